This design comes from an exercise in tuning for small area, a short achievable clock period and few clock cycles per item on the open sky130 flow, not from production work.
Where RTL was checked, it was by simulation tests only, not by an equivalence proof against the original.
Runs are listed by start time; runs that overlapped did not see each other's results, and the first one shown may already differ from the original design.
Not every run is shown, and edits may drop behaviour that the tests do not exercise.
No functional check of the RTL was part of runs 1 to 9, 17, 19, 20, 22 to 25, 31, 32 and 37 to 40.
The flow treats the clock pin as an ideal source, which a real chip does not have.
Power is estimated from default activity; no workload was simulated.

[design/flow/config.mk]
export PLATFORM = sky130hd
export DESIGN_NAME = cnn_dvcon
export DESIGN_NICKNAME = cnn_dvcon
export VERILOG_FILES = /design/flow/design.v
export SDC_FILE = /design/flow/constraint.sdc
export NUM_CORES = 4
export LEC_CHECK = 0
export CAP_MARGIN = 20
export CORE_MARGIN = 2
export CORE_UTILIZATION = 40
export SLEW_MARGIN = 20
export SYNTH_HIERARCHICAL = 1
[design/flow/constraint.sdc]
create_clock -name core_clock -period 8.0 [get_ports {aclk}]
set_input_delay 1.6000 -clock core_clock [delete_from_list [all_inputs] [get_ports {aclk}]]
set_output_delay 1.6000 -clock core_clock [all_outputs]
set_load 0.01 [all_outputs]
[design/flow/design.v]
package cnn_dvcon_pkg;
  localparam int DATA_W   = 8;
  localparam int TAPS     = 9;
  localparam int ACC_W    = 20;
  localparam int PROD_W   = 2*DATA_W+1;
  localparam int TDATA_W  = 2*TAPS*DATA_W;
  localparam int KER_BASE = TAPS*DATA_W;    
  localparam int IMG_BASE = 0;
  localparam int STAGES   = 3;
endpackage
module cnn_dvcon_fa
(
  input  logic a,
  input  logic b,
  input  logic c,
  output logic s,
  output logic co
);
  assign s  = a ^ b ^ c;
  assign co = (a & b) | (a & c) | (b & c);
endmodule
import cnn_dvcon_pkg::*;
module cnn_dvcon
(
  input  logic               aclk,
  input  logic               aresetn,
  input  logic [cnn_dvcon_pkg::TDATA_W-1:0] s_axis_tdata,
  input  logic               s_axis_tvalid,
  output logic               s_axis_tready,
  output logic [cnn_dvcon_pkg::ACC_W-1:0]   m_axis_tdata,
  output logic               m_axis_tvalid,
  input  logic               m_axis_tready
);
  logic pp_0_0_0;
  logic pp_0_0_1;
  logic pp_0_0_2;
  logic pp_0_0_3;
  logic pp_0_0_4;
  logic pp_0_0_5;
  logic pp_0_0_6;
  logic pp_0_0_7;
  logic pp_0_1_0;
  logic pp_0_1_1;
  logic pp_0_1_2;
  logic pp_0_1_3;
  logic pp_0_1_4;
  logic pp_0_1_5;
  logic pp_0_1_6;
  logic pp_0_1_7;
  logic pp_0_2_0;
  logic pp_0_2_1;
  logic pp_0_2_2;
  logic pp_0_2_3;
  logic pp_0_2_4;
  logic pp_0_2_5;
  logic pp_0_2_6;
  logic pp_0_2_7;
  logic pp_0_3_0;
  logic pp_0_3_1;
  logic pp_0_3_2;
  logic pp_0_3_3;
  logic pp_0_3_4;
  logic pp_0_3_5;
  logic pp_0_3_6;
  logic pp_0_3_7;
  logic pp_0_4_0;
  logic pp_0_4_1;
  logic pp_0_4_2;
  logic pp_0_4_3;
  logic pp_0_4_4;
  logic pp_0_4_5;
  logic pp_0_4_6;
  logic pp_0_4_7;
  logic pp_0_5_0;
  logic pp_0_5_1;
  logic pp_0_5_2;
  logic pp_0_5_3;
  logic pp_0_5_4;
  logic pp_0_5_5;
  logic pp_0_5_6;
  logic pp_0_5_7;
  logic pp_0_6_0;
  logic pp_0_6_1;
  logic pp_0_6_2;
  logic pp_0_6_3;
  logic pp_0_6_4;
  logic pp_0_6_5;
  logic pp_0_6_6;
  logic pp_0_6_7;
  logic pp_0_7_0;
  logic pp_0_7_1;
  logic pp_0_7_2;
  logic pp_0_7_3;
  logic pp_0_7_4;
  logic pp_0_7_5;
  logic pp_0_7_6;
  logic pp_0_7_7;
  logic pp_1_0_0;
  logic pp_1_0_1;
  logic pp_1_0_2;
  logic pp_1_0_3;
  logic pp_1_0_4;
  logic pp_1_0_5;
  logic pp_1_0_6;
  logic pp_1_0_7;
  logic pp_1_1_0;
  logic pp_1_1_1;
  logic pp_1_1_2;
  logic pp_1_1_3;
  logic pp_1_1_4;
  logic pp_1_1_5;
  logic pp_1_1_6;
  logic pp_1_1_7;
  logic pp_1_2_0;
  logic pp_1_2_1;
  logic pp_1_2_2;
  logic pp_1_2_3;
  logic pp_1_2_4;
  logic pp_1_2_5;
  logic pp_1_2_6;
  logic pp_1_2_7;
  logic pp_1_3_0;
  logic pp_1_3_1;
  logic pp_1_3_2;
  logic pp_1_3_3;
  logic pp_1_3_4;
  logic pp_1_3_5;
  logic pp_1_3_6;
  logic pp_1_3_7;
  logic pp_1_4_0;
  logic pp_1_4_1;
  logic pp_1_4_2;
  logic pp_1_4_3;
  logic pp_1_4_4;
  logic pp_1_4_5;
  logic pp_1_4_6;
  logic pp_1_4_7;
  logic pp_1_5_0;
  logic pp_1_5_1;
  logic pp_1_5_2;
  logic pp_1_5_3;
  logic pp_1_5_4;
  logic pp_1_5_5;
  logic pp_1_5_6;
  logic pp_1_5_7;
  logic pp_1_6_0;
  logic pp_1_6_1;
  logic pp_1_6_2;
  logic pp_1_6_3;
  logic pp_1_6_4;
  logic pp_1_6_5;
  logic pp_1_6_6;
  logic pp_1_6_7;
  logic pp_1_7_0;
  logic pp_1_7_1;
  logic pp_1_7_2;
  logic pp_1_7_3;
  logic pp_1_7_4;
  logic pp_1_7_5;
  logic pp_1_7_6;
  logic pp_1_7_7;
  logic pp_2_0_0;
  logic pp_2_0_1;
  logic pp_2_0_2;
  logic pp_2_0_3;
  logic pp_2_0_4;
  logic pp_2_0_5;
  logic pp_2_0_6;
  logic pp_2_0_7;
  logic pp_2_1_0;
  logic pp_2_1_1;
  logic pp_2_1_2;
  logic pp_2_1_3;
  logic pp_2_1_4;
  logic pp_2_1_5;
  logic pp_2_1_6;
  logic pp_2_1_7;
  logic pp_2_2_0;
  logic pp_2_2_1;
  logic pp_2_2_2;
  logic pp_2_2_3;
  logic pp_2_2_4;
  logic pp_2_2_5;
  logic pp_2_2_6;
  logic pp_2_2_7;
  logic pp_2_3_0;
  logic pp_2_3_1;
  logic pp_2_3_2;
  logic pp_2_3_3;
  logic pp_2_3_4;
  logic pp_2_3_5;
  logic pp_2_3_6;
  logic pp_2_3_7;
  logic pp_2_4_0;
  logic pp_2_4_1;
  logic pp_2_4_2;
  logic pp_2_4_3;
  logic pp_2_4_4;
  logic pp_2_4_5;
  logic pp_2_4_6;
  logic pp_2_4_7;
  logic pp_2_5_0;
  logic pp_2_5_1;
  logic pp_2_5_2;
  logic pp_2_5_3;
  logic pp_2_5_4;
  logic pp_2_5_5;
  logic pp_2_5_6;
  logic pp_2_5_7;
  logic pp_2_6_0;
  logic pp_2_6_1;
  logic pp_2_6_2;
  logic pp_2_6_3;
  logic pp_2_6_4;
  logic pp_2_6_5;
  logic pp_2_6_6;
  logic pp_2_6_7;
  logic pp_2_7_0;
  logic pp_2_7_1;
  logic pp_2_7_2;
  logic pp_2_7_3;
  logic pp_2_7_4;
  logic pp_2_7_5;
  logic pp_2_7_6;
  logic pp_2_7_7;
  logic pp_3_0_0;
  logic pp_3_0_1;
  logic pp_3_0_2;
  logic pp_3_0_3;
  logic pp_3_0_4;
  logic pp_3_0_5;
  logic pp_3_0_6;
  logic pp_3_0_7;
  logic pp_3_1_0;
  logic pp_3_1_1;
  logic pp_3_1_2;
  logic pp_3_1_3;
  logic pp_3_1_4;
  logic pp_3_1_5;
  logic pp_3_1_6;
  logic pp_3_1_7;
  logic pp_3_2_0;
  logic pp_3_2_1;
  logic pp_3_2_2;
  logic pp_3_2_3;
  logic pp_3_2_4;
  logic pp_3_2_5;
  logic pp_3_2_6;
  logic pp_3_2_7;
  logic pp_3_3_0;
  logic pp_3_3_1;
  logic pp_3_3_2;
  logic pp_3_3_3;
  logic pp_3_3_4;
  logic pp_3_3_5;
  logic pp_3_3_6;
  logic pp_3_3_7;
  logic pp_3_4_0;
  logic pp_3_4_1;
  logic pp_3_4_2;
  logic pp_3_4_3;
  logic pp_3_4_4;
  logic pp_3_4_5;
  logic pp_3_4_6;
  logic pp_3_4_7;
  logic pp_3_5_0;
  logic pp_3_5_1;
  logic pp_3_5_2;
  logic pp_3_5_3;
  logic pp_3_5_4;
  logic pp_3_5_5;
  logic pp_3_5_6;
  logic pp_3_5_7;
  logic pp_3_6_0;
  logic pp_3_6_1;
  logic pp_3_6_2;
  logic pp_3_6_3;
  logic pp_3_6_4;
  logic pp_3_6_5;
  logic pp_3_6_6;
  logic pp_3_6_7;
  logic pp_3_7_0;
  logic pp_3_7_1;
  logic pp_3_7_2;
  logic pp_3_7_3;
  logic pp_3_7_4;
  logic pp_3_7_5;
  logic pp_3_7_6;
  logic pp_3_7_7;
  logic pp_4_0_0;
  logic pp_4_0_1;
  logic pp_4_0_2;
  logic pp_4_0_3;
  logic pp_4_0_4;
  logic pp_4_0_5;
  logic pp_4_0_6;
  logic pp_4_0_7;
  logic pp_4_1_0;
  logic pp_4_1_1;
  logic pp_4_1_2;
  logic pp_4_1_3;
  logic pp_4_1_4;
  logic pp_4_1_5;
  logic pp_4_1_6;
  logic pp_4_1_7;
  logic pp_4_2_0;
  logic pp_4_2_1;
  logic pp_4_2_2;
  logic pp_4_2_3;
  logic pp_4_2_4;
  logic pp_4_2_5;
  logic pp_4_2_6;
  logic pp_4_2_7;
  logic pp_4_3_0;
  logic pp_4_3_1;
  logic pp_4_3_2;
  logic pp_4_3_3;
  logic pp_4_3_4;
  logic pp_4_3_5;
  logic pp_4_3_6;
  logic pp_4_3_7;
  logic pp_4_4_0;
  logic pp_4_4_1;
  logic pp_4_4_2;
  logic pp_4_4_3;
  logic pp_4_4_4;
  logic pp_4_4_5;
  logic pp_4_4_6;
  logic pp_4_4_7;
  logic pp_4_5_0;
  logic pp_4_5_1;
  logic pp_4_5_2;
  logic pp_4_5_3;
  logic pp_4_5_4;
  logic pp_4_5_5;
  logic pp_4_5_6;
  logic pp_4_5_7;
  logic pp_4_6_0;
  logic pp_4_6_1;
  logic pp_4_6_2;
  logic pp_4_6_3;
  logic pp_4_6_4;
  logic pp_4_6_5;
  logic pp_4_6_6;
  logic pp_4_6_7;
  logic pp_4_7_0;
  logic pp_4_7_1;
  logic pp_4_7_2;
  logic pp_4_7_3;
  logic pp_4_7_4;
  logic pp_4_7_5;
  logic pp_4_7_6;
  logic pp_4_7_7;
  logic pp_5_0_0;
  logic pp_5_0_1;
  logic pp_5_0_2;
  logic pp_5_0_3;
  logic pp_5_0_4;
  logic pp_5_0_5;
  logic pp_5_0_6;
  logic pp_5_0_7;
  logic pp_5_1_0;
  logic pp_5_1_1;
  logic pp_5_1_2;
  logic pp_5_1_3;
  logic pp_5_1_4;
  logic pp_5_1_5;
  logic pp_5_1_6;
  logic pp_5_1_7;
  logic pp_5_2_0;
  logic pp_5_2_1;
  logic pp_5_2_2;
  logic pp_5_2_3;
  logic pp_5_2_4;
  logic pp_5_2_5;
  logic pp_5_2_6;
  logic pp_5_2_7;
  logic pp_5_3_0;
  logic pp_5_3_1;
  logic pp_5_3_2;
  logic pp_5_3_3;
  logic pp_5_3_4;
  logic pp_5_3_5;
  logic pp_5_3_6;
  logic pp_5_3_7;
  logic pp_5_4_0;
  logic pp_5_4_1;
  logic pp_5_4_2;
  logic pp_5_4_3;
  logic pp_5_4_4;
  logic pp_5_4_5;
  logic pp_5_4_6;
  logic pp_5_4_7;
  logic pp_5_5_0;
  logic pp_5_5_1;
  logic pp_5_5_2;
  logic pp_5_5_3;
  logic pp_5_5_4;
  logic pp_5_5_5;
  logic pp_5_5_6;
  logic pp_5_5_7;
  logic pp_5_6_0;
  logic pp_5_6_1;
  logic pp_5_6_2;
  logic pp_5_6_3;
  logic pp_5_6_4;
  logic pp_5_6_5;
  logic pp_5_6_6;
  logic pp_5_6_7;
  logic pp_5_7_0;
  logic pp_5_7_1;
  logic pp_5_7_2;
  logic pp_5_7_3;
  logic pp_5_7_4;
  logic pp_5_7_5;
  logic pp_5_7_6;
  logic pp_5_7_7;
  logic pp_6_0_0;
  logic pp_6_0_1;
  logic pp_6_0_2;
  logic pp_6_0_3;
  logic pp_6_0_4;
  logic pp_6_0_5;
  logic pp_6_0_6;
  logic pp_6_0_7;
  logic pp_6_1_0;
  logic pp_6_1_1;
  logic pp_6_1_2;
  logic pp_6_1_3;
  logic pp_6_1_4;
  logic pp_6_1_5;
  logic pp_6_1_6;
  logic pp_6_1_7;
  logic pp_6_2_0;
  logic pp_6_2_1;
  logic pp_6_2_2;
  logic pp_6_2_3;
  logic pp_6_2_4;
  logic pp_6_2_5;
  logic pp_6_2_6;
  logic pp_6_2_7;
  logic pp_6_3_0;
  logic pp_6_3_1;
  logic pp_6_3_2;
  logic pp_6_3_3;
  logic pp_6_3_4;
  logic pp_6_3_5;
  logic pp_6_3_6;
  logic pp_6_3_7;
  logic pp_6_4_0;
  logic pp_6_4_1;
  logic pp_6_4_2;
  logic pp_6_4_3;
  logic pp_6_4_4;
  logic pp_6_4_5;
  logic pp_6_4_6;
  logic pp_6_4_7;
  logic pp_6_5_0;
  logic pp_6_5_1;
  logic pp_6_5_2;
  logic pp_6_5_3;
  logic pp_6_5_4;
  logic pp_6_5_5;
  logic pp_6_5_6;
  logic pp_6_5_7;
  logic pp_6_6_0;
  logic pp_6_6_1;
  logic pp_6_6_2;
  logic pp_6_6_3;
  logic pp_6_6_4;
  logic pp_6_6_5;
  logic pp_6_6_6;
  logic pp_6_6_7;
  logic pp_6_7_0;
  logic pp_6_7_1;
  logic pp_6_7_2;
  logic pp_6_7_3;
  logic pp_6_7_4;
  logic pp_6_7_5;
  logic pp_6_7_6;
  logic pp_6_7_7;
  logic pp_7_0_0;
  logic pp_7_0_1;
  logic pp_7_0_2;
  logic pp_7_0_3;
  logic pp_7_0_4;
  logic pp_7_0_5;
  logic pp_7_0_6;
  logic pp_7_0_7;
  logic pp_7_1_0;
  logic pp_7_1_1;
  logic pp_7_1_2;
  logic pp_7_1_3;
  logic pp_7_1_4;
  logic pp_7_1_5;
  logic pp_7_1_6;
  logic pp_7_1_7;
  logic pp_7_2_0;
  logic pp_7_2_1;
  logic pp_7_2_2;
  logic pp_7_2_3;
  logic pp_7_2_4;
  logic pp_7_2_5;
  logic pp_7_2_6;
  logic pp_7_2_7;
  logic pp_7_3_0;
  logic pp_7_3_1;
  logic pp_7_3_2;
  logic pp_7_3_3;
  logic pp_7_3_4;
  logic pp_7_3_5;
  logic pp_7_3_6;
  logic pp_7_3_7;
  logic pp_7_4_0;
  logic pp_7_4_1;
  logic pp_7_4_2;
  logic pp_7_4_3;
  logic pp_7_4_4;
  logic pp_7_4_5;
  logic pp_7_4_6;
  logic pp_7_4_7;
  logic pp_7_5_0;
  logic pp_7_5_1;
  logic pp_7_5_2;
  logic pp_7_5_3;
  logic pp_7_5_4;
  logic pp_7_5_5;
  logic pp_7_5_6;
  logic pp_7_5_7;
  logic pp_7_6_0;
  logic pp_7_6_1;
  logic pp_7_6_2;
  logic pp_7_6_3;
  logic pp_7_6_4;
  logic pp_7_6_5;
  logic pp_7_6_6;
  logic pp_7_6_7;
  logic pp_7_7_0;
  logic pp_7_7_1;
  logic pp_7_7_2;
  logic pp_7_7_3;
  logic pp_7_7_4;
  logic pp_7_7_5;
  logic pp_7_7_6;
  logic pp_7_7_7;
  logic pp_8_0_0;
  logic pp_8_0_1;
  logic pp_8_0_2;
  logic pp_8_0_3;
  logic pp_8_0_4;
  logic pp_8_0_5;
  logic pp_8_0_6;
  logic pp_8_0_7;
  logic pp_8_1_0;
  logic pp_8_1_1;
  logic pp_8_1_2;
  logic pp_8_1_3;
  logic pp_8_1_4;
  logic pp_8_1_5;
  logic pp_8_1_6;
  logic pp_8_1_7;
  logic pp_8_2_0;
  logic pp_8_2_1;
  logic pp_8_2_2;
  logic pp_8_2_3;
  logic pp_8_2_4;
  logic pp_8_2_5;
  logic pp_8_2_6;
  logic pp_8_2_7;
  logic pp_8_3_0;
  logic pp_8_3_1;
  logic pp_8_3_2;
  logic pp_8_3_3;
  logic pp_8_3_4;
  logic pp_8_3_5;
  logic pp_8_3_6;
  logic pp_8_3_7;
  logic pp_8_4_0;
  logic pp_8_4_1;
  logic pp_8_4_2;
  logic pp_8_4_3;
  logic pp_8_4_4;
  logic pp_8_4_5;
  logic pp_8_4_6;
  logic pp_8_4_7;
  logic pp_8_5_0;
  logic pp_8_5_1;
  logic pp_8_5_2;
  logic pp_8_5_3;
  logic pp_8_5_4;
  logic pp_8_5_5;
  logic pp_8_5_6;
  logic pp_8_5_7;
  logic pp_8_6_0;
  logic pp_8_6_1;
  logic pp_8_6_2;
  logic pp_8_6_3;
  logic pp_8_6_4;
  logic pp_8_6_5;
  logic pp_8_6_6;
  logic pp_8_6_7;
  logic pp_8_7_0;
  logic pp_8_7_1;
  logic pp_8_7_2;
  logic pp_8_7_3;
  logic pp_8_7_4;
  logic pp_8_7_5;
  logic pp_8_7_6;
  logic pp_8_7_7;
  logic fs_0;
  logic fc_0;
  logic fs_1;
  logic fc_1;
  logic fs_2;
  logic fc_2;
  logic fs_3;
  logic fc_3;
  logic fs_4;
  logic fc_4;
  logic fs_5;
  logic fc_5;
  logic fs_6;
  logic fc_6;
  logic fs_7;
  logic fc_7;
  logic fs_8;
  logic fc_8;
  logic fs_9;
  logic fc_9;
  logic fs_10;
  logic fc_10;
  logic fs_11;
  logic fc_11;
  logic fs_12;
  logic fc_12;
  logic fs_13;
  logic fc_13;
  logic fs_14;
  logic fc_14;
  logic fs_15;
  logic fc_15;
  logic fs_16;
  logic fc_16;
  logic fs_17;
  logic fc_17;
  logic fs_18;
  logic fc_18;
  logic fs_19;
  logic fc_19;
  logic fs_20;
  logic fc_20;
  logic fs_21;
  logic fc_21;
  logic fs_22;
  logic fc_22;
  logic fs_23;
  logic fc_23;
  logic fs_24;
  logic fc_24;
  logic fs_25;
  logic fc_25;
  logic fs_26;
  logic fc_26;
  logic fs_27;
  logic fc_27;
  logic fs_28;
  logic fc_28;
  logic fs_29;
  logic fc_29;
  logic fs_30;
  logic fc_30;
  logic fs_31;
  logic fc_31;
  logic fs_32;
  logic fc_32;
  logic fs_33;
  logic fc_33;
  logic fs_34;
  logic fc_34;
  logic fs_35;
  logic fc_35;
  logic fs_36;
  logic fc_36;
  logic fs_37;
  logic fc_37;
  logic fs_38;
  logic fc_38;
  logic fs_39;
  logic fc_39;
  logic fs_40;
  logic fc_40;
  logic fs_41;
  logic fc_41;
  logic fs_42;
  logic fc_42;
  logic fs_43;
  logic fc_43;
  logic fs_44;
  logic fc_44;
  logic fs_45;
  logic fc_45;
  logic fs_46;
  logic fc_46;
  logic fs_47;
  logic fc_47;
  logic fs_48;
  logic fc_48;
  logic fs_49;
  logic fc_49;
  logic fs_50;
  logic fc_50;
  logic fs_51;
  logic fc_51;
  logic fs_52;
  logic fc_52;
  logic fs_53;
  logic fc_53;
  logic fs_54;
  logic fc_54;
  logic fs_55;
  logic fc_55;
  logic fs_56;
  logic fc_56;
  logic fs_57;
  logic fc_57;
  logic fs_58;
  logic fc_58;
  logic fs_59;
  logic fc_59;
  logic fs_60;
  logic fc_60;
  logic fs_61;
  logic fc_61;
  logic fs_62;
  logic fc_62;
  logic fs_63;
  logic fc_63;
  logic fs_64;
  logic fc_64;
  logic fs_65;
  logic fc_65;
  logic fs_66;
  logic fc_66;
  logic fs_67;
  logic fc_67;
  logic fs_68;
  logic fc_68;
  logic fs_69;
  logic fc_69;
  logic fs_70;
  logic fc_70;
  logic fs_71;
  logic fc_71;
  logic fs_72;
  logic fc_72;
  logic fs_73;
  logic fc_73;
  logic fs_74;
  logic fc_74;
  logic fs_75;
  logic fc_75;
  logic fs_76;
  logic fc_76;
  logic fs_77;
  logic fc_77;
  logic fs_78;
  logic fc_78;
  logic fs_79;
  logic fc_79;
  logic fs_80;
  logic fc_80;
  logic fs_81;
  logic fc_81;
  logic fs_82;
  logic fc_82;
  logic fs_83;
  logic fc_83;
  logic fs_84;
  logic fc_84;
  logic fs_85;
  logic fc_85;
  logic fs_86;
  logic fc_86;
  logic fs_87;
  logic fc_87;
  logic fs_88;
  logic fc_88;
  logic fs_89;
  logic fc_89;
  logic fs_90;
  logic fc_90;
  logic fs_91;
  logic fc_91;
  logic fs_92;
  logic fc_92;
  logic fs_93;
  logic fc_93;
  logic fs_94;
  logic fc_94;
  logic fs_95;
  logic fc_95;
  logic fs_96;
  logic fc_96;
  logic fs_97;
  logic fc_97;
  logic fs_98;
  logic fc_98;
  logic fs_99;
  logic fc_99;
  logic fs_100;
  logic fc_100;
  logic fs_101;
  logic fc_101;
  logic fs_102;
  logic fc_102;
  logic fs_103;
  logic fc_103;
  logic fs_104;
  logic fc_104;
  logic fs_105;
  logic fc_105;
  logic fs_106;
  logic fc_106;
  logic fs_107;
  logic fc_107;
  logic fs_108;
  logic fc_108;
  logic fs_109;
  logic fc_109;
  logic fs_110;
  logic fc_110;
  logic fs_111;
  logic fc_111;
  logic fs_112;
  logic fc_112;
  logic fs_113;
  logic fc_113;
  logic fs_114;
  logic fc_114;
  logic fs_115;
  logic fc_115;
  logic fs_116;
  logic fc_116;
  logic fs_117;
  logic fc_117;
  logic fs_118;
  logic fc_118;
  logic fs_119;
  logic fc_119;
  logic fs_120;
  logic fc_120;
  logic fs_121;
  logic fc_121;
  logic fs_122;
  logic fc_122;
  logic fs_123;
  logic fc_123;
  logic fs_124;
  logic fc_124;
  logic fs_125;
  logic fc_125;
  logic fs_126;
  logic fc_126;
  logic fs_127;
  logic fc_127;
  logic fs_128;
  logic fc_128;
  logic fs_129;
  logic fc_129;
  logic fs_130;
  logic fc_130;
  logic fs_131;
  logic fc_131;
  logic fs_132;
  logic fc_132;
  logic fs_133;
  logic fc_133;
  logic fs_134;
  logic fc_134;
  logic fs_135;
  logic fc_135;
  logic fs_136;
  logic fc_136;
  logic fs_137;
  logic fc_137;
  logic fs_138;
  logic fc_138;
  logic fs_139;
  logic fc_139;
  logic fs_140;
  logic fc_140;
  logic fs_141;
  logic fc_141;
  logic fs_142;
  logic fc_142;
  logic fs_143;
  logic fc_143;
  logic fs_144;
  logic fc_144;
  logic fs_145;
  logic fc_145;
  logic fs_146;
  logic fc_146;
  logic fs_147;
  logic fc_147;
  logic fs_148;
  logic fc_148;
  logic fs_149;
  logic fc_149;
  logic fs_150;
  logic fc_150;
  logic fs_151;
  logic fc_151;
  logic fs_152;
  logic fc_152;
  logic fs_153;
  logic fc_153;
  logic fs_154;
  logic fc_154;
  logic fs_155;
  logic fc_155;
  logic fs_156;
  logic fc_156;
  logic fs_157;
  logic fc_157;
  logic fs_158;
  logic fc_158;
  logic fs_159;
  logic fc_159;
  logic fs_160;
  logic fc_160;
  logic fs_161;
  logic fc_161;
  logic fs_162;
  logic fc_162;
  logic fs_163;
  logic fc_163;
  logic fs_164;
  logic fc_164;
  logic fs_165;
  logic fc_165;
  logic fs_166;
  logic fc_166;
  logic fs_167;
  logic fc_167;
  logic fs_168;
  logic fc_168;
  logic fs_169;
  logic fc_169;
  logic fs_170;
  logic fc_170;
  logic fs_171;
  logic fc_171;
  logic fs_172;
  logic fc_172;
  logic fs_173;
  logic fc_173;
  logic fs_174;
  logic fc_174;
  logic fs_175;
  logic fc_175;
  logic fs_176;
  logic fc_176;
  logic fs_177;
  logic fc_177;
  logic fs_178;
  logic fc_178;
  logic fs_179;
  logic fc_179;
  logic fs_180;
  logic fc_180;
  logic fs_181;
  logic fc_181;
  logic fs_182;
  logic fc_182;
  logic fs_183;
  logic fc_183;
  logic fs_184;
  logic fc_184;
  logic fs_185;
  logic fc_185;
  logic fs_186;
  logic fc_186;
  logic fs_187;
  logic fc_187;
  logic fs_188;
  logic fc_188;
  logic fs_189;
  logic fc_189;
  logic fs_190;
  logic fc_190;
  logic fs_191;
  logic fc_191;
  logic fs_192;
  logic fc_192;
  logic fs_193;
  logic fc_193;
  logic fs_194;
  logic fc_194;
  logic fs_195;
  logic fc_195;
  logic fs_196;
  logic fc_196;
  logic fs_197;
  logic fc_197;
  logic fs_198;
  logic fc_198;
  logic fs_199;
  logic fc_199;
  logic fs_200;
  logic fc_200;
  logic fs_201;
  logic fc_201;
  logic fs_202;
  logic fc_202;
  logic fs_203;
  logic fc_203;
  logic fs_204;
  logic fc_204;
  logic fs_205;
  logic fc_205;
  logic fs_206;
  logic fc_206;
  logic fs_207;
  logic fc_207;
  logic fs_208;
  logic fc_208;
  logic fs_209;
  logic fc_209;
  logic fs_210;
  logic fc_210;
  logic fs_211;
  logic fc_211;
  logic fs_212;
  logic fc_212;
  logic fs_213;
  logic fc_213;
  logic fs_214;
  logic fc_214;
  logic fs_215;
  logic fc_215;
  logic fs_216;
  logic fc_216;
  logic fs_217;
  logic fc_217;
  logic fs_218;
  logic fc_218;
  logic fs_219;
  logic fc_219;
  logic fs_220;
  logic fc_220;
  logic fs_221;
  logic fc_221;
  logic fs_222;
  logic fc_222;
  logic fs_223;
  logic fc_223;
  logic fs_224;
  logic fc_224;
  logic fs_225;
  logic fc_225;
  logic fs_226;
  logic fc_226;
  logic fs_227;
  logic fc_227;
  logic fs_228;
  logic fc_228;
  logic fs_229;
  logic fc_229;
  logic fs_230;
  logic fc_230;
  logic fs_231;
  logic fc_231;
  logic fs_232;
  logic fc_232;
  logic fs_233;
  logic fc_233;
  logic fs_234;
  logic fc_234;
  logic fs_235;
  logic fc_235;
  logic fs_236;
  logic fc_236;
  logic fs_237;
  logic fc_237;
  logic fs_238;
  logic fc_238;
  logic fs_239;
  logic fc_239;
  logic fs_240;
  logic fc_240;
  logic fs_241;
  logic fc_241;
  logic fs_242;
  logic fc_242;
  logic fs_243;
  logic fc_243;
  logic fs_244;
  logic fc_244;
  logic fs_245;
  logic fc_245;
  logic fs_246;
  logic fc_246;
  logic fs_247;
  logic fc_247;
  logic fs_248;
  logic fc_248;
  logic fs_249;
  logic fc_249;
  logic fs_250;
  logic fc_250;
  logic fs_251;
  logic fc_251;
  logic fs_252;
  logic fc_252;
  logic fs_253;
  logic fc_253;
  logic fs_254;
  logic fc_254;
  logic fs_255;
  logic fc_255;
  logic fs_256;
  logic fc_256;
  logic fs_257;
  logic fc_257;
  logic fs_258;
  logic fc_258;
  logic fs_259;
  logic fc_259;
  logic fs_260;
  logic fc_260;
  logic fs_261;
  logic fc_261;
  logic fs_262;
  logic fc_262;
  logic fs_263;
  logic fc_263;
  logic fs_264;
  logic fc_264;
  logic fs_265;
  logic fc_265;
  logic fs_266;
  logic fc_266;
  logic fs_267;
  logic fc_267;
  logic fs_268;
  logic fc_268;
  logic fs_269;
  logic fc_269;
  logic fs_270;
  logic fc_270;
  logic fs_271;
  logic fc_271;
  logic fs_272;
  logic fc_272;
  logic fs_273;
  logic fc_273;
  logic fs_274;
  logic fc_274;
  logic fs_275;
  logic fc_275;
  logic fs_276;
  logic fc_276;
  logic fs_277;
  logic fc_277;
  logic fs_278;
  logic fc_278;
  logic fs_279;
  logic fc_279;
  logic fs_280;
  logic fc_280;
  logic fs_281;
  logic fc_281;
  logic fs_282;
  logic fc_282;
  logic fs_283;
  logic fc_283;
  logic fs_284;
  logic fc_284;
  logic fs_285;
  logic fc_285;
  logic fs_286;
  logic fc_286;
  logic fs_287;
  logic fc_287;
  logic fs_288;
  logic fc_288;
  logic fs_289;
  logic fc_289;
  logic fs_290;
  logic fc_290;
  logic fs_291;
  logic fc_291;
  logic fs_292;
  logic fc_292;
  logic fs_293;
  logic fc_293;
  logic fs_294;
  logic fc_294;
  logic fs_295;
  logic fc_295;
  logic fs_296;
  logic fc_296;
  logic fs_297;
  logic fc_297;
  logic fs_298;
  logic fc_298;
  logic fs_299;
  logic fc_299;
  logic fs_300;
  logic fc_300;
  logic fs_301;
  logic fc_301;
  logic fs_302;
  logic fc_302;
  logic fs_303;
  logic fc_303;
  logic fs_304;
  logic fc_304;
  logic fs_305;
  logic fc_305;
  logic fs_306;
  logic fc_306;
  logic fs_307;
  logic fc_307;
  logic fs_308;
  logic fc_308;
  logic fs_309;
  logic fc_309;
  logic fs_310;
  logic fc_310;
  logic fs_311;
  logic fc_311;
  logic fs_312;
  logic fc_312;
  logic fs_313;
  logic fc_313;
  logic fs_314;
  logic fc_314;
  logic fs_315;
  logic fc_315;
  logic fs_316;
  logic fc_316;
  logic fs_317;
  logic fc_317;
  logic fs_318;
  logic fc_318;
  logic fs_319;
  logic fc_319;
  logic fs_320;
  logic fc_320;
  logic fs_321;
  logic fc_321;
  logic fs_322;
  logic fc_322;
  logic fs_323;
  logic fc_323;
  logic fs_324;
  logic fc_324;
  logic fs_325;
  logic fc_325;
  logic fs_326;
  logic fc_326;
  logic fs_327;
  logic fc_327;
  logic fs_328;
  logic fc_328;
  logic fs_329;
  logic fc_329;
  logic fs_330;
  logic fc_330;
  logic fs_331;
  logic fc_331;
  logic fs_332;
  logic fc_332;
  logic fs_333;
  logic fc_333;
  logic fs_334;
  logic fc_334;
  logic fs_335;
  logic fc_335;
  logic fs_336;
  logic fc_336;
  logic fs_337;
  logic fc_337;
  logic fs_338;
  logic fc_338;
  logic fs_339;
  logic fc_339;
  logic fs_340;
  logic fc_340;
  logic fs_341;
  logic fc_341;
  logic fs_342;
  logic fc_342;
  logic fs_343;
  logic fc_343;
  logic fs_344;
  logic fc_344;
  logic fs_345;
  logic fc_345;
  logic fs_346;
  logic fc_346;
  logic fs_347;
  logic fc_347;
  logic fs_348;
  logic fc_348;
  logic fs_349;
  logic fc_349;
  logic fs_350;
  logic fc_350;
  logic fs_351;
  logic fc_351;
  logic fs_352;
  logic fc_352;
  logic fs_353;
  logic fc_353;
  logic fs_354;
  logic fc_354;
  logic fs_355;
  logic fc_355;
  logic fs_356;
  logic fc_356;
  logic fs_357;
  logic fc_357;
  logic fs_358;
  logic fc_358;
  logic fs_359;
  logic fc_359;
  logic fs_360;
  logic fc_360;
  logic fs_361;
  logic fc_361;
  logic fs_362;
  logic fc_362;
  logic fs_363;
  logic fc_363;
  logic fs_364;
  logic fc_364;
  logic fs_365;
  logic fc_365;
  logic fs_366;
  logic fc_366;
  logic fs_367;
  logic fc_367;
  logic fs_368;
  logic fc_368;
  logic fs_369;
  logic fc_369;
  logic fs_370;
  logic fc_370;
  logic fs_371;
  logic fc_371;
  logic fs_372;
  logic fc_372;
  logic fs_373;
  logic fc_373;
  logic fs_374;
  logic fc_374;
  logic fs_375;
  logic fc_375;
  logic fs_376;
  logic fc_376;
  logic fs_377;
  logic fc_377;
  logic fs_378;
  logic fc_378;
  logic fs_379;
  logic fc_379;
  logic fs_380;
  logic fc_380;
  logic fs_381;
  logic fc_381;
  logic fs_382;
  logic fc_382;
  logic fs_383;
  logic fc_383;
  logic fs_384;
  logic fc_384;
  logic fs_385;
  logic fc_385;
  logic fs_386;
  logic fc_386;
  logic fs_387;
  logic fc_387;
  logic fs_388;
  logic fc_388;
  logic fs_389;
  logic fc_389;
  logic fs_390;
  logic fc_390;
  logic fs_391;
  logic fc_391;
  logic fs_392;
  logic fc_392;
  logic fs_393;
  logic fc_393;
  logic fs_394;
  logic fc_394;
  logic fs_395;
  logic fc_395;
  logic fs_396;
  logic fc_396;
  logic fs_397;
  logic fc_397;
  logic fs_398;
  logic fc_398;
  logic fs_399;
  logic fc_399;
  logic fs_400;
  logic fc_400;
  logic fs_401;
  logic fc_401;
  logic fs_402;
  logic fc_402;
  logic fs_403;
  logic fc_403;
  logic fs_404;
  logic fc_404;
  logic fs_405;
  logic fc_405;
  logic fs_406;
  logic fc_406;
  logic fs_407;
  logic fc_407;
  logic fs_408;
  logic fc_408;
  logic fs_409;
  logic fc_409;
  logic fs_410;
  logic fc_410;
  logic fs_411;
  logic fc_411;
  logic fs_412;
  logic fc_412;
  logic fs_413;
  logic fc_413;
  logic fs_414;
  logic fc_414;
  logic fs_415;
  logic fc_415;
  logic fs_416;
  logic fc_416;
  logic fs_417;
  logic fc_417;
  logic fs_418;
  logic fc_418;
  logic fs_419;
  logic fc_419;
  logic fs_420;
  logic fc_420;
  logic fs_421;
  logic fc_421;
  logic fs_422;
  logic fc_422;
  logic fs_423;
  logic fc_423;
  logic fs_424;
  logic fc_424;
  logic fs_425;
  logic fc_425;
  logic fs_426;
  logic fc_426;
  logic fs_427;
  logic fc_427;
  logic fs_428;
  logic fc_428;
  logic fs_429;
  logic fc_429;
  logic fs_430;
  logic fc_430;
  logic fs_431;
  logic fc_431;
  logic fs_432;
  logic fc_432;
  logic fs_433;
  logic fc_433;
  logic fs_434;
  logic fc_434;
  logic fs_435;
  logic fc_435;
  logic fs_436;
  logic fc_436;
  logic fs_437;
  logic fc_437;
  logic fs_438;
  logic fc_438;
  logic fs_439;
  logic fc_439;
  logic fs_440;
  logic fc_440;
  logic fs_441;
  logic fc_441;
  logic fs_442;
  logic fc_442;
  logic fs_443;
  logic fc_443;
  logic fs_444;
  logic fc_444;
  logic fs_445;
  logic fc_445;
  logic fs_446;
  logic fc_446;
  logic fs_447;
  logic fc_447;
  logic fs_448;
  logic fc_448;
  logic fs_449;
  logic fc_449;
  logic fs_450;
  logic fc_450;
  logic fs_451;
  logic fc_451;
  logic fs_452;
  logic fc_452;
  logic fs_453;
  logic fc_453;
  logic fs_454;
  logic fc_454;
  logic fs_455;
  logic fc_455;
  logic fs_456;
  logic fc_456;
  logic fs_457;
  logic fc_457;
  logic fs_458;
  logic fc_458;
  logic fs_459;
  logic fc_459;
  logic fs_460;
  logic fc_460;
  logic fs_461;
  logic fc_461;
  logic fs_462;
  logic fc_462;
  logic fs_463;
  logic fc_463;
  logic fs_464;
  logic fc_464;
  logic fs_465;
  logic fc_465;
  logic fs_466;
  logic fc_466;
  logic fs_467;
  logic fc_467;
  logic fs_468;
  logic fc_468;
  logic fs_469;
  logic fc_469;
  logic fs_470;
  logic fc_470;
  logic fs_471;
  logic fc_471;
  logic fs_472;
  logic fc_472;
  logic fs_473;
  logic fc_473;
  logic fs_474;
  logic fc_474;
  logic fs_475;
  logic fc_475;
  logic fs_476;
  logic fc_476;
  logic fs_477;
  logic fc_477;
  logic fs_478;
  logic fc_478;
  logic fs_479;
  logic fc_479;
  logic fs_480;
  logic fc_480;
  logic fs_481;
  logic fc_481;
  logic fs_482;
  logic fc_482;
  logic fs_483;
  logic fc_483;
  logic fs_484;
  logic fc_484;
  logic fs_485;
  logic fc_485;
  logic fs_486;
  logic fc_486;
  logic fs_487;
  logic fc_487;
  logic fs_488;
  logic fc_488;
  logic fs_489;
  logic fc_489;
  logic fs_490;
  logic fc_490;
  logic fs_491;
  logic fc_491;
  logic fs_492;
  logic fc_492;
  logic fs_493;
  logic fc_493;
  logic fs_494;
  logic fc_494;
  logic fs_495;
  logic fc_495;
  logic fs_496;
  logic fc_496;
  logic fs_497;
  logic fc_497;
  logic fs_498;
  logic fc_498;
  logic fs_499;
  logic fc_499;
  logic fs_500;
  logic fc_500;
  logic fs_501;
  logic fc_501;
  logic fs_502;
  logic fc_502;
  logic fs_503;
  logic fc_503;
  logic fs_504;
  logic fc_504;
  logic fs_505;
  logic fc_505;
  logic fs_506;
  logic fc_506;
  logic fs_507;
  logic fc_507;
  logic fs_508;
  logic fc_508;
  logic fs_509;
  logic fc_509;
  logic fs_510;
  logic fc_510;
  logic fs_511;
  logic fc_511;
  logic fs_512;
  logic fc_512;
  logic fs_513;
  logic fc_513;
  logic r0_fs_3;
  logic r0_fs_14;
  logic r0_fs_33;
  logic r0_fs_58;
  logic r0_fc_33;
  logic r0_fs_59;
  logic r0_fs_93;
  logic r0_fs_94;
  logic r0_fs_135;
  logic r0_fs_136;
  logic r0_fc_94;
  logic r0_fs_137;
  logic r0_fs_185;
  logic r0_fs_186;
  logic r0_fs_187;
  logic r0_fc_137;
  logic r0_fs_188;
  logic r0_fs_244;
  logic r0_fs_245;
  logic r0_fc_188;
  logic r0_fs_246;
  logic r0_fs_247;
  logic r0_fc_245;
  logic r0_fs_302;
  logic r0_fs_303;
  logic r0_fc_246;
  logic r0_fs_304;
  logic r0_fc_247;
  logic r0_fs_305;
  logic r0_fs_355;
  logic r0_fc_304;
  logic r0_fs_356;
  logic r0_fc_305;
  logic r0_fs_357;
  logic r0_fs_358;
  logic r0_fs_401;
  logic r0_fc_356;
  logic r0_fs_402;
  logic r0_fc_357;
  logic r0_fc_358;
  logic r0_fs_403;
  logic r0_fs_404;
  logic r0_fs_439;
  logic r0_fc_402;
  logic r0_fs_440;
  logic r0_fc_403;
  logic r0_fs_441;
  logic r0_fc_404;
  logic r0_fs_442;
  logic r0_fs_470;
  logic r0_fc_441;
  logic r0_fc_442;
  logic r0_fs_471;
  logic r0_fs_472;
  logic r0_fc_470;
  logic r0_fs_491;
  logic r0_fs_492;
  logic r0_fc_471;
  logic r0_fc_472;
  logic r0_fs_493;
  logic r0_fc_492;
  logic r0_fs_505;
  logic r0_fc_493;
  logic r0_fs_506;
  logic r0_fs_510;
  logic r0_fc_505;
  logic r0_fc_506;
  logic r0_fs_511;
  logic r0_fc_511;
  logic r0_fs_513;
  logic r0_fc_512;
  logic r0_fc_513;
  logic fs_514;
  logic fc_514;
  logic fs_515;
  logic fc_515;
  logic fs_516;
  logic fc_516;
  logic fs_517;
  logic fc_517;
  logic fs_518;
  logic fc_518;
  logic fs_519;
  logic fc_519;
  logic fs_520;
  logic fc_520;
  logic fs_521;
  logic fc_521;
  logic fs_522;
  logic fc_522;
  logic fs_523;
  logic fc_523;
  logic fs_524;
  logic fc_524;
  logic fs_525;
  logic fc_525;
  logic fs_526;
  logic fc_526;
  logic fs_527;
  logic fc_527;
  logic fs_528;
  logic fc_528;
  logic fs_529;
  logic fc_529;
  logic fs_530;
  logic fc_530;
  logic fs_531;
  logic fc_531;
  logic fs_532;
  logic fc_532;
  logic fs_533;
  logic fc_533;
  logic fs_534;
  logic fc_534;
  logic fs_535;
  logic fc_535;
  logic fs_536;
  logic fc_536;
  logic fs_537;
  logic fc_537;
  logic fs_538;
  logic fc_538;
  logic fs_539;
  logic fc_539;
  logic fs_540;
  logic fc_540;
  logic fs_541;
  logic fc_541;
  logic fs_542;
  logic fc_542;
  logic fs_543;
  logic fc_543;
  logic fs_544;
  logic fc_544;
  logic fs_545;
  logic fc_545;
  logic fs_546;
  logic fc_546;
  logic fs_547;
  logic fc_547;
  logic fs_548;
  logic fc_548;
  logic fs_549;
  logic fc_549;
  logic fs_550;
  logic fc_550;
  logic fs_551;
  logic fc_551;
  logic fs_552;
  logic fc_552;
  logic fs_553;
  logic fc_553;
  logic fs_554;
  logic fc_554;
  logic fs_555;
  logic fc_555;
  logic fs_556;
  logic fc_556;
  logic fs_557;
  logic fc_557;
  logic fs_558;
  logic fc_558;
  logic fs_559;
  logic fc_559;
  logic en;
  logic [ACC_W-1:0] rowa, rowb, msum, sum;
  logic [1:1] vld;
  assign en = !m_axis_tvalid || m_axis_tready;
  assign s_axis_tready = en;
  assign m_axis_tvalid = vld[1];
  always_ff @(posedge aclk or negedge aresetn)
    if (!aresetn) vld <= '0;
    else if (en) vld <= s_axis_tvalid;
  assign pp_0_0_0 = ~(s_axis_tdata[64] & s_axis_tdata[136]);
  assign pp_0_0_1 = ~(s_axis_tdata[64] & s_axis_tdata[137]);
  assign pp_0_0_2 = ~(s_axis_tdata[64] & s_axis_tdata[138]);
  assign pp_0_0_3 = ~(s_axis_tdata[64] & s_axis_tdata[139]);
  assign pp_0_0_4 = ~(s_axis_tdata[64] & s_axis_tdata[140]);
  assign pp_0_0_5 = ~(s_axis_tdata[64] & s_axis_tdata[141]);
  assign pp_0_0_6 = ~(s_axis_tdata[64] & s_axis_tdata[142]);
  assign pp_0_0_7 = s_axis_tdata[64] & s_axis_tdata[143];
  assign pp_0_1_0 = ~(s_axis_tdata[65] & s_axis_tdata[136]);
  assign pp_0_1_1 = ~(s_axis_tdata[65] & s_axis_tdata[137]);
  assign pp_0_1_2 = ~(s_axis_tdata[65] & s_axis_tdata[138]);
  assign pp_0_1_3 = ~(s_axis_tdata[65] & s_axis_tdata[139]);
  assign pp_0_1_4 = ~(s_axis_tdata[65] & s_axis_tdata[140]);
  assign pp_0_1_5 = ~(s_axis_tdata[65] & s_axis_tdata[141]);
  assign pp_0_1_6 = ~(s_axis_tdata[65] & s_axis_tdata[142]);
  assign pp_0_1_7 = s_axis_tdata[65] & s_axis_tdata[143];
  assign pp_0_2_0 = ~(s_axis_tdata[66] & s_axis_tdata[136]);
  assign pp_0_2_1 = ~(s_axis_tdata[66] & s_axis_tdata[137]);
  assign pp_0_2_2 = ~(s_axis_tdata[66] & s_axis_tdata[138]);
  assign pp_0_2_3 = ~(s_axis_tdata[66] & s_axis_tdata[139]);
  assign pp_0_2_4 = ~(s_axis_tdata[66] & s_axis_tdata[140]);
  assign pp_0_2_5 = ~(s_axis_tdata[66] & s_axis_tdata[141]);
  assign pp_0_2_6 = ~(s_axis_tdata[66] & s_axis_tdata[142]);
  assign pp_0_2_7 = s_axis_tdata[66] & s_axis_tdata[143];
  assign pp_0_3_0 = ~(s_axis_tdata[67] & s_axis_tdata[136]);
  assign pp_0_3_1 = ~(s_axis_tdata[67] & s_axis_tdata[137]);
  assign pp_0_3_2 = ~(s_axis_tdata[67] & s_axis_tdata[138]);
  assign pp_0_3_3 = ~(s_axis_tdata[67] & s_axis_tdata[139]);
  assign pp_0_3_4 = ~(s_axis_tdata[67] & s_axis_tdata[140]);
  assign pp_0_3_5 = ~(s_axis_tdata[67] & s_axis_tdata[141]);
  assign pp_0_3_6 = ~(s_axis_tdata[67] & s_axis_tdata[142]);
  assign pp_0_3_7 = s_axis_tdata[67] & s_axis_tdata[143];
  assign pp_0_4_0 = ~(s_axis_tdata[68] & s_axis_tdata[136]);
  assign pp_0_4_1 = ~(s_axis_tdata[68] & s_axis_tdata[137]);
  assign pp_0_4_2 = ~(s_axis_tdata[68] & s_axis_tdata[138]);
  assign pp_0_4_3 = ~(s_axis_tdata[68] & s_axis_tdata[139]);
  assign pp_0_4_4 = ~(s_axis_tdata[68] & s_axis_tdata[140]);
  assign pp_0_4_5 = ~(s_axis_tdata[68] & s_axis_tdata[141]);
  assign pp_0_4_6 = ~(s_axis_tdata[68] & s_axis_tdata[142]);
  assign pp_0_4_7 = s_axis_tdata[68] & s_axis_tdata[143];
  assign pp_0_5_0 = ~(s_axis_tdata[69] & s_axis_tdata[136]);
  assign pp_0_5_1 = ~(s_axis_tdata[69] & s_axis_tdata[137]);
  assign pp_0_5_2 = ~(s_axis_tdata[69] & s_axis_tdata[138]);
  assign pp_0_5_3 = ~(s_axis_tdata[69] & s_axis_tdata[139]);
  assign pp_0_5_4 = ~(s_axis_tdata[69] & s_axis_tdata[140]);
  assign pp_0_5_5 = ~(s_axis_tdata[69] & s_axis_tdata[141]);
  assign pp_0_5_6 = ~(s_axis_tdata[69] & s_axis_tdata[142]);
  assign pp_0_5_7 = s_axis_tdata[69] & s_axis_tdata[143];
  assign pp_0_6_0 = ~(s_axis_tdata[70] & s_axis_tdata[136]);
  assign pp_0_6_1 = ~(s_axis_tdata[70] & s_axis_tdata[137]);
  assign pp_0_6_2 = ~(s_axis_tdata[70] & s_axis_tdata[138]);
  assign pp_0_6_3 = ~(s_axis_tdata[70] & s_axis_tdata[139]);
  assign pp_0_6_4 = ~(s_axis_tdata[70] & s_axis_tdata[140]);
  assign pp_0_6_5 = ~(s_axis_tdata[70] & s_axis_tdata[141]);
  assign pp_0_6_6 = ~(s_axis_tdata[70] & s_axis_tdata[142]);
  assign pp_0_6_7 = s_axis_tdata[70] & s_axis_tdata[143];
  assign pp_0_7_0 = ~(s_axis_tdata[71] & s_axis_tdata[136]);
  assign pp_0_7_1 = ~(s_axis_tdata[71] & s_axis_tdata[137]);
  assign pp_0_7_2 = ~(s_axis_tdata[71] & s_axis_tdata[138]);
  assign pp_0_7_3 = ~(s_axis_tdata[71] & s_axis_tdata[139]);
  assign pp_0_7_4 = ~(s_axis_tdata[71] & s_axis_tdata[140]);
  assign pp_0_7_5 = ~(s_axis_tdata[71] & s_axis_tdata[141]);
  assign pp_0_7_6 = ~(s_axis_tdata[71] & s_axis_tdata[142]);
  assign pp_0_7_7 = s_axis_tdata[71] & s_axis_tdata[143];
  assign pp_1_0_0 = ~(s_axis_tdata[56] & s_axis_tdata[128]);
  assign pp_1_0_1 = ~(s_axis_tdata[56] & s_axis_tdata[129]);
  assign pp_1_0_2 = ~(s_axis_tdata[56] & s_axis_tdata[130]);
  assign pp_1_0_3 = ~(s_axis_tdata[56] & s_axis_tdata[131]);
  assign pp_1_0_4 = ~(s_axis_tdata[56] & s_axis_tdata[132]);
  assign pp_1_0_5 = ~(s_axis_tdata[56] & s_axis_tdata[133]);
  assign pp_1_0_6 = ~(s_axis_tdata[56] & s_axis_tdata[134]);
  assign pp_1_0_7 = s_axis_tdata[56] & s_axis_tdata[135];
  assign pp_1_1_0 = ~(s_axis_tdata[57] & s_axis_tdata[128]);
  assign pp_1_1_1 = ~(s_axis_tdata[57] & s_axis_tdata[129]);
  assign pp_1_1_2 = ~(s_axis_tdata[57] & s_axis_tdata[130]);
  assign pp_1_1_3 = ~(s_axis_tdata[57] & s_axis_tdata[131]);
  assign pp_1_1_4 = ~(s_axis_tdata[57] & s_axis_tdata[132]);
  assign pp_1_1_5 = ~(s_axis_tdata[57] & s_axis_tdata[133]);
  assign pp_1_1_6 = ~(s_axis_tdata[57] & s_axis_tdata[134]);
  assign pp_1_1_7 = s_axis_tdata[57] & s_axis_tdata[135];
  assign pp_1_2_0 = ~(s_axis_tdata[58] & s_axis_tdata[128]);
  assign pp_1_2_1 = ~(s_axis_tdata[58] & s_axis_tdata[129]);
  assign pp_1_2_2 = ~(s_axis_tdata[58] & s_axis_tdata[130]);
  assign pp_1_2_3 = ~(s_axis_tdata[58] & s_axis_tdata[131]);
  assign pp_1_2_4 = ~(s_axis_tdata[58] & s_axis_tdata[132]);
  assign pp_1_2_5 = ~(s_axis_tdata[58] & s_axis_tdata[133]);
  assign pp_1_2_6 = ~(s_axis_tdata[58] & s_axis_tdata[134]);
  assign pp_1_2_7 = s_axis_tdata[58] & s_axis_tdata[135];
  assign pp_1_3_0 = ~(s_axis_tdata[59] & s_axis_tdata[128]);
  assign pp_1_3_1 = ~(s_axis_tdata[59] & s_axis_tdata[129]);
  assign pp_1_3_2 = ~(s_axis_tdata[59] & s_axis_tdata[130]);
  assign pp_1_3_3 = ~(s_axis_tdata[59] & s_axis_tdata[131]);
  assign pp_1_3_4 = ~(s_axis_tdata[59] & s_axis_tdata[132]);
  assign pp_1_3_5 = ~(s_axis_tdata[59] & s_axis_tdata[133]);
  assign pp_1_3_6 = ~(s_axis_tdata[59] & s_axis_tdata[134]);
  assign pp_1_3_7 = s_axis_tdata[59] & s_axis_tdata[135];
  assign pp_1_4_0 = ~(s_axis_tdata[60] & s_axis_tdata[128]);
  assign pp_1_4_1 = ~(s_axis_tdata[60] & s_axis_tdata[129]);
  assign pp_1_4_2 = ~(s_axis_tdata[60] & s_axis_tdata[130]);
  assign pp_1_4_3 = ~(s_axis_tdata[60] & s_axis_tdata[131]);
  assign pp_1_4_4 = ~(s_axis_tdata[60] & s_axis_tdata[132]);
  assign pp_1_4_5 = ~(s_axis_tdata[60] & s_axis_tdata[133]);
  assign pp_1_4_6 = ~(s_axis_tdata[60] & s_axis_tdata[134]);
  assign pp_1_4_7 = s_axis_tdata[60] & s_axis_tdata[135];
  assign pp_1_5_0 = ~(s_axis_tdata[61] & s_axis_tdata[128]);
  assign pp_1_5_1 = ~(s_axis_tdata[61] & s_axis_tdata[129]);
  assign pp_1_5_2 = ~(s_axis_tdata[61] & s_axis_tdata[130]);
  assign pp_1_5_3 = ~(s_axis_tdata[61] & s_axis_tdata[131]);
  assign pp_1_5_4 = ~(s_axis_tdata[61] & s_axis_tdata[132]);
  assign pp_1_5_5 = ~(s_axis_tdata[61] & s_axis_tdata[133]);
  assign pp_1_5_6 = ~(s_axis_tdata[61] & s_axis_tdata[134]);
  assign pp_1_5_7 = s_axis_tdata[61] & s_axis_tdata[135];
  assign pp_1_6_0 = ~(s_axis_tdata[62] & s_axis_tdata[128]);
  assign pp_1_6_1 = ~(s_axis_tdata[62] & s_axis_tdata[129]);
  assign pp_1_6_2 = ~(s_axis_tdata[62] & s_axis_tdata[130]);
  assign pp_1_6_3 = ~(s_axis_tdata[62] & s_axis_tdata[131]);
  assign pp_1_6_4 = ~(s_axis_tdata[62] & s_axis_tdata[132]);
  assign pp_1_6_5 = ~(s_axis_tdata[62] & s_axis_tdata[133]);
  assign pp_1_6_6 = ~(s_axis_tdata[62] & s_axis_tdata[134]);
  assign pp_1_6_7 = s_axis_tdata[62] & s_axis_tdata[135];
  assign pp_1_7_0 = ~(s_axis_tdata[63] & s_axis_tdata[128]);
  assign pp_1_7_1 = ~(s_axis_tdata[63] & s_axis_tdata[129]);
  assign pp_1_7_2 = ~(s_axis_tdata[63] & s_axis_tdata[130]);
  assign pp_1_7_3 = ~(s_axis_tdata[63] & s_axis_tdata[131]);
  assign pp_1_7_4 = ~(s_axis_tdata[63] & s_axis_tdata[132]);
  assign pp_1_7_5 = ~(s_axis_tdata[63] & s_axis_tdata[133]);
  assign pp_1_7_6 = ~(s_axis_tdata[63] & s_axis_tdata[134]);
  assign pp_1_7_7 = s_axis_tdata[63] & s_axis_tdata[135];
  assign pp_2_0_0 = ~(s_axis_tdata[48] & s_axis_tdata[120]);
  assign pp_2_0_1 = ~(s_axis_tdata[48] & s_axis_tdata[121]);
  assign pp_2_0_2 = ~(s_axis_tdata[48] & s_axis_tdata[122]);
  assign pp_2_0_3 = ~(s_axis_tdata[48] & s_axis_tdata[123]);
  assign pp_2_0_4 = ~(s_axis_tdata[48] & s_axis_tdata[124]);
  assign pp_2_0_5 = ~(s_axis_tdata[48] & s_axis_tdata[125]);
  assign pp_2_0_6 = ~(s_axis_tdata[48] & s_axis_tdata[126]);
  assign pp_2_0_7 = s_axis_tdata[48] & s_axis_tdata[127];
  assign pp_2_1_0 = ~(s_axis_tdata[49] & s_axis_tdata[120]);
  assign pp_2_1_1 = ~(s_axis_tdata[49] & s_axis_tdata[121]);
  assign pp_2_1_2 = ~(s_axis_tdata[49] & s_axis_tdata[122]);
  assign pp_2_1_3 = ~(s_axis_tdata[49] & s_axis_tdata[123]);
  assign pp_2_1_4 = ~(s_axis_tdata[49] & s_axis_tdata[124]);
  assign pp_2_1_5 = ~(s_axis_tdata[49] & s_axis_tdata[125]);
  assign pp_2_1_6 = ~(s_axis_tdata[49] & s_axis_tdata[126]);
  assign pp_2_1_7 = s_axis_tdata[49] & s_axis_tdata[127];
  assign pp_2_2_0 = ~(s_axis_tdata[50] & s_axis_tdata[120]);
  assign pp_2_2_1 = ~(s_axis_tdata[50] & s_axis_tdata[121]);
  assign pp_2_2_2 = ~(s_axis_tdata[50] & s_axis_tdata[122]);
  assign pp_2_2_3 = ~(s_axis_tdata[50] & s_axis_tdata[123]);
  assign pp_2_2_4 = ~(s_axis_tdata[50] & s_axis_tdata[124]);
  assign pp_2_2_5 = ~(s_axis_tdata[50] & s_axis_tdata[125]);
  assign pp_2_2_6 = ~(s_axis_tdata[50] & s_axis_tdata[126]);
  assign pp_2_2_7 = s_axis_tdata[50] & s_axis_tdata[127];
  assign pp_2_3_0 = ~(s_axis_tdata[51] & s_axis_tdata[120]);
  assign pp_2_3_1 = ~(s_axis_tdata[51] & s_axis_tdata[121]);
  assign pp_2_3_2 = ~(s_axis_tdata[51] & s_axis_tdata[122]);
  assign pp_2_3_3 = ~(s_axis_tdata[51] & s_axis_tdata[123]);
  assign pp_2_3_4 = ~(s_axis_tdata[51] & s_axis_tdata[124]);
  assign pp_2_3_5 = ~(s_axis_tdata[51] & s_axis_tdata[125]);
  assign pp_2_3_6 = ~(s_axis_tdata[51] & s_axis_tdata[126]);
  assign pp_2_3_7 = s_axis_tdata[51] & s_axis_tdata[127];
  assign pp_2_4_0 = ~(s_axis_tdata[52] & s_axis_tdata[120]);
  assign pp_2_4_1 = ~(s_axis_tdata[52] & s_axis_tdata[121]);
  assign pp_2_4_2 = ~(s_axis_tdata[52] & s_axis_tdata[122]);
  assign pp_2_4_3 = ~(s_axis_tdata[52] & s_axis_tdata[123]);
  assign pp_2_4_4 = ~(s_axis_tdata[52] & s_axis_tdata[124]);
  assign pp_2_4_5 = ~(s_axis_tdata[52] & s_axis_tdata[125]);
  assign pp_2_4_6 = ~(s_axis_tdata[52] & s_axis_tdata[126]);
  assign pp_2_4_7 = s_axis_tdata[52] & s_axis_tdata[127];
  assign pp_2_5_0 = ~(s_axis_tdata[53] & s_axis_tdata[120]);
  assign pp_2_5_1 = ~(s_axis_tdata[53] & s_axis_tdata[121]);
  assign pp_2_5_2 = ~(s_axis_tdata[53] & s_axis_tdata[122]);
  assign pp_2_5_3 = ~(s_axis_tdata[53] & s_axis_tdata[123]);
  assign pp_2_5_4 = ~(s_axis_tdata[53] & s_axis_tdata[124]);
  assign pp_2_5_5 = ~(s_axis_tdata[53] & s_axis_tdata[125]);
  assign pp_2_5_6 = ~(s_axis_tdata[53] & s_axis_tdata[126]);
  assign pp_2_5_7 = s_axis_tdata[53] & s_axis_tdata[127];
  assign pp_2_6_0 = ~(s_axis_tdata[54] & s_axis_tdata[120]);
  assign pp_2_6_1 = ~(s_axis_tdata[54] & s_axis_tdata[121]);
  assign pp_2_6_2 = ~(s_axis_tdata[54] & s_axis_tdata[122]);
  assign pp_2_6_3 = ~(s_axis_tdata[54] & s_axis_tdata[123]);
  assign pp_2_6_4 = ~(s_axis_tdata[54] & s_axis_tdata[124]);
  assign pp_2_6_5 = ~(s_axis_tdata[54] & s_axis_tdata[125]);
  assign pp_2_6_6 = ~(s_axis_tdata[54] & s_axis_tdata[126]);
  assign pp_2_6_7 = s_axis_tdata[54] & s_axis_tdata[127];
  assign pp_2_7_0 = ~(s_axis_tdata[55] & s_axis_tdata[120]);
  assign pp_2_7_1 = ~(s_axis_tdata[55] & s_axis_tdata[121]);
  assign pp_2_7_2 = ~(s_axis_tdata[55] & s_axis_tdata[122]);
  assign pp_2_7_3 = ~(s_axis_tdata[55] & s_axis_tdata[123]);
  assign pp_2_7_4 = ~(s_axis_tdata[55] & s_axis_tdata[124]);
  assign pp_2_7_5 = ~(s_axis_tdata[55] & s_axis_tdata[125]);
  assign pp_2_7_6 = ~(s_axis_tdata[55] & s_axis_tdata[126]);
  assign pp_2_7_7 = s_axis_tdata[55] & s_axis_tdata[127];
  assign pp_3_0_0 = ~(s_axis_tdata[40] & s_axis_tdata[112]);
  assign pp_3_0_1 = ~(s_axis_tdata[40] & s_axis_tdata[113]);
  assign pp_3_0_2 = ~(s_axis_tdata[40] & s_axis_tdata[114]);
  assign pp_3_0_3 = ~(s_axis_tdata[40] & s_axis_tdata[115]);
  assign pp_3_0_4 = ~(s_axis_tdata[40] & s_axis_tdata[116]);
  assign pp_3_0_5 = ~(s_axis_tdata[40] & s_axis_tdata[117]);
  assign pp_3_0_6 = ~(s_axis_tdata[40] & s_axis_tdata[118]);
  assign pp_3_0_7 = s_axis_tdata[40] & s_axis_tdata[119];
  assign pp_3_1_0 = ~(s_axis_tdata[41] & s_axis_tdata[112]);
  assign pp_3_1_1 = ~(s_axis_tdata[41] & s_axis_tdata[113]);
  assign pp_3_1_2 = ~(s_axis_tdata[41] & s_axis_tdata[114]);
  assign pp_3_1_3 = ~(s_axis_tdata[41] & s_axis_tdata[115]);
  assign pp_3_1_4 = ~(s_axis_tdata[41] & s_axis_tdata[116]);
  assign pp_3_1_5 = ~(s_axis_tdata[41] & s_axis_tdata[117]);
  assign pp_3_1_6 = ~(s_axis_tdata[41] & s_axis_tdata[118]);
  assign pp_3_1_7 = s_axis_tdata[41] & s_axis_tdata[119];
  assign pp_3_2_0 = ~(s_axis_tdata[42] & s_axis_tdata[112]);
  assign pp_3_2_1 = ~(s_axis_tdata[42] & s_axis_tdata[113]);
  assign pp_3_2_2 = ~(s_axis_tdata[42] & s_axis_tdata[114]);
  assign pp_3_2_3 = ~(s_axis_tdata[42] & s_axis_tdata[115]);
  assign pp_3_2_4 = ~(s_axis_tdata[42] & s_axis_tdata[116]);
  assign pp_3_2_5 = ~(s_axis_tdata[42] & s_axis_tdata[117]);
  assign pp_3_2_6 = ~(s_axis_tdata[42] & s_axis_tdata[118]);
  assign pp_3_2_7 = s_axis_tdata[42] & s_axis_tdata[119];
  assign pp_3_3_0 = ~(s_axis_tdata[43] & s_axis_tdata[112]);
  assign pp_3_3_1 = ~(s_axis_tdata[43] & s_axis_tdata[113]);
  assign pp_3_3_2 = ~(s_axis_tdata[43] & s_axis_tdata[114]);
  assign pp_3_3_3 = ~(s_axis_tdata[43] & s_axis_tdata[115]);
  assign pp_3_3_4 = ~(s_axis_tdata[43] & s_axis_tdata[116]);
  assign pp_3_3_5 = ~(s_axis_tdata[43] & s_axis_tdata[117]);
  assign pp_3_3_6 = ~(s_axis_tdata[43] & s_axis_tdata[118]);
  assign pp_3_3_7 = s_axis_tdata[43] & s_axis_tdata[119];
  assign pp_3_4_0 = ~(s_axis_tdata[44] & s_axis_tdata[112]);
  assign pp_3_4_1 = ~(s_axis_tdata[44] & s_axis_tdata[113]);
  assign pp_3_4_2 = ~(s_axis_tdata[44] & s_axis_tdata[114]);
  assign pp_3_4_3 = ~(s_axis_tdata[44] & s_axis_tdata[115]);
  assign pp_3_4_4 = ~(s_axis_tdata[44] & s_axis_tdata[116]);
  assign pp_3_4_5 = ~(s_axis_tdata[44] & s_axis_tdata[117]);
  assign pp_3_4_6 = ~(s_axis_tdata[44] & s_axis_tdata[118]);
  assign pp_3_4_7 = s_axis_tdata[44] & s_axis_tdata[119];
  assign pp_3_5_0 = ~(s_axis_tdata[45] & s_axis_tdata[112]);
  assign pp_3_5_1 = ~(s_axis_tdata[45] & s_axis_tdata[113]);
  assign pp_3_5_2 = ~(s_axis_tdata[45] & s_axis_tdata[114]);
  assign pp_3_5_3 = ~(s_axis_tdata[45] & s_axis_tdata[115]);
  assign pp_3_5_4 = ~(s_axis_tdata[45] & s_axis_tdata[116]);
  assign pp_3_5_5 = ~(s_axis_tdata[45] & s_axis_tdata[117]);
  assign pp_3_5_6 = ~(s_axis_tdata[45] & s_axis_tdata[118]);
  assign pp_3_5_7 = s_axis_tdata[45] & s_axis_tdata[119];
  assign pp_3_6_0 = ~(s_axis_tdata[46] & s_axis_tdata[112]);
  assign pp_3_6_1 = ~(s_axis_tdata[46] & s_axis_tdata[113]);
  assign pp_3_6_2 = ~(s_axis_tdata[46] & s_axis_tdata[114]);
  assign pp_3_6_3 = ~(s_axis_tdata[46] & s_axis_tdata[115]);
  assign pp_3_6_4 = ~(s_axis_tdata[46] & s_axis_tdata[116]);
  assign pp_3_6_5 = ~(s_axis_tdata[46] & s_axis_tdata[117]);
  assign pp_3_6_6 = ~(s_axis_tdata[46] & s_axis_tdata[118]);
  assign pp_3_6_7 = s_axis_tdata[46] & s_axis_tdata[119];
  assign pp_3_7_0 = ~(s_axis_tdata[47] & s_axis_tdata[112]);
  assign pp_3_7_1 = ~(s_axis_tdata[47] & s_axis_tdata[113]);
  assign pp_3_7_2 = ~(s_axis_tdata[47] & s_axis_tdata[114]);
  assign pp_3_7_3 = ~(s_axis_tdata[47] & s_axis_tdata[115]);
  assign pp_3_7_4 = ~(s_axis_tdata[47] & s_axis_tdata[116]);
  assign pp_3_7_5 = ~(s_axis_tdata[47] & s_axis_tdata[117]);
  assign pp_3_7_6 = ~(s_axis_tdata[47] & s_axis_tdata[118]);
  assign pp_3_7_7 = s_axis_tdata[47] & s_axis_tdata[119];
  assign pp_4_0_0 = ~(s_axis_tdata[32] & s_axis_tdata[104]);
  assign pp_4_0_1 = ~(s_axis_tdata[32] & s_axis_tdata[105]);
  assign pp_4_0_2 = ~(s_axis_tdata[32] & s_axis_tdata[106]);
  assign pp_4_0_3 = ~(s_axis_tdata[32] & s_axis_tdata[107]);
  assign pp_4_0_4 = ~(s_axis_tdata[32] & s_axis_tdata[108]);
  assign pp_4_0_5 = ~(s_axis_tdata[32] & s_axis_tdata[109]);
  assign pp_4_0_6 = ~(s_axis_tdata[32] & s_axis_tdata[110]);
  assign pp_4_0_7 = s_axis_tdata[32] & s_axis_tdata[111];
  assign pp_4_1_0 = ~(s_axis_tdata[33] & s_axis_tdata[104]);
  assign pp_4_1_1 = ~(s_axis_tdata[33] & s_axis_tdata[105]);
  assign pp_4_1_2 = ~(s_axis_tdata[33] & s_axis_tdata[106]);
  assign pp_4_1_3 = ~(s_axis_tdata[33] & s_axis_tdata[107]);
  assign pp_4_1_4 = ~(s_axis_tdata[33] & s_axis_tdata[108]);
  assign pp_4_1_5 = ~(s_axis_tdata[33] & s_axis_tdata[109]);
  assign pp_4_1_6 = ~(s_axis_tdata[33] & s_axis_tdata[110]);
  assign pp_4_1_7 = s_axis_tdata[33] & s_axis_tdata[111];
  assign pp_4_2_0 = ~(s_axis_tdata[34] & s_axis_tdata[104]);
  assign pp_4_2_1 = ~(s_axis_tdata[34] & s_axis_tdata[105]);
  assign pp_4_2_2 = ~(s_axis_tdata[34] & s_axis_tdata[106]);
  assign pp_4_2_3 = ~(s_axis_tdata[34] & s_axis_tdata[107]);
  assign pp_4_2_4 = ~(s_axis_tdata[34] & s_axis_tdata[108]);
  assign pp_4_2_5 = ~(s_axis_tdata[34] & s_axis_tdata[109]);
  assign pp_4_2_6 = ~(s_axis_tdata[34] & s_axis_tdata[110]);
  assign pp_4_2_7 = s_axis_tdata[34] & s_axis_tdata[111];
  assign pp_4_3_0 = ~(s_axis_tdata[35] & s_axis_tdata[104]);
  assign pp_4_3_1 = ~(s_axis_tdata[35] & s_axis_tdata[105]);
  assign pp_4_3_2 = ~(s_axis_tdata[35] & s_axis_tdata[106]);
  assign pp_4_3_3 = ~(s_axis_tdata[35] & s_axis_tdata[107]);
  assign pp_4_3_4 = ~(s_axis_tdata[35] & s_axis_tdata[108]);
  assign pp_4_3_5 = ~(s_axis_tdata[35] & s_axis_tdata[109]);
  assign pp_4_3_6 = ~(s_axis_tdata[35] & s_axis_tdata[110]);
  assign pp_4_3_7 = s_axis_tdata[35] & s_axis_tdata[111];
  assign pp_4_4_0 = ~(s_axis_tdata[36] & s_axis_tdata[104]);
  assign pp_4_4_1 = ~(s_axis_tdata[36] & s_axis_tdata[105]);
  assign pp_4_4_2 = ~(s_axis_tdata[36] & s_axis_tdata[106]);
  assign pp_4_4_3 = ~(s_axis_tdata[36] & s_axis_tdata[107]);
  assign pp_4_4_4 = ~(s_axis_tdata[36] & s_axis_tdata[108]);
  assign pp_4_4_5 = ~(s_axis_tdata[36] & s_axis_tdata[109]);
  assign pp_4_4_6 = ~(s_axis_tdata[36] & s_axis_tdata[110]);
  assign pp_4_4_7 = s_axis_tdata[36] & s_axis_tdata[111];
  assign pp_4_5_0 = ~(s_axis_tdata[37] & s_axis_tdata[104]);
  assign pp_4_5_1 = ~(s_axis_tdata[37] & s_axis_tdata[105]);
  assign pp_4_5_2 = ~(s_axis_tdata[37] & s_axis_tdata[106]);
  assign pp_4_5_3 = ~(s_axis_tdata[37] & s_axis_tdata[107]);
  assign pp_4_5_4 = ~(s_axis_tdata[37] & s_axis_tdata[108]);
  assign pp_4_5_5 = ~(s_axis_tdata[37] & s_axis_tdata[109]);
  assign pp_4_5_6 = ~(s_axis_tdata[37] & s_axis_tdata[110]);
  assign pp_4_5_7 = s_axis_tdata[37] & s_axis_tdata[111];
  assign pp_4_6_0 = ~(s_axis_tdata[38] & s_axis_tdata[104]);
  assign pp_4_6_1 = ~(s_axis_tdata[38] & s_axis_tdata[105]);
  assign pp_4_6_2 = ~(s_axis_tdata[38] & s_axis_tdata[106]);
  assign pp_4_6_3 = ~(s_axis_tdata[38] & s_axis_tdata[107]);
  assign pp_4_6_4 = ~(s_axis_tdata[38] & s_axis_tdata[108]);
  assign pp_4_6_5 = ~(s_axis_tdata[38] & s_axis_tdata[109]);
  assign pp_4_6_6 = ~(s_axis_tdata[38] & s_axis_tdata[110]);
  assign pp_4_6_7 = s_axis_tdata[38] & s_axis_tdata[111];
  assign pp_4_7_0 = ~(s_axis_tdata[39] & s_axis_tdata[104]);
  assign pp_4_7_1 = ~(s_axis_tdata[39] & s_axis_tdata[105]);
  assign pp_4_7_2 = ~(s_axis_tdata[39] & s_axis_tdata[106]);
  assign pp_4_7_3 = ~(s_axis_tdata[39] & s_axis_tdata[107]);
  assign pp_4_7_4 = ~(s_axis_tdata[39] & s_axis_tdata[108]);
  assign pp_4_7_5 = ~(s_axis_tdata[39] & s_axis_tdata[109]);
  assign pp_4_7_6 = ~(s_axis_tdata[39] & s_axis_tdata[110]);
  assign pp_4_7_7 = s_axis_tdata[39] & s_axis_tdata[111];
  assign pp_5_0_0 = ~(s_axis_tdata[24] & s_axis_tdata[96]);
  assign pp_5_0_1 = ~(s_axis_tdata[24] & s_axis_tdata[97]);
  assign pp_5_0_2 = ~(s_axis_tdata[24] & s_axis_tdata[98]);
  assign pp_5_0_3 = ~(s_axis_tdata[24] & s_axis_tdata[99]);
  assign pp_5_0_4 = ~(s_axis_tdata[24] & s_axis_tdata[100]);
  assign pp_5_0_5 = ~(s_axis_tdata[24] & s_axis_tdata[101]);
  assign pp_5_0_6 = ~(s_axis_tdata[24] & s_axis_tdata[102]);
  assign pp_5_0_7 = s_axis_tdata[24] & s_axis_tdata[103];
  assign pp_5_1_0 = ~(s_axis_tdata[25] & s_axis_tdata[96]);
  assign pp_5_1_1 = ~(s_axis_tdata[25] & s_axis_tdata[97]);
  assign pp_5_1_2 = ~(s_axis_tdata[25] & s_axis_tdata[98]);
  assign pp_5_1_3 = ~(s_axis_tdata[25] & s_axis_tdata[99]);
  assign pp_5_1_4 = ~(s_axis_tdata[25] & s_axis_tdata[100]);
  assign pp_5_1_5 = ~(s_axis_tdata[25] & s_axis_tdata[101]);
  assign pp_5_1_6 = ~(s_axis_tdata[25] & s_axis_tdata[102]);
  assign pp_5_1_7 = s_axis_tdata[25] & s_axis_tdata[103];
  assign pp_5_2_0 = ~(s_axis_tdata[26] & s_axis_tdata[96]);
  assign pp_5_2_1 = ~(s_axis_tdata[26] & s_axis_tdata[97]);
  assign pp_5_2_2 = ~(s_axis_tdata[26] & s_axis_tdata[98]);
  assign pp_5_2_3 = ~(s_axis_tdata[26] & s_axis_tdata[99]);
  assign pp_5_2_4 = ~(s_axis_tdata[26] & s_axis_tdata[100]);
  assign pp_5_2_5 = ~(s_axis_tdata[26] & s_axis_tdata[101]);
  assign pp_5_2_6 = ~(s_axis_tdata[26] & s_axis_tdata[102]);
  assign pp_5_2_7 = s_axis_tdata[26] & s_axis_tdata[103];
  assign pp_5_3_0 = ~(s_axis_tdata[27] & s_axis_tdata[96]);
  assign pp_5_3_1 = ~(s_axis_tdata[27] & s_axis_tdata[97]);
  assign pp_5_3_2 = ~(s_axis_tdata[27] & s_axis_tdata[98]);
  assign pp_5_3_3 = ~(s_axis_tdata[27] & s_axis_tdata[99]);
  assign pp_5_3_4 = ~(s_axis_tdata[27] & s_axis_tdata[100]);
  assign pp_5_3_5 = ~(s_axis_tdata[27] & s_axis_tdata[101]);
  assign pp_5_3_6 = ~(s_axis_tdata[27] & s_axis_tdata[102]);
  assign pp_5_3_7 = s_axis_tdata[27] & s_axis_tdata[103];
  assign pp_5_4_0 = ~(s_axis_tdata[28] & s_axis_tdata[96]);
  assign pp_5_4_1 = ~(s_axis_tdata[28] & s_axis_tdata[97]);
  assign pp_5_4_2 = ~(s_axis_tdata[28] & s_axis_tdata[98]);
  assign pp_5_4_3 = ~(s_axis_tdata[28] & s_axis_tdata[99]);
  assign pp_5_4_4 = ~(s_axis_tdata[28] & s_axis_tdata[100]);
  assign pp_5_4_5 = ~(s_axis_tdata[28] & s_axis_tdata[101]);
  assign pp_5_4_6 = ~(s_axis_tdata[28] & s_axis_tdata[102]);
  assign pp_5_4_7 = s_axis_tdata[28] & s_axis_tdata[103];
  assign pp_5_5_0 = ~(s_axis_tdata[29] & s_axis_tdata[96]);
  assign pp_5_5_1 = ~(s_axis_tdata[29] & s_axis_tdata[97]);
  assign pp_5_5_2 = ~(s_axis_tdata[29] & s_axis_tdata[98]);
  assign pp_5_5_3 = ~(s_axis_tdata[29] & s_axis_tdata[99]);
  assign pp_5_5_4 = ~(s_axis_tdata[29] & s_axis_tdata[100]);
  assign pp_5_5_5 = ~(s_axis_tdata[29] & s_axis_tdata[101]);
  assign pp_5_5_6 = ~(s_axis_tdata[29] & s_axis_tdata[102]);
  assign pp_5_5_7 = s_axis_tdata[29] & s_axis_tdata[103];
  assign pp_5_6_0 = ~(s_axis_tdata[30] & s_axis_tdata[96]);
  assign pp_5_6_1 = ~(s_axis_tdata[30] & s_axis_tdata[97]);
  assign pp_5_6_2 = ~(s_axis_tdata[30] & s_axis_tdata[98]);
  assign pp_5_6_3 = ~(s_axis_tdata[30] & s_axis_tdata[99]);
  assign pp_5_6_4 = ~(s_axis_tdata[30] & s_axis_tdata[100]);
  assign pp_5_6_5 = ~(s_axis_tdata[30] & s_axis_tdata[101]);
  assign pp_5_6_6 = ~(s_axis_tdata[30] & s_axis_tdata[102]);
  assign pp_5_6_7 = s_axis_tdata[30] & s_axis_tdata[103];
  assign pp_5_7_0 = ~(s_axis_tdata[31] & s_axis_tdata[96]);
  assign pp_5_7_1 = ~(s_axis_tdata[31] & s_axis_tdata[97]);
  assign pp_5_7_2 = ~(s_axis_tdata[31] & s_axis_tdata[98]);
  assign pp_5_7_3 = ~(s_axis_tdata[31] & s_axis_tdata[99]);
  assign pp_5_7_4 = ~(s_axis_tdata[31] & s_axis_tdata[100]);
  assign pp_5_7_5 = ~(s_axis_tdata[31] & s_axis_tdata[101]);
  assign pp_5_7_6 = ~(s_axis_tdata[31] & s_axis_tdata[102]);
  assign pp_5_7_7 = s_axis_tdata[31] & s_axis_tdata[103];
  assign pp_6_0_0 = ~(s_axis_tdata[16] & s_axis_tdata[88]);
  assign pp_6_0_1 = ~(s_axis_tdata[16] & s_axis_tdata[89]);
  assign pp_6_0_2 = ~(s_axis_tdata[16] & s_axis_tdata[90]);
  assign pp_6_0_3 = ~(s_axis_tdata[16] & s_axis_tdata[91]);
  assign pp_6_0_4 = ~(s_axis_tdata[16] & s_axis_tdata[92]);
  assign pp_6_0_5 = ~(s_axis_tdata[16] & s_axis_tdata[93]);
  assign pp_6_0_6 = ~(s_axis_tdata[16] & s_axis_tdata[94]);
  assign pp_6_0_7 = s_axis_tdata[16] & s_axis_tdata[95];
  assign pp_6_1_0 = ~(s_axis_tdata[17] & s_axis_tdata[88]);
  assign pp_6_1_1 = ~(s_axis_tdata[17] & s_axis_tdata[89]);
  assign pp_6_1_2 = ~(s_axis_tdata[17] & s_axis_tdata[90]);
  assign pp_6_1_3 = ~(s_axis_tdata[17] & s_axis_tdata[91]);
  assign pp_6_1_4 = ~(s_axis_tdata[17] & s_axis_tdata[92]);
  assign pp_6_1_5 = ~(s_axis_tdata[17] & s_axis_tdata[93]);
  assign pp_6_1_6 = ~(s_axis_tdata[17] & s_axis_tdata[94]);
  assign pp_6_1_7 = s_axis_tdata[17] & s_axis_tdata[95];
  assign pp_6_2_0 = ~(s_axis_tdata[18] & s_axis_tdata[88]);
  assign pp_6_2_1 = ~(s_axis_tdata[18] & s_axis_tdata[89]);
  assign pp_6_2_2 = ~(s_axis_tdata[18] & s_axis_tdata[90]);
  assign pp_6_2_3 = ~(s_axis_tdata[18] & s_axis_tdata[91]);
  assign pp_6_2_4 = ~(s_axis_tdata[18] & s_axis_tdata[92]);
  assign pp_6_2_5 = ~(s_axis_tdata[18] & s_axis_tdata[93]);
  assign pp_6_2_6 = ~(s_axis_tdata[18] & s_axis_tdata[94]);
  assign pp_6_2_7 = s_axis_tdata[18] & s_axis_tdata[95];
  assign pp_6_3_0 = ~(s_axis_tdata[19] & s_axis_tdata[88]);
  assign pp_6_3_1 = ~(s_axis_tdata[19] & s_axis_tdata[89]);
  assign pp_6_3_2 = ~(s_axis_tdata[19] & s_axis_tdata[90]);
  assign pp_6_3_3 = ~(s_axis_tdata[19] & s_axis_tdata[91]);
  assign pp_6_3_4 = ~(s_axis_tdata[19] & s_axis_tdata[92]);
  assign pp_6_3_5 = ~(s_axis_tdata[19] & s_axis_tdata[93]);
  assign pp_6_3_6 = ~(s_axis_tdata[19] & s_axis_tdata[94]);
  assign pp_6_3_7 = s_axis_tdata[19] & s_axis_tdata[95];
  assign pp_6_4_0 = ~(s_axis_tdata[20] & s_axis_tdata[88]);
  assign pp_6_4_1 = ~(s_axis_tdata[20] & s_axis_tdata[89]);
  assign pp_6_4_2 = ~(s_axis_tdata[20] & s_axis_tdata[90]);
  assign pp_6_4_3 = ~(s_axis_tdata[20] & s_axis_tdata[91]);
  assign pp_6_4_4 = ~(s_axis_tdata[20] & s_axis_tdata[92]);
  assign pp_6_4_5 = ~(s_axis_tdata[20] & s_axis_tdata[93]);
  assign pp_6_4_6 = ~(s_axis_tdata[20] & s_axis_tdata[94]);
  assign pp_6_4_7 = s_axis_tdata[20] & s_axis_tdata[95];
  assign pp_6_5_0 = ~(s_axis_tdata[21] & s_axis_tdata[88]);
  assign pp_6_5_1 = ~(s_axis_tdata[21] & s_axis_tdata[89]);
  assign pp_6_5_2 = ~(s_axis_tdata[21] & s_axis_tdata[90]);
  assign pp_6_5_3 = ~(s_axis_tdata[21] & s_axis_tdata[91]);
  assign pp_6_5_4 = ~(s_axis_tdata[21] & s_axis_tdata[92]);
  assign pp_6_5_5 = ~(s_axis_tdata[21] & s_axis_tdata[93]);
  assign pp_6_5_6 = ~(s_axis_tdata[21] & s_axis_tdata[94]);
  assign pp_6_5_7 = s_axis_tdata[21] & s_axis_tdata[95];
  assign pp_6_6_0 = ~(s_axis_tdata[22] & s_axis_tdata[88]);
  assign pp_6_6_1 = ~(s_axis_tdata[22] & s_axis_tdata[89]);
  assign pp_6_6_2 = ~(s_axis_tdata[22] & s_axis_tdata[90]);
  assign pp_6_6_3 = ~(s_axis_tdata[22] & s_axis_tdata[91]);
  assign pp_6_6_4 = ~(s_axis_tdata[22] & s_axis_tdata[92]);
  assign pp_6_6_5 = ~(s_axis_tdata[22] & s_axis_tdata[93]);
  assign pp_6_6_6 = ~(s_axis_tdata[22] & s_axis_tdata[94]);
  assign pp_6_6_7 = s_axis_tdata[22] & s_axis_tdata[95];
  assign pp_6_7_0 = ~(s_axis_tdata[23] & s_axis_tdata[88]);
  assign pp_6_7_1 = ~(s_axis_tdata[23] & s_axis_tdata[89]);
  assign pp_6_7_2 = ~(s_axis_tdata[23] & s_axis_tdata[90]);
  assign pp_6_7_3 = ~(s_axis_tdata[23] & s_axis_tdata[91]);
  assign pp_6_7_4 = ~(s_axis_tdata[23] & s_axis_tdata[92]);
  assign pp_6_7_5 = ~(s_axis_tdata[23] & s_axis_tdata[93]);
  assign pp_6_7_6 = ~(s_axis_tdata[23] & s_axis_tdata[94]);
  assign pp_6_7_7 = s_axis_tdata[23] & s_axis_tdata[95];
  assign pp_7_0_0 = ~(s_axis_tdata[8] & s_axis_tdata[80]);
  assign pp_7_0_1 = ~(s_axis_tdata[8] & s_axis_tdata[81]);
  assign pp_7_0_2 = ~(s_axis_tdata[8] & s_axis_tdata[82]);
  assign pp_7_0_3 = ~(s_axis_tdata[8] & s_axis_tdata[83]);
  assign pp_7_0_4 = ~(s_axis_tdata[8] & s_axis_tdata[84]);
  assign pp_7_0_5 = ~(s_axis_tdata[8] & s_axis_tdata[85]);
  assign pp_7_0_6 = ~(s_axis_tdata[8] & s_axis_tdata[86]);
  assign pp_7_0_7 = s_axis_tdata[8] & s_axis_tdata[87];
  assign pp_7_1_0 = ~(s_axis_tdata[9] & s_axis_tdata[80]);
  assign pp_7_1_1 = ~(s_axis_tdata[9] & s_axis_tdata[81]);
  assign pp_7_1_2 = ~(s_axis_tdata[9] & s_axis_tdata[82]);
  assign pp_7_1_3 = ~(s_axis_tdata[9] & s_axis_tdata[83]);
  assign pp_7_1_4 = ~(s_axis_tdata[9] & s_axis_tdata[84]);
  assign pp_7_1_5 = ~(s_axis_tdata[9] & s_axis_tdata[85]);
  assign pp_7_1_6 = ~(s_axis_tdata[9] & s_axis_tdata[86]);
  assign pp_7_1_7 = s_axis_tdata[9] & s_axis_tdata[87];
  assign pp_7_2_0 = ~(s_axis_tdata[10] & s_axis_tdata[80]);
  assign pp_7_2_1 = ~(s_axis_tdata[10] & s_axis_tdata[81]);
  assign pp_7_2_2 = ~(s_axis_tdata[10] & s_axis_tdata[82]);
  assign pp_7_2_3 = ~(s_axis_tdata[10] & s_axis_tdata[83]);
  assign pp_7_2_4 = ~(s_axis_tdata[10] & s_axis_tdata[84]);
  assign pp_7_2_5 = ~(s_axis_tdata[10] & s_axis_tdata[85]);
  assign pp_7_2_6 = ~(s_axis_tdata[10] & s_axis_tdata[86]);
  assign pp_7_2_7 = s_axis_tdata[10] & s_axis_tdata[87];
  assign pp_7_3_0 = ~(s_axis_tdata[11] & s_axis_tdata[80]);
  assign pp_7_3_1 = ~(s_axis_tdata[11] & s_axis_tdata[81]);
  assign pp_7_3_2 = ~(s_axis_tdata[11] & s_axis_tdata[82]);
  assign pp_7_3_3 = ~(s_axis_tdata[11] & s_axis_tdata[83]);
  assign pp_7_3_4 = ~(s_axis_tdata[11] & s_axis_tdata[84]);
  assign pp_7_3_5 = ~(s_axis_tdata[11] & s_axis_tdata[85]);
  assign pp_7_3_6 = ~(s_axis_tdata[11] & s_axis_tdata[86]);
  assign pp_7_3_7 = s_axis_tdata[11] & s_axis_tdata[87];
  assign pp_7_4_0 = ~(s_axis_tdata[12] & s_axis_tdata[80]);
  assign pp_7_4_1 = ~(s_axis_tdata[12] & s_axis_tdata[81]);
  assign pp_7_4_2 = ~(s_axis_tdata[12] & s_axis_tdata[82]);
  assign pp_7_4_3 = ~(s_axis_tdata[12] & s_axis_tdata[83]);
  assign pp_7_4_4 = ~(s_axis_tdata[12] & s_axis_tdata[84]);
  assign pp_7_4_5 = ~(s_axis_tdata[12] & s_axis_tdata[85]);
  assign pp_7_4_6 = ~(s_axis_tdata[12] & s_axis_tdata[86]);
  assign pp_7_4_7 = s_axis_tdata[12] & s_axis_tdata[87];
  assign pp_7_5_0 = ~(s_axis_tdata[13] & s_axis_tdata[80]);
  assign pp_7_5_1 = ~(s_axis_tdata[13] & s_axis_tdata[81]);
  assign pp_7_5_2 = ~(s_axis_tdata[13] & s_axis_tdata[82]);
  assign pp_7_5_3 = ~(s_axis_tdata[13] & s_axis_tdata[83]);
  assign pp_7_5_4 = ~(s_axis_tdata[13] & s_axis_tdata[84]);
  assign pp_7_5_5 = ~(s_axis_tdata[13] & s_axis_tdata[85]);
  assign pp_7_5_6 = ~(s_axis_tdata[13] & s_axis_tdata[86]);
  assign pp_7_5_7 = s_axis_tdata[13] & s_axis_tdata[87];
  assign pp_7_6_0 = ~(s_axis_tdata[14] & s_axis_tdata[80]);
  assign pp_7_6_1 = ~(s_axis_tdata[14] & s_axis_tdata[81]);
  assign pp_7_6_2 = ~(s_axis_tdata[14] & s_axis_tdata[82]);
  assign pp_7_6_3 = ~(s_axis_tdata[14] & s_axis_tdata[83]);
  assign pp_7_6_4 = ~(s_axis_tdata[14] & s_axis_tdata[84]);
  assign pp_7_6_5 = ~(s_axis_tdata[14] & s_axis_tdata[85]);
  assign pp_7_6_6 = ~(s_axis_tdata[14] & s_axis_tdata[86]);
  assign pp_7_6_7 = s_axis_tdata[14] & s_axis_tdata[87];
  assign pp_7_7_0 = ~(s_axis_tdata[15] & s_axis_tdata[80]);
  assign pp_7_7_1 = ~(s_axis_tdata[15] & s_axis_tdata[81]);
  assign pp_7_7_2 = ~(s_axis_tdata[15] & s_axis_tdata[82]);
  assign pp_7_7_3 = ~(s_axis_tdata[15] & s_axis_tdata[83]);
  assign pp_7_7_4 = ~(s_axis_tdata[15] & s_axis_tdata[84]);
  assign pp_7_7_5 = ~(s_axis_tdata[15] & s_axis_tdata[85]);
  assign pp_7_7_6 = ~(s_axis_tdata[15] & s_axis_tdata[86]);
  assign pp_7_7_7 = s_axis_tdata[15] & s_axis_tdata[87];
  assign pp_8_0_0 = ~(s_axis_tdata[0] & s_axis_tdata[72]);
  assign pp_8_0_1 = ~(s_axis_tdata[0] & s_axis_tdata[73]);
  assign pp_8_0_2 = ~(s_axis_tdata[0] & s_axis_tdata[74]);
  assign pp_8_0_3 = ~(s_axis_tdata[0] & s_axis_tdata[75]);
  assign pp_8_0_4 = ~(s_axis_tdata[0] & s_axis_tdata[76]);
  assign pp_8_0_5 = ~(s_axis_tdata[0] & s_axis_tdata[77]);
  assign pp_8_0_6 = ~(s_axis_tdata[0] & s_axis_tdata[78]);
  assign pp_8_0_7 = s_axis_tdata[0] & s_axis_tdata[79];
  assign pp_8_1_0 = ~(s_axis_tdata[1] & s_axis_tdata[72]);
  assign pp_8_1_1 = ~(s_axis_tdata[1] & s_axis_tdata[73]);
  assign pp_8_1_2 = ~(s_axis_tdata[1] & s_axis_tdata[74]);
  assign pp_8_1_3 = ~(s_axis_tdata[1] & s_axis_tdata[75]);
  assign pp_8_1_4 = ~(s_axis_tdata[1] & s_axis_tdata[76]);
  assign pp_8_1_5 = ~(s_axis_tdata[1] & s_axis_tdata[77]);
  assign pp_8_1_6 = ~(s_axis_tdata[1] & s_axis_tdata[78]);
  assign pp_8_1_7 = s_axis_tdata[1] & s_axis_tdata[79];
  assign pp_8_2_0 = ~(s_axis_tdata[2] & s_axis_tdata[72]);
  assign pp_8_2_1 = ~(s_axis_tdata[2] & s_axis_tdata[73]);
  assign pp_8_2_2 = ~(s_axis_tdata[2] & s_axis_tdata[74]);
  assign pp_8_2_3 = ~(s_axis_tdata[2] & s_axis_tdata[75]);
  assign pp_8_2_4 = ~(s_axis_tdata[2] & s_axis_tdata[76]);
  assign pp_8_2_5 = ~(s_axis_tdata[2] & s_axis_tdata[77]);
  assign pp_8_2_6 = ~(s_axis_tdata[2] & s_axis_tdata[78]);
  assign pp_8_2_7 = s_axis_tdata[2] & s_axis_tdata[79];
  assign pp_8_3_0 = ~(s_axis_tdata[3] & s_axis_tdata[72]);
  assign pp_8_3_1 = ~(s_axis_tdata[3] & s_axis_tdata[73]);
  assign pp_8_3_2 = ~(s_axis_tdata[3] & s_axis_tdata[74]);
  assign pp_8_3_3 = ~(s_axis_tdata[3] & s_axis_tdata[75]);
  assign pp_8_3_4 = ~(s_axis_tdata[3] & s_axis_tdata[76]);
  assign pp_8_3_5 = ~(s_axis_tdata[3] & s_axis_tdata[77]);
  assign pp_8_3_6 = ~(s_axis_tdata[3] & s_axis_tdata[78]);
  assign pp_8_3_7 = s_axis_tdata[3] & s_axis_tdata[79];
  assign pp_8_4_0 = ~(s_axis_tdata[4] & s_axis_tdata[72]);
  assign pp_8_4_1 = ~(s_axis_tdata[4] & s_axis_tdata[73]);
  assign pp_8_4_2 = ~(s_axis_tdata[4] & s_axis_tdata[74]);
  assign pp_8_4_3 = ~(s_axis_tdata[4] & s_axis_tdata[75]);
  assign pp_8_4_4 = ~(s_axis_tdata[4] & s_axis_tdata[76]);
  assign pp_8_4_5 = ~(s_axis_tdata[4] & s_axis_tdata[77]);
  assign pp_8_4_6 = ~(s_axis_tdata[4] & s_axis_tdata[78]);
  assign pp_8_4_7 = s_axis_tdata[4] & s_axis_tdata[79];
  assign pp_8_5_0 = ~(s_axis_tdata[5] & s_axis_tdata[72]);
  assign pp_8_5_1 = ~(s_axis_tdata[5] & s_axis_tdata[73]);
  assign pp_8_5_2 = ~(s_axis_tdata[5] & s_axis_tdata[74]);
  assign pp_8_5_3 = ~(s_axis_tdata[5] & s_axis_tdata[75]);
  assign pp_8_5_4 = ~(s_axis_tdata[5] & s_axis_tdata[76]);
  assign pp_8_5_5 = ~(s_axis_tdata[5] & s_axis_tdata[77]);
  assign pp_8_5_6 = ~(s_axis_tdata[5] & s_axis_tdata[78]);
  assign pp_8_5_7 = s_axis_tdata[5] & s_axis_tdata[79];
  assign pp_8_6_0 = ~(s_axis_tdata[6] & s_axis_tdata[72]);
  assign pp_8_6_1 = ~(s_axis_tdata[6] & s_axis_tdata[73]);
  assign pp_8_6_2 = ~(s_axis_tdata[6] & s_axis_tdata[74]);
  assign pp_8_6_3 = ~(s_axis_tdata[6] & s_axis_tdata[75]);
  assign pp_8_6_4 = ~(s_axis_tdata[6] & s_axis_tdata[76]);
  assign pp_8_6_5 = ~(s_axis_tdata[6] & s_axis_tdata[77]);
  assign pp_8_6_6 = ~(s_axis_tdata[6] & s_axis_tdata[78]);
  assign pp_8_6_7 = s_axis_tdata[6] & s_axis_tdata[79];
  assign pp_8_7_0 = ~(s_axis_tdata[7] & s_axis_tdata[72]);
  assign pp_8_7_1 = ~(s_axis_tdata[7] & s_axis_tdata[73]);
  assign pp_8_7_2 = ~(s_axis_tdata[7] & s_axis_tdata[74]);
  assign pp_8_7_3 = ~(s_axis_tdata[7] & s_axis_tdata[75]);
  assign pp_8_7_4 = ~(s_axis_tdata[7] & s_axis_tdata[76]);
  assign pp_8_7_5 = ~(s_axis_tdata[7] & s_axis_tdata[77]);
  assign pp_8_7_6 = ~(s_axis_tdata[7] & s_axis_tdata[78]);
  assign pp_8_7_7 = s_axis_tdata[7] & s_axis_tdata[79];
  cnn_dvcon_fa u_fa0 (.a(pp_0_0_0), .b(pp_1_0_0), .c(pp_2_0_0), .s(fs_0), .co(fc_0));
  cnn_dvcon_fa u_fa1 (.a(pp_3_0_0), .b(pp_4_0_0), .c(pp_5_0_0), .s(fs_1), .co(fc_1));
  cnn_dvcon_fa u_fa2 (.a(pp_6_0_0), .b(pp_7_0_0), .c(pp_8_0_0), .s(fs_2), .co(fc_2));
  cnn_dvcon_fa u_fa3 (.a(fs_0), .b(fs_1), .c(fs_2), .s(fs_3), .co(fc_3));
  assign fs_4 = ~(pp_0_1_0 ^ pp_0_0_1);
  assign fc_4 = pp_0_1_0 | pp_0_0_1;
  cnn_dvcon_fa u_fa5 (.a(pp_1_0_1), .b(pp_1_1_0), .c(pp_2_0_1), .s(fs_5), .co(fc_5));
  cnn_dvcon_fa u_fa6 (.a(pp_2_1_0), .b(pp_3_0_1), .c(pp_3_1_0), .s(fs_6), .co(fc_6));
  cnn_dvcon_fa u_fa7 (.a(pp_4_0_1), .b(pp_4_1_0), .c(pp_5_0_1), .s(fs_7), .co(fc_7));
  cnn_dvcon_fa u_fa8 (.a(pp_5_1_0), .b(pp_6_0_1), .c(pp_6_1_0), .s(fs_8), .co(fc_8));
  cnn_dvcon_fa u_fa9 (.a(pp_7_0_1), .b(pp_7_1_0), .c(pp_8_0_1), .s(fs_9), .co(fc_9));
  cnn_dvcon_fa u_fa10 (.a(pp_8_1_0), .b(fc_0), .c(fc_1), .s(fs_10), .co(fc_10));
  cnn_dvcon_fa u_fa11 (.a(fc_2), .b(fs_4), .c(fs_5), .s(fs_11), .co(fc_11));
  cnn_dvcon_fa u_fa12 (.a(fs_6), .b(fs_7), .c(fs_8), .s(fs_12), .co(fc_12));
  cnn_dvcon_fa u_fa13 (.a(fs_9), .b(fc_3), .c(fs_10), .s(fs_13), .co(fc_13));
  cnn_dvcon_fa u_fa14 (.a(fs_11), .b(fs_12), .c(fs_13), .s(fs_14), .co(fc_14));
  assign fs_15 = ~(pp_0_1_1 ^ pp_0_0_2);
  assign fc_15 = pp_0_1_1 | pp_0_0_2;
  cnn_dvcon_fa u_fa16 (.a(pp_0_2_0), .b(pp_1_0_2), .c(pp_1_1_1), .s(fs_16), .co(fc_16));
  cnn_dvcon_fa u_fa17 (.a(pp_1_2_0), .b(pp_2_0_2), .c(pp_2_1_1), .s(fs_17), .co(fc_17));
  cnn_dvcon_fa u_fa18 (.a(pp_2_2_0), .b(pp_3_0_2), .c(pp_3_1_1), .s(fs_18), .co(fc_18));
  cnn_dvcon_fa u_fa19 (.a(pp_3_2_0), .b(pp_4_0_2), .c(pp_4_1_1), .s(fs_19), .co(fc_19));
  cnn_dvcon_fa u_fa20 (.a(pp_4_2_0), .b(pp_5_0_2), .c(pp_5_1_1), .s(fs_20), .co(fc_20));
  cnn_dvcon_fa u_fa21 (.a(pp_5_2_0), .b(pp_6_0_2), .c(pp_6_1_1), .s(fs_21), .co(fc_21));
  cnn_dvcon_fa u_fa22 (.a(pp_6_2_0), .b(pp_7_0_2), .c(pp_7_1_1), .s(fs_22), .co(fc_22));
  cnn_dvcon_fa u_fa23 (.a(pp_7_2_0), .b(pp_8_0_2), .c(pp_8_1_1), .s(fs_23), .co(fc_23));
  cnn_dvcon_fa u_fa24 (.a(pp_8_2_0), .b(fc_4), .c(fc_5), .s(fs_24), .co(fc_24));
  cnn_dvcon_fa u_fa25 (.a(fc_6), .b(fc_7), .c(fc_8), .s(fs_25), .co(fc_25));
  cnn_dvcon_fa u_fa26 (.a(fc_9), .b(fs_15), .c(fs_16), .s(fs_26), .co(fc_26));
  cnn_dvcon_fa u_fa27 (.a(fs_17), .b(fs_18), .c(fs_19), .s(fs_27), .co(fc_27));
  cnn_dvcon_fa u_fa28 (.a(fs_20), .b(fs_21), .c(fs_22), .s(fs_28), .co(fc_28));
  cnn_dvcon_fa u_fa29 (.a(fs_23), .b(fc_10), .c(fc_11), .s(fs_29), .co(fc_29));
  cnn_dvcon_fa u_fa30 (.a(fc_12), .b(fs_24), .c(fs_25), .s(fs_30), .co(fc_30));
  cnn_dvcon_fa u_fa31 (.a(fs_26), .b(fs_27), .c(fs_28), .s(fs_31), .co(fc_31));
  cnn_dvcon_fa u_fa32 (.a(fc_13), .b(fs_29), .c(fs_30), .s(fs_32), .co(fc_32));
  cnn_dvcon_fa u_fa33 (.a(fs_31), .b(fc_14), .c(fs_32), .s(fs_33), .co(fc_33));
  cnn_dvcon_fa u_fa34 (.a(pp_0_0_3), .b(pp_0_1_2), .c(pp_0_2_1), .s(fs_34), .co(fc_34));
  cnn_dvcon_fa u_fa35 (.a(pp_0_3_0), .b(pp_1_0_3), .c(pp_1_1_2), .s(fs_35), .co(fc_35));
  cnn_dvcon_fa u_fa36 (.a(pp_1_2_1), .b(pp_1_3_0), .c(pp_2_0_3), .s(fs_36), .co(fc_36));
  cnn_dvcon_fa u_fa37 (.a(pp_2_1_2), .b(pp_2_2_1), .c(pp_2_3_0), .s(fs_37), .co(fc_37));
  cnn_dvcon_fa u_fa38 (.a(pp_3_0_3), .b(pp_3_1_2), .c(pp_3_2_1), .s(fs_38), .co(fc_38));
  cnn_dvcon_fa u_fa39 (.a(pp_3_3_0), .b(pp_4_0_3), .c(pp_4_1_2), .s(fs_39), .co(fc_39));
  cnn_dvcon_fa u_fa40 (.a(pp_4_2_1), .b(pp_4_3_0), .c(pp_5_0_3), .s(fs_40), .co(fc_40));
  cnn_dvcon_fa u_fa41 (.a(pp_5_1_2), .b(pp_5_2_1), .c(pp_5_3_0), .s(fs_41), .co(fc_41));
  cnn_dvcon_fa u_fa42 (.a(pp_6_0_3), .b(pp_6_1_2), .c(pp_6_2_1), .s(fs_42), .co(fc_42));
  cnn_dvcon_fa u_fa43 (.a(pp_6_3_0), .b(pp_7_0_3), .c(pp_7_1_2), .s(fs_43), .co(fc_43));
  cnn_dvcon_fa u_fa44 (.a(pp_7_2_1), .b(pp_7_3_0), .c(pp_8_0_3), .s(fs_44), .co(fc_44));
  cnn_dvcon_fa u_fa45 (.a(pp_8_1_2), .b(pp_8_2_1), .c(pp_8_3_0), .s(fs_45), .co(fc_45));
  cnn_dvcon_fa u_fa46 (.a(fc_15), .b(fc_16), .c(fc_17), .s(fs_46), .co(fc_46));
  cnn_dvcon_fa u_fa47 (.a(fc_18), .b(fc_19), .c(fc_20), .s(fs_47), .co(fc_47));
  cnn_dvcon_fa u_fa48 (.a(fc_21), .b(fc_22), .c(fc_23), .s(fs_48), .co(fc_48));
  cnn_dvcon_fa u_fa49 (.a(fs_34), .b(fs_35), .c(fs_36), .s(fs_49), .co(fc_49));
  cnn_dvcon_fa u_fa50 (.a(fs_37), .b(fs_38), .c(fs_39), .s(fs_50), .co(fc_50));
  cnn_dvcon_fa u_fa51 (.a(fs_40), .b(fs_41), .c(fs_42), .s(fs_51), .co(fc_51));
  cnn_dvcon_fa u_fa52 (.a(fs_43), .b(fs_44), .c(fs_45), .s(fs_52), .co(fc_52));
  cnn_dvcon_fa u_fa53 (.a(fc_24), .b(fc_25), .c(fc_26), .s(fs_53), .co(fc_53));
  cnn_dvcon_fa u_fa54 (.a(fc_27), .b(fc_28), .c(fs_46), .s(fs_54), .co(fc_54));
  cnn_dvcon_fa u_fa55 (.a(fs_47), .b(fs_48), .c(fs_49), .s(fs_55), .co(fc_55));
  cnn_dvcon_fa u_fa56 (.a(fs_50), .b(fs_51), .c(fs_52), .s(fs_56), .co(fc_56));
  cnn_dvcon_fa u_fa57 (.a(fc_29), .b(fc_30), .c(fc_31), .s(fs_57), .co(fc_57));
  cnn_dvcon_fa u_fa58 (.a(fs_53), .b(fs_54), .c(fs_55), .s(fs_58), .co(fc_58));
  cnn_dvcon_fa u_fa59 (.a(fs_56), .b(fc_32), .c(fs_57), .s(fs_59), .co(fc_59));
  assign fs_60 = ~(pp_0_1_3 ^ pp_0_0_4);
  assign fc_60 = pp_0_1_3 | pp_0_0_4;
  cnn_dvcon_fa u_fa61 (.a(pp_0_2_2), .b(pp_0_3_1), .c(pp_0_4_0), .s(fs_61), .co(fc_61));
  cnn_dvcon_fa u_fa62 (.a(pp_1_0_4), .b(pp_1_1_3), .c(pp_1_2_2), .s(fs_62), .co(fc_62));
  cnn_dvcon_fa u_fa63 (.a(pp_1_3_1), .b(pp_1_4_0), .c(pp_2_0_4), .s(fs_63), .co(fc_63));
  cnn_dvcon_fa u_fa64 (.a(pp_2_1_3), .b(pp_2_2_2), .c(pp_2_3_1), .s(fs_64), .co(fc_64));
  cnn_dvcon_fa u_fa65 (.a(pp_2_4_0), .b(pp_3_0_4), .c(pp_3_1_3), .s(fs_65), .co(fc_65));
  cnn_dvcon_fa u_fa66 (.a(pp_3_2_2), .b(pp_3_3_1), .c(pp_3_4_0), .s(fs_66), .co(fc_66));
  cnn_dvcon_fa u_fa67 (.a(pp_4_0_4), .b(pp_4_1_3), .c(pp_4_2_2), .s(fs_67), .co(fc_67));
  cnn_dvcon_fa u_fa68 (.a(pp_4_3_1), .b(pp_4_4_0), .c(pp_5_0_4), .s(fs_68), .co(fc_68));
  cnn_dvcon_fa u_fa69 (.a(pp_5_1_3), .b(pp_5_2_2), .c(pp_5_3_1), .s(fs_69), .co(fc_69));
  cnn_dvcon_fa u_fa70 (.a(pp_5_4_0), .b(pp_6_0_4), .c(pp_6_1_3), .s(fs_70), .co(fc_70));
  cnn_dvcon_fa u_fa71 (.a(pp_6_2_2), .b(pp_6_3_1), .c(pp_6_4_0), .s(fs_71), .co(fc_71));
  cnn_dvcon_fa u_fa72 (.a(pp_7_0_4), .b(pp_7_1_3), .c(pp_7_2_2), .s(fs_72), .co(fc_72));
  cnn_dvcon_fa u_fa73 (.a(pp_7_3_1), .b(pp_7_4_0), .c(pp_8_0_4), .s(fs_73), .co(fc_73));
  cnn_dvcon_fa u_fa74 (.a(pp_8_1_3), .b(pp_8_2_2), .c(pp_8_3_1), .s(fs_74), .co(fc_74));
  cnn_dvcon_fa u_fa75 (.a(pp_8_4_0), .b(fc_34), .c(fc_35), .s(fs_75), .co(fc_75));
  cnn_dvcon_fa u_fa76 (.a(fc_36), .b(fc_37), .c(fc_38), .s(fs_76), .co(fc_76));
  cnn_dvcon_fa u_fa77 (.a(fc_39), .b(fc_40), .c(fc_41), .s(fs_77), .co(fc_77));
  cnn_dvcon_fa u_fa78 (.a(fc_42), .b(fc_43), .c(fc_44), .s(fs_78), .co(fc_78));
  cnn_dvcon_fa u_fa79 (.a(fc_45), .b(fs_60), .c(fs_61), .s(fs_79), .co(fc_79));
  cnn_dvcon_fa u_fa80 (.a(fs_62), .b(fs_63), .c(fs_64), .s(fs_80), .co(fc_80));
  cnn_dvcon_fa u_fa81 (.a(fs_65), .b(fs_66), .c(fs_67), .s(fs_81), .co(fc_81));
  cnn_dvcon_fa u_fa82 (.a(fs_68), .b(fs_69), .c(fs_70), .s(fs_82), .co(fc_82));
  cnn_dvcon_fa u_fa83 (.a(fs_71), .b(fs_72), .c(fs_73), .s(fs_83), .co(fc_83));
  cnn_dvcon_fa u_fa84 (.a(fs_74), .b(fc_46), .c(fc_47), .s(fs_84), .co(fc_84));
  cnn_dvcon_fa u_fa85 (.a(fc_48), .b(fc_49), .c(fc_50), .s(fs_85), .co(fc_85));
  cnn_dvcon_fa u_fa86 (.a(fc_51), .b(fc_52), .c(fs_75), .s(fs_86), .co(fc_86));
  cnn_dvcon_fa u_fa87 (.a(fs_76), .b(fs_77), .c(fs_78), .s(fs_87), .co(fc_87));
  cnn_dvcon_fa u_fa88 (.a(fs_79), .b(fs_80), .c(fs_81), .s(fs_88), .co(fc_88));
  cnn_dvcon_fa u_fa89 (.a(fs_82), .b(fs_83), .c(fc_53), .s(fs_89), .co(fc_89));
  cnn_dvcon_fa u_fa90 (.a(fc_54), .b(fs_84), .c(fc_55), .s(fs_90), .co(fc_90));
  cnn_dvcon_fa u_fa91 (.a(fc_56), .b(fs_85), .c(fs_86), .s(fs_91), .co(fc_91));
  cnn_dvcon_fa u_fa92 (.a(fs_87), .b(fs_88), .c(fc_57), .s(fs_92), .co(fc_92));
  cnn_dvcon_fa u_fa93 (.a(fs_89), .b(fc_58), .c(fs_90), .s(fs_93), .co(fc_93));
  cnn_dvcon_fa u_fa94 (.a(fs_91), .b(fc_59), .c(fs_92), .s(fs_94), .co(fc_94));
  assign fs_95 = ~(pp_0_1_4 ^ pp_0_0_5);
  assign fc_95 = pp_0_1_4 | pp_0_0_5;
  cnn_dvcon_fa u_fa96 (.a(pp_0_2_3), .b(pp_0_3_2), .c(pp_0_4_1), .s(fs_96), .co(fc_96));
  cnn_dvcon_fa u_fa97 (.a(pp_0_5_0), .b(pp_1_0_5), .c(pp_1_1_4), .s(fs_97), .co(fc_97));
  cnn_dvcon_fa u_fa98 (.a(pp_1_2_3), .b(pp_1_3_2), .c(pp_1_4_1), .s(fs_98), .co(fc_98));
  cnn_dvcon_fa u_fa99 (.a(pp_1_5_0), .b(pp_2_0_5), .c(pp_2_1_4), .s(fs_99), .co(fc_99));
  cnn_dvcon_fa u_fa100 (.a(pp_2_2_3), .b(pp_2_3_2), .c(pp_2_4_1), .s(fs_100), .co(fc_100));
  cnn_dvcon_fa u_fa101 (.a(pp_2_5_0), .b(pp_3_0_5), .c(pp_3_1_4), .s(fs_101), .co(fc_101));
  cnn_dvcon_fa u_fa102 (.a(pp_3_2_3), .b(pp_3_3_2), .c(pp_3_4_1), .s(fs_102), .co(fc_102));
  cnn_dvcon_fa u_fa103 (.a(pp_3_5_0), .b(pp_4_0_5), .c(pp_4_1_4), .s(fs_103), .co(fc_103));
  cnn_dvcon_fa u_fa104 (.a(pp_4_2_3), .b(pp_4_3_2), .c(pp_4_4_1), .s(fs_104), .co(fc_104));
  cnn_dvcon_fa u_fa105 (.a(pp_4_5_0), .b(pp_5_0_5), .c(pp_5_1_4), .s(fs_105), .co(fc_105));
  cnn_dvcon_fa u_fa106 (.a(pp_5_2_3), .b(pp_5_3_2), .c(pp_5_4_1), .s(fs_106), .co(fc_106));
  cnn_dvcon_fa u_fa107 (.a(pp_5_5_0), .b(pp_6_0_5), .c(pp_6_1_4), .s(fs_107), .co(fc_107));
  cnn_dvcon_fa u_fa108 (.a(pp_6_2_3), .b(pp_6_3_2), .c(pp_6_4_1), .s(fs_108), .co(fc_108));
  cnn_dvcon_fa u_fa109 (.a(pp_6_5_0), .b(pp_7_0_5), .c(pp_7_1_4), .s(fs_109), .co(fc_109));
  cnn_dvcon_fa u_fa110 (.a(pp_7_2_3), .b(pp_7_3_2), .c(pp_7_4_1), .s(fs_110), .co(fc_110));
  cnn_dvcon_fa u_fa111 (.a(pp_7_5_0), .b(pp_8_0_5), .c(pp_8_1_4), .s(fs_111), .co(fc_111));
  cnn_dvcon_fa u_fa112 (.a(pp_8_2_3), .b(pp_8_3_2), .c(pp_8_4_1), .s(fs_112), .co(fc_112));
  cnn_dvcon_fa u_fa113 (.a(pp_8_5_0), .b(fc_60), .c(fc_61), .s(fs_113), .co(fc_113));
  cnn_dvcon_fa u_fa114 (.a(fc_62), .b(fc_63), .c(fc_64), .s(fs_114), .co(fc_114));
  cnn_dvcon_fa u_fa115 (.a(fc_65), .b(fc_66), .c(fc_67), .s(fs_115), .co(fc_115));
  cnn_dvcon_fa u_fa116 (.a(fc_68), .b(fc_69), .c(fc_70), .s(fs_116), .co(fc_116));
  cnn_dvcon_fa u_fa117 (.a(fc_71), .b(fc_72), .c(fc_73), .s(fs_117), .co(fc_117));
  cnn_dvcon_fa u_fa118 (.a(fc_74), .b(fs_95), .c(fs_96), .s(fs_118), .co(fc_118));
  cnn_dvcon_fa u_fa119 (.a(fs_97), .b(fs_98), .c(fs_99), .s(fs_119), .co(fc_119));
  cnn_dvcon_fa u_fa120 (.a(fs_100), .b(fs_101), .c(fs_102), .s(fs_120), .co(fc_120));
  cnn_dvcon_fa u_fa121 (.a(fs_103), .b(fs_104), .c(fs_105), .s(fs_121), .co(fc_121));
  cnn_dvcon_fa u_fa122 (.a(fs_106), .b(fs_107), .c(fs_108), .s(fs_122), .co(fc_122));
  cnn_dvcon_fa u_fa123 (.a(fs_109), .b(fs_110), .c(fs_111), .s(fs_123), .co(fc_123));
  cnn_dvcon_fa u_fa124 (.a(fs_112), .b(fc_75), .c(fc_76), .s(fs_124), .co(fc_124));
  cnn_dvcon_fa u_fa125 (.a(fc_77), .b(fc_78), .c(fc_79), .s(fs_125), .co(fc_125));
  cnn_dvcon_fa u_fa126 (.a(fc_80), .b(fc_81), .c(fc_82), .s(fs_126), .co(fc_126));
  cnn_dvcon_fa u_fa127 (.a(fc_83), .b(fs_113), .c(fs_114), .s(fs_127), .co(fc_127));
  cnn_dvcon_fa u_fa128 (.a(fs_115), .b(fs_116), .c(fs_117), .s(fs_128), .co(fc_128));
  cnn_dvcon_fa u_fa129 (.a(fs_118), .b(fs_119), .c(fs_120), .s(fs_129), .co(fc_129));
  cnn_dvcon_fa u_fa130 (.a(fs_121), .b(fs_122), .c(fs_123), .s(fs_130), .co(fc_130));
  cnn_dvcon_fa u_fa131 (.a(fc_84), .b(fc_85), .c(fc_86), .s(fs_131), .co(fc_131));
  cnn_dvcon_fa u_fa132 (.a(fc_87), .b(fs_124), .c(fc_88), .s(fs_132), .co(fc_132));
  cnn_dvcon_fa u_fa133 (.a(fs_125), .b(fs_126), .c(fs_127), .s(fs_133), .co(fc_133));
  cnn_dvcon_fa u_fa134 (.a(fs_128), .b(fs_129), .c(fs_130), .s(fs_134), .co(fc_134));
  cnn_dvcon_fa u_fa135 (.a(fc_89), .b(fc_90), .c(fc_91), .s(fs_135), .co(fc_135));
  cnn_dvcon_fa u_fa136 (.a(fs_131), .b(fs_132), .c(fs_133), .s(fs_136), .co(fc_136));
  cnn_dvcon_fa u_fa137 (.a(fs_134), .b(fc_92), .c(fc_93), .s(fs_137), .co(fc_137));
  assign fs_138 = ~(pp_0_1_5 ^ pp_0_0_6);
  assign fc_138 = pp_0_1_5 | pp_0_0_6;
  cnn_dvcon_fa u_fa139 (.a(pp_0_2_4), .b(pp_0_3_3), .c(pp_0_4_2), .s(fs_139), .co(fc_139));
  cnn_dvcon_fa u_fa140 (.a(pp_0_5_1), .b(pp_0_6_0), .c(pp_1_0_6), .s(fs_140), .co(fc_140));
  cnn_dvcon_fa u_fa141 (.a(pp_1_1_5), .b(pp_1_2_4), .c(pp_1_3_3), .s(fs_141), .co(fc_141));
  cnn_dvcon_fa u_fa142 (.a(pp_1_4_2), .b(pp_1_5_1), .c(pp_1_6_0), .s(fs_142), .co(fc_142));
  cnn_dvcon_fa u_fa143 (.a(pp_2_0_6), .b(pp_2_1_5), .c(pp_2_2_4), .s(fs_143), .co(fc_143));
  cnn_dvcon_fa u_fa144 (.a(pp_2_3_3), .b(pp_2_4_2), .c(pp_2_5_1), .s(fs_144), .co(fc_144));
  cnn_dvcon_fa u_fa145 (.a(pp_2_6_0), .b(pp_3_0_6), .c(pp_3_1_5), .s(fs_145), .co(fc_145));
  cnn_dvcon_fa u_fa146 (.a(pp_3_2_4), .b(pp_3_3_3), .c(pp_3_4_2), .s(fs_146), .co(fc_146));
  cnn_dvcon_fa u_fa147 (.a(pp_3_5_1), .b(pp_3_6_0), .c(pp_4_0_6), .s(fs_147), .co(fc_147));
  cnn_dvcon_fa u_fa148 (.a(pp_4_1_5), .b(pp_4_2_4), .c(pp_4_3_3), .s(fs_148), .co(fc_148));
  cnn_dvcon_fa u_fa149 (.a(pp_4_4_2), .b(pp_4_5_1), .c(pp_4_6_0), .s(fs_149), .co(fc_149));
  cnn_dvcon_fa u_fa150 (.a(pp_5_0_6), .b(pp_5_1_5), .c(pp_5_2_4), .s(fs_150), .co(fc_150));
  cnn_dvcon_fa u_fa151 (.a(pp_5_3_3), .b(pp_5_4_2), .c(pp_5_5_1), .s(fs_151), .co(fc_151));
  cnn_dvcon_fa u_fa152 (.a(pp_5_6_0), .b(pp_6_0_6), .c(pp_6_1_5), .s(fs_152), .co(fc_152));
  cnn_dvcon_fa u_fa153 (.a(pp_6_2_4), .b(pp_6_3_3), .c(pp_6_4_2), .s(fs_153), .co(fc_153));
  cnn_dvcon_fa u_fa154 (.a(pp_6_5_1), .b(pp_6_6_0), .c(pp_7_0_6), .s(fs_154), .co(fc_154));
  cnn_dvcon_fa u_fa155 (.a(pp_7_1_5), .b(pp_7_2_4), .c(pp_7_3_3), .s(fs_155), .co(fc_155));
  cnn_dvcon_fa u_fa156 (.a(pp_7_4_2), .b(pp_7_5_1), .c(pp_7_6_0), .s(fs_156), .co(fc_156));
  cnn_dvcon_fa u_fa157 (.a(pp_8_0_6), .b(pp_8_1_5), .c(pp_8_2_4), .s(fs_157), .co(fc_157));
  cnn_dvcon_fa u_fa158 (.a(pp_8_3_3), .b(pp_8_4_2), .c(pp_8_5_1), .s(fs_158), .co(fc_158));
  cnn_dvcon_fa u_fa159 (.a(pp_8_6_0), .b(fc_95), .c(fc_96), .s(fs_159), .co(fc_159));
  cnn_dvcon_fa u_fa160 (.a(fc_97), .b(fc_98), .c(fc_99), .s(fs_160), .co(fc_160));
  cnn_dvcon_fa u_fa161 (.a(fc_100), .b(fc_101), .c(fc_102), .s(fs_161), .co(fc_161));
  cnn_dvcon_fa u_fa162 (.a(fc_103), .b(fc_104), .c(fc_105), .s(fs_162), .co(fc_162));
  cnn_dvcon_fa u_fa163 (.a(fc_106), .b(fc_107), .c(fc_108), .s(fs_163), .co(fc_163));
  cnn_dvcon_fa u_fa164 (.a(fc_109), .b(fc_110), .c(fc_111), .s(fs_164), .co(fc_164));
  cnn_dvcon_fa u_fa165 (.a(fc_112), .b(fs_138), .c(fs_139), .s(fs_165), .co(fc_165));
  cnn_dvcon_fa u_fa166 (.a(fs_140), .b(fs_141), .c(fs_142), .s(fs_166), .co(fc_166));
  cnn_dvcon_fa u_fa167 (.a(fs_143), .b(fs_144), .c(fs_145), .s(fs_167), .co(fc_167));
  cnn_dvcon_fa u_fa168 (.a(fs_146), .b(fs_147), .c(fs_148), .s(fs_168), .co(fc_168));
  cnn_dvcon_fa u_fa169 (.a(fs_149), .b(fs_150), .c(fs_151), .s(fs_169), .co(fc_169));
  cnn_dvcon_fa u_fa170 (.a(fs_152), .b(fs_153), .c(fs_154), .s(fs_170), .co(fc_170));
  cnn_dvcon_fa u_fa171 (.a(fs_155), .b(fs_156), .c(fs_157), .s(fs_171), .co(fc_171));
  cnn_dvcon_fa u_fa172 (.a(fs_158), .b(fc_113), .c(fc_114), .s(fs_172), .co(fc_172));
  cnn_dvcon_fa u_fa173 (.a(fc_115), .b(fc_116), .c(fc_117), .s(fs_173), .co(fc_173));
  cnn_dvcon_fa u_fa174 (.a(fc_118), .b(fc_119), .c(fc_120), .s(fs_174), .co(fc_174));
  cnn_dvcon_fa u_fa175 (.a(fc_121), .b(fc_122), .c(fc_123), .s(fs_175), .co(fc_175));
  cnn_dvcon_fa u_fa176 (.a(fs_159), .b(fs_160), .c(fs_161), .s(fs_176), .co(fc_176));
  cnn_dvcon_fa u_fa177 (.a(fs_162), .b(fs_163), .c(fs_164), .s(fs_177), .co(fc_177));
  cnn_dvcon_fa u_fa178 (.a(fs_165), .b(fs_166), .c(fs_167), .s(fs_178), .co(fc_178));
  cnn_dvcon_fa u_fa179 (.a(fs_168), .b(fs_169), .c(fs_170), .s(fs_179), .co(fc_179));
  cnn_dvcon_fa u_fa180 (.a(fs_171), .b(fc_124), .c(fc_125), .s(fs_180), .co(fc_180));
  cnn_dvcon_fa u_fa181 (.a(fc_126), .b(fc_127), .c(fc_128), .s(fs_181), .co(fc_181));
  cnn_dvcon_fa u_fa182 (.a(fs_172), .b(fs_173), .c(fc_129), .s(fs_182), .co(fc_182));
  cnn_dvcon_fa u_fa183 (.a(fc_130), .b(fs_174), .c(fs_175), .s(fs_183), .co(fc_183));
  cnn_dvcon_fa u_fa184 (.a(fs_176), .b(fs_177), .c(fs_178), .s(fs_184), .co(fc_184));
  cnn_dvcon_fa u_fa185 (.a(fs_179), .b(fc_131), .c(fc_132), .s(fs_185), .co(fc_185));
  cnn_dvcon_fa u_fa186 (.a(fc_133), .b(fs_180), .c(fs_181), .s(fs_186), .co(fc_186));
  cnn_dvcon_fa u_fa187 (.a(fc_134), .b(fs_182), .c(fs_183), .s(fs_187), .co(fc_187));
  cnn_dvcon_fa u_fa188 (.a(fs_184), .b(fc_135), .c(fc_136), .s(fs_188), .co(fc_188));
  cnn_dvcon_fa u_fa189 (.a(pp_0_0_7), .b(pp_0_1_6), .c(pp_0_2_5), .s(fs_189), .co(fc_189));
  cnn_dvcon_fa u_fa190 (.a(pp_0_3_4), .b(pp_0_4_3), .c(pp_0_5_2), .s(fs_190), .co(fc_190));
  cnn_dvcon_fa u_fa191 (.a(pp_0_6_1), .b(pp_0_7_0), .c(pp_1_0_7), .s(fs_191), .co(fc_191));
  cnn_dvcon_fa u_fa192 (.a(pp_1_1_6), .b(pp_1_2_5), .c(pp_1_3_4), .s(fs_192), .co(fc_192));
  cnn_dvcon_fa u_fa193 (.a(pp_1_4_3), .b(pp_1_5_2), .c(pp_1_6_1), .s(fs_193), .co(fc_193));
  cnn_dvcon_fa u_fa194 (.a(pp_1_7_0), .b(pp_2_0_7), .c(pp_2_1_6), .s(fs_194), .co(fc_194));
  cnn_dvcon_fa u_fa195 (.a(pp_2_2_5), .b(pp_2_3_4), .c(pp_2_4_3), .s(fs_195), .co(fc_195));
  cnn_dvcon_fa u_fa196 (.a(pp_2_5_2), .b(pp_2_6_1), .c(pp_2_7_0), .s(fs_196), .co(fc_196));
  cnn_dvcon_fa u_fa197 (.a(pp_3_0_7), .b(pp_3_1_6), .c(pp_3_2_5), .s(fs_197), .co(fc_197));
  cnn_dvcon_fa u_fa198 (.a(pp_3_3_4), .b(pp_3_4_3), .c(pp_3_5_2), .s(fs_198), .co(fc_198));
  cnn_dvcon_fa u_fa199 (.a(pp_3_6_1), .b(pp_3_7_0), .c(pp_4_0_7), .s(fs_199), .co(fc_199));
  cnn_dvcon_fa u_fa200 (.a(pp_4_1_6), .b(pp_4_2_5), .c(pp_4_3_4), .s(fs_200), .co(fc_200));
  cnn_dvcon_fa u_fa201 (.a(pp_4_4_3), .b(pp_4_5_2), .c(pp_4_6_1), .s(fs_201), .co(fc_201));
  cnn_dvcon_fa u_fa202 (.a(pp_4_7_0), .b(pp_5_0_7), .c(pp_5_1_6), .s(fs_202), .co(fc_202));
  cnn_dvcon_fa u_fa203 (.a(pp_5_2_5), .b(pp_5_3_4), .c(pp_5_4_3), .s(fs_203), .co(fc_203));
  cnn_dvcon_fa u_fa204 (.a(pp_5_5_2), .b(pp_5_6_1), .c(pp_5_7_0), .s(fs_204), .co(fc_204));
  cnn_dvcon_fa u_fa205 (.a(pp_6_0_7), .b(pp_6_1_6), .c(pp_6_2_5), .s(fs_205), .co(fc_205));
  cnn_dvcon_fa u_fa206 (.a(pp_6_3_4), .b(pp_6_4_3), .c(pp_6_5_2), .s(fs_206), .co(fc_206));
  cnn_dvcon_fa u_fa207 (.a(pp_6_6_1), .b(pp_6_7_0), .c(pp_7_0_7), .s(fs_207), .co(fc_207));
  cnn_dvcon_fa u_fa208 (.a(pp_7_1_6), .b(pp_7_2_5), .c(pp_7_3_4), .s(fs_208), .co(fc_208));
  cnn_dvcon_fa u_fa209 (.a(pp_7_4_3), .b(pp_7_5_2), .c(pp_7_6_1), .s(fs_209), .co(fc_209));
  cnn_dvcon_fa u_fa210 (.a(pp_7_7_0), .b(pp_8_0_7), .c(pp_8_1_6), .s(fs_210), .co(fc_210));
  cnn_dvcon_fa u_fa211 (.a(pp_8_2_5), .b(pp_8_3_4), .c(pp_8_4_3), .s(fs_211), .co(fc_211));
  cnn_dvcon_fa u_fa212 (.a(pp_8_5_2), .b(pp_8_6_1), .c(pp_8_7_0), .s(fs_212), .co(fc_212));
  cnn_dvcon_fa u_fa213 (.a(fc_138), .b(fc_139), .c(fc_140), .s(fs_213), .co(fc_213));
  cnn_dvcon_fa u_fa214 (.a(fc_141), .b(fc_142), .c(fc_143), .s(fs_214), .co(fc_214));
  cnn_dvcon_fa u_fa215 (.a(fc_144), .b(fc_145), .c(fc_146), .s(fs_215), .co(fc_215));
  cnn_dvcon_fa u_fa216 (.a(fc_147), .b(fc_148), .c(fc_149), .s(fs_216), .co(fc_216));
  cnn_dvcon_fa u_fa217 (.a(fc_150), .b(fc_151), .c(fc_152), .s(fs_217), .co(fc_217));
  cnn_dvcon_fa u_fa218 (.a(fc_153), .b(fc_154), .c(fc_155), .s(fs_218), .co(fc_218));
  cnn_dvcon_fa u_fa219 (.a(fc_156), .b(fc_157), .c(fc_158), .s(fs_219), .co(fc_219));
  cnn_dvcon_fa u_fa220 (.a(fs_189), .b(fs_190), .c(fs_191), .s(fs_220), .co(fc_220));
  cnn_dvcon_fa u_fa221 (.a(fs_192), .b(fs_193), .c(fs_194), .s(fs_221), .co(fc_221));
  cnn_dvcon_fa u_fa222 (.a(fs_195), .b(fs_196), .c(fs_197), .s(fs_222), .co(fc_222));
  cnn_dvcon_fa u_fa223 (.a(fs_198), .b(fs_199), .c(fs_200), .s(fs_223), .co(fc_223));
  cnn_dvcon_fa u_fa224 (.a(fs_201), .b(fs_202), .c(fs_203), .s(fs_224), .co(fc_224));
  cnn_dvcon_fa u_fa225 (.a(fs_204), .b(fs_205), .c(fs_206), .s(fs_225), .co(fc_225));
  cnn_dvcon_fa u_fa226 (.a(fs_207), .b(fs_208), .c(fs_209), .s(fs_226), .co(fc_226));
  cnn_dvcon_fa u_fa227 (.a(fs_210), .b(fs_211), .c(fs_212), .s(fs_227), .co(fc_227));
  cnn_dvcon_fa u_fa228 (.a(fc_159), .b(fc_160), .c(fc_161), .s(fs_228), .co(fc_228));
  cnn_dvcon_fa u_fa229 (.a(fc_162), .b(fc_163), .c(fc_164), .s(fs_229), .co(fc_229));
  cnn_dvcon_fa u_fa230 (.a(fc_165), .b(fc_166), .c(fc_167), .s(fs_230), .co(fc_230));
  cnn_dvcon_fa u_fa231 (.a(fc_168), .b(fc_169), .c(fc_170), .s(fs_231), .co(fc_231));
  cnn_dvcon_fa u_fa232 (.a(fc_171), .b(fs_213), .c(fs_214), .s(fs_232), .co(fc_232));
  cnn_dvcon_fa u_fa233 (.a(fs_215), .b(fs_216), .c(fs_217), .s(fs_233), .co(fc_233));
  cnn_dvcon_fa u_fa234 (.a(fs_218), .b(fs_219), .c(fs_220), .s(fs_234), .co(fc_234));
  cnn_dvcon_fa u_fa235 (.a(fs_221), .b(fs_222), .c(fs_223), .s(fs_235), .co(fc_235));
  cnn_dvcon_fa u_fa236 (.a(fs_224), .b(fs_225), .c(fs_226), .s(fs_236), .co(fc_236));
  cnn_dvcon_fa u_fa237 (.a(fs_227), .b(fc_172), .c(fc_173), .s(fs_237), .co(fc_237));
  cnn_dvcon_fa u_fa238 (.a(fc_174), .b(fc_175), .c(fc_176), .s(fs_238), .co(fc_238));
  cnn_dvcon_fa u_fa239 (.a(fc_177), .b(fs_228), .c(fs_229), .s(fs_239), .co(fc_239));
  cnn_dvcon_fa u_fa240 (.a(fc_178), .b(fc_179), .c(fs_230), .s(fs_240), .co(fc_240));
  cnn_dvcon_fa u_fa241 (.a(fs_231), .b(fs_232), .c(fs_233), .s(fs_241), .co(fc_241));
  cnn_dvcon_fa u_fa242 (.a(fs_234), .b(fs_235), .c(fs_236), .s(fs_242), .co(fc_242));
  cnn_dvcon_fa u_fa243 (.a(fc_180), .b(fc_181), .c(fs_237), .s(fs_243), .co(fc_243));
  cnn_dvcon_fa u_fa244 (.a(fc_182), .b(fc_183), .c(fs_238), .s(fs_244), .co(fc_244));
  cnn_dvcon_fa u_fa245 (.a(fs_239), .b(fc_184), .c(fs_240), .s(fs_245), .co(fc_245));
  cnn_dvcon_fa u_fa246 (.a(fs_241), .b(fs_242), .c(fc_185), .s(fs_246), .co(fc_246));
  cnn_dvcon_fa u_fa247 (.a(fc_186), .b(fs_243), .c(fc_187), .s(fs_247), .co(fc_247));
  assign fs_248 = ~(pp_0_2_6 ^ pp_0_1_7);
  assign fc_248 = pp_0_2_6 | pp_0_1_7;
  cnn_dvcon_fa u_fa249 (.a(pp_0_3_5), .b(pp_0_4_4), .c(pp_0_5_3), .s(fs_249), .co(fc_249));
  cnn_dvcon_fa u_fa250 (.a(pp_0_6_2), .b(pp_0_7_1), .c(pp_1_1_7), .s(fs_250), .co(fc_250));
  cnn_dvcon_fa u_fa251 (.a(pp_1_2_6), .b(pp_1_3_5), .c(pp_1_4_4), .s(fs_251), .co(fc_251));
  cnn_dvcon_fa u_fa252 (.a(pp_1_5_3), .b(pp_1_6_2), .c(pp_1_7_1), .s(fs_252), .co(fc_252));
  cnn_dvcon_fa u_fa253 (.a(pp_2_1_7), .b(pp_2_2_6), .c(pp_2_3_5), .s(fs_253), .co(fc_253));
  cnn_dvcon_fa u_fa254 (.a(pp_2_4_4), .b(pp_2_5_3), .c(pp_2_6_2), .s(fs_254), .co(fc_254));
  cnn_dvcon_fa u_fa255 (.a(pp_2_7_1), .b(pp_3_1_7), .c(pp_3_2_6), .s(fs_255), .co(fc_255));
  cnn_dvcon_fa u_fa256 (.a(pp_3_3_5), .b(pp_3_4_4), .c(pp_3_5_3), .s(fs_256), .co(fc_256));
  cnn_dvcon_fa u_fa257 (.a(pp_3_6_2), .b(pp_3_7_1), .c(pp_4_1_7), .s(fs_257), .co(fc_257));
  cnn_dvcon_fa u_fa258 (.a(pp_4_2_6), .b(pp_4_3_5), .c(pp_4_4_4), .s(fs_258), .co(fc_258));
  cnn_dvcon_fa u_fa259 (.a(pp_4_5_3), .b(pp_4_6_2), .c(pp_4_7_1), .s(fs_259), .co(fc_259));
  cnn_dvcon_fa u_fa260 (.a(pp_5_1_7), .b(pp_5_2_6), .c(pp_5_3_5), .s(fs_260), .co(fc_260));
  cnn_dvcon_fa u_fa261 (.a(pp_5_4_4), .b(pp_5_5_3), .c(pp_5_6_2), .s(fs_261), .co(fc_261));
  cnn_dvcon_fa u_fa262 (.a(pp_5_7_1), .b(pp_6_1_7), .c(pp_6_2_6), .s(fs_262), .co(fc_262));
  cnn_dvcon_fa u_fa263 (.a(pp_6_3_5), .b(pp_6_4_4), .c(pp_6_5_3), .s(fs_263), .co(fc_263));
  cnn_dvcon_fa u_fa264 (.a(pp_6_6_2), .b(pp_6_7_1), .c(pp_7_1_7), .s(fs_264), .co(fc_264));
  cnn_dvcon_fa u_fa265 (.a(pp_7_2_6), .b(pp_7_3_5), .c(pp_7_4_4), .s(fs_265), .co(fc_265));
  cnn_dvcon_fa u_fa266 (.a(pp_7_5_3), .b(pp_7_6_2), .c(pp_7_7_1), .s(fs_266), .co(fc_266));
  cnn_dvcon_fa u_fa267 (.a(pp_8_1_7), .b(pp_8_2_6), .c(pp_8_3_5), .s(fs_267), .co(fc_267));
  cnn_dvcon_fa u_fa268 (.a(pp_8_4_4), .b(pp_8_5_3), .c(pp_8_6_2), .s(fs_268), .co(fc_268));
  cnn_dvcon_fa u_fa269 (.a(pp_8_7_1), .b(fc_189), .c(fc_190), .s(fs_269), .co(fc_269));
  cnn_dvcon_fa u_fa270 (.a(fc_191), .b(fc_192), .c(fc_193), .s(fs_270), .co(fc_270));
  cnn_dvcon_fa u_fa271 (.a(fc_194), .b(fc_195), .c(fc_196), .s(fs_271), .co(fc_271));
  cnn_dvcon_fa u_fa272 (.a(fc_197), .b(fc_198), .c(fc_199), .s(fs_272), .co(fc_272));
  cnn_dvcon_fa u_fa273 (.a(fc_200), .b(fc_201), .c(fc_202), .s(fs_273), .co(fc_273));
  cnn_dvcon_fa u_fa274 (.a(fc_203), .b(fc_204), .c(fc_205), .s(fs_274), .co(fc_274));
  cnn_dvcon_fa u_fa275 (.a(fc_206), .b(fc_207), .c(fc_208), .s(fs_275), .co(fc_275));
  cnn_dvcon_fa u_fa276 (.a(fc_209), .b(fc_210), .c(fc_211), .s(fs_276), .co(fc_276));
  cnn_dvcon_fa u_fa277 (.a(fc_212), .b(fs_248), .c(fs_249), .s(fs_277), .co(fc_277));
  cnn_dvcon_fa u_fa278 (.a(fs_250), .b(fs_251), .c(fs_252), .s(fs_278), .co(fc_278));
  cnn_dvcon_fa u_fa279 (.a(fs_253), .b(fs_254), .c(fs_255), .s(fs_279), .co(fc_279));
  cnn_dvcon_fa u_fa280 (.a(fs_256), .b(fs_257), .c(fs_258), .s(fs_280), .co(fc_280));
  cnn_dvcon_fa u_fa281 (.a(fs_259), .b(fs_260), .c(fs_261), .s(fs_281), .co(fc_281));
  cnn_dvcon_fa u_fa282 (.a(fs_262), .b(fs_263), .c(fs_264), .s(fs_282), .co(fc_282));
  cnn_dvcon_fa u_fa283 (.a(fs_265), .b(fs_266), .c(fs_267), .s(fs_283), .co(fc_283));
  cnn_dvcon_fa u_fa284 (.a(fs_268), .b(fc_213), .c(fc_214), .s(fs_284), .co(fc_284));
  cnn_dvcon_fa u_fa285 (.a(fc_215), .b(fc_216), .c(fc_217), .s(fs_285), .co(fc_285));
  cnn_dvcon_fa u_fa286 (.a(fc_218), .b(fc_219), .c(fc_220), .s(fs_286), .co(fc_286));
  cnn_dvcon_fa u_fa287 (.a(fc_221), .b(fc_222), .c(fc_223), .s(fs_287), .co(fc_287));
  cnn_dvcon_fa u_fa288 (.a(fc_224), .b(fc_225), .c(fc_226), .s(fs_288), .co(fc_288));
  cnn_dvcon_fa u_fa289 (.a(fc_227), .b(fs_269), .c(fs_270), .s(fs_289), .co(fc_289));
  cnn_dvcon_fa u_fa290 (.a(fs_271), .b(fs_272), .c(fs_273), .s(fs_290), .co(fc_290));
  cnn_dvcon_fa u_fa291 (.a(fs_274), .b(fs_275), .c(fs_276), .s(fs_291), .co(fc_291));
  cnn_dvcon_fa u_fa292 (.a(fs_277), .b(fs_278), .c(fs_279), .s(fs_292), .co(fc_292));
  cnn_dvcon_fa u_fa293 (.a(fs_280), .b(fs_281), .c(fs_282), .s(fs_293), .co(fc_293));
  cnn_dvcon_fa u_fa294 (.a(fs_283), .b(fc_228), .c(fc_229), .s(fs_294), .co(fc_294));
  cnn_dvcon_fa u_fa295 (.a(fc_230), .b(fc_231), .c(fc_232), .s(fs_295), .co(fc_295));
  cnn_dvcon_fa u_fa296 (.a(fc_233), .b(fs_284), .c(fs_285), .s(fs_296), .co(fc_296));
  cnn_dvcon_fa u_fa297 (.a(fc_234), .b(fc_235), .c(fc_236), .s(fs_297), .co(fc_297));
  cnn_dvcon_fa u_fa298 (.a(fs_286), .b(fs_287), .c(fs_288), .s(fs_298), .co(fc_298));
  cnn_dvcon_fa u_fa299 (.a(fs_289), .b(fs_290), .c(fs_291), .s(fs_299), .co(fc_299));
  cnn_dvcon_fa u_fa300 (.a(fs_292), .b(fs_293), .c(fc_237), .s(fs_300), .co(fc_300));
  cnn_dvcon_fa u_fa301 (.a(fc_238), .b(fc_239), .c(fs_294), .s(fs_301), .co(fc_301));
  cnn_dvcon_fa u_fa302 (.a(fc_240), .b(fc_241), .c(fs_295), .s(fs_302), .co(fc_302));
  cnn_dvcon_fa u_fa303 (.a(fs_296), .b(fc_242), .c(fs_297), .s(fs_303), .co(fc_303));
  cnn_dvcon_fa u_fa304 (.a(fs_298), .b(fs_299), .c(fc_243), .s(fs_304), .co(fc_304));
  cnn_dvcon_fa u_fa305 (.a(fs_300), .b(fc_244), .c(fs_301), .s(fs_305), .co(fc_305));
  cnn_dvcon_fa u_fa306 (.a(pp_0_2_7), .b(pp_0_3_6), .c(pp_0_4_5), .s(fs_306), .co(fc_306));
  cnn_dvcon_fa u_fa307 (.a(pp_0_5_4), .b(pp_0_6_3), .c(pp_0_7_2), .s(fs_307), .co(fc_307));
  cnn_dvcon_fa u_fa308 (.a(pp_1_2_7), .b(pp_1_3_6), .c(pp_1_4_5), .s(fs_308), .co(fc_308));
  cnn_dvcon_fa u_fa309 (.a(pp_1_5_4), .b(pp_1_6_3), .c(pp_1_7_2), .s(fs_309), .co(fc_309));
  cnn_dvcon_fa u_fa310 (.a(pp_2_2_7), .b(pp_2_3_6), .c(pp_2_4_5), .s(fs_310), .co(fc_310));
  cnn_dvcon_fa u_fa311 (.a(pp_2_5_4), .b(pp_2_6_3), .c(pp_2_7_2), .s(fs_311), .co(fc_311));
  cnn_dvcon_fa u_fa312 (.a(pp_3_2_7), .b(pp_3_3_6), .c(pp_3_4_5), .s(fs_312), .co(fc_312));
  cnn_dvcon_fa u_fa313 (.a(pp_3_5_4), .b(pp_3_6_3), .c(pp_3_7_2), .s(fs_313), .co(fc_313));
  cnn_dvcon_fa u_fa314 (.a(pp_4_2_7), .b(pp_4_3_6), .c(pp_4_4_5), .s(fs_314), .co(fc_314));
  cnn_dvcon_fa u_fa315 (.a(pp_4_5_4), .b(pp_4_6_3), .c(pp_4_7_2), .s(fs_315), .co(fc_315));
  cnn_dvcon_fa u_fa316 (.a(pp_5_2_7), .b(pp_5_3_6), .c(pp_5_4_5), .s(fs_316), .co(fc_316));
  cnn_dvcon_fa u_fa317 (.a(pp_5_5_4), .b(pp_5_6_3), .c(pp_5_7_2), .s(fs_317), .co(fc_317));
  cnn_dvcon_fa u_fa318 (.a(pp_6_2_7), .b(pp_6_3_6), .c(pp_6_4_5), .s(fs_318), .co(fc_318));
  cnn_dvcon_fa u_fa319 (.a(pp_6_5_4), .b(pp_6_6_3), .c(pp_6_7_2), .s(fs_319), .co(fc_319));
  cnn_dvcon_fa u_fa320 (.a(pp_7_2_7), .b(pp_7_3_6), .c(pp_7_4_5), .s(fs_320), .co(fc_320));
  cnn_dvcon_fa u_fa321 (.a(pp_7_5_4), .b(pp_7_6_3), .c(pp_7_7_2), .s(fs_321), .co(fc_321));
  cnn_dvcon_fa u_fa322 (.a(pp_8_2_7), .b(pp_8_3_6), .c(pp_8_4_5), .s(fs_322), .co(fc_322));
  cnn_dvcon_fa u_fa323 (.a(pp_8_5_4), .b(pp_8_6_3), .c(pp_8_7_2), .s(fs_323), .co(fc_323));
  cnn_dvcon_fa u_fa324 (.a(fc_248), .b(fc_249), .c(fc_250), .s(fs_324), .co(fc_324));
  cnn_dvcon_fa u_fa325 (.a(fc_251), .b(fc_252), .c(fc_253), .s(fs_325), .co(fc_325));
  cnn_dvcon_fa u_fa326 (.a(fc_254), .b(fc_255), .c(fc_256), .s(fs_326), .co(fc_326));
  cnn_dvcon_fa u_fa327 (.a(fc_257), .b(fc_258), .c(fc_259), .s(fs_327), .co(fc_327));
  cnn_dvcon_fa u_fa328 (.a(fc_260), .b(fc_261), .c(fc_262), .s(fs_328), .co(fc_328));
  cnn_dvcon_fa u_fa329 (.a(fc_263), .b(fc_264), .c(fc_265), .s(fs_329), .co(fc_329));
  cnn_dvcon_fa u_fa330 (.a(fc_266), .b(fc_267), .c(fc_268), .s(fs_330), .co(fc_330));
  cnn_dvcon_fa u_fa331 (.a(fs_306), .b(fs_307), .c(fs_308), .s(fs_331), .co(fc_331));
  cnn_dvcon_fa u_fa332 (.a(fs_309), .b(fs_310), .c(fs_311), .s(fs_332), .co(fc_332));
  cnn_dvcon_fa u_fa333 (.a(fs_312), .b(fs_313), .c(fs_314), .s(fs_333), .co(fc_333));
  cnn_dvcon_fa u_fa334 (.a(fs_315), .b(fs_316), .c(fs_317), .s(fs_334), .co(fc_334));
  cnn_dvcon_fa u_fa335 (.a(fs_318), .b(fs_319), .c(fs_320), .s(fs_335), .co(fc_335));
  cnn_dvcon_fa u_fa336 (.a(fs_321), .b(fs_322), .c(fs_323), .s(fs_336), .co(fc_336));
  cnn_dvcon_fa u_fa337 (.a(fc_269), .b(fc_270), .c(fc_271), .s(fs_337), .co(fc_337));
  cnn_dvcon_fa u_fa338 (.a(fc_272), .b(fc_273), .c(fc_274), .s(fs_338), .co(fc_338));
  cnn_dvcon_fa u_fa339 (.a(fc_275), .b(fc_276), .c(fc_277), .s(fs_339), .co(fc_339));
  cnn_dvcon_fa u_fa340 (.a(fc_278), .b(fc_279), .c(fc_280), .s(fs_340), .co(fc_340));
  cnn_dvcon_fa u_fa341 (.a(fc_281), .b(fc_282), .c(fc_283), .s(fs_341), .co(fc_341));
  cnn_dvcon_fa u_fa342 (.a(fs_324), .b(fs_325), .c(fs_326), .s(fs_342), .co(fc_342));
  cnn_dvcon_fa u_fa343 (.a(fs_327), .b(fs_328), .c(fs_329), .s(fs_343), .co(fc_343));
  cnn_dvcon_fa u_fa344 (.a(fs_330), .b(fs_331), .c(fs_332), .s(fs_344), .co(fc_344));
  cnn_dvcon_fa u_fa345 (.a(fs_333), .b(fs_334), .c(fs_335), .s(fs_345), .co(fc_345));
  cnn_dvcon_fa u_fa346 (.a(fs_336), .b(fc_284), .c(fc_285), .s(fs_346), .co(fc_346));
  cnn_dvcon_fa u_fa347 (.a(fc_286), .b(fc_287), .c(fc_288), .s(fs_347), .co(fc_347));
  cnn_dvcon_fa u_fa348 (.a(fc_289), .b(fc_290), .c(fc_291), .s(fs_348), .co(fc_348));
  cnn_dvcon_fa u_fa349 (.a(fs_337), .b(fs_338), .c(fc_292), .s(fs_349), .co(fc_349));
  cnn_dvcon_fa u_fa350 (.a(fc_293), .b(fs_339), .c(fs_340), .s(fs_350), .co(fc_350));
  cnn_dvcon_fa u_fa351 (.a(fs_341), .b(fs_342), .c(fs_343), .s(fs_351), .co(fc_351));
  cnn_dvcon_fa u_fa352 (.a(fs_344), .b(fs_345), .c(fc_294), .s(fs_352), .co(fc_352));
  cnn_dvcon_fa u_fa353 (.a(fc_295), .b(fc_296), .c(fs_346), .s(fs_353), .co(fc_353));
  cnn_dvcon_fa u_fa354 (.a(fc_297), .b(fc_298), .c(fc_299), .s(fs_354), .co(fc_354));
  cnn_dvcon_fa u_fa355 (.a(fs_347), .b(fs_348), .c(fs_349), .s(fs_355), .co(fc_355));
  cnn_dvcon_fa u_fa356 (.a(fs_350), .b(fs_351), .c(fc_300), .s(fs_356), .co(fc_356));
  cnn_dvcon_fa u_fa357 (.a(fc_301), .b(fs_352), .c(fc_302), .s(fs_357), .co(fc_357));
  cnn_dvcon_fa u_fa358 (.a(fs_353), .b(fc_303), .c(fs_354), .s(fs_358), .co(fc_358));
  assign fs_359 = ~(pp_0_4_6 ^ pp_0_3_7);
  assign fc_359 = pp_0_4_6 | pp_0_3_7;
  cnn_dvcon_fa u_fa360 (.a(pp_0_5_5), .b(pp_0_6_4), .c(pp_0_7_3), .s(fs_360), .co(fc_360));
  cnn_dvcon_fa u_fa361 (.a(pp_1_3_7), .b(pp_1_4_6), .c(pp_1_5_5), .s(fs_361), .co(fc_361));
  cnn_dvcon_fa u_fa362 (.a(pp_1_6_4), .b(pp_1_7_3), .c(pp_2_3_7), .s(fs_362), .co(fc_362));
  cnn_dvcon_fa u_fa363 (.a(pp_2_4_6), .b(pp_2_5_5), .c(pp_2_6_4), .s(fs_363), .co(fc_363));
  cnn_dvcon_fa u_fa364 (.a(pp_2_7_3), .b(pp_3_3_7), .c(pp_3_4_6), .s(fs_364), .co(fc_364));
  cnn_dvcon_fa u_fa365 (.a(pp_3_5_5), .b(pp_3_6_4), .c(pp_3_7_3), .s(fs_365), .co(fc_365));
  cnn_dvcon_fa u_fa366 (.a(pp_4_3_7), .b(pp_4_4_6), .c(pp_4_5_5), .s(fs_366), .co(fc_366));
  cnn_dvcon_fa u_fa367 (.a(pp_4_6_4), .b(pp_4_7_3), .c(pp_5_3_7), .s(fs_367), .co(fc_367));
  cnn_dvcon_fa u_fa368 (.a(pp_5_4_6), .b(pp_5_5_5), .c(pp_5_6_4), .s(fs_368), .co(fc_368));
  cnn_dvcon_fa u_fa369 (.a(pp_5_7_3), .b(pp_6_3_7), .c(pp_6_4_6), .s(fs_369), .co(fc_369));
  cnn_dvcon_fa u_fa370 (.a(pp_6_5_5), .b(pp_6_6_4), .c(pp_6_7_3), .s(fs_370), .co(fc_370));
  cnn_dvcon_fa u_fa371 (.a(pp_7_3_7), .b(pp_7_4_6), .c(pp_7_5_5), .s(fs_371), .co(fc_371));
  cnn_dvcon_fa u_fa372 (.a(pp_7_6_4), .b(pp_7_7_3), .c(pp_8_3_7), .s(fs_372), .co(fc_372));
  cnn_dvcon_fa u_fa373 (.a(pp_8_4_6), .b(pp_8_5_5), .c(pp_8_6_4), .s(fs_373), .co(fc_373));
  cnn_dvcon_fa u_fa374 (.a(pp_8_7_3), .b(fc_306), .c(fc_307), .s(fs_374), .co(fc_374));
  cnn_dvcon_fa u_fa375 (.a(fc_308), .b(fc_309), .c(fc_310), .s(fs_375), .co(fc_375));
  cnn_dvcon_fa u_fa376 (.a(fc_311), .b(fc_312), .c(fc_313), .s(fs_376), .co(fc_376));
  cnn_dvcon_fa u_fa377 (.a(fc_314), .b(fc_315), .c(fc_316), .s(fs_377), .co(fc_377));
  cnn_dvcon_fa u_fa378 (.a(fc_317), .b(fc_318), .c(fc_319), .s(fs_378), .co(fc_378));
  cnn_dvcon_fa u_fa379 (.a(fc_320), .b(fc_321), .c(fc_322), .s(fs_379), .co(fc_379));
  cnn_dvcon_fa u_fa380 (.a(fc_323), .b(fs_359), .c(fs_360), .s(fs_380), .co(fc_380));
  cnn_dvcon_fa u_fa381 (.a(fs_361), .b(fs_362), .c(fs_363), .s(fs_381), .co(fc_381));
  cnn_dvcon_fa u_fa382 (.a(fs_364), .b(fs_365), .c(fs_366), .s(fs_382), .co(fc_382));
  cnn_dvcon_fa u_fa383 (.a(fs_367), .b(fs_368), .c(fs_369), .s(fs_383), .co(fc_383));
  cnn_dvcon_fa u_fa384 (.a(fs_370), .b(fs_371), .c(fs_372), .s(fs_384), .co(fc_384));
  cnn_dvcon_fa u_fa385 (.a(fs_373), .b(fc_324), .c(fc_325), .s(fs_385), .co(fc_385));
  cnn_dvcon_fa u_fa386 (.a(fc_326), .b(fc_327), .c(fc_328), .s(fs_386), .co(fc_386));
  cnn_dvcon_fa u_fa387 (.a(fc_329), .b(fc_330), .c(fc_331), .s(fs_387), .co(fc_387));
  cnn_dvcon_fa u_fa388 (.a(fc_332), .b(fc_333), .c(fc_334), .s(fs_388), .co(fc_388));
  cnn_dvcon_fa u_fa389 (.a(fc_335), .b(fc_336), .c(fs_374), .s(fs_389), .co(fc_389));
  cnn_dvcon_fa u_fa390 (.a(fs_375), .b(fs_376), .c(fs_377), .s(fs_390), .co(fc_390));
  cnn_dvcon_fa u_fa391 (.a(fs_378), .b(fs_379), .c(fs_380), .s(fs_391), .co(fc_391));
  cnn_dvcon_fa u_fa392 (.a(fs_381), .b(fs_382), .c(fs_383), .s(fs_392), .co(fc_392));
  cnn_dvcon_fa u_fa393 (.a(fs_384), .b(fc_337), .c(fc_338), .s(fs_393), .co(fc_393));
  cnn_dvcon_fa u_fa394 (.a(fc_339), .b(fc_340), .c(fc_341), .s(fs_394), .co(fc_394));
  cnn_dvcon_fa u_fa395 (.a(fc_342), .b(fc_343), .c(fs_385), .s(fs_395), .co(fc_395));
  cnn_dvcon_fa u_fa396 (.a(fs_386), .b(fc_344), .c(fc_345), .s(fs_396), .co(fc_396));
  cnn_dvcon_fa u_fa397 (.a(fs_387), .b(fs_388), .c(fs_389), .s(fs_397), .co(fc_397));
  cnn_dvcon_fa u_fa398 (.a(fs_390), .b(fs_391), .c(fs_392), .s(fs_398), .co(fc_398));
  cnn_dvcon_fa u_fa399 (.a(fc_346), .b(fc_347), .c(fc_348), .s(fs_399), .co(fc_399));
  cnn_dvcon_fa u_fa400 (.a(fs_393), .b(fc_349), .c(fc_350), .s(fs_400), .co(fc_400));
  cnn_dvcon_fa u_fa401 (.a(fc_351), .b(fs_394), .c(fs_395), .s(fs_401), .co(fc_401));
  cnn_dvcon_fa u_fa402 (.a(fs_396), .b(fs_397), .c(fc_352), .s(fs_402), .co(fc_402));
  cnn_dvcon_fa u_fa403 (.a(fs_398), .b(fc_353), .c(fc_354), .s(fs_403), .co(fc_403));
  cnn_dvcon_fa u_fa404 (.a(fs_399), .b(fc_355), .c(fs_400), .s(fs_404), .co(fc_404));
  assign fs_405 = ~(pp_0_5_6 ^ pp_0_4_7);
  assign fc_405 = pp_0_5_6 | pp_0_4_7;
  cnn_dvcon_fa u_fa406 (.a(pp_0_6_5), .b(pp_0_7_4), .c(pp_1_4_7), .s(fs_406), .co(fc_406));
  cnn_dvcon_fa u_fa407 (.a(pp_1_5_6), .b(pp_1_6_5), .c(pp_1_7_4), .s(fs_407), .co(fc_407));
  cnn_dvcon_fa u_fa408 (.a(pp_2_4_7), .b(pp_2_5_6), .c(pp_2_6_5), .s(fs_408), .co(fc_408));
  cnn_dvcon_fa u_fa409 (.a(pp_2_7_4), .b(pp_3_4_7), .c(pp_3_5_6), .s(fs_409), .co(fc_409));
  cnn_dvcon_fa u_fa410 (.a(pp_3_6_5), .b(pp_3_7_4), .c(pp_4_4_7), .s(fs_410), .co(fc_410));
  cnn_dvcon_fa u_fa411 (.a(pp_4_5_6), .b(pp_4_6_5), .c(pp_4_7_4), .s(fs_411), .co(fc_411));
  cnn_dvcon_fa u_fa412 (.a(pp_5_4_7), .b(pp_5_5_6), .c(pp_5_6_5), .s(fs_412), .co(fc_412));
  cnn_dvcon_fa u_fa413 (.a(pp_5_7_4), .b(pp_6_4_7), .c(pp_6_5_6), .s(fs_413), .co(fc_413));
  cnn_dvcon_fa u_fa414 (.a(pp_6_6_5), .b(pp_6_7_4), .c(pp_7_4_7), .s(fs_414), .co(fc_414));
  cnn_dvcon_fa u_fa415 (.a(pp_7_5_6), .b(pp_7_6_5), .c(pp_7_7_4), .s(fs_415), .co(fc_415));
  cnn_dvcon_fa u_fa416 (.a(pp_8_4_7), .b(pp_8_5_6), .c(pp_8_6_5), .s(fs_416), .co(fc_416));
  cnn_dvcon_fa u_fa417 (.a(pp_8_7_4), .b(fc_359), .c(fc_360), .s(fs_417), .co(fc_417));
  cnn_dvcon_fa u_fa418 (.a(fc_361), .b(fc_362), .c(fc_363), .s(fs_418), .co(fc_418));
  cnn_dvcon_fa u_fa419 (.a(fc_364), .b(fc_365), .c(fc_366), .s(fs_419), .co(fc_419));
  cnn_dvcon_fa u_fa420 (.a(fc_367), .b(fc_368), .c(fc_369), .s(fs_420), .co(fc_420));
  cnn_dvcon_fa u_fa421 (.a(fc_370), .b(fc_371), .c(fc_372), .s(fs_421), .co(fc_421));
  cnn_dvcon_fa u_fa422 (.a(fc_373), .b(fs_405), .c(fs_406), .s(fs_422), .co(fc_422));
  cnn_dvcon_fa u_fa423 (.a(fs_407), .b(fs_408), .c(fs_409), .s(fs_423), .co(fc_423));
  cnn_dvcon_fa u_fa424 (.a(fs_410), .b(fs_411), .c(fs_412), .s(fs_424), .co(fc_424));
  cnn_dvcon_fa u_fa425 (.a(fs_413), .b(fs_414), .c(fs_415), .s(fs_425), .co(fc_425));
  cnn_dvcon_fa u_fa426 (.a(fs_416), .b(fc_374), .c(fc_375), .s(fs_426), .co(fc_426));
  cnn_dvcon_fa u_fa427 (.a(fc_376), .b(fc_377), .c(fc_378), .s(fs_427), .co(fc_427));
  cnn_dvcon_fa u_fa428 (.a(fc_379), .b(fc_380), .c(fc_381), .s(fs_428), .co(fc_428));
  cnn_dvcon_fa u_fa429 (.a(fc_382), .b(fc_383), .c(fc_384), .s(fs_429), .co(fc_429));
  cnn_dvcon_fa u_fa430 (.a(fs_417), .b(fs_418), .c(fs_419), .s(fs_430), .co(fc_430));
  cnn_dvcon_fa u_fa431 (.a(fs_420), .b(fs_421), .c(fs_422), .s(fs_431), .co(fc_431));
  cnn_dvcon_fa u_fa432 (.a(fs_423), .b(fs_424), .c(fs_425), .s(fs_432), .co(fc_432));
  cnn_dvcon_fa u_fa433 (.a(fc_385), .b(fc_386), .c(fc_387), .s(fs_433), .co(fc_433));
  cnn_dvcon_fa u_fa434 (.a(fc_388), .b(fc_389), .c(fc_390), .s(fs_434), .co(fc_434));
  cnn_dvcon_fa u_fa435 (.a(fs_426), .b(fs_427), .c(fc_391), .s(fs_435), .co(fc_435));
  cnn_dvcon_fa u_fa436 (.a(fc_392), .b(fs_428), .c(fs_429), .s(fs_436), .co(fc_436));
  cnn_dvcon_fa u_fa437 (.a(fs_430), .b(fs_431), .c(fs_432), .s(fs_437), .co(fc_437));
  cnn_dvcon_fa u_fa438 (.a(fc_393), .b(fc_394), .c(fc_395), .s(fs_438), .co(fc_438));
  cnn_dvcon_fa u_fa439 (.a(fc_396), .b(fc_397), .c(fs_433), .s(fs_439), .co(fc_439));
  cnn_dvcon_fa u_fa440 (.a(fs_434), .b(fc_398), .c(fs_435), .s(fs_440), .co(fc_440));
  cnn_dvcon_fa u_fa441 (.a(fs_436), .b(fs_437), .c(fc_399), .s(fs_441), .co(fc_441));
  cnn_dvcon_fa u_fa442 (.a(fc_400), .b(fc_401), .c(fs_438), .s(fs_442), .co(fc_442));
  cnn_dvcon_fa u_fa443 (.a(pp_0_5_7), .b(pp_0_6_6), .c(pp_0_7_5), .s(fs_443), .co(fc_443));
  cnn_dvcon_fa u_fa444 (.a(pp_1_5_7), .b(pp_1_6_6), .c(pp_1_7_5), .s(fs_444), .co(fc_444));
  cnn_dvcon_fa u_fa445 (.a(pp_2_5_7), .b(pp_2_6_6), .c(pp_2_7_5), .s(fs_445), .co(fc_445));
  cnn_dvcon_fa u_fa446 (.a(pp_3_5_7), .b(pp_3_6_6), .c(pp_3_7_5), .s(fs_446), .co(fc_446));
  cnn_dvcon_fa u_fa447 (.a(pp_4_5_7), .b(pp_4_6_6), .c(pp_4_7_5), .s(fs_447), .co(fc_447));
  cnn_dvcon_fa u_fa448 (.a(pp_5_5_7), .b(pp_5_6_6), .c(pp_5_7_5), .s(fs_448), .co(fc_448));
  cnn_dvcon_fa u_fa449 (.a(pp_6_5_7), .b(pp_6_6_6), .c(pp_6_7_5), .s(fs_449), .co(fc_449));
  cnn_dvcon_fa u_fa450 (.a(pp_7_5_7), .b(pp_7_6_6), .c(pp_7_7_5), .s(fs_450), .co(fc_450));
  cnn_dvcon_fa u_fa451 (.a(pp_8_5_7), .b(pp_8_6_6), .c(pp_8_7_5), .s(fs_451), .co(fc_451));
  cnn_dvcon_fa u_fa452 (.a(fc_405), .b(fc_406), .c(fc_407), .s(fs_452), .co(fc_452));
  cnn_dvcon_fa u_fa453 (.a(fc_408), .b(fc_409), .c(fc_410), .s(fs_453), .co(fc_453));
  cnn_dvcon_fa u_fa454 (.a(fc_411), .b(fc_412), .c(fc_413), .s(fs_454), .co(fc_454));
  cnn_dvcon_fa u_fa455 (.a(fc_414), .b(fc_415), .c(fc_416), .s(fs_455), .co(fc_455));
  cnn_dvcon_fa u_fa456 (.a(fs_443), .b(fs_444), .c(fs_445), .s(fs_456), .co(fc_456));
  cnn_dvcon_fa u_fa457 (.a(fs_446), .b(fs_447), .c(fs_448), .s(fs_457), .co(fc_457));
  cnn_dvcon_fa u_fa458 (.a(fs_449), .b(fs_450), .c(fs_451), .s(fs_458), .co(fc_458));
  cnn_dvcon_fa u_fa459 (.a(fc_417), .b(fc_418), .c(fc_419), .s(fs_459), .co(fc_459));
  cnn_dvcon_fa u_fa460 (.a(fc_420), .b(fc_421), .c(fc_422), .s(fs_460), .co(fc_460));
  cnn_dvcon_fa u_fa461 (.a(fc_423), .b(fc_424), .c(fc_425), .s(fs_461), .co(fc_461));
  cnn_dvcon_fa u_fa462 (.a(fs_452), .b(fs_453), .c(fs_454), .s(fs_462), .co(fc_462));
  cnn_dvcon_fa u_fa463 (.a(fs_455), .b(fs_456), .c(fs_457), .s(fs_463), .co(fc_463));
  cnn_dvcon_fa u_fa464 (.a(fs_458), .b(fc_426), .c(fc_427), .s(fs_464), .co(fc_464));
  cnn_dvcon_fa u_fa465 (.a(fc_428), .b(fc_429), .c(fc_430), .s(fs_465), .co(fc_465));
  cnn_dvcon_fa u_fa466 (.a(fs_459), .b(fc_431), .c(fc_432), .s(fs_466), .co(fc_466));
  cnn_dvcon_fa u_fa467 (.a(fs_460), .b(fs_461), .c(fs_462), .s(fs_467), .co(fc_467));
  cnn_dvcon_fa u_fa468 (.a(fs_463), .b(fc_433), .c(fc_434), .s(fs_468), .co(fc_468));
  cnn_dvcon_fa u_fa469 (.a(fs_464), .b(fc_435), .c(fc_436), .s(fs_469), .co(fc_469));
  cnn_dvcon_fa u_fa470 (.a(fs_465), .b(fc_437), .c(fs_466), .s(fs_470), .co(fc_470));
  cnn_dvcon_fa u_fa471 (.a(fs_467), .b(fc_438), .c(fc_439), .s(fs_471), .co(fc_471));
  cnn_dvcon_fa u_fa472 (.a(fs_468), .b(fc_440), .c(fs_469), .s(fs_472), .co(fc_472));
  cnn_dvcon_fa u_fa473 (.a(pp_0_6_7), .b(pp_0_7_6), .c(pp_1_6_7), .s(fs_473), .co(fc_473));
  cnn_dvcon_fa u_fa474 (.a(pp_1_7_6), .b(pp_2_6_7), .c(pp_2_7_6), .s(fs_474), .co(fc_474));
  cnn_dvcon_fa u_fa475 (.a(pp_3_6_7), .b(pp_3_7_6), .c(pp_4_6_7), .s(fs_475), .co(fc_475));
  cnn_dvcon_fa u_fa476 (.a(pp_4_7_6), .b(pp_5_6_7), .c(pp_5_7_6), .s(fs_476), .co(fc_476));
  cnn_dvcon_fa u_fa477 (.a(pp_6_6_7), .b(pp_6_7_6), .c(pp_7_6_7), .s(fs_477), .co(fc_477));
  cnn_dvcon_fa u_fa478 (.a(pp_7_7_6), .b(pp_8_6_7), .c(pp_8_7_6), .s(fs_478), .co(fc_478));
  cnn_dvcon_fa u_fa479 (.a(fc_443), .b(fc_444), .c(fc_445), .s(fs_479), .co(fc_479));
  cnn_dvcon_fa u_fa480 (.a(fc_446), .b(fc_447), .c(fc_448), .s(fs_480), .co(fc_480));
  cnn_dvcon_fa u_fa481 (.a(fc_449), .b(fc_450), .c(fc_451), .s(fs_481), .co(fc_481));
  cnn_dvcon_fa u_fa482 (.a(fs_473), .b(fs_474), .c(fs_475), .s(fs_482), .co(fc_482));
  cnn_dvcon_fa u_fa483 (.a(fs_476), .b(fs_477), .c(fs_478), .s(fs_483), .co(fc_483));
  cnn_dvcon_fa u_fa484 (.a(fc_452), .b(fc_453), .c(fc_454), .s(fs_484), .co(fc_484));
  cnn_dvcon_fa u_fa485 (.a(fc_455), .b(fc_456), .c(fc_457), .s(fs_485), .co(fc_485));
  cnn_dvcon_fa u_fa486 (.a(fc_458), .b(fs_479), .c(fs_480), .s(fs_486), .co(fc_486));
  cnn_dvcon_fa u_fa487 (.a(fs_481), .b(fs_482), .c(fs_483), .s(fs_487), .co(fc_487));
  cnn_dvcon_fa u_fa488 (.a(fc_459), .b(fc_460), .c(fc_461), .s(fs_488), .co(fc_488));
  cnn_dvcon_fa u_fa489 (.a(fc_462), .b(fs_484), .c(fc_463), .s(fs_489), .co(fc_489));
  cnn_dvcon_fa u_fa490 (.a(fs_485), .b(fs_486), .c(fs_487), .s(fs_490), .co(fc_490));
  cnn_dvcon_fa u_fa491 (.a(fc_464), .b(fc_465), .c(fc_466), .s(fs_491), .co(fc_491));
  cnn_dvcon_fa u_fa492 (.a(fc_467), .b(fs_488), .c(fs_489), .s(fs_492), .co(fc_492));
  cnn_dvcon_fa u_fa493 (.a(fs_490), .b(fc_468), .c(fc_469), .s(fs_493), .co(fc_493));
  cnn_dvcon_fa u_fa494 (.a(pp_0_7_7), .b(pp_1_7_7), .c(pp_2_7_7), .s(fs_494), .co(fc_494));
  cnn_dvcon_fa u_fa495 (.a(pp_3_7_7), .b(pp_4_7_7), .c(pp_5_7_7), .s(fs_495), .co(fc_495));
  cnn_dvcon_fa u_fa496 (.a(pp_6_7_7), .b(pp_7_7_7), .c(pp_8_7_7), .s(fs_496), .co(fc_496));
  cnn_dvcon_fa u_fa497 (.a(fc_473), .b(fc_474), .c(fc_475), .s(fs_497), .co(fc_497));
  cnn_dvcon_fa u_fa498 (.a(fc_476), .b(fc_477), .c(fc_478), .s(fs_498), .co(fc_498));
  cnn_dvcon_fa u_fa499 (.a(fs_494), .b(fs_495), .c(fs_496), .s(fs_499), .co(fc_499));
  cnn_dvcon_fa u_fa500 (.a(fc_479), .b(fc_480), .c(fc_481), .s(fs_500), .co(fc_500));
  cnn_dvcon_fa u_fa501 (.a(fc_482), .b(fc_483), .c(fs_497), .s(fs_501), .co(fc_501));
  cnn_dvcon_fa u_fa502 (.a(fs_498), .b(fs_499), .c(fc_484), .s(fs_502), .co(fc_502));
  cnn_dvcon_fa u_fa503 (.a(fc_485), .b(fc_486), .c(fs_500), .s(fs_503), .co(fc_503));
  cnn_dvcon_fa u_fa504 (.a(fc_487), .b(fs_501), .c(fc_488), .s(fs_504), .co(fc_504));
  cnn_dvcon_fa u_fa505 (.a(fs_502), .b(fc_489), .c(fs_503), .s(fs_505), .co(fc_505));
  cnn_dvcon_fa u_fa506 (.a(fc_490), .b(fc_491), .c(fs_504), .s(fs_506), .co(fc_506));
  assign fs_507 = ~(fc_495 ^ fc_494);
  assign fc_507 = fc_495 | fc_494;
  cnn_dvcon_fa u_fa508 (.a(fc_496), .b(fc_497), .c(fc_498), .s(fs_508), .co(fc_508));
  cnn_dvcon_fa u_fa509 (.a(fc_499), .b(fs_507), .c(fc_500), .s(fs_509), .co(fc_509));
  cnn_dvcon_fa u_fa510 (.a(fc_501), .b(fs_508), .c(fc_502), .s(fs_510), .co(fc_510));
  cnn_dvcon_fa u_fa511 (.a(fc_503), .b(fs_509), .c(fc_504), .s(fs_511), .co(fc_511));
  assign fs_512 = ~(fc_508 ^ fc_507);
  assign fc_512 = fc_508 | fc_507;
  cnn_dvcon_fa u_fa513 (.a(fc_509), .b(fs_512), .c(fc_510), .s(fs_513), .co(fc_513));
  cnn_dvcon_fa u_fa514 (.a(r0_fs_58), .b(r0_fc_33), .c(r0_fs_59), .s(fs_514), .co(fc_514));
  cnn_dvcon_fa u_fa515 (.a(r0_fs_93), .b(r0_fs_94), .c(fc_514), .s(fs_515), .co(fc_515));
  cnn_dvcon_fa u_fa516 (.a(r0_fs_135), .b(r0_fs_136), .c(r0_fc_94), .s(fs_516), .co(fc_516));
  cnn_dvcon_fa u_fa517 (.a(r0_fs_137), .b(fs_516), .c(fc_515), .s(fs_517), .co(fc_517));
  cnn_dvcon_fa u_fa518 (.a(r0_fs_185), .b(r0_fs_186), .c(r0_fs_187), .s(fs_518), .co(fc_518));
  cnn_dvcon_fa u_fa519 (.a(r0_fc_137), .b(r0_fs_188), .c(fc_516), .s(fs_519), .co(fc_519));
  cnn_dvcon_fa u_fa520 (.a(fs_518), .b(fs_519), .c(fc_517), .s(fs_520), .co(fc_520));
  cnn_dvcon_fa u_fa521 (.a(r0_fs_244), .b(r0_fs_245), .c(r0_fc_188), .s(fs_521), .co(fc_521));
  cnn_dvcon_fa u_fa522 (.a(r0_fs_246), .b(r0_fs_247), .c(fc_518), .s(fs_522), .co(fc_522));
  cnn_dvcon_fa u_fa523 (.a(fs_521), .b(fc_519), .c(fs_522), .s(fs_523), .co(fc_523));
  cnn_dvcon_fa u_fa524 (.a(r0_fc_245), .b(r0_fs_302), .c(r0_fs_303), .s(fs_524), .co(fc_524));
  cnn_dvcon_fa u_fa525 (.a(r0_fc_246), .b(r0_fs_304), .c(r0_fc_247), .s(fs_525), .co(fc_525));
  cnn_dvcon_fa u_fa526 (.a(r0_fs_305), .b(fc_521), .c(fs_524), .s(fs_526), .co(fc_526));
  cnn_dvcon_fa u_fa527 (.a(fs_525), .b(fc_522), .c(fs_526), .s(fs_527), .co(fc_527));
  cnn_dvcon_fa u_fa528 (.a(r0_fs_355), .b(r0_fc_304), .c(r0_fs_356), .s(fs_528), .co(fc_528));
  cnn_dvcon_fa u_fa529 (.a(r0_fc_305), .b(r0_fs_357), .c(r0_fs_358), .s(fs_529), .co(fc_529));
  cnn_dvcon_fa u_fa530 (.a(fc_524), .b(fc_525), .c(fs_528), .s(fs_530), .co(fc_530));
  cnn_dvcon_fa u_fa531 (.a(fs_529), .b(fc_526), .c(fs_530), .s(fs_531), .co(fc_531));
  cnn_dvcon_fa u_fa532 (.a(r0_fs_401), .b(r0_fc_356), .c(r0_fs_402), .s(fs_532), .co(fc_532));
  cnn_dvcon_fa u_fa533 (.a(r0_fc_357), .b(r0_fc_358), .c(r0_fs_403), .s(fs_533), .co(fc_533));
  cnn_dvcon_fa u_fa534 (.a(r0_fs_404), .b(fc_528), .c(fc_529), .s(fs_534), .co(fc_534));
  cnn_dvcon_fa u_fa535 (.a(fs_532), .b(fs_533), .c(fc_530), .s(fs_535), .co(fc_535));
  cnn_dvcon_fa u_fa536 (.a(fs_534), .b(fc_531), .c(fs_535), .s(fs_536), .co(fc_536));
  cnn_dvcon_fa u_fa537 (.a(r0_fs_439), .b(r0_fc_402), .c(r0_fs_440), .s(fs_537), .co(fc_537));
  cnn_dvcon_fa u_fa538 (.a(r0_fc_403), .b(r0_fs_441), .c(r0_fc_404), .s(fs_538), .co(fc_538));
  cnn_dvcon_fa u_fa539 (.a(r0_fs_442), .b(fc_532), .c(fc_533), .s(fs_539), .co(fc_539));
  cnn_dvcon_fa u_fa540 (.a(fs_537), .b(fs_538), .c(fc_534), .s(fs_540), .co(fc_540));
  cnn_dvcon_fa u_fa541 (.a(fs_539), .b(fc_535), .c(fs_540), .s(fs_541), .co(fc_541));
  cnn_dvcon_fa u_fa542 (.a(r0_fs_470), .b(r0_fc_441), .c(r0_fc_442), .s(fs_542), .co(fc_542));
  cnn_dvcon_fa u_fa543 (.a(r0_fs_471), .b(r0_fs_472), .c(fc_537), .s(fs_543), .co(fc_543));
  cnn_dvcon_fa u_fa544 (.a(fc_538), .b(fs_542), .c(fc_539), .s(fs_544), .co(fc_544));
  cnn_dvcon_fa u_fa545 (.a(fs_543), .b(fc_540), .c(fs_544), .s(fs_545), .co(fc_545));
  cnn_dvcon_fa u_fa546 (.a(r0_fc_470), .b(r0_fs_491), .c(r0_fs_492), .s(fs_546), .co(fc_546));
  cnn_dvcon_fa u_fa547 (.a(r0_fc_471), .b(r0_fc_472), .c(r0_fs_493), .s(fs_547), .co(fc_547));
  cnn_dvcon_fa u_fa548 (.a(fc_542), .b(fs_546), .c(fs_547), .s(fs_548), .co(fc_548));
  cnn_dvcon_fa u_fa549 (.a(fc_543), .b(fs_548), .c(fc_544), .s(fs_549), .co(fc_549));
  cnn_dvcon_fa u_fa550 (.a(r0_fc_492), .b(r0_fs_505), .c(r0_fc_493), .s(fs_550), .co(fc_550));
  cnn_dvcon_fa u_fa551 (.a(r0_fs_506), .b(fc_546), .c(fc_547), .s(fs_551), .co(fc_551));
  cnn_dvcon_fa u_fa552 (.a(fs_550), .b(fc_548), .c(fs_551), .s(fs_552), .co(fc_552));
  cnn_dvcon_fa u_fa553 (.a(r0_fs_510), .b(r0_fc_505), .c(r0_fc_506), .s(fs_553), .co(fc_553));
  cnn_dvcon_fa u_fa554 (.a(r0_fs_511), .b(fc_550), .c(fs_553), .s(fs_554), .co(fc_554));
  cnn_dvcon_fa u_fa555 (.a(fc_551), .b(fs_554), .c(fc_552), .s(fs_555), .co(fc_555));
  cnn_dvcon_fa u_fa556 (.a(r0_fc_511), .b(r0_fs_513), .c(fc_553), .s(fs_556), .co(fc_556));
  cnn_dvcon_fa u_fa557 (.a(fc_554), .b(fs_556), .c(fc_555), .s(fs_557), .co(fc_557));
  assign fs_558 = ~(r0_fc_513 ^ r0_fc_512);
  assign fc_558 = r0_fc_513 | r0_fc_512;
  cnn_dvcon_fa u_fa559 (.a(fs_558), .b(fc_556), .c(fc_557), .s(fs_559), .co(fc_559));
  always_ff @(posedge aclk)
    if (en) begin
      r0_fs_3 <= fs_3;
      r0_fs_14 <= fs_14;
      r0_fs_33 <= fs_33;
      r0_fs_58 <= fs_58;
      r0_fc_33 <= fc_33;
      r0_fs_59 <= fs_59;
      r0_fs_93 <= fs_93;
      r0_fs_94 <= fs_94;
      r0_fs_135 <= fs_135;
      r0_fs_136 <= fs_136;
      r0_fc_94 <= fc_94;
      r0_fs_137 <= fs_137;
      r0_fs_185 <= fs_185;
      r0_fs_186 <= fs_186;
      r0_fs_187 <= fs_187;
      r0_fc_137 <= fc_137;
      r0_fs_188 <= fs_188;
      r0_fs_244 <= fs_244;
      r0_fs_245 <= fs_245;
      r0_fc_188 <= fc_188;
      r0_fs_246 <= fs_246;
      r0_fs_247 <= fs_247;
      r0_fc_245 <= fc_245;
      r0_fs_302 <= fs_302;
      r0_fs_303 <= fs_303;
      r0_fc_246 <= fc_246;
      r0_fs_304 <= fs_304;
      r0_fc_247 <= fc_247;
      r0_fs_305 <= fs_305;
      r0_fs_355 <= fs_355;
      r0_fc_304 <= fc_304;
      r0_fs_356 <= fs_356;
      r0_fc_305 <= fc_305;
      r0_fs_357 <= fs_357;
      r0_fs_358 <= fs_358;
      r0_fs_401 <= fs_401;
      r0_fc_356 <= fc_356;
      r0_fs_402 <= fs_402;
      r0_fc_357 <= fc_357;
      r0_fc_358 <= fc_358;
      r0_fs_403 <= fs_403;
      r0_fs_404 <= fs_404;
      r0_fs_439 <= fs_439;
      r0_fc_402 <= fc_402;
      r0_fs_440 <= fs_440;
      r0_fc_403 <= fc_403;
      r0_fs_441 <= fs_441;
      r0_fc_404 <= fc_404;
      r0_fs_442 <= fs_442;
      r0_fs_470 <= fs_470;
      r0_fc_441 <= fc_441;
      r0_fc_442 <= fc_442;
      r0_fs_471 <= fs_471;
      r0_fs_472 <= fs_472;
      r0_fc_470 <= fc_470;
      r0_fs_491 <= fs_491;
      r0_fs_492 <= fs_492;
      r0_fc_471 <= fc_471;
      r0_fc_472 <= fc_472;
      r0_fs_493 <= fs_493;
      r0_fc_492 <= fc_492;
      r0_fs_505 <= fs_505;
      r0_fc_493 <= fc_493;
      r0_fs_506 <= fs_506;
      r0_fs_510 <= fs_510;
      r0_fc_505 <= fc_505;
      r0_fc_506 <= fc_506;
      r0_fs_511 <= fs_511;
      r0_fc_511 <= fc_511;
      r0_fs_513 <= fs_513;
      r0_fc_512 <= fc_512;
      r0_fc_513 <= fc_513;
    end
  assign rowa = {1'b1, fc_558, fs_559, fs_557, fs_555, fc_549, fc_545, fc_541, fc_536, fs_536, fc_527, fc_523, fc_520, fs_520, fs_517, fs_515, fs_514, r0_fs_33, r0_fs_14, r0_fs_3};
  assign rowb = {1'b0, fc_559, 1'b0, 1'b0, 1'b0, fs_552, fs_549, fs_545, fs_541, 1'b0, fs_531, fs_527, fs_523, 1'b0, 1'b0, 1'b0, 1'b0, 1'b0, 1'b0, 1'b0};
  assign msum = rowa + rowb;
  assign sum = ~msum;
  assign m_axis_tdata = sum;
endmodule
[design/flow/run.sh]
#!/bin/bash
# synth_recipe.tcl (not shown) runs the flow's synth.tcl, then flattens the netlist and writes it again
# the make line also repeats each setting of config.mk as NAME=value (left out here)
make -C /OpenROAD-flow-scripts/flow DESIGN_CONFIG=/design/flow/config.mk WORK_HOME=/design/flow/orfs CLKGATE_MAP_FILE= SYNTH_SCRIPT=/design/flow/synth_recipe.tcl finish
==> metrics.cfg, run 1 <==
[status]
outcome=complete, no violations

[clock_tree]
post_cts_resized=0
cts-root-buf=clkbuf_16
cts_tree=built
clock_latency_ns=0.35
path_clk_slew_ns=0.06
cts_buffer_depth=2
h-tree-depth=3
cts_buffers=9
postCtsSetupBuffers=0
ctsHoldBuffers=0
cts.sinks=73

[synthesis]
ys_seq_elements=73
yosysWarnings=7
async_flop_share_pct=1.37
yosysSeqAreaShare_pct=13.0
syn_inst=1445
synth_nets=2162
synth_edf_count=72
synth_area_um2=16900
ys_types=39
ys.flop_type=edfxtp_1
postSynthAreaPerCell_um2=11.7

[grt]
grt_pass1_wl_um=83400
grt_pass1_vias=13000
antenna_found_initial=0
gr-total-overflow=0
grt_max_degree=67
gr-usage-all-layers_pct=26.6

[worst_setup_path]
cp-end-kind=output pin
critical_path_class=reg -> out
critPathLaunchType=flop
critPathMaxFanout=6
cp.arrival_ns=4.79
required_ns=6.40
reg2reg_slack_ns=6.32

[worst_hold_path]
hold_class=reg -> reg

[floorplanning]
start_util_pct=40.4
die_h_um=209
io_pins=170
dieArea_um2=43800
rows=75
core_um2=41800
die_x_um=209

[layout]
final_area_um2=19100
diodes=0
drive_gt1_share_pct=1.73
fin_util_pct=45.7
fin_nets=2214
synthToLayoutAreaGrowth_pct=13.0

[timing]
finalSetupTns_ns=0
period_needed_ns=6.39
slew_violations=0
finalSetupViolCount=0
clock.fmax_mhz=156
rsz0062_at_grt=false
skew_ns=0.0114
slew_headroom_pct=44.1
hold_viol=0
worst_pin_slew_ns=0.839
min_period_over_period_pct=79.9

[flow_run]
maxCapViolCount=0

[route]
drt_iter0_markers=1169
dr.pass1.iters=7
drc=0
antenna_left=0
wl_per_cell_um=27.2
drt-vias-per-instance=5.66
wl_um=55600
routed-via-count=11600

[place]
place.port_buffers=169
dpl_cell_area_um2=18800
hpwl_um=49200
place.gp.congestion=0.947

[metrics by stage]
step / hold WS [ns] / setup slack, ns / cells
after floorplan: 1.30 / 2.52 / 1445
after global placement: 0.640 / 1.95 / 2025
after detailed placement: 0.644 / 1.94 / 2025
after CTS: 0.665 / 1.56 / 2041
after global routing: 0.692 / 1.39 / 2041
final: 0.642 / 1.61 / 2041
[worst max-delay path, stage by stage (launching register included)]
cell and delay, ns:
edfxtp_1 0.39, fa_1 0.51, fa_1 0.43, fa_1 0.41
fa_1 0.39, fa_1 0.39, fa_1 0.38, ha_1 0.37
or4_4 0.53, o2111ai_2 0.10, a211oi_2 0.06, clkdlybuf4s50_1 0.49
[per-module statistics from Yosys (local to each module, per instance)]
module | area (µm²) | flip-flops and latches | cells inside | times used
cnn_dvcon | 5880 | 73 | 896 | 1
cnn_dvcon_fa | 20.0 | 0 | 1 | 549
[cells by family after synthesis]
logic type               synth area share (%)
AND/OR/NAND/NOR                          15.2
AO/OA/AOI/OAI                           0.935
flip-flops                               13.0
XOR/XNOR                                0.363
adder cells (fa/ha/maj)                  66.7
buffers and inverters                    3.89
[synthesized netlist by cell type (all sizes together), types with 2 or more instances]
cell / n / area (µm²)
xor2: 5 / 43.8
nand2: 498 / 1870
nor2: 3 / 11.3
o2111ai: 3 / 32.5
xnor2: 2 / 17.5
edfxtp: 72 / 2160
a21oi: 5 / 28.8
a31oi: 2 / 12.5
nor3: 2 / 10.0
inv: 43 / 161
fa: 550 / 11000
clkbuf: 127 / 477
a211oi: 2 / 25.0
nand4: 6 / 37.5
and2: 82 / 513
buf: 2 / 18.8
nand2b: 3 / 18.8
or4: 2 / 18.8
nand3: 3 / 20.0
ha: 19 / 238
[final timing paths]
path | from | to | cells past startpoint
max reg2reg | vld | r0_fs_506 | 2
min in group asynchronous | aresetn | vld | 1
min reg2reg | vld | vld | 2
max | r0_fc_470 | m_axis_tdata[18] | 11
max in group asynchronous | aresetn | vld | 1
min | vld | vld | 2
[layout by cell type, fill, tap and decap left out, drive strengths merged]
cell and count:
clkbuf 11, dfrtp 1, or4 2, o2111ai 3
or3 1, nor3b 1, nand3 3, a21o 1
a31oi 2, and2 82, o41ai 1, clkdlybuf4s50 169
clkinvlp 2, xnor2 2, clkinv 1, nor3 2
inv 43, buf 1, nand2 498, fa 550
nor2 3, and4bb 1, a211oi 2, nand2b 3
nor4b 1, o21ai 1, or2b 1, xor2 5
o211ai 1, bufinv 2, nor4 1, nand4 6
a311oi 1, a2111oi 1, ha 19, nand3b 1
edfxtp 72, a21oi 5
[layout make-up]
cell class	instances	area, µm²
clock buffer	11	233
clock inverter	5	80.1
fill	3837	22700
inverter	43	161
multi-input combinational	1200	14000
sequential	73	2190
tap	539	674
timing repair buffer	170	1700
[metal layers]
layer	track usage [%]	routed length [µm]	vias to the layer above	part of all wire (%)
li1	-	-	4434	-
met3	4.17	4980	130	9.0
met2	42.7	26700	764	48
met4	12.0	2820	0	5.1
met5	0	0	-	0
met1	36.2	21100	6228	38
Power of run 1 is not shown: the default activity estimate is doubtful for this run.
==> run 2: too many edits to list; what changed since run 1 <==
design/flow/design.v: 3038 -> 2998 lines; modules unchanged: 1
  cnn_dvcon: edited, 3016 -> 2976 lines, shown in part
==> module cnn_dvcon, changes in run 2, first 74 of 1286 lines <==
@@ -1613,78 +1613,6 @@
   logic fc_512;
   logic fs_513;
   logic fc_513;
-  logic r0_fs_3;
-  logic r0_fs_14;
-  logic r0_fs_33;
-  logic r0_fs_58;
-  logic r0_fc_33;
-  logic r0_fs_59;
-  logic r0_fs_93;
-  logic r0_fs_94;
-  logic r0_fs_135;
-  logic r0_fs_136;
-  logic r0_fc_94;
-  logic r0_fs_137;
-  logic r0_fs_185;
-  logic r0_fs_186;
-  logic r0_fs_187;
-  logic r0_fc_137;
-  logic r0_fs_188;
-  logic r0_fs_244;
-  logic r0_fs_245;
-  logic r0_fc_188;
-  logic r0_fs_246;
-  logic r0_fs_247;
-  logic r0_fc_245;
-  logic r0_fs_302;
-  logic r0_fs_303;
-  logic r0_fc_246;
-  logic r0_fs_304;
-  logic r0_fc_247;
-  logic r0_fs_305;
-  logic r0_fs_355;
-  logic r0_fc_304;
-  logic r0_fs_356;
-  logic r0_fc_305;
-  logic r0_fs_357;
-  logic r0_fs_358;
-  logic r0_fs_401;
-  logic r0_fc_356;
-  logic r0_fs_402;
-  logic r0_fc_357;
-  logic r0_fc_358;
-  logic r0_fs_403;
-  logic r0_fs_404;
-  logic r0_fs_439;
-  logic r0_fc_402;
-  logic r0_fs_440;
-  logic r0_fc_403;
-  logic r0_fs_441;
-  logic r0_fc_404;
-  logic r0_fs_442;
-  logic r0_fs_470;
-  logic r0_fc_441;
-  logic r0_fc_442;
-  logic r0_fs_471;
-  logic r0_fs_472;
-  logic r0_fc_470;
-  logic r0_fs_491;
-  logic r0_fs_492;
-  logic r0_fc_471;
-  logic r0_fc_472;
-  logic r0_fs_493;
-  logic r0_fc_492;
-  logic r0_fs_505;
-  logic r0_fc_493;
-  logic r0_fs_506;
-  logic r0_fs_510;
-  logic r0_fc_505;
-  logic r0_fc_506;
-  logic r0_fs_511;
-  logic r0_fc_511;
-  logic r0_fs_513;
==> run 2 against run 1 <==
  * Final cell count decreased by 2.2%
  * Worst setup slack better by 0.29 ns
  * Clock skew decreased by 0.0043 ns
  * Critical path depth shrank 1
  * Global-route usage increased by 1.6 points
==> metrics.cfg, run 2 <==
[timing]
slew_headroom_pct=45.9  ; +1.8 points
fin_hold_ws_ns=0.946  ; +0.304 ns
finalSetupTns_ns=0  ; unchanged
finalSetupViolCount=0  ; unchanged
rsz0062_at_grt=false
hold_viol=0  ; unchanged
skew_ns=0.00706  ; -0.00434 ns
min_period_over_period_pct=76.2  ; -3.7 points
period_needed_ns=6.10  ; -0.294 ns
clock.fmax_mhz=164  ; +4.8%
slew_violations=0  ; unchanged
worst_pin_slew_ns=0.811  ; -0.0277 ns

[clock_tree]
path_clk_slew_ns=0.07  ; about the same
cts_buffer_depth=2  ; unchanged
clock_latency_ns=0.31  ; -0.04 ns
cts_tree=built
cts.sinks=53  ; -27%
cts_buffers=5  ; -4
cts-root-buf=clkbuf_16
ctsHoldBuffers=0  ; unchanged
postCtsSetupBuffers=0  ; unchanged
post_cts_resized=0  ; unchanged
h-tree-depth=2  ; -1

[worst_setup_path]
critPathMaxFanout=8  ; +2
r2r_start=vld
r2r_end=r0_fc_534
required_ns=8.06  ; +1.66 ns
reg2reg_slack_ns=6.49  ; +0.17 ns
cp-end-kind=flop
cp.arrival_ns=6.16  ; +1.37 ns
critPathLaunchType=primary input
reg2reg_depth=2  ; unchanged
critical_path_class=in -> reg

[synthesis]
muxShareOfSynthArea_pct=0.0616  ; +0.062 points
synth_edf_count=52  ; -28%
ys.flop_type=edfxtp_1
yosysTopAreaCellShare_pct=67.8  ; +2.5 points
yosysMostFrequentCell=fa_1
ys_seq_elements=53  ; -27%
yosys.area.top_type=fa_1
postSynthAreaPerCell_um2=11.4  ; -2.3%
yosysWarnings=7  ; unchanged
synth_comb_area_leader=adder cells
syn_inst=1425  ; -1.4%
synth_xor_area_share_pct=0.377  ; +0.014 points
async_flop_share_pct=1.89  ; +0.52 points
synth_area_um2=16200  ; -3.7%
synth-adder-area-share_pct=69.2  ; +2.5 points
synth_common_cells=550 x fa_1, 498 x nand2_1, 127 x clkbuf_1, 82 x and2_1, 52 x edfxtp_1
yosys.area_share.simple_pct=15.7  ; +0.55 points
yosysSeqAreaShare_pct=9.77  ; -3.2 points
synth_area_leaders=fa_1 68%, nand2_1 12%, edfxtp_1 9.6%
synth_nets=2142  ; -0.93%
synth_compound_area_share_pct=0.832  ; -0.10 points
ys_types=39  ; unchanged

[layout]
drive_gt1_share_pct=0.747  ; -0.98 points
regArea_um2=1590  ; -27%
synthToLayoutAreaGrowth_pct=12.4
n_fill_cell=3740  ; -2.5%
multi_input_area_um2=14000  ; -0.16%
final-instance-count-excl-fill=1997  ; -2.2%
fin_nets=2188  ; -1.2%
diodes=0  ; unchanged
mostFrequentLayoutCell=fa_1
layout_common_cells=550 x fa_1, 498 x nand2_1, 169 x clkdlybuf4s50_1
fin_util_pct=45.8  ; +0.10 points

[place]
place.gp.congestion=0.939  ; -0.87%
place.port_buffers=169  ; unchanged
hpwl_um=50700  ; +3.1%
dp_cells=1989  ; -1.8%

[grt]
grt_pass1_vias=12800  ; -2.0%
gr-total-overflow=0  ; unchanged
globalRouteMet1Util_pct=37.9  ; +1.8 points
grtUsageMet2_pct=44.0  ; +1.4 points
gr-usage-all-layers_pct=28.2  ; +1.6 points
met3_usage_pct=4.80  ; +0.62 points
grt-busiest-layer=met2
antenna_found_initial=0  ; unchanged
grt_max_degree=55  ; -18%
grt_pass1_wl_um=83400  ; about the same

[floorplanning]
die_x_um=206  ; -1.8%
start_util_pct=40.7  ; +0.31 points
die_h_um=206  ; -1.8%
io_pins=170  ; unchanged
dieArea_um2=42200  ; -3.6%
core_um2=39900  ; -4.4%
rows=73  ; -2.7%

[route]
drt_iter0_markers=1038  ; -11%
routed-via-count=11200  ; -2.9%
antenna_left=0  ; unchanged
dr.pass1.iters=7  ; unchanged
drt-vias-per-instance=5.62  ; -0.76%
wl_per_cell_um=28.4  ; +4.1%
drc=0  ; unchanged
wl_um=56700  ; +1.9%

[status]
outcome=complete, no violations

[worst_hold_path]
hold_class=reg -> reg
hp-start=vld
whs_path_depth=3  ; +1
min_to=vld

[flow_run]
maxCapViolCount=0  ; unchanged

run 2: cell type report:
type                       count  share of cell area (%)
multi-input combinational   1201                    76.7
timing repair buffer         170                    9.30
sequential                    53                    8.69
tap                          525                    3.60
inverter                      40                   0.822
clock buffer                   6                   0.706
clock inverter                 2                   0.185
run 2: through the flow:
step	setup slack (ns)	instance area, µm²
2_1_floorplan	2.46	16200
3_3_place_gp	1.65	18100
3_5_place_dp	1.60	18100
4_1_cts	1.94	18300
5_1_grt	1.82	18300
6_report	1.90	18300
run 2: worst max-delay path by stage:
stage,from,slack (ns),end
after floorplan,s_axis_tdata[112],2.46,r0_fs_488
after global placement,s_axis_tdata[99],1.65,r0_fs_488
after detailed placement,s_axis_tdata[125],1.60,r0_fs_488
after CTS,s_axis_tdata[125],1.94,r0_fs_488
after global routing,s_axis_tdata[85],1.82,r0_fs_416
final,s_axis_tdata[125],1.90,r0_fs_488
run 2: cell families after synthesis:
| logic type | Yosys count |
|---|---|
| simple gates | 606 |
| fa+ha+maj | 569 |
| buf+inv | 171 |
| flops | 53 |
| compound gates | 18 |
| xor+xnor | 7 |
| mux | 1 |
run 2: layer usage:
| metal | vias up | routed length, µm | share of wire [%] |
|---|---|---|---|
| met5 | - | 0 | 0 |
| met4 | 0 | 3610 | 6.4 |
| met3 | 122 | 5130 | 9.0 |
| met2 | 722 | 26600 | 47 |
| met1 | 6038 | 21300 | 38 |
| li1 | 4339 | - | - |
run 2: worst max-delay path: stages:
cell             delay [ns]
clkdlybuf4s50_1        0.86
nand2_1                0.17
fa_1                   0.45
fa_1                   0.42
fa_1                   0.47
fa_1                   0.47
fa_1                   0.41
fa_1                   0.41
fa_1                   0.44
fa_1                   0.45
run 2: Yosys stat by module, one instance, submodules excluded:
module / cells / area, µm² / flip-flops and latches / copies in the design
cnn_dvcon_fa: 1 / 20.0 / 0 / 549
cnn_dvcon: 876 / 5260 / 53 / 1
Power of run 2 is not shown: the default activity estimate is doubtful for this run.
==> run 3: changes to the inputs <==
--- a/design/flow/config.mk
+++ b/design/flow/config.mk
@@ -8,5 +8,6 @@
 export CAP_MARGIN = 20
 export CORE_MARGIN = 2
 export CORE_UTILIZATION = 40
+export SETUP_SLACK_MARGIN = 3
 export SLEW_MARGIN = 20
 export SYNTH_HIERARCHICAL = 1
==> run 3 against run 2 <==
  * Die area stayed put
  * Clock-buffer cell count stayed put
  * Cell area is 7.9% higher
  * Clock skew is 0.0058 ns higher
  * Hold slack worse by 0.11 ns
  * Sequential share of layout area is 0.63 points lower
  * Sequential cell count stayed put
  * Global-route usage is 0.18 points higher
  * Critical path type is now reg -> out
  * Critical endpoint is now m_axis_tdata[18]
  * Largest cell class unchanged
==> metrics.cfg, run 3 <==
[status]
outcome=complete, no violations

[layout]
synthToLayoutAreaGrowth_pct=21.3
mostFrequentLayoutCell=nand2_1
layout_common_cells=453 x nand2_1, 304 x fa_2, 246 x fa_1
drive_gt1_share_pct=37.6  ; +37 points
final_area_um2=19700  ; +7.9%

[timing]
final.setup.worst_slack_ns=2.70  ; +0.798 ns
skew_ns=0.0128  ; +0.00578 ns
finalSetupViolCount=0  ; unchanged
slew_headroom_pct=62.1  ; +16 points
worst_pin_slew_ns=0.569  ; -0.242 ns
hold_viol=0  ; unchanged
period_needed_ns=5.30  ; -0.798 ns
slew_violations=0  ; unchanged
finalSetupTns_ns=0  ; unchanged
min_period_over_period_pct=66.2  ; -10 points

[floorplanning]
die_h_um=206  ; unchanged
start_util_pct=40.7  ; unchanged
rows=73  ; unchanged
io_pins=170  ; unchanged
core_um2=39900  ; unchanged
die_x_um=206  ; unchanged
dieArea_um2=42200  ; unchanged

[clock_tree]
h-tree-depth=2  ; unchanged
cts_tree=built
cts_buffer_depth=2  ; unchanged
clock_latency_ns=0.33  ; +0.02 ns
ctsHoldBuffers=0  ; unchanged
cts-root-buf=clkbuf_16

[synthesis]
ys_seq_elements=53  ; unchanged
async_flop_share_pct=1.89  ; unchanged
yosysMostFrequentCell=fa_1
postSynthAreaPerCell_um2=11.4  ; unchanged
syn_inst=1425  ; unchanged
synth_area_um2=16200  ; unchanged
synth_nets=2142  ; unchanged
yosys.area.top_type=fa_1
yosysTopAreaCellShare_pct=67.8  ; unchanged
ys.flop_type=edfxtp_1
synth_area_leaders=fa_1 68%, nand2_1 12%, edfxtp_1 9.6%
synth_common_cells=550 x fa_1, 498 x nand2_1, 127 x clkbuf_1, 82 x and2_1, 52 x edfxtp_1

[route]
drc=0  ; unchanged
drt_iter0_markers=1030  ; -0.77%
wl_um=57600  ; +1.6%
wl_per_cell_um=28.6  ; +0.91%
drt-vias-per-instance=5.63  ; +0.22%
antenna_left=0  ; unchanged
routed-via-count=11300  ; +0.92%
dr.pass1.iters=6  ; -1

[flow_run]
maxCapViolCount=0  ; unchanged

[worst_setup_path]
cp-end-kind=output pin
cp.buffers_inverters=1  ; unchanged
critPathLaunchType=flop
crit_family=adder cells
cp.arrival_ns=3.70  ; -2.46 ns
crit_path_cell_trace=fa_1 > fa_2 > fa_2 > fa_2 > fa_2 > nand3_4 > or3_1 > mux2i_1 > a311oi_2 > buf_2
cpMaxStageDelayCell=fa_2
required_ns=6.40  ; -1.66 ns
critical_path_class=reg -> out
critPathMaxFanout=3  ; -5

[place]
place.port_buffers=169  ; unchanged
place.gp.congestion=0.949  ; +1.1%
dp_cells=1989  ; unchanged
pre_cts_slack_ns=1.68  ; +0.0807 ns
dpl_cell_area_um2=18700  ; +3.5%
hpwl_um=51500  ; +1.5%

[grt]
grt_pass1_wl_um=83200  ; -0.21%
met3_usage_pct=4.21  ; -0.59 points
grt_max_degree=55  ; unchanged
grt_pass1_vias=12600  ; -1.3%
gr-usage-all-layers_pct=28.4  ; +0.18 points

[run 3: changes by cell type in the layout (fill, tap and decap cells not counted), moves of 7 or more]
cell	change
buf_12	+19
nand2_2	+38
and2_4	+19
clkdlybuf4s50_1	-153
and2_1	-19
buf_4	+49
nand2_1	-45
fa_1	-304
buf_8	+17
fa_2	+304
nand2_4	+7
buf_6	+69
[run 3: repair_timing]
item / in CTS / in global routing
pin swaps: 77 / 99
gates resized for setup: 1036 / 160
setup buffers: 8 / 6
setup endpoints to repair: 59 / 23
[run 3: cells by family (layout without fill, tap and decap cells)]
logic type      count (synthesis)  count (layout)  synth area share, %
flops                          53              53                 9.77
xor+xnor                        7               7                0.377
buf+inv                       171             232                 4.03
mux                             1               1               0.0616
compound gates                 18              18                0.832
fa+ha+maj                     569             569                 69.2
simple gates                  606             606                 15.7
[run 3: path summary, 6_finish.rpt]
check | slack [ns] | startpoint | cells after the start | to
max reg2reg | 6.68 | vld | 2 | r0_fc_488
min | 0.83 | vld | 3 | vld
max | 2.70 | r0_fs_524 | 10 | m_axis_tdata[18]
min reg2reg | 0.83 | vld | 3 | vld
min in group asynchronous | 1.42 | aresetn | 1 | vld
max in group asynchronous | 6.48 | aresetn | 1 | vld
[run 3: Yosys stat by module (local to each module, per instance)]
module        flops+latches  cells inside  copies in the design  cell area, µm²
cnn_dvcon                53           876                     1            5260
cnn_dvcon_fa              0             1                   549            20.0
[run 3: stage by stage]
stage	hold slack, ns	util [%]
after detailed placement	0.968	46.9
after floorplan	1.30	-
after global placement	0.951	46.9
after CTS	0.868	47.9
final	0.835	49.4
after global routing	0.892	49.4
[run 3: layout make-up]
class	instances	area [µm²]	share of cell area [%]
multi-input combinational	1201	15100	76.7
timing repair buffer	184	2040	10.3
sequential	53	1590	8.05
tap	525	657	3.33
inverter	40	150	0.762
clock buffer	6	129	0.654
clock inverter	2	33.8	0.171
[run 3: layer usage]
metal / vias to the layer above / part of all wire [%] / wire length, µm
li1: 4367 / - / -
met1: 6144 / 37 / 21300
met2: 689 / 49 / 28200
met3: 124 / 8.3 / 4800
met4: 0 / 5.6 / 3240
met5: - / 0 / 0
Power of run 3 is not shown: the default activity estimate is doubtful for this run.
==> run 4: changes to the inputs <==
--- a/design/flow/config.mk
+++ b/design/flow/config.mk
@@ -8,6 +8,6 @@
 export CAP_MARGIN = 20
 export CORE_MARGIN = 2
 export CORE_UTILIZATION = 40
-export SETUP_SLACK_MARGIN = 3
+export SETUP_SLACK_MARGIN = 5
 export SLEW_MARGIN = 20
 export SYNTH_HIERARCHICAL = 1
==> run 4 against run 3 <==
  * Final cell count up 1.1%
  * Hold slack better by 0.21 ns
  * Critical path type unchanged
  * Synthesized cell count unchanged
  * First-iteration DRC count fell by 2.7%
==> metrics.cfg, run 4 <==
[grt]
antenna_found_initial=0
grt-busiest-layer=met2
grtUsageMet2_pct=48.9
met3_usage_pct=3.23  ; -0.98 points
grt_max_degree=28  ; -49%
grt_pass1_wl_um=86100  ; +3.5%
gr-total-overflow=0
grt_pass1_vias=12800  ; +1.8%
globalRouteMet1Util_pct=39.5
gr-usage-all-layers_pct=29.4  ; +0.95 points

[timing]
final.setup.worst_slack_ns=2.68  ; -0.0251 ns
finalSetupTns_ns=0  ; unchanged
clock.fmax_mhz=188
min_period_over_period_pct=66.6  ; +0.31 points
hold_viol=0  ; unchanged
rsz0062_at_grt=true
finalSetupViolCount=0  ; unchanged
worst_pin_slew_ns=0.838  ; +0.269 ns
slew_headroom_pct=44.1  ; -18 points
fin_hold_ws_ns=1.04  ; +0.209 ns
skew_ns=0.00638  ; -0.00646 ns
slew_violations=0  ; unchanged
period_needed_ns=5.32  ; +0.0251 ns

[layout]
synthToLayoutAreaGrowth_pct=31.1
regArea_um2=1590  ; about the same
mostFrequentLayoutCell=fa_2
final_area_um2=21300  ; +8.1%
final-instance-count-excl-fill=2034
drive_gt1_share_pct=55.5  ; +18 points
n_fill_cell=3349
fin_nets=2225
fin_util_pct=53.4  ; +4.0 points
layout_common_cells=426 x fa_2, 365 x nand2_1, 124 x fa_1
diodes=0
multi_input_area_um2=16000  ; +5.6%

[worst_hold_path]
hp-start=vld
min_to=r0_fc_534
whs_path_depth=2  ; -1
hold_class=reg -> reg

[worst_setup_path]
slowest_delay_ns=0.57
critical_path_class=reg -> out
critPathLaunchType=flop
reg2reg_depth=2  ; unchanged
critPathMaxFanout=5  ; +2
cpMaxStageDelayCell=fa_2
reg2reg_slack_ns=6.42  ; -0.26 ns
r2r_start=vld
cp-end-kind=output pin
cp.arrival_ns=3.72  ; +0.02 ns
crit_family=adder cells
cp.buffers_inverters=1  ; unchanged
cp_common_cell=fa_2
crit_path_cell_trace=fa_1 > fa_2 > fa_2 > fa_2 > fa_2 > nand3_4 > or3_1 > mux2i_1 > a311oi_2 > buf_2
r2r_end=r0_fs_416
required_ns=6.40  ; about the same

[floorplanning]
die_h_um=206  ; unchanged
core_um2=39900  ; unchanged
dieArea_um2=42200  ; unchanged
rows=73  ; unchanged
die_x_um=206  ; unchanged
start_util_pct=40.7  ; unchanged
io_pins=170  ; unchanged

[synthesis]
yosysMostFrequentCell=fa_1
synth_area_leaders=fa_1 68%, nand2_1 12%, edfxtp_1 9.6%
ys.flop_type=edfxtp_1
yosysSeqAreaShare_pct=9.77
yosysWarnings=7
postSynthAreaPerCell_um2=11.4  ; unchanged
synth_common_cells=550 x fa_1, 498 x nand2_1, 127 x clkbuf_1, 82 x and2_1, 52 x edfxtp_1
ys_types=39
syn_inst=1425  ; unchanged
synth_area_um2=16200  ; unchanged
async_flop_share_pct=1.89  ; unchanged
synth_nets=2142  ; unchanged
yosysTopAreaCellShare_pct=67.8  ; unchanged
yosys.area.top_type=fa_1
ys_seq_elements=53  ; unchanged
synth_edf_count=52

[route]
wl_um=59400  ; +3.1%
drc=0  ; unchanged
antenna_left=0  ; unchanged
dr.pass1.iters=5  ; -1
drt_iter0_markers=1002  ; -2.7%
wl_per_cell_um=29.2  ; +2.0%
drt-vias-per-instance=5.59  ; -0.68%
routed-via-count=11400  ; +0.46%

[place]
dpl_cell_area_um2=19200  ; +2.5%
pre_cts_slack_ns=1.69  ; +0.0109 ns
place.gp.congestion=0.926  ; -2.4%
place.port_buffers=169  ; unchanged
hpwl_um=51100  ; -0.73%
dp_cells=1988  ; -0.050%

[flow_run]
maxCapViolCount=0  ; unchanged

[clock_tree]
clock_latency_ns=0.32  ; about the same
h-tree-depth=2  ; unchanged
path_clk_slew_ns=0.08
cts_buffers=5
cts_tree=built
ctsHoldBuffers=0  ; unchanged
cts-root-buf=clkbuf_16
cts.sinks=53
cts_buffer_depth=2  ; unchanged

[status]
outcome=complete, no violations

[run 4: changes by cell type in the layout (fill, tap and decap cells not counted), sizes merged]
| cell | before | now |
|---|---|---|
| clkdlybuf4s50 | 16 | 8 |
| clkbuf | 11 | 6 |
| inv | 40 | 41 |
| dlymetal6s2s | 1 | 0 |
| nand2b | 3 | 5 |
| bufinv | 1 | 2 |
| buf | 160 | 195 |
| clkdlybuf4s15 | 1 | 0 |
| clkinv | 1 | 0 |
[run 4: worst max path at each step]
stage | start | cells past startpoint | endpoint
2_1_floorplan | s_axis_tdata[19] | 9 | r0_fs_488
3_3_place_gp | s_axis_tdata[90] | 9 | r0_fs_368
3_5_place_dp | s_axis_tdata[20] | 9 | r0_fs_368
4_1_cts | r0_fs_524 | 10 | m_axis_tdata[18]
5_1_grt | r0_fc_511 | 10 | m_axis_tdata[18]
6_report | r0_fc_511 | 10 | m_axis_tdata[18]
[run 4: area by class of cell]
cell class	count	area share (%)
Timing Repair Buffer	205	12.9
Clock inverter	3	0.323
Inverter	40	0.705
Clock buffer	5	0.588
Tap cell	525	3.08
Sequential cell	53	7.46
Multi-Input combinational cell	1203	74.9
[run 4: kinds of logic (layout without fill, tap and decap cells)]
group	after synthesis	after routing	share of synthesized area, %
adder cells (fa/ha/maj)	569	569	69.2
XOR/XNOR	7	7	0.377
multiplexers	1	1	0.0616
AO/OA/AOI/OAI	18	18	0.832
AND/OR/NAND/NOR	606	608	15.7
buffers and inverters	171	253	4.03
flip-flops	53	53	9.77
[run 4: tightest hold or removal path, stage by stage (launching register included)]
cell and delay [ns]:
dfrtp_2 0.36, buf_4 0.19, nand2b_2 0.25
[run 4: metal layers]
metal	part of all wire [%]	vias to the layer above	wire length [µm]
met4	5.0	0	2970
li1	-	4419	-
met3	7.3	121	4350
met5	0	-	0
met1	38	6208	22300
met2	50	628	29700
[run 4: what timing repair did]
item,4_1_cts,5_1_grt
resized for setup,1359,146
cloned,2,0
setup buffers,21,15
endpoints found under the setup margin,68,68
pin swaps,222,142
endpoints found under the hold margin,0,0
Power of run 4 is not shown: the default activity estimate is doubtful for this run.
==> run 5: changes to the inputs <==
==> design/flow/flow/run.sh (new file) <==
#!/bin/bash
# Standard layout, except that the port buffers are buf_2 cells rather than
# the delay cells buffer_ports picks by default.
set -e
export BUFFER_PORTS_ARGS="-buffer_cell sky130_fd_sc_hd__buf_2"
bash standard.sh > standard_flow.log 2>&1
==> design/flow/standard.sh (new file) <==
#!/bin/bash
# synth_recipe.tcl (not shown) runs the flow's synth.tcl, then flattens the netlist and writes it again
# the make line also repeats each setting of config.mk as NAME=value (left out here)
make -C /OpenROAD-flow-scripts/flow DESIGN_CONFIG=/design/flow/config.mk WORK_HOME=/design/flow/orfs CLKGATE_MAP_FILE= SYNTH_SCRIPT=/design/flow/synth_recipe.tcl "${@:-finish}"
--- a/design/flow/config.mk
+++ b/design/flow/config.mk
@@ -8,6 +8,5 @@
 export CAP_MARGIN = 20
 export CORE_MARGIN = 2
 export CORE_UTILIZATION = 40
-export SETUP_SLACK_MARGIN = 5
 export SLEW_MARGIN = 20
 export SYNTH_HIERARCHICAL = 1
removed: design/flow/run.sh
==> run 5 against run 4 <==
  * Still clean
  * Critical path depth unchanged
  * Clock-buffer cell count did not move
  * Synthesized area unchanged
  * Final cell count decreased by 1.8%
  * Synthesized cell count stayed put
  * Wire length fell by 6.1%
  * Clock skew down 0.0013 ns
==> metrics.cfg, run 5 <==
[status]
outcome=complete, no violations

[clock_tree]
cts-root-buf=clkbuf_16
postCtsSetupBuffers=0  ; -100%
cts_tree=built
cts_buffers=5  ; unchanged
ctsHoldBuffers=0  ; unchanged
path_clk_slew_ns=0.07  ; about the same
h-tree-depth=2  ; unchanged
clock_latency_ns=0.31  ; about the same
post_cts_resized=0  ; -100%
cts_buffer_depth=2  ; unchanged
cts.sinks=53  ; unchanged

[synthesis]
ys_seq_elements=53  ; unchanged
async_flop_share_pct=1.89  ; unchanged
synth_nets=2142  ; unchanged
yosys.area.top_type=fa_1
yosysMostFrequentCell=fa_1
synth_area_um2=16200  ; unchanged
yosysTopAreaCellShare_pct=67.8  ; unchanged
ys_types=39  ; unchanged
syn_inst=1425  ; unchanged
yosysSeqAreaShare_pct=9.77  ; unchanged
synth_area_leaders=fa_1 68%, nand2_1 12%, edfxtp_1 9.6%
yosysWarnings=7  ; unchanged
ys.flop_type=edfxtp_1
synth_common_cells=550 x fa_1, 498 x nand2_1, 127 x clkbuf_1, 82 x and2_1, 52 x edfxtp_1
synth_edf_count=52  ; unchanged
postSynthAreaPerCell_um2=11.4  ; unchanged

[place]
hpwl_um=50700  ; -0.88%
place.gp.congestion=0.968  ; +4.6%
place.port_buffers=169  ; unchanged
dpl_cell_area_um2=17300  ; -10%

[layout]
synthToLayoutAreaGrowth_pct=7.23
layout_common_cells=550 x fa_1, 498 x nand2_1, 169 x buf_2
fin_nets=2188  ; -1.7%
diodes=0  ; unchanged
n_fill_cell=3781  ; +13%
mostFrequentLayoutCell=fa_1
final_area_um2=17400  ; -18%
drive_gt1_share_pct=12.3  ; -43 points

[timing]
min_period_over_period_pct=69.2  ; +2.6 points
slew_headroom_pct=50.5  ; +6.4 points
rsz0062_at_grt=false
worst_pin_slew_ns=0.742  ; -0.0960 ns
finalSetupViolCount=0  ; unchanged
clock.fmax_mhz=181  ; -3.8%
hold_viol=0  ; unchanged
fin_hold_ws_ns=0.898  ; -0.147 ns
period_needed_ns=5.53  ; +0.209 ns
slew_violations=0  ; unchanged
skew_ns=0.00509  ; -0.00129 ns
finalSetupTns_ns=0  ; unchanged

[route]
drc=0  ; unchanged
routed-via-count=11100  ; -2.2%
wl_per_cell_um=27.9  ; -4.3%
antenna_left=0  ; unchanged
drt-vias-per-instance=5.57  ; -0.39%
wl_um=55800  ; -6.1%
drt_iter0_markers=1137  ; +13%
dr.pass1.iters=9  ; +4

[worst_hold_path]
hold_class=reg -> reg
hp-start=vld

[floorplanning]
start_util_pct=40.7  ; unchanged
io_pins=170  ; unchanged
die_x_um=206  ; unchanged
rows=73  ; unchanged
die_h_um=206  ; unchanged
dieArea_um2=42200  ; unchanged
core_um2=39900  ; unchanged

[worst_setup_path]
critPathMaxFanout=8  ; +3
cp-end-kind=output pin
crit_start=r0_fs_524
r2r_start=vld
required_ns=6.40  ; about the same
cp.arrival_ns=3.93  ; +0.21 ns
critPathLaunchType=flop
critical_path_class=reg -> out

[grt]
grt_pass1_vias=12400  ; -3.6%
grt_pass1_wl_um=81500  ; -5.4%
antenna_found_initial=0  ; unchanged
gr-total-overflow=0  ; unchanged
gr-usage-all-layers_pct=27.8  ; -1.6 points
grt_max_degree=55  ; +96%

[flow_run]
maxCapViolCount=0  ; unchanged

## run 5: critical path: stages (launching register included)
cell and delay (ns):
edfxtp_1 0.41, fa_1 0.51, fa_1 0.39, fa_1 0.38
fa_1 0.40, fa_1 0.39, ha_1 0.42, nor4_1 0.09
a211o_1 0.27, a311oi_1 0.20, buf_2 0.18
## run 5: layout make-up
cell class | count | area, µm² | area share [%]
clock buffer | 5 | 125 | 0.718
inverter | 40 | 150 | 0.862
multi-input combinational | 1201 | 14000 | 80.4
tap | 525 | 657 | 3.77
clock inverter | 3 | 41.3 | 0.237
sequential | 53 | 1590 | 9.11
timing repair buffer | 170 | 853 | 4.90
## run 5: per-stage QoR
stage | instances | setup WS [ns] | utilization, %
3_5_place_dp | 1989 | 2.21 | 43.2
3_3_place_gp | 1989 | 2.22 | 43.2
4_1_cts | 1997 | 2.42 | 43.6
2_1_floorplan | 1425 | 2.46 | -
6_report | 1997 | 2.47 | 43.6
5_1_grt | 1997 | 2.33 | 43.6
## run 5: cells by family after synthesis
kind of cell | synth area share (%)
AOI/OAI and AO/OA | 0.832
xor gates and xnor gates | 0.377
adders and majority gates | 69.2
buffers and inverters | 4.03
DFF | 9.77
muxes | 0.0616
and+or+nand+nor | 15.7
## run 5: final timing paths
path | slack, ns | depth (start not counted) | endpoint
setup reg to reg | 6.57 | 2 | r0_fc_511
max in group asynchronous | 6.87 | 1 | vld
setup / recovery | 2.47 | 10 | m_axis_tdata[18]
hold / removal | 0.90 | 3 | vld
min in group asynchronous | 1.05 | 1 | vld
hold reg to reg | 0.90 | 3 | vld
## run 5: routing by layer
| layer | wire [µm] | GRT usage [%] |
|---|---|---|
| met4 | 3170 | 12.4 |
| met1 | 21200 | 37.7 |
| met3 | 5490 | 5.43 |
| met2 | 25900 | 43.6 |
| met5 | 0 | 0 |
## run 5: Yosys stat by module (local to each module, per instance)
module        area (µm²)  cells
cnn_dvcon           5260    876
cnn_dvcon_fa        20.0      1
Power of run 5 is not shown: the default activity estimate is doubtful for this run.
--- run 6: outline of the changes from run 5 ---
design/flow/design.v: 2998 -> 3275 lines; modules unchanged: 1
  cnn_dvcon_bsel: new, 11 lines
  cnn_dvcon: edited, 2976 -> 3242 lines, not shown
==> module cnn_dvcon_bsel as of run 6 <==
module cnn_dvcon_bsel
(
  input  logic one,
  input  logic two,
  input  logic neg,
  input  logic x1,
  input  logic x0,
  output logic p
);
  assign p = ((one & x1) | (two & x0)) ^ neg;
endmodule
==> design/flow/flow/run.sh (replaced) <==
#!/bin/bash
# Standard layout (standard.sh), except that the port buffers are
# sky130_fd_sc_hd__buf_2 cells rather than the delay cells buffer_ports picks by default.
set -e
export BUFFER_PORTS_ARGS="-buffer_cell sky130_fd_sc_hd__buf_2"
bash standard.sh > standard_flow.log 2>&1
==> run 6 against run 5 <==
  * Still clean
  * Synthesized cell count rose by 9.6%
  * Wire length rose by 15%
  * Register-to-register slack got worse by 3.1 ns
  * Core utilization rose by 0.46 points
  * Non-clock buffer count did not move
  * Fmax rose by 22%
  * Largest cell class unchanged
==> metrics.cfg, run 6 <==
[timing]
skew_ns=0.0126  ; +0.00754 ns
finalSetupTns_ns=0  ; unchanged
slew_violations=0  ; unchanged
rsz0062_at_grt=false
fin_hold_ws_ns=0.435  ; -0.462 ns
period_needed_ns=4.54  ; -0.991 ns
clock.fmax_mhz=220  ; +22%
final.setup.worst_slack_ns=3.46  ; +0.991 ns
hold_viol=0  ; unchanged
finalSetupViolCount=0  ; unchanged
slew_headroom_pct=38.1  ; -12 points
worst_pin_slew_ns=0.929  ; +0.187 ns
min_period_over_period_pct=56.8  ; -12 points

[synthesis]
yosysSeqAreaShare_pct=27.6  ; +18 points
synth_area_leaders=fa_1 54%, edfxtp_1 27%, nand2_1 9.2%
postSynthAreaPerCell_um2=13.0  ; +14%
yosysTopAreaCellShare_pct=54.3  ; -13 points
synth_area_um2=20300  ; +25%
yosysWarnings=7  ; unchanged
yosysMostFrequentCell=fa_1
ys_types=40  ; +2.6%
async_flop_share_pct=1.07  ; -0.82 points
syn_inst=1562  ; +9.6%
synth_edf_count=185  ; +260%
synth_common_cells=550 x fa_1, 498 x nand2_1, 185 x edfxtp_1, 127 x clkbuf_1, 82 x and2_1
synth_nets=2279  ; +6.4%
ys.flop_type=edfxtp_1
ys_seq_elements=187  ; +250%
yosys.area.top_type=fa_1

[flow_run]
maxCapViolCount=0  ; unchanged

[clock_tree]
cts.sinks=187  ; +250%
cts_buffers=17  ; +12
path_clk_slew_ns=0.08  ; about the same
cts-root-buf=clkbuf_16
post_cts_resized=0  ; unchanged
ctsHoldBuffers=0  ; unchanged
cts_buffer_depth=2  ; unchanged
h-tree-depth=4  ; +2
clock_latency_ns=0.45  ; +0.14 ns
cts_tree=built
postCtsSetupBuffers=0  ; unchanged

[layout]
fin_nets=2337  ; +6.8%
final-instance-count-excl-fill=2308  ; +16%
largest_register_ffs=2
layout_common_cells=550 x fa_1, 498 x nand2_1, 185 x edfxtp_1
drive_gt1_share_pct=12.6  ; +0.32 points
n_fill_cell=4631  ; +22%
synthToLayoutAreaGrowth_pct=8.87
mostFrequentLayoutCell=fa_1
regMostFlops=vld

[status]
outcome=complete, no violations

[grt]
grt_max_degree=166  ; +200%
gr-total-overflow=0  ; unchanged
grt_pass1_wl_um=94600  ; +16%
antenna_found_initial=8  ; +8
gr-usage-all-layers_pct=25.2  ; -2.6 points
grt_pass1_vias=14500  ; +17%

[route]
drt-vias-per-instance=5.54  ; -0.61%
routed-via-count=12800  ; +15%
dr.pass1.iters=5  ; -4
antenna_left=0  ; unchanged
drt_iter0_markers=1369  ; +20%
drc=0  ; unchanged
wl_um=64000  ; +15%
wl_per_cell_um=27.7  ; -0.72%

[worst_setup_path]
required_ns=8.19  ; +1.79 ns
cp.arrival_ns=4.73  ; +0.80 ns
critical_path_class=reg -> reg
slowest_delay_ns=0.55  ; +0.04 ns
cp.buffers_inverters=0  ; -1
cpMaxStageDelayCell=fa_1
crit_path_cell_trace=fa_1 > fa_1 > fa_1 > fa_1 > fa_1 > fa_1 > fa_1 > fa_1 > fa_1
crit_family=adder cells
cp-end-kind=flop
critPathMaxFanout=1  ; -7
critPathLaunchType=flop
cp_common_cell=fa_1

[pwr]
powerDensity_nw_per_um2=465
power.leakage_nw=7.85
peakVddDrop_v=0.000490

[worst_hold_path]
hold_class=reg -> reg

[floorplanning]
die_h_um=229  ; +12%
core_um2=50100  ; +25%
io_pins=170  ; unchanged
start_util_pct=40.5  ; -0.19 points
die_x_um=229  ; +12%
dieArea_um2=52500  ; +24%
rows=82  ; +12%

[place]
dp_cells=2273  ; +14%
place.port_buffers=169  ; unchanged
place.gp.congestion=1.00  ; +3.3%
pre_cts_slack_ns=3.43  ; +1.22 ns
hpwl_um=54600  ; +7.9%

[run 6: cell count changes after synthesis]
cell,before,now
dfrtp_1,1,2
edfxtp_1,52,185
inv_1,40,42
mux2_2,0,1
[run 6: path summary, 6_finish.rpt]
kind                           start         end  slack, ns  depth (start not counted)
setup / recovery           r0_fs_339   r1_fs_559       3.46                          9
hold / removal               r0_fs_3  r1_r0_fs_3       0.44                          0
setup reg to reg           r0_fs_339   r1_fs_559       3.46                          9
hold reg to reg              r0_fs_3  r1_r0_fs_3       0.44                          0
max in group asynchronous    aresetn      vld[1]       6.98                          1
min in group asynchronous    aresetn      vld[2]       0.92                          1
[run 6: per-layer routing]
layer  part of all wire [%]  GRT usage (%)
met3                     11           7.84
met2                     48           40.2
met1                     38           32.8
met4                    3.3           8.56
met5                   0.13              0
[run 6: kinds of logic (layout without fill, tap and decap cells)]
family          count (synthesis)  after routing  share of synthesized area (%)
flops                         187            187                           27.6
buf+inv                       173            244                           3.26
simple gates                  606            606                           12.6
compound gates                 18             18                          0.666
other cells                     0              3                              0
mux                             2              2                          0.105
xor+xnor                        7              7                          0.302
fa+ha+maj                     569            569                           55.5
[run 6: area by class of cell]
class,count,area (µm²),share of cell area [%]
multi-input combinational,1202,14000,63.5
sequential,187,5610,25.4
timing repair buffer,170,866,3.92
tap,672,841,3.81
clock buffer,17,425,1.93
inverter,42,158,0.714
clock inverter,15,156,0.708
antenna,3,7.51,0.0340
[run 6: power by group]
part | switching [mW] | internal (mW) | total, mW
Combinational | 3.76 | 3.16 | 6.92
Sequential | 0.220 | 2.29 | 2.51
Clock | 0.401 | 0.441 | 0.842
[run 6: metrics by stage]
stage / util (%) / power, mW / area, µm²
after floorplan: - / 7.16 / 20300
after global placement: 42.9 / 9.44 / 21500
after detailed placement: 42.9 / 9.69 / 21500
after CTS: 44.1 / 10.5 / 22100
after global routing: 44.1 / 11.5 / 22100
final: 44.1 / 10.3 / 22100
[run 6: Yosys stat by module (local to each module, per instance)]
module | copies in the design | flip-flops and latches | cells
cnn_dvcon_fa | 549 | 0 | 1
cnn_dvcon | 1 | 187 | 1013
--- run 7: outline of the changes from run 6 ---
design/flow/design.v: 3275 -> 3215 lines; modules unchanged: 2
  cnn_dvcon: edited, 3242 -> 3182 lines, shown in part
==> module cnn_dvcon as of run 7, first 71 of 3182 lines <==
module cnn_dvcon
(
  input  logic               aclk,
  input  logic               aresetn,
  input  logic [cnn_dvcon_pkg::TDATA_W-1:0] s_axis_tdata,
  input  logic               s_axis_tvalid,
  output logic               s_axis_tready,
  output logic [cnn_dvcon_pkg::ACC_W-1:0]   m_axis_tdata,
  output logic               m_axis_tvalid,
  input  logic               m_axis_tready
);
  logic pp_0_0_0;
  logic pp_0_0_1;
  logic pp_0_0_2;
  logic pp_0_0_3;
  logic pp_0_0_4;
  logic pp_0_0_5;
  logic pp_0_0_6;
  logic pp_0_0_7;
  logic pp_0_1_0;
  logic pp_0_1_1;
  logic pp_0_1_2;
  logic pp_0_1_3;
  logic pp_0_1_4;
  logic pp_0_1_5;
  logic pp_0_1_6;
  logic pp_0_1_7;
  logic pp_0_2_0;
  logic pp_0_2_1;
  logic pp_0_2_2;
  logic pp_0_2_3;
  logic pp_0_2_4;
  logic pp_0_2_5;
  logic pp_0_2_6;
  logic pp_0_2_7;
  logic pp_0_3_0;
  logic pp_0_3_1;
  logic pp_0_3_2;
  logic pp_0_3_3;
  logic pp_0_3_4;
  logic pp_0_3_5;
  logic pp_0_3_6;
  logic pp_0_3_7;
  logic pp_0_4_0;
  logic pp_0_4_1;
  logic pp_0_4_2;
  logic pp_0_4_3;
  logic pp_0_4_4;
  logic pp_0_4_5;
  logic pp_0_4_6;
  logic pp_0_4_7;
  logic pp_0_5_0;
  logic pp_0_5_1;
  logic pp_0_5_2;
  logic pp_0_5_3;
  logic pp_0_5_4;
  logic pp_0_5_5;
  logic pp_0_5_6;
  logic pp_0_5_7;
  logic pp_0_6_0;
  logic pp_0_6_1;
  logic pp_0_6_2;
  logic pp_0_6_3;
  logic pp_0_6_4;
  logic pp_0_6_5;
  logic pp_0_6_6;
  logic pp_0_6_7;
  logic pp_0_7_0;
  logic pp_0_7_1;
  logic pp_0_7_2;
  logic pp_0_7_3;
==> run 7 against run 6 <==
  * Sequential share of layout area shrank 3.1 points
  * Die area shrank 4.4%
  * Synthesized cell count shrank 1.9%
  * First-iteration DRC count fell by 27%
  * Still clean
  * Wire length grew 1.1%
  * Highest routed layer unchanged
  * Final cell count decreased by 3.9%
==> metrics.cfg, run 7 <==
[status]
outcome=complete, no violations

[worst_setup_path]
cp-end-kind=output pin
reg2reg_depth=5  ; -4
r2r_end=r1_fs_527
critPathMaxFanout=8  ; +7
cp.arrival_ns=3.30  ; -1.43 ns
reg2reg_slack_ns=4.93  ; +1.47 ns
required_ns=6.40  ; -1.79 ns

[synthesis]
yosysMostFrequentCell=fa_1
ys_seq_elements=157  ; -16%
synth_nets=2249  ; -1.3%
yosys.area.top_type=fa_1
yosysWarnings=7  ; unchanged
synth_common_cells=550 x fa_1, 498 x nand2_1, 155 x edfxtp_1, 127 x clkbuf_1, 82 x and2_1
synth_area_um2=19400  ; -4.4%
yosysTopAreaCellShare_pct=56.8  ; +2.5 points
synth_area_leaders=fa_1 57%, edfxtp_1 24%, nand2_1 9.6%
ys_types=40  ; unchanged
async_flop_share_pct=1.27  ; +0.20 points

[place]
place.gp.congestion=1.00  ; +0.28%
dp_cells=2187  ; -3.8%
dpl_cell_area_um2=20500  ; -4.5%

[grt]
gr-total-overflow=0  ; unchanged
gr-usage-all-layers_pct=26.9  ; +1.7 points
grt_pass1_wl_um=94000  ; -0.58%
antenna_found_initial=2  ; -6

[clock_tree]
cts_buffers=17  ; unchanged
cts.sinks=157  ; -16%
clock_latency_ns=0.43  ; -0.02 ns
path_clk_slew_ns=0.07  ; about the same
cts_tree=built
post_cts_resized=0  ; unchanged

[layout]
final-instance-count-excl-fill=2219  ; -3.9%
n_fill_cell=4328  ; -6.5%
layout_common_cells=550 x fa_1, 498 x nand2_1, 169 x buf_2
diodes=0  ; -3
final_area_um2=21100  ; -4.3%
largest_register_ffs=2  ; unchanged
fin_nets=2308  ; -1.2%
regMostFlops=vld

[route]
drt_iter0_markers=995  ; -27%
drt-met1-wl_um=25700  ; +4.9%
top_layer=met5
routed-via-count=12200  ; -4.3%
drt-vias-per-instance=5.51  ; -0.44%
wl_per_cell_um=29.2  ; +5.2%
drc=0  ; unchanged

[floorplanning]
die_h_um=224  ; -2.2%
io_pins=170  ; unchanged
rows=80  ; -2.4%
core_um2=47700  ; -4.6%
die_x_um=224  ; -2.2%
start_util_pct=40.6  ; +0.084 points
dieArea_um2=50200  ; -4.4%

[worst_hold_path]
hp-start=r0_fs_3
min_to=r1_r0_fs_3

[pwr]
switching_power_mw=3.72  ; -15%
maxPowerGroup=combinational cells
comb_power_mw=5.72  ; -17%
peakVddDrop_v=0.000282  ; -42%
powerSeq_mw=2.10  ; -16%
internal-power_mw=4.96  ; -16%
switching_share_pct=42.8  ; +0.17 points
powerDensity_nw_per_um2=411  ; -12%

[timing]
clock.fmax_mhz=204  ; -7.3%
fin_hold_ws_ns=0.429  ; -0.00614 ns
slew_headroom_pct=47.9  ; +9.8 points
min_period_over_period_pct=61.2  ; +4.5 points
finalSetupTns_ns=0  ; unchanged
slew_violations=0  ; unchanged

[flow_run]
maxCapViolCount=0  ; unchanged

-- run 7: cell count changes after synthesis --
cell      previous run  this run
edfxtp_1           185       155
-- run 7: critical path, cell delays in order (launching register included) --
cell      delay [ns]
edfxtp_1        0.39
fa_1            0.44
fa_1            0.41
fa_1            0.40
ha_1            0.41
nor4_1          0.09
a211o_1         0.28
a311oi_1        0.26
buf_2           0.20
-- run 7: final cells by class --
type                       instances  area (µm²)  share of cell area (%)
multi-input combinational       1202       14000                    66.4
sequential                       157        4700                    22.3
timing repair buffer             171         861                    4.07
tap                              615         769                    3.64
clock buffer                      19         433                    2.05
clock inverter                    13         186                   0.882
inverter                          42         158                   0.746
-- run 7: logic make-up after synthesis --
kind of cell,Yosys count,synth area share (%)
fa+ha+maj,569,58.0
buf+inv,173,3.41
xor+xnor,7,0.316
compound gates,18,0.697
flops,157,24.3
mux,2,0.110
simple gates,606,13.2
-- run 7: stage by stage --
stage / power (mW) / worst slack, ns / utilization (%)
2_1_floorplan: 5.75 / 0.958 / -
3_3_place_gp: 7.71 / 3.43 / 43.0
3_5_place_dp: 7.98 / 3.38 / 43.0
4_1_cts: 8.86 / 3.05 / 44.3
5_1_grt: 9.61 / 2.88 / 44.3
6_report: 8.68 / 3.10 / 44.3
-- run 7: worst max path at each step --
stage | startpoint | end | slack [ns] | depth (start not counted)
4_1_cts | r1_fc_548 | m_axis_tdata[18] | 3.05 | 8
5_1_grt | r1_fc_548 | m_axis_tdata[18] | 2.88 | 8
2_1_floorplan | m_axis_tready | s_axis_tready | 0.96 | 1
3_3_place_gp | s_axis_tdata[69] | r0_fs_330 | 3.43 | 7
6_report | r1_fc_548 | m_axis_tdata[18] | 3.10 | 8
3_5_place_dp | s_axis_tdata[69] | r0_fs_330 | 3.38 | 7
-- run 7: Yosys stat by module, one instance, submodules excluded --
module	area, µm²	times used	cells inside	flops+latches
cnn_dvcon	8390	1	983	157
cnn_dvcon_fa	20.0	549	1	0
-- run 7: metal layers --
layer | GRT usage [%] | vias up
met5 | 0 | -
met4 | 8.37 | 4
met3 | 6.26 | 134
met2 | 43.8 | 669
met1 | 35.9 | 6620
li1 | - | 4806
## Run 8: large edit since run 7, in outline
design/flow/design.v: 3215 -> 2144 lines; modules unchanged: 2
  cnn_dvcon: edited, 3182 -> 2111 lines, not shown
==> run 8 against run 7 <==
  * Global-route usage shrank 0.97 points
  * Fmax fell by 21%
  * Cell area fell by 12%
  * Non-clock buffer count grew 22
  * Critical endpoint is now r0_fs_99
  * Final cell count decreased by 6.4%
  * Sequential cell count shrank 105
  * Via count shrank 4.1%
  * Sequential share of layout area fell by 14 points
  * Die area fell by 13%
  * Still clean
  * Clock skew decreased by 0.0080 ns
  * Clock-buffer cell count is 14 lower
  * Synthesized area decreased by 13%
==> metrics.cfg, run 8 <==
[synthesis]
postSynthAreaPerCell_um2=12.5
synth-adder-area-share_pct=44.6  ; -13 points
synth_common_cells=368 x fa_1, 301 x xnor2_1, 252 x a22oi_2, 55 x inv_1, 51 x edfxtp_1
yosysTopAreaCellShare_pct=43.6  ; -13 points
async_flop_share_pct=1.92  ; +0.65 points
syn_inst=1356
synth_nets=1885  ; -16%
synth_compound_area_share_pct=22.6  ; +22 points
synth_area_um2=16900  ; -13%
synth_xor_area_share_pct=17.2  ; +17 points
ys.flop_type=edfxtp_1
yosys.area.top_type=fa_1
yosysWarnings=7  ; unchanged
synth_comb_area_leader=adder cells
yosysMostFrequentCell=fa_1
muxShareOfSynthArea_pct=0  ; -0.11 points
ys_types=37  ; -7.5%
ys_seq_elements=52  ; -67%
yosys.area_share.simple_pct=4.76  ; -8.4 points
synth_area_leaders=fa_1 44%, a22oi_2 19%, xnor2_1 16%

[timing]
hold_viol=0
min_period_over_period_pct=77.5  ; +16 points
period_needed_ns=6.20
skew_ns=0.00339
finalSetupViolCount=0
clock.fmax_mhz=161  ; -21%
rsz0062_at_grt=false
final.setup.worst_slack_ns=1.80  ; -1.30 ns
worst_pin_slew_ns=1.13
slew_violations=0  ; unchanged
finalSetupTns_ns=0  ; unchanged
slew_headroom_pct=23.5  ; -24 points

[layout]
multi_input_area_share_pct=80.7  ; +14 points
n_fill_cell=3918  ; -9.5%
regArea_um2=1560  ; -67%
num-nonclk-inverters=55  ; +31%
synthToLayoutAreaGrowth_pct=10.5
final-clk-cell-share_pct=0.824  ; -2.1 points
fin_nets=2066  ; -10%
multi_input_cells=1230  ; +2.3%
seq_cell_count=52  ; -67%
sh_seq_area_pct=8.34  ; -14 points
dominant_cells=multi-input combinational cells
mostFrequentLayoutCell=fa_1
diodes=0  ; unchanged
multi_input_area_um2=15100  ; +7.4%
drive_gt1_share_pct=30.0
final_area_um2=18700  ; -12%
layout_common_cells=368 x fa_1, 301 x xnor2_1, 252 x a22oi_2
buf_share_pct=5.47  ; +1.4 points
nonClockBufferCount=193  ; +13%
n_clock_buffer=5  ; -14

[clock_tree]
cts_buffer_depth=2
h-tree-depth=2
cts_tree=built
cts-root-buf=clkbuf_16
ctsHoldBuffers=0
cts.sinks=52  ; -67%
clock_latency_ns=0.31  ; -0.12 ns
cts_buffers=5  ; -12
postCtsSetupBuffers=0
path_clk_slew_ns=0.07  ; about the same
post_cts_resized=0  ; unchanged

[grt]
gr-total-overflow=0  ; unchanged
globalRouteMet1Util_pct=34.6  ; -1.3 points
grt_max_degree=54
grt_pass1_vias=12300
antenna_found_initial=0  ; -2
grtUsageMet2_pct=41.4  ; -2.3 points
gr-usage-all-layers_pct=25.9  ; -0.97 points
grt-busiest-layer=met2
met3_usage_pct=5.72  ; -0.54 points
grt_pass1_wl_um=81700  ; -13%

[floorplanning]
die_x_um=209  ; -6.5%
start_util_pct=40.4  ; -0.24 points
die_h_um=209  ; -6.5%
dieArea_um2=43900  ; -13%
rows=75  ; -6.3%
tapCellCount=539  ; -12%
core_um2=41900  ; -12%
io_pins=170  ; unchanged

[route]
drt_iter0_markers=968  ; -2.7%
dr.pass1.iters=5
drt-vias-per-instance=5.65  ; +2.5%
wl_um=56000
routed-via-count=11700  ; -4.1%
wl_per_cell_um=27.0  ; -7.5%
drc=0  ; unchanged

[place]
pre_cts_slack_ns=1.43  ; -1.95 ns
dpl_cell_area_um2=18500  ; -9.8%
place.gp.congestion=0.918  ; -8.5%
place.port_buffers=169
hpwl_um=49000

[worst_setup_path]
cp-end-kind=flop
critPathMaxFanout=13  ; +5
critPathLaunchType=primary input
critical_path_class=in -> reg
required_ns=8.05  ; +1.65 ns
cp.arrival_ns=6.25  ; +2.95 ns

[status]
outcome=complete, no violations

[flow_run]
maxCapViolCount=0  ; unchanged

[worst_hold_path]
hold_class=reg -> reg

run 8: changes by cell type after synthesis, moves of 35 or more:
| cell | delta |
|---|---|
| clkbuf_1 | -108 |
| nand2_1 | -456 |
| a21oi_1 | +35 |
| xnor2_1 | +299 |
| edfxtp_1 | -104 |
| fa_1 | -182 |
| a22oi_2 | +252 |
| and2_1 | -82 |
run 8: logic make-up after synthesis:
kind of cell               count (synthesis)
adders and majority gates                381
AOI/OAI and AO/OA                        365
xor gates and xnor gates                 332
and+or+nand+nor                          152
buffers and inverters                     74
DFF                                       52
run 8: worst paths after layout:
| path | start | end | slack, ns | depth (start not counted) |
|---|---|---|---|---|
| worst max-delay path | s_axis_tdata[97] | r0_fs_99 | 1.80 | 11 |
| worst min-delay path | vld | vld | 0.93 | 3 |
| worst max register to register | vld | r0_fs_32 | 6.58 | 2 |
| worst min register to register | vld | vld | 0.93 | 3 |
| max in group asynchronous | aresetn | vld | 6.87 | 1 |
| min in group asynchronous | aresetn | vld | 1.05 | 1 |
run 8: critical path, cell delays in order:
cell	delay [ns]
buf_2	0.34
inv_1	0.27
nor2_1	0.63
a22oi_2	0.12
xnor2_1	0.18
fa_1	0.55
fa_1	0.65
fa_1	0.48
fa_1	0.49
fa_1	0.51
fa_1	0.41
run 8: stage by stage:
| stage | utilization [%] | hold slack (ns) | cells |
|---|---|---|---|
| 6_report | 44.6 | 0.933 | 2077 |
| 5_1_grt | 44.6 | 1.01 | 2077 |
| 4_1_cts | 44.6 | 0.947 | 2075 |
| 3_5_place_dp | 44.2 | 0.929 | 2067 |
| 3_3_place_gp | 44.2 | 0.910 | 2067 |
| 2_1_floorplan | - | 1.30 | 1356 |
run 8: per-module statistics from Yosys (local to each module, per instance):
module / cell area (µm²) / cells
cnn_dvcon: 4160 / 484
cnn_dvcon_bsel: 21.3 / 2
cnn_dvcon_fa: 20.0 / 1
run 8: metal layers:
metal	wire, µm	share of wire [%]
met1	23200	41
met2	26100	47
met3	4290	7.7
met4	2470	4.4
met5	0	0
Power of run 8 is not shown: the default activity estimate is doubtful for this run.
## Run 9: large edit since run 8, in outline
design/flow/design.v: 2144 -> 2158 lines; modules unchanged: 2
  cnn_dvcon: edited, 2111 -> 2125 lines, not shown
==> run 9 against run 8 <==
  * Critical path depth is the same
  * Highest routed layer unchanged
  * Hold slack improved by 0.00059 ns
  * Final cell count is 0.53% higher
  * Clock skew is 0.0044 ns higher
  * Register-to-register slack worse by 0.04 ns
  * Worst setup slack improved by 0.19 ns
  * Still clean on timing, DRC and antenna
  * Critical endpoint is now r0_fs_279
==> metrics.cfg, run 9 <==
[synthesis]
yosysTopAreaCellShare_pct=43.1  ; -0.51 points
synth_nets=1893  ; +0.42%
synth_area_leaders=fa_1 43%, a22oi_2 18%, xnor2_1 15%
synth_area_um2=17100  ; +1.2%
ys.flop_type=edfxtp_1
async_flop_share_pct=1.69  ; -0.23 points
yosys.area.top_type=fa_1
synth_common_cells=368 x fa_1, 299 x xnor2_1, 252 x a22oi_2, 58 x edfxtp_1, 54 x inv_1
ys_types=38  ; +2.7%
yosysMostFrequentCell=fa_1
yosysWarnings=7  ; unchanged
yosysSeqAreaShare_pct=10.3
ys_seq_elements=59  ; +13%
synth_edf_count=58
postSynthAreaPerCell_um2=12.5  ; +0.59%
syn_inst=1364  ; +0.59%

[clock_tree]
post_cts_resized=0  ; unchanged
cts_buffers=9  ; +4
postCtsSetupBuffers=0  ; unchanged
cts_tree=built
cts.sinks=59  ; +13%
h-tree-depth=3  ; +1
cts-root-buf=clkbuf_16
ctsHoldBuffers=0  ; unchanged
cts_buffer_depth=2  ; unchanged
clock_latency_ns=0.33  ; +0.02 ns
path_clk_slew_ns=0.05  ; -0.02 ns

[route]
wl_per_cell_um=27.4  ; +1.5%
drt-vias-per-instance=5.74  ; +1.6%
drt_iter0_markers=1157  ; +20%
antenna_left=0
wl_um=57200  ; +2.0%
routed-via-count=12000  ; +2.1%
drc=0  ; unchanged
dr.pass1.iters=5  ; unchanged

[floorplanning]
rows=75  ; unchanged
io_pins=170  ; unchanged
start_util_pct=40.6  ; +0.30 points
die_h_um=211  ; +0.58%
core_um2=42000  ; +0.45%
die_x_um=211  ; +0.58%
dieArea_um2=44400  ; +1.2%

[timing]
period_needed_ns=6.01  ; -0.189 ns
worst_pin_slew_ns=0.989  ; -0.146 ns
min_period_over_period_pct=75.2  ; -2.4 points
finalSetupTns_ns=0  ; unchanged
clock.fmax_mhz=166  ; +3.1%
rsz0062_at_grt=false
skew_ns=0.00775  ; +0.00436 ns
slew_violations=0  ; unchanged
hold_viol=0  ; unchanged
slew_headroom_pct=33.8  ; +10 points
finalSetupViolCount=0  ; unchanged

[place]
place.gp.congestion=0.934  ; +1.8%
dpl_cell_area_um2=18700  ; +0.89%
dp_cells=2071  ; +0.19%
place.port_buffers=169  ; unchanged
hpwl_um=49500  ; +0.96%

[layout]
fin_util_pct=45.2  ; +0.59 points
final_area_um2=19000  ; +1.8%
diodes=0  ; unchanged
final-instance-count-excl-fill=2088  ; +0.53%
mostFrequentLayoutCell=fa_1
drive_gt1_share_pct=29.8  ; -0.15 points
synthToLayoutAreaGrowth_pct=11.2
layout_common_cells=368 x fa_1, 299 x xnor2_1, 252 x a22oi_2
fin_nets=2073  ; +0.34%

[worst_setup_path]
required_ns=8.07  ; +0.02 ns
cp.arrival_ns=6.08  ; -0.17 ns
critical_path_class=in -> reg
critPathMaxFanout=13  ; unchanged
critPathLaunchType=primary input
cp-end-kind=flop

[status]
outcome=complete, no violations

[grt]
antenna_found_initial=1  ; +1
grt_pass1_wl_um=83400  ; +2.1%
gr-total-overflow=0  ; unchanged
grt_max_degree=61  ; +13%
gr-usage-all-layers_pct=26.2  ; +0.29 points
grt_pass1_vias=12500  ; +1.4%

[flow_run]
maxCapViolCount=0  ; unchanged

[worst_hold_path]
hold_class=reg -> reg

## run 9: cell types whose count changed after synthesis, moves of 2 or more
cell,change
a211oi_1,-2
a21oi_1,-2
edfxtp_1,+7
nand2_1,+3
nand4_4,-2
o21ai_0,+2
o21ai_1,-3
xnor2_1,-2
## run 9: logic make-up after synthesis
kind of cell,share of synthesized area [%]
compound gates,22.2
xor+xnor,17.0
fa+ha+maj,44.1
buf+inv,1.60
flops,10.3
simple gates,4.85
## run 9: path summary, 6_finish.rpt
path                             startpoint        end  slack, ns  cells after the start
max                        s_axis_tdata[81]  r0_fs_279       1.99                     11
min                                     vld        vld       0.93                      3
max reg2reg                             vld    r0_fs_6       6.54                      2
min reg2reg                             vld        vld       0.93                      3
max in group asynchronous           aresetn        vld       6.87                      1
min in group asynchronous           aresetn        vld       1.04                      1
## run 9: layout make-up
class                   count  area [µm²]
well taps                 539         674
clock buffers               9         225
multi-input cells        1232       15100
inverters                  54         203
flip-flops and latches     59        1770
clock inverters             7         100
fillers                  3936       23000
repair buffers            188         981
## run 9: metrics by stage
step | hold slack, ns | setup WS, ns
after CTS | 0.977 | 1.79
after floorplan | 1.30 | 2.10
after detailed placement | 0.959 | 1.43
after global routing | 1.03 | 1.81
final | 0.934 | 1.99
after global placement | 0.931 | 1.46
## run 9: per-layer routing
metal | GRT usage, % | wire length, µm | vias to the layer above | share of wire [%]
met2 | 41.5 | 26700 | 497 | 47
met3 | 4.33 | 4140 | 64 | 7.2
met4 | 8.18 | 2050 | 0 | 3.6
met1 | 36.9 | 24300 | 6250 | 42
met5 | 0 | 0 | - | 0
li1 | - | - | 5167 | -
## run 9: Yosys stat by module (local to each module, per instance)
module,times used,area (µm²),flops+latches,cells
cnn_dvcon,1,4360,59,492
cnn_dvcon_bsel,252,21.3,0,2
cnn_dvcon_fa,368,20.0,0,1
## run 9: critical path, cell delays in order
cell and delay [ns]:
buf_2 0.37, inv_1 0.24, nor2_1 0.71, a22oi_2 0.12, xnor2_1 0.18, fa_1 0.44, fa_1 0.58, fa_1 0.45
fa_1 0.50, fa_1 0.46, fa_1 0.43
Power of run 9 is not shown: the default activity estimate is doubtful for this run.
==> run 10: too many edits to list; what changed since run 9 <==
design/flow/design.v: 2158 -> 3009 lines; modules unchanged: 2
  cnn_dvcon: edited, 2125 -> 2976 lines, not shown
--- a/design/flow/config.mk
+++ b/design/flow/config.mk
@@ -8,5 +8,6 @@
 export CAP_MARGIN = 20
 export CORE_MARGIN = 2
 export CORE_UTILIZATION = 40
+export SETUP_SLACK_MARGIN = 3
 export SLEW_MARGIN = 20
 export SYNTH_HIERARCHICAL = 1
==> run 10 against run 9 <==
  * Sequential cell count decreased by 6
  * Still clean on timing, DRC and antenna
  * Synthesized cell count increased by 4.5%
  * Sequential share of layout area decreased by 1.1 points
  * Clock-buffer cell count decreased by 4
  * Via count decreased by 5.7%
  * Critical endpoint is now m_axis_tdata[18]
  * Global-route usage increased by 2.2 points
  * Hold slack improved by 0.0085 ns
==> metrics.cfg, run 10 <==
[timing]
hold_viol=0  ; unchanged
finalSetupViolCount=0  ; unchanged
clock.fmax_mhz=190  ; +14%
period_needed_ns=5.26  ; -0.752 ns
finalSetupTns_ns=0  ; unchanged
rsz0062_at_grt=true
final.setup.worst_slack_ns=2.74  ; +0.752 ns
skew_ns=0.00452  ; -0.00323 ns
slew_violations=0  ; unchanged
worst_pin_slew_ns=0.788  ; -0.201 ns
fin_hold_ws_ns=0.942  ; +0.00852 ns

[layout]
synthToLayoutAreaGrowth_pct=19.2
fin_util_pct=48.5  ; +3.3 points
drive_gt1_share_pct=37.8  ; +8.0 points
n_fill_cell=3622  ; -8.0%
mostFrequentLayoutCell=nand2_1
layout_common_cells=451 x nand2_1, 295 x fa_2, 255 x fa_1

[floorplanning]
start_util_pct=40.7  ; +0.055 points
core_um2=39900  ; -5.1%
dieArea_um2=42200  ; -4.8%
die_h_um=206  ; -2.4%

[grt]
grt_max_degree=55  ; -9.8%
antenna_found_initial=0  ; -1
grt_pass1_wl_um=83700  ; +0.35%
gr-usage-all-layers_pct=28.4  ; +2.2 points
gr-total-overflow=0  ; unchanged

[route]
wl_per_cell_um=28.8  ; +5.2%
routed-via-count=11300  ; -5.7%
drc=0  ; unchanged
wl_um=57800  ; +1.0%
top_layer=met4
drt-vias-per-instance=5.63  ; -1.8%
antenna_left=0  ; unchanged
met2_length_um=29200  ; +9.3%
drt_iter0_markers=974  ; -16%
wl_met3_um=4530  ; +9.6%
dr.pass1.iters=5  ; unchanged

[place]
pre_cts_slack_ns=2.31  ; +0.876 ns
dp_cells=1989  ; -4.0%
dpl_cell_area_um2=17900  ; -4.2%

[synthesis]
syn_inst=1425  ; +4.5%
synth_comb_area_leader=adder cells
yosysWarnings=7  ; unchanged
async_flop_share_pct=1.89  ; +0.19 points
postSynthAreaPerCell_um2=11.4  ; -9.0%
synth-adder-area-share_pct=69.2  ; +25 points
ys.flop_type=edfxtp_1
ys_seq_elements=53  ; -10%
synth_area_um2=16200  ; -4.9%
yosys.area.top_type=fa_1
synth_xor_area_share_pct=0.377  ; -17 points
ys_types=39  ; +2.6%
muxShareOfSynthArea_pct=0.0616  ; +0.062 points

[worst_setup_path]
critical_path_class=reg -> out
critPathLaunchType=flop
slowest_delay_ns=0.51  ; -0.20 ns
crit_family=adder cells
cp.arrival_ns=3.66  ; -2.42 ns
cpMaxStageDelayCell=fa_1
cp.buffers_inverters=1  ; -1
cp_common_cell=fa_2
crit_path_cell_trace=fa_1 > fa_2 > fa_2 > fa_2 > fa_2 > ha_4 > or3_1 > mux2i_1 > a311oi_2 > buf_2

[clock_tree]
cts_buffer_depth=2  ; unchanged
path_clk_slew_ns=0.08  ; +0.03 ns
ctsHoldBuffers=0  ; unchanged
h-tree-depth=2  ; -1
cts-root-buf=clkbuf_16
cts.sinks=53  ; -10%

[status]
outcome=complete, no violations

[worst_hold_path]
hold_class=reg -> reg

[flow_run]
maxCapViolCount=0  ; unchanged

==> run 10: cell count changes in the layout (fill, tap and decap cells not counted), moves of 34 or more <==
cell / before / now
buf_6: 0 / 82
a22oi_2: 252 / 0
a21oi_1: 38 / 4
buf_2: 172 / 25
fa_2: 0 / 295
and2_1: 0 / 66
xnor2_1: 299 / 2
fa_1: 368 / 255
nand2_1: 45 / 451
nand2_2: 0 / 44
==> run 10: worst paths after layout <==
| kind | from | end | cells past startpoint | slack (ns) |
|---|---|---|---|---|
| max in group asynchronous | aresetn | vld | 1 | 6.87 |
| hold / removal | vld | vld | 3 | 0.94 |
| setup / recovery | r0_fs_524 | m_axis_tdata[18] | 10 | 2.74 |
| min in group asynchronous | aresetn | vld | 1 | 1.04 |
| setup reg to reg | vld | r0_fs_454 | 2 | 6.52 |
| hold reg to reg | vld | vld | 3 | 0.94 |
==> run 10: modules after synthesis, one instance, submodules excluded <==
| module | times used | flip-flops and latches | area (µm²) |
|---|---|---|---|
| cnn_dvcon_fa | 549 | 0 | 20.0 |
| cnn_dvcon | 1 | 53 | 5260 |
==> run 10: area by class of cell <==
class,instances,area [µm²],area share (%)
inverter,40,150,0.775
clock buffer,5,125,0.646
timing repair buffer,179,1790,9.26
multi-input combinational,1201,15000,77.5
tap,525,657,3.39
clock inverter,3,46.3,0.239
sequential,53,1590,8.19
==> run 10: routing by layer <==
metal | global-route usage, % | up-vias
met2 | 47.9 | 652
li1 | - | 4361
met5 | 0 | -
met3 | 3.41 | 101
met4 | 9.35 | 0
met1 | 38.4 | 6181
==> run 10: kinds of logic (layout without fill, tap and decap cells) <==
group | Yosys count | in the layout
mux | 1 | 1
xor+xnor | 7 | 7
buf+inv | 171 | 227
compound gates | 18 | 18
simple gates | 606 | 606
flops | 53 | 53
fa+ha+maj | 569 | 569
==> run 10: tightest hold or removal path: stages, from the launching register on <==
cell      delay, ns
dfrtp_1        0.37
nand2b_2       0.06
buf_4          0.33
nand2b_1       0.16
==> run 10: repair_timing <==
item                       in CTS  in global routing
setup buffers                   9                  0
pin swaps                      75                 98
setup endpoints to repair      31                 20
gates resized for setup       281                127
Testbench counts for the RTL of run 10, summed over its fixed seeds: cycles 16,008, items 16,000.
Power of run 10 is not shown: the default activity estimate is doubtful for this run.
==> run 11: changes to the inputs <==
--- a/design/flow/config.mk
+++ b/design/flow/config.mk
@@ -8,6 +8,6 @@
 export CAP_MARGIN = 20
 export CORE_MARGIN = 2
 export CORE_UTILIZATION = 40
-export SETUP_SLACK_MARGIN = 3
+export SETUP_SLACK_MARGIN = 2
 export SLEW_MARGIN = 20
 export SYNTH_HIERARCHICAL = 1
==> run 11 against run 10 <==
  * Register-to-register slack better by 0.05 ns
  * Global-route usage is 0.64 points lower
  * Fmax is 4.9% lower
  * Wire length is 3.5% lower
  * First-iteration DRC count is 17% higher
  * Critical path depth stayed put
  * Critical path type unchanged
  * Die area stayed put
  * Worst setup slack worse by 0.27 ns
  * Clock-buffer cell count stayed put
==> metrics.cfg, run 11 <==
[status]
outcome=complete, no violations

[worst_setup_path]
cp_common_cell=fa_1
cp.arrival_ns=3.93  ; +0.27 ns
cp.buffers_inverters=1  ; unchanged
critical_path_class=reg -> out
crit_path_cell_trace=fa_1 > fa_1 > fa_1 > fa_1 > fa_1 > ha_1 > nor4_1 > a211o_1 > a311oi_1 > buf_2
slowest_delay_ns=0.51  ; about the same
required_ns=6.40
critPathMaxFanout=8
crit_start=r0_fs_524
cpMaxStageDelayCell=fa_1
r2r_start=vld
critPathLaunchType=flop
cp-end-kind=output pin
crit_family=adder cells

[place]
dpl_cell_area_um2=17300  ; -3.5%
pre_cts_slack_ns=2.21  ; -0.100 ns
place.port_buffers=169
place.gp.congestion=0.968
hpwl_um=50700
dp_cells=1989  ; unchanged

[synthesis]
synth_common_cells=550 x fa_1, 498 x nand2_1, 127 x clkbuf_1, 82 x and2_1, 52 x edfxtp_1
synth_nets=2142
yosysTopAreaCellShare_pct=67.8
async_flop_share_pct=1.89  ; unchanged
ys_seq_elements=53  ; unchanged
ys.flop_type=edfxtp_1
yosysWarnings=7  ; unchanged
syn_inst=1425  ; unchanged
yosysMostFrequentCell=fa_1
synth_edf_count=52
ys_types=39  ; unchanged
synth_area_leaders=fa_1 68%, nand2_1 12%, edfxtp_1 9.6%
postSynthAreaPerCell_um2=11.4  ; unchanged
yosysSeqAreaShare_pct=9.77
yosys.area.top_type=fa_1
synth_area_um2=16200  ; unchanged

[timing]
rsz0062_at_grt=false
finalSetupViolCount=0  ; unchanged
final.setup.worst_slack_ns=2.47  ; -0.271 ns
fin_hold_ws_ns=0.898  ; -0.0447 ns
period_needed_ns=5.53  ; +0.271 ns
skew_ns=0.00509  ; +0.000564 ns
min_period_over_period_pct=69.2
worst_pin_slew_ns=0.742  ; -0.0460 ns
slew_headroom_pct=50.5
clock.fmax_mhz=181  ; -4.9%
slew_violations=0  ; unchanged
finalSetupTns_ns=0  ; unchanged
hold_viol=0  ; unchanged

[route]
drt_iter0_markers=1137  ; +17%
dr.pass1.iters=9  ; +4
drt-vias-per-instance=5.57  ; -1.1%
antenna_left=0  ; unchanged
wl_per_cell_um=27.9  ; -3.0%
drc=0  ; unchanged
wl_um=55800  ; -3.5%
routed-via-count=11100  ; -1.5%

[layout]
n_fill_cell=3781  ; +4.4%
fin_nets=2188
diodes=0
drive_gt1_share_pct=12.3  ; -26 points
multi_input_area_um2=14000  ; -6.7%
final-instance-count-excl-fill=1997
final_area_um2=17400
mostFrequentLayoutCell=fa_1
fin_util_pct=43.6  ; -4.9 points
layout_common_cells=550 x fa_1, 498 x nand2_1, 169 x buf_2
regArea_um2=1590  ; unchanged
synthToLayoutAreaGrowth_pct=7.23

[floorplanning]
die_x_um=206
rows=73
dieArea_um2=42200  ; unchanged
core_um2=39900  ; unchanged
die_h_um=206  ; unchanged
io_pins=170
start_util_pct=40.7  ; unchanged

[grt]
antenna_found_initial=0  ; unchanged
grt_max_degree=55  ; unchanged
grt_pass1_vias=12400
gr-total-overflow=0  ; unchanged
grt_pass1_wl_um=81500  ; -2.7%
gr-usage-all-layers_pct=27.8  ; -0.64 points

[clock_tree]
post_cts_resized=0  ; -100%
h-tree-depth=2  ; unchanged
cts_tree=built
cts_buffers=5
cts.sinks=53  ; unchanged
path_clk_slew_ns=0.07  ; about the same
cts-root-buf=clkbuf_16
postCtsSetupBuffers=0  ; -9
cts_buffer_depth=2  ; unchanged
ctsHoldBuffers=0  ; unchanged
clock_latency_ns=0.31

[flow_run]
maxCapViolCount=0  ; unchanged

[worst_hold_path]
hold_class=reg -> reg
hp-start=vld

run 11: cell types whose count changed in the layout (fill, tap and decap cells not counted), moves of 45 or more:
| cell | change |
|---|---|
| fa_2 | -295 |
| buf_2 | +144 |
| buf_6 | -82 |
| buf_4 | -45 |
| nand2_1 | +47 |
| fa_1 | +295 |
run 11: per-module statistics from Yosys, one instance, submodules excluded:
module,cells inside,cell area [µm²],flip-flops and latches,copies in the design
cnn_dvcon,876,5260,53,1
cnn_dvcon_fa,1,20.0,0,549
run 11: routing by layer:
metal | routed length, µm | track usage [%] | part of all wire (%)
met5 | 0 | 0 | 0
met4 | 3170 | 12.4 | 5.7
met3 | 5490 | 5.43 | 9.8
met2 | 25900 | 43.6 | 46
met1 | 21200 | 37.7 | 38
run 11: final timing paths:
| kind | endpoint | slack (ns) | cells past startpoint |
|---|---|---|---|
| max | m_axis_tdata[18] | 2.47 | 10 |
| min reg2reg | vld | 0.90 | 3 |
| min in group asynchronous | vld | 1.05 | 1 |
| max in group asynchronous | vld | 6.87 | 1 |
| min | vld | 0.90 | 3 |
| max reg2reg | r0_fc_511 | 6.57 | 2 |
run 11: cells by family (layout without fill, tap and decap cells):
kind of cell | Yosys count | in the layout | synth area share (%)
AND/OR/NAND/NOR | 606 | 606 | 15.7
adder cells (fa/ha/maj) | 569 | 569 | 69.2
buffers and inverters | 171 | 218 | 4.03
flip-flops | 53 | 53 | 9.77
AO/OA/AOI/OAI | 18 | 18 | 0.832
XOR/XNOR | 7 | 7 | 0.377
multiplexers | 1 | 1 | 0.0616
run 11: tightest hold or removal path: cells and delay by family (launching register included):
| kind | cells | cell delay, ns |
|---|---|---|
| flops | 1 | 0.35 |
| buf+inv | 1 | 0.31 |
| simple gates | 2 | 0.20 |
run 11: layout make-up:
type / count / share of cell area (%)
multi-input cells: 1201 / 80.4
repair buffers: 170 / 4.90
clock buffers: 5 / 0.718
flip-flops and latches: 53 / 9.11
inverters: 40 / 0.862
well taps: 525 / 3.77
clock inverters: 3 / 0.237
Power of run 11 is not shown: the default activity estimate is doubtful for this run.
==> run 12: changes to the inputs <==
--- a/design/flow/config.mk
+++ b/design/flow/config.mk
@@ -7,7 +7,6 @@
 export LEC_CHECK = 0
 export CAP_MARGIN = 20
 export CORE_MARGIN = 2
-export CORE_UTILIZATION = 40
-export SETUP_SLACK_MARGIN = 2
+export CORE_UTILIZATION = 60
 export SLEW_MARGIN = 20
 export SYNTH_HIERARCHICAL = 1
==> run 12 against run 11 <==
  * Critical path depth unchanged
  * Global-route usage up 12 points
  * Sequential share of layout area up 0.13 points
  * Wire length down 3.6%
  * Critical path type unchanged
  * Cell area down 1.4%
  * Clock skew up 0.0059 ns
  * Critical endpoint unchanged
  * Core utilization up 20 points
  * First-iteration DRC count up 16%
==> metrics.cfg, run 12 <==
[synthesis]
yosysMostFrequentCell=fa_1
synth_common_cells=550 x fa_1, 498 x nand2_1, 127 x clkbuf_1, 82 x and2_1, 52 x edfxtp_1
yosys.area.top_type=fa_1
postSynthAreaPerCell_um2=11.4  ; unchanged
synth_edf_count=52  ; unchanged
async_flop_share_pct=1.89  ; unchanged
synth_area_leaders=fa_1 68%, nand2_1 12%, edfxtp_1 9.6%
ys_seq_elements=53  ; unchanged
ys.flop_type=edfxtp_1
yosysWarnings=7  ; unchanged
ys_types=39  ; unchanged
synth_nets=2142  ; unchanged
yosysSeqAreaShare_pct=9.77  ; unchanged
syn_inst=1425  ; unchanged
yosysTopAreaCellShare_pct=67.8  ; unchanged
synth_area_um2=16200  ; unchanged

[worst_setup_path]
critPathMaxFanout=8  ; unchanged
critical_path_class=reg -> out
cp.arrival_ns=4.03  ; +0.10 ns
critPathLaunchType=flop
reg2reg_depth=2  ; unchanged
cp-end-kind=output pin
reg2reg_slack_ns=6.31  ; -0.26 ns
required_ns=6.40  ; about the same

[timing]
skew_ns=0.0109  ; +0.00586 ns
finalSetupTns_ns=0  ; unchanged
clock.fmax_mhz=178  ; -1.8%
min_period_over_period_pct=70.4  ; +1.2 points
hold_viol=0  ; unchanged
finalSetupViolCount=0  ; unchanged
slew_violations=0  ; unchanged
rsz0062_at_grt=false
worst_pin_slew_ns=0.752  ; +0.00996 ns
period_needed_ns=5.63  ; +0.0989 ns
slew_headroom_pct=49.9  ; -0.66 points

[grt]
antenna_found_initial=0  ; unchanged
grtUsageMet2_pct=61.1  ; +18 points
gr-total-overflow=0  ; unchanged
grt-busiest-layer=met2
globalRouteMet1Util_pct=55.1  ; +17 points
grt_pass1_vias=12500  ; +1.1%
grt_pass1_wl_um=79600  ; -2.3%
met3_usage_pct=7.65  ; +2.2 points
grt_max_degree=54  ; -1.8%
gr-usage-all-layers_pct=40.2  ; +12 points

[place]
dpl_cell_area_um2=17000  ; -1.3%
hpwl_um=47700  ; -5.7%
place.gp.congestion=1.00  ; +3.3%
place.port_buffers=169  ; unchanged

[worst_hold_path]
hold_class=in -> async

[clock_tree]
postCtsSetupBuffers=0  ; unchanged
clock_latency_ns=0.31  ; about the same
path_clk_slew_ns=0.08  ; about the same
cts-root-buf=clkbuf_16
cts_buffer_depth=2  ; unchanged
h-tree-depth=2  ; unchanged
cts_buffers=5  ; unchanged
post_cts_resized=0  ; unchanged
cts_tree=built
ctsHoldBuffers=0  ; unchanged
cts.sinks=53  ; unchanged

[status]
outcome=complete, no violations

[floorplanning]
io_pins=170  ; unchanged
die_x_um=169  ; -18%
die_h_um=169  ; -18%
dieArea_um2=28400  ; -33%
start_util_pct=60.6  ; +20 points
core_um2=26800  ; -33%
rows=60  ; -18%

[layout]
fin_nets=2188  ; unchanged
diodes=0  ; unchanged
mostFrequentLayoutCell=fa_1
layout_common_cells=550 x fa_1, 498 x nand2_1, 169 x buf_2
drive_gt1_share_pct=12.4  ; +0.068 points
synthToLayoutAreaGrowth_pct=5.73
final_area_um2=17200  ; -1.4%

[route]
wl_um=53800  ; -3.6%
drt-vias-per-instance=6.24  ; +12%
routed-via-count=11300  ; +1.7%
antenna_left=0  ; unchanged
drc=0  ; unchanged
wl_per_cell_um=29.7  ; +6.2%
dr.pass1.iters=5  ; -4
drt_iter0_markers=1316  ; +16%

[flow_run]
maxCapViolCount=0  ; unchanged

run 12: cell type report:
type	count	area [µm²]
multi-input cells	1201	14000
clock buffers	6	139
inverters	40	150
fillers	2211	9620
well taps	341	427
repair buffers	170	853
clock inverters	2	13.8
flip-flops and latches	53	1590
run 12: kinds of logic after synthesis:
| kind of cell | Yosys count | synth area share (%) |
|---|---|---|
| compound gates | 18 | 0.832 |
| xor+xnor | 7 | 0.377 |
| fa+ha+maj | 569 | 69.2 |
| buf+inv | 171 | 4.03 |
| flops | 53 | 9.77 |
| mux | 1 | 0.0616 |
| simple gates | 606 | 15.7 |
run 12: path summary, 6_finish.rpt:
kind	endpoint	start
min in group core_clock	vld	vld
worst min-delay path	vld	aresetn
worst min register to register	vld	vld
worst max register to register	r0_fc_525	vld
worst max-delay path	m_axis_tdata[18]	r0_fs_524
max in group asynchronous	vld	aresetn
run 12: Yosys stat by module, one instance, submodules excluded:
| module | cells inside | cell area, µm² |
|---|---|---|
| cnn_dvcon | 876 | 5260 |
| cnn_dvcon_fa | 1 | 20.0 |
run 12: through the flow:
stage	cells	util [%]	setup slack [ns]	hold slack [ns]
2_1_floorplan	1425	-	2.46	1.30
3_3_place_gp	1805	63.5	2.23	1.17
3_5_place_dp	1805	63.5	2.21	1.19
4_1_cts	1813	64.1	2.36	1.04
5_1_grt	1813	64.1	2.21	1.04
6_report	1813	64.1	2.37	1.04
run 12: per-layer routing:
metal | up-vias | wire length [µm]
met5 | - | 0
met4 | 0 | 4090
met3 | 184 | 5940
met2 | 906 | 24800
met1 | 5888 | 19000
li1 | 4341 | -
run 12: critical path, cell delays in order (launching register included):
cell      delay [ns]
edfxtp_1        0.40
fa_1            0.51
fa_1            0.39
fa_1            0.38
fa_1            0.38
fa_1            0.46
ha_1            0.42
or3_1           0.40
mux2i_1         0.15
a311oi_1        0.06
buf_2           0.16
Power of run 12 is not shown: the default activity estimate is doubtful for this run.
==> run 13: changes to the inputs <==
--- a/design/flow/config.mk
+++ b/design/flow/config.mk
@@ -7,6 +7,7 @@
 export LEC_CHECK = 0
 export CAP_MARGIN = 20
 export CORE_MARGIN = 2
-export CORE_UTILIZATION = 60
+export CORE_UTILIZATION = 70
+export PLACE_DENSITY = 0.8
 export SLEW_MARGIN = 20
 export SYNTH_HIERARCHICAL = 1
==> run 13 against run 12 <==
  * Still clean on timing, DRC and antenna
  * Die area fell by 14%
  * Synthesized area did not move
  * First-iteration DRC count rose by 51%
  * Final cell count fell by 2.9%
  * Synthesized cell count did not move
  * Clock skew barely moved
  * Worst setup slack got worse by 0.011 ns
  * Wire length rose by 8.2%
  * Sequential cell count did not move
  * Global-route usage rose by 11 points
==> metrics.cfg, run 13 <==
[synthesis]
synth_area_um2=16200  ; unchanged
yosysTopAreaCellShare_pct=67.8  ; unchanged
async_flop_share_pct=1.89  ; unchanged
yosysWarnings=7  ; unchanged
postSynthAreaPerCell_um2=11.4  ; unchanged
ys.flop_type=edfxtp_1
yosysSeqAreaShare_pct=9.77  ; unchanged
ys_types=39  ; unchanged
yosys.area.top_type=fa_1
synth_nets=2142  ; unchanged
ys_seq_elements=53  ; unchanged
yosysMostFrequentCell=fa_1
syn_inst=1425  ; unchanged
synth_edf_count=52  ; unchanged
synth_common_cells=550 x fa_1, 498 x nand2_1, 127 x clkbuf_1, 82 x and2_1, 52 x edfxtp_1
synth_area_leaders=fa_1 68%, nand2_1 12%, edfxtp_1 9.6%

[grt]
grt_max_degree=54  ; unchanged
gr-usage-all-layers_pct=51.6  ; +11 points
gr-total-overflow=0  ; unchanged
grt_pass1_vias=13700  ; +9.9%
grt_pass1_wl_um=86300  ; +8.4%
antenna_found_initial=4  ; +4

[clock_tree]
h-tree-depth=2  ; unchanged
clock_latency_ns=0.32  ; about the same
cts.sinks=53  ; unchanged
cts_buffer_depth=2  ; unchanged
cts-root-buf=clkbuf_16
cts_tree=built
path_clk_slew_ns=0.07  ; about the same
cts_buffers=5  ; unchanged
ctsHoldBuffers=0  ; unchanged
postCtsSetupBuffers=0  ; unchanged
post_cts_resized=0  ; unchanged

[floorplanning]
core_um2=22700  ; -15%
start_util_pct=71.5  ; +11 points
io_pins=170  ; unchanged
dieArea_um2=24400  ; -14%
die_h_um=156  ; -7.2%
rows=55  ; -8.3%
die_x_um=156  ; -7.2%

[flow_run]
maxCapViolCount=0  ; unchanged

[worst_setup_path]
cpMaxStageDelayCell=fa_1
crit_path_cell_trace=buf_2 > nand2_1 > fa_1 > fa_1 > fa_1 > fa_1 > fa_1 > fa_1 > fa_1
cp-end-kind=flop
critPathMaxFanout=8  ; unchanged
cp.arrival_ns=5.68  ; +1.65 ns
cp.buffers_inverters=1  ; unchanged
critical_path_class=in -> reg
reg2reg_slack_ns=6.42  ; +0.11 ns
slowest_delay_ns=0.66  ; +0.15 ns
cp_common_cell=fa_1
required_ns=8.04  ; +1.64 ns
crit_family=adder cells
critPathLaunchType=primary input

[route]
drt-vias-per-instance=7.04  ; +13%
routed-via-count=12400  ; +9.4%
wl_per_cell_um=33.1  ; +11%
antenna_left=0  ; unchanged
dr.pass1.iters=10  ; +5
wl_um=58200  ; +8.2%
drc=0  ; unchanged
drt_iter0_markers=1987  ; +51%

[layout]
layout_common_cells=550 x fa_1, 498 x nand2_1, 169 x buf_2
drive_gt1_share_pct=12.4  ; unchanged
fin_nets=2188  ; unchanged
n_fill_cell=1475  ; -33%
synthToLayoutAreaGrowth_pct=5.31
mostFrequentLayoutCell=fa_1

[place]
hpwl_um=48900  ; +2.3%
place.gp.congestion=1.06  ; +6.0%
place.port_buffers=169  ; unchanged

[timing]
period_needed_ns=5.64  ; +0.0107 ns
min_period_over_period_pct=70.5  ; +0.13 points
skew_ns=0.0111  ; +0.000185 ns
slew_headroom_pct=50.5  ; +0.61 points
worst_pin_slew_ns=0.743  ; -0.00917 ns
slew_violations=0  ; unchanged
clock.fmax_mhz=177  ; -0.19%
hold_viol=0  ; unchanged
rsz0062_at_grt=false
finalSetupViolCount=0  ; unchanged
finalSetupTns_ns=0  ; unchanged

[status]
outcome=complete, no violations

[worst_hold_path]
hold_class=in -> async

-- run 13: logic make-up (layout without fill, tap and decap cells) --
logic type	after synthesis	in the layout	synth area share (%)
buffers and inverters	171	218	4.03
adder cells (fa/ha/maj)	569	569	69.2
flip-flops	53	53	9.77
multiplexers	1	1	0.0616
AO/OA/AOI/OAI	18	18	0.832
XOR/XNOR	7	7	0.377
AND/OR/NAND/NOR	606	606	15.7
other	0	3	0
-- run 13: modules after synthesis, one instance, submodules excluded --
module | flip-flops and latches | times used
cnn_dvcon_fa | 0 | 549
cnn_dvcon | 53 | 1
-- run 13: per-layer routing --
metal / track usage [%] / up-vias / share of wire, %
li1: - / 4350 / -
met1: 63.4 / 6086 / 29
met2: 73.3 / 1500 / 43
met3: 24.0 / 444 / 18
met4: 35.5 / 2 / 9.9
met5: 1.24 / - / 0.084
-- run 13: worst paths after layout --
check                                  from   endpoint  depth (start not counted)
max reg2reg                             vld  r0_fs_487                          2
min                                 aresetn        vld                          1
min in group core_clock                 vld        vld                          3
max in group asynchronous           aresetn        vld                          1
min reg2reg                             vld        vld                          3
max                        s_axis_tdata[34]  r0_fs_252                          9
-- run 13: cell type report --
class | count | area (µm²) | area share, %
repair buffers | 170 | 853 | 4.99
clock inverters | 3 | 22.5 | 0.132
well taps | 285 | 357 | 2.08
clock buffers | 5 | 125 | 0.731
inverters | 40 | 150 | 0.878
multi-input cells | 1201 | 14000 | 81.9
diodes | 3 | 7.51 | 0.0439
flip-flops and latches | 53 | 1590 | 9.27
-- run 13: metrics by stage --
step	std cells	utilization (%)	setup slack, ns	hold slack [ns]	instance area, µm²
2_1_floorplan	1425	-	2.46	1.30	16200
3_3_place_gp	1749	74.7	2.16	1.05	17000
3_5_place_dp	1749	74.7	2.15	1.07	17000
4_1_cts	1757	75.3	2.41	1.05	17100
5_1_grt	1759	75.3	2.21	1.05	17100
6_report	1760	75.3	2.36	1.05	17100
-- run 13: worst reg2reg max path, cell delays in order, from the launching register on --
cell and delay (ns):
dfrtp_1 0.38, nand2b_2 0.17, buf_4 0.62
Power of run 13 is not shown: the default activity estimate is doubtful for this run.
==> run 14: changes to the inputs <==
--- a/design/flow/config.mk
+++ b/design/flow/config.mk
@@ -7,7 +7,6 @@
 export LEC_CHECK = 0
 export CAP_MARGIN = 20
 export CORE_MARGIN = 2
-export CORE_UTILIZATION = 70
-export PLACE_DENSITY = 0.8
+export CORE_UTILIZATION = 40
 export SLEW_MARGIN = 20
 export SYNTH_HIERARCHICAL = 1
==> run 14 against run 13 <==
  * Die area grew 73%
  * Clock skew shrank 0.0060 ns
  * First-iteration DRC count shrank 43%
  * Fmax grew 2.0%
  * Cell area grew 1.8%
  * Register-to-register slack gained 0.15 ns
  * Critical path depth grew 1
  * Largest cell class unchanged
==> metrics.cfg, run 14 <==
[layout]
mostFrequentLayoutCell=fa_1
synthToLayoutAreaGrowth_pct=7.23
n_fill_cell=3781  ; +160%
multi_input_area_um2=14000  ; unchanged
layout_common_cells=550 x fa_1, 498 x nand2_1, 169 x buf_2
fin_nets=2188  ; unchanged
fin_util_pct=43.6  ; -32 points
diodes=0  ; -3
regArea_um2=1590  ; unchanged
drive_gt1_share_pct=12.3  ; -0.068 points

[floorplanning]
rows=73  ; +33%
die_h_um=206  ; +31%
start_util_pct=40.7  ; -31 points
io_pins=170  ; unchanged
die_x_um=206  ; +31%
dieArea_um2=42200  ; +73%
core_um2=39900  ; +76%

[synthesis]
synth_edf_count=52  ; unchanged
async_flop_share_pct=1.89  ; unchanged
synth_area_um2=16200  ; unchanged
ys_types=39  ; unchanged
yosys.area.top_type=fa_1
synth_comb_area_leader=adder cells
muxShareOfSynthArea_pct=0.0616  ; unchanged
postSynthAreaPerCell_um2=11.4  ; unchanged
ys.flop_type=edfxtp_1
synth-adder-area-share_pct=69.2  ; unchanged
ys_seq_elements=53  ; unchanged
yosysMostFrequentCell=fa_1
yosys.area_share.simple_pct=15.7  ; unchanged
synth_area_leaders=fa_1 68%, nand2_1 12%, edfxtp_1 9.6%
synth_compound_area_share_pct=0.832  ; unchanged
synth_xor_area_share_pct=0.377  ; unchanged
synth_common_cells=550 x fa_1, 498 x nand2_1, 127 x clkbuf_1, 82 x and2_1, 52 x edfxtp_1
yosysWarnings=7  ; unchanged
yosysSeqAreaShare_pct=9.77  ; unchanged
yosysTopAreaCellShare_pct=67.8  ; unchanged
synth_nets=2142  ; unchanged
syn_inst=1425  ; unchanged

[place]
place.port_buffers=169  ; unchanged
hpwl_um=50700  ; +3.7%
place.gp.congestion=0.968  ; -8.6%

[worst_setup_path]
required_ns=6.40  ; -1.64 ns
critPathMaxFanout=8  ; unchanged
cp.arrival_ns=3.93  ; -1.75 ns
reg2reg_slack_ns=6.57  ; +0.15 ns
r2r_start=vld
critical_path_class=reg -> out
cp-end-kind=output pin
critPathLaunchType=flop
reg2reg_depth=2  ; unchanged
r2r_end=r0_fc_511

[route]
drt-met1-wl_um=21200  ; +24%
top_layer=met4
routed-via-count=11100  ; -10%
met2_length_um=25900  ; +3.2%
drc=0  ; unchanged
dr.pass1.iters=9  ; -1
wl_per_cell_um=27.9  ; -16%
drt-vias-per-instance=5.57  ; -21%
drt_iter0_markers=1137  ; -43%
wl_met3_um=5490  ; -46%
antenna_left=0  ; unchanged
wl_um=55800  ; -4.2%

[status]
outcome=complete, no violations

[clock_tree]
cts_tree=built
cts.sinks=53  ; unchanged
cts_buffers=5  ; unchanged
cts-root-buf=clkbuf_16
postCtsSetupBuffers=0  ; unchanged
ctsHoldBuffers=0  ; unchanged
cts_buffer_depth=2  ; unchanged
h-tree-depth=2  ; unchanged
post_cts_resized=0  ; unchanged
clock_latency_ns=0.31  ; about the same
path_clk_slew_ns=0.07  ; about the same

[timing]
min_period_over_period_pct=69.2  ; -1.4 points
skew_ns=0.00509  ; -0.00604 ns
finalSetupTns_ns=0  ; unchanged
slew_violations=0  ; unchanged
worst_pin_slew_ns=0.742  ; -0.000789 ns
hold_viol=0  ; unchanged
rsz0062_at_grt=false
slew_headroom_pct=50.5  ; +0.053 points
period_needed_ns=5.53  ; -0.110 ns
finalSetupViolCount=0  ; unchanged
clock.fmax_mhz=181  ; +2.0%

[worst_hold_path]
hold_class=reg -> reg
whs_path_depth=3
min_to=vld
hp-start=vld

[grt]
gr-total-overflow=0  ; unchanged
grt_max_degree=55  ; +1.9%
gr-usage-all-layers_pct=27.8  ; -24 points
grt_pass1_wl_um=81500  ; -5.6%
grt_pass1_vias=12400  ; -10%
antenna_found_initial=0  ; -4

[flow_run]
maxCapViolCount=0  ; unchanged

run 14: worst max-delay path: stages (launching register included):
cell	delay, ns
edfxtp_1	0.41
fa_1	0.51
fa_1	0.39
fa_1	0.38
fa_1	0.40
fa_1	0.39
ha_1	0.42
nor4_1	0.09
a211o_1	0.27
a311oi_1	0.20
buf_2	0.18
run 14: cell type report:
class | count | share of cell area [%]
Clock buffer | 5 | 0.718
Inverter | 40 | 0.862
Sequential cell | 53 | 9.11
Timing Repair Buffer | 170 | 4.90
Multi-Input combinational cell | 1201 | 80.4
Clock inverter | 3 | 0.237
Tap cell | 525 | 3.77
run 14: per-module statistics from Yosys, one instance, submodules excluded:
module,times used,cells
cnn_dvcon,1,876
cnn_dvcon_fa,549,1
run 14: how the worst max path moves through the flow:
stage / start / to / slack, ns / depth (start not counted)
CTS: r0_fs_524 / m_axis_tdata[18] / 2.42 / 10
global placement: s_axis_tdata[136] / r0_fc_488 / 2.22 / 10
global route: r0_fs_510 / m_axis_tdata[18] / 2.33 / 10
detailed placement: s_axis_tdata[69] / r0_fc_488 / 2.21 / 10
floorplan: s_axis_tdata[112] / r0_fs_488 / 2.46 / 10
finish: r0_fs_524 / m_axis_tdata[18] / 2.47 / 10
run 14: cells by family (layout without fill, tap and decap cells):
| group | Yosys count | in the layout |
|---|---|---|
| XOR/XNOR | 7 | 7 |
| flip-flops | 53 | 53 |
| AO/OA/AOI/OAI | 18 | 18 |
| buffers and inverters | 171 | 218 |
| AND/OR/NAND/NOR | 606 | 606 |
| adder cells (fa/ha/maj) | 569 | 569 |
| multiplexers | 1 | 1 |
run 14: metrics by stage:
step                      instances  hold slack, ns  area [µm²]  worst slack [ns]
after global routing           1997           0.984       17400              2.33
after floorplan                1425            1.30       16200              2.46
after detailed placement       1989           0.929       17300              2.21
after global placement         1989           0.916       17300              2.22
after CTS                      1997           0.947       17400              2.42
final                          1997           0.898       17400              2.47
run 14: layer usage:
metal | vias to the layer above | GRT usage [%]
met3 | 133 | 5.43
li1 | 4343 | -
met1 | 5892 | 37.7
met5 | - | 0
met4 | 0 | 12.4
met2 | 758 | 43.6
Power of run 14 is not shown: the default activity estimate is doubtful for this run.
--- run 15: outline of the changes from run 14 ---
design/flow/design.v: 3009 -> 3207 lines; modules unchanged: 2
  cnn_dvcon: edited, 2976 -> 3174 lines, not shown
--- a/design/flow/config.mk
+++ b/design/flow/config.mk
@@ -5,6 +5,7 @@
 export SDC_FILE = /design/flow/constraint.sdc
 export NUM_CORES = 4
 export LEC_CHECK = 0
+export ABC_CLOCK_PERIOD_IN_PS = 1000
 export CAP_MARGIN = 20
 export CORE_MARGIN = 2
 export CORE_UTILIZATION = 40
==> run 15 against run 14 <==
  * Sequential cell count up 100
  * Sequential share of layout area up 13 points
  * Final cell count up 11%
  * Clock skew up 0.0075 ns
  * Die area up 18%
  * Via count up 7.9%
  * Synthesized cell count up 7.2%
==> metrics.cfg, run 15 <==
[floorplanning]
die_x_um=223  ; +8.7%
start_util_pct=40.4  ; -0.31 points
core_um2=47600  ; +19%
dieArea_um2=49900  ; +18%
io_pins=170  ; unchanged
die_h_um=223  ; +8.7%
rows=80  ; +9.6%

[timing]
hold_viol=0  ; unchanged
slew_headroom_pct=40.5  ; -10 points
skew_ns=0.0126  ; +0.00747 ns
worst_pin_slew_ns=0.893  ; +0.151 ns
period_needed_ns=4.18  ; -1.35 ns
clock.fmax_mhz=239  ; +32%
slew_violations=0  ; unchanged
finalSetupTns_ns=0  ; unchanged
min_period_over_period_pct=52.2  ; -17 points
finalSetupViolCount=0  ; unchanged
fin_hold_ws_ns=0.425  ; -0.473 ns
rsz0062_at_grt=false

[clock_tree]
cts_buffers=17  ; +12
clock_latency_ns=0.44  ; +0.13 ns
h-tree-depth=4  ; +2
post_cts_resized=0  ; unchanged
path_clk_slew_ns=0.06  ; about the same
cts_buffer_depth=2  ; unchanged
ctsHoldBuffers=0  ; unchanged
postCtsSetupBuffers=0  ; unchanged
cts_tree=built
cts.sinks=153  ; +190%
cts-root-buf=clkbuf_16

[synthesis]
yosysTopAreaCellShare_pct=57.2  ; -11 points
synth_nets=2245  ; +4.8%
synth_area_um2=19200  ; +18%
postSynthAreaPerCell_um2=12.6  ; +10%
yosysSeqAreaShare_pct=23.8  ; +14 points
yosysMostFrequentCell=fa_1
async_flop_share_pct=1.31  ; -0.58 points
yosys.area.top_type=fa_1
ys_types=37  ; -5.1%
ys.flop_type=edfxtp_1
syn_inst=1528  ; +7.2%
synth_area_leaders=fa_1 57%, edfxtp_1 24%, nand2_1 9.8%
yosysWarnings=7  ; unchanged
synth_edf_count=151  ; +190%
synth_common_cells=550 x fa_1, 500 x nand2_1, 151 x edfxtp_1, 127 x clkbuf_1, 82 x and2_1
ys_seq_elements=153  ; +190%

[grt]
globalRouteMet1Util_pct=33.2  ; -4.5 points
gr-usage-all-layers_pct=26.6  ; -1.1 points
grt-busiest-layer=met2
gr-total-overflow=0  ; unchanged
met3_usage_pct=9.48  ; +4.1 points
grt_max_degree=152  ; +180%
antenna_found_initial=7  ; +7
grt_pass1_vias=13700  ; +11%
grt_pass1_wl_um=92500  ; +14%
grtUsageMet2_pct=43.7  ; +0.19 points

[layout]
layout_common_cells=550 x fa_1, 500 x nand2_1, 169 x buf_2
synthToLayoutAreaGrowth_pct=9.22
final_area_um2=21000  ; +21%
mostFrequentLayoutCell=fa_1
largest_register_ffs=2
drive_gt1_share_pct=12.7  ; +0.38 points
fin_nets=2305  ; +5.3%

[worst_setup_path]
crit_path_cell_trace=fa_1 > fa_1 > fa_1 > fa_1 > fa_1 > fa_1 > fa_1 > fa_1
cp.buffers_inverters=0  ; -1
cp-end-kind=flop
cp_common_cell=fa_1
crit_family=adder cells
critical_path_class=reg -> reg
required_ns=8.17  ; +1.77 ns
slowest_delay_ns=0.52  ; about the same
critPathLaunchType=flop
critPathMaxFanout=1  ; -7
cp.arrival_ns=4.35  ; +0.42 ns
cpMaxStageDelayCell=fa_1

[worst_hold_path]
hold_class=reg -> reg

[route]
routed-via-count=12000  ; +7.9%
drt_iter0_markers=963  ; -15%
drt-vias-per-instance=5.42  ; -2.8%
drc=0  ; unchanged
wl_per_cell_um=28.7  ; +2.9%
wl_um=63700  ; +14%
antenna_left=0  ; unchanged
dr.pass1.iters=5  ; -4

[pwr]
powerSeq_mw=2.13
powerDensity_nw_per_um2=420
clk-power_uw=872
peakVddDrop_v=0.000293
clkPwrFrac_pct=9.9
maxPowerGroup=combinational cells
comb_power_mw=5.82
switching_power_mw=3.75
combinationalPowerShare_pct=66.0
power_mw=8.82
pwr-share-seq_pct=24.1
switching_share_pct=42.6

[status]
outcome=complete, no violations

[place]
dpl_cell_area_um2=20400  ; +18%
place.gp.congestion=0.943  ; -2.6%
place.port_buffers=169  ; unchanged
hpwl_um=56400  ; +11%

[flow_run]
maxCapViolCount=0  ; unchanged

==> run 15: cell count changes after synthesis, moves of 2 or more <==
cell	delta
nand2_1	+2
nor2b_1	+2
nand3_1	+2
nand4_1	-3
edfxtp_1	+99
o21ai_1	-2
o21ai_0	+2
and3_1	+2
==> run 15: final timing paths <==
kind                       startpoint    endpoint  slack [ns]  depth (start not counted)
setup / recovery            r0_fc_365   r1_fs_559        3.82                          8
hold / removal                r0_fs_3  r1_r0_fs_3        0.42                          0
setup reg to reg            r0_fc_365   r1_fs_559        3.82                          8
hold reg to reg               r0_fs_3  r1_r0_fs_3        0.42                          0
max in group asynchronous     aresetn      vld[1]        6.97                          1
min in group asynchronous     aresetn      vld[1]        0.93                          1
==> run 15: through the flow <==
step | std cells | util (%) | worst slack (ns)
floorplan | 1528 | - | 1.05
finish | 2217 | 44.1 | 3.82
global route | 2216 | 44.1 | 3.64
CTS | 2216 | 44.1 | 3.72
detailed placement | 2184 | 42.8 | 3.39
global placement | 2184 | 42.8 | 3.44
==> run 15: final cells by class <==
type / count / area [µm²]
flip-flops and latches: 153 / 4580
diodes: 1 / 2.50
clock buffers: 19 / 433
multi-input cells: 1205 / 14000
well taps: 615 / 769
repair buffers: 170 / 866
inverters: 41 / 154
clock inverters: 13 / 193
fillers: 4385 / 26600
==> run 15: kinds of logic after synthesis <==
logic type / share of synthesized area [%]
AND/OR/NAND/NOR: 13.2
adder cells (fa/ha/maj): 58.4
buffers and inverters: 3.37
flip-flops: 23.8
AO/OA/AOI/OAI: 0.754
XOR/XNOR: 0.319
multiplexers: 0.0585
==> run 15: per-module statistics from Yosys, one instance, submodules excluded <==
module / cells / flip-flops and latches / copies in the design / cell area (µm²)
cnn_dvcon: 979 / 153 / 1 / 8260
cnn_dvcon_fa: 1 / 0 / 549 / 20.0
==> run 15: routing by layer <==
metal	vias to the layer above	wire length, µm
met5	-	76
met4	12	1970
met3	131	6270
met2	600	30800
met1	6471	24600
li1	4792	-
==> run 15: worst reg2reg max path: cells and delay by family, from the launching register on <==
kind,cells,cell delay (ns)
fa+ha+maj,8,3.50
flops,1,0.41
Testbench counts for the RTL of run 15, summed over its fixed seeds: cycles 16,016, items 16,000.
==> run 16: changes to the inputs <==
--- a/design/flow/config.mk
+++ b/design/flow/config.mk
@@ -5,7 +5,6 @@
 export SDC_FILE = /design/flow/constraint.sdc
 export NUM_CORES = 4
 export LEC_CHECK = 0
-export ABC_CLOCK_PERIOD_IN_PS = 1000
 export CAP_MARGIN = 20
 export CORE_MARGIN = 2
 export CORE_UTILIZATION = 40
==> run 16 against run 15 <==
  * Hold slack stayed put
  * Critical path depth unchanged
  * Global-route usage unchanged
  * Combinational power barely moved
  * Wire length did not move
  * Largest power group unchanged
==> metrics.cfg, run 16 <==
[worst_setup_path]
cp.arrival_ns=4.35  ; about the same
required_ns=8.17  ; about the same
critPathLaunchType=flop
critPathMaxFanout=1  ; unchanged
cp_common_cell=fa_1
critical_path_class=reg -> reg
crit_path_cell_trace=fa_1 > fa_1 > fa_1 > fa_1 > fa_1 > fa_1 > fa_1 > fa_1
slowest_delay_ns=0.52  ; about the same
crit_family=adder cells
cpMaxStageDelayCell=fa_1
cp.buffers_inverters=0  ; unchanged

[timing]
period_needed_ns=4.18  ; unchanged
slew_headroom_pct=40.5  ; unchanged
hold_viol=0  ; unchanged
slew_violations=0  ; unchanged
skew_ns=0.0126  ; unchanged
finalSetupViolCount=0  ; unchanged
clock.fmax_mhz=239  ; unchanged
worst_pin_slew_ns=0.893  ; unchanged
rsz0062_at_grt=false
final.setup.worst_slack_ns=3.82  ; unchanged
min_period_over_period_pct=52.2  ; unchanged
finalSetupTns_ns=0  ; unchanged
fin_hold_ws_ns=0.425  ; unchanged

[clock_tree]
cts.sinks=153  ; unchanged
h-tree-depth=4  ; unchanged
cts-root-buf=clkbuf_16
path_clk_slew_ns=0.06  ; about the same
ctsHoldBuffers=0  ; unchanged
clock_latency_ns=0.44  ; about the same
cts_tree=built
cts_buffer_depth=2  ; unchanged
postCtsSetupBuffers=0  ; unchanged
post_cts_resized=0  ; unchanged

[worst_hold_path]
hold_class=reg -> reg

[route]
drc=0  ; unchanged
wl_um=63700  ; unchanged
drt-vias-per-instance=5.42  ; unchanged
dr.pass1.iters=5  ; unchanged
wl_per_cell_um=28.7  ; unchanged
antenna_left=0  ; unchanged
routed-via-count=12000  ; unchanged

[layout]
fin_nets=2305  ; unchanged
fin_util_pct=44.1  ; unchanged
layout_common_cells=550 x fa_1, 500 x nand2_1, 169 x buf_2
n_fill_cell=4385  ; unchanged
multi_input_area_um2=14000  ; unchanged
drive_gt1_share_pct=12.7  ; unchanged
largest_register_ffs=2  ; unchanged
synthToLayoutAreaGrowth_pct=9.22  ; unchanged
mostFrequentLayoutCell=fa_1
regArea_um2=4580  ; unchanged

[floorplanning]
die_h_um=223  ; unchanged
start_util_pct=40.4  ; unchanged
die_x_um=223  ; unchanged
dieArea_um2=49900  ; unchanged
rows=80  ; unchanged
core_um2=47600  ; unchanged
io_pins=170  ; unchanged

[synthesis]
muxShareOfSynthArea_pct=0.0585  ; unchanged
synth_compound_area_share_pct=0.754  ; unchanged
synth_common_cells=550 x fa_1, 500 x nand2_1, 151 x edfxtp_1, 127 x clkbuf_1, 82 x and2_1
synth_area_leaders=fa_1 57%, edfxtp_1 24%, nand2_1 9.8%
yosys.area_share.simple_pct=13.2  ; unchanged
syn_inst=1528  ; unchanged
yosys.area.top_type=fa_1
synth_xor_area_share_pct=0.319  ; unchanged
yosysTopAreaCellShare_pct=57.2  ; unchanged
synth_area_um2=19200  ; unchanged
async_flop_share_pct=1.31  ; unchanged
yosysMostFrequentCell=fa_1
yosysWarnings=7  ; unchanged
postSynthAreaPerCell_um2=12.6  ; unchanged
synth_nets=2245  ; unchanged
synth_edf_count=151  ; unchanged
synth-adder-area-share_pct=58.4  ; unchanged
synth_comb_area_leader=adder cells
ys_types=37  ; unchanged
ys_seq_elements=153  ; unchanged

[place]
pre_cts_slack_ns=3.39  ; unchanged
hpwl_um=56400  ; unchanged
place.port_buffers=169  ; unchanged
place.gp.congestion=0.943  ; unchanged

[grt]
grt_pass1_wl_um=92500  ; unchanged
gr-total-overflow=0  ; unchanged
antenna_found_initial=7  ; unchanged
gr-usage-all-layers_pct=26.6  ; unchanged
grt_pass1_vias=13700  ; unchanged
grt_max_degree=152  ; unchanged

[pwr]
clk-power_uw=872  ; about the same
pwr-share-seq_pct=24.1  ; about the same
comb_power_mw=5.82  ; about the same
clkPwrFrac_pct=9.9  ; about the same
powerDensity_nw_per_um2=420  ; unchanged
powerSeq_mw=2.13  ; about the same
switching_power_mw=3.75  ; unchanged
peakVddDrop_v=0.000293  ; unchanged
maxPowerGroup=combinational cells
combinationalPowerShare_pct=66.0  ; about the same
switching_share_pct=42.6  ; unchanged

[status]
outcome=complete, no violations

[flow_run]
maxCapViolCount=0  ; unchanged

==> run 16: area by class of cell <==
class / instances / area share [%]
Sequential cell: 153 / 21.8
Antenna cell: 1 / 0.0119
Inverter: 41 / 0.732
Clock inverter: 13 / 0.917
Timing Repair Buffer: 170 / 4.12
Multi-Input combinational cell: 1205 / 66.7
Clock buffer: 19 / 2.06
Tap cell: 615 / 3.66
==> run 16: final timing paths <==
path / endpoint / slack, ns / cells after the start / start
hold / removal: r1_r0_fs_3 / 0.42 / 0 / r0_fs_3
max in group asynchronous: vld[1] / 6.97 / 1 / aresetn
min in group asynchronous: vld[1] / 0.93 / 1 / aresetn
setup / recovery: r1_fs_559 / 3.82 / 8 / r0_fc_365
setup reg to reg: r1_fs_559 / 3.82 / 8 / r0_fc_365
hold reg to reg: r1_r0_fs_3 / 0.42 / 0 / r0_fs_3
==> run 16: cells by family (layout without fill, tap and decap cells) <==
| kind of cell | Yosys count | after routing |
|---|---|---|
| other cells | 0 | 1 |
| fa+ha+maj | 569 | 569 |
| buf+inv | 170 | 243 |
| xor+xnor | 7 | 7 |
| simple gates | 608 | 608 |
| compound gates | 20 | 20 |
| mux | 1 | 1 |
| flops | 153 | 153 |
==> run 16: layer usage <==
metal  global-route usage, %  share of wire, %  vias to the layer above
met5                       0              0.12                        -
li1                        -                 -                     4792
met2                    43.7                48                      600
met1                    33.2                39                     6471
met3                    9.48               9.8                      131
met4                    8.43               3.1                       12
==> run 16: Yosys stat by module (local to each module, per instance) <==
| module | flops+latches | copies in the design | cells | area, µm² |
|---|---|---|---|---|
| cnn_dvcon | 153 | 1 | 979 | 8260 |
| cnn_dvcon_fa | 0 | 549 | 1 | 20.0 |
==> run 16: stage by stage <==
stage	power, mW	instances	area [µm²]
finish	8.82	2217	21000
global route	9.88	2216	21000
CTS	9.02	2216	21000
detailed placement	8.13	2184	20400
global placement	7.94	2184	20400
floorplan	5.90	1528	19200
--- run 17: outline of the changes from run 16 ---
design/flow/design.v: 3207 -> 3193 lines; modules unchanged: 2
  cnn_dvcon: edited, 3174 -> 3160 lines, shown in part
==> module cnn_dvcon, changes in run 17, first 76 of 1108 lines <==
@@ -1509,6 +1509,20 @@
   logic fc_460;
   logic fs_461;
   logic fc_461;
+  logic fs_462;
+  logic fc_462;
+  logic fs_463;
+  logic fc_463;
+  logic fs_464;
+  logic fc_464;
+  logic fs_465;
+  logic fc_465;
+  logic fs_466;
+  logic fc_466;
+  logic fs_467;
+  logic fc_467;
+  logic fs_468;
+  logic fc_468;
   logic r0_fs_3;
   logic r0_fs_14;
   logic r0_fs_31;
@@ -1542,9 +1556,6 @@
   logic r0_fs_174;
   logic r0_fs_175;
   logic r0_fs_176;
-  logic r0_fc_172;
-  logic r0_fc_173;
-  logic r0_fs_225;
   logic r0_fc_174;
   logic r0_fc_175;
   logic r0_fs_226;
@@ -1553,100 +1564,82 @@
   logic r0_fs_228;
   logic r0_fs_229;
   logic r0_fs_230;
-  logic r0_fc_226;
-  logic r0_fc_227;
-  logic r0_fs_277;
+  logic r0_fs_231;
   logic r0_fc_228;
   logic r0_fc_229;
-  logic r0_fs_278;
   logic r0_fs_279;
-  logic r0_fc_230;
   logic r0_fs_280;
+  logic r0_fc_230;
   logic r0_fs_281;
   logic r0_fs_282;
   logic r0_fs_283;
-  logic r0_fc_278;
-  logic r0_fc_279;
-  logic r0_fs_324;
-  logic r0_fc_280;
+  logic r0_fc_231;
+  logic r0_fs_284;
+  logic r0_fs_285;
   logic r0_fc_281;
   logic r0_fc_282;
-  logic r0_fs_325;
-  logic r0_fs_326;
+  logic r0_fc_283;
   logic r0_fs_327;
   logic r0_fs_328;
   logic r0_fs_329;
-  logic r0_fc_283;
   logic r0_fs_330;
-  logic r0_fc_324;
-  logic r0_fc_325;
-  logic r0_fc_326;
-  logic r0_fs_365;
-  logic r0_fc_327;
-  logic r0_fc_328;
-  logic r0_fc_329;
-  logic r0_fs_366;
-  logic r0_fs_367;
+  logic r0_fs_331;
==> run 17 against run 16 <==
  * Still clean
  * Sequential share of layout area is 0.72 points lower
  * Sequential power is 2% lower
  * Cell area is 1.3% lower
  * Clock-buffer cell count is 2 lower
  * Die area is 1.1% lower
  * Global-route usage is 0.42 points higher
  * Worst setup slack worse by 0.17 ns
  * Register-to-register slack worse by 0.02 ns
  * Critical endpoint is now r0_fs_374
  * Largest power group unchanged
  * Highest routed layer unchanged
==> metrics.cfg, run 17 <==
[worst_setup_path]
cp.arrival_ns=4.52  ; +0.17 ns
critPathMaxFanout=8  ; +7
cp_common_cell=fa_1
crit_family=adder cells
cp.buffers_inverters=1  ; +1
cpMaxStageDelayCell=fa_1
reg2reg_slack_ns=3.80  ; -0.02 ns
slowest_delay_ns=0.53  ; about the same
required_ns=8.17  ; about the same
critical_path_class=in -> reg

[layout]
multi_input_area_um2=14000  ; unchanged
final_area_um2=20700  ; -1.3%
regArea_um2=4370  ; -4.6%
fin_util_pct=44.4  ; +0.25 points
n_fill_cell=4288  ; -2.2%
mostFrequentLayoutCell=fa_1
synthToLayoutAreaGrowth_pct=8.96
fin_nets=2299  ; -0.26%
layout_common_cells=550 x fa_1, 500 x nand2_1, 169 x buf_2
drive_gt1_share_pct=12.9  ; +0.17 points
largest_register_ffs=2  ; unchanged

[grt]
antenna_found_initial=4  ; -3
grt_max_degree=77  ; -49%
gr-total-overflow=0  ; unchanged

[floorplanning]
rows=79  ; -1.3%
die_h_um=222  ; -0.54%
io_pins=170  ; unchanged
die_x_um=222  ; -0.54%
start_util_pct=40.7  ; +0.32 points
core_um2=46800  ; -1.9%

[timing]
slew_headroom_pct=33.4  ; -7.1 points
worst_pin_slew_ns=0.999  ; +0.106 ns
clock.fmax_mhz=230  ; -3.9%
finalSetupViolCount=0  ; unchanged
rsz0062_at_grt=false
skew_ns=0.0111  ; -0.00143 ns

[synthesis]
yosysMostFrequentCell=fa_1
postSynthAreaPerCell_um2=12.5  ; -0.64%
syn_inst=1521  ; -0.46%
async_flop_share_pct=1.37  ; +0.063 points
synth_area_leaders=fa_1 58%, edfxtp_1 23%, nand2_1 9.9%
synth_nets=2238  ; -0.31%
ys_seq_elements=146  ; -4.6%
synth_xor_area_share_pct=0.322  ; +0.0035 points
synth_comb_area_leader=adder cells
yosysTopAreaCellShare_pct=57.8  ; +0.63 points
yosys.area.top_type=fa_1
muxShareOfSynthArea_pct=0.0592  ; +0.00065 points
synth-adder-area-share_pct=59.1  ; +0.65 points
synth_compound_area_share_pct=0.762  ; +0.0083 points
yosysWarnings=7  ; unchanged

[clock_tree]
cts_tree=built
post_cts_resized=0  ; unchanged
path_clk_slew_ns=0.06  ; about the same
cts.sinks=146  ; -4.6%
clock_latency_ns=0.45  ; about the same
cts_buffer_depth=2  ; unchanged
postCtsSetupBuffers=0  ; unchanged
h-tree-depth=4  ; unchanged

[pwr]
peakVddDrop_v=0.000264  ; -10%
powerDensity_nw_per_um2=414  ; -1.4%

[place]
place.gp.congestion=1.01  ; +7.5%
hpwl_um=56900  ; +0.86%
dpl_cell_area_um2=20200  ; -1.1%
place.port_buffers=169  ; unchanged

[status]
outcome=complete, no violations

[route]
antenna_left=0  ; unchanged
drt-vias-per-instance=5.53  ; +2.1%
routed-via-count=12200  ; +1.6%
dr.pass1.iters=8  ; +3

[flow_run]
maxCapViolCount=0  ; unchanged

run 17: cell types whose count changed in the layout (fill, tap and decap cells not counted):
cell,change
clkbuf_1,-2
diode_2,+2
inv_8,-1
clkinv_1,+1
bufinv_16,-2
clkinv_2,+5
buf_4,+2
buf_12,-1
edfxtp_1,-7
clkinv_4,-1
run 17: layout make-up:
type,instances,share of cell area (%)
diodes,3,0.0362
clock buffers,17,2.05
clock inverters,15,0.682
inverters,41,0.742
multi-input cells,1205,67.6
flip-flops and latches,146,21.1
well taps,607,3.66
repair buffers,171,4.15
run 17: cell families after synthesis:
| group | after synthesis |
|---|---|
| buffers and inverters | 170 |
| adders and majority gates | 569 |
| and+or+nand+nor | 608 |
| xor gates and xnor gates | 7 |
| DFF | 146 |
| AOI/OAI and AO/OA | 20 |
| muxes | 1 |
run 17: metrics by stage:
stage / worst slack [ns] / hold slack (ns) / std cells
finish: 3.65 / 0.420 / 2205
global route: 3.61 / 0.422 / 2204
CTS: 3.71 / 0.419 / 2202
detailed placement: 3.24 / 0.405 / 2170
global placement: 3.22 / 0.406 / 2170
floorplan: 1.22 / 0.400 / 1521
run 17: worst paths after layout:
path | start | endpoint | cells past startpoint
setup / recovery | s_axis_tdata[39] | r0_fs_374 | 7
min in group asynchronous | aresetn | vld[2] | 1
hold reg to reg | r0_fs_3 | r1_r0_fs_3 | 0
hold / removal | r0_fs_3 | r1_r0_fs_3 | 0
setup reg to reg | r0_fc_371 | r1_fs_559 | 8
max in group asynchronous | aresetn | vld[1] | 1
run 17: modules after synthesis, one instance, submodules excluded:
module,cell area [µm²],flops+latches,copies in the design,cells inside
cnn_dvcon,8050,146,1,972
cnn_dvcon_fa,20.0,0,549,1
run 17: per-layer routing:
layer	up-vias	global-route usage (%)	wire (µm)
li1	4766	-	-
met1	6618	35.4	25000
met2	709	44.9	31700
met3	101	6.61	6110
met4	2	8.20	1930
met5	-	0	15
run 17: power by group:
| group | leakage [nW] | switching, mW | internal [mW] |
|---|---|---|---|
| clock | 0.274 | 0.324 | 0.455 |
| combinational | 5.73 | 3.16 | 2.57 |
| sequential | 1.44 | 0.219 | 1.86 |
==> run 18: changes to the inputs <==
==> design/flow/design.v: back to that of run 15 <==
--- a/design/flow/config.mk
+++ b/design/flow/config.mk
@@ -8,5 +8,6 @@
 export CAP_MARGIN = 20
 export CORE_MARGIN = 2
 export CORE_UTILIZATION = 40
+export SETUP_SLACK_MARGIN = 4.3
 export SLEW_MARGIN = 20
 export SYNTH_HIERARCHICAL = 1
==> run 18 against run 17 <==
  * Worst setup slack better by 0.42 ns
  * Sequential share of layout area down 2.0 points
  * Critical path depth rose by 2
  * Critical endpoint is now m_axis_tdata[13]
  * Highest routed layer unchanged
==> metrics.cfg, run 18 <==
[pwr]
power.leakage_nw=8.23
peakVddDrop_v=0.000337  ; +28%
powerDensity_nw_per_um2=395  ; -4.6%

[worst_setup_path]
slowest_delay_ns=0.37  ; -0.16 ns
endpoint=m_axis_tdata[13]
critPathMaxFanout=3  ; -5
reg2reg_depth=8  ; unchanged
cpMaxStageDelayCell=fa_2
cp-end-kind=output pin
cp.arrival_ns=2.33  ; -2.19 ns
crit_start=r1_fc_480
crit_path_cell_trace=ha_2 > inv_2 > fa_2 > nand2b_4 > a211oi_4 > buf_4 > nor2_4 > xor2_1 > buf_2
critPathLaunchType=flop
critical_path_class=reg -> out
r2r_start=r0_fc_400
reg2reg_slack_ns=4.08  ; +0.28 ns
required_ns=6.40  ; -1.77 ns
r2r_end=r1_fs_559

[route]
wl_met3_um=5950  ; -2.7%
wl_per_cell_um=29.1
drt-met1-wl_um=26300  ; +5.5%
wl_um=65000
dr.pass1.iters=8  ; unchanged
antenna_left=0  ; unchanged
routed-via-count=12200  ; -0.24%
top_layer=met5
drt_iter0_markers=1027
drc=0
drt-vias-per-instance=5.44  ; -1.7%
met2_length_um=31300  ; -1.3%

[grt]
gr-total-overflow=0  ; unchanged
grt_max_degree=83  ; +7.8%
gr-usage-all-layers_pct=27.3
antenna_found_initial=4  ; unchanged
grt_pass1_vias=14100
grt_pass1_wl_um=95400

[timing]
worst_pin_slew_ns=0.869  ; -0.130 ns
hold_viol=0
finalSetupTns_ns=0
skew_ns=0.0119  ; +0.000769 ns
slew_violations=0
clock.fmax_mhz=254  ; +11%
slew_headroom_pct=42.1  ; +8.6 points
min_period_over_period_pct=49.2
period_needed_ns=3.93
rsz0062_at_grt=true
finalSetupViolCount=0  ; unchanged
fin_hold_ws_ns=0.428  ; +0.00820 ns

[layout]
regArea_um2=4580  ; +4.8%
diodes=0  ; -3
largest_register_ffs=2  ; unchanged
layout_common_cells=369 x nand2_1, 366 x fa_2, 184 x fa_1
drive_gt1_share_pct=48.6  ; +36 points
n_fill_cell=4088  ; -4.7%
fin_nets=2326  ; +1.2%
synthToLayoutAreaGrowth_pct=24.9
final-instance-count-excl-fill=2237  ; +1.5%
regMostFlops=vld
multi_input_area_um2=15800  ; +12%
mostFrequentLayoutCell=nand2_1

[synthesis]
ys.flop_type=edfxtp_1
yosysSeqAreaShare_pct=23.8
postSynthAreaPerCell_um2=12.6  ; +0.64%
yosysMostFrequentCell=fa_1
yosys.area.top_type=fa_1
synth_area_leaders=fa_1 57%, edfxtp_1 24%, nand2_1 9.8%
synth_area_um2=19200
yosysTopAreaCellShare_pct=57.2  ; -0.63 points
syn_inst=1528  ; +0.46%
synth_nets=2245  ; +0.31%
ys_types=37
synth_common_cells=550 x fa_1, 500 x nand2_1, 151 x edfxtp_1, 127 x clkbuf_1, 82 x and2_1
yosysWarnings=7  ; unchanged
async_flop_share_pct=1.31  ; -0.063 points
synth_edf_count=151
ys_seq_elements=153  ; +4.8%

[floorplanning]
io_pins=170  ; unchanged
start_util_pct=40.4  ; -0.32 points
dieArea_um2=49900
die_h_um=223  ; +0.54%
rows=80  ; +1.3%
die_x_um=223  ; +0.54%
core_um2=47600  ; +1.9%

[place]
hpwl_um=56200  ; -1.3%
place.port_buffers=169  ; unchanged
place.gp.congestion=0.968  ; -4.5%
dp_cells=2185  ; +0.69%

[clock_tree]
cts.sinks=153  ; +4.8%
cts_tree=built
ctsHoldBuffers=0
cts-root-buf=clkbuf_16
cts_buffer_depth=2  ; unchanged
clock_latency_ns=0.44  ; about the same
cts_buffers=17
path_clk_slew_ns=0.07  ; about the same
h-tree-depth=4  ; unchanged

[flow_run]
maxCapViolCount=0  ; unchanged

[worst_hold_path]
min_to=r1_r0_fs_3
hold_class=reg -> reg
hp-start=r0_fs_3
whs_path_depth=0  ; unchanged

[status]
outcome=complete, no violations

-- run 18: cell types whose count changed after synthesis --
cell	change
edfxtp_1	+7
-- run 18: per-module statistics from Yosys, one instance, submodules excluded --
module	cells	area, µm²	copies in the design	flip-flops and latches
cnn_dvcon_fa	1	20.0	549	0
cnn_dvcon	979	8260	1	153
-- run 18: final cells by class --
cell class / count / share of cell area, %
inverter: 41 / 0.640
timing repair buffer: 191 / 8.91
sequential: 153 / 19.1
clock buffer: 19 / 1.80
multi-input combinational: 1205 / 65.6
tap: 615 / 3.20
clock inverter: 13 / 0.807
-- run 18: worst max-delay path: cells and delay by family, from the launching register on --
| family | cells | cell delay (ns) |
|---|---|---|
| AOI/OAI and AO/OA | 1 | 0.28 |
| xor gates and xnor gates | 1 | 0.14 |
| adders and majority gates | 2 | 0.55 |
| buffers and inverters | 3 | 0.36 |
| DFF | 1 | 0.34 |
| and+or+nand+nor | 2 | 0.23 |
-- run 18: stage by stage --
step	power (mW)	utilization (%)	setup WS, ns	cell area, µm²
floorplan	6.24	-	3.67	22300
CTS	9.53	49.5	3.97	23600
global placement	8.29	45.7	3.58	21800
finish	9.48	50.4	4.07	24000
global route	10.6	50.4	3.96	24000
detailed placement	8.47	45.7	3.57	21800
-- run 18: cells by family (layout without fill, tap and decap cells) --
kind of cell    count (synthesis)  after routing  synth area share (%)
xor+xnor                        7              7                 0.319
fa+ha+maj                     569            569                  58.4
flops                         153            153                  23.8
mux                             1              1                0.0585
simple gates                  608            608                  13.2
buf+inv                       170            264                  3.37
compound gates                 20             20                 0.754
-- run 18: what timing repair did --
item,4_1_cts,5_1_grt
pin swaps,81,78
hold endpoints to repair,0,0
resized for setup,333,99
endpoints found under the setup margin,63,38
setup buffers,11,8
-- run 18: routing by layer --
| layer | GRT usage, % | up-vias |
|---|---|---|
| li1 | - | 4837 |
| met1 | 36.3 | 6640 |
| met2 | 44.1 | 562 |
| met3 | 8.60 | 122 |
| met4 | 6.47 | 6 |
| met5 | 0 | - |
-- run 18: power breakdown --
part | internal [mW] | switching [mW]
logic | 3.09 | 3.38
registers | 1.92 | 0.219
clock network | 0.526 | 0.346
Testbench counts for the RTL of run 18, summed over its fixed seeds: cycles 16,016, items 16,000.
## Run 19: large edit since run 18, in outline
design/flow/design.v: 3207 -> 3031 lines; modules unchanged: 2
  cnn_dvcon_ha: new, 10 lines
  cnn_dvcon: edited, 3174 -> 2988 lines, shown in part
==> module cnn_dvcon_ha as of run 19 <==
module cnn_dvcon_ha
(
  input  logic a,
  input  logic b,
  output logic s,
  output logic co
);
  assign s  = a ^ b;
  assign co = a & b;
endmodule
==> module cnn_dvcon, changes in run 19, first 64 of 1699 lines <==
@@ -591,6 +591,8 @@
   logic fc_1;
   logic fs_2;
   logic fc_2;
+  logic hs_0;
+  logic hc_0;
   logic fs_3;
   logic fc_3;
   logic fs_4;
@@ -611,6 +613,8 @@
   logic fc_11;
   logic fs_12;
   logic fc_12;
+  logic hs_1;
+  logic hc_1;
   logic fs_13;
   logic fc_13;
   logic fs_14;
@@ -647,6 +651,8 @@
   logic fc_29;
   logic fs_30;
   logic fc_30;
+  logic hs_2;
+  logic hc_2;
   logic fs_31;
   logic fc_31;
   logic fs_32;
@@ -699,6 +705,8 @@
   logic fc_55;
   logic fs_56;
   logic fc_56;
+  logic hs_3;
+  logic hc_3;
   logic fs_57;
   logic fc_57;
   logic fs_58;
@@ -769,6 +777,8 @@
   logic fc_90;
   logic fs_91;
   logic fc_91;
+  logic hs_4;
+  logic hc_4;
   logic fs_92;
   logic fc_92;
   logic fs_93;
@@ -857,6 +867,8 @@
   logic fc_134;
   logic fs_135;
   logic fc_135;
+  logic hs_5;
+  logic hc_5;
   logic fs_136;
   logic fc_136;
   logic fs_137;
@@ -1509,130 +1521,6 @@
   logic fc_460;
   logic fs_461;
   logic fc_461;
-  logic r0_fs_3;
-  logic r0_fs_14;
-  logic r0_fs_31;
-  logic r0_fc_14;
-  logic r0_fs_32;
-  logic r0_fs_55;
--- a/design/flow/config.mk
+++ b/design/flow/config.mk
@@ -8,6 +8,5 @@
 export CAP_MARGIN = 20
 export CORE_MARGIN = 2
 export CORE_UTILIZATION = 40
-export SETUP_SLACK_MARGIN = 4.3
 export SLEW_MARGIN = 20
 export SYNTH_HIERARCHICAL = 1
==> run 19 against run 18 <==
  * Clock-buffer cell count decreased by 9
  * Wire length decreased by 14%
  * Sequential cell count decreased by 94
  * Synthesized cell count decreased by 8.4%
  * Cell area decreased by 25%
  * Sequential share of layout area decreased by 9.3 points
  * Fmax decreased by 29%
  * Register-to-register slack improved by 2.2 ns
  * Via count decreased by 4.7%
  * Clock skew decreased by 0.00075 ns
  * Core utilization decreased by 6.0 points
==> metrics.cfg, run 19 <==
[status]
outcome=complete, no violations

[place]
place.port_buffers=169  ; unchanged
hpwl_um=50200  ; -11%
dp_cells=2041  ; -6.6%
place.gp.congestion=0.981  ; +1.4%
dpl_cell_area_um2=17700  ; -19%
pre_cts_slack_ns=2.23  ; -1.34 ns

[synthesis]
synth_nets=2127  ; -5.3%
synth_area_leaders=fa_1 66%, nand2_1 12%, edfxtp_1 11%
synth_comb_area_leader=adder cells
async_flop_share_pct=1.69  ; +0.39 points
synth_xor_area_share_pct=0.961  ; +0.64 points
synth_area_um2=16400  ; -15%
yosys.area.top_type=fa_1
yosysSeqAreaShare_pct=10.8  ; -13 points
ys_seq_elements=59  ; -61%
yosysTopAreaCellShare_pct=65.9  ; +8.7 points
synth_common_cells=540 x fa_1, 504 x nand2_1, 82 x and2_1, 60 x clkbuf_1, 58 x edfxtp_1
yosys.area_share.simple_pct=15.3  ; +2.1 points
yosysWarnings=7  ; unchanged
ys.flop_type=edfxtp_1
syn_inst=1400  ; -8.4%
synth_compound_area_share_pct=1.91  ; +1.2 points
muxShareOfSynthArea_pct=0.0610  ; +0.0025 points
synth_edf_count=58  ; -62%
yosysMostFrequentCell=fa_1
ys_types=37  ; unchanged
postSynthAreaPerCell_um2=11.7  ; -7.0%
synth-adder-area-share_pct=68.9  ; +10 points

[floorplanning]
die_x_um=207  ; -7.5%
rows=74  ; -7.5%
io_pins=170  ; unchanged
core_um2=40600  ; -15%
start_util_pct=40.4  ; about the same
dieArea_um2=42700  ; -14%
die_h_um=207  ; -7.5%

[clock_tree]
cts-root-buf=clkbuf_16
path_clk_slew_ns=0.06  ; about the same
ctsHoldBuffers=0  ; unchanged
cts_buffers=9  ; -8
cts.sinks=59  ; -61%
h-tree-depth=3  ; -1
clock_latency_ns=0.33  ; -0.11 ns
cts_tree=built
postCtsSetupBuffers=0  ; -11
post_cts_resized=0  ; -100%
cts_buffer_depth=2  ; unchanged

[timing]
worst_pin_slew_ns=0.707  ; -0.162 ns
final.setup.worst_slack_ns=2.42  ; -1.65 ns
skew_ns=0.0112  ; -0.000746 ns
finalSetupTns_ns=0  ; unchanged
rsz0062_at_grt=false
hold_viol=0  ; unchanged
slew_headroom_pct=52.2  ; +10 points
slew_violations=0  ; unchanged
finalSetupViolCount=0  ; unchanged
period_needed_ns=5.58  ; +1.65 ns
clock.fmax_mhz=179  ; -29%
min_period_over_period_pct=69.8  ; +21 points
fin_hold_ws_ns=0.810  ; +0.382 ns

[grt]
grt_max_degree=35  ; -58%
grt_pass1_vias=12900  ; -8.5%
gr-total-overflow=0  ; unchanged
antenna_found_initial=0  ; -4
grt_pass1_wl_um=82800  ; -13%
gr-usage-all-layers_pct=27.6  ; +0.31 points

[layout]
synthToLayoutAreaGrowth_pct=9.97
final-instance-count-excl-fill=2057  ; -8.0%
fin_util_pct=44.4  ; -6.0 points
mostFrequentLayoutCell=fa_1
diodes=0  ; unchanged
final_area_um2=18000  ; -25%
n_fill_cell=3815  ; -6.7%
drive_gt1_share_pct=12.6  ; -36 points
fin_nets=2247  ; -3.4%
layout_common_cells=540 x fa_1, 504 x nand2_1, 169 x buf_2

[worst_setup_path]
required_ns=6.40  ; about the same
critPathMaxFanout=7  ; +4
cp-end-kind=output pin
critPathLaunchType=flop
critical_path_class=reg -> out
cp.arrival_ns=3.98  ; +1.65 ns

[route]
drt_iter0_markers=1277  ; +24%
dr.pass1.iters=5  ; -3
antenna_left=0  ; unchanged
routed-via-count=11600  ; -4.7%
wl_per_cell_um=27.3  ; -5.9%
wl_um=56200  ; -14%
drt-vias-per-instance=5.63  ; +3.6%
drc=0  ; unchanged

[flow_run]
maxCapViolCount=0  ; unchanged

[worst_hold_path]
hold_class=reg -> reg

-- run 19: cell types whose count changed in the layout (fill, tap and decap cells not counted), sizes merged, moves of 10 or more --
cell,change
buf,-18
clkbuf,-11
edfxtp,-93
fa,-10
ha,+20
inv,-14
-- run 19: area by class of cell --
| type | count | area [µm²] | area share [%] |
|---|---|---|---|
| Multi-Input combinational cell | 1251 | 14300 | 79.2 |
| Sequential cell | 59 | 1770 | 9.79 |
| Timing Repair Buffer | 171 | 861 | 4.77 |
| Tap cell | 532 | 666 | 3.69 |
| Clock buffer | 10 | 239 | 1.32 |
| Clock inverter | 6 | 111 | 0.617 |
| Inverter | 28 | 105 | 0.582 |
-- run 19: critical path: stages, from the launching register on --
cell and delay (ns):
edfxtp_1 0.39, fa_1 0.44, fa_1 0.49, fa_1 0.39
ha_1 0.40, a21o_1 0.25, a31o_1 0.20, a211oi_2 0.26
o21ai_2 0.12, a311oi_2 0.33, xor2_1 0.22, buf_2 0.16
-- run 19: per-layer routing --
layer  up-vias  track usage [%]  wire (µm)
li1       4540                -          -
met1      6218             38.2      21400
met4         0             11.3       2670
met5         -                0          0
met2       724             43.5      26800
met3       108             4.76       5430
-- run 19: cells by family after synthesis --
logic type | count (synthesis)
DFF | 59
and+or+nand+nor | 606
adders and majority gates | 579
buffers and inverters | 90
AOI/OAI and AO/OA | 47
xor gates and xnor gates | 18
muxes | 1
-- run 19: final timing paths --
kind	startpoint	endpoint	slack (ns)	cells after the start
setup / recovery	r0_fs_409	m_axis_tdata[18]	2.42	11
hold / removal	vld	vld	0.81	3
setup reg to reg	vld	r0_fc_308	6.29	3
hold reg to reg	vld	vld	0.81	3
max in group asynchronous	aresetn	vld	6.89	1
min in group asynchronous	aresetn	vld	1.03	1
-- run 19: per-module statistics from Yosys (local to each module, per instance) --
module	flip-flops and latches	times used
cnn_dvcon	59	1
cnn_dvcon_fa	0	539
cnn_dvcon_ha	0	10
Power of run 19 is not shown: the default activity estimate is doubtful for this run.
## Run 20: large edit since run 19, in outline
design/flow/design.v: 3031 -> 3203 lines; modules unchanged: 3
  cnn_dvcon: edited, 2988 -> 3160 lines, shown in part
==> module cnn_dvcon, changes in run 20, first 79 of 1470 lines <==
@@ -777,8 +777,6 @@
   logic fc_90;
   logic fs_91;
   logic fc_91;
-  logic hs_4;
-  logic hc_4;
   logic fs_92;
   logic fc_92;
   logic fs_93;
@@ -867,8 +865,6 @@
   logic fc_134;
   logic fs_135;
   logic fc_135;
-  logic hs_5;
-  logic hc_5;
   logic fs_136;
   logic fc_136;
   logic fs_137;
@@ -1559,16 +1555,130 @@
   logic fc_479;
   logic fs_480;
   logic fc_480;
+  logic hs_4;
+  logic hc_4;
+  logic hs_5;
+  logic hc_5;
+  logic r0_fs_2;
+  logic r0_hs_0;
+  logic r0_hs_1;
+  logic r0_fs_12;
+  logic r0_hs_2;
+  logic r0_fs_30;
+  logic r0_fs_56;
+  logic r0_hs_3;
+  logic r0_fs_86;
+  logic r0_fc_55;
+  logic r0_fs_87;
+  logic r0_fs_88;
+  logic r0_fc_56;
+  logic r0_hc_3;
+  logic r0_fs_89;
+  logic r0_fs_126;
+  logic r0_fs_127;
+  logic r0_fs_128;
+  logic r0_fs_129;
+  logic r0_fc_89;
+  logic r0_fs_130;
+  logic r0_fc_129;
+  logic r0_fs_175;
+  logic r0_fs_176;
+  logic r0_fs_177;
+  logic r0_fc_130;
+  logic r0_fs_178;
+  logic r0_fs_179;
+  logic r0_fs_230;
+  logic r0_fc_177;
+  logic r0_fs_231;
+  logic r0_fs_232;
+  logic r0_fs_233;
+  logic r0_fc_178;
+  logic r0_fc_179;
+  logic r0_fs_234;
+  logic r0_fs_235;
+  logic r0_fs_284;
+  logic r0_fc_233;
+  logic r0_fs_285;
+  logic r0_fs_286;
+  logic r0_fs_287;
+  logic r0_fc_234;
+  logic r0_fs_288;
+  logic r0_fc_235;
+  logic r0_fs_289;
+  logic r0_fs_290;
+  logic r0_fs_332;
+  logic r0_fs_333;
+  logic r0_fs_334;
+  logic r0_fs_335;
+  logic r0_fs_336;
+  logic r0_fc_288;
==> run 20 against run 19 <==
  * Clock skew rose by 0.0030 ns
  * Critical path type unchanged
  * Critical endpoint is now m_axis_tdata[17]
  * Critical path depth fell by 3
  * Sequential cell count rose by 87
==> metrics.cfg, run 20 <==
[grt]
grt_max_degree=76  ; +120%
grt_pass1_wl_um=90900  ; +9.8%
gr-usage-all-layers_pct=25.9  ; -1.7 points
gr-total-overflow=0  ; unchanged
antenna_found_initial=5  ; +5
grt_pass1_vias=14100  ; +10%

[synthesis]
ys.flop_type=edfxtp_1
synth_common_cells=540 x fa_1, 504 x nand2_1, 144 x edfxtp_1, 82 x and2_1, 60 x clkbuf_1
yosysTopAreaCellShare_pct=56.8  ; -9.1 points
yosysWarnings=7  ; unchanged
postSynthAreaPerCell_um2=12.8  ; +9.1%
synth_area_um2=19000  ; +16%
ys_types=38  ; +2.7%
yosysSeqAreaShare_pct=23.0  ; +12 points
synth_area_leaders=fa_1 57%, edfxtp_1 23%, nand2_1 9.9%
async_flop_share_pct=1.37  ; -0.33 points
synth_nets=2215  ; +4.1%
yosysMostFrequentCell=fa_1
yosys.area.top_type=fa_1
syn_inst=1488  ; +6.3%
ys_seq_elements=146  ; +150%
synth_edf_count=144  ; +150%

[route]
wl_um=61300  ; +9.0%
wl_per_cell_um=27.4  ; +0.20%
drt_iter0_markers=998  ; -22%
drc=0  ; unchanged
dr.pass1.iters=5  ; unchanged
antenna_left=0  ; unchanged
drt-vias-per-instance=5.45  ; -3.3%
routed-via-count=12200  ; +5.1%

[worst_setup_path]
cp_num_cells=8  ; -3
endpoint=m_axis_tdata[17]
cp_common_cell=nand4_1
required_ns=6.40  ; about the same
critical_path_class=reg -> out
reg2reg_depth=5  ; +2
crit_start=r1_r0_hs_1
cpMaxStageDelayCell=a31oi_1
slowest_delay_ns=0.52  ; +0.03 ns
cp.arrival_ns=2.89  ; -1.09 ns
cp.buffers_inverters=1  ; unchanged
reg2reg_slack_ns=4.93  ; -1.36 ns
r2r_start=r0_fc_338
crit_path_cell_trace=ha_1 > a21o_1 > nand4_1 > a31oi_1 > nand4_1 > o22ai_1 > mux2i_1 > buf_2
cp-end-kind=output pin
critPathLaunchType=flop
r2r_end=r1_fs_532
crit_family=compound AO/OA/AOI/OAI gates
critPathMaxFanout=3  ; -4

[timing]
fin_hold_ws_ns=0.419  ; -0.390 ns
finalSetupViolCount=0  ; unchanged
skew_ns=0.0142  ; +0.00305 ns
slew_violations=0  ; unchanged
period_needed_ns=4.49  ; -1.09 ns
min_period_over_period_pct=56.2  ; -14 points
slew_headroom_pct=37.6  ; -15 points
worst_pin_slew_ns=0.937  ; +0.229 ns
finalSetupTns_ns=0  ; unchanged
hold_viol=0  ; unchanged
rsz0062_at_grt=false
clock.fmax_mhz=223  ; +24%

[status]
outcome=complete, no violations

[clock_tree]
cts-root-buf=clkbuf_16
postCtsSetupBuffers=0  ; unchanged
ctsHoldBuffers=0  ; unchanged
h-tree-depth=4  ; +1
path_clk_slew_ns=0.06  ; about the same
cts_tree=built
cts.sinks=146  ; +150%
cts_buffer_depth=2  ; unchanged
cts_buffers=17  ; +8
clock_latency_ns=0.44  ; +0.11 ns
post_cts_resized=0  ; unchanged

[floorplanning]
die_x_um=222  ; +7.5%
io_pins=170  ; unchanged
rows=79  ; +6.8%
die_h_um=222  ; +7.5%
core_um2=46800  ; +15%
dieArea_um2=49300  ; +16%
start_util_pct=40.7  ; +0.33 points

[worst_hold_path]
min_to=r1_r0_fs_2
hold_class=reg -> reg
whs_path_depth=0  ; -3
hp-start=r0_fs_2

[pwr]
powerDensity_nw_per_um2=383
power.leakage_nw=7.59
peakVddDrop_v=0.000194

[place]
place.port_buffers=169  ; unchanged
place.gp.congestion=1.01  ; +2.5%
hpwl_um=54600  ; +8.9%
dpl_cell_area_um2=20400  ; +15%

[layout]
final_area_um2=21000  ; +16%
fin_util_pct=44.9  ; +0.49 points
largest_register_ffs=2
drive_gt1_share_pct=12.7  ; +0.063 points
mostFrequentLayoutCell=fa_1
fin_nets=2343  ; +4.3%
regMostFlops=vld
synthToLayoutAreaGrowth_pct=10.3
n_fill_cell=4308  ; +13%
layout_common_cells=540 x fa_1, 504 x nand2_1, 169 x buf_2

[flow_run]
maxCapViolCount=0  ; unchanged

==> run 20: routing by layer <==
layer | global-route usage, % | wire [µm] | up-vias
met3 | 7.42 | 5390 | 127
li1 | - | - | 4919
met4 | 8.72 | 1810 | 8
met1 | 31.9 | 23700 | 6528
met5 | 0 | 53 | -
met2 | 43.9 | 30300 | 604
==> run 20: layout make-up <==
| type | instances | area, µm² | share of cell area, % |
|---|---|---|---|
| Multi-Input combinational cell | 1252 | 14300 | 68.2 |
| Timing Repair Buffer | 171 | 861 | 4.10 |
| Tap cell | 607 | 759 | 3.62 |
| Clock buffer | 17 | 425 | 2.03 |
| Clock inverter | 14 | 141 | 0.674 |
| Antenna cell | 2 | 5.00 | 0.0239 |
| Inverter | 28 | 105 | 0.501 |
| Sequential cell | 146 | 4370 | 20.8 |
==> run 20: worst register-to-register path, stage by stage (launching register included) <==
cell,delay (ns)
edfxtp_1,0.52
fa_1,0.54
fa_1,0.42
fa_1,0.41
fa_1,0.51
fa_1,0.40
==> run 20: logic make-up (layout without fill, tap and decap cells) <==
group | after synthesis | in the layout | share of synthesized area, %
buffers and inverters | 90 | 230 | 1.83
and+or+nand+nor | 606 | 606 | 13.2
other | 0 | 2 | 0
muxes | 2 | 2 | 0.112
adders and majority gates | 579 | 579 | 59.4
xor gates and xnor gates | 18 | 18 | 0.829
DFF | 146 | 146 | 23.0
AOI/OAI and AO/OA | 47 | 47 | 1.65
==> run 20: per-stage QoR <==
step           power, mW  setup WS [ns]  instances
6_report            8.03           3.51       2237
5_1_grt             8.92           3.32       2236
4_1_cts             8.15           3.41       2235
3_5_place_dp        7.36           3.17       2204
3_3_place_gp        7.22           3.13       2204
2_1_floorplan       5.30           1.22       1488
==> run 20: report_power, final <==
| group | leakage, nW | total [mW] | switching (mW) | internal [mW] |
|---|---|---|---|---|
| Combinational | 5.87 | 5.31 | 2.96 | 2.35 |
| Clock | 0.262 | 0.773 | 0.318 | 0.454 |
| Sequential | 1.45 | 1.95 | 0.185 | 1.76 |
==> run 21: changes to the inputs <==
==> design/flow/design.v: back to that of run 15 <==
--- a/design/flow/config.mk
+++ b/design/flow/config.mk
@@ -8,5 +8,6 @@
 export CAP_MARGIN = 20
 export CORE_MARGIN = 2
 export CORE_UTILIZATION = 40
+export SETUP_SLACK_MARGIN = 4.0
 export SLEW_MARGIN = 20
 export SYNTH_HIERARCHICAL = 1
==> run 21 against run 20 <==
  * Still clean
  * Die area rose by 1.1%
  * Register-to-register slack got worse by 0.84 ns
  * Combinational power rose by 12%
  * Synthesized area rose by 1.2%
  * Final cell count fell by 0.58%
  * Worst setup slack improved by 0.52 ns
  * Sequential cell count rose by 7
  * Clock-buffer cell count did not move
==> metrics.cfg, run 21 <==
[route]
met2_length_um=31300  ; +3.2%
drt-met1-wl_um=25600  ; +8.2%
antenna_left=0  ; unchanged
drt_iter0_markers=1192  ; +19%
wl_per_cell_um=28.8  ; +5.2%
wl_um=64100  ; +4.6%
routed-via-count=12300  ; +1.0%
wl_met3_um=5540  ; +2.9%
drt-vias-per-instance=5.54  ; +1.6%
top_layer=met5

[worst_setup_path]
cpMaxStageDelayCell=fa_1
critPathMaxFanout=8  ; +5
crit_path_cell_trace=buf_2 > nand2_1 > fa_1 > fa_1 > fa_2 > fa_1
required_ns=8.18  ; +1.78 ns
critPathLaunchType=primary input
cp.arrival_ns=4.15  ; +1.26 ns
crit_family=adder cells

[timing]
clock.fmax_mhz=252  ; +13%
fin_hold_ws_ns=0.420  ; +0.000233 ns
worst_pin_slew_ns=0.920  ; -0.0171 ns
finalSetupTns_ns=0  ; unchanged
slew_headroom_pct=38.7  ; +1.1 points
period_needed_ns=3.97  ; -0.520 ns
skew_ns=0.0114  ; -0.00284 ns
hold_viol=0  ; unchanged
min_period_over_period_pct=49.7  ; -6.5 points
slew_violations=0  ; unchanged

[synthesis]
yosysWarnings=7  ; unchanged
ys_seq_elements=153  ; +4.8%
postSynthAreaPerCell_um2=12.6  ; -1.5%
synth_nets=2245  ; +1.4%
async_flop_share_pct=1.31  ; -0.063 points
ys_types=37  ; -2.6%
ys.flop_type=edfxtp_1
yosys.area.top_type=fa_1
yosysSeqAreaShare_pct=23.8  ; +0.83 points
yosysMostFrequentCell=fa_1
synth_area_leaders=fa_1 57%, edfxtp_1 24%, nand2_1 9.8%

[clock_tree]
cts.sinks=153  ; +4.8%
postCtsSetupBuffers=1  ; +1
cts_tree=built
post_cts_resized=17  ; +17
ctsHoldBuffers=0  ; unchanged
cts_buffer_depth=2  ; unchanged
h-tree-depth=4  ; unchanged

[pwr]
internal-power_mw=5.08  ; +11%
power.leakage_nw=7.57  ; -0.29%
maxPowerGroup=combinational cells
clk-power_uw=780  ; +0.9%
clkPwrFrac_pct=8.8  ; -0.8 points
powerSeq_mw=2.13  ; +9%

[place]
pre_cts_slack_ns=3.49  ; +0.317 ns
hpwl_um=55500  ; +1.7%
place.port_buffers=169  ; unchanged

[layout]
drive_gt1_share_pct=21.3  ; +8.7 points
mostFrequentLayoutCell=nand2_1
fin_util_pct=44.9  ; about the same
fin_nets=2311  ; -1.4%
layout_common_cells=487 x nand2_1, 457 x fa_1, 162 x buf_2

[flow_run]
maxCapViolCount=0  ; unchanged

[status]
outcome=complete, no violations

[floorplanning]
rows=80  ; +1.3%
io_pins=170  ; unchanged
dieArea_um2=49900  ; +1.1%
start_util_pct=40.4  ; -0.30 points

[grt]
antenna_found_initial=3  ; -2
gr-usage-all-layers_pct=26.9  ; +1.0 points
grt_max_degree=73  ; -3.9%
grt_pass1_wl_um=94500  ; +3.9%
gr-total-overflow=0  ; unchanged

[worst_hold_path]
hold_class=reg -> reg

-- run 21: cell count changes in the layout (fill, tap and decap cells not counted), moves of 7 or more --
cell / before / now
a21o_1: 7 / 0
ha_1: 39 / 17
nand2_2: 0 / 9
nand2_1: 504 / 487
fa_1: 540 / 457
and2_1: 82 / 62
and2_4: 0 / 21
a21oi_1: 13 / 4
edfxtp_1: 144 / 151
inv_1: 28 / 40
buf_2: 169 / 162
fa_2: 0 / 93
-- run 21: metal layers --
metal | track usage (%) | up-vias
met5 | 0 | -
met4 | 7.25 | 2
met3 | 5.23 | 128
met2 | 44.6 | 659
met1 | 36.7 | 6715
li1 | - | 4807
-- run 21: cell type report --
cell class              instances  area [µm²]
clock buffers                  17         425
flip-flops and latches        153        4580
multi-input cells            1206       14400
well taps                     615         769
clock inverters                15         126
fillers                      4303       26300
inverters                      41         154
repair buffers                175         908
diodes                          2        5.00
-- run 21: worst paths after layout --
path	slack, ns	end	depth (start not counted)	from
worst min-delay path	0.42	r1_r0_fs_14	0	r0_fs_14
min in group asynchronous	0.93	vld[1]	1	aresetn
worst min register to register	0.42	r1_r0_fs_14	0	r0_fs_14
worst max-delay path	4.03	r0_fs_283	6	s_axis_tdata[90]
worst max register to register	4.09	r1_fs_559	8	r0_fs_425
max in group asynchronous	6.97	vld[2]	1	aresetn
-- run 21: logic make-up (layout without fill, tap and decap cells) --
logic type      after synthesis  in the layout  share of synthesized area (%)
other cells                   0              2                              0
mux                           1              1                         0.0585
fa+ha+maj                   569            569                           58.4
xor+xnor                      7              7                          0.319
buf+inv                     170            248                           3.37
flops                       153            153                           23.8
simple gates                608            609                           13.2
compound gates               20             20                          0.754
-- run 21: modules after synthesis, one instance, submodules excluded --
module,area (µm²),flip-flops and latches
cnn_dvcon_fa,20.0,0
cnn_dvcon,8260,153
-- run 21: metrics by stage --
stage / cell area, µm² / total power [mW] / std cells
detailed placement: 20700 / 8.09 / 2185
CTS: 21300 / 8.99 / 2219
floorplan: 20400 / 5.97 / 1528
finish: 21400 / 8.88 / 2224
global placement: 20700 / 7.94 / 2185
global route: 21400 / 9.89 / 2223
Testbench counts for the RTL of run 21, summed over its fixed seeds: cycles 16,016, items 16,000.
==> run 22: changes to the inputs <==
--- a/design/flow/design.v
+++ b/design/flow/design.v
@@ -19,6 +19,16 @@
   assign s  = a ^ b ^ c;
   assign co = (a & b) | (a & c) | (b & c);
 endmodule
+module cnn_dvcon_ha
+(
+  input  logic a,
+  input  logic b,
+  output logic s,
+  output logic co
+);
+  assign s  = a ^ b;
+  assign co = a & b;
+endmodule
 module cnn_dvcon_bsel
 (
   input  logic one,
@@ -1850,6 +1860,8 @@
   logic fc_552;
   logic fs_553;
   logic fc_553;
+  logic hs_0;
+  logic hc_0;
   logic fs_554;
   logic fc_554;
   logic fs_555;
@@ -1858,10 +1870,8 @@
   logic fc_556;
   logic fs_557;
   logic fc_557;
-  logic fs_558;
-  logic fc_558;
-  logic fs_559;
-  logic fc_559;
+  logic hs_1;
+  logic hc_1;
   logic r1_r0_fs_3;
   logic r1_r0_fs_14;
   logic r1_fs_462;
@@ -1884,11 +1894,13 @@
   logic r1_fs_544;
   logic r1_fc_544;
   logic r1_fs_550;
-  logic r1_fs_554;
-  logic r1_fs_557;
-  logic r1_fs_559;
-  logic r1_fc_558;
-  logic r1_fc_559;
+  logic r1_hs_0;
+  logic r1_fc_550;
+  logic r1_fs_556;
+  logic r1_hs_1;
+  logic r1_fc_556;
+  logic r1_fc_557;
+  logic r1_hc_1;
   logic en;
   logic [ACC_W-1:0] rowa, rowb, msum, sum;
   logic [2:1] vld;
@@ -3038,13 +3050,13 @@
   cnn_dvcon_fa u_fa551 (.a(r0_fc_456), .b(r0_fs_459), .c(r0_fs_460), .s(fs_551), .co(fc_551));
   cnn_dvcon_fa u_fa552 (.a(fc_545), .b(fc_546), .c(fs_551), .s(fs_552), .co(fc_552));
   cnn_dvcon_fa u_fa553 (.a(fc_547), .b(fs_552), .c(fc_548), .s(fs_553), .co(fc_553));
-  cnn_dvcon_fa u_fa554 (.a(fc_549), .b(fs_553), .c(fc_550), .s(fs_554), .co(fc_554));
-  cnn_dvcon_fa u_fa555 (.a(r0_fc_459), .b(r0_fs_461), .c(r0_fc_460), .s(fs_555), .co(fc_555));
-  cnn_dvcon_fa u_fa556 (.a(fc_551), .b(fs_555), .c(fc_552), .s(fs_556), .co(fc_556));
-  cnn_dvcon_fa u_fa557 (.a(fs_556), .b(fc_553), .c(fc_554), .s(fs_557), .co(fc_557));
-  assign fs_558 = ~(fc_555 ^ r0_fc_461);
-  assign fc_558 = fc_555 | r0_fc_461;
-  cnn_dvcon_fa u_fa559 (.a(fs_558), .b(fc_556), .c(fc_557), .s(fs_559), .co(fc_559));
+  cnn_dvcon_ha u_ha0 (.a(fc_549), .b(fs_553), .s(hs_0), .co(hc_0));
+  cnn_dvcon_fa u_fa554 (.a(r0_fc_459), .b(r0_fs_461), .c(r0_fc_460), .s(fs_554), .co(fc_554));
+  cnn_dvcon_fa u_fa555 (.a(fc_551), .b(fs_554), .c(fc_552), .s(fs_555), .co(fc_555));
+  cnn_dvcon_fa u_fa556 (.a(fs_555), .b(fc_553), .c(hc_0), .s(fs_556), .co(fc_556));
+  assign fs_557 = ~(fc_554 ^ r0_fc_461);
+  assign fc_557 = fc_554 | r0_fc_461;
+  cnn_dvcon_ha u_ha1 (.a(fs_557), .b(fc_555), .s(hs_1), .co(hc_1));
   always_ff @(posedge aclk)
     if (en) begin
       r0_fs_3 <= fs_3;
@@ -3193,14 +3205,16 @@
       r1_fs_544 <= fs_544;
       r1_fc_544 <= fc_544;
       r1_fs_550 <= fs_550;
-      r1_fs_554 <= fs_554;
-      r1_fs_557 <= fs_557;
-      r1_fs_559 <= fs_559;
-      r1_fc_558 <= fc_558;
-      r1_fc_559 <= fc_559;
+      r1_hs_0 <= hs_0;
+      r1_fc_550 <= fc_550;
+      r1_fs_556 <= fs_556;
+      r1_hs_1 <= hs_1;
+      r1_fc_556 <= fc_556;
+      r1_fc_557 <= fc_557;
+      r1_hc_1 <= hc_1;
     end
-  assign rowa = {1'b1, r1_fc_558, r1_fs_559, r1_fs_557, r1_fs_554, r1_fc_544, r1_fc_537, r1_fc_528, r1_fs_528, r1_fs_518, r1_fc_497, r1_fc_488, r1_fs_488, r1_fs_480, r1_fs_473, r1_fs_468, r1_fs_464, r1_fs_462, r1_r0_fs_14, r1_r0_fs_3};
-  assign rowb = {1'b0, r1_fc_559, 1'b0, 1'b0, 1'b0, r1_fs_550, r1_fs_544, r1_fs_537, r1_fc_518, 1'b0, r1_fs_507, r1_fs_497, r1_fc_480, 1'b0, 1'b0, 1'b0, 1'b0, 1'b0, 1'b0, 1'b0};
+  assign rowa = {1'b1, r1_fc_557, r1_hs_1, r1_fs_556, r1_hs_0, r1_fc_544, r1_fc_537, r1_fc_528, r1_fs_528, r1_fs_518, r1_fc_497, r1_fc_488, r1_fs_488, r1_fs_480, r1_fs_473, r1_fs_468, r1_fs_464, r1_fs_462, r1_r0_fs_14, r1_r0_fs_3};
+  assign rowb = {1'b0, r1_hc_1, r1_fc_556, 1'b0, r1_fc_550, r1_fs_550, r1_fs_544, r1_fs_537, r1_fc_518, 1'b0, r1_fs_507, r1_fs_497, r1_fc_480, 1'b0, 1'b0, 1'b0, 1'b0, 1'b0, 1'b0, 1'b0};
   assign msum = rowa + rowb;
   assign sum = ~msum;
   assign m_axis_tdata = sum;
--- a/design/flow/config.mk
+++ b/design/flow/config.mk
@@ -8,6 +8,5 @@
 export CAP_MARGIN = 20
 export CORE_MARGIN = 2
 export CORE_UTILIZATION = 40
-export SETUP_SLACK_MARGIN = 4.0
 export SLEW_MARGIN = 20
 export SYNTH_HIERARCHICAL = 1
==> run 22 against run 21 <==
  * Via count down 2.3%
  * Sequential power about the same
  * Clock skew up 0.0017 ns
  * Fmax down 5.3%
  * Critical endpoint is now r0_fc_283
  * Highest routed layer unchanged
  * Register-to-register slack better by 0.60 ns
  * Total power down 3.1%
  * Core utilization about the same
==> metrics.cfg, run 22 <==
[worst_setup_path]
critPathLaunchType=primary input
cp.arrival_ns=4.36  ; +0.21 ns
slowest_delay_ns=0.48
cp-end-kind=flop
cpMaxStageDelayCell=fa_1
crit_path_cell_trace=buf_2 > nand2_1 > fa_1 > fa_1 > fa_1 > fa_1 > fa_1
cp_common_cell=fa_1
critical_path_class=in -> reg
crit_family=adder cells
critPathMaxFanout=8  ; unchanged
required_ns=8.16  ; -0.02 ns

[place]
hpwl_um=54400  ; -2.0%
pre_cts_slack_ns=3.41  ; -0.0716 ns
place.gp.congestion=1.03
place.port_buffers=169  ; unchanged
dpl_cell_area_um2=20400  ; -1.3%

[layout]
final_area_um2=21000  ; -1.9%
layout_common_cells=548 x fa_1, 498 x nand2_1, 169 x buf_2
drive_gt1_share_pct=13.0  ; -8.4 points
fin_nets=2303  ; -0.35%
largest_register_ffs=2
mostFrequentLayoutCell=fa_1
fin_util_pct=44.9  ; about the same
diodes=0  ; -2

[synthesis]
ys.flop_type=edfxtp_1
muxShareOfSynthArea_pct=0.0593  ; +0.00075 points
synth-adder-area-share_pct=59.2  ; +0.80 points
synth_comb_area_leader=adder cells
yosysTopAreaCellShare_pct=57.7
async_flop_share_pct=1.29  ; -0.017 points
yosys.area_share.simple_pct=13.1  ; -0.15 points
synth_common_cells=548 x fa_1, 498 x nand2_1, 153 x edfxtp_1, 83 x and2_1, 58 x clkbuf_1
synth_nets=2171  ; -3.3%
yosysWarnings=7  ; unchanged
synth_area_leaders=fa_1 58%, edfxtp_1 24%, nand2_1 9.8%
synth_compound_area_share_pct=0.863  ; +0.11 points
ys_seq_elements=155  ; +1.3%
synth_xor_area_share_pct=0.369  ; +0.050 points
ys_types=34  ; -8.1%
yosysSeqAreaShare_pct=24.4  ; +0.62 points
postSynthAreaPerCell_um2=13.1  ; +3.9%
yosys.area.top_type=fa_1
synth_area_um2=19000
syn_inst=1452
yosysMostFrequentCell=fa_1

[pwr]
powerDensity_nw_per_um2=410
power.leakage_nw=7.54  ; -0.35%
peakVddDrop_v=0.000317
power_mw=8.60  ; -3.1%

[clock_tree]
cts_tree=built
path_clk_slew_ns=0.07
ctsHoldBuffers=0  ; unchanged
postCtsSetupBuffers=0  ; -1
cts.sinks=155  ; +1.3%
cts_buffers=17
cts-root-buf=clkbuf_16
cts_buffer_depth=2  ; unchanged
post_cts_resized=0  ; -17
clock_latency_ns=0.44
h-tree-depth=4  ; unchanged

[timing]
rsz0062_at_grt=false
slew_violations=0  ; unchanged
finalSetupTns_ns=0  ; unchanged
skew_ns=0.0131  ; +0.00171 ns
worst_pin_slew_ns=0.977  ; +0.0574 ns
hold_viol=0  ; unchanged
slew_headroom_pct=34.9  ; -3.8 points
period_needed_ns=4.20  ; +0.223 ns
finalSetupViolCount=0
min_period_over_period_pct=52.5  ; +2.8 points
clock.fmax_mhz=238  ; -5.3%

[status]
outcome=complete, no violations

[floorplanning]
die_h_um=222
dieArea_um2=49300  ; -1.2%
die_x_um=222
start_util_pct=40.6  ; +0.25 points
io_pins=170  ; unchanged
rows=79  ; -1.3%

[grt]
grt-busiest-layer=met2
globalRouteMet1Util_pct=35.1  ; -1.6 points
grt_pass1_wl_um=91900  ; -2.7%
grtUsageMet2_pct=43.7  ; -0.88 points
grt_pass1_vias=13700
antenna_found_initial=12  ; +9
grt_max_degree=72  ; -1.4%
met3_usage_pct=7.30  ; +2.1 points
gr-usage-all-layers_pct=26.3  ; -0.58 points
gr-total-overflow=0  ; unchanged

[route]
wl_per_cell_um=28.2  ; -2.2%
drt-met1-wl_um=24400  ; -4.8%
drt_iter0_markers=1186  ; -0.50%
top_layer=met5
wl_um=62200  ; -3.0%
drc=0
drt-vias-per-instance=5.46  ; -1.4%
routed-via-count=12000  ; -2.3%
antenna_left=0  ; unchanged
met2_length_um=30300  ; -3.3%
wl_met3_um=6220  ; +12%
dr.pass1.iters=6

[worst_hold_path]
hold_class=reg -> reg

[flow_run]
maxCapViolCount=0  ; unchanged

## run 22: cell count changes in the layout (fill, tap and decap cells not counted), moves of 4 or more
cell / previous run / this run
buf_2: 162 / 169
fa_2: 93 / 0
and2_1: 62 / 83
ha_1: 17 / 23
a21oi_1: 4 / 8
and2_4: 21 / 0
fa_1: 457 / 548
nand2_2: 9 / 0
clkbuf_4: 6 / 0
buf_4: 7 / 2
nand2_1: 487 / 498
nand2_4: 4 / 0
## run 22: stage by stage
stage / cells / hold WS [ns]
3_5_place_dp: 2172 / 0.407
2_1_floorplan: 1452 / 0.400
5_1_grt: 2204 / 0.435
6_report: 2204 / 0.425
4_1_cts: 2204 / 0.421
3_3_place_gp: 2172 / 0.405
## run 22: worst paths after layout
kind | startpoint | endpoint | slack, ns | cells after the start
hold reg to reg | r0_fs_14 | r1_r0_fs_14 | 0.42 | 0
setup reg to reg | r0_fc_128 | r1_fs_518 | 4.69 | 6
min in group asynchronous | aresetn | vld[1] | 0.94 | 1
max in group asynchronous | aresetn | vld[2] | 6.97 | 1
setup / recovery | s_axis_tdata[104] | r0_fc_283 | 3.80 | 7
hold / removal | r0_fs_14 | r1_r0_fs_14 | 0.42 | 0
## run 22: modules after synthesis, one instance, submodules excluded
module / flip-flops and latches / cells
cnn_dvcon: 155 / 903
cnn_dvcon_ha: 0 / 1
cnn_dvcon_fa: 0 / 1
## run 22: worst reg2reg max path, cell delays in order (launching register included)
cell and delay [ns]:
edfxtp_1 0.40, fa_1 0.46, fa_1 0.49, fa_1 0.43, fa_1 0.47, fa_1 0.39, fa_1 0.42
## run 22: power breakdown
part	leakage, nW	internal (mW)	switching (mW)
Combinational	5.74	2.56	3.10
Clock	0.277	0.477	0.344
Sequential	1.52	1.92	0.201
## run 22: area by class of cell
cell class | count | area [µm²]
tap | 607 | 759
fill | 4305 | 25800
clock inverter | 10 | 119
inverter | 40 | 150
clock buffer | 22 | 464
multi-input combinational | 1199 | 14000
sequential | 155 | 4640
timing repair buffer | 171 | 861
==> run 23: changes to the inputs <==
--- a/design/flow/design.v
+++ b/design/flow/design.v
@@ -1872,6 +1872,36 @@
   logic fc_557;
   logic hs_1;
   logic hc_1;
+  logic hs_2;
+  logic hc_2;
+  logic hs_3;
+  logic hc_3;
+  logic hs_4;
+  logic hc_4;
+  logic hs_5;
+  logic hc_5;
+  logic hs_6;
+  logic hc_6;
+  logic hs_7;
+  logic hc_7;
+  logic hs_8;
+  logic hc_8;
+  logic hs_9;
+  logic hc_9;
+  logic hs_10;
+  logic hc_10;
+  logic hs_11;
+  logic hc_11;
+  logic r1_hc_2;
+  logic r1_hc_3;
+  logic r1_hc_4;
+  logic r1_hc_5;
+  logic r1_hc_6;
+  logic r1_hc_7;
+  logic r1_hc_8;
+  logic r1_hc_9;
+  logic r1_hc_10;
+  logic r1_hc_11;
   logic r1_r0_fs_3;
   logic r1_r0_fs_14;
   logic r1_fs_462;
@@ -1879,28 +1909,18 @@
   logic r1_fs_468;
   logic r1_fs_473;
   logic r1_fs_480;
-  logic r1_fs_488;
-  logic r1_fc_480;
-  logic r1_fc_488;
-  logic r1_fs_497;
-  logic r1_fc_497;
-  logic r1_fs_507;
+  logic r1_hs_2;
+  logic r1_hs_3;
+  logic r1_hs_4;
   logic r1_fs_518;
-  logic r1_fs_528;
-  logic r1_fc_518;
-  logic r1_fc_528;
-  logic r1_fs_537;
-  logic r1_fc_537;
-  logic r1_fs_544;
-  logic r1_fc_544;
-  logic r1_fs_550;
-  logic r1_hs_0;
-  logic r1_fc_550;
+  logic r1_hs_5;
+  logic r1_hs_6;
+  logic r1_hs_7;
+  logic r1_hs_8;
+  logic r1_hs_9;
   logic r1_fs_556;
-  logic r1_hs_1;
-  logic r1_fc_556;
-  logic r1_fc_557;
-  logic r1_hc_1;
+  logic r1_hs_10;
+  logic r1_hs_11;
   logic en;
   logic [ACC_W-1:0] rowa, rowb, msum, sum;
   logic [2:1] vld;
@@ -3057,6 +3077,16 @@
   assign fs_557 = ~(fc_554 ^ r0_fc_461);
   assign fc_557 = fc_554 | r0_fc_461;
   cnn_dvcon_ha u_ha1 (.a(fs_557), .b(fc_555), .s(hs_1), .co(hc_1));
+  cnn_dvcon_ha u_ha2 (.a(fs_488), .b(fc_480), .s(hs_2), .co(hc_2));
+  cnn_dvcon_ha u_ha3 (.a(fc_488), .b(fs_497), .s(hs_3), .co(hc_3));
+  cnn_dvcon_ha u_ha4 (.a(fc_497), .b(fs_507), .s(hs_4), .co(hc_4));
+  cnn_dvcon_ha u_ha5 (.a(fs_528), .b(fc_518), .s(hs_5), .co(hc_5));
+  cnn_dvcon_ha u_ha6 (.a(fc_528), .b(fs_537), .s(hs_6), .co(hc_6));
+  cnn_dvcon_ha u_ha7 (.a(fc_537), .b(fs_544), .s(hs_7), .co(hc_7));
+  cnn_dvcon_ha u_ha8 (.a(fc_544), .b(fs_550), .s(hs_8), .co(hc_8));
+  cnn_dvcon_ha u_ha9 (.a(hs_0), .b(fc_550), .s(hs_9), .co(hc_9));
+  cnn_dvcon_ha u_ha10 (.a(hs_1), .b(fc_556), .s(hs_10), .co(hc_10));
+  cnn_dvcon_ha u_ha11 (.a(fc_557), .b(hc_1), .s(hs_11), .co(hc_11));
   always_ff @(posedge aclk)
     if (en) begin
       r0_fs_3 <= fs_3;
@@ -3183,6 +3213,16 @@
       r0_fs_461 <= fs_461;
       r0_fc_460 <= fc_460;
       r0_fc_461 <= fc_461;
+      r1_hc_2 <= hc_2;
+      r1_hc_3 <= hc_3;
+      r1_hc_4 <= hc_4;
+      r1_hc_5 <= hc_5;
+      r1_hc_6 <= hc_6;
+      r1_hc_7 <= hc_7;
+      r1_hc_8 <= hc_8;
+      r1_hc_9 <= hc_9;
+      r1_hc_10 <= hc_10;
+      r1_hc_11 <= hc_11;
       r1_r0_fs_3 <= r0_fs_3;
       r1_r0_fs_14 <= r0_fs_14;
       r1_fs_462 <= fs_462;
@@ -3190,32 +3230,133 @@
       r1_fs_468 <= fs_468;
       r1_fs_473 <= fs_473;
       r1_fs_480 <= fs_480;
-      r1_fs_488 <= fs_488;
-      r1_fc_480 <= fc_480;
-      r1_fc_488 <= fc_488;
-      r1_fs_497 <= fs_497;
-      r1_fc_497 <= fc_497;
-      r1_fs_507 <= fs_507;
+      r1_hs_2 <= hs_2;
+      r1_hs_3 <= hs_3;
+      r1_hs_4 <= hs_4;
       r1_fs_518 <= fs_518;
-      r1_fs_528 <= fs_528;
-      r1_fc_518 <= fc_518;
-      r1_fc_528 <= fc_528;
-      r1_fs_537 <= fs_537;
-      r1_fc_537 <= fc_537;
-      r1_fs_544 <= fs_544;
-      r1_fc_544 <= fc_544;
-      r1_fs_550 <= fs_550;
-      r1_hs_0 <= hs_0;
-      r1_fc_550 <= fc_550;
+      r1_hs_5 <= hs_5;
+      r1_hs_6 <= hs_6;
+      r1_hs_7 <= hs_7;
+      r1_hs_8 <= hs_8;
+      r1_hs_9 <= hs_9;
       r1_fs_556 <= fs_556;
-      r1_hs_1 <= hs_1;
-      r1_fc_556 <= fc_556;
-      r1_fc_557 <= fc_557;
-      r1_hc_1 <= hc_1;
+      r1_hs_10 <= hs_10;
+      r1_hs_11 <= hs_11;
     end
-  assign rowa = {1'b1, r1_fc_557, r1_hs_1, r1_fs_556, r1_hs_0, r1_fc_544, r1_fc_537, r1_fc_528, r1_fs_528, r1_fs_518, r1_fc_497, r1_fc_488, r1_fs_488, r1_fs_480, r1_fs_473, r1_fs_468, r1_fs_464, r1_fs_462, r1_r0_fs_14, r1_r0_fs_3};
-  assign rowb = {1'b0, r1_hc_1, r1_fc_556, 1'b0, r1_fc_550, r1_fs_550, r1_fs_544, r1_fs_537, r1_fc_518, 1'b0, r1_fs_507, r1_fs_497, r1_fc_480, 1'b0, 1'b0, 1'b0, 1'b0, 1'b0, 1'b0, 1'b0};
-  assign msum = rowa + rowb;
+  assign rowa = {1'b1, r1_hs_11, r1_hs_10, r1_fs_556, r1_hs_9, r1_hs_8, r1_hs_7, r1_hs_6, r1_hs_5, r1_fs_518, r1_hs_4, r1_hs_3, r1_hs_2, r1_fs_480, r1_fs_473, r1_fs_468, r1_fs_464, r1_fs_462, r1_r0_fs_14, r1_r0_fs_3};
+  assign rowb = {1'b0, 1'b0, 1'b0, 1'b0, 1'b0, 1'b0, 1'b0, 1'b0, 1'b0, 1'b0, 1'b0, 1'b0, 1'b0, 1'b0, 1'b0, 1'b0, 1'b0, 1'b0, 1'b0, 1'b0};
+  logic kg0_8, kp0_8;
+  assign kg0_8 = r1_hc_3 | (r1_hs_3 & r1_hc_2);
+  assign kp0_8 = r1_hs_3 & r1_hs_2;
+  logic kg0_9, kp0_9;
+  assign kg0_9 = r1_hc_4 | (r1_hs_4 & r1_hc_3);
+  assign kp0_9 = r1_hs_4 & r1_hs_3;
+  logic kg0_10, kp0_10;
+  assign kg0_10 = 1'b0 | (r1_fs_518 & r1_hc_4);
+  assign kp0_10 = r1_fs_518 & r1_hs_4;
+  logic kg0_11, kp0_11;
+  assign kg0_11 = r1_hc_5 | (r1_hs_5 & 1'b0);
+  assign kp0_11 = r1_hs_5 & r1_fs_518;
+  logic kg0_12, kp0_12;
+  assign kg0_12 = r1_hc_6 | (r1_hs_6 & r1_hc_5);
+  assign kp0_12 = r1_hs_6 & r1_hs_5;
+  logic kg0_13, kp0_13;
+  assign kg0_13 = r1_hc_7 | (r1_hs_7 & r1_hc_6);
+  assign kp0_13 = r1_hs_7 & r1_hs_6;
+  logic kg0_14, kp0_14;
+  assign kg0_14 = r1_hc_8 | (r1_hs_8 & r1_hc_7);
+  assign kp0_14 = r1_hs_8 & r1_hs_7;
+  logic kg0_15, kp0_15;
+  assign kg0_15 = r1_hc_9 | (r1_hs_9 & r1_hc_8);
+  assign kp0_15 = r1_hs_9 & r1_hs_8;
+  logic kg0_16, kp0_16;
+  assign kg0_16 = 1'b0 | (r1_fs_556 & r1_hc_9);
+  assign kp0_16 = r1_fs_556 & r1_hs_9;
+  logic kg0_17, kp0_17;
+  assign kg0_17 = r1_hc_10 | (r1_hs_10 & 1'b0);
+  assign kp0_17 = r1_hs_10 & r1_fs_556;
+  logic kg0_18, kp0_18;
+  assign kg0_18 = r1_hc_11 | (r1_hs_11 & r1_hc_10);
+  assign kp0_18 = r1_hs_11 & r1_hs_10;
+  logic kg0_19, kp0_19;
+  assign kg0_19 = 1'b0 | (1'b1 & r1_hc_11);
+  assign kp0_19 = 1'b1 & r1_hs_11;
+  logic kg1_9, kp1_9;
+  assign kg1_9 = kg0_9 | (kp0_9 & r1_hc_2);
+  assign kp1_9 = kp0_9 & r1_hs_2;
+  logic kg1_10, kp1_10;
+  assign kg1_10 = kg0_10 | (kp0_10 & kg0_8);
+  assign kp1_10 = kp0_10 & kp0_8;
+  logic kg1_11, kp1_11;
+  assign kg1_11 = kg0_11 | (kp0_11 & kg0_9);
+  assign kp1_11 = kp0_11 & kp0_9;
+  logic kg1_12, kp1_12;
+  assign kg1_12 = kg0_12 | (kp0_12 & kg0_10);
+  assign kp1_12 = kp0_12 & kp0_10;
+  logic kg1_13, kp1_13;
+  assign kg1_13 = kg0_13 | (kp0_13 & kg0_11);
+  assign kp1_13 = kp0_13 & kp0_11;
+  logic kg1_14, kp1_14;
+  assign kg1_14 = kg0_14 | (kp0_14 & kg0_12);
+  assign kp1_14 = kp0_14 & kp0_12;
+  logic kg1_15, kp1_15;
+  assign kg1_15 = kg0_15 | (kp0_15 & kg0_13);
+  assign kp1_15 = kp0_15 & kp0_13;
+  logic kg1_16, kp1_16;
+  assign kg1_16 = kg0_16 | (kp0_16 & kg0_14);
+  assign kp1_16 = kp0_16 & kp0_14;
+  logic kg1_17, kp1_17;
+  assign kg1_17 = kg0_17 | (kp0_17 & kg0_15);
+  assign kp1_17 = kp0_17 & kp0_15;
+  logic kg1_18, kp1_18;
+  assign kg1_18 = kg0_18 | (kp0_18 & kg0_16);
+  assign kp1_18 = kp0_18 & kp0_16;
+  logic kg1_19, kp1_19;
+  assign kg1_19 = kg0_19 | (kp0_19 & kg0_17);
+  assign kp1_19 = kp0_19 & kp0_17;
+  logic kg2_11, kp2_11;
+  assign kg2_11 = kg1_11 | (kp1_11 & r1_hc_2);
+  assign kp2_11 = kp1_11 & r1_hs_2;
+  logic kg2_12, kp2_12;
+  assign kg2_12 = kg1_12 | (kp1_12 & kg0_8);
+  assign kp2_12 = kp1_12 & kp0_8;
+  logic kg2_13, kp2_13;
+  assign kg2_13 = kg1_13 | (kp1_13 & kg1_9);
+  assign kp2_13 = kp1_13 & kp1_9;
+  logic kg2_14, kp2_14;
+  assign kg2_14 = kg1_14 | (kp1_14 & kg1_10);
+  assign kp2_14 = kp1_14 & kp1_10;
+  logic kg2_15, kp2_15;
+  assign kg2_15 = kg1_15 | (kp1_15 & kg1_11);
+  assign kp2_15 = kp1_15 & kp1_11;
+  logic kg2_16, kp2_16;
+  assign kg2_16 = kg1_16 | (kp1_16 & kg1_12);
+  assign kp2_16 = kp1_16 & kp1_12;
+  logic kg2_17, kp2_17;
+  assign kg2_17 = kg1_17 | (kp1_17 & kg1_13);
+  assign kp2_17 = kp1_17 & kp1_13;
+  logic kg2_18, kp2_18;
+  assign kg2_18 = kg1_18 | (kp1_18 & kg1_14);
+  assign kp2_18 = kp1_18 & kp1_14;
+  logic kg2_19, kp2_19;
+  assign kg2_19 = kg1_19 | (kp1_19 & kg1_15);
+  assign kp2_19 = kp1_19 & kp1_15;
+  logic kg3_15, kp3_15;
+  assign kg3_15 = kg2_15 | (kp2_15 & r1_hc_2);
+  assign kp3_15 = kp2_15 & r1_hs_2;
+  logic kg3_16, kp3_16;
+  assign kg3_16 = kg2_16 | (kp2_16 & kg0_8);
+  assign kp3_16 = kp2_16 & kp0_8;
+  logic kg3_17, kp3_17;
+  assign kg3_17 = kg2_17 | (kp2_17 & kg1_9);
+  assign kp3_17 = kp2_17 & kp1_9;
+  logic kg3_18, kp3_18;
+  assign kg3_18 = kg2_18 | (kp2_18 & kg1_10);
+  assign kp3_18 = kp2_18 & kp1_10;
+  logic kg3_19, kp3_19;
+  assign kg3_19 = kg2_19 | (kp2_19 & kg2_11);
+  assign kp3_19 = kp2_19 & kp2_11;
+  assign msum = {(1'b1 ^ kg3_18), (r1_hs_11 ^ kg3_17), (r1_hs_10 ^ kg3_16), (r1_fs_556 ^ kg3_15), (r1_hs_9 ^ kg2_14), (r1_hs_8 ^ kg2_13), (r1_hs_7 ^ kg2_12), (r1_hs_6 ^ kg2_11), (r1_hs_5 ^ kg1_10), (r1_fs_518 ^ kg1_9), (r1_hs_4 ^ kg0_8), (r1_hs_3 ^ r1_hc_2), r1_hs_2, r1_fs_480, r1_fs_473, r1_fs_468, r1_fs_464, r1_fs_462, r1_r0_fs_14, r1_r0_fs_3};
   assign sum = ~msum;
   assign m_axis_tdata = sum;
 endmodule
==> run 23 against run 22 <==
  * Core utilization barely moved
  * Sequential power up about 10%
  * Highest routed layer unchanged
  * Clock power decreased by 3.4%
  * Register-to-register slack worse by 0.28 ns
  * Non-clock buffer count up 1
  * Clock skew grew 0.0026 ns
  * Critical path type unchanged
  * Still clean
  * Synthesized cell count decreased by 0.48%
  * Via count grew 1.2%
==> metrics.cfg, run 23 <==
[route]
dr.pass1.iters=16  ; +10
top_layer=met5
wl_per_cell_um=28.8  ; +2.2%
wl_met3_um=5780  ; -7.1%
antenna_left=0  ; unchanged
drt-met1-wl_um=25300  ; +3.5%
drc=0  ; unchanged
drt-vias-per-instance=5.53  ; +1.4%
routed-via-count=12200  ; +1.2%
wl_um=63400  ; +1.9%

[synthesis]
syn_inst=1445  ; -0.48%
postSynthAreaPerCell_um2=13.1  ; +0.33%
synth_common_cells=547 x fa_1, 495 x nand2_1, 153 x edfxtp_1, 82 x and2_1, 58 x clkbuf_1
yosys.area.top_type=fa_1
yosysMostFrequentCell=fa_1
async_flop_share_pct=1.29  ; unchanged
synth_comb_area_leader=adder cells
ys.flop_type=edfxtp_1
yosysSeqAreaShare_pct=24.5  ; +0.039 points
synth_area_leaders=fa_1 58%, edfxtp_1 24%, nand2_1 9.8%
synth_nets=2164  ; -0.32%
yosysTopAreaCellShare_pct=57.7  ; about the same
synth-adder-area-share_pct=59.3  ; about the same
synth_xor_area_share_pct=0.415  ; +0.047 points
synth_compound_area_share_pct=1.01  ; +0.15 points
yosys.area_share.simple_pct=12.8  ; -0.28 points
ys_seq_elements=155  ; unchanged

[clock_tree]
clock_latency_ns=0.45  ; about the same
postCtsSetupBuffers=0  ; unchanged
post_cts_resized=0  ; unchanged
cts.sinks=155  ; unchanged
cts-root-buf=clkbuf_16
ctsHoldBuffers=0  ; unchanged
h-tree-depth=4  ; unchanged
cts_buffers=17  ; unchanged
cts_tree=built

[pwr]
powerDensity_nw_per_um2=462  ; +13%
power.leakage_nw=7.54  ; about the same

[timing]
min_period_over_period_pct=51.9  ; -0.53 points
finalSetupViolCount=0  ; unchanged
slew_violations=0  ; unchanged
finalSetupTns_ns=0  ; unchanged
worst_pin_slew_ns=1.02  ; +0.0406 ns
clock.fmax_mhz=241  ; +1.0%
period_needed_ns=4.15  ; -0.0425 ns

[worst_setup_path]
cp_common_cell=fa_1
critical_path_class=in -> reg
critPathMaxFanout=8  ; unchanged
crit_path_cell_trace=buf_2 > nand2_1 > fa_1 > fa_1 > fa_1 > fa_1 > fa_1
required_ns=8.19  ; +0.03 ns
critPathLaunchType=primary input
slowest_delay_ns=0.52  ; +0.04 ns
cpMaxStageDelayCell=fa_1

[status]
outcome=complete, no violations

[place]
place.port_buffers=169  ; unchanged
hpwl_um=55300  ; +1.6%
pre_cts_slack_ns=3.37  ; -0.0487 ns
dp_cells=2164  ; -0.37%

[flow_run]
maxCapViolCount=0  ; unchanged

[layout]
mostFrequentLayoutCell=fa_1
largest_register_ffs=2  ; unchanged
fin_nets=2295  ; -0.35%
drive_gt1_share_pct=13.0  ; about the same
layout_common_cells=547 x fa_1, 495 x nand2_1, 169 x buf_2

[grt]
grt_max_degree=76  ; +5.6%
gr-usage-all-layers_pct=26.7  ; +0.39 points
gr-total-overflow=0  ; unchanged

[floorplanning]
rows=79  ; unchanged
die_h_um=222  ; about the same
dieArea_um2=49200  ; -0.16%

[worst_hold_path]
hold_class=reg -> reg

## run 23: changes by cell type after synthesis, sizes merged, moves of 2 or more
cell and delta:
nand2 -3, o21ai +2, xor2 +2, nand3 -2
inv -4, nor2b -3, buf +2, a211oi +2
a21oi -6, and4 +2, a21o +5
## run 23: kinds of logic after synthesis
group	after synthesis
buf+inv	96
compound gates	26
fa+ha+maj	571
mux	1
flops	155
simple gates	587
xor+xnor	9
## run 23: final timing paths
path | startpoint | end | slack (ns) | depth (start not counted)
max | s_axis_tdata[139] | r0_fs_330 | 3.85 | 7
min | r0_fs_3 | r1_r0_fs_3 | 0.43 | 0
max reg2reg | r0_fc_172 | r1_hs_5 | 4.41 | 7
min reg2reg | r0_fs_3 | r1_r0_fs_3 | 0.43 | 0
max in group asynchronous | aresetn | vld[2] | 6.97 | 1
min in group asynchronous | aresetn | vld[1] | 0.93 | 1
## run 23: critical path: cells and delay by family
| kind | cells | cell delay [ns] |
|---|---|---|
| adder cells (fa/ha/maj) | 5 | 2.39 |
| buffers and inverters | 1 | 0.22 |
| AND/OR/NAND/NOR | 1 | 0.12 |
## run 23: layer usage
layer	global-route usage, %	up-vias
met5	0	-
met4	5.51	6
met3	6.04	84
met2	44.8	668
met1	36.1	6662
li1	-	4751
## run 23: where the power goes
part	total, mW	leakage, nW	internal, mW	switching [mW]
combinational	6.55	5.74	2.99	3.56
clock	0.794	0.274	0.454	0.339
sequential	2.34	1.53	2.10	0.238
## run 23: area by class of cell
type	count	area, µm²
flip-flops and latches	155	4640
multi-input cells	1194	14000
diodes	3	7.51
clock inverters	9	90.1
clock buffers	23	478
repair buffers	172	868
well taps	607	759
inverters	36	135
fillers	4295	25700
## run 23: stage by stage
| stage | util [%] | cell area [µm²] | total power, mW | hold WS, ns |
|---|---|---|---|---|
| after floorplan | - | 19000 | 6.47 | 0.400 |
| after global placement | 43.7 | 20400 | 8.82 | 0.401 |
| after detailed placement | 43.7 | 20400 | 9.09 | 0.410 |
| after CTS | 44.9 | 20900 | 9.93 | 0.436 |
| after global routing | 44.9 | 20900 | 10.9 | 0.451 |
| final | 44.9 | 21000 | 9.68 | 0.433 |
## Run 24: large edit since run 23, in outline
design/flow/design.v: 3362 -> 3377 lines; modules unchanged: 3
  cnn_dvcon: edited, 3319 -> 3334 lines, shown in part
==> module cnn_dvcon, changes in run 24, first 78 of 1753 lines <==
@@ -1489,150 +1489,160 @@
   logic fc_450;
   logic fs_451;
   logic fc_451;
-  logic fs_452;
-  logic fc_452;
-  logic fs_453;
-  logic fc_453;
-  logic fs_454;
-  logic fc_454;
-  logic fs_455;
-  logic fc_455;
-  logic fs_456;
-  logic fc_456;
-  logic fs_457;
-  logic fc_457;
-  logic fs_458;
-  logic fc_458;
-  logic fs_459;
-  logic fc_459;
-  logic fs_460;
-  logic fc_460;
-  logic fs_461;
-  logic fc_461;
   logic r0_fs_3;
   logic r0_fs_14;
   logic r0_fs_31;
   logic r0_fc_14;
   logic r0_fs_32;
+  logic r0_fs_52;
+  logic r0_fs_53;
+  logic r0_fs_54;
   logic r0_fs_55;
   logic r0_fc_32;
   logic r0_fs_56;
-  logic r0_fs_57;
+  logic r0_fs_84;
   logic r0_fs_85;
-  logic r0_fs_86;
   logic r0_fc_56;
+  logic r0_fs_86;
   logic r0_fs_87;
-  logic r0_fc_57;
   logic r0_fs_88;
-  logic r0_fs_89;
+  logic r0_fs_122;
+  logic r0_fs_123;
+  logic r0_fs_124;
+  logic r0_fc_86;
   logic r0_fc_87;
   logic r0_fc_88;
-  logic r0_fc_89;
+  logic r0_fs_125;
   logic r0_fs_126;
   logic r0_fs_127;
-  logic r0_fs_128;
-  logic r0_fs_129;
-  logic r0_fs_171;
+  logic r0_fs_166;
+  logic r0_fs_167;
+  logic r0_fs_168;
+  logic r0_fs_169;
+  logic r0_fc_125;
   logic r0_fc_126;
   logic r0_fc_127;
-  logic r0_fc_128;
+  logic r0_fs_170;
+  logic r0_fs_171;
   logic r0_fs_172;
   logic r0_fs_173;
-  logic r0_fc_129;
-  logic r0_fs_174;
-  logic r0_fs_175;
-  logic r0_fs_176;
+  logic r0_fs_219;
+  logic r0_fs_220;
+  logic r0_fs_221;
+  logic r0_fc_170;
==> run 24 against run 23 <==
  * Sequential share of layout area grew 1.0 points
  * Final cell count up 0.77%
  * Non-clock buffer count down 1
  * Clock skew about the same
  * Via count decreased by 1.8%
  * Critical endpoint is now s_axis_tready
  * Sequential power grew 5%
  * First-iteration DRC count is 2.2% lower
  * Core utilization is 0.40 points lower
  * Still clean on timing, DRC and antenna
  * Fmax rose by 4.0%
  * Critical path depth down 4
  * Total power is 2.6% higher
  * Die area grew 1.4%
==> metrics.cfg, run 24 <==
[place]
hpwl_um=55900  ; +1.1%
pre_cts_slack_ns=3.61  ; +0.246 ns
place.gp.congestion=0.991
dpl_cell_area_um2=20700  ; +1.4%
dp_cells=2184  ; +0.92%
place.port_buffers=169  ; unchanged

[floorplanning]
io_pins=170
rows=80  ; +1.3%
dieArea_um2=49900  ; +1.4%
start_util_pct=40.4
core_um2=47600
die_x_um=223
die_h_um=223  ; +0.70%

[clock_tree]
h-tree-depth=4  ; unchanged
clock_latency_ns=0.44  ; about the same
cts.sinks=164  ; +5.8%
post_cts_resized=0  ; unchanged
cts_tree=built
cts_buffers=17  ; unchanged
cts_buffer_depth=2
path_clk_slew_ns=0.07
ctsHoldBuffers=0  ; unchanged
postCtsSetupBuffers=0  ; unchanged
cts-root-buf=clkbuf_16

[timing]
final.setup.worst_slack_ns=4.00
finalSetupViolCount=0  ; unchanged
period_needed_ns=4.00  ; -0.159 ns
slew_headroom_pct=41.6
slew_violations=0  ; unchanged
finalSetupTns_ns=0  ; unchanged
hold_viol=0
clock.fmax_mhz=250  ; +4.0%
rsz0062_at_grt=false
skew_ns=0.0158
min_period_over_period_pct=49.9  ; -2.0 points
fin_hold_ws_ns=0.429  ; -0.00403 ns
worst_pin_slew_ns=0.875  ; -0.142 ns

[worst_setup_path]
critical_path_class=in -> out
reg2reg_depth=7  ; unchanged
critPathMaxFanout=38  ; +30
cp.arrival_ns=2.40
critPathLaunchType=primary input
cp-end-kind=output pin
r2r_start=r0_fs_225
required_ns=6.40  ; -1.79 ns
crit_start=m_axis_tready

[layout]
final_area_um2=21200  ; +1.2%
largest_register_ffs=2  ; unchanged
drive_gt1_share_pct=12.8  ; -0.21 points
regMostFlops=vld
mostFrequentLayoutCell=fa_1
n_fill_cell=4416  ; +2.8%
final-instance-count-excl-fill=2216
fin_util_pct=44.5  ; -0.40 points
layout_common_cells=548 x fa_1, 499 x nand2_1, 169 x buf_2
fin_nets=2306  ; +0.48%
synthToLayoutAreaGrowth_pct=10.2

[synthesis]
yosysSeqAreaShare_pct=25.5  ; +1.1 points
syn_inst=1457  ; +0.83%
yosysMostFrequentCell=fa_1
yosysTopAreaCellShare_pct=57.0  ; -0.71 points
synth_nets=2175  ; +0.51%
ys_seq_elements=164  ; +5.8%
yosysWarnings=7
synth_common_cells=548 x fa_1, 499 x nand2_1, 162 x edfxtp_1, 83 x and2_1, 58 x clkbuf_1
synth_area_leaders=fa_1 57%, edfxtp_1 25%, nand2_1 9.7%
synth_edf_count=162
ys_types=31
ys.flop_type=edfxtp_1
yosys.area.top_type=fa_1
postSynthAreaPerCell_um2=13.2  ; +0.59%
synth_area_um2=19200
async_flop_share_pct=1.22  ; -0.071 points

[grt]
grt_pass1_wl_um=93000
gr-usage-all-layers_pct=26.7  ; -0.027 points
grt_pass1_vias=13600
gr-total-overflow=0  ; unchanged
grt_max_degree=66  ; -13%
antenna_found_initial=6

[pwr]
peakVddDrop_v=0.000371
power.leakage_nw=7.60  ; +0.78%
power_mw=9.93  ; +2.6%
powerDensity_nw_per_um2=468  ; +1.4%

[route]
antenna_left=0  ; unchanged
dr.pass1.iters=5  ; -11
wl_per_cell_um=28.6  ; -0.89%
drt_iter0_markers=1117
drc=0  ; unchanged
routed-via-count=12000  ; -1.8%
drt-vias-per-instance=5.39  ; -2.5%
wl_um=63300  ; -0.12%

[worst_hold_path]
whs_path_depth=0  ; unchanged
hold_class=reg -> reg
hp-start=r0_fs_3

[flow_run]
maxCapViolCount=0  ; unchanged

[status]
outcome=complete, no violations

run 24: worst paths after layout:
path | endpoint | slack (ns)
worst max-delay path | s_axis_tready | 4.00
worst min-delay path | r1_r0_fs_3 | 0.43
max in group asynchronous | vld[1] | 6.96
worst min register to register | r1_r0_fs_3 | 0.43
worst max register to register | r1_hs_4 | 4.24
min in group asynchronous | vld[2] | 0.95
run 24: critical path: stages:
cell,delay (ns)
buf_2,0.07
nand2b_4,0.44
buf_2,0.23
run 24: cells by family (layout without fill, tap and decap cells):
| group | Yosys count | count (layout) | synth area share, % |
|---|---|---|---|
| other | 0 | 2 | 0 |
| muxes | 1 | 1 | 0.0585 |
| DFF | 164 | 164 | 25.5 |
| adders and majority gates | 570 | 570 | 58.4 |
| xor gates and xnor gates | 8 | 8 | 0.364 |
| and+or+nand+nor | 598 | 598 | 12.9 |
| AOI/OAI and AO/OA | 21 | 21 | 0.826 |
| buffers and inverters | 95 | 237 | 1.87 |
run 24: Yosys stat by module (local to each module, per instance):
module	area, µm²	cells	copies in the design	flops+latches
cnn_dvcon_fa	20.0	1	548	0
cnn_dvcon_ha	12.5	1	10	0
cnn_dvcon	8150	899	1	164
run 24: where the power goes:
group | switching, mW | internal, mW
combinational | 3.61 | 3.08
clock | 0.337 | 0.455
sequential | 0.243 | 2.21
run 24: routing by layer:
layer,part of all wire [%],GRT usage (%),vias to the layer above
li1,-,-,4784
met1,41,36.6,6509
met2,49,44.3,592
met3,8.3,6.12,63
met4,1.5,5.20,6
met5,0.057,0,-
run 24: area by class of cell:
type | instances | area, µm² | share of cell area (%)
inverters | 36 | 135 | 0.637
clock inverters | 10 | 110 | 0.519
diodes | 2 | 5.00 | 0.0236
repair buffers | 171 | 861 | 4.06
flip-flops and latches | 164 | 4910 | 23.2
well taps | 615 | 769 | 3.63
multi-input cells | 1198 | 14000 | 65.9
clock buffers | 20 | 437 | 2.06
--- run 25: outline of the changes from run 24 ---
design/flow/design.v: 3377 -> 3438 lines; modules unchanged: 3
  cnn_dvcon_en: new, 8 lines
  cnn_dvcon: edited, 3334 -> 3387 lines, not shown
==> module cnn_dvcon_en as of run 25 <==
module cnn_dvcon_en
(
  input  logic m_valid,
  input  logic m_ready,
  output logic en
);
  assign en = !m_valid || m_ready;
endmodule
==> run 25 against run 24 <==
  * Cell area increased by 4.1%
  * Synthesized area increased by 4.0%
  * Die area increased by 3.9%
  * Non-clock buffer count unchanged
  * Register-to-register slack got worse by 0.25 ns
  * Clock-buffer cell count increased by 1
  * Synthesized cell count increased by 1.6%
  * Highest routed layer unchanged
==> metrics.cfg, run 25 <==
[worst_setup_path]
crit_path_cell_trace=fa_1 > fa_1 > fa_1 > fa_1 > fa_1 > fa_1 > fa_1 > ha_1
cpMaxStageDelayCell=fa_1
cp.arrival_ns=4.20  ; +1.80 ns
required_ns=8.20  ; +1.80 ns
slowest_delay_ns=0.49  ; +0.05 ns
cp_common_cell=fa_1
critPathMaxFanout=1  ; -97%
critical_path_class=reg -> reg

[synthesis]
synth_common_cells=547 x fa_1, 495 x nand2_1, 187 x edfxtp_1, 82 x and2_1, 58 x clkbuf_1
ys_types=32  ; +3.2%
synth_nets=2199  ; +1.1%
synth_edf_count=187  ; +15%
yosysWarnings=7  ; unchanged
synth_area_leaders=fa_1 55%, edfxtp_1 28%, nand2_1 9.3%
syn_inst=1480  ; +1.6%
yosys.area.top_type=fa_1
ys_seq_elements=189  ; +15%
async_flop_share_pct=1.06  ; -0.16 points
yosysTopAreaCellShare_pct=54.7  ; -2.3 points
ys.flop_type=edfxtp_1
yosysSeqAreaShare_pct=28.3  ; +2.8 points
synth_area_um2=20000  ; +4.0%

[grt]
grt_pass1_vias=13900  ; +2.3%
grtUsageMet2_pct=44.3  ; about the same
gr-usage-all-layers_pct=26.8  ; +0.098 points
gr-total-overflow=0  ; unchanged
grt_max_degree=76  ; +15%
globalRouteMet1Util_pct=36.4  ; -0.19 points
grt-busiest-layer=met2
antenna_found_initial=8  ; +2

[layout]
regMostFlops=vld
drive_gt1_share_pct=12.8  ; about the same
mostFrequentLayoutCell=fa_1
layout_common_cells=547 x fa_1, 495 x nand2_1, 187 x edfxtp_1
final-instance-count-excl-fill=2287  ; +3.2%
regArea_um2=5670  ; +15%
multi_input_area_um2=14000  ; about the same
diodes=0  ; -2
fin_util_pct=44.9  ; +0.38 points

[timing]
finalSetupViolCount=0  ; unchanged
min_period_over_period_pct=50.1  ; +0.14 points
worst_pin_slew_ns=1.05  ; +0.178 ns
rsz0062_at_grt=false
slew_violations=0  ; unchanged
skew_ns=0.0123  ; -0.00358 ns
period_needed_ns=4.01  ; +0.0114 ns

[clock_tree]
h-tree-depth=4  ; unchanged
ctsHoldBuffers=0  ; unchanged
postCtsSetupBuffers=0  ; unchanged
cts-root-buf=clkbuf_16
cts_tree=built
clock_latency_ns=0.45  ; about the same

[floorplanning]
die_h_um=228  ; +1.9%
io_pins=170  ; unchanged
die_x_um=228  ; +1.9%
dieArea_um2=51800  ; +3.9%
core_um2=49200  ; +3.2%
start_util_pct=40.7  ; +0.31 points

[route]
wl_per_cell_um=28.8  ; +0.71%
top_layer=met5
antenna_left=0  ; unchanged
wl_met3_um=6010  ; +14%
drc=0  ; unchanged
drt-met1-wl_um=26000  ; +0.41%
dr.pass1.iters=5  ; unchanged
drt-vias-per-instance=5.45  ; +1.0%

[flow_run]
maxCapViolCount=0  ; unchanged

[status]
outcome=complete, no violations

[place]
place.port_buffers=169  ; unchanged
place.gp.congestion=0.983  ; -0.84%

[worst_hold_path]
hold_class=reg -> reg

-- run 25: cell types whose count changed in the layout (fill, tap and decap cells not counted), sizes merged, moves of 3 or more --
cell,change
a21o,+4
clkinvlp,+3
edfxtp,+25
clkinv,-4
nor2,-3
nand2,-4
-- run 25: cell families (layout without fill, tap and decap cells) --
| family | count (synthesis) | after routing | synth area share, % |
|---|---|---|---|
| AND/OR/NAND/NOR | 587 | 587 | 12.2 |
| XOR/XNOR | 9 | 9 | 0.394 |
| buffers and inverters | 96 | 239 | 1.83 |
| flip-flops | 189 | 189 | 28.3 |
| adder cells (fa/ha/maj) | 571 | 571 | 56.2 |
| AO/OA/AOI/OAI | 26 | 26 | 0.957 |
| multiplexers | 2 | 2 | 0.113 |
-- run 25: path summary, 6_finish.rpt --
check | from | end | slack (ns) | depth (start not counted)
max | r0_fc_81 | r1_hs_5 | 3.99 | 8
min | r0_fs_3 | r1_r0_fs_3 | 0.43 | 0
max reg2reg | r0_fc_81 | r1_hs_5 | 3.99 | 8
min reg2reg | r0_fs_3 | r1_r0_fs_3 | 0.43 | 0
max in group asynchronous | aresetn | vld[1] | 6.98 | 1
min in group asynchronous | aresetn | vld[2] | 0.93 | 1
-- run 25: per-module statistics from Yosys, one instance, submodules excluded --
module / area (µm²) / times used
cnn_dvcon_fa: 20.0 / 547
cnn_dvcon_ha: 12.5 / 12
cnn_dvcon: 8890 / 1
cnn_dvcon_en: 6.26 / 2
-- run 25: layout make-up --
cell class / count / share of cell area (%)
clock buffer: 21 / 2.09
clock inverter: 11 / 0.601
inverter: 36 / 0.612
multi-input combinational: 1195 / 63.4
sequential: 189 / 25.7
tap: 664 / 3.76
timing repair buffer: 171 / 3.90
-- run 25: metrics by stage --
stage	cell area, µm²	hold WS [ns]	worst slack [ns]
after global routing	22100	0.430	3.82
final	22100	0.430	3.99
after floorplan	20000	0.400	1.03
after global placement	21500	0.402	3.56
after CTS	22100	0.425	3.93
after detailed placement	21500	0.407	3.60
-- run 25: worst max-delay path, delay by kind of cell (launching register included) --
family,cells,cell delay (ns)
flip-flops,1,0.41
adder cells (fa/ha/maj),8,3.34
Power of run 25 is not shown: the default activity estimate is doubtful for this run.
--- run 26: outline of the changes from run 25 ---
design/flow/design.v: 3438 -> 3385 lines; modules unchanged: 4
  cnn_dvcon: edited, 3387 -> 3334 lines, shown in part
==> module cnn_dvcon as of run 26, first 71 of 3334 lines <==
module cnn_dvcon
(
  input  logic               aclk,
  input  logic               aresetn,
  input  logic [cnn_dvcon_pkg::TDATA_W-1:0] s_axis_tdata,
  input  logic               s_axis_tvalid,
  output logic               s_axis_tready,
  output logic [cnn_dvcon_pkg::ACC_W-1:0]   m_axis_tdata,
  output logic               m_axis_tvalid,
  input  logic               m_axis_tready
);
  logic pp_0_0_0;
  logic pp_0_0_1;
  logic pp_0_0_2;
  logic pp_0_0_3;
  logic pp_0_0_4;
  logic pp_0_0_5;
  logic pp_0_0_6;
  logic pp_0_0_7;
  logic pp_0_1_0;
  logic pp_0_1_1;
  logic pp_0_1_2;
  logic pp_0_1_3;
  logic pp_0_1_4;
  logic pp_0_1_5;
  logic pp_0_1_6;
  logic pp_0_1_7;
  logic pp_0_2_0;
  logic pp_0_2_1;
  logic pp_0_2_2;
  logic pp_0_2_3;
  logic pp_0_2_4;
  logic pp_0_2_5;
  logic pp_0_2_6;
  logic pp_0_2_7;
  logic pp_0_3_0;
  logic pp_0_3_1;
  logic pp_0_3_2;
  logic pp_0_3_3;
  logic pp_0_3_4;
  logic pp_0_3_5;
  logic pp_0_3_6;
  logic pp_0_3_7;
  logic pp_0_4_0;
  logic pp_0_4_1;
  logic pp_0_4_2;
  logic pp_0_4_3;
  logic pp_0_4_4;
  logic pp_0_4_5;
  logic pp_0_4_6;
  logic pp_0_4_7;
  logic pp_0_5_0;
  logic pp_0_5_1;
  logic pp_0_5_2;
  logic pp_0_5_3;
  logic pp_0_5_4;
  logic pp_0_5_5;
  logic pp_0_5_6;
  logic pp_0_5_7;
  logic pp_0_6_0;
  logic pp_0_6_1;
  logic pp_0_6_2;
  logic pp_0_6_3;
  logic pp_0_6_4;
  logic pp_0_6_5;
  logic pp_0_6_6;
  logic pp_0_6_7;
  logic pp_0_7_0;
  logic pp_0_7_1;
  logic pp_0_7_2;
  logic pp_0_7_3;
==> run 26 against run 25 <==
  * Still clean on timing, DRC and antenna
  * Die area decreased by 3.7%
  * Synthesized area decreased by 3.8%
  * Register-to-register slack better by 0.23 ns
  * Global-route usage about the same
  * Via count fell by 2.5%
  * Fmax down 0.86%
  * Sequential share of layout area fell by 2.6 points
  * Clock skew grew 0.0080 ns
  * Sequential cell count down 25
  * Clock-buffer cell count grew 1
==> metrics.cfg, run 26 <==
[synthesis]
yosysSeqAreaShare_pct=25.5  ; -2.8 points
syn_inst=1458  ; -1.5%
synth_nets=2176  ; -1.0%
yosysTopAreaCellShare_pct=57.0  ; +2.2 points
yosys.area.top_type=fa_1
synth_edf_count=162  ; -13%
synth_comb_area_leader=adder cells
synth_area_um2=19300  ; -3.8%
yosys.area_share.simple_pct=12.9  ; +0.74 points
yosysWarnings=7  ; unchanged
ys_types=31  ; -3.1%
synth_common_cells=548 x fa_1, 499 x nand2_1, 162 x edfxtp_1, 83 x and2_1, 58 x clkbuf_1
postSynthAreaPerCell_um2=13.2
synth-adder-area-share_pct=58.4  ; +2.2 points
async_flop_share_pct=1.22  ; +0.16 points
ys_seq_elements=164  ; -13%
synth_compound_area_share_pct=0.825  ; -0.13 points
synth_xor_area_share_pct=0.364  ; -0.030 points
synth_area_leaders=fa_1 57%, edfxtp_1 25%, nand2_1 9.7%
ys.flop_type=edfxtp_1
muxShareOfSynthArea_pct=0.117  ; +0.0044 points

[floorplanning]
core_um2=47600  ; -3.1%
start_util_pct=40.4  ; -0.29 points
die_x_um=223  ; -1.9%
die_h_um=223  ; -1.9%
io_pins=170  ; unchanged
dieArea_um2=49900  ; -3.7%

[layout]
mostFrequentLayoutCell=fa_1
layout_common_cells=548 x fa_1, 499 x nand2_1, 169 x buf_2
multi_input_area_um2=14000  ; about the same
drive_gt1_share_pct=13.0  ; +0.29 points
synthToLayoutAreaGrowth_pct=10.7
regMostFlops=vld
diodes=0  ; unchanged
final_area_um2=21300  ; -3.4%
fin_util_pct=44.7  ; -0.16 points
regArea_um2=4910  ; -13%
n_fill_cell=4344

[clock_tree]
cts_tree=built
postCtsSetupBuffers=0  ; unchanged
ctsHoldBuffers=0  ; unchanged
cts-root-buf=clkbuf_16
path_clk_slew_ns=0.07
clock_latency_ns=0.46  ; about the same
h-tree-depth=4  ; unchanged
cts.sinks=164
cts_buffers=17
post_cts_resized=0

[timing]
skew_ns=0.0202  ; +0.00796 ns
final.setup.worst_slack_ns=3.96  ; -0.0347 ns
finalSetupTns_ns=0
slew_violations=0  ; unchanged
period_needed_ns=4.04  ; +0.0347 ns
min_period_over_period_pct=50.5  ; +0.43 points
rsz0062_at_grt=false
finalSetupViolCount=0  ; unchanged
worst_pin_slew_ns=0.970  ; -0.0834 ns

[worst_setup_path]
required_ns=8.14  ; -0.06 ns
crit_path_cell_trace=buf_2 > nand2_1 > fa_1 > fa_1 > fa_1 > fa_1
critPathMaxFanout=8  ; +7
cp-end-kind=flop
critPathLaunchType=primary input
critical_path_class=in -> reg
cp.arrival_ns=4.18  ; -0.02 ns
cp_common_cell=fa_1
slowest_delay_ns=0.59  ; +0.10 ns
cpMaxStageDelayCell=fa_1

[grt]
antenna_found_initial=4  ; -4
gr-usage-all-layers_pct=26.8  ; -0.045 points
grt_pass1_vias=13700  ; -1.2%
grt_pass1_wl_um=94000
gr-total-overflow=0  ; unchanged
grt_max_degree=69  ; -9.2%

[place]
hpwl_um=55900
dpl_cell_area_um2=20700  ; -3.8%
place.port_buffers=169  ; unchanged
place.gp.congestion=0.987  ; +0.46%
pre_cts_slack_ns=3.60  ; +0.00302 ns

[worst_hold_path]
hold_class=reg -> reg

[pwr]
power.leakage_nw=7.66
pwr-share-seq_pct=24.3
switching_share_pct=42.2
powerDensity_nw_per_um2=482
comb_power_mw=6.86
clkPwrFrac_pct=8.9
power_mw=10.3
combinationalPowerShare_pct=66.7
internal-power_mw=5.95
powerSeq_mw=2.50
switching_power_mw=4.34
maxPowerGroup=combinational cells
clk-power_uw=918

[route]
drt_iter0_markers=1216
routed-via-count=12200
drt-vias-per-instance=5.48  ; +0.57%
wl_um=63600
antenna_left=0  ; unchanged
drc=0  ; unchanged
wl_per_cell_um=28.7  ; -0.32%
dr.pass1.iters=5  ; unchanged

[status]
outcome=complete, no violations

[flow_run]
maxCapViolCount=0  ; unchanged

[run 26: worst max-delay path, delay by kind of cell]
family	cells	cell delay (ns)
buf+inv	1	0.23
simple gates	1	0.13
fa+ha+maj	4	2.22
[run 26: routing by layer]
layer	track usage [%]	part of all wire, %	up-vias
met1	37.0	41	6628
met2	44.0	49	646
met4	5.61	1.9	6
li1	-	-	4794
met5	0	0.050	-
met3	5.65	8.4	77
[run 26: cells by family (layout without fill, tap and decap cells)]
group | Yosys count | after routing
and+or+nand+nor | 598 | 598
buffers and inverters | 95 | 239
DFF | 164 | 164
adders and majority gates | 570 | 570
muxes | 2 | 2
xor gates and xnor gates | 8 | 8
AOI/OAI and AO/OA | 21 | 21
[run 26: worst paths after layout]
kind | startpoint | end | slack (ns) | depth (start not counted)
max in group asynchronous | aresetn | vld[2] | 6.97 | 1
setup reg to reg | r0_fs_225 | r1_hs_4 | 4.22 | 7
hold reg to reg | r0_fs_14 | r1_r0_fs_14 | 0.43 | 0
setup / recovery | s_axis_tdata[116] | r0_fc_225 | 3.96 | 6
hold / removal | r0_fs_14 | r1_r0_fs_14 | 0.43 | 0
min in group asynchronous | aresetn | vld[1] | 0.94 | 1
[run 26: cell type report]
cell class / count / share of cell area (%)
timing repair buffer: 171 / 4.04
multi-input combinational: 1199 / 65.6
sequential: 164 / 23.1
clock inverter: 10 / 0.804
inverter: 36 / 0.634
clock buffer: 22 / 2.22
tap: 615 / 3.61
[run 26: stage by stage]
step / cells / hold slack (ns)
after floorplan: 1458 / 0.400
after global placement: 2185 / 0.405
after detailed placement: 2185 / 0.407
after CTS: 2217 / 0.424
after global routing: 2217 / 0.432
final: 2217 / 0.427
[run 26: Yosys stat by module, one instance, submodules excluded]
module / flops+latches / area [µm²] / copies in the design
cnn_dvcon: 164 / 8150 / 1
cnn_dvcon_en: 0 / 6.26 / 2
cnn_dvcon_fa: 0 / 20.0 / 548
cnn_dvcon_ha: 0 / 12.5 / 10
Testbench counts for the RTL of run 26, summed over its fixed seeds: cycles 16,016, items 16,000.
==> run 27: changes to the inputs <==
--- a/design/flow/config.mk
+++ b/design/flow/config.mk
@@ -8,5 +8,6 @@
 export CAP_MARGIN = 20
 export CORE_MARGIN = 2
 export CORE_UTILIZATION = 40
+export SETUP_SLACK_MARGIN = 4.0
 export SLEW_MARGIN = 20
 export SYNTH_HIERARCHICAL = 1
==> run 27 against run 26 <==
  * Synthesized area stayed put
  * First-iteration DRC count is 9.6% lower
  * Sequential cell count stayed put
  * Non-clock buffer count is 1 higher
  * Synthesized cell count stayed put
  * Via count is 0.76% lower
  * Clock power is 4.5% lower
  * Hold slack better by 0.012 ns
  * Cell area is 0.32% higher
  * Fmax is 2.5% higher
  * Worst setup slack better by 0.099 ns
  * Largest power group unchanged
  * Highest routed layer unchanged
==> metrics.cfg, run 27 <==
[status]
outcome=complete, no violations

[synthesis]
yosysTopAreaCellShare_pct=57.0  ; unchanged
yosysWarnings=7  ; unchanged
yosysMostFrequentCell=fa_1
synth_common_cells=548 x fa_1, 499 x nand2_1, 162 x edfxtp_1, 83 x and2_1, 58 x clkbuf_1
ys_types=31  ; unchanged
async_flop_share_pct=1.22  ; unchanged
synth_area_leaders=fa_1 57%, edfxtp_1 25%, nand2_1 9.7%
ys_seq_elements=164  ; unchanged
yosysSeqAreaShare_pct=25.5  ; unchanged
ys.flop_type=edfxtp_1
synth_area_um2=19300  ; unchanged
postSynthAreaPerCell_um2=13.2  ; unchanged
yosys.area.top_type=fa_1
synth_edf_count=162  ; unchanged
syn_inst=1458  ; unchanged
synth_nets=2176  ; unchanged

[clock_tree]
cts-root-buf=clkbuf_16
path_clk_slew_ns=0.08  ; about the same
clock_latency_ns=0.45  ; about the same
cts_buffers=17  ; unchanged
cts_tree=built
cts.sinks=164  ; unchanged
ctsHoldBuffers=0  ; unchanged
h-tree-depth=4  ; unchanged
cts_buffer_depth=2

[timing]
min_period_over_period_pct=49.3  ; -1.2 points
clock.fmax_mhz=254
period_needed_ns=3.94  ; -0.0993 ns
fin_hold_ws_ns=0.439  ; +0.0124 ns
slew_headroom_pct=39.6
skew_ns=0.0195  ; -0.000689 ns
hold_viol=0
rsz0062_at_grt=false
finalSetupTns_ns=0  ; unchanged
slew_violations=0  ; unchanged
finalSetupViolCount=0  ; unchanged
worst_pin_slew_ns=0.907  ; -0.0631 ns

[grt]
antenna_found_initial=4  ; unchanged
grt_max_degree=82  ; +19%
grt_pass1_vias=13900  ; +1.0%
grt_pass1_wl_um=93800  ; -0.15%
gr-total-overflow=0  ; unchanged
gr-usage-all-layers_pct=27.0  ; +0.23 points

[route]
routed-via-count=12100  ; -0.76%
wl_um=64000  ; +0.60%
drc=0  ; unchanged
drt_iter0_markers=1099  ; -9.6%
drt-vias-per-instance=5.43  ; -0.89%
antenna_left=0  ; unchanged
dr.pass1.iters=6  ; +1
wl_per_cell_um=28.8  ; +0.46%

[floorplanning]
dieArea_um2=49900  ; unchanged
die_x_um=223  ; unchanged
core_um2=47600  ; unchanged
io_pins=170  ; unchanged
die_h_um=223  ; unchanged
start_util_pct=40.4  ; unchanged
rows=80

[flow_run]
maxCapViolCount=0  ; unchanged

[layout]
largest_register_ffs=2
synthToLayoutAreaGrowth_pct=11.0
fin_nets=2308
layout_common_cells=522 x fa_1, 499 x nand2_1, 169 x buf_2
final_area_um2=21400  ; +0.32%
mostFrequentLayoutCell=fa_1
regMostFlops=vld
fin_util_pct=44.9  ; +0.14 points
drive_gt1_share_pct=14.8  ; +1.8 points

[pwr]
power_mw=10.3  ; +0.39%
peakVddDrop_v=0.000639
powerDensity_nw_per_um2=483  ; about the same
power.leakage_nw=7.65  ; -0.16%

[worst_setup_path]
cpMaxStageDelayCell=fa_1
cp.buffers_inverters=1  ; unchanged
cp-end-kind=flop
critical_path_class=in -> reg
crit_family=adder cells
crit_path_cell_trace=buf_2 > nand2_1 > fa_1 > fa_2 > fa_2 > fa_1
crit_start=s_axis_tdata[100]
r2r_start=r0_fs_225
required_ns=8.16  ; +0.02 ns
slowest_delay_ns=0.69  ; +0.10 ns
critPathMaxFanout=8  ; unchanged
cp.arrival_ns=4.10  ; -0.08 ns
critPathLaunchType=primary input

[worst_hold_path]
hold_class=reg -> reg
hp-start=r0_fs_3

[place]
dpl_cell_area_um2=20700  ; +0.30%
place.port_buffers=169  ; unchanged
place.gp.congestion=0.958  ; -3.0%
hpwl_um=56300  ; +0.72%

## run 27: cell counts after synthesis
Identical to the previous run, type by type.
## run 27: through the flow
step / std cells / worst slack, ns
floorplan: 1458 / 4.00
global placement: 2185 / 3.65
detailed placement: 2185 / 3.62
CTS: 2217 / 4.11
global route: 2218 / 4.03
finish: 2220 / 4.06
## run 27: area by class of cell
class | instances | area [µm²]
Clock inverter | 15 | 191
Sequential cell | 164 | 4910
Inverter | 36 | 135
Multi-Input combinational cell | 1199 | 14100
Fill cell | 4382 | 26300
Timing Repair Buffer | 172 | 888
Antenna cell | 2 | 5.00
Clock buffer | 17 | 425
Tap cell | 615 | 769
## run 27: repair_timing
action                                  4_1_cts  5_1_grt
resized for setup                             0        1
endpoints found under the setup margin        0        1
setup buffers                                 0        0
## run 27: path summary, 6_finish.rpt
check,depth (start not counted),slack (ns),endpoint
min in group asynchronous,1,0.93,vld[1]
max reg2reg,7,4.23,r1_hs_4
min reg2reg,0,0.44,r1_r0_fs_3
min,0,0.44,r1_r0_fs_3
max,6,4.06,r0_fs_323
max in group asynchronous,1,6.97,vld[2]
## run 27: power by group
group          internal [mW]  total (mW)  switching, mW
registers               2.24        2.51          0.268
clock network          0.499       0.877          0.378
logic                   3.18        6.93           3.75
total                   5.92        10.3           4.40
## run 27: cells by family (layout without fill, tap and decap cells)
family	after synthesis	count (layout)	share of synthesized area, %
xor gates and xnor gates	8	8	0.364
muxes	2	2	0.117
and+or+nand+nor	598	598	12.9
adders and majority gates	570	570	58.4
AOI/OAI and AO/OA	21	21	0.825
buffers and inverters	95	240	1.87
other	0	2	0
DFF	164	164	25.5
## run 27: per-module statistics from Yosys, one instance, submodules excluded
| module | flops+latches | times used |
|---|---|---|
| cnn_dvcon | 164 | 1 |
| cnn_dvcon_en | 0 | 2 |
| cnn_dvcon_fa | 0 | 548 |
| cnn_dvcon_ha | 0 | 10 |
## run 27: per-layer routing
metal / up-vias / track usage (%) / routed length [µm]
met5: - / 0 / 39
met4: 6 / 6.32 / 1260
met3: 86 / 10.3 / 6860
met2: 617 / 44.0 / 31000
met1: 6554 / 34.3 / 24800
li1: 4796 / - / -
==> run 28: changes to the inputs <==
--- a/design/flow/config.mk
+++ b/design/flow/config.mk
@@ -8,6 +8,6 @@
 export CAP_MARGIN = 20
 export CORE_MARGIN = 2
 export CORE_UTILIZATION = 40
-export SETUP_SLACK_MARGIN = 4.0
+export SETUP_SLACK_MARGIN = 4.15
 export SLEW_MARGIN = 20
 export SYNTH_HIERARCHICAL = 1
==> run 28 against run 27 <==
  * Still clean
  * Final cell count is 0.14% lower
  * Synthesized cell count stayed put
  * Critical path depth stayed put
  * Wire length is 1.1% lower
  * Global-route usage is 0.50 points lower
  * Clock skew is 0.0058 ns lower
  * Combinational power is 1% higher
  * Highest routed layer unchanged
==> metrics.cfg, run 28 <==
[synthesis]
yosysMostFrequentCell=fa_1
synth_edf_count=162  ; unchanged
ys_seq_elements=164  ; unchanged
async_flop_share_pct=1.22  ; unchanged
yosysSeqAreaShare_pct=25.5  ; unchanged
synth_area_leaders=fa_1 57%, edfxtp_1 25%, nand2_1 9.7%
ys_types=31  ; unchanged
yosysTopAreaCellShare_pct=57.0  ; unchanged
synth_nets=2176  ; unchanged
postSynthAreaPerCell_um2=13.2  ; unchanged
yosysWarnings=7  ; unchanged
ys.flop_type=edfxtp_1
syn_inst=1458  ; unchanged

[floorplanning]
io_pins=170  ; unchanged
core_um2=47600  ; unchanged
start_util_pct=40.4  ; unchanged
dieArea_um2=49900  ; unchanged
die_h_um=223  ; unchanged

[grt]
grtUsageMet2_pct=43.6  ; -0.40 points
grt_max_degree=79  ; -3.7%
gr-total-overflow=0  ; unchanged
met3_usage_pct=6.45  ; -3.9 points
gr-usage-all-layers_pct=26.5  ; -0.50 points
grt-busiest-layer=met2
grt_pass1_vias=13600  ; -1.7%

[clock_tree]
ctsHoldBuffers=0  ; unchanged
cts_buffers=17  ; unchanged
h-tree-depth=4  ; unchanged
cts_buffer_depth=2  ; unchanged
path_clk_slew_ns=0.07  ; about the same
cts_tree=built

[place]
pre_cts_slack_ns=3.65  ; +0.0280 ns
hpwl_um=55000  ; -2.4%
place.port_buffers=169  ; unchanged
place.gp.congestion=0.954  ; -0.36%

[route]
wl_um=63300  ; -1.1%
drt_iter0_markers=1114  ; +1.4%
antenna_left=0  ; unchanged
top_layer=met5
met2_length_um=30800  ; -0.62%
wl_met3_um=5340  ; -22%
drt-met1-wl_um=26000  ; +4.7%

[worst_setup_path]
cp.arrival_ns=4.01  ; -0.09 ns
slowest_delay_ns=0.61  ; -0.08 ns
crit_path_cell_trace=buf_2 > nand2_1 > fa_2 > fa_2 > fa_1 > fa_1
required_ns=8.15  ; about the same
cp.buffers_inverters=1  ; unchanged
critPathLaunchType=primary input
critical_path_class=in -> reg
crit_family=adder cells
cpMaxStageDelayCell=fa_2

[layout]
fin_nets=2307  ; -0.043%
multi_input_area_um2=14700  ; +4.8%
largest_register_ffs=2  ; unchanged
drive_gt1_share_pct=28.1  ; +13 points
synthToLayoutAreaGrowth_pct=14.5

[status]
outcome=complete, no violations

[timing]
worst_pin_slew_ns=1.05  ; +0.144 ns
clock.fmax_mhz=259  ; +2.1%
final.setup.worst_slack_ns=4.14  ; +0.0826 ns
period_needed_ns=3.86  ; -0.0826 ns
slew_headroom_pct=30.0  ; -9.6 points
finalSetupViolCount=0  ; unchanged
finalSetupTns_ns=0  ; unchanged
rsz0062_at_grt=true
slew_violations=0  ; unchanged

[pwr]
powerDensity_nw_per_um2=470  ; -2.5%
clkPwrFrac_pct=8.3  ; -0.2 points
peakVddDrop_v=0.000457  ; -29%
switching_share_pct=42.1  ; -0.46 points
internal-power_mw=6.00  ; +1.3%

run 28: worst reg2reg max path, cell delays in order, from the launching register on:
cell,delay (ns)
edfxtp_1,0.46
fa_1,0.53
fa_1,0.46
fa_1,0.46
fa_1,0.40
fa_1,0.51
fa_1,0.41
ha_1,0.28
run 28: logic make-up after synthesis:
| logic type | share of synthesized area, % |
|---|---|
| AND/OR/NAND/NOR | 12.9 |
| adder cells (fa/ha/maj) | 58.4 |
| multiplexers | 0.117 |
| buffers and inverters | 1.87 |
| flip-flops | 25.5 |
| XOR/XNOR | 0.364 |
| AO/OA/AOI/OAI | 0.825 |
run 28: power groups by stage:
stage | registers (mW) | clock network [mW] | logic, mW
final | 2.50 | 0.858 | 7.02
after global routing | 2.55 | 0.905 | 8.17
after CTS | 2.50 | 0.873 | 7.21
after detailed placement | 2.52 | 0 | 7.18
after global placement | 2.51 | 0 | 6.93
after floorplan | 2.45 | 0 | 4.61
run 28: metrics by stage:
stage / hold slack (ns) / std cells / instance area [µm²]
2_1_floorplan: 0.400 / 1458 / 20800
3_3_place_gp: 0.409 / 2185 / 21400
3_5_place_dp: 0.405 / 2185 / 21400
4_1_cts: 0.421 / 2217 / 22000
5_1_grt: 0.446 / 2217 / 22000
6_report: 0.422 / 2217 / 22000
run 28: layout make-up:
| class | instances | share of cell area (%) |
|---|---|---|
| clock buffers | 18 | 1.95 |
| inverters | 36 | 0.613 |
| clock inverters | 14 | 0.800 |
| repair buffers | 171 | 4.02 |
| flip-flops and latches | 164 | 22.3 |
| well taps | 615 | 3.49 |
| multi-input cells | 1199 | 66.8 |
run 28: final timing paths:
| path | startpoint | to | slack [ns] | cells past startpoint |
|---|---|---|---|---|
| setup / recovery | s_axis_tdata[89] | r0_fc_278 | 4.14 | 6 |
| hold / removal | r0_fs_14 | r1_r0_fs_14 | 0.42 | 0 |
| setup reg to reg | r0_fc_225 | r1_hs_4 | 4.23 | 7 |
| hold reg to reg | r0_fs_14 | r1_r0_fs_14 | 0.42 | 0 |
| max in group asynchronous | aresetn | vld[1] | 6.98 | 1 |
| min in group asynchronous | aresetn | vld[2] | 0.93 | 1 |
==> run 29: changes to the inputs <==
--- a/design/flow/config.mk
+++ b/design/flow/config.mk
@@ -8,6 +8,7 @@
 export CAP_MARGIN = 20
 export CORE_MARGIN = 2
 export CORE_UTILIZATION = 40
-export SETUP_SLACK_MARGIN = 4.15
+export CTS_BUF_LIST = sky130_fd_sc_hd__clkbuf_4 sky130_fd_sc_hd__clkbuf_8
+export SETUP_SLACK_MARGIN = 4.0
 export SLEW_MARGIN = 20
 export SYNTH_HIERARCHICAL = 1
==> run 29 against run 28 <==
  * Via count shrank 0.50%
  * Wire length up 1.2%
  * Fmax is 2.0% lower
  * Synthesized cell count did not move
  * Highest routed layer unchanged
  * Clock power down 22%
  * Critical path type unchanged
  * Critical path depth unchanged
  * Still clean
  * Core utilization shrank 1.8 points
  * Combinational power shrank 1%
  * Hold slack gained 0.021 ns
  * Clock skew up 0.017 ns
==> metrics.cfg, run 29 <==
[status]
outcome=complete, no violations

[place]
hpwl_um=56300  ; +2.5%
place.port_buffers=169  ; unchanged
place.gp.congestion=0.958  ; +0.36%
pre_cts_slack_ns=3.62  ; -0.0280 ns

[worst_setup_path]
reg2reg_slack_ns=4.21  ; -0.02 ns
crit_path_cell_trace=buf_2 > nand2_1 > fa_1 > fa_1 > fa_2 > fa_1
r2r_end=r1_hs_4
cp_num_cells=6  ; unchanged
required_ns=8.19  ; +0.04 ns
slowest_delay_ns=0.61  ; about the same
critPathLaunchType=primary input
cp.buffers_inverters=1  ; unchanged
crit_family=adder cells
reg2reg_depth=7  ; unchanged
cpMaxStageDelayCell=fa_1

[route]
wl_per_cell_um=28.8
wl_um=64000  ; +1.2%
antenna_left=0  ; unchanged
drt-vias-per-instance=5.43

[timing]
fin_hold_ws_ns=0.443  ; +0.0209 ns
clock.fmax_mhz=254  ; -2.0%
final.setup.worst_slack_ns=4.06  ; -0.0798 ns
rsz0062_at_grt=false
slew_violations=0  ; unchanged
finalSetupTns_ns=0  ; unchanged
period_needed_ns=3.94  ; +0.0798 ns
worst_pin_slew_ns=0.886  ; -0.165 ns
finalSetupViolCount=0  ; unchanged

[synthesis]
yosysWarnings=7  ; unchanged
synth_comb_area_leader=adder cells
synth_area_leaders=fa_1 57%, edfxtp_1 25%, nand2_1 9.7%
postSynthAreaPerCell_um2=13.2  ; unchanged
synth-adder-area-share_pct=58.4  ; unchanged
synth_edf_count=162  ; unchanged
muxShareOfSynthArea_pct=0.117  ; unchanged
synth_nets=2176  ; unchanged
ys_types=31  ; unchanged
yosys.area_share.simple_pct=12.9  ; unchanged
yosysSeqAreaShare_pct=25.5  ; unchanged
syn_inst=1458  ; unchanged
ys_seq_elements=164  ; unchanged
async_flop_share_pct=1.22  ; unchanged
synth_xor_area_share_pct=0.364  ; unchanged
yosysTopAreaCellShare_pct=57.0  ; unchanged
synth_compound_area_share_pct=0.825  ; unchanged

[worst_hold_path]
whs_path_depth=0  ; unchanged
hp-start=r0_fs_3
hold_class=reg -> reg
min_to=r1_r0_fs_3

[layout]
largest_register_ffs=2  ; unchanged
fin_nets=2308  ; +0.043%
final_area_um2=21200  ; -3.9%
synthToLayoutAreaGrowth_pct=10.1
mostFrequentLayoutCell=fa_1
multi_input_area_um2=14000  ; -4.6%
drive_gt1_share_pct=14.8  ; -13 points

[floorplanning]
core_um2=47600  ; unchanged
dieArea_um2=49900  ; unchanged
start_util_pct=40.4  ; unchanged
die_h_um=223  ; unchanged

[clock_tree]
cts_buffer_depth=2  ; unchanged
h-tree-depth=4  ; unchanged
ctsHoldBuffers=0  ; unchanged
cts_buffers=17  ; unchanged
path_clk_slew_ns=0.11  ; +0.04 ns

[grt]
gr-usage-all-layers_pct=27.0  ; +0.53 points
grt_max_degree=82  ; +3.8%
gr-total-overflow=0  ; unchanged

[pwr]
powerDensity_nw_per_um2=477  ; +1.4%
peakVddDrop_v=0.000636  ; +39%

==> run 29: cell counts after synthesis <==
Identical to the previous run, type by type.
==> run 29: routing by layer <==
metal / part of all wire (%) / global-route usage, % / up-vias
met5: 0.19 / 1.47 / -
met4: 2.1 / 6.58 / 6
met3: 11 / 9.73 / 93
met2: 48 / 44.0 / 642
met1: 39 / 34.6 / 6526
li1: - / - / 4794
==> run 29: worst register-to-register path, cell delays in order, from the launching register on <==
cell and delay, ns:
edfxtp_1 0.49, fa_1 0.50, fa_1 0.45, fa_1 0.53, fa_1 0.43, fa_1 0.41, fa_1 0.40, ha_1 0.31
==> run 29: modules after synthesis (local to each module, per instance) <==
module        flip-flops and latches  times used  cells inside
cnn_dvcon_ha                       0          10             1
cnn_dvcon                        164           1           898
cnn_dvcon_fa                       0         548             1
cnn_dvcon_en                       0           2             1
==> run 29: power by group <==
group / switching (mW) / total [mW] / internal, mW
Combinational: 3.75 / 6.93 / 3.18
Sequential: 0.267 / 2.51 / 2.24
Clock: 0.354 / 0.671 / 0.317
Total: 4.37 / 10.1 / 5.74
==> run 29: worst max-delay path by stage <==
stage,from,to,slack [ns]
after floorplan,s_axis_tdata[125],r0_fs_278,4.00
after global placement,s_axis_tdata[40],r0_fs_278,3.65
after detailed placement,s_axis_tdata[36],r0_fc_225,3.62
after CTS,r1_hs_2,m_axis_tdata[19],4.15
after global routing,s_axis_tdata[36],r0_fc_225,4.02
final,s_axis_tdata[36],r0_fc_225,4.06
==> run 29: final cells by class <==
class | count | area share (%)
Multi-Input combinational cell | 1199 | 66.3
Sequential cell | 164 | 23.2
Clock buffer | 17 | 1.10
Antenna cell | 3 | 0.0354
Inverter | 36 | 0.638
Clock inverter | 15 | 0.903
Timing Repair Buffer | 172 | 4.19
Tap cell | 615 | 3.63
==> run 29: stage by stage <==
| stage | std cells | utilization, % |
|---|---|---|
| 3_3_place_gp | 2185 | 43.5 |
| 5_1_grt | 2218 | 44.5 |
| 3_5_place_dp | 2185 | 43.5 |
| 4_1_cts | 2217 | 44.4 |
| 6_report | 2221 | 44.5 |
| 2_1_floorplan | 1458 | - |
==> run 30: changes to the inputs <==
==> design/flow/flow/run.sh (replaced) <==
#!/bin/bash
# Standard layout (standard.sh), except that the port buffers are
# sky130_fd_sc_hd__buf_2 cells rather than the delay cells buffer_ports picks by default.
set -e
export BUFFER_PORTS_ARGS="-buffer_cell sky130_fd_sc_hd__buf_2"
export CTS_ARGS="-sink_clustering_enable -repair_clock_nets -dont_use_dummy_load -buf_list {sky130_fd_sc_hd__clkbuf_4 sky130_fd_sc_hd__clkbuf_8}"
bash standard.sh > standard_flow.log 2>&1
==> run 30 against run 29 <==
  * Core utilization is 0.45 points lower
  * Fmax is 1.3% higher
  * Clock power is 31% lower
  * Synthesized cell count stayed put
==> metrics.cfg, run 30 <==
[grt]
grt_max_degree=82  ; unchanged
gr-usage-all-layers_pct=26.9  ; -0.085 points
grtUsageMet2_pct=43.8  ; -0.18 points
gr-total-overflow=0  ; unchanged
grt_pass1_vias=13900
grt_pass1_wl_um=93700
globalRouteMet1Util_pct=34.5  ; -0.14 points
antenna_found_initial=4
met3_usage_pct=9.88  ; +0.14 points
grt-busiest-layer=met2

[route]
wl_um=63800  ; -0.30%
top_layer=met5
drt_iter0_markers=1093
drt-vias-per-instance=5.48  ; +0.83%
wl_met3_um=6850  ; +0.48%
wl_per_cell_um=29.0  ; +0.42%
drc=0
met2_length_um=30700  ; -0.57%
antenna_left=0  ; unchanged
drt-met1-wl_um=24800  ; -0.26%
routed-via-count=12100

[status]
outcome=complete, no violations

[layout]
synthToLayoutAreaGrowth_pct=8.95
largest_register_ffs=2  ; unchanged
layout_common_cells=522 x fa_1, 499 x nand2_1, 169 x buf_2
drive_gt1_share_pct=14.0  ; -0.80 points
fin_util_pct=44.0  ; -0.45 points
regMostFlops=vld
mostFrequentLayoutCell=fa_1
n_fill_cell=4417
fin_nets=2307  ; -0.043%

[synthesis]
synth_nets=2176  ; unchanged
synth_area_leaders=fa_1 57%, edfxtp_1 25%, nand2_1 9.7%
ys.flop_type=edfxtp_1
yosysMostFrequentCell=fa_1
synth-adder-area-share_pct=58.4  ; unchanged
synth_comb_area_leader=adder cells
yosys.area.top_type=fa_1
muxShareOfSynthArea_pct=0.117  ; unchanged
yosysTopAreaCellShare_pct=57.0  ; unchanged
synth_xor_area_share_pct=0.364  ; unchanged
yosysWarnings=7  ; unchanged
syn_inst=1458  ; unchanged
yosysSeqAreaShare_pct=25.5  ; unchanged
synth_compound_area_share_pct=0.825  ; unchanged
postSynthAreaPerCell_um2=13.2  ; unchanged
synth_edf_count=162  ; unchanged
synth_area_um2=19300
ys_types=31  ; unchanged
yosys.area_share.simple_pct=12.9  ; unchanged
async_flop_share_pct=1.22  ; unchanged
ys_seq_elements=164  ; unchanged

[worst_setup_path]
cpMaxStageDelayCell=fa_1
cp.arrival_ns=4.09
slowest_delay_ns=0.68  ; +0.07 ns
critPathMaxFanout=8
reg2reg_depth=7  ; unchanged
crit_path_cell_trace=buf_2 > nand2_1 > fa_1 > fa_2 > fa_2 > fa_1
cp-end-kind=flop
critPathLaunchType=primary input
required_ns=8.20  ; about the same

[pwr]
powerDensity_nw_per_um2=472  ; -1.2%
internal-power_mw=5.61  ; -2.3%
switching_power_mw=4.29  ; -2.0%
peakVddDrop_v=0.000618  ; -2.7%
combinationalPowerShare_pct=69.9  ; +1.3 points
switching_share_pct=43.3  ; +0.064 points
power_mw=9.89
pwr-share-seq_pct=25.4  ; +0.6 points
clkPwrFrac_pct=4.7  ; -1.9 points

[timing]
min_period_over_period_pct=48.6
finalSetupViolCount=0  ; unchanged
worst_pin_slew_ns=0.876  ; -0.0102 ns
slew_violations=0  ; unchanged
rsz0062_at_grt=false
finalSetupTns_ns=0  ; unchanged
fin_hold_ws_ns=0.429  ; -0.0132 ns
hold_viol=0
clock.fmax_mhz=257  ; +1.3%
period_needed_ns=3.89  ; -0.0503 ns
final.setup.worst_slack_ns=4.11  ; +0.0503 ns
slew_headroom_pct=41.6

[worst_hold_path]
whs_path_depth=0  ; unchanged
hold_class=reg -> reg

[floorplanning]
dieArea_um2=49900  ; unchanged
rows=80
core_um2=47600  ; unchanged
die_h_um=223  ; unchanged
io_pins=170
start_util_pct=40.4  ; unchanged

[place]
place.gp.congestion=0.958  ; unchanged
pre_cts_slack_ns=3.62  ; unchanged
hpwl_um=56300  ; unchanged
place.port_buffers=169  ; unchanged

[clock_tree]
cts.sinks=164
cts_buffers=17  ; unchanged
cts_tree=built
clock_latency_ns=0.49
cts_buffer_depth=2  ; unchanged
path_clk_slew_ns=0.09  ; -0.02 ns
h-tree-depth=4  ; unchanged

[flow_run]
maxCapViolCount=0

-- run 30: cell counts after synthesis --
Identical to the previous run, type by type.
-- run 30: per-module statistics from Yosys, one instance, submodules excluded --
module,times used,cells inside
cnn_dvcon,1,898
cnn_dvcon_en,2,1
cnn_dvcon_fa,548,1
cnn_dvcon_ha,10,1
-- run 30: worst max-delay path, delay by kind of cell --
kind	cells	cell delay, ns
adders and majority gates	4	2.11
and+or+nand+nor	1	0.13
buffers and inverters	1	0.25
-- run 30: cells by family (layout without fill, tap and decap cells) --
group,count (synthesis),after routing
muxes,2,2
other,0,3
AOI/OAI and AO/OA,21,21
xor gates and xnor gates,8,8
buffers and inverters,95,224
and+or+nand+nor,598,598
DFF,164,164
adders and majority gates,570,570
-- run 30: path summary, 6_finish.rpt --
check                                  start          to  slack (ns)
hold / removal                       r0_fs_3  r1_r0_fs_3        0.43
setup / recovery           s_axis_tdata[100]   r0_fs_323        4.11
hold reg to reg                      r0_fs_3  r1_r0_fs_3        0.43
max in group asynchronous            aresetn      vld[2]        7.01
min in group asynchronous            aresetn      vld[1]        0.89
setup reg to reg                   r0_fs_166     r1_hs_4        4.24
-- run 30: what timing repair did --
action / in CTS / in global routing
setup buffers: 0 / 0
resized for setup: 0 / 1
hold buffers: 0 / 0
setup endpoints to repair: 0 / 1
-- run 30: power by group through the flow --
stage | Clock (mW) | Sequential (mW) | Combinational, mW
after floorplan | 0 | 2.45 | 4.51
after global placement | 0 | 2.51 | 6.90
after detailed placement | 0 | 2.53 | 7.11
after CTS | 0.487 | 2.51 | 7.14
after global routing | 0.512 | 2.56 | 8.14
final | 0.465 | 2.51 | 6.92
-- run 30: through the flow --
step / cell area, µm² / instances
after global placement: 20700 / 2185
after CTS: 21000 / 2202
after detailed placement: 20700 / 2185
after global routing: 21000 / 2202
after floorplan: 19400 / 1458
final: 21000 / 2205
-- run 30: cell type report --
class	instances	area, µm²	area share (%)
multi-input cells	1199	14100	67.0
diodes	3	7.51	0.0358
repair buffers	171	865	4.12
flip-flops and latches	164	4910	23.4
clock buffers	17	234	1.12
well taps	615	769	3.67
inverters	36	135	0.644
## Run 31: large edit since run 30, in outline
design/flow/design.v: 3385 -> 3371 lines; modules unchanged: 4
  cnn_dvcon: edited, 3334 -> 3320 lines, shown in part
==> module cnn_dvcon, changes in run 31, first 77 of 1595 lines <==
@@ -1489,154 +1489,147 @@
   logic fc_450;
   logic fs_451;
   logic fc_451;
+  logic fs_452;
+  logic fc_452;
+  logic fs_453;
+  logic fc_453;
+  logic fs_454;
+  logic fc_454;
+  logic fs_455;
+  logic fc_455;
+  logic fs_456;
+  logic fc_456;
+  logic fs_457;
+  logic fc_457;
+  logic fs_458;
+  logic fc_458;
   logic r0_fs_3;
   logic r0_fs_14;
   logic r0_fs_31;
   logic r0_fc_14;
   logic r0_fs_32;
-  logic r0_fs_52;
-  logic r0_fs_53;
-  logic r0_fs_54;
   logic r0_fs_55;
   logic r0_fc_32;
   logic r0_fs_56;
-  logic r0_fs_84;
+  logic r0_fs_57;
   logic r0_fs_85;
-  logic r0_fc_56;
   logic r0_fs_86;
+  logic r0_fc_56;
   logic r0_fs_87;
   logic r0_fs_88;
-  logic r0_fs_122;
-  logic r0_fs_123;
-  logic r0_fs_124;
-  logic r0_fc_86;
+  logic r0_fs_89;
+  logic r0_fc_57;
   logic r0_fc_87;
   logic r0_fc_88;
-  logic r0_fs_125;
+  logic r0_fc_89;
   logic r0_fs_126;
   logic r0_fs_127;
-  logic r0_fs_166;
-  logic r0_fs_167;
-  logic r0_fs_168;
-  logic r0_fs_169;
-  logic r0_fc_125;
+  logic r0_fs_128;
+  logic r0_fs_129;
+  logic r0_fs_171;
   logic r0_fc_126;
   logic r0_fc_127;
-  logic r0_fs_170;
-  logic r0_fs_171;
+  logic r0_fc_128;
   logic r0_fs_172;
   logic r0_fs_173;
-  logic r0_fs_219;
-  logic r0_fs_220;
-  logic r0_fs_221;
-  logic r0_fc_170;
-  logic r0_fc_171;
-  logic r0_fs_222;
+  logic r0_fs_174;
+  logic r0_fs_175;
+  logic r0_fc_129;
+  logic r0_fs_176;
   logic r0_fc_172;
   logic r0_fc_173;
-  logic r0_fs_223;
==> run 31 against run 30 <==
  * Highest routed layer unchanged
  * Synthesized cell count fell by 0.48%
  * Hold slack got worse by 0.0017 ns
  * Worst setup slack got worse by 0.11 ns
  * Still clean on timing, DRC and antenna
  * Die area fell by 1.1%
  * Largest power group unchanged
  * Wire length rose by 0.83%
  * Total power fell by 5.0%
==> metrics.cfg, run 31 <==
[status]
outcome=complete, no violations

[route]
drt_iter0_markers=1060  ; -3.0%
drt-met1-wl_um=25700  ; +3.7%
wl_met3_um=5860  ; -15%
drc=0  ; unchanged
top_layer=met5
met2_length_um=31800  ; +3.6%
antenna_left=0  ; unchanged
routed-via-count=11900  ; -1.2%

[synthesis]
yosys.area_share.simple_pct=13.0  ; +0.14 points
synth_area_leaders=fa_1 58%, edfxtp_1 24%, nand2_1 9.8%
synth_edf_count=155  ; -4.3%
yosys.area.top_type=fa_1
syn_inst=1451  ; -0.48%
synth_nets=2169  ; -0.32%
ys_types=31  ; unchanged
async_flop_share_pct=1.27  ; +0.054 points
yosysMostFrequentCell=fa_1
synth_xor_area_share_pct=0.368  ; +0.0040 points
ys_seq_elements=157  ; -4.3%
yosysTopAreaCellShare_pct=57.6  ; +0.63 points
postSynthAreaPerCell_um2=13.1  ; -0.61%
synth-adder-area-share_pct=59.0  ; +0.64 points
synth_comb_area_leader=adder cells
ys.flop_type=edfxtp_1

[timing]
slew_violations=0  ; unchanged
min_period_over_period_pct=49.9  ; +1.3 points
final.setup.worst_slack_ns=4.00  ; -0.107 ns
period_needed_ns=4.00  ; +0.107 ns
worst_pin_slew_ns=1.00  ; +0.124 ns
finalSetupViolCount=0  ; unchanged
slew_headroom_pct=33.3  ; -8.3 points

[clock_tree]
cts.sinks=157  ; -4.3%
path_clk_slew_ns=0.10  ; about the same
cts_buffer_depth=2  ; unchanged
postCtsSetupBuffers=0  ; unchanged
clock_latency_ns=0.47  ; -0.02 ns
ctsHoldBuffers=0  ; unchanged
cts_buffers=17  ; unchanged
cts_tree=built

[pwr]
switching_share_pct=43.3  ; about the same
clk-power_uw=467  ; about the same
powerSeq_mw=2.38  ; -5%
switching_power_mw=4.07  ; -5.0%
pwr-share-seq_pct=25.3  ; about the same
combinationalPowerShare_pct=69.8  ; about the same
internal-power_mw=5.33  ; -5.0%
peakVddDrop_v=0.000419  ; -32%
power_mw=9.40  ; -5.0%
maxPowerGroup=combinational cells
comb_power_mw=6.56  ; -5.2%

[worst_setup_path]
crit_path_cell_trace=buf_2 > nand2_1 > fa_1 > fa_1 > fa_1 > fa_1
cp.buffers_inverters=1  ; unchanged
cp-end-kind=flop
critPathLaunchType=primary input
slowest_delay_ns=0.57  ; -0.11 ns
critPathMaxFanout=8  ; unchanged

[place]
pre_cts_slack_ns=3.58  ; -0.0360 ns
hpwl_um=56300  ; about the same
dpl_cell_area_um2=20500  ; -0.98%

[layout]
synthToLayoutAreaGrowth_pct=9.07
multi_input_area_um2=14100  ; +0.12%
largest_register_ffs=2  ; unchanged
fin_nets=2300  ; -0.30%
fin_util_pct=44.4  ; +0.40 points
final_area_um2=20800  ; -0.98%

[grt]
antenna_found_initial=6  ; +2
gr-total-overflow=0  ; unchanged
grt_pass1_wl_um=94300  ; +0.55%
grt_max_degree=75  ; -8.5%

[floorplanning]
dieArea_um2=49400  ; -1.1%

run 31: cell families after synthesis:
| logic type | Yosys count |
|---|---|
| adders and majority gates | 570 |
| AOI/OAI and AO/OA | 21 |
| DFF | 157 |
| buffers and inverters | 95 |
| and+or+nand+nor | 598 |
| xor gates and xnor gates | 8 |
| muxes | 2 |
run 31: per-module statistics from Yosys (local to each module, per instance):
| module | cells | times used |
|---|---|---|
| cnn_dvcon_fa | 1 | 548 |
| cnn_dvcon | 891 | 1 |
| cnn_dvcon_ha | 1 | 10 |
| cnn_dvcon_en | 1 | 2 |
run 31: layout make-up:
cell class                      count  area share [%]
Multi-Input combinational cell   1199            67.7
Sequential cell                   157            22.6
Timing Repair Buffer              171            4.14
Tap cell                          607            3.66
Clock buffer                       17            1.13
Inverter                           36           0.651
Antenna cell                        3          0.0361
run 31: worst register-to-register path, cell delays in order, from the launching register on:
cell and delay (ns):
edfxtp_1 0.42, fa_1 0.54, fa_1 0.50, fa_1 0.47
fa_1 0.39, fa_1 0.51, fa_1 0.42, ha_1 0.28
run 31: layer usage:
layer  GRT usage (%)  vias to the layer above
li1                -                     4745
met1            37.0                     6506
met2            45.4                      603
met3            6.08                       70
met4            4.93                        8
met5               0                        -
run 31: stage by stage:
stage               cells  hold WS (ns)
floorplan            1451         0.400
global placement     2170         0.403
detailed placement   2170         0.405
CTS                  2187         0.430
global route         2189         0.453
finish               2190         0.428
run 31: repair_timing:
action                                  in CTS  in global routing
endpoints found under the setup margin       0                  1
gates resized for setup                      0                  1
endpoints found under the hold margin        0                  0
run 31: path summary, 6_finish.rpt:
path / startpoint / endpoint / slack [ns] / cells after the start
setup / recovery: s_axis_tdata[25] / r0_fc_176 / 4.00 / 6
hold / removal: r0_fs_3 / r1_r0_fs_3 / 0.43 / 0
setup reg to reg: r0_fc_226 / r1_hs_4 / 4.22 / 7
hold reg to reg: r0_fs_3 / r1_r0_fs_3 / 0.43 / 0
max in group asynchronous: aresetn / vld[2] / 7.01 / 1
min in group asynchronous: aresetn / vld[1] / 0.90 / 1
==> run 32: changes to the inputs <==
==> design/flow/flow/run.sh (replaced) <==
#!/bin/bash
# Standard layout (standard.sh) with two changes:
#  - the port buffers are sky130_fd_sc_hd__buf_4 cells rather than the delay cells
#    buffer_ports picks by default;
#  - clock tree synthesis builds from clkbuf_4/clkbuf_8 and adds no dummy
#    load cells (otherwise the same clock_tree_synthesis arguments as ORFS).
set -e
export BUFFER_PORTS_ARGS="-buffer_cell sky130_fd_sc_hd__buf_4"
export CTS_ARGS="-sink_clustering_enable -repair_clock_nets -dont_use_dummy_load -buf_list {sky130_fd_sc_hd__clkbuf_4 sky130_fd_sc_hd__clkbuf_8}"
bash standard.sh > standard_flow.log 2>&1
==> run 32 against run 31 <==
  * Sequential power barely moved
  * Core utilization increased by 0.89 points
  * Critical path depth did not move
  * Via count is 0.74% higher
  * Hold slack worse by 0.0020 ns
  * Total power grew 2.5%
  * Combinational power grew 3.7%
  * First-iteration DRC count increased by 8.2%
  * Sequential cell count stayed put
  * Synthesized area unchanged
  * Wire length up 0.22%
  * Critical endpoint unchanged
  * Largest cell class unchanged
  * Largest power group unchanged
==> metrics.cfg, run 32 <==
[worst_setup_path]
required_ns=8.17
slowest_delay_ns=0.61  ; +0.04 ns
cpMaxStageDelayCell=fa_1
cp_common_cell=fa_1
cp-end-kind=flop
crit_family=adder cells
critPathLaunchType=primary input
critPathMaxFanout=8  ; unchanged
cp.buffers_inverters=1  ; unchanged
cp.arrival_ns=4.08
reg2reg_depth=7  ; unchanged
cp_num_cells=6  ; unchanged
crit_path_cell_trace=buf_4 > nand2_1 > fa_1 > fa_1 > fa_1 > fa_1
critical_path_class=in -> reg

[timing]
slew_headroom_pct=33.1  ; -0.23 points
period_needed_ns=3.91  ; -0.0843 ns
min_period_over_period_pct=48.9  ; -1.1 points
rsz0062_at_grt=false
finalSetupViolCount=0  ; unchanged
skew_ns=0.0315
clock.fmax_mhz=256
worst_pin_slew_ns=1.00  ; +0.00348 ns
slew_violations=0  ; unchanged
hold_viol=0

[worst_hold_path]
hold_class=reg -> reg
whs_path_depth=0  ; unchanged

[synthesis]
ys_types=31  ; unchanged
ys_seq_elements=157  ; unchanged
async_flop_share_pct=1.27  ; unchanged
yosys.area.top_type=fa_1
yosysMostFrequentCell=fa_1
synth_nets=2169  ; unchanged
postSynthAreaPerCell_um2=13.1  ; unchanged
yosysWarnings=7
synth_area_leaders=fa_1 58%, edfxtp_1 24%, nand2_1 9.8%
synth_edf_count=155  ; unchanged
yosysTopAreaCellShare_pct=57.6  ; unchanged
ys.flop_type=edfxtp_1
synth_area_um2=19000
syn_inst=1451  ; unchanged

[route]
drt-met1-wl_um=25400  ; -1.1%
wl_met3_um=6640  ; +13%
wl_per_cell_um=29.5
routed-via-count=12000  ; +0.74%
top_layer=met5
drt_iter0_markers=1147  ; +8.2%
dr.pass1.iters=5
met2_length_um=31100  ; -2.4%
drc=0  ; unchanged
antenna_left=0  ; unchanged

[clock_tree]
post_cts_resized=0  ; unchanged
cts_tree=built
postCtsSetupBuffers=0  ; unchanged
clock_latency_ns=0.48  ; about the same
path_clk_slew_ns=0.08  ; -0.02 ns
cts.sinks=157  ; unchanged
cts_buffers=17  ; unchanged
ctsHoldBuffers=0  ; unchanged

[pwr]
powerDensity_nw_per_um2=455
maxPowerGroup=combinational cells
clkPwrFrac_pct=4.8
combinationalPowerShare_pct=70.6  ; +0.8 points
switching_power_mw=4.19  ; +2.9%
switching_share_pct=43.5  ; +0.18 points
power.leakage_nw=7.59
internal-power_mw=5.44  ; +2.2%
comb_power_mw=6.80  ; +3.7%
clk-power_uw=460  ; -1%
peakVddDrop_v=0.000541  ; +29%
pwr-share-seq_pct=24.7  ; -0.6 points
powerSeq_mw=2.38  ; about the same

[layout]
final_area_um2=21200  ; +2.0%
drive_gt1_share_pct=13.5
regArea_um2=4700
mostFrequentLayoutCell=fa_1
regMostFlops=vld
multi_input_area_um2=14100  ; about the same
layout_common_cells=544 x fa_1, 485 x nand2_1, 171 x buf_4
final-instance-count-excl-fill=2188  ; -0.091%
fin_util_pct=45.3  ; +0.89 points
largest_register_ffs=2  ; unchanged
n_fill_cell=4281
synthToLayoutAreaGrowth_pct=11.2
fin_nets=2300  ; unchanged

[status]
outcome=complete, no violations

[place]
hpwl_um=56000  ; -0.49%
dp_cells=2170  ; unchanged
place.gp.congestion=1.01
dpl_cell_area_um2=21000  ; +2.1%

[floorplanning]
io_pins=170
die_h_um=222
core_um2=46800
dieArea_um2=49400  ; unchanged
die_x_um=222
start_util_pct=40.7
rows=79

[grt]
antenna_found_initial=3  ; -3
grt_pass1_wl_um=93900  ; -0.38%
grt_max_degree=78  ; +4.0%
gr-total-overflow=0  ; unchanged
grt_pass1_vias=13800

[flow_run]
maxCapViolCount=0

run 32: cell families (layout without fill, tap and decap cells):
group / after synthesis / count (layout) / synth area share [%]
simple gates: 598 / 598 / 13.0
fa+ha+maj: 570 / 570 / 59.0
flops: 157 / 157 / 24.7
buf+inv: 95 / 224 / 1.89
compound gates: 21 / 21 / 0.834
xor+xnor: 8 / 8 / 0.368
mux: 2 / 2 / 0.118
other cells: 0 / 1 / 0
run 32: worst register-to-register path: cells and delay by family, from the launching register on:
family     cells  cell delay [ns]
fa+ha+maj      7             3.14
flops          1             0.40
run 32: layout make-up:
cell class	count	share of cell area, %
Tap cell	607	3.58
Antenna cell	1	0.0118
Multi-Input combinational cell	1199	66.4
Inverter	36	0.638
Clock buffer	17	1.10
Sequential cell	157	22.2
Timing Repair Buffer	171	6.06
run 32: worst paths after layout:
| kind | startpoint | end | slack, ns |
|---|---|---|---|
| worst max-delay path | s_axis_tdata[28] | r0_fc_176 | 4.09 |
| worst min-delay path | r0_fs_14 | r1_r0_fs_14 | 0.43 |
| max in group asynchronous | aresetn | vld[1] | 7.03 |
| min in group asynchronous | aresetn | vld[2] | 0.88 |
| worst max register to register | r0_fc_226 | r1_hs_4 | 4.23 |
| worst min register to register | r0_fs_14 | r1_r0_fs_14 | 0.43 |
run 32: metrics by stage:
stage	total power [mW]	hold slack [ns]	setup WS (ns)
6_report	9.64	0.426	4.09
5_1_grt	10.9	0.429	4.08
4_1_cts	9.89	0.430	4.15
3_5_place_dp	9.40	0.414	3.61
3_3_place_gp	9.05	0.404	3.62
2_1_floorplan	6.63	0.400	4.00
run 32: layer usage:
| metal | GRT usage [%] | vias up |
|---|---|---|
| li1 | - | 4741 |
| met1 | 35.7 | 6517 |
| met2 | 44.6 | 666 |
| met3 | 8.15 | 92 |
| met4 | 6.02 | 4 |
| met5 | 0 | - |
run 32: per-module statistics from Yosys (local to each module, per instance):
module,area [µm²],times used
cnn_dvcon_en,6.26,2
cnn_dvcon,7940,1
cnn_dvcon_fa,20.0,548
cnn_dvcon_ha,12.5,10
==> run 33: changes to the inputs <==
==> design/flow/design.v: back to that of run 26 <==
==> design/flow/flow/run.sh (replaced) <==
#!/bin/bash
# Standard layout (standard.sh) with two changes:
#  - the port buffers are sky130_fd_sc_hd__buf_2 cells rather than the delay cells
#    buffer_ports picks by default;
#  - clock tree synthesis builds from clkbuf_4/clkbuf_8 and adds no dummy
#    load cells (otherwise the same clock_tree_synthesis arguments as ORFS).
set -e
export BUFFER_PORTS_ARGS="-buffer_cell sky130_fd_sc_hd__buf_2"
export CTS_ARGS="-sink_clustering_enable -repair_clock_nets -dont_use_dummy_load -buf_list {sky130_fd_sc_hd__clkbuf_4 sky130_fd_sc_hd__clkbuf_8}"
bash standard.sh > standard_flow.log 2>&1
--- a/design/flow/config.mk
+++ b/design/flow/config.mk
@@ -9,6 +9,7 @@
 export CORE_MARGIN = 2
 export CORE_UTILIZATION = 40
 export CTS_BUF_LIST = sky130_fd_sc_hd__clkbuf_4 sky130_fd_sc_hd__clkbuf_8
+export PLACE_DENSITY = 0.75
 export SETUP_SLACK_MARGIN = 4.0
 export SLEW_MARGIN = 20
 export SYNTH_HIERARCHICAL = 1
==> run 33 against run 32 <==
  * Clock skew up 0.0027 ns
  * Largest cell class unchanged
  * Critical endpoint is now r0_fs_420
  * Combinational power increased by 3.1%
  * Fmax up 0.90%
==> metrics.cfg, run 33 <==
[pwr]
powerDensity_nw_per_um2=478  ; +5.1%
internal-power_mw=5.62  ; +3.2%
power_mw=10.0  ; +4.0%
power.leakage_nw=7.46  ; -1.7%
switching_power_mw=4.40  ; +5.0%
switching_share_pct=43.9  ; +0.42 points
clkPwrFrac_pct=4.8  ; about the same
combinationalPowerShare_pct=70.0  ; -0.6 points
pwr-share-seq_pct=25.2  ; +0.5 points
peakVddDrop_v=0.000352  ; -35%

[floorplanning]
start_util_pct=40.4  ; -0.32 points
rows=80  ; +1.3%
dieArea_um2=49900  ; +1.1%
die_x_um=223  ; +0.54%
core_um2=47600  ; +1.9%
die_h_um=223  ; +0.54%
io_pins=170  ; unchanged

[synthesis]
postSynthAreaPerCell_um2=13.2  ; +0.62%
synth_area_um2=19300  ; +1.1%
yosysMostFrequentCell=fa_1
yosysWarnings=7  ; unchanged
ys_seq_elements=164  ; +4.5%
ys_types=31  ; unchanged
async_flop_share_pct=1.22  ; -0.054 points
synth_edf_count=162  ; +4.5%
yosys.area.top_type=fa_1
synth_area_leaders=fa_1 57%, edfxtp_1 25%, nand2_1 9.7%
ys.flop_type=edfxtp_1
yosysSeqAreaShare_pct=25.5
syn_inst=1458  ; +0.48%
synth_nets=2176  ; +0.32%
synth_common_cells=548 x fa_1, 499 x nand2_1, 162 x edfxtp_1, 83 x and2_1, 58 x clkbuf_1
yosysTopAreaCellShare_pct=57.0  ; -0.63 points

[timing]
slew_violations=0  ; unchanged
finalSetupViolCount=0  ; unchanged
skew_ns=0.0342  ; +0.00269 ns
clock.fmax_mhz=258  ; +0.90%
finalSetupTns_ns=0
min_period_over_period_pct=48.5  ; -0.44 points
slew_headroom_pct=23.3  ; -9.8 points
final.setup.worst_slack_ns=4.12  ; +0.0350 ns
hold_viol=0  ; unchanged
rsz0062_at_grt=false
period_needed_ns=3.88  ; -0.0350 ns
fin_hold_ws_ns=0.485  ; +0.0592 ns
worst_pin_slew_ns=1.15  ; +0.147 ns

[worst_setup_path]
cp_common_cell=fa_1
cp.buffers_inverters=1  ; unchanged
critPathLaunchType=primary input
critPathMaxFanout=8  ; unchanged
cpMaxStageDelayCell=fa_1
cp.arrival_ns=4.14  ; +0.06 ns
critical_path_class=in -> reg
cp-end-kind=flop
crit_path_cell_trace=buf_2 > nand2_1 > fa_1 > fa_1 > fa_1 > fa_1
crit_family=adder cells
slowest_delay_ns=0.56  ; -0.05 ns
required_ns=8.26  ; +0.09 ns

[place]
place.gp.congestion=0.958  ; -4.9%
pre_cts_slack_ns=3.61  ; +0.00157 ns
place.port_buffers=169
hpwl_um=56100  ; +0.20%
dpl_cell_area_um2=20700  ; -1.1%
dp_cells=2185  ; +0.69%

[clock_tree]
ctsHoldBuffers=0  ; unchanged
path_clk_slew_ns=0.11  ; +0.03 ns
postCtsSetupBuffers=0  ; unchanged
clock_latency_ns=0.51  ; +0.03 ns
cts_buffers=17  ; unchanged
cts_tree=built
cts.sinks=164  ; +4.5%
post_cts_resized=0  ; unchanged

[route]
drt-met1-wl_um=25300  ; -0.58%
routed-via-count=12300  ; +2.2%
antenna_left=0  ; unchanged
wl_per_cell_um=28.9  ; -2.0%
top_layer=met5
met2_length_um=31800  ; +2.3%
drt_iter0_markers=1097  ; -4.4%
drc=0  ; unchanged
dr.pass1.iters=5  ; unchanged
wl_met3_um=5090  ; -23%
drt-vias-per-instance=5.58
wl_um=63700

[grt]
grt_pass1_vias=13800  ; -0.20%
grt_max_degree=80  ; +2.6%
grt_pass1_wl_um=93500  ; -0.46%
gr-usage-all-layers_pct=26.7
gr-total-overflow=0  ; unchanged
antenna_found_initial=3  ; unchanged

[layout]
final-instance-count-excl-fill=2203  ; +0.69%
final_area_um2=21000  ; -1.0%
n_fill_cell=4310  ; +0.68%
mostFrequentLayoutCell=fa_1
layout_common_cells=523 x fa_1, 499 x nand2_1, 169 x buf_2
regMostFlops=vld
fin_util_pct=44.0  ; -1.3 points
drive_gt1_share_pct=13.9  ; +0.38 points
fin_nets=2307  ; +0.30%
largest_register_ffs=2  ; unchanged
synthToLayoutAreaGrowth_pct=8.89

[flow_run]
maxCapViolCount=0  ; unchanged

[worst_hold_path]
hold_class=reg -> reg

[status]
outcome=complete, no violations

-- run 33: cell type report --
class	count	area, µm²	area share [%]
Timing Repair Buffer	171	861	4.11
Multi-Input combinational cell	1199	14000	67.0
Antenna cell	1	2.50	0.0119
Clock buffer	17	234	1.12
Inverter	36	135	0.645
Tap cell	615	769	3.67
Sequential cell	164	4910	23.4
-- run 33: cells by family after synthesis --
group,after synthesis,synth area share [%]
multiplexers,2,0.117
XOR/XNOR,8,0.364
AND/OR/NAND/NOR,598,12.9
AO/OA/AOI/OAI,21,0.825
flip-flops,164,25.5
adder cells (fa/ha/maj),570,58.4
buffers and inverters,95,1.87
-- run 33: path summary, 6_finish.rpt --
check	startpoint	end	slack, ns	cells after the start
min reg2reg	r0_fs_14	r1_r0_fs_14	0.48	0
max reg2reg	r0_fs_168	r1_hs_4	4.19	7
max	s_axis_tdata[38]	r0_fs_420	4.12	6
min	r0_fs_14	r1_r0_fs_14	0.48	0
min in group asynchronous	aresetn	vld[1]	0.89	1
max in group asynchronous	aresetn	vld[2]	7.02	1
-- run 33: metal layers --
metal | vias up | GRT usage (%)
met5 | - | 0
li1 | 4771 | -
met1 | 6724 | 35.8
met2 | 675 | 45.3
met3 | 114 | 5.11
met4 | 4 | 6.43
-- run 33: power by group through the flow --
stage / registers, mW / clock network, mW / logic, mW
floorplan: 2.45 / 0 / 4.51
global placement: 2.52 / 0 / 6.90
detailed placement: 2.54 / 0 / 7.20
CTS: 2.52 / 0.499 / 7.24
global route: 2.57 / 0.520 / 8.03
finish: 2.52 / 0.486 / 7.01
-- run 33: Yosys stat by module (local to each module, per instance) --
module	cells inside	cell area [µm²]	copies in the design
cnn_dvcon	898	8150	1
cnn_dvcon_fa	1	20.0	548
cnn_dvcon_en	1	6.26	2
cnn_dvcon_ha	1	12.5	10
Testbench counts for the RTL of run 33, summed over its fixed seeds: cycles 16,016, items 16,000.
==> run 34: changes to the inputs <==
--- a/design/flow/config.mk
+++ b/design/flow/config.mk
@@ -7,7 +7,7 @@
 export LEC_CHECK = 0
 export CAP_MARGIN = 20
 export CORE_MARGIN = 2
-export CORE_UTILIZATION = 40
+export CORE_UTILIZATION = 65
 export CTS_BUF_LIST = sky130_fd_sc_hd__clkbuf_4 sky130_fd_sc_hd__clkbuf_8
 export PLACE_DENSITY = 0.75
 export SETUP_SLACK_MARGIN = 4.0
==> run 34 against run 33 <==
  * Still clean on timing, DRC and antenna
  * Final cell count is 10% lower
  * Critical path depth stayed put
  * Wire length is 3.2% lower
  * Core utilization is 26 points higher
  * Clock skew hardly changed
  * Highest routed layer unchanged
==> metrics.cfg, run 34 <==
[timing]
period_needed_ns=3.88  ; +0.00327 ns
finalSetupTns_ns=0  ; unchanged
finalSetupViolCount=0  ; unchanged
rsz0062_at_grt=false
worst_pin_slew_ns=0.858  ; -0.292 ns
skew_ns=0.0342  ; -0.00000840 ns
hold_viol=0  ; unchanged
clock.fmax_mhz=258  ; about the same
min_period_over_period_pct=48.5  ; about the same
slew_violations=0  ; unchanged
slew_headroom_pct=42.8  ; +19 points

[place]
hpwl_um=52900  ; -5.9%
place.gp.congestion=1.04  ; +8.8%
place.port_buffers=169  ; unchanged

[grt]
grt_pass1_vias=13800  ; +0.34%
gr-total-overflow=0  ; unchanged
antenna_found_initial=9  ; +6
grt_pass1_wl_um=89500  ; -4.3%
gr-usage-all-layers_pct=42.2  ; +15 points
grt_max_degree=63  ; -21%

[synthesis]
yosys.area_share.simple_pct=12.9  ; unchanged
ys_seq_elements=164  ; unchanged
yosys.area.top_type=fa_1
synth_common_cells=548 x fa_1, 499 x nand2_1, 162 x edfxtp_1, 83 x and2_1, 58 x clkbuf_1
yosysTopAreaCellShare_pct=57.0  ; unchanged
muxShareOfSynthArea_pct=0.117  ; unchanged
yosysMostFrequentCell=fa_1
synth_nets=2176  ; unchanged
synth_xor_area_share_pct=0.364  ; unchanged
synth_comb_area_leader=adder cells
async_flop_share_pct=1.22  ; unchanged
synth_area_leaders=fa_1 57%, edfxtp_1 25%, nand2_1 9.7%
synth-adder-area-share_pct=58.4  ; unchanged
ys.flop_type=edfxtp_1
synth_edf_count=162  ; unchanged
yosysWarnings=7  ; unchanged
syn_inst=1458  ; unchanged
synth_compound_area_share_pct=0.825  ; unchanged
yosysSeqAreaShare_pct=25.5  ; unchanged
ys_types=31  ; unchanged
synth_area_um2=19300  ; unchanged
postSynthAreaPerCell_um2=13.2  ; unchanged

[worst_setup_path]
cpMaxStageDelayCell=fa_1
required_ns=8.19  ; -0.07 ns
critPathMaxFanout=8  ; unchanged
cp-end-kind=flop
slowest_delay_ns=0.59  ; +0.03 ns
critical_path_class=in -> reg
r2r_start=r0_fs_169
cp_common_cell=fa_1
cp.arrival_ns=4.06  ; -0.08 ns
crit_path_cell_trace=buf_2 > and2_1 > fa_1 > fa_1 > fa_2 > fa_1
crit_start=s_axis_tdata[51]
critPathLaunchType=primary input

[layout]
synthToLayoutAreaGrowth_pct=7.44
regArea_um2=4910  ; unchanged
drive_gt1_share_pct=13.9  ; unchanged
regMostFlops=vld
largest_register_ffs=2  ; unchanged
n_fill_cell=2009  ; -53%
mostFrequentLayoutCell=fa_1
multi_input_area_um2=14000  ; unchanged
layout_common_cells=523 x fa_1, 499 x nand2_1, 169 x buf_2
fin_nets=2307  ; unchanged

[clock_tree]
clock_latency_ns=0.48  ; -0.03 ns
post_cts_resized=0  ; unchanged
postCtsSetupBuffers=0  ; unchanged
cts_buffers=17  ; unchanged
ctsHoldBuffers=0  ; unchanged
path_clk_slew_ns=0.09  ; -0.02 ns
cts.sinks=164  ; unchanged
cts_tree=built

[route]
drt_iter0_markers=1740  ; +59%
drc=0  ; unchanged
drt-vias-per-instance=6.40  ; +15%
wl_per_cell_um=31.1  ; +7.7%
dr.pass1.iters=5  ; unchanged
wl_um=61600  ; -3.2%
routed-via-count=12700  ; +3.1%
antenna_left=0  ; unchanged

[floorplanning]
die_h_um=176  ; -21%
rows=63  ; -21%
core_um2=29400  ; -38%
dieArea_um2=31000  ; -38%
start_util_pct=65.5  ; +25 points
io_pins=170  ; unchanged
die_x_um=176  ; -21%

[worst_hold_path]
hp-start=r0_fs_3
hold_class=reg -> reg

[flow_run]
maxCapViolCount=0  ; unchanged

[status]
outcome=complete, no violations

-- run 34: changes by cell type in the layout (fill, tap and decap cells not counted), sizes merged --
| cell | delta |
|---|---|
| diode | +1 |
-- run 34: cell type report --
cell class                 instances  share of cell area (%)
multi-input combinational       1199                    67.9
sequential                       164                    23.8
timing repair buffer             171                    4.16
tap                              390                    2.36
clock buffer                      17                    1.13
inverter                          36                   0.653
antenna                            2                  0.0242
-- run 34: layer usage --
| metal | up-vias | wire length, µm | track usage, % |
|---|---|---|---|
| met5 | - | 92 | 0 |
| met4 | 16 | 2360 | 14.0 |
| met3 | 208 | 8650 | 15.7 |
| met2 | 1099 | 28100 | 63.3 |
| met1 | 6568 | 22500 | 58.5 |
| li1 | 4774 | - | - |
-- run 34: per-module statistics from Yosys, one instance, submodules excluded --
module / flip-flops and latches / area [µm²] / copies in the design
cnn_dvcon: 164 / 8150 / 1
cnn_dvcon_en: 0 / 6.26 / 2
cnn_dvcon_fa: 0 / 20.0 / 548
cnn_dvcon_ha: 0 / 12.5 / 10
-- run 34: worst paths after layout --
path                              end  slack [ns]  depth (start not counted)
hold reg to reg            r1_r0_fs_3        0.44                          0
max in group asynchronous      vld[2]        7.03                          1
hold / removal             r1_r0_fs_3        0.44                          0
setup / recovery            r0_fs_395        4.12                          6
min in group asynchronous      vld[1]        0.88                          1
setup reg to reg              r1_hs_4        4.22                          7
-- run 34: through the flow --
stage / cell area, µm² / cells / setup slack [ns] / utilization [%] / hold WS (ns)
final: 20700 / 1979 / 4.12 / 70.4 / 0.441
after detailed placement: 20400 / 1960 / 3.65 / 69.5 / 0.416
after global routing: 20700 / 1977 / 4.09 / 70.3 / 0.443
after global placement: 20400 / 1960 / 3.68 / 69.5 / 0.404
after CTS: 20700 / 1977 / 4.16 / 70.3 / 0.435
after floorplan: 19400 / 1458 / 4.00 / - / 0.400
-- run 34: worst max-delay path, delay by kind of cell --
kind,cells,cell delay (ns)
simple gates,1,0.19
buf+inv,1,0.27
fa+ha+maj,4,1.99
Power of run 34 is not shown: the default activity estimate is doubtful for this run.
==> run 35: changes to the inputs <==
--- a/design/flow/config.mk
+++ b/design/flow/config.mk
@@ -7,9 +7,9 @@
 export LEC_CHECK = 0
 export CAP_MARGIN = 20
 export CORE_MARGIN = 2
-export CORE_UTILIZATION = 65
+export CORE_UTILIZATION = 40
 export CTS_BUF_LIST = sky130_fd_sc_hd__clkbuf_4 sky130_fd_sc_hd__clkbuf_8
 export PLACE_DENSITY = 0.75
-export SETUP_SLACK_MARGIN = 4.0
+export SETUP_SLACK_MARGIN = 4.1
 export SLEW_MARGIN = 20
 export SYNTH_HIERARCHICAL = 1
==> run 35 against run 34 <==
  * Hold slack got worse by 0.018 ns
  * Die area increased by 61%
  * Fmax about the same
  * Register-to-register slack about the same
  * Worst setup slack improved by 0.0015 ns
  * First-iteration DRC count decreased by 24%
  * Core utilization decreased by 26 points
  * Via count decreased by 1.6%
  * Cell area increased by 3.1%
  * Critical endpoint is now r0_fs_324
  * Highest routed layer unchanged
==> metrics.cfg, run 35 <==
[status]
outcome=complete, no violations

[worst_setup_path]
cp-end-kind=flop
crit_path_cell_trace=buf_2 > and2_1 > fa_1 > fa_1 > fa_1 > fa_1
required_ns=8.21  ; +0.02 ns
reg2reg_depth=7  ; unchanged
slowest_delay_ns=0.69  ; +0.10 ns
cp_common_cell=fa_1
cp.arrival_ns=4.09  ; +0.03 ns
critPathLaunchType=primary input
critPathMaxFanout=8  ; unchanged
cpMaxStageDelayCell=fa_1
critical_path_class=in -> reg

[route]
drt-vias-per-instance=5.66  ; -12%
wl_per_cell_um=28.4  ; -8.7%
wl_um=62700  ; +1.7%
dr.pass1.iters=6  ; +1
antenna_left=0  ; unchanged
routed-via-count=12500  ; -1.6%
drt_iter0_markers=1320  ; -24%
drc=0  ; unchanged

[floorplanning]
start_util_pct=40.4  ; -25 points
io_pins=170  ; unchanged
dieArea_um2=49900  ; +61%
die_h_um=223  ; +27%
core_um2=47600  ; +62%
die_x_um=223  ; +27%
rows=80  ; +27%

[layout]
largest_register_ffs=2  ; unchanged
fin_util_pct=44.8  ; -26 points
fin_nets=2307  ; unchanged
drive_gt1_share_pct=21.8  ; +7.9 points
layout_common_cells=460 x nand2_1, 438 x fa_1, 169 x buf_2
synthToLayoutAreaGrowth_pct=10.8
final-instance-count-excl-fill=2204  ; +11%
regMostFlops=vld
mostFrequentLayoutCell=nand2_1
final_area_um2=21300  ; +3.1%

[worst_hold_path]
whs_path_depth=0  ; unchanged
hold_class=reg -> reg

[clock_tree]
cts.sinks=164  ; unchanged
ctsHoldBuffers=0  ; unchanged
cts_buffers=17  ; unchanged
postCtsSetupBuffers=0  ; unchanged
clock_latency_ns=0.50  ; +0.02 ns
path_clk_slew_ns=0.11  ; +0.02 ns
cts_tree=built

[synthesis]
yosysMostFrequentCell=fa_1
yosysWarnings=7  ; unchanged
ys.flop_type=edfxtp_1
yosysSeqAreaShare_pct=25.5  ; unchanged
synth_nets=2176  ; unchanged
async_flop_share_pct=1.22  ; unchanged
yosys.area.top_type=fa_1
synth_common_cells=548 x fa_1, 499 x nand2_1, 162 x edfxtp_1, 83 x and2_1, 58 x clkbuf_1
ys_types=31  ; unchanged
synth_edf_count=162  ; unchanged
syn_inst=1458  ; unchanged
synth_area_leaders=fa_1 57%, edfxtp_1 25%, nand2_1 9.7%
ys_seq_elements=164  ; unchanged
synth_area_um2=19300  ; unchanged
postSynthAreaPerCell_um2=13.2  ; unchanged
yosysTopAreaCellShare_pct=57.0  ; unchanged

[timing]
worst_pin_slew_ns=1.05  ; +0.192 ns
min_period_over_period_pct=48.5  ; about the same
finalSetupTns_ns=0  ; unchanged
slew_violations=0  ; unchanged
fin_hold_ws_ns=0.423  ; -0.0180 ns
clock.fmax_mhz=258  ; about the same
rsz0062_at_grt=false
skew_ns=0.0396  ; +0.00538 ns
period_needed_ns=3.88  ; -0.00150 ns
finalSetupViolCount=0  ; unchanged
hold_viol=0  ; unchanged
slew_headroom_pct=30.1  ; -13 points
final.setup.worst_slack_ns=4.12  ; +0.00150 ns

[place]
dp_cells=2185  ; +11%
place.gp.congestion=1.01  ; -3.6%
hpwl_um=54700  ; +3.5%
place.port_buffers=169  ; unchanged
dpl_cell_area_um2=21100  ; +3.1%
pre_cts_slack_ns=3.68  ; +0.0278 ns

[flow_run]
maxCapViolCount=0  ; unchanged

[pwr]
power_mw=9.98
powerDensity_nw_per_um2=468
power.leakage_nw=7.48
peakVddDrop_v=0.000370

[grt]
gr-usage-all-layers_pct=26.1  ; -16 points
antenna_found_initial=6  ; -3
grt_max_degree=81  ; +29%
gr-total-overflow=0  ; unchanged
grt_pass1_wl_um=92600  ; +3.5%
grt_pass1_vias=14000  ; +1.2%

run 35: cells by family after synthesis:
family / share of synthesized area (%)
AO/OA/AOI/OAI: 0.825
XOR/XNOR: 0.364
adder cells (fa/ha/maj): 58.4
buffers and inverters: 1.87
flip-flops: 25.5
multiplexers: 0.117
AND/OR/NAND/NOR: 12.9
run 35: layout make-up:
cell class              count  area (µm²)
repair buffers            171         861
diodes                      2        5.00
well taps                 615         769
flip-flops and latches    164        4910
inverters                  36         135
clock buffers              17         234
fillers                  4317       26300
multi-input cells        1199       14400
run 35: path summary, 6_finish.rpt:
check	slack [ns]	start	end
max	4.12	s_axis_tdata[49]	r0_fs_324
min	0.42	r0_fs_14	r1_r0_fs_14
max reg2reg	4.22	r0_fs_219	r1_hs_4
min reg2reg	0.42	r0_fs_14	r1_r0_fs_14
max in group asynchronous	7.00	aresetn	vld[1]
min in group asynchronous	0.90	aresetn	vld[2]
run 35: timing repair:
action,in CTS,in global routing
resized for setup,0,1
endpoints found under the setup margin,0,1
endpoints found under the hold margin,0,0
run 35: Yosys stat by module, one instance, submodules excluded:
| module | cells | area (µm²) |
|---|---|---|
| cnn_dvcon | 898 | 8150 |
| cnn_dvcon_en | 1 | 6.26 |
| cnn_dvcon_fa | 1 | 20.0 |
| cnn_dvcon_ha | 1 | 12.5 |
run 35: routing by layer:
metal | track usage [%] | vias to the layer above | routed length, µm
met2 | 43.7 | 754 | 30800
met4 | 7.25 | 10 | 1840
met3 | 5.83 | 159 | 5770
li1 | - | 4774 | -
met5 | 0 | - | 69
met1 | 34.6 | 6769 | 24200
run 35: worst max-delay path, delay by kind of cell:
kind | cells | cell delay (ns)
adder cells (fa/ha/maj) | 4 | 2.11
AND/OR/NAND/NOR | 1 | 0.20
buffers and inverters | 1 | 0.18
run 35: where the power goes:
| group | total [mW] | internal [mW] | switching (mW) |
|---|---|---|---|
| clock | 0.471 | 0.188 | 0.284 |
| sequential | 2.50 | 2.24 | 0.257 |
| combinational | 7.01 | 3.24 | 3.76 |
| total | 9.98 | 5.67 | 4.30 |
==> run 36: changes to the inputs <==
--- a/design/flow/design.v
+++ b/design/flow/design.v
@@ -37,17 +37,6 @@
 );
   assign en = !m_valid || m_ready;
 endmodule
-module cnn_dvcon_bsel
-(
-  input  logic one,
-  input  logic two,
-  input  logic neg,
-  input  logic x1,
-  input  logic x0,
-  output logic p
-);
-  assign p = ((one & x1) | (two & x0)) ^ neg;
-endmodule
 import cnn_dvcon_pkg::*;
 module cnn_dvcon
 (
--- a/design/flow/config.mk
+++ b/design/flow/config.mk
@@ -7,9 +7,9 @@
 export LEC_CHECK = 0
 export CAP_MARGIN = 20
 export CORE_MARGIN = 2
-export CORE_UTILIZATION = 40
+export CORE_UTILIZATION = 65
 export CTS_BUF_LIST = sky130_fd_sc_hd__clkbuf_4 sky130_fd_sc_hd__clkbuf_8
 export PLACE_DENSITY = 0.75
-export SETUP_SLACK_MARGIN = 4.1
+export SETUP_SLACK_MARGIN = 4.0
 export SLEW_MARGIN = 20
 export SYNTH_HIERARCHICAL = 1
==> run 36 against run 35 <==
  * Still clean
  * Wire length shrank 1.6%
  * Critical path depth stayed put
  * Non-clock buffer count unchanged
  * Synthesized area unchanged
  * Hold slack improved by 0.018 ns
  * Synthesized cell count did not move
  * Sequential cell count unchanged
  * Cell area decreased by 3.0%
  * Worst setup slack worse by 0.0015 ns
  * Global-route usage is 16 points higher
  * Largest cell class unchanged
==> metrics.cfg, run 36 <==
[worst_setup_path]
cp.arrival_ns=4.06  ; -0.03 ns
critPathLaunchType=primary input
required_ns=8.19  ; -0.02 ns
cp-end-kind=flop
critPathMaxFanout=8  ; unchanged
critical_path_class=in -> reg

[timing]
finalSetupTns_ns=0  ; unchanged
hold_viol=0  ; unchanged
slew_violations=0  ; unchanged
fin_hold_ws_ns=0.441  ; +0.0180 ns
rsz0062_at_grt=false
worst_pin_slew_ns=0.858  ; -0.192 ns
clock.fmax_mhz=258  ; about the same
slew_headroom_pct=42.8  ; +13 points
final.setup.worst_slack_ns=4.12  ; -0.00150 ns
finalSetupViolCount=0  ; unchanged
min_period_over_period_pct=48.5  ; about the same
period_needed_ns=3.88  ; +0.00150 ns
skew_ns=0.0342  ; -0.00538 ns

[floorplanning]
die_x_um=176  ; -21%
rows=63  ; -21%
start_util_pct=65.5  ; +25 points
die_h_um=176  ; -21%
core_um2=29400  ; -38%
io_pins=170  ; unchanged
dieArea_um2=31000  ; -38%

[synthesis]
yosysSeqAreaShare_pct=25.5  ; unchanged
syn_inst=1458  ; unchanged
ys_seq_elements=164  ; unchanged
ys.flop_type=edfxtp_1
yosysWarnings=7  ; unchanged
async_flop_share_pct=1.22  ; unchanged
yosys.area.top_type=fa_1
ys_types=31  ; unchanged
synth_edf_count=162  ; unchanged
synth_area_um2=19300  ; unchanged
yosysTopAreaCellShare_pct=57.0  ; unchanged
yosysMostFrequentCell=fa_1
synth_common_cells=548 x fa_1, 499 x nand2_1, 162 x edfxtp_1, 83 x and2_1, 58 x clkbuf_1
postSynthAreaPerCell_um2=13.2  ; unchanged
synth_area_leaders=fa_1 57%, edfxtp_1 25%, nand2_1 9.7%
synth_nets=2176  ; unchanged

[grt]
antenna_found_initial=9  ; +3
grt_pass1_wl_um=89500  ; -3.4%
grt_pass1_vias=13800  ; -1.2%
grt_max_degree=63  ; -22%
gr-total-overflow=0  ; unchanged
gr-usage-all-layers_pct=42.2  ; +16 points

[layout]
mostFrequentLayoutCell=fa_1
final-instance-count-excl-fill=1979  ; -10%
largest_register_ffs=2  ; unchanged
fin_nets=2307  ; unchanged
final_area_um2=20700  ; -3.0%
synthToLayoutAreaGrowth_pct=7.44
fin_util_pct=70.4  ; +26 points
drive_gt1_share_pct=13.9  ; -7.9 points
regMostFlops=vld
layout_common_cells=523 x fa_1, 499 x nand2_1, 169 x buf_2

[route]
antenna_left=0  ; unchanged
drt-vias-per-instance=6.40  ; +13%
wl_per_cell_um=31.1  ; +9.5%
wl_um=61600  ; -1.6%
drc=0  ; unchanged
routed-via-count=12700  ; +1.6%
drt_iter0_markers=1740  ; +32%
dr.pass1.iters=5  ; -1

[place]
place.gp.congestion=1.04  ; +3.7%
hpwl_um=52900  ; -3.4%
dp_cells=1960  ; -10%
place.port_buffers=169  ; unchanged
dpl_cell_area_um2=20400  ; -3.0%
pre_cts_slack_ns=3.65  ; -0.0278 ns

[clock_tree]
ctsHoldBuffers=0  ; unchanged
post_cts_resized=0  ; unchanged
clock_latency_ns=0.48  ; -0.02 ns
cts.sinks=164  ; unchanged
path_clk_slew_ns=0.09  ; -0.02 ns
postCtsSetupBuffers=0  ; unchanged
cts_buffers=17  ; unchanged
cts_tree=built

[status]
outcome=complete, no violations

[flow_run]
maxCapViolCount=0  ; unchanged

[worst_hold_path]
hold_class=reg -> reg

==> run 36: routing by layer <==
metal  track usage [%]  wire length [µm]  vias to the layer above
li1                  -                 -                     4774
met1              58.5             22500                     6568
met2              63.3             28100                     1099
met3              15.7              8650                      208
met4              14.0              2360                       16
met5                 0                92                        -
==> run 36: worst max-delay path: stages <==
cell    delay [ns]
buf_2         0.27
and2_1        0.19
fa_1          0.43
fa_1          0.59
fa_2          0.43
fa_1          0.54
==> run 36: Yosys stat by module (local to each module, per instance) <==
module | flip-flops and latches | copies in the design | cell area, µm² | cells inside
cnn_dvcon | 164 | 1 | 8150 | 898
cnn_dvcon_en | 0 | 2 | 6.26 | 1
cnn_dvcon_fa | 0 | 548 | 20.0 | 1
cnn_dvcon_ha | 0 | 10 | 12.5 | 1
==> run 36: area by class of cell <==
class	instances	area, µm²
antenna	2	5.00
inverter	36	135
clock buffer	17	234
timing repair buffer	171	861
multi-input combinational	1199	14000
tap	390	488
fill	2009	8710
sequential	164	4910
==> run 36: cells by family (layout without fill, tap and decap cells) <==
group	count (synthesis)	in the layout	share of synthesized area (%)
and+or+nand+nor	598	598	12.9
adders and majority gates	570	570	58.4
DFF	164	164	25.5
buffers and inverters	95	224	1.87
AOI/OAI and AO/OA	21	21	0.825
xor gates and xnor gates	8	8	0.364
muxes	2	2	0.117
other	0	2	0
==> run 36: worst paths after layout <==
| check | start | end | slack (ns) | cells past startpoint |
|---|---|---|---|---|
| setup / recovery | s_axis_tdata[51] | r0_fs_395 | 4.12 | 6 |
| hold / removal | r0_fs_3 | r1_r0_fs_3 | 0.44 | 0 |
| setup reg to reg | r0_fs_169 | r1_hs_4 | 4.22 | 7 |
| hold reg to reg | r0_fs_3 | r1_r0_fs_3 | 0.44 | 0 |
| max in group asynchronous | aresetn | vld[2] | 7.03 | 1 |
| min in group asynchronous | aresetn | vld[1] | 0.88 | 1 |
Testbench counts for the RTL of run 36, summed over its fixed seeds: cycles 16,016, items 16,000.
Power of run 36 is not shown: the default activity estimate is doubtful for this run.
--- run 37: outline of the changes from run 36 ---
design/flow/design.v: 3374 -> 3360 lines; modules unchanged: 3
  cnn_dvcon: edited, 3334 -> 3320 lines, shown in part
==> module cnn_dvcon, changes in run 37, first 77 of 1595 lines <==
@@ -1489,154 +1489,147 @@
   logic fc_450;
   logic fs_451;
   logic fc_451;
+  logic fs_452;
+  logic fc_452;
+  logic fs_453;
+  logic fc_453;
+  logic fs_454;
+  logic fc_454;
+  logic fs_455;
+  logic fc_455;
+  logic fs_456;
+  logic fc_456;
+  logic fs_457;
+  logic fc_457;
+  logic fs_458;
+  logic fc_458;
   logic r0_fs_3;
   logic r0_fs_14;
   logic r0_fs_31;
   logic r0_fc_14;
   logic r0_fs_32;
-  logic r0_fs_52;
-  logic r0_fs_53;
-  logic r0_fs_54;
   logic r0_fs_55;
   logic r0_fc_32;
   logic r0_fs_56;
-  logic r0_fs_84;
+  logic r0_fs_57;
   logic r0_fs_85;
-  logic r0_fc_56;
   logic r0_fs_86;
+  logic r0_fc_56;
   logic r0_fs_87;
   logic r0_fs_88;
-  logic r0_fs_122;
-  logic r0_fs_123;
-  logic r0_fs_124;
-  logic r0_fc_86;
+  logic r0_fs_89;
+  logic r0_fc_57;
   logic r0_fc_87;
   logic r0_fc_88;
-  logic r0_fs_125;
+  logic r0_fc_89;
   logic r0_fs_126;
   logic r0_fs_127;
-  logic r0_fs_166;
-  logic r0_fs_167;
-  logic r0_fs_168;
-  logic r0_fs_169;
-  logic r0_fc_125;
+  logic r0_fs_128;
+  logic r0_fs_129;
+  logic r0_fs_171;
   logic r0_fc_126;
   logic r0_fc_127;
-  logic r0_fs_170;
-  logic r0_fs_171;
+  logic r0_fc_128;
   logic r0_fs_172;
   logic r0_fs_173;
-  logic r0_fs_219;
-  logic r0_fs_220;
-  logic r0_fs_221;
-  logic r0_fc_170;
-  logic r0_fc_171;
-  logic r0_fs_222;
+  logic r0_fs_174;
+  logic r0_fs_175;
+  logic r0_fc_129;
+  logic r0_fs_176;
   logic r0_fc_172;
   logic r0_fc_173;
-  logic r0_fs_223;
==> run 37 against run 36 <==
  * Die area down 1.1%
  * Cell area decreased by 0.89%
  * Critical endpoint is now r0_fs_401
  * Global-route usage shrank 0.18 points
  * Sequential cell count down 7
  * Critical path depth stayed put
  * Highest routed layer unchanged
==> metrics.cfg, run 37 <==
[timing]
clock.fmax_mhz=252  ; -2.3%
slew_headroom_pct=31.0  ; -12 points
worst_pin_slew_ns=1.03  ; +0.177 ns
hold_viol=0  ; unchanged
rsz0062_at_grt=false
finalSetupTns_ns=0  ; unchanged
fin_hold_ws_ns=0.446  ; +0.00513 ns
skew_ns=0.0306  ; -0.00358 ns
min_period_over_period_pct=49.6  ; +1.1 points
slew_violations=0  ; unchanged
finalSetupViolCount=0  ; unchanged
period_needed_ns=3.97  ; +0.0917 ns

[layout]
diodes=0  ; -2
synthToLayoutAreaGrowth_pct=7.65
final_area_um2=20500  ; -0.89%
mostFrequentLayoutCell=fa_1
layout_common_cells=544 x fa_1, 485 x nand2_1, 169 x buf_2
fin_nets=2300  ; -0.30%
drive_gt1_share_pct=13.5  ; -0.38 points
largest_register_ffs=2  ; unchanged
regMostFlops=vld

[synthesis]
yosysWarnings=7  ; unchanged
synth_area_leaders=fa_1 58%, edfxtp_1 24%, nand2_1 9.8%
syn_inst=1451  ; -0.48%
synth_area_um2=19000  ; -1.1%
yosysSeqAreaShare_pct=24.7  ; -0.82 points
ys.flop_type=edfxtp_1
yosys.area.top_type=fa_1
postSynthAreaPerCell_um2=13.1  ; -0.61%
async_flop_share_pct=1.27  ; +0.054 points
synth_common_cells=548 x fa_1, 499 x nand2_1, 155 x edfxtp_1, 83 x and2_1, 58 x clkbuf_1
yosysTopAreaCellShare_pct=57.6  ; +0.63 points
ys_seq_elements=157  ; -4.3%
ys_types=31  ; unchanged
yosysMostFrequentCell=fa_1
synth_nets=2169  ; -0.32%
synth_edf_count=155  ; -4.3%

[floorplanning]
die_x_um=175  ; -0.53%
dieArea_um2=30700  ; -1.1%
core_um2=28800  ; -2.1%
io_pins=170  ; unchanged
die_h_um=175  ; -0.53%
rows=62  ; -1.6%
start_util_pct=66.2  ; +0.68 points

[status]
outcome=complete, no violations

[clock_tree]
postCtsSetupBuffers=0  ; unchanged
cts_tree=built
ctsHoldBuffers=0  ; unchanged
cts_buffers=17  ; unchanged
path_clk_slew_ns=0.08  ; about the same
clock_latency_ns=0.47  ; about the same
cts.sinks=157  ; -4.3%
post_cts_resized=0  ; unchanged

[worst_setup_path]
cpMaxStageDelayCell=fa_1
reg2reg_depth=7  ; unchanged
required_ns=8.18  ; about the same
reg2reg_slack_ns=4.22  ; about the same
crit_path_cell_trace=buf_2 > nand2_1 > fa_1 > fa_1 > fa_1 > fa_1
crit_family=adder cells
cp-end-kind=flop
critPathLaunchType=primary input
r2r_end=r1_hs_4
cp_num_cells=6  ; unchanged
slowest_delay_ns=0.60  ; about the same
critical_path_class=in -> reg
r2r_start=r0_fc_226
cp_common_cell=fa_1
cp.arrival_ns=4.15  ; +0.09 ns
cp.buffers_inverters=1  ; unchanged
critPathMaxFanout=8  ; unchanged

[grt]
gr-total-overflow=0  ; unchanged
grt_pass1_vias=14000  ; +1.0%
antenna_found_initial=4  ; -5
gr-usage-all-layers_pct=42.0  ; -0.18 points
grt_max_degree=85  ; +35%
grt_pass1_wl_um=89100  ; -0.43%

[pwr]
power.leakage_nw=7.45
powerDensity_nw_per_um2=478
peakVddDrop_v=0.000679

[worst_hold_path]
hold_class=reg -> reg
whs_path_depth=0  ; unchanged
min_to=r1_r0_fs_3
hp-start=r0_fs_3

[place]
place.gp.congestion=1.06  ; +1.9%
place.port_buffers=169  ; unchanged
hpwl_um=51900  ; -1.8%
dpl_cell_area_um2=20200  ; -1.0%

[route]
drc=0  ; unchanged
wl_per_cell_um=30.8  ; -1.0%
drt_iter0_markers=1521  ; -13%
wl_um=60500  ; -1.8%
drt-vias-per-instance=6.46  ; +0.94%
antenna_left=0  ; unchanged
routed-via-count=12700  ; +0.17%
dr.pass1.iters=6  ; +1

[flow_run]
maxCapViolCount=0  ; unchanged

## run 37: final cells by class
cell class	instances	area [µm²]
multi-input combinational	1199	14100
fill	1909	8280
sequential	157	4700
timing repair buffer	171	881
tap	384	480
clock buffer	17	234
inverter	36	135
## run 37: worst max path at each step
stage	start	endpoint	slack, ns
after floorplan	s_axis_tdata[94]	r0_fs_401	4.00
after global placement	s_axis_tdata[84]	r0_fc_176	3.56
after detailed placement	s_axis_tdata[28]	r0_fs_401	3.60
after CTS	s_axis_tdata[28]	r0_fs_401	4.08
after global routing	s_axis_tdata[20]	r0_fs_401	4.01
final	s_axis_tdata[37]	r0_fs_401	4.03
## run 37: per-layer routing
layer  global-route usage (%)  vias up  wire, µm  part of all wire [%]
met1                     58.4     6622     22000                    36
met4                     10.9        8      1700                   2.8
met3                     15.0      166      8660                    14
met5                        0        -        52                 0.086
li1                         -     4745         -                     -
met2                     64.6     1146     28200                    46
## run 37: cell families after synthesis
kind of cell               after synthesis  share of synthesized area [%]
AOI/OAI and AO/OA                       21                          0.834
xor gates and xnor gates                 8                          0.368
adders and majority gates              570                           59.0
buffers and inverters                   95                           1.89
DFF                                    157                           24.7
muxes                                    2                          0.118
and+or+nand+nor                        598                           13.0
## run 37: where the power goes
part           leakage [nW]  total (mW)  internal (mW)  switching [mW]
Clock                 0.122       0.463          0.188           0.275
Sequential             1.56        2.40           2.14           0.259
Combinational          5.77        6.94           3.14            3.80
Total                  7.45        9.80           5.47            4.33
## run 37: per-module statistics from Yosys (local to each module, per instance)
module,flip-flops and latches,cell area (µm²),copies in the design,cells
cnn_dvcon_en,0,6.26,2,1
cnn_dvcon_fa,0,20.0,548,1
cnn_dvcon_ha,0,12.5,10,1
cnn_dvcon,157,7940,1,891
## run 37: metrics by stage
step	std cells	setup WS, ns	util, %	power, mW
after floorplan	1451	4.00	-	6.63
after global placement	1946	3.56	70.3	8.73
after detailed placement	1946	3.60	70.3	9.38
after CTS	1963	4.08	71.1	9.86
after global routing	1964	4.01	71.2	10.8
final	1964	4.03	71.2	9.80
## Run 38: large edit since run 37, in outline
design/flow/design.v: 3360 -> 3341 lines; modules unchanged: 3
  cnn_dvcon: edited, 3320 -> 3301 lines, not shown
--- a/design/flow/config.mk
+++ b/design/flow/config.mk
@@ -10,6 +10,6 @@
 export CORE_UTILIZATION = 65
 export CTS_BUF_LIST = sky130_fd_sc_hd__clkbuf_4 sky130_fd_sc_hd__clkbuf_8
 export PLACE_DENSITY = 0.75
-export SETUP_SLACK_MARGIN = 4.0
+export SETUP_SLACK_MARGIN = 4.5
 export SLEW_MARGIN = 20
 export SYNTH_HIERARCHICAL = 1
==> run 38 against run 37 <==
  * Combinational power grew 7.3%
  * Core utilization up 1.3 points
  * Largest power group unchanged
  * Register-to-register slack improved by 0.18 ns
  * Still clean
  * Critical endpoint is now r1_fs_527
  * Highest routed layer unchanged
==> metrics.cfg, run 38 <==
[floorplanning]
io_pins=170  ; unchanged
die_x_um=186  ; +6.0%
rows=66  ; +6.5%
die_h_um=186  ; +6.0%
core_um2=32500  ; +13%

[layout]
final_area_um2=23600  ; +15%
largest_register_ffs=20  ; +18
drive_gt1_share_pct=18.4  ; +4.9 points
mostFrequentLayoutCell=fa_1
layout_common_cells=517 x fa_1, 438 x nand2_1, 234 x edfxtp_1
fin_nets=2409  ; +4.7%
fin_util_pct=72.6  ; +1.3 points

[timing]
slew_headroom_pct=26.3  ; -4.7 points
min_period_over_period_pct=45.0  ; -4.6 points
period_needed_ns=3.60  ; -0.371 ns
clock.fmax_mhz=278  ; +10%
rsz0062_at_grt=true
finalSetupTns_ns=0  ; unchanged
worst_pin_slew_ns=1.10  ; +0.0706 ns

[pwr]
comb_power_mw=7.45  ; +7.3%
combinationalPowerShare_pct=64.4  ; -6.4 points
powerSeq_mw=3.15  ; +31%
power_mw=11.6  ; +18%
clk-power_uw=964  ; +110%
pwr-share-seq_pct=27.2  ; +2.7 points
switching_share_pct=42.6  ; -1.6 points
switching_power_mw=4.93  ; +14%
internal-power_mw=6.64  ; +21%

[worst_setup_path]
crit_path_cell_trace=fa_1 > fa_2 > fa_2 > fa_2 > fa_2 > fa_2 > fa_1
critical_path_class=reg -> reg
cp.arrival_ns=3.88  ; -0.27 ns
cp-end-kind=flop
critPathLaunchType=flop
critPathMaxFanout=1  ; -7
required_ns=8.28  ; +0.10 ns

[synthesis]
async_flop_share_pct=1.27  ; -0.0081 points
yosysWarnings=7  ; unchanged
yosysMostFrequentCell=fa_1
synth_nets=2251  ; +3.8%
postSynthAreaPerCell_um2=14.0  ; +6.6%
synth_area_leaders=fa_1 51%, edfxtp_1 33%, nand2_1 8.7%
yosys.area.top_type=fa_1
synth_area_um2=21400  ; +13%
yosysSeqAreaShare_pct=33.1  ; +8.4 points
syn_inst=1533  ; +5.7%
yosysTopAreaCellShare_pct=51.3  ; -6.4 points
ys_seq_elements=237  ; +51%

[grt]
grtUsageMet2_pct=61.6  ; -3.0 points
grt_pass1_vias=14600  ; +4.5%
grt_max_degree=163  ; +92%
grt-busiest-layer=met2
gr-usage-all-layers_pct=40.9  ; -1.1 points
gr-total-overflow=0  ; unchanged
met3_usage_pct=15.8  ; +0.74 points
grt_pass1_wl_um=95900  ; +7.6%
antenna_found_initial=3  ; -1

[clock_tree]
cts_tree=built
ctsHoldBuffers=0  ; unchanged
path_clk_slew_ns=0.06  ; -0.02 ns
cts.sinks=237  ; +51%
clock_latency_ns=0.57  ; +0.10 ns
cts_buffers=44  ; +27

[status]
outcome=complete, no violations

[route]
antenna_left=0  ; unchanged
wl_um=66500  ; +9.9%
dr.pass1.iters=5  ; -1
drt-vias-per-instance=6.33  ; -2.0%

[place]
hpwl_um=55000  ; +6.0%
place.gp.congestion=1.07  ; +1.1%
place.port_buffers=169  ; unchanged

[worst_hold_path]
hold_class=reg -> reg

## run 38: area by class of cell
class	instances	area [µm²]	share of cell area [%]
clock buffers	44	606	2.56
inverters	38	143	0.604
diodes	1	2.50	0.0106
flip-flops and latches	237	7100	30.1
well taps	442	553	2.34
repair buffers	170	878	3.72
multi-input cells	1200	14300	60.7
## run 38: path summary, 6_finish.rpt
path,start,end,slack [ns],cells after the start
min in group asynchronous,aresetn,vld[1],0.85,1
max in group asynchronous,aresetn,vld[3],7.05,1
worst max-delay path,r0_fs_202,r1_fs_527,4.40,7
worst min register to register,r0_fs_3,r1_r0_fs_3,0.46,0
worst max register to register,r0_fs_202,r1_fs_527,4.40,7
worst min-delay path,r0_fs_3,r1_r0_fs_3,0.46,0
## run 38: routing by layer
layer	vias up	wire length [µm]
met5	-	41
met4	6	2140
met3	177	9650
met2	1097	30200
met1	7093	24500
li1	5128	-
## run 38: through the flow
stage	hold slack, ns	setup slack, ns
floorplan	0.400	4.15
global placement	0.401	4.08
detailed placement	0.448	4.10
CTS	0.455	4.42
global route	0.466	4.35
finish	0.460	4.40
## run 38: cells by family (layout without fill, tap and decap cells)
| kind of cell | Yosys count | after routing | share of synthesized area [%] |
|---|---|---|---|
| compound gates | 17 | 17 | 0.566 |
| xor+xnor | 9 | 9 | 0.368 |
| fa+ha+maj | 570 | 570 | 52.5 |
| buf+inv | 96 | 252 | 1.68 |
| flops | 237 | 237 | 33.1 |
| mux | 3 | 3 | 0.158 |
| other cells | 0 | 1 | 0 |
| simple gates | 601 | 601 | 11.6 |
## run 38: worst max-delay path, delay by kind of cell, from the launching register on
family,cells,cell delay [ns]
flops,1,0.51
fa+ha+maj,7,2.82
## run 38: per-module statistics from Yosys (local to each module, per instance)
module        flops+latches  cell area, µm²  times used
cnn_dvcon_fa              0            20.0         548
cnn_dvcon_en              0            6.26           2
cnn_dvcon_ha              0            12.5           1
cnn_dvcon               237           10400           1
## run 38: what timing repair did
item,4_1_cts,5_1_grt
gates resized for setup,22,9
pin swaps,12,9
setup endpoints to repair,11,9
==> run 39: changes to the inputs <==
--- a/design/flow/config.mk
+++ b/design/flow/config.mk
@@ -10,6 +10,6 @@
 export CORE_UTILIZATION = 65
 export CTS_BUF_LIST = sky130_fd_sc_hd__clkbuf_4 sky130_fd_sc_hd__clkbuf_8
 export PLACE_DENSITY = 0.75
-export SETUP_SLACK_MARGIN = 4.5
+export SETUP_SLACK_MARGIN = 4.0
 export SLEW_MARGIN = 20
 export SYNTH_HIERARCHICAL = 1
==> run 39 against run 38 <==
  * Still clean on timing, DRC and antenna
  * Sequential share of layout area rose by 0.49 points
  * Clock-buffer cell count fell by 2
  * Wire length rose by 2.6%
  * Synthesized area did not move
  * Global-route usage rose by 1.4 points
  * Core utilization fell by 1.2 points
  * Critical path depth did not move
  * Highest routed layer unchanged
  * Die area did not move
  * Cell area fell by 1.6%
  * Clock skew rose by 0.011 ns
  * Register-to-register slack got worse by 0.19 ns
  * Hold slack got worse by 0.040 ns
==> metrics.cfg, run 39 <==
[worst_setup_path]
critPathLaunchType=flop
cp_common_cell=fa_1
critPathMaxFanout=1  ; unchanged
cpMaxStageDelayCell=fa_1
crit_path_cell_trace=fa_1 > fa_1 > fa_1 > fa_1 > fa_1 > fa_1 > fa_1
cp-end-kind=flop
cp.arrival_ns=4.08  ; +0.20 ns
critical_path_class=reg -> reg
required_ns=8.30  ; +0.02 ns
slowest_delay_ns=0.50

[layout]
mostFrequentLayoutCell=fa_1
fin_nets=2408  ; -0.042%
layout_common_cells=549 x fa_1, 497 x nand2_1, 234 x edfxtp_1
reg.largest.list=m_axis_tdata: 20 flops, vld: 3 flops
largest_register_ffs=20  ; unchanged
regMostFlops=m_axis_tdata
fin_util_pct=71.4  ; -1.2 points
synthToLayoutAreaGrowth_pct=8.37
drive_gt1_share_pct=12.9  ; -5.5 points

[floorplanning]
die_x_um=186  ; unchanged
start_util_pct=65.9
core_um2=32500  ; unchanged
die_h_um=186  ; unchanged
dieArea_um2=34500
io_pins=170  ; unchanged
rows=66  ; unchanged

[worst_hold_path]
hold_class=reg -> reg

[synthesis]
yosys.area_share.simple_pct=11.6  ; unchanged
synth_area_um2=21400  ; unchanged
synth_comb_area_leader=adder cells
synth_xor_area_share_pct=0.368  ; unchanged
muxShareOfSynthArea_pct=0.158  ; unchanged
synth_nets=2251  ; unchanged
synth_area_leaders=fa_1 51%, edfxtp_1 33%, nand2_1 8.7%
ys.flop_type=edfxtp_1
ys_seq_elements=237  ; unchanged
synth_edf_count=234
yosys.area.top_type=fa_1
synth_compound_area_share_pct=0.566  ; unchanged
ys_types=28
postSynthAreaPerCell_um2=14.0  ; unchanged
syn_inst=1533  ; unchanged
synth_common_cells=549 x fa_1, 497 x nand2_1, 234 x edfxtp_1, 83 x and2_1, 58 x clkbuf_1
yosysMostFrequentCell=fa_1
yosysSeqAreaShare_pct=33.1  ; unchanged
async_flop_share_pct=1.27  ; unchanged
synth-adder-area-share_pct=52.5  ; unchanged
yosysTopAreaCellShare_pct=51.3  ; unchanged
yosysWarnings=7  ; unchanged

[timing]
period_needed_ns=3.79  ; +0.188 ns
rsz0062_at_grt=false
worst_pin_slew_ns=0.929  ; -0.176 ns
slew_violations=0
skew_ns=0.0472
min_period_over_period_pct=47.3  ; +2.3 points
slew_headroom_pct=38.1  ; +12 points
finalSetupTns_ns=0  ; unchanged
hold_viol=0
clock.fmax_mhz=264  ; -5.0%
finalSetupViolCount=0

[clock_tree]
path_clk_slew_ns=0.07  ; about the same
cts.sinks=237  ; unchanged
clock_latency_ns=0.56  ; about the same
post_cts_resized=0  ; -100%
postCtsSetupBuffers=0
cts_buffers=42  ; -4.5%
ctsHoldBuffers=0  ; unchanged
cts_tree=built

[place]
hpwl_um=57300  ; +4.1%
place.gp.congestion=1.05  ; -2.7%
place.port_buffers=169  ; unchanged

[grt]
grt_pass1_vias=15200  ; +3.9%
gr-usage-all-layers_pct=42.3  ; +1.4 points
gr-total-overflow=0  ; unchanged
antenna_found_initial=5  ; +2
grt_pass1_wl_um=98600  ; +2.9%
grt_max_degree=89  ; -45%

[flow_run]
maxCapViolCount=0

[route]
routed-via-count=13600
antenna_left=0  ; unchanged
drt_iter0_markers=1961
wl_um=68200  ; +2.6%
dr.pass1.iters=8  ; +3
drc=0
wl_per_cell_um=32.0
drt-vias-per-instance=6.40  ; +1.1%

[status]
outcome=complete, no violations

run 39: cell counts after synthesis:
No cell type changed its count.
run 39: path summary, 6_finish.rpt:
path,start,to,slack [ns],cells past startpoint
worst max-delay path,r0_fc_118,r1_fs_527,4.21,7
worst min-delay path,r0_fs_3,r1_r0_fs_3,0.42,0
worst max register to register,r0_fc_118,r1_fs_527,4.21,7
worst min register to register,r0_fs_3,r1_r0_fs_3,0.42,0
max in group asynchronous,aresetn,vld[3],7.06,1
min in group asynchronous,aresetn,vld[2],0.84,1
run 39: cells by family after synthesis:
kind of cell,after synthesis
mux,3
flops,237
buf+inv,96
xor+xnor,9
compound gates,17
simple gates,601
fa+ha+maj,570
run 39: per-stage QoR:
stage               hold WS [ns]  instance area (µm²)  cells  worst slack, ns
global route               0.425                23200   2130             4.12
finish                     0.421                23200   2132             4.21
detailed placement         0.407                22600   2088             4.07
CTS                        0.422                23200   2130             4.20
global placement           0.403                22600   2088             4.12
floorplan                  0.400                21500   1533             4.15
run 39: layout make-up:
cell class	instances	area, µm²
diodes	2	5.00
well taps	442	553
inverters	38	143
repair buffers	171	868
fillers	2199	9300
flip-flops and latches	237	7100
multi-input cells	1200	14000
clock buffers	42	578
run 39: per-module statistics from Yosys (local to each module, per instance):
module	cell area [µm²]	flip-flops and latches
cnn_dvcon	10400	237
cnn_dvcon_en	6.26	0
cnn_dvcon_ha	12.5	0
cnn_dvcon_fa	20.0	0
run 39: worst max-delay path, delay by kind of cell, from the launching register on:
| family | cells | cell delay, ns |
|---|---|---|
| fa+ha+maj | 7 | 3.12 |
| flops | 1 | 0.43 |
run 39: routing by layer:
metal  global-route usage (%)  up-vias  routed length (µm)
met1                     56.5     7025               23800
met5                        0        -                  49
met3                     17.2      274               10400
met4                     17.4        8                3420
li1                         -     5126                   -
met2                     62.7     1215               30500
Power of run 39 is not shown: the default activity estimate is doubtful for this run.
--- run 40: outline of the changes from run 39 ---
design/flow/design.v: 3341 -> 3372 lines; modules unchanged: 3
  cnn_dvcon: edited, 3301 -> 3332 lines, shown in part
==> module cnn_dvcon, changes in run 40, first 60 of 861 lines <==
@@ -613,6 +613,8 @@
   logic fc_12;
   logic fs_13;
   logic fc_13;
+  logic hs_0;
+  logic hc_0;
   logic fs_14;
   logic fc_14;
   logic fs_15;
@@ -1391,10 +1393,12 @@
   logic fc_401;
   logic fs_402;
   logic fc_402;
+  logic hs_1;
+  logic hc_1;
   logic r0_fs_3;
-  logic r0_fs_11;
-  logic r0_fs_12;
+  logic r0_hs_0;
   logic r0_fs_13;
+  logic r0_hc_0;
   logic r0_fc_13;
   logic r0_fs_28;
   logic r0_fs_29;
@@ -1410,9 +1414,9 @@
   logic r0_fs_77;
   logic r0_fc_50;
   logic r0_fc_51;
-  logic r0_fs_78;
   logic r0_fc_52;
   logic r0_fc_53;
+  logic r0_fs_78;
   logic r0_fs_79;
   logic r0_fs_80;
   logic r0_fs_81;
@@ -1421,8 +1425,8 @@
   logic r0_fc_79;
   logic r0_fc_80;
   logic r0_fc_81;
-  logic r0_fs_112;
   logic r0_fc_82;
+  logic r0_fs_112;
   logic r0_fs_113;
   logic r0_fs_114;
   logic r0_fs_115;
@@ -1435,10 +1439,10 @@
   logic r0_fc_114;
   logic r0_fc_115;
   logic r0_fc_116;
-  logic r0_fs_153;
-  logic r0_fs_154;
   logic r0_fc_117;
   logic r0_fc_118;
+  logic r0_fs_153;
+  logic r0_fs_154;
   logic r0_fs_155;
   logic r0_fs_156;
   logic r0_fs_157;
@@ -1452,10 +1456,10 @@
   logic r0_fc_156;
--- a/design/flow/config.mk
+++ b/design/flow/config.mk
@@ -10,6 +10,6 @@
 export CORE_UTILIZATION = 65
 export CTS_BUF_LIST = sky130_fd_sc_hd__clkbuf_4 sky130_fd_sc_hd__clkbuf_8
 export PLACE_DENSITY = 0.75
-export SETUP_SLACK_MARGIN = 4.0
+export SETUP_SLACK_MARGIN = 4.4
 export SLEW_MARGIN = 20
 export SYNTH_HIERARCHICAL = 1
==> run 40 against run 39 <==
  * Still clean on timing, DRC and antenna
  * Die area increased by 3.1%
  * Clock-buffer cell count increased by 3
  * Hold slack gained 0.012 ns
  * Via count rose by 3.9%
  * Critical path type is now in -> out
==> metrics.cfg, run 40 <==
[synthesis]
yosysWarnings=7  ; unchanged
yosys.area_share.simple_pct=11.7  ; +0.072 points
postSynthAreaPerCell_um2=14.0  ; -0.17%
synth_nets=2308  ; +2.5%
synth_comb_area_leader=adder cells
ys.flop_type=edfxtp_1
syn_inst=1585  ; +3.4%
ys_seq_elements=251  ; +5.9%
yosysMostFrequentCell=fa_1
synth_edf_count=248  ; +6.0%
synth-adder-area-share_pct=51.0  ; -1.5 points
synth_area_leaders=fa_1 49%, edfxtp_1 34%, nand2_1 8.6%
synth_compound_area_share_pct=0.989  ; +0.42 points
synth_area_um2=22100  ; +3.2%
yosysSeqAreaShare_pct=34.0  ; +0.87 points
ys_types=38  ; +36%

[worst_setup_path]
required_ns=6.40  ; -1.90 ns
cp.arrival_ns=1.97  ; -2.11 ns
critPathLaunchType=primary input
critical_path_class=in -> out
cp-end-kind=output pin

[grt]
grt_pass1_wl_um=101000  ; +2.5%
globalRouteMet1Util_pct=55.5  ; -0.97 points
gr-total-overflow=0  ; unchanged
gr-usage-all-layers_pct=41.2  ; -1.0 points
grtUsageMet2_pct=63.3  ; +0.59 points
met3_usage_pct=15.7  ; -1.5 points
grt_max_degree=77  ; -13%
grt_pass1_vias=15600  ; +2.8%
grt-busiest-layer=met2

[layout]
regMostFlops=m_axis_tdata
drive_gt1_share_pct=13.2  ; +0.24 points
reg.largest.list=m_axis_tdata: 20 flops, vld: 3 flops
regArea_um2=7520  ; +5.9%
mostFrequentLayoutCell=fa_1
n_fill_cell=2290  ; +4.1%
fin_nets=2466  ; +2.4%
synthToLayoutAreaGrowth_pct=8.29  ; about the same

[clock_tree]
ctsHoldBuffers=0  ; unchanged
post_cts_resized=0  ; unchanged
clock_latency_ns=0.56  ; about the same
cts.sinks=251  ; +5.9%
postCtsSetupBuffers=0  ; unchanged
path_clk_slew_ns=0.05  ; -0.02 ns
cts_buffers=45  ; +7.1%

[route]
dr.pass1.iters=7  ; -1
met2_length_um=32000  ; +4.9%
drc=0  ; unchanged
wl_um=70000  ; +2.6%
wl_met3_um=10100  ; -3.3%
drt_iter0_markers=1808  ; -7.8%
drt-met1-wl_um=25000  ; +5.1%
top_layer=met5

[timing]
worst_pin_slew_ns=1.08  ; +0.156 ns
min_period_over_period_pct=44.6  ; -2.8 points
skew_ns=0.0437  ; -0.00354 ns
period_needed_ns=3.57  ; -0.220 ns
rsz0062_at_grt=false
finalSetupTns_ns=0  ; unchanged

[status]
outcome=complete, no violations

[floorplanning]
core_um2=33500  ; +3.1%
die_x_um=189  ; +1.6%
dieArea_um2=35500  ; +3.1%
die_h_um=189  ; +1.6%
rows=67  ; +1.5%
io_pins=170  ; unchanged
start_util_pct=66.0  ; +0.10 points

[place]
place.port_buffers=169  ; unchanged
place.gp.congestion=1.07  ; +2.1%

[worst_hold_path]
hold_class=reg -> reg

[flow_run]
maxCapViolCount=0  ; unchanged

-- run 40: final timing paths --
kind | from | to | slack (ns) | depth (start not counted)
setup / recovery | m_axis_tready | s_axis_tready | 4.43 | 3
hold / removal | r0_fs_3 | r1_r0_fs_3 | 0.43 | 0
setup reg to reg | r0_fs_155 | r1_fs_446 | 4.79 | 5
hold reg to reg | r0_fs_3 | r1_r0_fs_3 | 0.43 | 0
max in group asynchronous | aresetn | vld[1] | 7.06 | 1
min in group asynchronous | aresetn | vld[3] | 0.82 | 1
-- run 40: final cells by class --
cell class,count,area share (%)
diodes,4,0.0418
clock buffers,45,2.58
inverters,29,0.454
multi-input cells,1244,59.6
flip-flops and latches,251,31.4
well taps,448,2.34
repair buffers,172,3.62
-- run 40: per-stage QoR --
| stage | instances | hold slack (ns) | setup slack [ns] | cell area [µm²] |
|---|---|---|---|---|
| 3_3_place_gp | 2144 | 0.404 | 4.03 | 23300 |
| 3_5_place_dp | 2144 | 0.417 | 4.02 | 23300 |
| 4_1_cts | 2189 | 0.430 | 4.42 | 24000 |
| 6_report | 2193 | 0.433 | 4.43 | 24000 |
| 2_1_floorplan | 1585 | 0.400 | 4.05 | 22200 |
| 5_1_grt | 2189 | 0.455 | 4.42 | 24000 |
-- run 40: per-module statistics from Yosys, one instance, submodules excluded --
| module | flops+latches | times used | cell area (µm²) | cells inside |
|---|---|---|---|---|
| cnn_dvcon_ha | 0 | 6 | 12.5 | 1 |
| cnn_dvcon_en | 0 | 2 | 6.26 | 1 |
| cnn_dvcon | 251 | 1 | 11200 | 1033 |
| cnn_dvcon_fa | 0 | 544 | 20.0 | 1 |
-- run 40: power by group through the flow --
stage	combinational, mW	clock [mW]	sequential [mW]
3_3_place_gp	6.09	0	3.17
2_1_floorplan	4.28	0	3.10
6_report	6.54	0.969	3.20
3_5_place_dp	6.54	0	3.21
5_1_grt	7.34	1.03	3.25
4_1_cts	6.58	0.981	3.19
-- run 40: worst max-delay path, cell delays in order --
cell and delay [ns]:
buf_2 0.10, nand2b_1 0.13, buf_2 0.14
==> run 41: changes to the inputs <==
==> design/flow/design.v: back to that of run 36 <==
==> design/flow/flow/run.sh (replaced) <==
#!/bin/bash
# Standard layout (standard.sh), except that the port buffers are
# sky130_fd_sc_hd__buf_2 cells rather than the delay cells buffer_ports picks by default.
set -e
export BUFFER_PORTS_ARGS="-buffer_cell sky130_fd_sc_hd__buf_2"
bash standard.sh > standard_flow.log 2>&1
--- a/design/flow/config.mk
+++ b/design/flow/config.mk
@@ -8,8 +8,7 @@
 export CAP_MARGIN = 20
 export CORE_MARGIN = 2
 export CORE_UTILIZATION = 65
-export CTS_BUF_LIST = sky130_fd_sc_hd__clkbuf_4 sky130_fd_sc_hd__clkbuf_8
 export PLACE_DENSITY = 0.75
-export SETUP_SLACK_MARGIN = 4.4
+export SETUP_SLACK_MARGIN = 4.0
 export SLEW_MARGIN = 20
 export SYNTH_HIERARCHICAL = 1
==> run 41 against run 40 <==
  * Wire length decreased by 11%
  * Highest routed layer unchanged
  * Still clean
  * Register-to-register slack got worse by 0.60 ns
  * Hold slack improved by 0.0057 ns
  * Non-clock buffer count decreased by 1
  * Final cell count decreased by 8.9%
  * Fmax decreased by 9.6%
  * Synthesized cell count decreased by 8.0%
  * Clock skew decreased by 0.030 ns
  * Core utilization about the same
  * Cell area decreased by 12%
  * Critical path depth increased by 3
  * Global-route usage increased by 1.3 points
==> metrics.cfg, run 41 <==
[route]
wl_um=62100  ; -11%
wl_met3_um=9230  ; -8.5%
met2_length_um=28400  ; -11%
drt_iter0_markers=1607  ; -11%
drc=0  ; unchanged
dr.pass1.iters=8  ; +1
drt-met1-wl_um=22100  ; -12%

[flow_run]
maxCapViolCount=0  ; unchanged

[synthesis]
synth_area_um2=19300  ; -13%
synth_compound_area_share_pct=0.825  ; -0.16 points
yosysSeqAreaShare_pct=25.5  ; -8.5 points
synth_common_cells=548 x fa_1, 499 x nand2_1, 162 x edfxtp_1, 83 x and2_1, 58 x clkbuf_1
ys_types=31  ; -18%
synth_comb_area_leader=adder cells
ys_seq_elements=164  ; -35%
yosysWarnings=7  ; unchanged
syn_inst=1458  ; -8.0%
yosys.area_share.simple_pct=12.9  ; +1.2 points
synth-adder-area-share_pct=58.4  ; +7.4 points
synth_edf_count=162  ; -35%
synth_area_leaders=fa_1 57%, edfxtp_1 25%, nand2_1 9.7%
ys.flop_type=edfxtp_1
yosysMostFrequentCell=fa_1

[timing]
rsz0062_at_grt=false
clock.fmax_mhz=253
worst_pin_slew_ns=0.873  ; -0.211 ns
skew_ns=0.0138  ; -0.0300 ns
period_needed_ns=3.95  ; +0.381 ns
min_period_over_period_pct=49.4  ; +4.8 points

[status]
outcome=complete, no violations

[worst_setup_path]
cp.arrival_ns=4.10  ; +2.13 ns
cp-end-kind=flop
crit_start=s_axis_tdata[51]
reg2reg_slack_ns=4.19  ; -0.60 ns
reg2reg_depth=7  ; +2
critPathLaunchType=primary input
required_ns=8.15  ; +1.75 ns
crit_path_cell_trace=buf_2 > and2_1 > fa_1 > fa_1 > fa_2 > fa_1
critPathMaxFanout=8
endpoint=r0_fs_395
slowest_delay_ns=0.60  ; +0.46 ns
cpMaxStageDelayCell=fa_1
r2r_start=r0_fs_225
cp_common_cell=fa_1
critical_path_class=in -> reg

[floorplanning]
die_x_um=176  ; -6.6%
start_util_pct=65.5  ; -0.52 points
dieArea_um2=31000  ; -13%
rows=63  ; -6.0%
die_h_um=176  ; -6.6%
io_pins=170  ; unchanged

[layout]
drive_gt1_share_pct=14.7  ; +1.5 points
regArea_um2=4910  ; -35%
regMostFlops=vld
fin_nets=2307  ; -6.4%
mostFrequentLayoutCell=fa_1

[clock_tree]
postCtsSetupBuffers=0  ; unchanged
post_cts_resized=0  ; unchanged
clock_latency_ns=0.44  ; -0.12 ns
ctsHoldBuffers=0  ; unchanged
cts.sinks=164  ; -35%
cts_buffers=17  ; -62%
path_clk_slew_ns=0.08  ; +0.03 ns

[grt]
grt_pass1_wl_um=89700  ; -11%
grt_pass1_vias=13900  ; -11%
grt_max_degree=63  ; -18%
gr-usage-all-layers_pct=42.6  ; +1.3 points
gr-total-overflow=0  ; unchanged

[worst_hold_path]
hold_class=reg -> reg

[place]
place.gp.congestion=1.04  ; -2.3%
place.port_buffers=169  ; unchanged

==> run 41: modules after synthesis, one instance, submodules excluded <==
| module | copies in the design | area, µm² |
|---|---|---|
| cnn_dvcon | 1 | 8150 |
| cnn_dvcon_en | 2 | 6.26 |
| cnn_dvcon_fa | 548 | 20.0 |
| cnn_dvcon_ha | 10 | 12.5 |
==> run 41: logic make-up (layout without fill, tap and decap cells) <==
family	count (synthesis)	count (layout)
other	0	5
AND/OR/NAND/NOR	598	598
adder cells (fa/ha/maj)	570	570
flip-flops	164	164
multiplexers	2	2
buffers and inverters	95	239
AO/OA/AOI/OAI	21	21
XOR/XNOR	8	8
==> run 41: area by class of cell <==
type                       instances  share of cell area (%)
antenna                            5                  0.0595
clock buffer                      18                    2.04
clock inverter                    14                   0.595
inverter                          36                   0.643
multi-input combinational       1199                    66.9
sequential                       164                    23.4
tap                              390                    2.32
timing repair buffer             171                    4.10
==> run 41: worst min path at each step <==
stage,from,endpoint,cells after the start
5_1_grt,r0_fs_3,r1_r0_fs_3,0
4_1_cts,r0_fs_14,r1_r0_fs_14,0
2_1_floorplan,r0_fs_14,r1_r0_fs_14,0
6_report,r0_fs_14,r1_r0_fs_14,0
3_3_place_gp,r0_fs_14,r1_r0_fs_14,0
3_5_place_dp,r0_fs_14,r1_r0_fs_14,0
==> run 41: per-stage QoR <==
step           cell area, µm²  hold slack, ns  std cells  worst slack, ns  utilization (%)
2_1_floorplan           19400           0.400       1458             4.00                -
3_3_place_gp            20400           0.404       1960             3.68             69.5
3_5_place_dp            20400           0.416       1960             3.65             69.5
4_1_cts                 21000           0.436       1992             4.11             71.4
5_1_grt                 21000           0.442       1992             4.04             71.4
6_report                21000           0.438       1997             4.05             71.5
==> run 41: critical path: cells and delay by family <==
| family | cells | cell delay [ns] |
|---|---|---|
| simple gates | 1 | 0.19 |
| fa+ha+maj | 4 | 2.03 |
| buf+inv | 1 | 0.27 |
==> run 41: layer usage <==
layer / up-vias / global-route usage (%)
met5: - / 0
met4: 12 / 13.6
met3: 202 / 18.5
met2: 1087 / 64.3
met1: 6579 / 56.8
li1: 4797 / -
Testbench counts for the RTL of run 41, summed over its fixed seeds: cycles 16,016, items 16,000.
Power of run 41 is not shown: the default activity estimate is doubtful for this run.

afterwards: timing with drivers on the ports:
Ports are ideal in the flow. The routed layouts listed here were re-timed in OpenROAD.
Step 1 assumes that a clkbuf_16 drives the clock port and a buf_2 every other input.
Step 2 adds t to the input delays and takes it off the output delays; t is the mean of the earliest and latest rising clock arrival at the registers after step 1. Input paths then give back, and output paths get back, about the clock's delay inside the block.
Three values: no drivers, after step 1, after step 2; two values: the first two.
run | t (ns) | setup WS [ns] | worst data-port slew with drivers (ns) | cell pins on the clock port's net
run 1 | 0.388 | 1.609 / 1.561 / 1.949 | 0.06 | 1
run 2 | 0.357 | 1.903 / 1.924 / 1.566 | 0.05 | 1
run 3 | 0.373 | 2.701 / 2.648 / 2.485 | 0.09 | 1
run 4 | 0.359 | 2.676 / 2.634 / 2.545 | 0.10 | 1
run 5 | 0.350 | 2.467 / 2.424 / 2.207 | 0.06 | 1
run 6 | 0.494 | 3.458 / 3.458 / 3.458 | 0.09 | 1
run 7 | 0.481 | 3.101 / 3.047 / 3.348 | 0.08 | 1
run 8 | 0.348 | 1.798 / 1.817 / 1.469 | 0.07 | 1
run 9 | 0.368 | 1.986 / 2.003 / 1.635 | 0.06 | 1
run 10 | 0.367 | 2.738 / 2.686 / 2.496 | 0.09 | 1
run 11 | 0.350 | 2.467 / 2.424 / 2.207 | 0.06 | 1
run 12 | 0.355 | 2.368 / 2.318 / 2.177 | 0.06 | 1
run 13 | 0.349 | 2.358 / 2.372 / 2.025 | 0.07 | 1
run 14 | 0.350 | 2.467 / 2.424 / 2.207 | 0.06 | 1
run 15 | 0.484 | 3.821 / 3.781 / 3.367 | 0.08 | 1
run 16 | 0.484 | 3.821 / 3.781 / 3.367 | 0.08 | 1
run 17 | 0.489 | 3.650 / 3.680 / 3.191 | 0.07 | 1
run 18 | 0.489 | 4.065 / 4.013 / 3.696 | 0.11 | 1
run 19 | 0.369 | 2.419 / 2.378 / 2.216 | 0.07 | 1
run 20 | 0.482 | 3.506 / 3.456 / 3.138 | 0.07 | 1
run 21 | 0.493 | 4.027 / 4.006 / 3.556 | 0.10 | 1
run 22 | 0.487 | 3.804 / 3.819 / 3.343 | 0.09 | 1
run 23 | 0.493 | 3.846 / 3.855 / 3.362 | 0.08 | 1
run 24 | 0.485 | 4.005 / 3.984 / 3.544 | 0.07 | 1
run 25 | 0.494 | 3.993 / 3.993 / 3.544 | 0.08 | 1
run 26 | 0.498 | 3.959 / 3.986 / 3.488 | 0.07 | 1
run 27 | 0.497 | 4.058 / 4.090 / 3.593 | 0.09 | 1
run 28 | 0.497 | 4.141 / 4.155 / 3.658 | 0.09 | 1
run 29 | 0.548 | 4.061 / 4.088 / 3.540 | 0.08 | 1
run 30 | 0.524 | 4.111 / 4.137 / 3.613 | 0.08 | 1
run 31 | 0.511 | 4.004 / 4.030 / 3.519 | 0.09 | 1
run 32 | 0.509 | 4.089 / 4.112 / 3.603 | 0.09 | 1
run 33 | 0.540 | 4.124 / 4.126 / 3.586 | 0.07 | 1
run 34 | 0.509 | 4.120 / 4.147 / 3.638 | 0.07 | 1
run 35 | 0.528 | 4.122 / 4.149 / 3.620 | 0.07 | 1
run 36 | 0.509 | 4.120 / 4.147 / 3.638 | 0.07 | 1
run 37 | 0.496 | 4.029 / 4.049 / 3.553 | 0.08 | 1
run 38 | 0.593 | 4.400 / 4.400 / 4.017 | 0.08 | 1
run 39 | 0.590 | 4.212 / 4.212 / 4.054 | 0.08 | 1
run 40 | 0.596 | 4.432 / 4.412 / 3.927 | 0.08 | 1
run 41 | 0.487 | 4.052 / 4.082 / 3.595 | 0.07 | 1
After both steps setup and hold are still met in every run listed. The setup slack of run 33, which loses most, moves by +0.002 ns with the drivers and by -0.538 ns with both steps.
